Context: an optimization exercise on an open-source flow, tuned for small area, a short achievable clock period and few clock cycles per item. The choices shown serve that exercise and are no tape-out recipe.
Where RTL was checked, it was by simulation tests only, not by an equivalence proof against the original.
Order is by start time. A run may have started before the one above it ended, and the first run may already hold edits.
The series may have gaps, and a smaller design here may also do less where the tests do not look.
Function not checked in runs 3, 4, 7 to 12, 19, 22 and 30: the RTL went through the layout flow alone.
No activity file was given, so power comes from the tool's default toggle rates.

==> flow/run.sh <==
#!/bin/bash
# synth_recipe.tcl (not shown) runs the flow's synth.tcl, then flattens the netlist and writes it again
# the make line also repeats each setting of config.mk as NAME=value (left out here)
make -C /OpenROAD-flow-scripts/flow DESIGN_CONFIG=/design/flow/config.mk WORK_HOME=/design/flow/orfs CLKGATE_MAP_FILE= SYNTH_SCRIPT=/design/flow/synth_recipe.tcl finish
==> flow/config.mk <==
export PLATFORM = sky130hd
export DESIGN_NAME = bresenham_line_stepper_top
export DESIGN_NICKNAME = bresenham_line_stepper_top
export VERILOG_FILES = /design/flow/design.v
export SDC_FILE = /design/flow/constraint.sdc
export NUM_CORES = 4
export LEC_CHECK = 0
export CAP_MARGIN = 20
export CORE_MARGIN = 2
export CORE_UTILIZATION = 40
export SLEW_MARGIN = 20
==> flow/constraint.sdc <==
create_clock -name core_clock -period 8.5 [get_ports {aclk}]
set_input_delay 1.7000 -clock core_clock [delete_from_list [all_inputs] [get_ports {aclk}]]
set_output_delay 1.7000 -clock core_clock [all_outputs]
set_load 0.01 [all_outputs]
==> flow/design.v <==
`default_nettype none
package bls_pkg;
    localparam int WIN_W      = 13;
    localparam int PITCH_W    = 16;
    localparam int BPP_W      = 4;
    localparam int COLOR_W    = 32;
    localparam int OFFSET_W   = 32;
    localparam int CFG_IDX_W  = 3;
    localparam int CFG_DATA_W = 32;
    typedef enum logic [CFG_IDX_W-1:0] {
        CFG_WIN_WIDTH     = 3'd0,
        CFG_WIN_HEIGHT    = 3'd1,
        CFG_ROW_PITCH     = 3'd2,
        CFG_BYTES_PER_PIX = 3'd3,
        CFG_DEFAULT_COLOR = 3'd4
    } cfg_reg_t;
    typedef enum logic {
        REQ_START = 1'b0,
        REQ_STEP  = 1'b1
    } req_type_t;
    localparam logic [WIN_W-1:0]   WIN_WIDTH_RST     = 13'd1920;
    localparam logic [WIN_W-1:0]   WIN_HEIGHT_RST    = 13'd1080;
    localparam logic [PITCH_W-1:0] ROW_PITCH_RST     = 16'd7680;
    localparam logic [BPP_W-1:0]   BYTES_PER_PIX_RST = 4'd4;
    localparam logic [COLOR_W-1:0] DEFAULT_COLOR_RST = 32'h00FF_FFFF;
endpackage
`default_nettype wire
`default_nettype none
import bls_pkg::*;
module bresenham_line_stepper_top #(
    parameter int COORD_BITS = 16
) (
    input  wire logic                            aclk,
    input  wire logic                            aresetn,
    input  wire logic                            cfg_wr_en,
    input  wire logic [bls_pkg::CFG_IDX_W-1:0]   cfg_index,
    input  wire logic [bls_pkg::CFG_DATA_W-1:0]  cfg_wdata,
    input  wire logic                            s_tvalid,
    output logic                                 s_tready,
    input  wire logic [((4*COORD_BITS+33+7)/8)*8-1:0] s_tdata,
    input  wire logic                            s_tuser,
    output logic                                 m_tvalid,
    input  wire logic                            m_tready,
    output logic [((2*COORD_BITS+65+7)/8)*8-1:0] m_tdata,
    output logic                                 m_tuser,
    output logic                                 m_tlast
);
    localparam int CW     = COORD_BITS;
    localparam int DEL_W  = CW + 1;
    localparam int ERR_W  = CW + 3;
    localparam int TW_W   = CW + 4;
    localparam int OUT_W  = ((2*CW+65+7)/8)*8;
    localparam int PAD_W  = OUT_W - (2*CW+65);
    localparam int PY_W   = CW - 1 + PITCH_W;
    localparam int PX_W   = CW - 1 + BPP_W;
    logic [WIN_W-1:0]   win_width_reg;
    logic [WIN_W-1:0]   win_height_reg;
    logic [PITCH_W-1:0] row_pitch_reg;
    logic [BPP_W-1:0]   bpp_reg;
    logic [COLOR_W-1:0] default_color_reg;
    always_ff @(posedge aclk) begin
        if (!aresetn) begin
            win_width_reg     <= WIN_WIDTH_RST;
            win_height_reg    <= WIN_HEIGHT_RST;
            row_pitch_reg     <= ROW_PITCH_RST;
            bpp_reg           <= BYTES_PER_PIX_RST;
            default_color_reg <= DEFAULT_COLOR_RST;
        end else if (cfg_wr_en) begin
            unique case (cfg_index)
                CFG_WIN_WIDTH:     win_width_reg     <= cfg_wdata[WIN_W-1:0];
                CFG_WIN_HEIGHT:    win_height_reg    <= cfg_wdata[WIN_W-1:0];
                CFG_ROW_PITCH:     row_pitch_reg     <= cfg_wdata[PITCH_W-1:0];
                CFG_BYTES_PER_PIX: bpp_reg           <= cfg_wdata[BPP_W-1:0];
                CFG_DEFAULT_COLOR: default_color_reg <= cfg_wdata[COLOR_W-1:0];
                default: ;
            endcase
        end
    end
    logic st1_valid_reg, st2_valid_reg, m_valid_reg;
    logic out_free, st2_free, st1_free, s_accept;
    assign out_free = !m_valid_reg || m_tready;
    assign st2_free = !st2_valid_reg || out_free;
    assign st1_free = !st1_valid_reg || st2_free;
    assign s_tready = st1_free;
    assign s_accept = s_tvalid && st1_free;
    logic signed [CW-1:0] in_sx, in_sy, in_ex, in_ey;
    logic [COLOR_W-1:0]   in_color;
    logic                 in_use_default;
    assign in_sx          = s_tdata[CW-1:0];
    assign in_sy          = s_tdata[2*CW-1:CW];
    assign in_ex          = s_tdata[3*CW-1:2*CW];
    assign in_ey          = s_tdata[4*CW-1:3*CW];
    assign in_color       = s_tdata[4*CW+31:4*CW];
    assign in_use_default = s_tdata[4*CW+32];
    logic signed [CW-1:0]    cur_x_reg, cur_y_reg, tgt_x_reg, tgt_y_reg;
    logic [DEL_W-1:0]        dx_reg, dy_reg;
    logic                    step_x_neg_reg, step_y_neg_reg;
    logic signed [ERR_W-1:0] err_reg;
    logic [COLOR_W-1:0]      color_reg;
    logic                    line_active_reg;
    logic signed [CW-1:0]    cur_x_next, cur_y_next, tgt_x_next, tgt_y_next;
    logic [DEL_W-1:0]        dx_next, dy_next;
    logic                    step_x_neg_next, step_y_neg_next;
    logic signed [ERR_W-1:0] err_next;
    logic [COLOR_W-1:0]      color_next;
    logic                    line_active_next;
    logic                    emit_pix, emit_last;
    logic [DEL_W-1:0] diff_x, diff_y, dx_abs, dy_abs;
    assign diff_x = {in_ex[CW-1], in_ex} - {in_sx[CW-1], in_sx};
    assign diff_y = {in_ey[CW-1], in_ey} - {in_sy[CW-1], in_sy};
    assign dx_abs = diff_x[DEL_W-1] ? -diff_x : diff_x;
    assign dy_abs = diff_y[DEL_W-1] ? -diff_y : diff_y;
    logic signed [TW_W-1:0] twice, neg_dy, dx_ext;
    logic                   mv_x, mv_y;
    logic [CW-1:0]          x_inc, y_inc;
    logic signed [CW-1:0]   x_step, y_step;
    logic [ERR_W-1:0]       err_sub, err_add;
    assign twice  = {err_reg, 1'b0};
    assign neg_dy = -signed'({3'b000, dy_reg});
    assign dx_ext = {3'b000, dx_reg};
    assign mv_x   = twice > neg_dy;
    assign mv_y   = twice < dx_ext;
    assign x_inc  = mv_x ? (step_x_neg_reg ? {CW{1'b1}} : {{(CW-1){1'b0}}, 1'b1})
                         : '0;
    assign y_inc  = mv_y ? (step_y_neg_reg ? {CW{1'b1}} : {{(CW-1){1'b0}}, 1'b1})
                         : '0;
    assign x_step = cur_x_reg + x_inc;
    assign y_step = cur_y_reg + y_inc;
    assign err_sub = mv_x ? {2'b00, dy_reg} : '0;
    assign err_add = mv_y ? {2'b00, dx_reg} : '0;
    always_comb begin
        cur_x_next       = cur_x_reg;
        cur_y_next       = cur_y_reg;
        tgt_x_next       = tgt_x_reg;
        tgt_y_next       = tgt_y_reg;
        dx_next          = dx_reg;
        dy_next          = dy_reg;
        step_x_neg_next  = step_x_neg_reg;
        step_y_neg_next  = step_y_neg_reg;
        err_next         = err_reg;
        color_next       = color_reg;
        line_active_next = line_active_reg;
        emit_pix         = 1'b0;
        emit_last        = 1'b0;
        if (s_tuser == REQ_START) begin
            cur_x_next       = in_sx;
            cur_y_next       = in_sy;
            tgt_x_next       = in_ex;
            tgt_y_next       = in_ey;
            dx_next          = dx_abs;
            dy_next          = dy_abs;
            step_x_neg_next  = !(in_sx < in_ex);
            step_y_neg_next  = !(in_sy < in_ey);
            err_next         = {2'b00, dx_abs} - {2'b00, dy_abs};
            color_next       = in_use_default ? default_color_reg : in_color;
            emit_pix         = 1'b1;
            emit_last        = (in_sx == in_ex) && (in_sy == in_ey);
            line_active_next = !emit_last;
        end else if (line_active_reg) begin
            cur_x_next       = x_step;
            cur_y_next       = y_step;
            err_next         = err_reg - err_sub + err_add;
            emit_pix         = 1'b1;
            emit_last        = (x_step == tgt_x_reg) && (y_step == tgt_y_reg);
            line_active_next = !emit_last;
        end
    end
    always_ff @(posedge aclk) begin
        if (!aresetn) begin
            line_active_reg <= 1'b0;
        end else if (s_accept) begin
            line_active_reg <= line_active_next;
        end
    end
    always_ff @(posedge aclk) begin
        if (s_accept) begin
            cur_x_reg      <= cur_x_next;
            cur_y_reg      <= cur_y_next;
            tgt_x_reg      <= tgt_x_next;
            tgt_y_reg      <= tgt_y_next;
            dx_reg         <= dx_next;
            dy_reg         <= dy_next;
            step_x_neg_reg <= step_x_neg_next;
            step_y_neg_reg <= step_y_neg_next;
            err_reg        <= err_next;
            color_reg      <= color_next;
        end
    end
    logic [CW-1:0]      st1_x_reg, st1_y_reg;
    logic [COLOR_W-1:0] st1_color_reg;
    logic               st1_pix_reg, st1_last_reg;
    always_ff @(posedge aclk) begin
        if (!aresetn) begin
            st1_valid_reg <= 1'b0;
        end else if (st1_free) begin
            st1_valid_reg <= s_accept;
        end
    end
    always_ff @(posedge aclk) begin
        if (s_accept) begin
            st1_pix_reg   <= emit_pix;
            st1_last_reg  <= emit_last;
            st1_x_reg     <= emit_pix ? cur_x_next : '0;
            st1_y_reg     <= emit_pix ? cur_y_next : '0;
            st1_color_reg <= emit_pix ? color_next : '0;
        end
    end
    logic [CW-2:0]   x_mag, y_mag;
    logic            pix_in_win;
    logic [PY_W-1:0] prod_y;
    logic [PX_W-1:0] prod_x;
    assign x_mag  = st1_x_reg[CW-2:0];
    assign y_mag  = st1_y_reg[CW-2:0];
    assign pix_in_win = st1_pix_reg && !st1_x_reg[CW-1] && !st1_y_reg[CW-1] &&
                        (32'(x_mag) < 32'(win_width_reg)) &&
                        (32'(y_mag) < 32'(win_height_reg));
    assign prod_y = PY_W'(y_mag) * PY_W'(row_pitch_reg);
    assign prod_x = PX_W'(x_mag) * PX_W'(bpp_reg);
    logic [CW-1:0]       st2_x_reg, st2_y_reg;
    logic [COLOR_W-1:0]  st2_color_reg;
    logic                st2_pix_reg, st2_last_reg, st2_inside_reg;
    logic [OFFSET_W-1:0] st2_prod_y_reg, st2_prod_x_reg;
    always_ff @(posedge aclk) begin
        if (!aresetn) begin
            st2_valid_reg <= 1'b0;
        end else if (st2_free) begin
            st2_valid_reg <= st1_valid_reg;
        end
    end
    always_ff @(posedge aclk) begin
        if (st2_free) begin
            st2_x_reg      <= st1_x_reg;
            st2_y_reg      <= st1_y_reg;
            st2_color_reg  <= st1_color_reg;
            st2_pix_reg    <= st1_pix_reg;
            st2_last_reg   <= st1_last_reg;
            st2_inside_reg <= pix_in_win;
            st2_prod_y_reg <= OFFSET_W'(prod_y);
            st2_prod_x_reg <= OFFSET_W'(prod_x);
        end
    end
    logic [CW-1:0]       out_x_reg, out_y_reg;
    logic [COLOR_W-1:0]  out_color_reg;
    logic                out_pix_reg, out_last_reg, out_inside_reg;
    logic [OFFSET_W-1:0] out_offset_reg;
    always_ff @(posedge aclk) begin
        if (!aresetn) begin
            m_valid_reg <= 1'b0;
        end else if (out_free) begin
            m_valid_reg <= st2_valid_reg;
        end
    end
    always_ff @(posedge aclk) begin
        if (out_free) begin
            out_x_reg      <= st2_x_reg;
            out_y_reg      <= st2_y_reg;
            out_color_reg  <= st2_color_reg;
            out_pix_reg    <= st2_pix_reg;
            out_last_reg   <= st2_last_reg;
            out_inside_reg <= st2_inside_reg;
            out_offset_reg <= st2_inside_reg ? st2_prod_y_reg + st2_prod_x_reg : '0;
        end
    end
    assign m_tvalid = m_valid_reg;
    assign m_tuser  = out_pix_reg;
    assign m_tlast  = out_last_reg;
    assign m_tdata  = {{PAD_W{1'b0}}, out_color_reg, out_offset_reg, out_inside_reg,
                       out_y_reg, out_x_reg};
endmodule
`default_nettype wire
==> impl_metrics.yaml, run 1 <==
power:
  clkPwrFrac_pct: 22.2
  power_frac_comb_pct: 48.7
  cellPowerDensity_nw_per_um2: 284.6
  seqPwrFrac_pct: 29.1
  netSwitchingPower_mw: 4.584
  total_power_mw: 11.96
  intPower_mw: 7.373
  max-vdd-ir-drop_v: 0.0004823
  p_leak_nw: 18.31
  p_sw_share_pct: 38.34
clock_tree:
  post-cts-setup-buffer-count: 0
  clk_latency_ps: 640
  cts_tree: "built"
  ctsLongestPathBuffers: 3
  cts_made_buffers: 57
  cts_root_buffer: "clkbuf_16"
  cts.sinks: 515
  h-tree-depth: 2
  clkTransAtPathRegs_ps: 60
die:
  die-area_um2: 93110
  rows: 110
  start_util_pct: 40.36
  core_area_um2: 89870
  io_pins: 253
  die_h_um: 305.1
  die_x_um: 305.1
routing:
  drc: 0
  wl_per_cell_um: 19.64
  wl_um: 97140
  viasPerCell: 5.182
  final_antenna_net_count: 0
  vias: 25636
  drt_pre_antenna_iters: 5
  drtIter0Drc: 1548
synth:
  yosysSeqAreaShare_pct: 40.37
  synth_area_um2: 36270
  yosys-top-cells-count: "nand2_1 (499), edfxtp_1 (433), inv_1 (393)"
  synthArstFlopShare_pct: 0
  netlist.area_leader.share_pct: 35.85
  yosys.cell_types.count: 81
  syn_avg_cell_area_um2: 10.38
  synthCells: 3494
  ys.flop_type: "edfxtp_1"
  synth_enable_flop_cells: 433
  synth_area_leaders: "edfxtp_1 (36%), fa_1 (13%), ha_1 (9.9%)"
  yosysMostFrequentCell: "nand2_1"
  ys_warn_count: 1
  synth-seq-cells: 515
  yosysTopAreaCell: "edfxtp_1"
timing:
  rsz0062_at_grt: "no"
  hold_violations: 0
  fin_crit_sh_pct: 89.67
  drv_slew: 0
  fin_crit_ps: 7622
  slew_headroom_pct: 28.06
  setup_viol: 0
  setup_tns_ps: 0
  worst_slack_ps: 878.3
  final.setup_skew_ps: 27.49
  fmax_ghz: 0.1312
  tightest_slew_ps: 1075
hold_path:
  hp-class: "flip-flop to flip-flop"
placement:
  port_buffers: 238
  dp.cells: 4837
  place_area_um2: 39980
  dp_worst_setup_slack_ps: 340.4
  place_congestion: 0.8865
  hpwl_um: 74300
critical_path:
  end_kind: "flip-flop"
  r2r-end: "st1_last_reg"
  arrival_ps: 8110
  r2r_start: "dy_reg[3]"
  cp_max_fo: 19
  critPathRequiredTime_ps: 8990
  reg2reg_slack_ps: 880
  crit_type: "flip-flop to flip-flop"
  endpoint: "st1_last_reg"
  startpoint_type: "flip-flop"
  r2r_cells: 26
  crit_start: "dy_reg[3]"
layout:
  final_area_um2: 42010
  nets: 4381
  stdcell_count: 4947
  syn_to_final_growth_pct: 15.80
  drive_gt1_share_pct: 4.457
  n_fill_cell: 8417
grt:
  grt_pass1_vias: 25701
  track_usage_pct: 20.91
  grt_max_degree: 73
  grt_remaining_overflow: 0
  grt_pass1_wl_um: 150600
  antenna_found_initial: 2
run_status:
  status: "timing/DRC/antenna clean"
run:
  drv_cap: 0
## per-stage QoR
| step | hold slack, ps | utilization, % |
|---|---|---|
| 6_report | 415.3 | 46.74 |
| 5_1_grt | 420.4 | 46.74 |
| 4_1_cts | 415.3 | 46.73 |
| 3_5_place_dp | 404.5 | 44.49 |
| 3_3_place_gp | 400.7 | 44.49 |
| 2_1_floorplan | 400.3 | - |
## layer usage
metal / up-vias / share of wire, % / track usage, %
met1: 12439 / 43 / 27.23
li1: 12366 / - / -
met5: - / 0 / 0
met3: 145 / 5.8 / 3.432
met4: 0 / 3.1 / 6.461
met2: 686 / 49 / 35.69
## final cells by class
cell class              instances  area, µm²  share of cell area [%]
flip-flops and latches        515      14640                   34.86
well taps                    1176       1471                   3.503
clock buffers                  70       1495                   3.559
clock inverters                38      514.2                   1.224
multi-input cells            2471      19700                   46.90
inverters                     395       1490                   3.547
repair buffers                280       2685                   6.392
diodes                          2      5.005                 0.01191
## critical path: stages, from the launching register on
cell and delay, ps:
edfxtp_1 480, or4_1 600, nor2_1 110, nand2_1 100
nor2_1 170, nand2_1 180, nor4_1 310, ha_1 350
nand4_2 220, nor4_4 430, nand3_2 420, nand3_1 270
a21oi_2 120, nor2_8 360, xnor2_1 110, ha_1 270
nor2_1 230, nand2_1 180, nor3_1 180, buf_4 180
nand3_1 60, o21ai_0 460, xor3_1 300, nor4_1 560
nor4b_1 260, and4b_1 370, a31o_1 170
## timing repair
item                       CTS  global route
hold buffers                 0             0
setup endpoints to repair    0             1
gates resized for setup      0             1
## cell families after synthesis
family	Yosys count	share of synthesized area, %
buffers and inverters	514	5.453
DFF	515	40.37
AOI/OAI and AO/OA	542	9.710
xor gates and xnor gates	219	5.533
other	1	0.01034
muxes	47	1.314
and+or+nand+nor	1140	15.09
adders and majority gates	516	22.52
## placed cells by master, fill, tap and decap left out, types with 18 or more instances in the layout
cell	synthesis	layout
edfxtp_1	433	433
nor2_1	148	145
a21oi_1	113	113
xor2_1	75	75
a21boi_0	52	52
clkdlybuf4s50_1	0	235
o22ai_1	30	30
a21o_1	67	67
nand2_1	499	498
nand4_1	19	19
nor2b_1	30	30
and3_1	34	34
buf_4	8	43
clkbuf_16	0	57
nand3_1	70	70
o21bai_1	18	18
xnor2_1	138	137
nor3_1	46	46
ha_1	288	288
o211ai_1	19	19
nor4_1	21	21
and2_1	188	188
fa_1	228	228
o21ai_0	117	117
o21a_1	22	22
nand2b_1	18	18
mux2i_1	45	45
dfxtp_1	82	82
inv_1	393	391
## power by group through the flow
stage | logic [mW] | registers, mW | clock network, mW
3_3_place_gp | 5.74 | 3.53 | 0
5_1_grt | 6.63 | 3.51 | 2.81
6_report | 5.82 | 3.48 | 2.66
2_1_floorplan | 4.39 | 3.41 | 0
4_1_cts | 5.83 | 3.48 | 2.72
3_5_place_dp | 5.78 | 3.53 | 0
## worst min path at each step
stage	from	endpoint	slack, ps	cells past startpoint
2_1_floorplan	st2_color_reg[0]	out_color_reg[0]	400	0
3_3_place_gp	st1_color_reg[24]	st2_color_reg[24]	400	0
3_5_place_dp	st2_color_reg[26]	out_color_reg[26]	400	0
4_1_cts	st1_color_reg[28]	st2_color_reg[28]	420	0
5_1_grt	st2_y_reg[1]	out_y_reg[1]	420	0
6_report	st1_color_reg[28]	st2_color_reg[28]	420	0
Testbench counts, summed over its fixed seeds: cycles 279,186, items 279,162.
==> inputs of run 2 (changes only) <==
==> flow/design.v (replaced) <==
`default_nettype none
package bls_pkg;
    localparam int WIN_W      = 13;
    localparam int PITCH_W    = 16;
    localparam int BPP_W      = 4;
    localparam int COLOR_W    = 32;
    localparam int OFFSET_W   = 32;
    localparam int CFG_IDX_W  = 3;
    localparam int CFG_DATA_W = 32;
    typedef enum logic [CFG_IDX_W-1:0] {
        CFG_WIN_WIDTH     = 3'd0,
        CFG_WIN_HEIGHT    = 3'd1,
        CFG_ROW_PITCH     = 3'd2,
        CFG_BYTES_PER_PIX = 3'd3,
        CFG_DEFAULT_COLOR = 3'd4
    } cfg_reg_t;
    typedef enum logic {
        REQ_START = 1'b0,
        REQ_STEP  = 1'b1
    } req_type_t;
    localparam logic [WIN_W-1:0]   WIN_WIDTH_RST     = 13'd1920;
    localparam logic [WIN_W-1:0]   WIN_HEIGHT_RST    = 13'd1080;
    localparam logic [PITCH_W-1:0] ROW_PITCH_RST     = 16'd7680;
    localparam logic [BPP_W-1:0]   BYTES_PER_PIX_RST = 4'd4;
    localparam logic [COLOR_W-1:0] DEFAULT_COLOR_RST = 32'h00FF_FFFF;
endpackage
`default_nettype wire
`default_nettype none
import bls_pkg::*;
module bresenham_line_stepper_top #(
    parameter int DPI = 2    
) (
    input  wire logic                            aclk,
    input  wire logic                            aresetn,
    input  wire logic                            cfg_wr_en,
    input  wire logic [bls_pkg::CFG_IDX_W-1:0]   cfg_index,
    input  wire logic [bls_pkg::CFG_DATA_W-1:0]  cfg_wdata,
    input  wire logic                            s_tvalid,
    output logic                                 s_tready,
    input  wire logic [103:0]                    s_tdata,
    input  wire logic                            s_tuser,
    output logic                                 m_tvalid,
    input  wire logic                            m_tready,
    output logic [103:0]                         m_tdata,
    output logic                                 m_tuser,
    output logic                                 m_tlast
);
    localparam int LW  = 29;            
    localparam int NIT = 8 / DPI;       
    localparam int ITW = (NIT > 4) ? 3 : (NIT > 2) ? 2 : 1;
    logic [WIN_W-1:0]   win_width_reg;
    logic [WIN_W-1:0]   win_height_reg;
    logic [PITCH_W-1:0] row_pitch_reg;
    logic [BPP_W-1:0]   bpp_reg;
    logic [COLOR_W-1:0] default_color_reg;
    always_ff @(posedge aclk) begin
        if (!aresetn) begin
            win_width_reg     <= WIN_WIDTH_RST;
            win_height_reg    <= WIN_HEIGHT_RST;
            row_pitch_reg     <= ROW_PITCH_RST;
            bpp_reg           <= BYTES_PER_PIX_RST;
            default_color_reg <= DEFAULT_COLOR_RST;
        end else if (cfg_wr_en) begin
            case (cfg_index)
                CFG_WIN_WIDTH:     win_width_reg     <= cfg_wdata[WIN_W-1:0];
                CFG_WIN_HEIGHT:    win_height_reg    <= cfg_wdata[WIN_W-1:0];
                CFG_ROW_PITCH:     row_pitch_reg     <= cfg_wdata[PITCH_W-1:0];
                CFG_BYTES_PER_PIX: bpp_reg           <= cfg_wdata[BPP_W-1:0];
                CFG_DEFAULT_COLOR: default_color_reg <= cfg_wdata[COLOR_W-1:0];
                default: ;
            endcase
        end
    end
    logic                    vld_reg, busy_reg, stp_reg, act_reg, pix_reg, last_reg;
    logic [ITW-1:0]          it_reg;
    logic signed [15:0]      x_reg, y_reg;
    logic [COLOR_W-1:0]      col_reg;
    logic [15:0]             dx_reg, dy_reg;    
    logic                    sxn_reg, syn_reg;
    logic signed [17:0]      err_reg;
    logic [15:0]             cnt_reg;
    logic [LW-1:0]           lin_reg;
    logic signed [15:0] in_sx, in_sy, in_ex, in_ey;
    logic [COLOR_W-1:0] in_color;
    logic               in_use_default;
    assign in_sx          = s_tdata[15:0];
    assign in_sy          = s_tdata[31:16];
    assign in_ex          = s_tdata[47:32];
    assign in_ey          = s_tdata[63:48];
    assign in_color       = s_tdata[95:64];
    assign in_use_default = s_tdata[96];
    logic accept, start, step, idle_step;
    assign s_tready  = !busy_reg && (!vld_reg || m_tready);
    assign accept    = s_tvalid && s_tready;
    assign start     = accept && (s_tuser == REQ_START);
    assign step      = accept && (s_tuser == REQ_STEP) && act_reg;
    assign idle_step = accept && (s_tuser == REQ_STEP) && !act_reg;
    logic recalc;
    assign recalc = cfg_wr_en && act_reg && (cfg_index[2:1] == 2'b01);
    logic it_first, it_last;
    assign it_first = busy_reg && (it_reg == '0);
    assign it_last  = busy_reg && (it_reg == ITW'(NIT-1));
    logic signed [18:0] twice;
    logic               mv_x, mv_y;
    assign twice = {err_reg, 1'b0};
    assign mv_x  = twice > -signed'({3'b000, dy_reg});
    assign mv_y  = twice < signed'({3'b000, dx_reg});
    logic               e_init, ax, ay;
    logic signed [17:0] err_base, err_new;
    assign e_init   = busy_reg && stp_reg && (it_reg == ITW'(1));
    assign ax       = e_init || mv_x;
    assign ay       = e_init || mv_y;
    assign err_base = e_init ? '0 : err_reg;
    assign err_new  = err_base - (ax ? signed'({2'b00, dy_reg}) : 18'sd0)
                               + (ay ? signed'({2'b00, dx_reg}) : 18'sd0);
    logic signed [16:0] dfx, dfy;
    assign dfx = signed'({dx_reg[15], dx_reg}) - signed'({x_reg[15], x_reg});
    assign dfy = signed'({dy_reg[15], dy_reg}) - signed'({y_reg[15], y_reg});
    function automatic logic [2:0] bwin(input logic [15:0] v, input int i);
        bwin = {v[2*i+1], v[2*i], (i == 0) ? 1'b0 : v[2*i-1]};
    endfunction
    function automatic logic [LW-1:0] brow(input logic [2:0] w, input logic [16:0] m);
        logic neg, one, two;
        logic [LW-1:0] mag;
        neg = w[2];
        one = w[1] ^ w[0];
        two = (w == 3'b011) || (w == 3'b100);
        mag = two ? LW'({m, 1'b0}) : one ? LW'(m) : '0;
        brow = neg ? -mag : mag;
    endfunction
    logic [LW-1:0] lin_base, lin_next;
    logic [LW-1:0] rows [DPI];
    always_comb begin
        logic [2:0] wy, wx;
        lin_base = it_first ? '0 : busy_reg ? (lin_reg << (2*DPI)) : lin_reg;
        for (int t = 0; t < DPI; t++) begin
            wy = '0;
            wx = '0;
            for (int j = 0; j < NIT; j++) begin
                if (it_reg == ITW'(j)) begin
                    wy = bwin(y_reg, 7 - j*DPI - t);
                    wx = bwin(x_reg, 7 - j*DPI - t);
                end
            end
            if (!busy_reg) begin
                wy = (t == DPI-1) ? {mv_y & syn_reg, mv_y & !syn_reg, mv_y & syn_reg} : 3'b000;
                wx = (t == DPI-1) ? {mv_x & sxn_reg, mv_x & !sxn_reg, mv_x & sxn_reg} : 3'b000;
            end
            rows[t] = (brow(wy, {1'b0, row_pitch_reg}) + brow(wx, 17'(bpp_reg)))
                      << (2*(DPI-1-t));
        end
        lin_next = lin_base;
        for (int t = 0; t < DPI; t++) lin_next = lin_next + rows[t];
    end
    always_ff @(posedge aclk) begin
        if (!aresetn) begin
            vld_reg  <= 1'b0;
            busy_reg <= 1'b0;
            act_reg  <= 1'b0;
        end else begin
            if (start) begin
                vld_reg  <= 1'b0;
                busy_reg <= 1'b1;
                act_reg  <= !((in_sx == in_ex) && (in_sy == in_ey));
            end else if (step) begin
                vld_reg  <= 1'b1;
                act_reg  <= (cnt_reg != 16'd1);
            end else if (idle_step) begin
                vld_reg  <= 1'b1;
            end else if (recalc) begin
                busy_reg <= 1'b1;
            end else if (it_last) begin
                vld_reg  <= stp_reg;
                busy_reg <= 1'b0;
            end else if (m_tready) begin
                vld_reg  <= 1'b0;
            end
        end
    end
    always_ff @(posedge aclk) begin
        if (start || recalc) it_reg <= '0;
        else if (busy_reg) it_reg <= it_reg + 1'b1;
        if (start) stp_reg <= 1'b1;
        else if (recalc) stp_reg <= 1'b0;
    end
    always_ff @(posedge aclk) begin
        if (start) begin
            x_reg    <= in_sx;
            y_reg    <= in_sy;
            dx_reg   <= in_ex;
            dy_reg   <= in_ey;
            col_reg  <= in_use_default ? default_color_reg : in_color;
            pix_reg  <= 1'b1;
            last_reg <= (in_sx == in_ex) && (in_sy == in_ey);
        end else if (step) begin
            if (mv_x) x_reg <= sxn_reg ? x_reg - 16'sd1 : x_reg + 16'sd1;
            if (mv_y) y_reg <= syn_reg ? y_reg - 16'sd1 : y_reg + 16'sd1;
            last_reg <= (cnt_reg == 16'd1);
        end else if (idle_step) begin
            x_reg    <= '0;
            y_reg    <= '0;
            col_reg  <= '0;
            pix_reg  <= 1'b0;
            last_reg <= 1'b0;
        end
        if (it_first && stp_reg) begin
            dx_reg  <= dfx[16] ? 16'(-dfx) : dfx[15:0];
            dy_reg  <= dfy[16] ? 16'(-dfy) : dfy[15:0];
            sxn_reg <= dfx[16];
            syn_reg <= dfy[16];
        end
        if (step || e_init) err_reg <= err_new;
        if (e_init) cnt_reg <= err_new[17] ? dy_reg : dx_reg;
        else if (step) cnt_reg <= cnt_reg - 16'd1;
        if (step || busy_reg) lin_reg <= lin_next;
    end
    logic in_win;
    assign in_win = pix_reg && (x_reg[15:13] == 3'b000) && (y_reg[15:13] == 3'b000) &&
                    (x_reg[12:0] < win_width_reg) && (y_reg[12:0] < win_height_reg);
    assign m_tvalid = vld_reg;
    assign m_tuser  = pix_reg;
    assign m_tlast  = last_reg;
    assign m_tdata  = {7'b0, col_reg, 3'b000, in_win ? lin_reg : {LW{1'b0}}, in_win,
                       y_reg, x_reg};
endmodule
`default_nettype wire
==> run 2 against run 1 <==
Via count fell by 15%; highest routed layer is now met5; first-iteration DRC count rose by 7.0%; non-clock buffer count rose by 119; fmax fell by 6.3%; die area fell by 35%; critical path depth rose by 13; sequential power fell by 45%.
==> impl_metrics.yaml, run 2 <==
routing:
  drtIter0Drc: 1657
  vias: 21744
  viasPerCell: 5.560
  drt_pre_antenna_iters: 6
  wl_per_cell_um: 20.19
  drc: 0
  wl_um: 78970
  final_antenna_net_count: 0
placement:
  place_congestion: 0.9538
  hpwl_um: 62590
  dp.cells: 3841
  dp_worst_setup_slack_ps: -141.5
  place_area_um2: 27480
  port_buffers: 235
synth:
  yosysTopAreaCell: "edfxtp_1"
  yosysMostFrequentCell: "nand2_1"
  synth_area_um2: 23470
  ys_warn_count: 2
  synth-seq-cells: 247
  synth_area_leaders: "edfxtp_1 (21%), ha_1 (11%), dfxtp_1 (7.3%)"
  ys.flop_type: "edfxtp_1"
  synthArstFlopShare_pct: 0
  synthCells: 2806
  yosys.cell_types.count: 88
  yosysSeqAreaShare_pct: 27.98
  synth_enable_flop_cells: 162
  yosys-top-cells-count: "nand2_1 (382), inv_1 (252), ha_1 (211)"
  syn_avg_cell_area_um2: 8.364
  netlist.area_leader.share_pct: 20.73
critical_path:
  critPathRequiredTime_ps: 8820
  arrival_ps: 8450
  cp_max_fo: 15
  path_buf_inv: 8
  reg2reg_slack_ps: 370
  r2r_start: "it_reg[1]"
  end_kind: "flip-flop"
  endpoint: "lin_reg[28]"
  crit_type: "flip-flop to flip-flop"
  slowest_stage: "fa_1"
  max_stage_delay_ps: 580
  r2r-end: "lin_reg[28]"
  critical-path-top-delay-family: "compound AO/OA/AOI/OAI gates"
  cp_num_cells: 39
  r2r_cells: 39
  startpoint_type: "flip-flop"
  crit_start: "it_reg[1]"
clock_tree:
  cts.sinks: 247
  cts_made_buffers: 31
  h-tree-depth: 1
  cts_tree: "built"
  cts_hold_buffers: 0
  ctsLongestPathBuffers: 3
  cts_root_buffer: "clkbuf_16"
  clkTransAtPathRegs_ps: 60
  clk_latency_ps: 620
timing:
  setup_tns_ps: 0
  slew_headroom_pct: 32.81
  final.setup_skew_ps: 50.03
  worst_slack_ps: 366.5
  fin_crit_ps: 8134
  drv_slew: 0
  fin_crit_sh_pct: 95.69
  fmax_ghz: 0.1229
  tightest_slew_ps: 1004
  setup_viol: 0
  hold_violations: 0
power:
  p_leak_nw: 12.51
  seqPwrFrac_pct: 19.7
  p_sw_share_pct: 45.09
  total_power_mw: 9.712
  cellPowerDensity_nw_per_um2: 336.0
  intPower_mw: 5.332
  max-vdd-ir-drop_v: 0.0002858
  power_frac_comb_pct: 66.7
  clkPwrFrac_pct: 13.6
  netSwitchingPower_mw: 4.379
grt:
  grt_max_degree: 82
  grt_remaining_overflow: 0
  grt_pass1_wl_um: 119900
  antenna_found_initial: 6
  grt_pass1_vias: 21147
  track_usage_pct: 25.42
layout:
  mostFrequentLayoutCell: "nand2_1"
  nets: 3548
  final_cell_mix: "nand2_1 (380), inv_1 (252), clkdlybuf4s50_1 (233)"
  drive_gt1_share_pct: 10.44
  seq_area_um2: 6570
  final_area_um2: 28900
  n_fill_cell: 5436
  syn_to_final_growth_pct: 23.15
  multi_input_area_um2: 15800
  stdcell_count: 3911
die:
  core_area_um2: 57810
  die_h_um: 246.2
  io_pins: 253
  start_util_pct: 40.60
  die_x_um: 246.2
  die-area_um2: 60630
  rows: 88
run_status:
  status: "timing/DRC/antenna clean"
hold_path:
  hp-class: "flip-flop to flip-flop"
run:
  drv_cap: 0
run 2: area by class of cell:
class	count	area share [%]
Clock buffer	42	3.073
Sequential cell	247	22.73
Tap cell	765	3.312
Inverter	254	3.299
Timing Repair Buffer	399	12.45
Antenna cell	5	0.04329
Clock inverter	16	0.4199
Multi-Input combinational cell	2183	54.67
run 2: worst min-delay path by stage:
stage	start	endpoint	slack (ps)	depth (start not counted)
after floorplan	default_color_reg[15]	default_color_reg[15]	440	2
after global placement	default_color_reg[17]	default_color_reg[17]	450	2
after detailed placement	default_color_reg[10]	default_color_reg[10]	460	2
after CTS	win_width_reg[1]	win_width_reg[1]	470	2
after global routing	win_width_reg[6]	win_width_reg[6]	480	2
final	win_width_reg[1]	win_width_reg[1]	470	2
run 2: cells by family after synthesis:
family	after synthesis	share of synthesized area, %
multiplexers	55	2.463
XOR/XNOR	232	8.716
AO/OA/AOI/OAI	676	18.40
buffers and inverters	385	6.440
AND/OR/NAND/NOR	923	18.26
other	1	0.01598
flip-flops	247	27.98
adder cells (fa/ha/maj)	287	17.73
run 2: worst min-delay path: stages, from the launching register on:
cell and delay (ps):
dfxtp_1 310, nand2_1 50, a21boi_0 60
run 2: stage by stage:
step                      hold slack, ps  util [%]
final                              467.4     50.00
after global routing               484.4     49.98
after CTS                          468.2     49.33
after detailed placement           457.1     47.53
after global placement             449.6     47.53
after floorplan                    440.3         -
run 2: layer usage:
metal	global-route usage, %	wire, µm
met1	34.92	34630
met2	39.44	34560
met3	5.370	7423
met4	8.734	2334
met5	0	30
run 2: power by group through the flow:
stage / clock network (mW) / registers, mW / logic, mW
after floorplan: 0 / 1.88 / 4.37
after global placement: 0 / 1.93 / 6.02
after detailed placement: 0 / 1.93 / 6.18
after CTS: 1.35 / 1.91 / 6.28
after global routing: 1.38 / 1.93 / 7.19
final: 1.32 / 1.91 / 6.48
run 2: repair_timing:
item / in CTS / in global routing
gates resized for setup: 9 / 71
setup endpoints to repair: 2 / 8
pin swaps: 1 / 18
setup buffers: 1 / 4
Testbench counts for the RTL of run 2, summed over its fixed seeds: cycles 307,970, items 279,162.
==> inputs of run 3 (changes only) <==
--- a/flow/design.v
+++ b/flow/design.v
@@ -27,9 +27,7 @@
 `default_nettype wire
 `default_nettype none
 import bls_pkg::*;
-module bresenham_line_stepper_top #(
-    parameter int DPI = 2    
-) (
+module bresenham_line_stepper_top (
     input  wire logic                            aclk,
     input  wire logic                            aresetn,
     input  wire logic                            cfg_wr_en,
@@ -45,9 +43,7 @@
     output logic                                 m_tuser,
     output logic                                 m_tlast
 );
-    localparam int LW  = 29;            
-    localparam int NIT = 8 / DPI;       
-    localparam int ITW = (NIT > 4) ? 3 : (NIT > 2) ? 2 : 1;
+    localparam int LW = 29;             
     logic [WIN_W-1:0]   win_width_reg;
     logic [WIN_W-1:0]   win_height_reg;
     logic [PITCH_W-1:0] row_pitch_reg;
@@ -71,16 +67,17 @@
             endcase
         end
     end
-    logic                    vld_reg, busy_reg, stp_reg, act_reg, pix_reg, last_reg;
-    logic [ITW-1:0]          it_reg;
-    logic signed [15:0]      x_reg, y_reg;
-    logic [COLOR_W-1:0]      col_reg;
-    logic [15:0]             dx_reg, dy_reg;    
-    logic                    sxn_reg, syn_reg;
-    logic signed [17:0]      err_reg;
-    logic [15:0]             cnt_reg;
-    logic [LW-1:0]           lin_reg;
-    logic signed [15:0] in_sx, in_sy, in_ex, in_ey;
+    logic               vld_reg, busy_reg, stp_reg, act_reg, pix_reg, last_reg;
+    logic [1:0]         it_reg;
+    logic [15:0]        x_reg, y_reg;
+    logic [COLOR_W-1:0] col_reg;
+    logic [15:0]        dx_reg, dy_reg;    
+    logic               sxn_reg, syn_reg;
+    logic signed [17:0] err_reg;
+    logic [15:0]        cnt_reg;
+    logic [LW-1:0]      lin_reg;
+    logic [2:0]         syh_reg, syl_reg, sxh_reg, sxl_reg;
+    logic [15:0]        in_sx, in_sy, in_ex, in_ey;
     logic [COLOR_W-1:0] in_color;
     logic               in_use_default;
     assign in_sx          = s_tdata[15:0];
@@ -89,68 +86,86 @@
     assign in_ey          = s_tdata[63:48];
     assign in_color       = s_tdata[95:64];
     assign in_use_default = s_tdata[96];
-    logic accept, start, step, idle_step;
+    logic accept, start, step, idle_step, recalc;
     assign s_tready  = !busy_reg && (!vld_reg || m_tready);
     assign accept    = s_tvalid && s_tready;
     assign start     = accept && (s_tuser == REQ_START);
     assign step      = accept && (s_tuser == REQ_STEP) && act_reg;
     assign idle_step = accept && (s_tuser == REQ_STEP) && !act_reg;
-    logic recalc;
-    assign recalc = cfg_wr_en && act_reg && (cfg_index[2:1] == 2'b01);
-    logic it_first, it_last;
-    assign it_first = busy_reg && (it_reg == '0);
-    assign it_last  = busy_reg && (it_reg == ITW'(NIT-1));
+    assign recalc    = cfg_wr_en && act_reg && (cfg_index[2:1] == 2'b01);
+    logic it_first, it_last, e_init;
+    assign it_first = busy_reg && (it_reg == 2'd0);
+    assign it_last  = busy_reg && (it_reg == 2'd3);
+    assign e_init   = busy_reg && stp_reg && (it_reg == 2'd1);
     logic signed [18:0] twice;
     logic               mv_x, mv_y;
     assign twice = {err_reg, 1'b0};
     assign mv_x  = twice > -signed'({3'b000, dy_reg});
     assign mv_y  = twice < signed'({3'b000, dx_reg});
-    logic               e_init, ax, ay;
+    logic               ax, ay;
     logic signed [17:0] err_base, err_new;
-    assign e_init   = busy_reg && stp_reg && (it_reg == ITW'(1));
     assign ax       = e_init || mv_x;
     assign ay       = e_init || mv_y;
     assign err_base = e_init ? '0 : err_reg;
     assign err_new  = err_base - (ax ? signed'({2'b00, dy_reg}) : 18'sd0)
                                + (ay ? signed'({2'b00, dx_reg}) : 18'sd0);
-    logic signed [16:0] dfx, dfy;
-    assign dfx = signed'({dx_reg[15], dx_reg}) - signed'({x_reg[15], x_reg});
-    assign dfy = signed'({dy_reg[15], dy_reg}) - signed'({y_reg[15], y_reg});
-    function automatic logic [2:0] bwin(input logic [15:0] v, input int i);
-        bwin = {v[2*i+1], v[2*i], (i == 0) ? 1'b0 : v[2*i-1]};
+    logic [16:0] dfx, dfy;
+    assign dfx = {dx_reg[15], dx_reg} - {x_reg[15], x_reg};
+    assign dfy = {dy_reg[15], dy_reg} - {y_reg[15], y_reg};
+    function automatic logic [2:0] bdec(input logic [2:0] w);
+        bdec = {w[2] && (w[1:0] != 2'b11), w[1] ^ w[0], (w == 3'b011) || (w == 3'b100)};
     endfunction
-    function automatic logic [LW-1:0] brow(input logic [2:0] w, input logic [16:0] m);
-        logic neg, one, two;
-        logic [LW-1:0] mag;
-        neg = w[2];
-        one = w[1] ^ w[0];
-        two = (w == 3'b011) || (w == 3'b100);
-        mag = two ? LW'({m, 1'b0}) : one ? LW'(m) : '0;
-        brow = neg ? -mag : mag;
+    function automatic logic [5:0] bpair(input logic [15:0] v, input logic [1:0] j);
+        logic [16:0] ve;
+        ve = {v, 1'b0};
+        case (j)
+            2'd0: bpair = {ve[16:14], ve[14:12]};
+            2'd1: bpair = {ve[12:10], ve[10:8]};
+            2'd2: bpair = {ve[8:6], ve[6:4]};
+            default: bpair = {ve[4:2], ve[2:0]};
+        endcase
     endfunction
-    logic [LW-1:0] lin_base, lin_next;
-    logic [LW-1:0] rows [DPI];
+    logic [15:0] sel_y, sel_x;
+    logic [1:0]  sel_j;
+    logic [5:0]  wy, wx;
+    assign sel_y = start ? in_sy : y_reg;
+    assign sel_x = start ? in_sx : x_reg;
+    assign sel_j = (start || recalc) ? 2'd0 : it_reg + 2'd1;
+    assign wy    = bpair(sel_y, sel_j);
+    assign wx    = bpair(sel_x, sel_j);
+    function automatic logic [LW-1:0] prow(input logic [2:0] s, input logic [15:0] m);
+        logic [16:0] mag;
+        mag = s[0] ? {m, 1'b0} : s[1] ? {1'b0, m} : 17'd0;
+        prow = {{12{s[2]}}, mag ^ {17{s[2]}}};
+    endfunction
+    logic [2:0]    cyh, cyl, cxh, cxl;
+    logic [LW-1:0] lin_base, r_yh, r_yl, r_xh, r_xl, s1, c1, s2, c2, s3, c3, lin_next;
     always_comb begin
-        logic [2:0] wy, wx;
-        lin_base = it_first ? '0 : busy_reg ? (lin_reg << (2*DPI)) : lin_reg;
-        for (int t = 0; t < DPI; t++) begin
-            wy = '0;
-            wx = '0;
-            for (int j = 0; j < NIT; j++) begin
-                if (it_reg == ITW'(j)) begin
-                    wy = bwin(y_reg, 7 - j*DPI - t);
-                    wx = bwin(x_reg, 7 - j*DPI - t);
-                end
-            end
-            if (!busy_reg) begin
-                wy = (t == DPI-1) ? {mv_y & syn_reg, mv_y & !syn_reg, mv_y & syn_reg} : 3'b000;
-                wx = (t == DPI-1) ? {mv_x & sxn_reg, mv_x & !sxn_reg, mv_x & sxn_reg} : 3'b000;
-            end
-            rows[t] = (brow(wy, {1'b0, row_pitch_reg}) + brow(wx, 17'(bpp_reg)))
-                      << (2*(DPI-1-t));
-        end
-        lin_next = lin_base;
-        for (int t = 0; t < DPI; t++) lin_next = lin_next + rows[t];
+        if (busy_reg) begin
+            cyh = syh_reg;
+            cyl = syl_reg;
+            cxh = sxh_reg;
+            cxl = sxl_reg;
+            lin_base = it_first ? '0 : (lin_reg << 4);
+        end else begin
+            cyh = 3'b000;
+            cxh = 3'b000;
+            cyl = {mv_y && syn_reg, mv_y, 1'b0};
+            cxl = {mv_x && sxn_reg, mv_x, 1'b0};
+            lin_base = lin_reg;
+        end
+        lin_base[2] = lin_base[2] | cyh[2];
+        r_yh = (prow(cyh, row_pitch_reg) << 2) | {27'd0, cxh[2], cyl[2]};
+        r_xh = (prow(cxh, 16'(bpp_reg)) << 2) | {27'd0, cxh[2], cxl[2]};
+        r_yl = prow(cyl, row_pitch_reg);
+        r_xl = prow(cxl, 16'(bpp_reg));
+        s1 = lin_base ^ r_yh ^ r_xh;
+        c1 = ((lin_base & r_yh) | (lin_base & r_xh) | (r_yh & r_xh)) << 1;
+        s2 = s1 ^ c1 ^ r_yl;
+        c2 = ((s1 & c1) | (s1 & r_yl) | (c1 & r_yl)) << 1;
+        s3 = s2 ^ c2 ^ r_xl;
+        c3 = ((s2 & c2) | (s2 & r_xl) | (c2 & r_xl)) << 1;
+        lin_next = s3 + c3;
     end
     always_ff @(posedge aclk) begin
         if (!aresetn) begin
@@ -178,10 +193,14 @@
         end
     end
     always_ff @(posedge aclk) begin
-        if (start || recalc) it_reg <= '0;
-        else if (busy_reg) it_reg <= it_reg + 1'b1;
+        if (start || recalc) it_reg <= 2'd0;
+        else if (busy_reg) it_reg <= it_reg + 2'd1;
         if (start) stp_reg <= 1'b1;
         else if (recalc) stp_reg <= 1'b0;
+        syh_reg <= bdec(wy[5:3]);
+        syl_reg <= bdec(wy[2:0]);
+        sxh_reg <= bdec(wx[5:3]);
+        sxl_reg <= bdec(wx[2:0]);
     end
     always_ff @(posedge aclk) begin
         if (start) begin
@@ -193,8 +212,8 @@
             pix_reg  <= 1'b1;
             last_reg <= (in_sx == in_ex) && (in_sy == in_ey);
         end else if (step) begin
-            if (mv_x) x_reg <= sxn_reg ? x_reg - 16'sd1 : x_reg + 16'sd1;
-            if (mv_y) y_reg <= syn_reg ? y_reg - 16'sd1 : y_reg + 16'sd1;
+            if (mv_x) x_reg <= x_reg + {{15{sxn_reg}}, 1'b1};
+            if (mv_y) y_reg <= y_reg + {{15{syn_reg}}, 1'b1};
             last_reg <= (cnt_reg == 16'd1);
         end else if (idle_step) begin
             x_reg    <= '0;
==> run 3 against run 2 <==
Non-clock buffer count fell by 133; count of clock-buffer cells in the layout did not move; hold slack barely moved; register-to-register slack improved by 160 ps; die area fell by 5.1%; power rose by 0.69%; routed wire length fell by 12%; via count fell by 13%; area after synthesis fell by 5.1%; global-route usage fell by 1.5 points; sequential power rose by 15%; clock skew fell by 37 ps; largest power group unchanged; highest routed layer unchanged.
==> impl_metrics.yaml, run 3 <==
run_status:
  status: "timing/DRC/antenna clean"
timing:
  fin_crit_ps: 7969
  final.setup_skew_ps: 12.62
  setup_tns_ps: 0
  drv_slew: 0
  slew_headroom_pct: 26.08
  setup_viol: 0
  worst_slack_ps: 531.4
  tightest_slew_ps: 1109
  fin_crit_sh_pct: 93.75
  rsz0062_at_grt: "no"
  fmax_ghz: 0.1255
  hold_violations: 0
grt:
  grt_max_degree: 82
  track_usage_pct: 23.92
  grt_remaining_overflow: 0
  grt_pass1_wl_um: 106300
  grt_pass1_vias: 18512
  antenna_found_initial: 2
die:
  start_util_pct: 40.41
  die_h_um: 239.9
  rows: 86
  die_x_um: 239.9
  die-area_um2: 57560
  core_area_um2: 55090
  io_pins: 253
critical_path:
  critical-path-top-delay-family: "adder cells"
  arrival_ps: 8260
  slowest_stage: "fa_1"
  path_buf_inv: 2
  cp_max_fo: 5
  crit_type: "flip-flop to flip-flop"
  startpoint_type: "flip-flop"
  critPathRequiredTime_ps: 8800
  end_kind: "flip-flop"
  crit_top_cell: "fa_1"
  max_stage_delay_ps: 520
clock_tree:
  cts_hold_buffers: 0
  cts_made_buffers: 35
  h-tree-depth: 2
  clk_latency_ps: 550
  cts.sinks: 259
  post-cts-setup-buffer-count: 0
  cts_tree: "built"
  ctsLongestPathBuffers: 3
  cts_root_buffer: "clkbuf_16"
  clkTransAtPathRegs_ps: 60
layout:
  multi_input_area_um2: 14140
  final_cell_mix: "nand2_1 (388), inv_1 (252), clkdlybuf4s50_1 (233)"
  final_area_um2: 26630
  nets: 3167
  mostFrequentLayoutCell: "nand2_1"
  final_util_pct: 48.34
  n_fill_cell: 5344
  syn_to_final_growth_pct: 19.61
  stdcell_count: 3516
  seq_area_um2: 6808
  drive_gt1_share_pct: 4.481
synth:
  yosysMostFrequentCell: "nand2_1"
  ys.flop_type: "edfxtp_1"
  syn_avg_cell_area_um2: 8.765
  synth_area_leaders: "edfxtp_1 (22%), ha_1 (10%), fa_1 (9.2%)"
  synth_enable_flop_cells: 162
  synth_area_um2: 22260
  netlist.area_leader.share_pct: 21.85
  yosysTopAreaCell: "edfxtp_1"
  yosys.cell_types.count: 74
  synthCells: 2540
  synthArstFlopShare_pct: 0
  yosysSeqAreaShare_pct: 30.57
  synth-seq-cells: 259
  ys_warn_count: 1
  yosys-top-cells-count: "nand2_1 (389), inv_1 (253), ha_1 (180)"
power:
  max-vdd-ir-drop_v: 0.0002422
  cellPowerDensity_nw_per_um2: 367.2
  p_leak_nw: 11.25
routing:
  wl_met3_um: 4321
  drt_pre_antenna_iters: 8
  wl_met1_um: 31640
  final_antenna_net_count: 0
  vias: 18833
  drc: 0
  viasPerCell: 5.356
  drtIter0Drc: 1422
  route.met2.wl_um: 31390
  wl_per_cell_um: 19.69
  wl_um: 69230
  dr.max_layer_used: "met5"
placement:
  dp_worst_setup_slack_ps: 352.9
  hpwl_um: 54280
  place_congestion: 0.9114
  dp.cells: 3451
  place_area_um2: 25420
  port_buffers: 235
hold_path:
  hp-class: "flip-flop to flip-flop"
run:
  drv_cap: 0
==> run 3: changes by cell type after synthesis, sizes merged, moves of 13 or more <==
cell,change
nor2,-31
xnor2,+18
nand3,-13
ha,-31
a31oi,-18
and3,-18
o21ai,-17
xor2,-19
a21oi,-86
clkbuf,-17
and2,-30
fa,+26
==> run 3: final timing paths <==
kind | start | endpoint | slack, ps | cells past startpoint
max | dy_reg[0] | lin_reg[27] | 530 | 30
min | default_color_reg[26] | default_color_reg[26] | 470 | 2
max reg2reg | dy_reg[0] | lin_reg[27] | 530 | 30
min reg2reg | default_color_reg[26] | default_color_reg[26] | 470 | 2
==> run 3: metrics by stage <==
step / hold WS, ps / total power [mW]
2_1_floorplan: 440.3 / 6.716
4_1_cts: 469.4 / 9.794
6_report: 467.0 / 9.779
5_1_grt: 489.3 / 10.67
3_3_place_gp: 451.7 / 8.052
3_5_place_dp: 454.7 / 8.194
==> run 3: metal layers <==
metal | vias to the layer above | GRT usage, %
li1 | 9117 | -
met1 | 9046 | 33.69
met2 | 569 | 38.38
met3 | 99 | 3.203
met4 | 2 | 6.851
met5 | - | 0
==> run 3: logic make-up after synthesis <==
kind of cell	synth area share, %
AO/OA/AOI/OAI	15.49
XOR/XNOR	9.049
adder cells (fa/ha/maj)	19.29
buffers and inverters	6.340
flip-flops	30.57
multiplexers	2.501
other	0.01684
AND/OR/NAND/NOR	16.74
==> run 3: worst register-to-register path: cells and delay by family (launching register included) <==
| kind | cells | cell delay [ps] |
|---|---|---|
| xor gates and xnor gates | 2 | 230 |
| DFF | 1 | 490 |
| AOI/OAI and AO/OA | 11 | 2340 |
| buffers and inverters | 2 | 250 |
| and+or+nand+nor | 8 | 1890 |
| adders and majority gates | 7 | 2540 |
==> run 3: cell type report <==
| type | instances | share of cell area [%] |
|---|---|---|
| Antenna cell | 1 | 0.009397 |
| Clock buffer | 42 | 3.576 |
| Clock inverter | 22 | 0.9350 |
| Inverter | 253 | 3.566 |
| Multi-Input combinational cell | 1925 | 53.09 |
| Sequential cell | 259 | 25.56 |
| Tap cell | 748 | 3.515 |
| Timing Repair Buffer | 266 | 9.745 |
==> run 3: repair_timing <==
item                                    in CTS  in global routing
gates resized for setup                      0                  3
endpoints found under the setup margin       0                  3
hold endpoints to repair                     0                  0
==> run 3: power breakdown <==
group / leakage [nW] / switching [mW] / internal (mW)
Combinational: 8.32 / 3.37 / 2.66
Sequential: 2.34 / 0.310 / 1.88
Clock: 0.591 / 0.624 / 0.932
Total: 11.2 / 4.31 / 5.47
==> inputs of run 4 (changes only) <==
--- a/flow/config.mk
+++ b/flow/config.mk
@@ -5,7 +5,9 @@
 export SDC_FILE = /design/flow/constraint.sdc
 export NUM_CORES = 4
 export LEC_CHECK = 0
+export ABC_CLOCK_PERIOD_IN_PS = 4000
 export CAP_MARGIN = 20
 export CORE_MARGIN = 2
 export CORE_UTILIZATION = 40
+export SETUP_SLACK_MARGIN = 4.3
 export SLEW_MARGIN = 20
==> run 4 against run 3 <==
Still clean on timing, DRC and antenna; count of clock-buffer cells in the layout down 2; sequential power about the same; power up 15%; cell area up 6.1%; critical path depth up 1; cell count up 2.3%; clock power down 4%; largest cell class unchanged; largest power group unchanged.
==> impl_metrics.yaml, run 4 <==
clock_tree:
  clkTransAtPathRegs_ps: 70
  ctsLongestPathBuffers: 3
  clk_latency_ps: 560
  cts_made_buffers: 34
  cts_tree: "built"
  cts.sinks: 259
  cts_root_buffer: "clkbuf_16"
  h-tree-depth: 2
grt:
  antenna_found_initial: 1
  track_usage_pct: 24.89
  grt_remaining_overflow: 0
  grt_pass1_wl_um: 109900
  grt_pass1_vias: 19181
  grt_max_degree: 82
synth:
  netlist.area_leader.share_pct: 21.85
  yosysTopAreaCell: "edfxtp_1"
  synth_area_um2: 22260
  yosys-top-cells-count: "nand2_1 (389), inv_1 (253), ha_1 (180)"
  ys_warn_count: 1
  synthCells: 2540
  yosys.cell_types.count: 74
  synth_comb_area_leader: "adder cells"
  synth_enable_flop_cells: 162
  synth-simple-area-share_pct: 16.74
  yosysMostFrequentCell: "nand2_1"
  syn_avg_cell_area_um2: 8.765
  synthArstFlopShare_pct: 0
  synth_compound_area_share_pct: 15.49
  synth.area.mux_share_pct: 2.501
  synth_area_leaders: "edfxtp_1 (22%), ha_1 (10%), fa_1 (9.2%)"
  synthAdderAreaFrac_pct: 19.29
  yosysSeqAreaShare_pct: 30.57
  synth_xor_area_share_pct: 9.049
  ys.flop_type: "edfxtp_1"
  synth-seq-cells: 259
die:
  die_h_um: 239.9
  rows: 86
  io_pins: 253
  die_x_um: 239.9
  die-area_um2: 57560
  core_area_um2: 55090
  start_util_pct: 40.41
timing:
  hold_ws_ps: 464.9
  setup_tns_ps: 0
  hold_violations: 0
  fmax_ghz: 0.1378
  rsz0062_at_grt: "yes"
  fin_crit_ps: 7256
  drv_slew: 0
  fin_crit_sh_pct: 85.36
  final.setup_skew_ps: 21.63
  setup_viol: 0
  tightest_slew_ps: 1076
  slew_headroom_pct: 28.03
critical_path:
  slowest_stage: "fa_1"
  startpoint_type: "flip-flop"
  max_stage_delay_ps: 560
  end_kind: "flip-flop"
  crit_type: "flip-flop to flip-flop"
  critPathRequiredTime_ps: 8800
  cp_max_fo: 3
  crit_top_cell: "or3_4"
  arrival_ps: 7560
layout:
  multi_input_area_um2: 14820
  nets: 3250
  seq_area_um2: 6808
  final_cell_mix: "nand2_1 (384), inv_1 (248), clkdlybuf4s50_1 (200)"
  n_fill_cell: 5181
  mostFrequentLayoutCell: "nand2_1"
  drive_gt1_share_pct: 12.61
  syn_to_final_growth_pct: 26.94
routing:
  viasPerCell: 5.455
  drtIter0Drc: 1659
  wl_per_cell_um: 20.19
  drt_pre_antenna_iters: 8
  wl_um: 72620
  final_antenna_net_count: 0
  drc: 0
  vias: 19623
hold_path:
  hp-class: "flip-flop to flip-flop"
power:
  max-vdd-ir-drop_v: 0.0003494
  p_leak_nw: 12.00
  cellPowerDensity_nw_per_um2: 397.6
run_status:
  status: "timing/DRC/antenna clean"
placement:
  port_buffers: 235
  hpwl_um: 53890
  place_congestion: 0.9191
run:
  drv_cap: 0
## run 4: cell count changes in the layout (fill, tap and decap cells not counted), moves of 6 or more
cell,delta
ha_1,-6
o21ai_2,+7
o21ai_0,-12
clkdlybuf4s50_1,-33
and2_4,+31
buf_4,+37
buf_8,+7
buf_12,+8
and2_1,-31
buf_6,+58
a21oi_2,+14
a21oi_1,-16
## run 4: metal layers
layer / track usage [%] / wire (µm)
met2: 38.76 / 32290
met1: 34.77 / 32610
met3: 4.719 / 5642
met5: 0 / 0
met4: 8.093 / 2078
## run 4: cells by family (layout without fill, tap and decap cells)
logic type	Yosys count	after routing
AND/OR/NAND/NOR	823	823
flip-flops	259	259
buffers and inverters	365	664
other	1	11
AO/OA/AOI/OAI	525	525
XOR/XNOR	230	230
multiplexers	55	55
adder cells (fa/ha/maj)	282	282
## run 4: path summary, 6_finish.rpt
| kind | slack (ps) | cells after the start | end | startpoint |
|---|---|---|---|---|
| setup / recovery | 1240 | 31 | lin_reg[28] | dy_reg[1] |
| hold / removal | 460 | 2 | win_width_reg[3] | win_width_reg[3] |
| hold reg to reg | 460 | 2 | win_width_reg[3] | win_width_reg[3] |
| setup reg to reg | 1240 | 31 | lin_reg[28] | dy_reg[1] |
## run 4: worst max-delay path, delay by kind of cell (launching register included)
kind                     cells  cell delay, ps
AO/OA/AOI/OAI               11            2150
XOR/XNOR                     2             270
adder cells (fa/ha/maj)      6            2030
buffers and inverters        5             590
flip-flops                   1             420
AND/OR/NAND/NOR              7            1560
## run 4: where the power goes
group | switching [mW] | leakage, nW | internal, mW
registers | 0.326 | 2.34 | 1.88
logic | 3.99 | 9.10 | 3.54
clock network | 0.615 | 0.554 | 0.886
total | 4.93 | 12.0 | 6.31
## run 4: area by class of cell
type	count	area share, %
Multi-Input combinational cell	1925	52.45
Tap cell	748	3.312
Clock inverter	21	0.7217
Timing Repair Buffer	350	12.75
Clock buffer	40	3.312
Sequential cell	259	24.09
Antenna cell	1	0.008855
Inverter	253	3.360
## run 4: per-stage QoR
stage | setup slack [ps] | instance area [µm²] | utilization [%] | power, mW | std cells
finish | 1244 | 28260 | 51.29 | 11.24 | 3597
global route | 1004 | 28260 | 51.29 | 12.15 | 3597
floorplan | 1381 | 22550 | - | 6.828 | 2549
global placement | 875.6 | 25530 | 46.34 | 8.168 | 3444
detailed placement | 792.5 | 25530 | 46.34 | 8.282 | 3444
CTS | 1272 | 27680 | 50.25 | 10.74 | 3567
## run 4: timing repair
item / 4_1_cts / 5_1_grt
cloned: 4 / 0
hold buffers: 0 / 0
endpoints found under the setup margin: 121 / 122
gates resized for setup: 246 / 67
setup buffers: 58 / 28
pin swaps: 56 / 26
==> inputs of run 5 (changes only) <==
--- a/flow/design.v
+++ b/flow/design.v
@@ -73,7 +73,7 @@
     logic [COLOR_W-1:0] col_reg;
     logic [15:0]        dx_reg, dy_reg;    
     logic               sxn_reg, syn_reg;
-    logic signed [17:0] err_reg;
+    logic signed [18:0] f1_reg, f2_reg;
     logic [15:0]        cnt_reg;
     logic [LW-1:0]      lin_reg;
     logic [2:0]         syh_reg, syl_reg, sxh_reg, sxl_reg;
@@ -93,22 +93,23 @@
     assign step      = accept && (s_tuser == REQ_STEP) && act_reg;
     assign idle_step = accept && (s_tuser == REQ_STEP) && !act_reg;
     assign recalc    = cfg_wr_en && act_reg && (cfg_index[2:1] == 2'b01);
-    logic it_first, it_last, e_init;
+    logic it_first, it_last;
     assign it_first = busy_reg && (it_reg == 2'd0);
     assign it_last  = busy_reg && (it_reg == 2'd3);
-    assign e_init   = busy_reg && stp_reg && (it_reg == 2'd1);
-    logic signed [18:0] twice;
-    logic               mv_x, mv_y;
-    assign twice = {err_reg, 1'b0};
-    assign mv_x  = twice > -signed'({3'b000, dy_reg});
-    assign mv_y  = twice < signed'({3'b000, dx_reg});
-    logic               ax, ay;
-    logic signed [17:0] err_base, err_new;
-    assign ax       = e_init || mv_x;
-    assign ay       = e_init || mv_y;
-    assign err_base = e_init ? '0 : err_reg;
-    assign err_new  = err_base - (ax ? signed'({2'b00, dy_reg}) : 18'sd0)
-                               + (ay ? signed'({2'b00, dx_reg}) : 18'sd0);
+    logic mv_x, mv_y;
+    assign mv_x = !f1_reg[18];
+    assign mv_y = f2_reg[18];
+    logic               f_init;
+    logic signed [18:0] dx2, dy2, f1_base, f2_base, f1_new, f2_new;
+    assign f_init  = busy_reg && stp_reg && (it_reg == 2'd1);
+    assign dx2     = {2'b00, dx_reg, 1'b0};
+    assign dy2     = {2'b00, dy_reg, 1'b0};
+    assign f1_base = f_init ? ~{3'b000, dy_reg} : f1_reg;
+    assign f2_base = f_init ? {3'b000, dx_reg} : f2_reg;
+    assign f1_new  = f1_base + ((f_init || mv_y) ? dx2 : 19'sd0)
+                             - ((!f_init && mv_x) ? dy2 : 19'sd0);
+    assign f2_new  = f2_base + ((!f_init && mv_y) ? dx2 : 19'sd0)
+                             - ((f_init || mv_x) ? dy2 : 19'sd0);
     logic [16:0] dfx, dfy;
     assign dfx = {dx_reg[15], dx_reg} - {x_reg[15], x_reg};
     assign dfy = {dy_reg[15], dy_reg} - {y_reg[15], y_reg};
@@ -228,8 +229,11 @@
             sxn_reg <= dfx[16];
             syn_reg <= dfy[16];
         end
-        if (step || e_init) err_reg <= err_new;
-        if (e_init) cnt_reg <= err_new[17] ? dy_reg : dx_reg;
+        if (step || f_init) begin
+            f1_reg <= f1_new;
+            f2_reg <= f2_new;
+        end
+        if (f_init) cnt_reg <= (dx_reg < dy_reg) ? dy_reg : dx_reg;
         else if (step) cnt_reg <= cnt_reg - 16'd1;
         if (step || busy_reg) lin_reg <= lin_next;
     end
--- a/flow/config.mk
+++ b/flow/config.mk
@@ -5,9 +5,7 @@
 export SDC_FILE = /design/flow/constraint.sdc
 export NUM_CORES = 4
 export LEC_CHECK = 0
-export ABC_CLOCK_PERIOD_IN_PS = 4000
 export CAP_MARGIN = 20
 export CORE_MARGIN = 2
 export CORE_UTILIZATION = 40
-export SETUP_SLACK_MARGIN = 4.3
 export SLEW_MARGIN = 20
==> run 5 against run 4 <==
Fmax up 10%; area after synthesis up 9.0%; utilization down 3.8 points; largest power group unchanged; highest routed layer unchanged; global-route usage down 0.21 points; cell count up 4.9%; worst setup slack better by 660 ps; critical path depth down 12; count of clock-buffer cells in the layout up 8; largest cell class unchanged.
==> impl_metrics.yaml, run 5 <==
synth:
  synth_enable_flop_cells: 180
  ys.flop_type: "edfxtp_1"
  ys_warn_count: 1
  synthCells: 2782
  yosysSeqAreaShare_pct: 30.27
  synth_area_leaders: "edfxtp_1 (22%), fa_1 (9.9%), ha_1 (9.0%)"
  netlist.area_leader.share_pct: 22.27
  synth_area_um2: 24270
  yosysMostFrequentCell: "nand2_1"
  yosys-top-cells-count: "nand2_1 (382), inv_1 (308), nor2_1 (186)"
  yosysTopAreaCell: "edfxtp_1"
  syn_avg_cell_area_um2: 8.723
  synth-seq-cells: 277
  synthArstFlopShare_pct: 0
  yosys.cell_types.count: 80
routing:
  wl_met3_um: 5212
  drc: 0
  wl_met1_um: 34480
  final_antenna_net_count: 0
  vias: 20710
  viasPerCell: 5.490
  drt_pre_antenna_iters: 6
  wl_per_cell_um: 20.73
  dr.max_layer_used: "met4"
  drtIter0Drc: 1602
  route.met2.wl_um: 35910
  wl_um: 78210
placement:
  port_buffers: 235
  place_congestion: 0.9119
  dp_worst_setup_slack_ps: 1965
  hpwl_um: 59600
critical_path:
  end_kind: "flip-flop"
  r2r_start: "it_reg[0]"
  arrival_ps: 6900
  crit_start: "it_reg[0]"
  crit_type: "flip-flop to flip-flop"
  reg2reg_slack_ps: 1900
  cp_max_fo: 21
  r2r_cells: 19
  critPathRequiredTime_ps: 8810
  endpoint: "lin_reg[27]"
  r2r-end: "lin_reg[27]"
  startpoint_type: "flip-flop"
layout:
  final_cell_mix: "nand2_1 (381), inv_1 (308), clkdlybuf4s50_1 (233)"
  final_util_pct: 47.53
  nets: 3401
  drive_gt1_share_pct: 4.650
  syn_to_final_growth_pct: 17.77
  mostFrequentLayoutCell: "nand2_1"
  n_fill_cell: 5744
grt:
  grt_pass1_wl_um: 119900
  grt_max_degree: 82
  grt_remaining_overflow: 0
  track_usage_pct: 24.68
  antenna_found_initial: 0
  grt_pass1_vias: 20368
power:
  seqPwrFrac_pct: 20.9
  p_sw_share_pct: 45.73
  intPower_mw: 6.402
  cellPowerDensity_nw_per_um2: 412.7
  p_leak_nw: 12.15
  power_frac_comb_pct: 65.7
  max-vdd-ir-drop_v: 0.0006363
  netSwitchingPower_mw: 5.394
  clkPwrFrac_pct: 13.3
run_status:
  status: "timing/DRC/antenna clean"
clock_tree:
  post-cts-setup-buffer-count: 0
  ctsResizeCount: 0
  cts_root_buffer: "clkbuf_16"
  cts.sinks: 277
  ctsLongestPathBuffers: 3
  clk_latency_ps: 570
  cts_tree: "built"
  h-tree-depth: 2
  cts_hold_buffers: 0
  cts_made_buffers: 36
  clkTransAtPathRegs_ps: 60
timing:
  final.setup_skew_ps: 35.34
  fmax_ghz: 0.1516
  fin_crit_ps: 6595
  tightest_slew_ps: 1064
  rsz0062_at_grt: "no"
  setup_viol: 0
  slew_headroom_pct: 29.08
  hold_violations: 0
  fin_crit_sh_pct: 77.59
  setup_tns_ps: 0
  drv_slew: 0
  worst_slack_ps: 1905
hold_path:
  hp-class: "flip-flop to flip-flop"
  whs_path_depth: 2
  worstHoldStart: "default_color_reg[29]"
die:
  die-area_um2: 62660
  rows: 90
  core_area_um2: 60130
  start_util_pct: 40.36
  die_x_um: 250.3
  die_h_um: 250.3
  io_pins: 253
run:
  drv_cap: 0
-- run 5: cell count changes after synthesis, moves of 14 or more --
cell      previous run  this run
a21oi_1             92       157
inv_1              253       308
nor2_1             145       186
and2_1              39        13
mux2i_1             50        73
edfxtp_1           162       180
fa_1               102       120
nor3_1              47        65
o311ai_0             0        18
a211oi_1            11        26
o21ai_0            144       129
clkbuf_1            91       105
-- run 5: power groups by stage --
stage / combinational [mW] / sequential [mW] / clock, mW
6_report: 7.75 / 2.47 / 1.57
5_1_grt: 8.75 / 2.50 / 1.65
4_1_cts: 7.74 / 2.46 / 1.60
3_5_place_dp: 7.66 / 2.49 / 0
3_3_place_gp: 7.47 / 2.49 / 0
2_1_floorplan: 6.04 / 2.30 / 0
-- run 5: stage by stage --
stage | instances | hold WS, ps | cell area [µm²] | power (mW)
after floorplan | 2791 | 440.3 | 24300 | 8.332
after global placement | 3704 | 451.7 | 27340 | 9.960
after detailed placement | 3704 | 459.6 | 27340 | 10.15
after CTS | 3770 | 467.5 | 28550 | 11.80
after global routing | 3771 | 482.3 | 28580 | 12.90
final | 3772 | 464.4 | 28580 | 11.80
-- run 5: worst max-delay path, stage by stage (launching register included) --
cell and delay (ps):
dfxtp_1 810, inv_1 330, ha_1 280, buf_4 210, nor2_1 460, nand2_1 110
o21ai_0 130, fa_1 440, inv_1 80, fa_1 450, fa_1 560, inv_1 50
ha_1 380, a2111o_1 380, o21ai_0 410, o21ai_0 260, o41ai_1 470, o211a_1 310
a21oi_1 100, xor2_1 140
-- run 5: worst min path at each step --
| stage | to | slack, ps |
|---|---|---|
| detailed placement | default_color_reg[25] | 460 |
| finish | default_color_reg[29] | 460 |
| CTS | default_color_reg[29] | 470 |
| global route | default_color_reg[29] | 480 |
| floorplan | default_color_reg[15] | 440 |
| global placement | default_color_reg[18] | 450 |
-- run 5: layer usage --
metal / up-vias / global-route usage (%)
met3: 126 / 3.793
li1: 9928 / -
met1: 9966 / 33.76
met2: 690 / 39.98
met4: 0 / 8.075
met5: - / 0
-- run 5: cells by family after synthesis --
kind of cell	count (synthesis)	synth area share (%)
and+or+nand+nor	851	15.54
AOI/OAI and AO/OA	615	16.75
buffers and inverters	440	7.007
adders and majority gates	295	18.92
DFF	277	30.27
xor gates and xnor gates	221	7.976
muxes	82	3.521
other	1	0.01545
-- run 5: final cells by class --
| type | count | area (µm²) | area share [%] |
|---|---|---|---|
| diodes | 1 | 2.502 | 0.008755 |
| clock buffers | 48 | 1060 | 3.708 |
| clock inverters | 18 | 148.9 | 0.5209 |
| inverters | 311 | 1167 | 4.084 |
| multi-input cells | 2074 | 15320 | 53.60 |
| flip-flops and latches | 277 | 7348 | 25.71 |
| well taps | 782 | 978.4 | 3.423 |
| repair buffers | 261 | 2557 | 8.948 |
Testbench counts for the RTL of run 5, summed over its fixed seeds: cycles 307,970, items 279,162.
==> inputs of run 6 (changes only) <==
--- a/flow/config.mk
+++ b/flow/config.mk
@@ -5,7 +5,9 @@
 export SDC_FILE = /design/flow/constraint.sdc
 export NUM_CORES = 4
 export LEC_CHECK = 0
+export ABC_CLOCK_PERIOD_IN_PS = 4000
 export CAP_MARGIN = 20
 export CORE_MARGIN = 2
 export CORE_UTILIZATION = 40
+export SETUP_SLACK_MARGIN = 4.3
 export SLEW_MARGIN = 20
==> run 6 against run 5 <==
Largest power group unchanged; non-clock buffer count up 108; critical endpoint is now lin_reg[28]; largest cell class unchanged; first-iteration DRC count up 14%; highest routed layer unchanged; sequential power about the same.
==> impl_metrics.yaml, run 6 <==
critical_path:
  path_cells: "buf_12, nand2_8, inv_6, a21o_1, fa_1, inv_1, fa_1, inv_2, fa_2, ha_4, a211oi_4, o21bai_2, a2111oi_4, o41a_1, nand3_2, a31o_4, o41a_1, mux2i_1, nand4_1"
  r2r_cells: 19
  end_kind: "flip-flop"
  endpoint: "lin_reg[28]"
  r2r_start: "busy_reg"
  max_stage_delay_ps: 580
  critical-path-top-delay-family: "compound AO/OA/AOI/OAI gates"
  startpoint_type: "flip-flop"
  slowest_stage: "fa_2"
  critPathRequiredTime_ps: 8800
  r2r-end: "lin_reg[28]"
  path_buf_inv: 4
  arrival_ps: 5420
  cp_max_fo: 7
  cp_num_cells: 19
  reg2reg_slack_ps: 3380
  crit_start: "busy_reg"
  crit_type: "flip-flop to flip-flop"
routing:
  viasPerCell: 5.608
  drc: 0
  drtIter0Drc: 1824
  wl_um: 82120
  vias: 21760
  drt_pre_antenna_iters: 6
  final_antenna_net_count: 0
  wl_per_cell_um: 21.16
grt:
  grt_remaining_overflow: 0
  track_usage_pct: 25.50
  antenna_found_initial: 1
  grt_pass1_wl_um: 124500
  grt_max_degree: 82
  grt_pass1_vias: 21187
layout:
  nets: 3510
  final_cell_mix: "nand2_1 (371), inv_1 (294), clkdlybuf4s50_1 (201)"
  diodes: 0
  drive_gt1_share_pct: 14.98
  final_area_um2: 31020
  syn_to_final_growth_pct: 27.84
  stdcell_count: 3880
  n_fill_cell: 5516
  mostFrequentLayoutCell: "nand2_1"
synth:
  synth_enable_flop_cells: 180
  synth_area_leaders: "edfxtp_1 (22%), fa_1 (9.9%), ha_1 (9.0%)"
  synth_area_um2: 24270
  synthArstFlopShare_pct: 0
  yosysTopAreaCell: "edfxtp_1"
  netlist.area_leader.share_pct: 22.27
  yosysMostFrequentCell: "nand2_1"
  ys_warn_count: 1
  yosysSeqAreaShare_pct: 30.27
  yosys.cell_types.count: 80
  ys.flop_type: "edfxtp_1"
  synthCells: 2782
  syn_avg_cell_area_um2: 8.723
  synth-seq-cells: 277
  yosys-top-cells-count: "nand2_1 (382), inv_1 (308), nor2_1 (186)"
die:
  die_x_um: 250.3
  start_util_pct: 40.36
  die-area_um2: 62660
  core_area_um2: 60130
  io_pins: 253
  die_h_um: 250.3
  rows: 90
clock_tree:
  ctsLongestPathBuffers: 3
  cts_root_buffer: "clkbuf_16"
  cts.sinks: 277
  clkTransAtPathRegs_ps: 60
  cts_tree: "built"
  cts_hold_buffers: 0
  h-tree-depth: 2
  cts_made_buffers: 36
  clk_latency_ps: 580
timing:
  worst_slack_ps: 3377
  fin_crit_sh_pct: 60.27
  drv_slew: 0
  slew_headroom_pct: 31.33
  hold_violations: 0
  fmax_ghz: 0.1952
  setup_tns_ps: 0
  fin_crit_ps: 5123
  setup_viol: 0
  rsz0062_at_grt: "yes"
  tightest_slew_ps: 1030
  final.setup_skew_ps: 31.21
placement:
  place_area_um2: 27570
  hpwl_um: 59110
  port_buffers: 235
  place_congestion: 0.9394
  dp_worst_setup_slack_ps: 2175
  dp.cells: 3700
hold_path:
  hp-class: "flip-flop to flip-flop"
power:
  max-vdd-ir-drop_v: 0.0003620
  total_power_mw: 13.79
  p_leak_nw: 13.11
  cellPowerDensity_nw_per_um2: 444.4
run_status:
  status: "timing/DRC/antenna clean"
run:
  drv_cap: 0
[run 6: cell types whose count changed in the layout (fill, tap and decap cells not counted), sizes merged]
| cell | previous run | this run |
|---|---|---|
| bufinv | 1 | 2 |
| clkdlybuf4s15 | 0 | 2 |
| clkinvlp | 2 | 5 |
| bufbuf | 0 | 8 |
| clkbuf | 48 | 51 |
| clkinv | 14 | 12 |
| inv | 312 | 310 |
| buf | 28 | 156 |
| diode | 1 | 0 |
| clkdlybuf4s50 | 233 | 201 |
[run 6: worst reg2reg max path, cell delays in order (launching register included)]
cell and delay [ps]:
dfxtp_4 410, buf_12 180, nand2_8 70, inv_6 30, a21o_1 190, fa_1 510
inv_1 60, fa_1 500, inv_2 40, fa_2 580, ha_4 220, a211oi_4 230
o21bai_2 120, a2111oi_4 350, o41a_1 310, nand3_2 160, a31o_4 250, o41a_1 360
mux2i_1 170, nand4_1 90
[run 6: cell type report]
cell class | count | area [µm²] | share of cell area [%]
clock buffers | 49 | 1065 | 3.432
clock inverters | 17 | 171.4 | 0.5525
inverters | 311 | 1212 | 3.908
multi-input cells | 2074 | 16440 | 52.98
flip-flops and latches | 277 | 7376 | 23.77
well taps | 782 | 978.4 | 3.154
repair buffers | 369 | 3772 | 12.16
repair inverters | 1 | 11.26 | 0.03630
[run 6: timing repair]
| item | 4_1_cts | 5_1_grt |
|---|---|---|
| pin swaps | 46 | 79 |
| gates cloned | 9 | 4 |
| setup endpoints to repair | 86 | 69 |
| setup buffers | 58 | 42 |
| resized for setup | 268 | 140 |
| hold endpoints to repair | 0 | 0 |
[run 6: through the flow]
stage	util, %	hold WS [ps]
after CTS	49.96	468.4
after global routing	51.59	485.3
after floorplan	-	440.3
after detailed placement	45.85	457.4
final	51.59	465.3
after global placement	45.80	450.8
[run 6: kinds of logic (layout without fill, tap and decap cells)]
logic type / count (synthesis) / count (layout) / synth area share, %
buffers and inverters: 440 / 747 / 7.007
multiplexers: 82 / 82 / 3.521
flip-flops: 277 / 277 / 30.27
XOR/XNOR: 221 / 221 / 7.976
AND/OR/NAND/NOR: 851 / 851 / 15.54
other: 1 / 10 / 0.01545
adder cells (fa/ha/maj): 295 / 295 / 18.92
AO/OA/AOI/OAI: 615 / 615 / 16.75
[run 6: how the worst min path moves through the flow]
stage | startpoint | to | slack (ps) | cells past startpoint
global placement | default_color_reg[16] | default_color_reg[16] | 450 | 2
detailed placement | default_color_reg[18] | default_color_reg[18] | 460 | 2
global route | win_height_reg[1] | win_height_reg[1] | 490 | 2
floorplan | default_color_reg[15] | default_color_reg[15] | 440 | 2
CTS | default_color_reg[26] | default_color_reg[26] | 470 | 2
finish | default_color_reg[26] | default_color_reg[26] | 470 | 2
[run 6: power by group]
group | internal (mW) | switching [mW] | total, mW
clock network | 0.951 | 0.671 | 1.62
registers | 2.13 | 0.310 | 2.44
logic | 4.47 | 5.26 | 9.73
[run 6: routing by layer]
metal,part of all wire [%],global-route usage (%)
met1,44,35.75
met2,45,40.60
met5,0,0
met4,3.1,7.220
met3,7.5,4.157
==> inputs of run 7 (changes only) <==
--- a/flow/design.v
+++ b/flow/design.v
@@ -67,8 +67,9 @@
             endcase
         end
     end
-    logic               vld_reg, busy_reg, stp_reg, act_reg, pix_reg, last_reg;
-    logic [1:0]         it_reg;
+    logic               vld_reg, busy_reg, stp_reg, act_reg, pix_reg, last_reg, win_reg;
+    logic               b0_reg, b1_reg;    
+    logic [1:0]         it_reg;            
     logic [15:0]        x_reg, y_reg;
     logic [COLOR_W-1:0] col_reg;
     logic [15:0]        dx_reg, dy_reg;    
@@ -76,7 +77,9 @@
     logic signed [18:0] f1_reg, f2_reg;
     logic [15:0]        cnt_reg;
     logic [LW-1:0]      lin_reg;
-    logic [2:0]         syh_reg, syl_reg, sxh_reg, sxl_reg;
+    logic [2:0]         syh_reg, syl_reg;
+    logic [6:0]         xcm_reg;
+    logic               xcn_reg;
     logic [15:0]        in_sx, in_sy, in_ex, in_ey;
     logic [COLOR_W-1:0] in_color;
     logic               in_use_default;
@@ -86,22 +89,21 @@
     assign in_ey          = s_tdata[63:48];
     assign in_color       = s_tdata[95:64];
     assign in_use_default = s_tdata[96];
-    logic accept, start, step, idle_step, recalc;
+    logic accept, start, step, idle_step, recalc, load;
     assign s_tready  = !busy_reg && (!vld_reg || m_tready);
     assign accept    = s_tvalid && s_tready;
     assign start     = accept && (s_tuser == REQ_START);
     assign step      = accept && (s_tuser == REQ_STEP) && act_reg;
     assign idle_step = accept && (s_tuser == REQ_STEP) && !act_reg;
     assign recalc    = cfg_wr_en && act_reg && (cfg_index[2:1] == 2'b01);
-    logic it_first, it_last;
-    assign it_first = busy_reg && (it_reg == 2'd0);
-    assign it_last  = busy_reg && (it_reg == 2'd3);
+    assign load      = start || recalc;
+    logic it_last, f_init;
+    assign it_last = busy_reg && (it_reg == 2'd3);
+    assign f_init  = busy_reg && stp_reg && b1_reg;
     logic mv_x, mv_y;
     assign mv_x = !f1_reg[18];
     assign mv_y = f2_reg[18];
-    logic               f_init;
     logic signed [18:0] dx2, dy2, f1_base, f2_base, f1_new, f2_new;
-    assign f_init  = busy_reg && stp_reg && (it_reg == 2'd1);
     assign dx2     = {2'b00, dx_reg, 1'b0};
     assign dy2     = {2'b00, dy_reg, 1'b0};
     assign f1_base = f_init ? ~{3'b000, dy_reg} : f1_reg;
@@ -113,60 +115,75 @@
     logic [16:0] dfx, dfy;
     assign dfx = {dx_reg[15], dx_reg} - {x_reg[15], x_reg};
     assign dfy = {dy_reg[15], dy_reg} - {y_reg[15], y_reg};
+    logic [15:0] x_next, y_next;
+    assign x_next = mv_x ? x_reg + {{15{sxn_reg}}, 1'b1} : x_reg;
+    assign y_next = mv_y ? y_reg + {{15{syn_reg}}, 1'b1} : y_reg;
+    function automatic logic inwin(input logic [15:0] x, input logic [15:0] y,
+                                    input logic [12:0] w, input logic [12:0] h);
+        inwin = (x[15:13] == 3'b000) && (y[15:13] == 3'b000) && (x[12:0] < w) &&
+                 (y[12:0] < h);
+    endfunction
     function automatic logic [2:0] bdec(input logic [2:0] w);
         bdec = {w[2] && (w[1:0] != 2'b11), w[1] ^ w[0], (w == 3'b011) || (w == 3'b100)};
     endfunction
-    function automatic logic [5:0] bpair(input logic [15:0] v, input logic [1:0] j);
+    function automatic logic [4:0] bwin(input logic [15:0] v, input logic [1:0] j);
         logic [16:0] ve;
         ve = {v, 1'b0};
         case (j)
-            2'd0: bpair = {ve[16:14], ve[14:12]};
-            2'd1: bpair = {ve[12:10], ve[10:8]};
-            2'd2: bpair = {ve[8:6], ve[6:4]};
-            default: bpair = {ve[4:2], ve[2:0]};
+            2'd0: bwin = ve[16:12];
+            2'd1: bwin = ve[12:8];
+            2'd2: bwin = ve[8:4];
+            default: bwin = ve[4:0];
         endcase
     endfunction
     logic [15:0] sel_y, sel_x;
-    logic [1:0]  sel_j;
-    logic [5:0]  wy, wx;
+    logic [1:0]  skip, sel_j;
+    logic [4:0]  wy, wx;
+    logic [3:0]  xv, xmag;
+    logic        xneg;
     assign sel_y = start ? in_sy : y_reg;
     assign sel_x = start ? in_sx : x_reg;
-    assign sel_j = (start || recalc) ? 2'd0 : it_reg + 2'd1;
-    assign wy    = bpair(sel_y, sel_j);
-    assign wx    = bpair(sel_x, sel_j);
+    assign skip  = ((sel_x[15:7] == {9{sel_x[15]}}) && (sel_y[15:7] == {9{sel_y[15]}})) ? 2'd2 :
+                   ((sel_x[15:11] == {5{sel_x[15]}}) && (sel_y[15:11] == {5{sel_y[15]}})) ? 2'd1 :
+                   2'd0;
+    assign sel_j = load ? skip : it_reg + 2'd1;
+    assign wy    = bwin(sel_y, sel_j);
+    assign wx    = bwin(sel_x, sel_j);
+    assign xv    = {1'b0, wx[3:1]} + {3'b000, wx[0]};
+    assign xneg  = wx[4] && (xv != 4'd8);
+    assign xmag  = wx[4] ? 4'd8 - xv : xv;
+    logic [3:0]  bpp_next;
+    assign bpp_next = (cfg_wr_en && (cfg_index == CFG_BYTES_PER_PIX)) ? cfg_wdata[3:0] : bpp_reg;
     function automatic logic [LW-1:0] prow(input logic [2:0] s, input logic [15:0] m);
         logic [16:0] mag;
         mag = s[0] ? {m, 1'b0} : s[1] ? {1'b0, m} : 17'd0;
         prow = {{12{s[2]}}, mag ^ {17{s[2]}}};
     endfunction
-    logic [2:0]    cyh, cyl, cxh, cxl;
-    logic [LW-1:0] lin_base, r_yh, r_yl, r_xh, r_xl, s1, c1, s2, c2, s3, c3, lin_next;
+    logic [2:0]    cyh, cyl;
+    logic [LW-1:0] lin_base, r_yh, r_yl, r_x, s1, c1, s2, c2, lin_next;
+    logic [4:0]    bstep;
+    assign bstep = sxn_reg ? -{1'b0, bpp_reg} : {1'b0, bpp_reg};
     always_comb begin
         if (busy_reg) begin
             cyh = syh_reg;
             cyl = syl_reg;
-            cxh = sxh_reg;
-            cxl = sxl_reg;
-            lin_base = it_first ? '0 : (lin_reg << 4);
+            lin_base = b0_reg ? '0 : (lin_reg << 4);
+            lin_base[2] = cyh[2];
+            lin_base[0] = xcn_reg;
+            r_x = {{22{xcn_reg}}, {xcm_reg ^ {7{xcn_reg}}}};
         end else begin
             cyh = 3'b000;
-            cxh = 3'b000;
             cyl = {mv_y && syn_reg, mv_y, 1'b0};
-            cxl = {mv_x && sxn_reg, mv_x, 1'b0};
             lin_base = lin_reg;
-        end
-        lin_base[2] = lin_base[2] | cyh[2];
-        r_yh = (prow(cyh, row_pitch_reg) << 2) | {27'd0, cxh[2], cyl[2]};
-        r_xh = (prow(cxh, 16'(bpp_reg)) << 2) | {27'd0, cxh[2], cxl[2]};
+            r_x = mv_x ? {{24{bstep[4]}}, bstep} : '0;
+        end
+        r_yh = (prow(cyh, row_pitch_reg) << 2) | {28'd0, cyl[2]};
         r_yl = prow(cyl, row_pitch_reg);
-        r_xl = prow(cxl, 16'(bpp_reg));
-        s1 = lin_base ^ r_yh ^ r_xh;
-        c1 = ((lin_base & r_yh) | (lin_base & r_xh) | (r_yh & r_xh)) << 1;
-        s2 = s1 ^ c1 ^ r_yl;
-        c2 = ((s1 & c1) | (s1 & r_yl) | (c1 & r_yl)) << 1;
-        s3 = s2 ^ c2 ^ r_xl;
-        c3 = ((s2 & c2) | (s2 & r_xl) | (c2 & r_xl)) << 1;
-        lin_next = s3 + c3;
+        s1 = lin_base ^ r_yh ^ r_yl;
+        c1 = ((lin_base & r_yh) | (lin_base & r_yl) | (r_yh & r_yl)) << 1;
+        s2 = s1 ^ c1 ^ r_x;
+        c2 = ((s1 & c1) | (s1 & r_x) | (c1 & r_x)) << 1;
+        lin_next = s2 + c2;
     end
     always_ff @(posedge aclk) begin
         if (!aresetn) begin
@@ -194,14 +211,16 @@
         end
     end
     always_ff @(posedge aclk) begin
-        if (start || recalc) it_reg <= 2'd0;
+        if (load) it_reg <= skip;
         else if (busy_reg) it_reg <= it_reg + 2'd1;
+        b0_reg <= load;
+        b1_reg <= b0_reg && !load;
         if (start) stp_reg <= 1'b1;
         else if (recalc) stp_reg <= 1'b0;
-        syh_reg <= bdec(wy[5:3]);
+        syh_reg <= bdec(wy[4:2]);
         syl_reg <= bdec(wy[2:0]);
-        sxh_reg <= bdec(wx[5:3]);
-        sxl_reg <= bdec(wx[2:0]);
+        xcm_reg <= 7'(xmag * bpp_next);
+        xcn_reg <= xneg;
     end
     always_ff @(posedge aclk) begin
         if (start) begin
@@ -212,18 +231,21 @@
             col_reg  <= in_use_default ? default_color_reg : in_color;
             pix_reg  <= 1'b1;
             last_reg <= (in_sx == in_ex) && (in_sy == in_ey);
+            win_reg  <= inwin(in_sx, in_sy, win_width_reg, win_height_reg);
         end else if (step) begin
-            if (mv_x) x_reg <= x_reg + {{15{sxn_reg}}, 1'b1};
-            if (mv_y) y_reg <= y_reg + {{15{syn_reg}}, 1'b1};
+            x_reg    <= x_next;
+            y_reg    <= y_next;
             last_reg <= (cnt_reg == 16'd1);
+            win_reg  <= inwin(x_next, y_next, win_width_reg, win_height_reg);
         end else if (idle_step) begin
             x_reg    <= '0;
             y_reg    <= '0;
             col_reg  <= '0;
             pix_reg  <= 1'b0;
             last_reg <= 1'b0;
-        end
-        if (it_first && stp_reg) begin
+            win_reg  <= 1'b0;
+        end
+        if (busy_reg && b0_reg && stp_reg) begin
             dx_reg  <= dfx[16] ? 16'(-dfx) : dfx[15:0];
             dy_reg  <= dfy[16] ? 16'(-dfy) : dfy[15:0];
             sxn_reg <= dfx[16];
@@ -237,13 +259,10 @@
         else if (step) cnt_reg <= cnt_reg - 16'd1;
         if (step || busy_reg) lin_reg <= lin_next;
     end
-    logic in_win;
-    assign in_win = pix_reg && (x_reg[15:13] == 3'b000) && (y_reg[15:13] == 3'b000) &&
-                    (x_reg[12:0] < win_width_reg) && (y_reg[12:0] < win_height_reg);
     assign m_tvalid = vld_reg;
     assign m_tuser  = pix_reg;
     assign m_tlast  = last_reg;
-    assign m_tdata  = {7'b0, col_reg, 3'b000, in_win ? lin_reg : {LW{1'b0}}, in_win,
+    assign m_tdata  = {7'b0, col_reg, 3'b000, win_reg ? lin_reg : {LW{1'b0}}, win_reg,
                        y_reg, x_reg};
 endmodule
 `default_nettype wire
--- a/flow/config.mk
+++ b/flow/config.mk
@@ -5,9 +5,9 @@
 export SDC_FILE = /design/flow/constraint.sdc
 export NUM_CORES = 4
 export LEC_CHECK = 0
-export ABC_CLOCK_PERIOD_IN_PS = 4000
+export ABC_CLOCK_PERIOD_IN_PS = 3000
 export CAP_MARGIN = 20
 export CORE_MARGIN = 2
 export CORE_UTILIZATION = 40
-export SETUP_SLACK_MARGIN = 4.3
+export SETUP_SLACK_MARGIN = 5
 export SLEW_MARGIN = 20
==> run 7 against run 6 <==
Register-to-register slack got worse by 700 ps; worst setup slack got worse by 1300 ps; cell area up 8.2%; critical path depth is 6 higher; sequential share of layout area fell by 1.5 points; cell count rose by 4.0%; clock power about the same; via count rose by 5.0%; fmax is 20% lower; utilization is 3.8 points higher; largest power group unchanged; largest cell class unchanged.
==> impl_metrics.yaml, run 7 <==
run_status:
  status: "timing/DRC/antenna clean"
routing:
  wl_per_cell_um: 22.41
  drtIter0Drc: 1720
  viasPerCell: 5.662
  drt_pre_antenna_iters: 5
  drc: 0
  vias: 22841
  wl_um: 90400
  final_antenna_net_count: 0
clock_tree:
  ctsLongestPathBuffers: 3
  cts_made_buffers: 36
  h-tree-depth: 2
  cts_tree: "built"
  cts_root_buffer: "clkbuf_16"
  cts_hold_buffers: 0
  clkTransAtPathRegs_ps: 60
  clk_latency_ps: 570
  cts.sinks: 282
synth:
  synth_compound_area_share_pct: 16.32
  synth_enable_flop_cells: 183
  synth_xor_area_share_pct: 7.902
  synthCells: 2765
  yosysSeqAreaShare_pct: 30.39
  ys_warn_count: 1
  synthArstFlopShare_pct: 0
  syn_avg_cell_area_um2: 8.899
  synth-seq-cells: 282
  ys.flop_type: "edfxtp_1"
  synth_area_um2: 24600
  synth-simple-area-share_pct: 16.89
  yosys.cell_types.count: 94
  synth.area.mux_share_pct: 4.444
  synth_area_leaders: "edfxtp_1 (22%), ha_1 (11%), dfxtp_1 (8.1%)"
  yosysTopAreaCell: "edfxtp_1"
  synthAdderAreaFrac_pct: 18.34
  yosysMostFrequentCell: "nand2_1"
  yosys-top-cells-count: "nand2_1 (390), inv_1 (239), ha_1 (207)"
  synth_comb_area_leader: "adder cells"
  netlist.area_leader.share_pct: 22.33
placement:
  port_buffers: 235
  place_area_um2: 28140
  hpwl_um: 62610
  dp_worst_setup_slack_ps: 566.9
  dp.cells: 3695
  place_congestion: 0.9281
layout:
  final_util_pct: 55.38
  nets: 3671
  mostFrequentLayoutCell: "nand2_1"
  final_cell_mix: "nand2_1 (363), inv_1 (216), buf_4 (197)"
  stdcell_count: 4034
  drive_gt1_share_pct: 22.92
  final_area_um2: 33550
  syn_to_final_growth_pct: 36.37
timing:
  hold_violations: 0
  tightest_slew_ps: 998.3
  setup_tns_ps: 0
  fin_crit_ps: 6417
  hold_ws_ps: 464.7
  setup_viol: 0
  fmax_ghz: 0.1558
  slew_headroom_pct: 33.45
  drv_slew: 0
  final.setup_skew_ps: 16.35
  worst_slack_ps: 2083
  fin_crit_sh_pct: 75.49
  rsz0062_at_grt: "yes"
die:
  rows: 90
  core_area_um2: 60580
  die-area_um2: 63510
  die_h_um: 252.0
  io_pins: 253
  die_x_um: 252.0
  start_util_pct: 40.61
grt:
  grt_pass1_wl_um: 133400
  grt_remaining_overflow: 0
  grt_use_met3_pct: 5.076
  antenna_found_initial: 3
  busiest_layer: "met2"
  grt_max_degree: 82
  use_met1_pct: 34.38
  grt_pass1_vias: 22633
  use_met2_pct: 45.90
  track_usage_pct: 27.57
critical_path:
  critPathRequiredTime_ps: 9000
  end_kind: "flip-flop"
  arrival_ps: 6920
  cp_max_fo: 4
  startpoint_type: "input pin"
  crit_type: "input pin to flip-flop"
  r2r_cells: 24
run:
  drv_cap: 0
power:
  p_leak_nw: 14.29
  max-vdd-ir-drop_v: 0.0002058
  total_power_mw: 8.079
  cellPowerDensity_nw_per_um2: 240.8
hold_path:
  hp-class: "flip-flop to flip-flop"
  whs_path_depth: 2
## run 7: routing by layer
metal | vias to the layer above | wire (µm)
met5 | - | 25
met4 | 4 | 4758
met3 | 236 | 7262
met2 | 903 | 42440
met1 | 11143 | 35920
li1 | 10555 | -
## run 7: logic make-up after synthesis
logic type,count (synthesis)
compound gates,602
xor+xnor,222
fa+ha+maj,303
buf+inv,358
flops,282
mux,100
other cells,1
simple gates,897
## run 7: final cells by class
class / instances / area (µm²)
Tap cell: 782 / 978.4
Sequential cell: 282 / 7483
Fill cell: 5322 / 27030
Clock buffer: 43 / 989.7
Clock inverter: 22 / 212.7
Timing Repair Buffer: 520 / 5192
Timing Repair inverter: 3 / 20.02
Antenna cell: 2 / 5.005
Multi-Input combinational cell: 2136 / 17710
Inverter: 244 / 959.7
## run 7: path summary, 6_finish.rpt
check / endpoint / slack (ps) / startpoint
hold / removal: win_height_reg[11] / 460 / win_height_reg[11]
hold reg to reg: win_height_reg[11] / 460 / win_height_reg[11]
setup / recovery: xcm_reg[6] / 2080 / s_tdata[13]
setup reg to reg: xcm_reg[6] / 2680 / x_reg[13]
## run 7: repair_timing
action,CTS,global route
endpoints found under the setup margin,292,131
pin swaps,136,134
resized for setup,374,259
setup buffers,172,81
cloned,16,1
## run 7: critical path: stages
cell and delay [ps]:
buf_8 100, or3_4 390, o32ai_2 260, and3_4 240
o211ai_1 110, and2_4 210, inv_8 70, mux4_2 520
nand2_2 80, o21ai_2 70, ha_4 170, ha_4 280
inv_4 40, ha_4 140, nand2b_4 150, xnor2_4 140
or2_1 250, fa_1 500, inv_2 50, fa_2 470
fa_2 360, a21o_1 190, a21oi_2 170, xnor2_2 130
xnor2_1 130
## run 7: where the power goes
group / internal [mW] / switching [mW]
Combinational: 2.19 / 2.31
Clock: 0.930 / 0.670
Sequential: 1.77 / 0.218
Total: 4.88 / 3.20
==> inputs of run 8 (changes only) <==
--- a/flow/config.mk
+++ b/flow/config.mk
@@ -5,9 +5,9 @@
 export SDC_FILE = /design/flow/constraint.sdc
 export NUM_CORES = 4
 export LEC_CHECK = 0
-export ABC_CLOCK_PERIOD_IN_PS = 3000
+export ABC_CLOCK_PERIOD_IN_PS = 4000
 export CAP_MARGIN = 20
 export CORE_MARGIN = 2
 export CORE_UTILIZATION = 40
-export SETUP_SLACK_MARGIN = 5
+export SETUP_SLACK_MARGIN = 4.3
 export SLEW_MARGIN = 20
==> run 8 against run 7 <==
Still clean on timing, DRC and antenna; non-clock buffer count shrank 100; via count down 2.4%; global-route usage shrank 0.34 points; synthesized cell count did not move; worst setup slack lost 26 ps; area after synthesis stayed put; register-to-register slack got worse by 50 ps; clock skew rose by 8.6 ps; count of clock-buffer cells in the layout is 1 higher; sequential power is essentially flat; utilization is 2.7 points lower; critical endpoint unchanged; highest routed layer unchanged.
==> impl_metrics.yaml, run 8 <==
run_status:
  status: "timing/DRC/antenna clean"
layout:
  mostFrequentLayoutCell: "nand2_1"
  nets: 3569
  syn_to_final_growth_pct: 29.72
  final_util_pct: 52.68
  final_cell_mix: "nand2_1 (379), inv_1 (221), clkdlybuf4s50_1 (208)"
  drive_gt1_share_pct: 16.67
clock_tree:
  ctsLongestPathBuffers: 3
  cts_hold_buffers: 0
  cts_tree: "built"
  cts_made_buffers: 37
  h-tree-depth: 2
  clk_latency_ps: 570
  cts.sinks: 282
  cts_root_buffer: "clkbuf_16"
  clkTransAtPathRegs_ps: 60
critical_path:
  arrival_ps: 6950
  startpoint_type: "input pin"
  cp_max_fo: 6
  crit_type: "input pin to flip-flop"
  end_kind: "flip-flop"
  critPathRequiredTime_ps: 9010
grt:
  antenna_found_initial: 5
  track_usage_pct: 27.23
  grt_pass1_wl_um: 131900
  grt_pass1_vias: 22631
  grt_remaining_overflow: 0
  grt_max_degree: 82
timing:
  setup_tns_ps: 0
  final.setup_skew_ps: 24.99
  fin_crit_ps: 6443
  hold_ws_ps: 461.6
  setup_viol: 0
  slew_headroom_pct: 32.01
  hold_violations: 0
  tightest_slew_ps: 1020
  drv_slew: 0
  fin_crit_sh_pct: 75.80
  worst_slack_ps: 2057
  fmax_ghz: 0.1552
  rsz0062_at_grt: "yes"
hold_path:
  hp-class: "flip-flop to flip-flop"
placement:
  hpwl_um: 63660
  dp_worst_setup_slack_ps: 581.4
  port_buffers: 235
  place_congestion: 0.9782
synth:
  netlist.area_leader.share_pct: 22.33
  yosysTopAreaCell: "edfxtp_1"
  synth_enable_flop_cells: 183
  ys_warn_count: 1
  yosysSeqAreaShare_pct: 30.39
  yosysMostFrequentCell: "nand2_1"
  synth_area_um2: 24600
  synthCells: 2765
  ys.flop_type: "edfxtp_1"
  synthArstFlopShare_pct: 0
  synth-seq-cells: 282
  synth_area_leaders: "edfxtp_1 (22%), ha_1 (11%), dfxtp_1 (8.1%)"
  yosys.cell_types.count: 94
  syn_avg_cell_area_um2: 8.899
  yosys-top-cells-count: "nand2_1 (390), inv_1 (239), ha_1 (207)"
routing:
  drtIter0Drc: 1589
  vias: 22295
  drc: 0
  drt_pre_antenna_iters: 5
  wl_um: 88360
  viasPerCell: 5.670
  final_antenna_net_count: 0
  wl_per_cell_um: 22.47
die:
  die_h_um: 252.0
  start_util_pct: 40.61
  die_x_um: 252.0
  io_pins: 253
  rows: 90
  die-area_um2: 63510
  core_area_um2: 60580
power:
  total_power_mw: 7.941
  cellPowerDensity_nw_per_um2: 248.8
  p_leak_nw: 13.50
  max-vdd-ir-drop_v: 0.0001782
run:
  drv_cap: 0
run 8: cell counts after synthesis:
No cell type changed its count.
run 8: what timing repair did:
item | 4_1_cts | 5_1_grt
pin swaps | 95 | 103
resized for setup | 249 | 141
endpoints found under the setup margin | 64 | 63
setup buffers | 104 | 46
gates cloned | 9 | 1
endpoints found under the hold margin | 0 | 0
run 8: final cells by class:
| class | instances | area [µm²] |
|---|---|---|
| Antenna cell | 1 | 2.502 |
| Clock buffer | 44 | 993.5 |
| Clock inverter | 23 | 342.8 |
| Fill cell | 5509 | 28670 |
| Inverter | 244 | 935.9 |
| Multi-Input combinational cell | 2135 | 16980 |
| Sequential cell | 282 | 7486 |
| Tap cell | 782 | 978.4 |
| Timing Repair Buffer | 420 | 4194 |
| Timing Repair inverter | 1 | 7.507 |
run 8: through the flow:
stage | cell area [µm²] | std cells
floorplan | 24900 | 2774
global placement | 27930 | 3703
detailed placement | 27930 | 3703
CTS | 30990 | 3883
global route | 31920 | 3932
finish | 31920 | 3932
run 8: critical path: stages:
cell and delay (ps):
clkbuf_4 160, or3_4 340, o32ai_2 250, and3_4 220
o211ai_1 110, and2_4 210, inv_8 50, mux4_2 500
nand2_2 80, o21ai_2 60, ha_2 220, ha_4 290
inv_4 40, ha_4 140, nand2b_4 150, xnor2_4 140
or2_1 250, fa_1 490, inv_1 50, fa_1 490
fa_2 370, a21o_1 190, a21oi_2 140, xnor2_1 150
xnor2_1 130
run 8: power breakdown:
| part | switching, mW | internal (mW) | total [mW] | leakage, nW |
|---|---|---|---|---|
| clock | 0.668 | 1.08 | 1.75 | 0.646 |
| combinational | 2.22 | 1.98 | 4.20 | 10.3 |
| sequential | 0.220 | 1.77 | 1.99 | 2.54 |
| total | 3.11 | 4.83 | 7.94 | 13.5 |
run 8: final timing paths:
path          startpoint          to  slack, ps  cells after the start
max          s_tdata[15]  xcm_reg[6]       2060                     25
min              pix_reg     pix_reg        460                      2
max reg2reg     x_reg[9]  xcm_reg[6]       2630                     24
min reg2reg      pix_reg     pix_reg        460                      2
run 8: layer usage:
layer,GRT usage (%),share of wire [%],up-vias
met2,44.51,46,896
met5,0,0.057,-
li1,-,-,10366
met1,33.49,40,10778
met3,6.066,8.4,247
met4,14.56,5.8,8
run 8: logic make-up after synthesis:
group	Yosys count	synth area share, %
adders and majority gates	303	18.34
xor gates and xnor gates	222	7.902
and+or+nand+nor	897	16.89
buffers and inverters	358	5.701
DFF	282	30.39
muxes	100	4.444
AOI/OAI and AO/OA	602	16.32
other	1	0.01524
==> inputs of run 9 (changes only) <==
--- a/flow/design.v
+++ b/flow/design.v
@@ -67,6 +67,21 @@
             endcase
         end
     end
+    function automatic logic [28:0] sk_add(input logic [28:0] a, input logic [28:0] b);
+        logic [28:0] g, p, p0;
+        int j;
+        g  = a & b;
+        p  = a ^ b;
+        p0 = p;
+        for (int l = 0; l < 5; l++)
+            for (int i = 0; i < 29; i++)
+                if (i[l]) begin
+                    j = (i & ~((2 << l) - 1)) + (1 << l) - 1;
+                    g[i] = g[i] | (p[i] & g[j]);
+                    p[i] = p[i] & p[j];
+                end
+        sk_add = p0 ^ {g[27:0], 1'b0};
+    endfunction
     logic               vld_reg, busy_reg, stp_reg, act_reg, pix_reg, last_reg, win_reg;
     logic               b0_reg, b1_reg;    
     logic [1:0]         it_reg;            
@@ -74,7 +89,7 @@
     logic [COLOR_W-1:0] col_reg;
     logic [15:0]        dx_reg, dy_reg;    
     logic               sxn_reg, syn_reg;
-    logic signed [18:0] f1_reg, f2_reg;
+    logic [18:0]        f1_reg, f2_reg;
     logic [15:0]        cnt_reg;
     logic [LW-1:0]      lin_reg;
     logic [2:0]         syh_reg, syl_reg;
@@ -103,15 +118,24 @@
     logic mv_x, mv_y;
     assign mv_x = !f1_reg[18];
     assign mv_y = f2_reg[18];
-    logic signed [18:0] dx2, dy2, f1_base, f2_base, f1_new, f2_new;
+    logic [18:0] dx2, dy2, f1_base, f2_base, f1_new, f2_new;
+    logic [18:0] f1_a, f1_b, f2_a, f2_b, f1_s, f1_c, f2_s, f2_c;
     assign dx2     = {2'b00, dx_reg, 1'b0};
     assign dy2     = {2'b00, dy_reg, 1'b0};
     assign f1_base = f_init ? ~{3'b000, dy_reg} : f1_reg;
     assign f2_base = f_init ? {3'b000, dx_reg} : f2_reg;
-    assign f1_new  = f1_base + ((f_init || mv_y) ? dx2 : 19'sd0)
-                             - ((!f_init && mv_x) ? dy2 : 19'sd0);
-    assign f2_new  = f2_base + ((!f_init && mv_y) ? dx2 : 19'sd0)
-                             - ((f_init || mv_x) ? dy2 : 19'sd0);
+    assign f1_a    = (f_init || mv_y) ? dx2 : 19'd0;
+    assign f1_b    = ~((!f_init && mv_x) ? dy2 : 19'd0);
+    assign f2_a    = (!f_init && mv_y) ? dx2 : 19'd0;
+    assign f2_b    = ~((f_init || mv_x) ? dy2 : 19'd0);
+    assign f1_s    = f1_base ^ f1_a ^ f1_b;
+    assign f1_c    = {(f1_base[17:0] & f1_a[17:0]) | (f1_base[17:0] & f1_b[17:0]) |
+                      (f1_a[17:0] & f1_b[17:0]), 1'b1};
+    assign f2_s    = f2_base ^ f2_a ^ f2_b;
+    assign f2_c    = {(f2_base[17:0] & f2_a[17:0]) | (f2_base[17:0] & f2_b[17:0]) |
+                      (f2_a[17:0] & f2_b[17:0]), 1'b1};
+    assign f1_new  = 19'(sk_add({10'd0, f1_s}, {10'd0, f1_c}));
+    assign f2_new  = 19'(sk_add({10'd0, f2_s}, {10'd0, f2_c}));
     logic [16:0] dfx, dfy;
     assign dfx = {dx_reg[15], dx_reg} - {x_reg[15], x_reg};
     assign dfy = {dy_reg[15], dy_reg} - {y_reg[15], y_reg};
@@ -123,6 +147,11 @@
         inwin = (x[15:13] == 3'b000) && (y[15:13] == 3'b000) && (x[12:0] < w) &&
                  (y[12:0] < h);
     endfunction
+    logic [15:0] wcx, wcy;
+    logic        win_next;
+    assign wcx      = start ? in_sx : x_next;
+    assign wcy      = start ? in_sy : y_next;
+    assign win_next = inwin(wcx, wcy, win_width_reg, win_height_reg);
     function automatic logic [2:0] bdec(input logic [2:0] w);
         bdec = {w[2] && (w[1:0] != 2'b11), w[1] ^ w[0], (w == 3'b011) || (w == 3'b100)};
     endfunction
@@ -153,7 +182,24 @@
     assign xneg  = wx[4] && (xv != 4'd8);
     assign xmag  = wx[4] ? 4'd8 - xv : xv;
     logic [3:0]  bpp_next;
+    logic [6:0]  bm3, bm5, bm7, xprod;
     assign bpp_next = (cfg_wr_en && (cfg_index == CFG_BYTES_PER_PIX)) ? cfg_wdata[3:0] : bpp_reg;
+    assign bm3 = {3'b000, bpp_next} + {2'b00, bpp_next, 1'b0};
+    assign bm5 = {3'b000, bpp_next} + {1'b0, bpp_next, 2'b00};
+    assign bm7 = {bpp_next, 3'b000} - {3'b000, bpp_next};
+    always_comb begin
+        case (xmag)
+            4'd1: xprod = {3'b000, bpp_next};
+            4'd2: xprod = {2'b00, bpp_next, 1'b0};
+            4'd3: xprod = bm3;
+            4'd4: xprod = {1'b0, bpp_next, 2'b00};
+            4'd5: xprod = bm5;
+            4'd6: xprod = {bm3[5:0], 1'b0};
+            4'd7: xprod = bm7;
+            4'd8: xprod = {bpp_next, 3'b000};
+            default: xprod = 7'd0;
+        endcase
+    end
     function automatic logic [LW-1:0] prow(input logic [2:0] s, input logic [15:0] m);
         logic [16:0] mag;
         mag = s[0] ? {m, 1'b0} : s[1] ? {1'b0, m} : 17'd0;
@@ -183,7 +229,7 @@
         c1 = ((lin_base & r_yh) | (lin_base & r_yl) | (r_yh & r_yl)) << 1;
         s2 = s1 ^ c1 ^ r_x;
         c2 = ((s1 & c1) | (s1 & r_x) | (c1 & r_x)) << 1;
-        lin_next = s2 + c2;
+        lin_next = sk_add(s2, c2);
     end
     always_ff @(posedge aclk) begin
         if (!aresetn) begin
@@ -219,7 +265,7 @@
         else if (recalc) stp_reg <= 1'b0;
         syh_reg <= bdec(wy[4:2]);
         syl_reg <= bdec(wy[2:0]);
-        xcm_reg <= 7'(xmag * bpp_next);
+        xcm_reg <= xprod;
         xcn_reg <= xneg;
     end
     always_ff @(posedge aclk) begin
@@ -231,12 +277,12 @@
             col_reg  <= in_use_default ? default_color_reg : in_color;
             pix_reg  <= 1'b1;
             last_reg <= (in_sx == in_ex) && (in_sy == in_ey);
-            win_reg  <= inwin(in_sx, in_sy, win_width_reg, win_height_reg);
+            win_reg  <= win_next;
         end else if (step) begin
             x_reg    <= x_next;
             y_reg    <= y_next;
             last_reg <= (cnt_reg == 16'd1);
-            win_reg  <= inwin(x_next, y_next, win_width_reg, win_height_reg);
+            win_reg  <= win_next;
         end else if (idle_step) begin
             x_reg    <= '0;
             y_reg    <= '0;
--- a/flow/config.mk
+++ b/flow/config.mk
@@ -5,9 +5,9 @@
 export SDC_FILE = /design/flow/constraint.sdc
 export NUM_CORES = 4
 export LEC_CHECK = 0
-export ABC_CLOCK_PERIOD_IN_PS = 4000
 export CAP_MARGIN = 20
 export CORE_MARGIN = 2
 export CORE_UTILIZATION = 40
-export SETUP_SLACK_MARGIN = 4.3
+export SETUP_SLACK_MARGIN = 5
 export SLEW_MARGIN = 20
+export TNS_END_PERCENT = 100
==> run 9 against run 8 <==
Still clean; critical path depth down 5; sequential share of layout area down 0.52 points; area after synthesis rose by 0.33%; highest routed layer unchanged.
==> impl_metrics.yaml, run 9 <==
routing:
  vias: 22892
  dr.max_layer_used: "met5"
  drtIter0Drc: 1817
  drc: 0
  wl_met3_um: 6190
  final_antenna_net_count: 0
  wl_met1_um: 35560
  drt_pre_antenna_iters: 7
  wl_um: 88570
  route.met2.wl_um: 42590
  wl_per_cell_um: 21.77
  viasPerCell: 5.627
timing:
  drv_slew: 0
  fmax_ghz: 0.2063
  rsz0062_at_grt: "yes"
  setup_viol: 0
  setup_tns_ps: 0
  slew_headroom_pct: 28.24
  final.setup_skew_ps: 45.54
  fin_crit_sh_pct: 57.03
  tightest_slew_ps: 1076
  hold_violations: 0
  fin_crit_ps: 4847
power:
  cellPowerDensity_nw_per_um2: 233.5
  p_leak_nw: 13.81
  total_power_mw: 7.680
  max-vdd-ir-drop_v: 0.0003318
layout:
  drive_gt1_share_pct: 19.78
  stdcell_count: 4068
  final_util_pct: 53.59
  mostFrequentLayoutCell: "nand2_1"
  syn_to_final_growth_pct: 33.23
  final_cell_mix: "nand2_1 (362), inv_1 (254), nor2_1 (185), edfxtp_1 (185), clkdlybuf4s50_1 (171)"
  nets: 3686
synth:
  yosysTopAreaCell: "edfxtp_1"
  ys.flop_type: "edfxtp_1"
  ys_warn_count: 1
  synth_area_leaders: "edfxtp_1 (23%), ha_1 (9.6%), fa_1 (8.4%)"
  netlist.area_leader.share_pct: 22.50
  yosysMostFrequentCell: "nand2_1"
  yosys-top-cells-count: "nand2_1 (382), inv_1 (273), nor2_1 (220)"
  yosys.cell_types.count: 85
  synth_area_um2: 24690
  yosysSeqAreaShare_pct: 30.53
  synthArstFlopShare_pct: 0
  synthCells: 2859
  synth-seq-cells: 284
  syn_avg_cell_area_um2: 8.635
  synth_enable_flop_cells: 185
die:
  start_util_pct: 40.23
  rows: 91
  core_area_um2: 61370
  die_x_um: 252.4
  io_pins: 253
  die_h_um: 252.4
  die-area_um2: 63720
grt:
  grt_max_degree: 82
  grt_remaining_overflow: 0
  grt_pass1_wl_um: 133000
  grt_pass1_vias: 23046
  track_usage_pct: 27.04
  antenna_found_initial: 7
run_status:
  status: "timing/DRC/antenna clean"
critical_path:
  arrival_ps: 5190
  critPathRequiredTime_ps: 8840
  crit_type: "flip-flop to flip-flop"
  end_kind: "flip-flop"
  startpoint_type: "flip-flop"
  cp_max_fo: 8
clock_tree:
  h-tree-depth: 2
  cts.sinks: 284
  ctsLongestPathBuffers: 3
  clkTransAtPathRegs_ps: 60
  clk_latency_ps: 600
  cts_made_buffers: 38
  cts_root_buffer: "clkbuf_16"
  cts_hold_buffers: 0
  cts_tree: "built"
run:
  drv_cap: 0
hold_path:
  hp-class: "flip-flop to flip-flop"
placement:
  port_buffers: 235
  dp.cells: 3777
  place_congestion: 0.9166
  hpwl_um: 61290
==> run 9: cells by family after synthesis <==
| logic type | count (synthesis) | synth area share, % |
|---|---|---|
| AO/OA/AOI/OAI | 620 | 16.44 |
| XOR/XNOR | 209 | 7.471 |
| adder cells (fa/ha/maj) | 292 | 17.93 |
| buffers and inverters | 408 | 6.391 |
| flip-flops | 284 | 30.53 |
| multiplexers | 90 | 3.715 |
| other | 1 | 0.01519 |
| AND/OR/NAND/NOR | 955 | 17.51 |
==> run 9: area by class of cell <==
cell class | instances | area [µm²]
Antenna cell | 2 | 5.005
Clock buffer | 49 | 1052
Clock inverter | 18 | 143.9
Fill cell | 5486 | 28480
Inverter | 276 | 1077
Multi-Input combinational cell | 2182 | 17540
Sequential cell | 284 | 7545
Tap cell | 790 | 988.4
Timing Repair Buffer | 465 | 4524
Timing Repair inverter | 2 | 10.01
==> run 9: routing by layer <==
metal	up-vias	global-route usage, %
met5	-	0
met4	2	11.29
met3	225	4.511
met2	819	46.08
met1	11146	33.87
li1	10700	-
==> run 9: final timing paths <==
check	end	depth (start not counted)	slack, ps	from
hold / removal	default_color_reg[27]	2	470	default_color_reg[27]
hold reg to reg	default_color_reg[27]	2	470	default_color_reg[27]
setup / recovery	lin_reg[28]	20	3650	f2_reg[18]
setup reg to reg	lin_reg[28]	20	3650	f2_reg[18]
==> run 9: what timing repair did <==
action / 4_1_cts / 5_1_grt
gates cloned: 12 / 1
resized for setup: 414 / 182
setup buffers: 154 / 55
pin swaps: 123 / 99
setup endpoints to repair: 351 / 143
==> run 9: critical path, cell delays in order (launching register included) <==
cell,delay (ps)
edfxtp_1,370
buf_12,150
clkinvlp_4,160
o22ai_4,200
buf_12,160
a22oi_2,90
xor2_2,160
fa_1,470
fa_1,580
ha_1,230
a21o_1,150
a21o_1,190
a21o_1,190
o31a_1,320
a21boi_4,210
a21oi_4,90
o211ai_1,290
a31oi_2,160
a21o_1,210
a21oi_2,150
xnor2_1,70
==> run 9: report_power, final <==
part | switching, mW | internal [mW] | total (mW)
sequential | 0.206 | 1.77 | 1.98
combinational | 2.16 | 1.96 | 4.11
clock | 0.705 | 0.885 | 1.59
total | 3.07 | 4.61 | 7.68
==> run 9: through the flow <==
step                worst slack [ps]  area, µm²  hold WS [ps]
finish                          3653      32890         466.4
global route                    3485      32890         485.9
CTS                             3571      31830         468.8
detailed placement              1927      28140         456.1
global placement                2012      28110         449.0
floorplan                       3270      25420         440.0
==> inputs of run 10 (changes only) <==
--- a/flow/config.mk
+++ b/flow/config.mk
@@ -5,9 +5,9 @@
 export SDC_FILE = /design/flow/constraint.sdc
 export NUM_CORES = 4
 export LEC_CHECK = 0
+export ABC_CLOCK_PERIOD_IN_PS = 4000
 export CAP_MARGIN = 20
 export CORE_MARGIN = 2
 export CORE_UTILIZATION = 40
-export SETUP_SLACK_MARGIN = 5
+export SETUP_SLACK_MARGIN = 4.3
 export SLEW_MARGIN = 20
-export TNS_END_PERCENT = 100
==> run 10 against run 9 <==
Sequential share of layout area increased by 0.87 points; cell count decreased by 1.5%; combinational power decreased by 1%; worst setup slack got worse by 160 ps; count of clock-buffer cells in the layout decreased by 1; register-to-register slack got worse by 160 ps; critical path type unchanged; non-clock buffer count decreased by 63; sequential cell count unchanged; largest cell class unchanged.
==> impl_metrics.yaml, run 10 <==
synth:
  synth-seq-cells: 284
  synth-simple-area-share_pct: 17.51
  synthCells: 2859
  syn_avg_cell_area_um2: 8.635
  yosysMostFrequentCell: "nand2_1"
  synth_compound_area_share_pct: 16.44
  synth_xor_area_share_pct: 7.471
  yosysSeqAreaShare_pct: 30.53
  netlist.area_leader.share_pct: 22.50
  yosys.cell_types.count: 85
  synthArstFlopShare_pct: 0
  synth.area.mux_share_pct: 3.715
  synth_area_leaders: "edfxtp_1 (23%), ha_1 (9.6%), fa_1 (8.4%)"
  yosys-top-cells-count: "nand2_1 (382), inv_1 (273), nor2_1 (220)"
  synthAdderAreaFrac_pct: 17.93
  yosysTopAreaCell: "edfxtp_1"
  synth_area_um2: 24690
  synth_enable_flop_cells: 185
  synth_comb_area_leader: "adder cells"
  ys_warn_count: 1
  ys.flop_type: "edfxtp_1"
die:
  io_pins: 253
  die_h_um: 252.4
  core_area_um2: 61370
  rows: 91
  die-area_um2: 63720
  start_util_pct: 40.23
  die_x_um: 252.4
clock_tree:
  clkTransAtPathRegs_ps: 60
  cts_tree: "built"
  cts_root_buffer: "clkbuf_16"
  cts.sinks: 284
  cts_made_buffers: 38
  clk_latency_ps: 570
  h-tree-depth: 2
  ctsLongestPathBuffers: 3
critical_path:
  reg2reg_slack_ps: 3490
  crit_start: "f2_reg[18]"
  critPathRequiredTime_ps: 8820
  crit_type: "flip-flop to flip-flop"
  slowest_stage: "fa_1"
  arrival_ps: 5330
  cp_max_fo: 5
  r2r-end: "f2_reg[15]"
  end_kind: "flip-flop"
  r2r_cells: 28
  r2r_start: "f2_reg[18]"
  max_stage_delay_ps: 520
  crit_top_cell: "buf_6"
  startpoint_type: "flip-flop"
hold_path:
  hold_path_end: "default_color_reg[20]"
  whs_path_depth: 2
  hp-class: "flip-flop to flip-flop"
  worstHoldStart: "default_color_reg[20]"
timing:
  hold_violations: 0
  fin_crit_ps: 5012
  rsz0062_at_grt: "yes"
  final.setup_skew_ps: 40.29
  fin_crit_sh_pct: 58.96
  setup_tns_ps: 0
  slew_headroom_pct: 30.04
  fmax_ghz: 0.1995
  drv_slew: 0
  worst_slack_ps: 3488
  setup_viol: 0
  tightest_slew_ps: 1049
grt:
  antenna_found_initial: 8
  grt_pass1_wl_um: 129700
  track_usage_pct: 26.29
  grt_pass1_vias: 22238
  grt_remaining_overflow: 0
  grt_max_degree: 82
routing:
  drt_pre_antenna_iters: 6
  final_antenna_net_count: 0
  wl_per_cell_um: 21.55
  drc: 0
  drtIter0Drc: 1973
  wl_um: 86340
  vias: 22642
  viasPerCell: 5.651
run:
  drv_cap: 0
placement:
  dp_worst_setup_slack_ps: 1690
  place_congestion: 0.9002
  port_buffers: 235
  dp.cells: 3782
  hpwl_um: 61730
power:
  cellPowerDensity_nw_per_um2: 240.7
  p_leak_nw: 13.07
  total_power_mw: 7.626
  max-vdd-ir-drop_v: 0.0004457
layout:
  final_util_pct: 51.64
  syn_to_final_growth_pct: 28.37
  mostFrequentLayoutCell: "nand2_1"
  stdcell_count: 4007
  nets: 3622
  drive_gt1_share_pct: 15.81
  final_cell_mix: "nand2_1 (368), inv_1 (251), clkdlybuf4s50_1 (209)"
run_status:
  status: "timing/DRC/antenna clean"
## run 10: cell counts after synthesis
No cell type changed its count.
## run 10: how the worst max path moves through the flow
| stage | endpoint | cells after the start | slack [ps] |
|---|---|---|---|
| final | f2_reg[15] | 28 | 3490 |
| after global routing | f2_reg[15] | 28 | 3380 |
| after CTS | lin_reg[28] | 19 | 3460 |
| after detailed placement | xcm_reg[3] | 18 | 1690 |
| after global placement | xcm_reg[3] | 18 | 1740 |
| after floorplan | xcm_reg[5] | 19 | 3270 |
## run 10: layout make-up
cell class	instances	area, µm²
fill	5597	29680
antenna	4	10.01
clock buffer	48	1040
tap	790	988.4
inverter	276	1066
multi-input combinational	2181	17020
clock inverter	20	161.4
timing repair inverter	2	13.76
timing repair buffer	402	3844
sequential	284	7546
## run 10: kinds of logic after synthesis
logic type | count (synthesis)
multiplexers | 90
AO/OA/AOI/OAI | 620
adder cells (fa/ha/maj) | 292
other | 1
AND/OR/NAND/NOR | 955
flip-flops | 284
XOR/XNOR | 209
buffers and inverters | 408
## run 10: what timing repair did
action / CTS / global route
cloned: 7 / 0
hold buffers: 0 / 0
endpoints found under the setup margin: 197 / 164
setup buffers: 89 / 57
pin swaps: 73 / 103
resized for setup: 223 / 163
## run 10: per-stage QoR
step / area (µm²) / hold slack [ps]
floorplan: 25170 / 440.0
global placement: 27980 / 452.9
detailed placement: 28010 / 458.1
CTS: 30530 / 468.5
global route: 31690 / 486.6
finish: 31690 / 463.0
## run 10: power breakdown
| group | internal (mW) | leakage (nW) | total [mW] | switching [mW] |
|---|---|---|---|---|
| Clock | 0.928 | 0.598 | 1.59 | 0.658 |
| Combinational | 1.94 | 9.91 | 4.07 | 2.13 |
| Sequential | 1.77 | 2.56 | 1.97 | 0.199 |
| Total | 4.64 | 13.1 | 7.63 | 2.99 |
## run 10: critical path: cells and delay by family (launching register included)
family | cells | cell delay (ps)
AO/OA/AOI/OAI | 9 | 1610
XOR/XNOR | 1 | 80
adder cells (fa/ha/maj) | 2 | 780
buffers and inverters | 13 | 1550
flip-flops | 1 | 370
AND/OR/NAND/NOR | 3 | 370
## run 10: routing by layer
| metal | GRT usage (%) | share of wire [%] |
|---|---|---|
| met5 | 0 | 0.041 |
| met4 | 9.163 | 3.4 |
| met3 | 5.788 | 8.1 |
| met2 | 42.97 | 47 |
| met1 | 34.24 | 42 |
==> inputs of run 11 (changes only) <==
--- a/flow/config.mk
+++ b/flow/config.mk
@@ -5,9 +5,8 @@
 export SDC_FILE = /design/flow/constraint.sdc
 export NUM_CORES = 4
 export LEC_CHECK = 0
-export ABC_CLOCK_PERIOD_IN_PS = 4000
 export CAP_MARGIN = 20
 export CORE_MARGIN = 2
 export CORE_UTILIZATION = 40
-export SETUP_SLACK_MARGIN = 4.3
+export SETUP_SLACK_MARGIN = 3.5
 export SLEW_MARGIN = 20
==> run 11 against run 10 <==
Still clean on timing, DRC and antenna; hold slack improved by 3.0 ps; count of clock-buffer cells in the layout is 3 higher; cell count is 2.4% lower; clock skew fell by 14 ps; sequential share of layout area up 1.5 points; critical endpoint is now lin_reg[28]; largest cell class unchanged; largest power group unchanged.
==> impl_metrics.yaml, run 11 <==
layout:
  syn_to_final_growth_pct: 20.98
  n_fill_cell: 5826
  final_cell_mix: "nand2_1 (375), inv_1 (268), nor2_1 (215)"
  mostFrequentLayoutCell: "nand2_1"
  final_area_um2: 29870
  final_util_pct: 48.67
  drive_gt1_share_pct: 8.494
  nets: 3530
die:
  die-area_um2: 63720
  rows: 91
  io_pins: 253
  die_h_um: 252.4
  core_area_um2: 61370
  start_util_pct: 40.23
  die_x_um: 252.4
synth:
  netlist.area_leader.share_pct: 22.50
  synth_enable_flop_cells: 185
  synth_area_um2: 24690
  syn_avg_cell_area_um2: 8.635
  synthArstFlopShare_pct: 0
  yosys-top-cells-count: "nand2_1 (382), inv_1 (273), nor2_1 (220)"
  synthCells: 2859
  yosys.cell_types.count: 85
  synth_area_leaders: "edfxtp_1 (23%), ha_1 (9.6%), fa_1 (8.4%)"
  ys.flop_type: "edfxtp_1"
  ys_warn_count: 1
  synth-seq-cells: 284
  yosysTopAreaCell: "edfxtp_1"
  yosysSeqAreaShare_pct: 30.53
  yosysMostFrequentCell: "nand2_1"
timing:
  setup_viol: 0
  drv_slew: 0
  fmax_ghz: 0.2008
  final.setup_skew_ps: 25.91
  rsz0062_at_grt: "yes"
  setup_tns_ps: 0
  slew_headroom_pct: 30.44
  hold_violations: 0
  fin_crit_sh_pct: 58.59
  tightest_slew_ps: 1043
  fin_crit_ps: 4980
grt:
  track_usage_pct: 25.44
  grt_remaining_overflow: 0
  grt_pass1_vias: 21522
  antenna_found_initial: 3
  grt_pass1_wl_um: 125200
  grt_max_degree: 86
critical_path:
  end_kind: "flip-flop"
  arrival_ps: 5280
  critPathRequiredTime_ps: 8800
  cp_max_fo: 4
  startpoint_type: "flip-flop"
  crit_type: "flip-flop to flip-flop"
routing:
  final_antenna_net_count: 0
  drc: 0
  drtIter0Drc: 1645
  drt_pre_antenna_iters: 7
  wl_um: 82140
  wl_per_cell_um: 21.00
  vias: 21916
  viasPerCell: 5.604
placement:
  place_area_um2: 27900
  hpwl_um: 61630
  place_congestion: 0.8954
  port_buffers: 235
clock_tree:
  cts_tree: "built"
  clkTransAtPathRegs_ps: 60
  clk_latency_ps: 570
  cts_root_buffer: "clkbuf_16"
  cts_hold_buffers: 0
  ctsLongestPathBuffers: 3
  h-tree-depth: 2
  cts.sinks: 284
  cts_made_buffers: 37
power:
  max-vdd-ir-drop_v: 0.0001851
  cellPowerDensity_nw_per_um2: 229.2
  p_leak_nw: 12.50
  total_power_mw: 6.844
hold_path:
  hp-class: "flip-flop to flip-flop"
run_status:
  status: "timing/DRC/antenna clean"
run:
  drv_cap: 0
==> run 11: worst paths after layout <==
check | slack, ps | start | to | depth (start not counted)
max reg2reg | 3520 | f2_reg[18] | lin_reg[28] | 21
max | 3520 | f2_reg[18] | lin_reg[28] | 21
min reg2reg | 470 | win_height_reg[2] | win_height_reg[2] | 2
min | 470 | win_height_reg[2] | win_height_reg[2] | 2
==> run 11: metrics by stage <==
step	cells	hold WS, ps	worst slack, ps
2_1_floorplan	2868	440.0	3270
5_1_grt	3911	484.9	3358
3_3_place_gp	3786	450.5	1918
4_1_cts	3889	469.6	3447
6_report	3911	466.0	3520
3_5_place_dp	3787	459.7	1825
==> run 11: what timing repair did <==
action | CTS | global route
pin swaps | 19 | 39
setup buffers | 32 | 21
resized for setup | 91 | 80
cloned | 4 | 0
setup endpoints to repair | 49 | 23
hold endpoints to repair | 0 | 0
==> run 11: area by class of cell <==
class,instances,area [µm²],area share (%)
multi-input cells,2180,16140,54.03
flip-flops and latches,284,7546,25.27
repair buffers,314,3008,10.07
inverters,276,1055,3.532
clock buffers,51,1021,3.419
well taps,790,988.4,3.310
clock inverters,15,110.1,0.3687
diodes,1,2.502,0.008379
==> run 11: power by group <==
group          switching (mW)  total, mW  internal, mW
Sequential              0.207       1.98          1.77
Clock                   0.645       1.52         0.875
Combinational            1.83       3.35          1.52
==> run 11: metal layers <==
metal / vias to the layer above / GRT usage [%] / part of all wire (%)
li1: 10381 / - / -
met1: 10650 / 33.12 / 42
met2: 748 / 42.09 / 47
met3: 133 / 5.376 / 7.9
met4: 4 / 8.199 / 3.0
met5: - / 0 / 0.033
==> run 11: cell families (layout without fill, tap and decap cells) <==
kind of cell    Yosys count  count (layout)  share of synthesized area (%)
fa+ha+maj               292             292                          17.93
other cells               1              11                        0.01519
buf+inv                 408             656                          6.391
mux                      90              90                          3.715
flops                   284             284                          30.53
compound gates          620             620                          16.44
xor+xnor                209             209                          7.471
simple gates            955             959                          17.51
==> run 11: critical path: stages, from the launching register on <==
cell and delay, ps:
edfxtp_1 380, buf_12 140, clkinvlp_4 160, o22ai_4 250
buf_6 150, a22oi_2 70, xor2_1 180, fa_1 570
fa_1 460, ha_1 290, a21o_1 150, a21o_1 170
a21o_1 170, o31a_1 380, a21boi_4 210, a21oi_4 100
o211ai_1 190, buf_4 160, a31oi_4 90, a21o_1 230
a21oi_2 130, xnor2_1 70
==> inputs of run 12 (changes only) <==
--- a/flow/config.mk
+++ b/flow/config.mk
@@ -7,6 +7,7 @@
 export LEC_CHECK = 0
 export CAP_MARGIN = 20
 export CORE_MARGIN = 2
-export CORE_UTILIZATION = 40
-export SETUP_SLACK_MARGIN = 3.5
+export CORE_UTILIZATION = 65
+export PLACE_DENSITY = 0.75
+export SETUP_SLACK_MARGIN = 4.5
 export SLEW_MARGIN = 20
==> run 12 against run 11 <==
Critical endpoint is now xcm_reg[6]; largest cell class unchanged; critical path depth is 5 lower; area after synthesis stayed put; worst setup slack worse by 140 ps; cell count is 4.7% lower.
==> impl_metrics.yaml, run 12 <==
run_status:
  status: "timing/DRC/antenna clean"
critical_path:
  path_cells: "clkdlybuf4s15_1, nand4b_1, buf_4, buf_4, o21ai_0, o21bai_4, a21oi_1, nor3_1, nor2_1, ha_2, ha_4, or3_4, and3_4, a211o_4, and3_4, a22o_1"
  critPathRequiredTime_ps: 8960
  slowest_stage: "a21oi_1"
  end_kind: "flip-flop"
  startpoint_type: "input pin"
  arrival_ps: 5580
  max_stage_delay_ps: 430
  cp_max_fo: 7
  path_buf_inv: 3
  crit_type: "input pin to flip-flop"
  critical-path-top-delay-family: "simple AND/OR/NAND/NOR gates"
grt:
  grt_remaining_overflow: 0
  grt_pass1_vias: 23749
  antenna_found_initial: 2
  track_usage_pct: 42.77
  grt_pass1_wl_um: 129700
  grt_max_degree: 82
run:
  drv_cap: 0
clock_tree:
  cts.sinks: 284
  cts_hold_buffers: 0
  cts_tree: "built"
  h-tree-depth: 2
  clk_latency_ps: 590
  ctsLongestPathBuffers: 3
  clkTransAtPathRegs_ps: 60
  cts_made_buffers: 35
  cts_root_buffer: "clkbuf_16"
synth:
  synthArstFlopShare_pct: 0
  synthCells: 2859
  ys_warn_count: 1
  yosysMostFrequentCell: "nand2_1"
  synth_enable_flop_cells: 185
  yosys-top-cells-count: "nand2_1 (382), inv_1 (273), nor2_1 (220)"
  syn_avg_cell_area_um2: 8.635
  yosys.cell_types.count: 85
  netlist.area_leader.share_pct: 22.50
  synth-seq-cells: 284
  synth_area_um2: 24690
  ys.flop_type: "edfxtp_1"
  synth_area_leaders: "edfxtp_1 (23%), ha_1 (9.6%), fa_1 (8.4%)"
  yosysSeqAreaShare_pct: 30.53
  yosysTopAreaCell: "edfxtp_1"
placement:
  port_buffers: 235
  dp_worst_setup_slack_ps: 1963
  place_congestion: 0.9664
  dp.cells: 3498
  hpwl_um: 56050
die:
  start_util_pct: 65.69
  die_h_um: 198.9
  io_pins: 253
  die-area_um2: 39550
  rows: 71
  die_x_um: 198.9
  core_area_um2: 37580
routing:
  wl_um: 89140
  viasPerCell: 6.566
  final_antenna_net_count: 0
  drt_pre_antenna_iters: 9
  drc: 0
  vias: 24465
  wl_met1_um: 31320
  drtIter0Drc: 3309
  wl_met3_um: 9922
  dr.max_layer_used: "met5"
  route.met2.wl_um: 40650
  wl_per_cell_um: 23.92
layout:
  syn_to_final_growth_pct: 27.43
  drive_gt1_share_pct: 15.84
  final_cell_mix: "nand2_1 (365), inv_1 (255), clkdlybuf4s50_1 (208)"
  mostFrequentLayoutCell: "nand2_1"
  stdcell_count: 3726
  nets: 3624
  final_util_pct: 83.71
  n_fill_cell: 2118
timing:
  final.setup_skew_ps: 28.73
  hold_ws_ps: 462.5
  setup_viol: 0
  drv_slew: 0
  fin_crit_ps: 5117
  fin_crit_sh_pct: 60.20
  worst_slack_ps: 3383
  tightest_slew_ps: 1145
  setup_tns_ps: 0
  fmax_ghz: 0.1954
  slew_headroom_pct: 23.67
  hold_violations: 0
  rsz0062_at_grt: "yes"
power:
  max-vdd-ir-drop_v: 0.0004472
  cellPowerDensity_nw_per_um2: 249.5
  p_leak_nw: 13.22
hold_path:
  hp-class: "flip-flop to flip-flop"
==> run 12: cell counts after synthesis <==
Identical to the previous run, type by type.
==> run 12: timing repair <==
item,4_1_cts,5_1_grt
gates resized for setup,294,111
setup endpoints to repair,230,81
pin swaps,98,90
setup buffers,112,40
gates cloned,9,1
==> run 12: worst paths after layout <==
kind	from	end	slack, ps	cells after the start
max	cfg_index[1]	xcm_reg[6]	3380	16
min	pix_reg	pix_reg	460	2
max reg2reg	f2_reg[18]	lin_reg[25]	3460	20
min reg2reg	pix_reg	pix_reg	460	2
==> run 12: where the power goes <==
group | internal, mW | switching [mW] | total [mW] | leakage (nW)
clock network | 0.848 | 0.681 | 1.53 | 0.570
registers | 1.77 | 0.214 | 1.98 | 2.56
logic | 2.02 | 2.32 | 4.34 | 10.1
==> run 12: metal layers <==
layer	GRT usage [%]	up-vias
met1	51.82	11488
met2	69.37	1840
li1	-	10586
met5	0	-
met3	9.580	549
met4	26.67	2
==> run 12: final cells by class <==
class                      count  area [µm²]  area share (%)
timing repair buffer         407        4041           12.85
antenna                        2       5.005         0.01591
clock inverter                16       117.6          0.3739
clock buffer                  47        1013           3.222
sequential                   284        7545           23.98
timing repair inverter         1       5.005         0.01591
multi-input combinational   2182       17030           54.13
tap                          511       639.4           2.032
inverter                     276        1062           3.377
==> run 12: cells by family (layout without fill, tap and decap cells) <==
group	after synthesis	in the layout	synth area share, %
adders and majority gates	292	292	17.93
and+or+nand+nor	955	961	17.51
AOI/OAI and AO/OA	620	620	16.44
xor gates and xnor gates	209	209	7.471
muxes	90	90	3.715
DFF	284	284	30.53
buffers and inverters	408	747	6.391
other	1	12	0.01519
==> run 12: worst min-delay path: stages, from the launching register on <==
cell and delay [ps]:
dfxtp_1 300, o21ai_0 60, nand2_1 50
==> run 12: through the flow <==
step	cell area [µm²]	total power, mW
floorplan	25250	4.284
global placement	27640	4.963
detailed placement	27670	5.123
CTS	30650	7.231
global route	31460	8.200
finish	31460	7.849
==> inputs of run 13 (changes only) <==
--- a/flow/design.v
+++ b/flow/design.v
@@ -83,8 +83,8 @@
         sk_add = p0 ^ {g[27:0], 1'b0};
     endfunction
     logic               vld_reg, busy_reg, stp_reg, act_reg, pix_reg, last_reg, win_reg;
-    logic               b0_reg, b1_reg;    
-    logic [1:0]         it_reg;            
+    logic               b0_reg, b1_reg, b2_reg;    
+    logic [1:0]         it_reg;                    
     logic [15:0]        x_reg, y_reg;
     logic [COLOR_W-1:0] col_reg;
     logic [15:0]        dx_reg, dy_reg;    
@@ -112,40 +112,74 @@
     assign idle_step = accept && (s_tuser == REQ_STEP) && !act_reg;
     assign recalc    = cfg_wr_en && act_reg && (cfg_index[2:1] == 2'b01);
     assign load      = start || recalc;
-    logic it_last, f_init;
+    logic it_last, s_diff, s_abs, s_init;
     assign it_last = busy_reg && (it_reg == 2'd3);
-    assign f_init  = busy_reg && stp_reg && b1_reg;
+    assign s_diff  = busy_reg && stp_reg && b0_reg;
+    assign s_abs   = busy_reg && stp_reg && b1_reg;
+    assign s_init  = busy_reg && stp_reg && b2_reg;
     logic mv_x, mv_y;
     assign mv_x = !f1_reg[18];
     assign mv_y = f2_reg[18];
-    logic [18:0] dx2, dy2, f1_base, f2_base, f1_new, f2_new;
-    logic [18:0] f1_a, f1_b, f2_a, f2_b, f1_s, f1_c, f2_s, f2_c;
-    assign dx2     = {2'b00, dx_reg, 1'b0};
-    assign dy2     = {2'b00, dy_reg, 1'b0};
-    assign f1_base = f_init ? ~{3'b000, dy_reg} : f1_reg;
-    assign f2_base = f_init ? {3'b000, dx_reg} : f2_reg;
-    assign f1_a    = (f_init || mv_y) ? dx2 : 19'd0;
-    assign f1_b    = ~((!f_init && mv_x) ? dy2 : 19'd0);
-    assign f2_a    = (!f_init && mv_y) ? dx2 : 19'd0;
-    assign f2_b    = ~((f_init || mv_x) ? dy2 : 19'd0);
-    assign f1_s    = f1_base ^ f1_a ^ f1_b;
-    assign f1_c    = {(f1_base[17:0] & f1_a[17:0]) | (f1_base[17:0] & f1_b[17:0]) |
-                      (f1_a[17:0] & f1_b[17:0]), 1'b1};
-    assign f2_s    = f2_base ^ f2_a ^ f2_b;
-    assign f2_c    = {(f2_base[17:0] & f2_a[17:0]) | (f2_base[17:0] & f2_b[17:0]) |
-                      (f2_a[17:0] & f2_b[17:0]), 1'b1};
-    assign f1_new  = 19'(sk_add({10'd0, f1_s}, {10'd0, f1_c}));
-    assign f2_new  = 19'(sk_add({10'd0, f2_s}, {10'd0, f2_c}));
-    logic [16:0] dfx, dfy;
-    assign dfx = {dx_reg[15], dx_reg} - {x_reg[15], x_reg};
-    assign dfy = {dy_reg[15], dy_reg} - {y_reg[15], y_reg};
+    logic [18:0] dx2, dy2, f1_base, f2_base, f1_a, f2_a, f1_b, f2_b;
+    logic [18:0] f1_s, f1_c, f2_s, f2_c, f1_new, f2_new;
+    logic        f1_neg, f2_neg;
+    assign dx2    = {2'b00, dx_reg, 1'b0};
+    assign dy2    = {2'b00, dy_reg, 1'b0};
+    assign f1_neg = f1_reg[18];
+    assign f2_neg = f2_reg[18];
+    always_comb begin
+        if (s_diff) begin
+            f1_base = {{3{dx_reg[15]}}, dx_reg};
+            f1_a    = 19'd0;
+            f1_b    = ~{{3{x_reg[15]}}, x_reg};
+            f2_base = {{3{dy_reg[15]}}, dy_reg};
+            f2_a    = 19'd0;
+            f2_b    = ~{{3{y_reg[15]}}, y_reg};
+        end else if (s_abs) begin
+            f1_base = f1_reg ^ {19{f1_neg}};
+            f1_a    = {18'd0, f1_neg};
+            f1_b    = '1;
+            f2_base = f2_reg ^ {19{f2_neg}};
+            f2_a    = {18'd0, f2_neg};
+            f2_b    = '1;
+        end else if (s_init) begin
+            f1_base = ~{3'b000, dy_reg};
+            f1_a    = dx2;
+            f1_b    = '1;
+            f2_base = {3'b000, dx_reg};
+            f2_a    = 19'd0;
+            f2_b    = ~dy2;
+        end else begin
+            f1_base = f1_reg;
+            f1_a    = mv_y ? dx2 : 19'd0;
+            f1_b    = ~(mv_x ? dy2 : 19'd0);
+            f2_base = f2_reg;
+            f2_a    = mv_y ? dx2 : 19'd0;
+            f2_b    = ~(mv_x ? dy2 : 19'd0);
+        end
+    end
+    assign f1_s   = f1_base ^ f1_a ^ f1_b;
+    assign f1_c   = {(f1_base[17:0] & f1_a[17:0]) | (f1_base[17:0] & f1_b[17:0]) |
+                     (f1_a[17:0] & f1_b[17:0]), 1'b1};
+    assign f2_s   = f2_base ^ f2_a ^ f2_b;
+    assign f2_c   = {(f2_base[17:0] & f2_a[17:0]) | (f2_base[17:0] & f2_b[17:0]) |
+                     (f2_a[17:0] & f2_b[17:0]), 1'b1};
+    assign f1_new = 19'(sk_add({10'd0, f1_s}, {10'd0, f1_c}));
+    assign f2_new = 19'(sk_add({10'd0, f2_s}, {10'd0, f2_c}));
+    function automatic logic [15:0] step1(input logic [15:0] v, input logic neg);
+        logic [15:0] t, m;
+        t = v ^ {16{neg}};
+        m[0] = 1'b1;
+        for (int i = 1; i < 16; i++) m[i] = m[i-1] & t[i-1];
+        step1 = v ^ m;
+    endfunction
     logic [15:0] x_next, y_next;
-    assign x_next = mv_x ? x_reg + {{15{sxn_reg}}, 1'b1} : x_reg;
-    assign y_next = mv_y ? y_reg + {{15{syn_reg}}, 1'b1} : y_reg;
+    assign x_next = mv_x ? step1(x_reg, sxn_reg) : x_reg;
+    assign y_next = mv_y ? step1(y_reg, syn_reg) : y_reg;
     function automatic logic inwin(input logic [15:0] x, input logic [15:0] y,
-                                    input logic [12:0] w, input logic [12:0] h);
+                                   input logic [12:0] w, input logic [12:0] h);
         inwin = (x[15:13] == 3'b000) && (y[15:13] == 3'b000) && (x[12:0] < w) &&
-                 (y[12:0] < h);
+                (y[12:0] < h);
     endfunction
     logic [15:0] wcx, wcy;
     logic        win_next;
@@ -165,41 +199,49 @@
             default: bwin = ve[4:0];
         endcase
     endfunction
-    logic [15:0] sel_y, sel_x;
-    logic [1:0]  skip, sel_j;
-    logic [4:0]  wy, wx;
-    logic [3:0]  xv, xmag;
-    logic        xneg;
-    assign sel_y = start ? in_sy : y_reg;
-    assign sel_x = start ? in_sx : x_reg;
-    assign skip  = ((sel_x[15:7] == {9{sel_x[15]}}) && (sel_y[15:7] == {9{sel_y[15]}})) ? 2'd2 :
-                   ((sel_x[15:11] == {5{sel_x[15]}}) && (sel_y[15:11] == {5{sel_y[15]}})) ? 2'd1 :
-                   2'd0;
-    assign sel_j = load ? skip : it_reg + 2'd1;
-    assign wy    = bwin(sel_y, sel_j);
-    assign wx    = bwin(sel_x, sel_j);
-    assign xv    = {1'b0, wx[3:1]} + {3'b000, wx[0]};
-    assign xneg  = wx[4] && (xv != 4'd8);
-    assign xmag  = wx[4] ? 4'd8 - xv : xv;
-    logic [3:0]  bpp_next;
-    logic [6:0]  bm3, bm5, bm7, xprod;
+    logic [3:0] bpp_next;
+    logic [6:0] bm3, bm5, bm7;
     assign bpp_next = (cfg_wr_en && (cfg_index == CFG_BYTES_PER_PIX)) ? cfg_wdata[3:0] : bpp_reg;
     assign bm3 = {3'b000, bpp_next} + {2'b00, bpp_next, 1'b0};
     assign bm5 = {3'b000, bpp_next} + {1'b0, bpp_next, 2'b00};
     assign bm7 = {bpp_next, 3'b000} - {3'b000, bpp_next};
-    always_comb begin
-        case (xmag)
-            4'd1: xprod = {3'b000, bpp_next};
-            4'd2: xprod = {2'b00, bpp_next, 1'b0};
-            4'd3: xprod = bm3;
-            4'd4: xprod = {1'b0, bpp_next, 2'b00};
-            4'd5: xprod = bm5;
-            4'd6: xprod = {bm3[5:0], 1'b0};
-            4'd7: xprod = bm7;
-            4'd8: xprod = {bpp_next, 3'b000};
-            default: xprod = 7'd0;
+    function automatic logic [7:0] xrow(input logic [4:0] w, input logic [3:0] b,
+                                        input logic [6:0] m3, input logic [6:0] m5,
+                                        input logic [6:0] m7);
+        logic [6:0] p;
+        logic [3:0] k;
+        k = w[4] ? 4'd8 - ({1'b0, w[3:1]} + {3'b000, w[0]}) : {1'b0, w[3:1]} + {3'b000, w[0]};
+        case (k)
+            4'd1: p = {3'b000, b};
+            4'd2: p = {2'b00, b, 1'b0};
+            4'd3: p = m3;
+            4'd4: p = {1'b0, b, 2'b00};
+            4'd5: p = m5;
+            4'd6: p = {m3[5:0], 1'b0};
+            4'd7: p = m7;
+            4'd8: p = {b, 3'b000};
+            default: p = 7'd0;
         endcase
-    end
+        xrow = {w[4] && (k != 4'd0), p};
+    endfunction
+    function automatic logic lead0(input logic [15:0] x, input logic [15:0] y);
+        lead0 = (x[15:11] == {5{x[15]}}) && (y[15:11] == {5{y[15]}});
+    endfunction
+    logic       skip_in, skip_rg;
+    logic [1:0] rj;
+    logic [4:0] wy_in0, wy_in1, wy_rg, wy;
+    logic [7:0] xr_in0, xr_in1, xr_rg, xr;
+    assign skip_in = lead0(in_sx, in_sy);
+    assign skip_rg = lead0(x_reg, y_reg);
+    assign rj      = recalc ? {1'b0, skip_rg} : it_reg + 2'd1;
+    assign wy_in0  = bwin(in_sy, 2'd0);
+    assign wy_in1  = bwin(in_sy, 2'd1);
+    assign wy_rg   = bwin(y_reg, rj);
+    assign xr_in0  = xrow(bwin(in_sx, 2'd0), bpp_next, bm3, bm5, bm7);
+    assign xr_in1  = xrow(bwin(in_sx, 2'd1), bpp_next, bm3, bm5, bm7);
+    assign xr_rg   = xrow(bwin(x_reg, rj), bpp_next, bm3, bm5, bm7);
+    assign wy      = start ? (skip_in ? wy_in1 : wy_in0) : wy_rg;
+    assign xr      = start ? (skip_in ? xr_in1 : xr_in0) : xr_rg;
     function automatic logic [LW-1:0] prow(input logic [2:0] s, input logic [15:0] m);
         logic [16:0] mag;
         mag = s[0] ? {m, 1'b0} : s[1] ? {1'b0, m} : 17'd0;
@@ -257,16 +299,18 @@
         end
     end
     always_ff @(posedge aclk) begin
-        if (load) it_reg <= skip;
+        if (start) it_reg <= {1'b0, skip_in};
+        else if (recalc) it_reg <= {1'b0, skip_rg};
         else if (busy_reg) it_reg <= it_reg + 2'd1;
         b0_reg <= load;
         b1_reg <= b0_reg && !load;
+        b2_reg <= b1_reg && !load;
         if (start) stp_reg <= 1'b1;
         else if (recalc) stp_reg <= 1'b0;
         syh_reg <= bdec(wy[4:2]);
         syl_reg <= bdec(wy[2:0]);
-        xcm_reg <= xprod;
-        xcn_reg <= xneg;
+        xcm_reg <= xr[6:0];
+        xcn_reg <= xr[7];
     end
     always_ff @(posedge aclk) begin
         if (start) begin
@@ -291,17 +335,17 @@
             last_reg <= 1'b0;
             win_reg  <= 1'b0;
         end
-        if (busy_reg && b0_reg && stp_reg) begin
-            dx_reg  <= dfx[16] ? 16'(-dfx) : dfx[15:0];
-            dy_reg  <= dfy[16] ? 16'(-dfy) : dfy[15:0];
-            sxn_reg <= dfx[16];
-            syn_reg <= dfy[16];
+        if (s_abs) begin
+            dx_reg  <= f1_new[15:0];
+            dy_reg  <= f2_new[15:0];
+            sxn_reg <= f1_neg;
+            syn_reg <= f2_neg;
         end
-        if (step || f_init) begin
+        if (step || s_diff || s_abs || s_init) begin
             f1_reg <= f1_new;
             f2_reg <= f2_new;
         end
-        if (f_init) cnt_reg <= (dx_reg < dy_reg) ? dy_reg : dx_reg;
+        if (s_init) cnt_reg <= (dx_reg < dy_reg) ? dy_reg : dx_reg;
         else if (step) cnt_reg <= cnt_reg - 16'd1;
         if (step || busy_reg) lin_reg <= lin_next;
     end
--- a/flow/config.mk
+++ b/flow/config.mk
@@ -7,7 +7,6 @@
 export LEC_CHECK = 0
 export CAP_MARGIN = 20
 export CORE_MARGIN = 2
-export CORE_UTILIZATION = 65
-export PLACE_DENSITY = 0.75
-export SETUP_SLACK_MARGIN = 4.5
+export CORE_UTILIZATION = 40
+export SETUP_SLACK_MARGIN = 3.5
 export SLEW_MARGIN = 20
==> run 13 against run 12 <==
Fmax increased by 1.5%; clock power up 5%; sequential share of layout area up 2.0 points; via count down 12%; largest power group unchanged.
==> impl_metrics.yaml, run 13 <==
run_status:
  status: "timing/DRC/antenna clean"
timing:
  rsz0062_at_grt: "yes"
  worst_slack_ps: 3460
  setup_viol: 0
  hold_violations: 0
  final.setup_skew_ps: 27.44
  drv_slew: 0
  tightest_slew_ps: 1028
  slew_headroom_pct: 31.24
  fmax_ghz: 0.1984
  fin_crit_ps: 5040
  fin_crit_sh_pct: 59.30
  setup_tns_ps: 0
layout:
  mostFrequentLayoutCell: "nand2_1"
  nets: 3317
  final_cell_mix: "nand2_1 (411), clkdlybuf4s50_1 (229), nor2_1 (206)"
  final_util_pct: 49.55
  drive_gt1_share_pct: 9.939
  syn_to_final_growth_pct: 22.80
  stdcell_count: 3742
  final_area_um2: 29130
grt:
  grt_remaining_overflow: 0
  grt_pass1_vias: 20946
  track_usage_pct: 26.93
  antenna_found_initial: 6
  grt_max_degree: 82
  grt_pass1_wl_um: 125600
critical_path:
  startpoint_type: "input pin"
  crit_type: "input pin to output port"
  critical-path-top-delay-family: "buffers and inverters"
  crit_top_cell: "clkdlybuf4s50_1"
  endpoint: "s_tready"
  crit_start: "m_tready"
  path_cells: "clkdlybuf4s50_1, o21a_1, clkdlybuf4s50_1"
  reg2reg_slack_ps: 3650
  cp_num_cells: 3
  max_stage_delay_ps: 810
  critPathRequiredTime_ps: 6800
  r2r-end: "f2_reg[17]"
  slowest_stage: "clkdlybuf4s50_1"
  path_buf_inv: 2
  r2r_start: "busy_reg"
  end_kind: "output port"
  r2r_cells: 20
  arrival_ps: 3340
  cp_max_fo: 6
synth:
  synth_enable_flop_cells: 184
  yosysMostFrequentCell: "nand2_1"
  synthCells: 2718
  yosys.cell_types.count: 88
  yosysSeqAreaShare_pct: 31.81
  synth-seq-cells: 285
  synth_area_um2: 23720
  synthArstFlopShare_pct: 0
  synth_area_leaders: "edfxtp_1 (23%), fa_1 (8.7%), dfxtp_1 (8.5%)"
  netlist.area_leader.share_pct: 23.29
  syn_avg_cell_area_um2: 8.728
  ys.flop_type: "edfxtp_1"
  yosysTopAreaCell: "edfxtp_1"
  yosys-top-cells-count: "nand2_1 (414), nor2_1 (209), edfxtp_1 (184)"
  ys_warn_count: 1
placement:
  hpwl_um: 60210
  port_buffers: 235
  dp.cells: 3597
  dp_worst_setup_slack_ps: 1752
  place_congestion: 0.9417
  place_area_um2: 26800
routing:
  drtIter0Drc: 1793
  viasPerCell: 5.768
  final_antenna_net_count: 0
  wl_per_cell_um: 22.50
  wl_um: 84200
  drc: 0
  drt_pre_antenna_iters: 5
  vias: 21585
die:
  rows: 89
  core_area_um2: 58800
  die_h_um: 247.5
  die-area_um2: 61270
  die_x_um: 247.5
  io_pins: 253
  start_util_pct: 40.35
clock_tree:
  clkTransAtPathRegs_ps: 60
  cts_hold_buffers: 0
  cts_made_buffers: 37
  clk_latency_ps: 580
  ctsLongestPathBuffers: 3
  cts.sinks: 285
  cts_tree: "built"
  cts_root_buffer: "clkbuf_16"
  h-tree-depth: 2
run:
  drv_cap: 0
power:
  p_leak_nw: 11.35
  max-vdd-ir-drop_v: 0.0002637
  cellPowerDensity_nw_per_um2: 284.0
hold_path:
  hp-class: "flip-flop to flip-flop"
-- run 13: cell types whose count changed after synthesis, sizes merged, moves of 14 or more --
cell / change
a21oi: -14
nand2: +32
a22oi: +49
mux2i: -15
a2111oi: +14
inv: -108
clkbuf: +42
o21a: -33
o31a: -21
and2: +31
o221ai: +20
nor3: -38
ha: -59
-- run 13: area by class of cell --
type	instances	area (µm²)
Fill cell	5547	29660
Multi-Input combinational cell	2097	15310
Sequential cell	285	7559
Timing Repair Buffer	348	3381
Clock buffer	47	1015
Tap cell	773	967.2
Inverter	169	685.7
Clock inverter	21	211.5
Timing Repair inverter	1	6.256
Antenna cell	1	2.502
-- run 13: worst min path at each step --
stage / startpoint / end / cells past startpoint
finish: win_height_reg[2] / win_height_reg[2] / 2
global route: win_width_reg[11] / win_width_reg[11] / 2
CTS: win_width_reg[1] / win_width_reg[1] / 2
detailed placement: default_color_reg[11] / default_color_reg[11] / 2
global placement: default_color_reg[16] / default_color_reg[16] / 2
floorplan: f1_reg[18] / sxn_reg / 0
-- run 13: stage by stage --
step / hold WS [ps] / total power [mW]
global route: 492.8 / 8.891
floorplan: 424.4 / 5.256
finish: 469.6 / 8.273
global placement: 451.3 / 6.265
CTS: 470.9 / 8.157
detailed placement: 461.2 / 6.369
-- run 13: logic make-up after synthesis --
| logic type | count (synthesis) | share of synthesized area [%] |
|---|---|---|
| flip-flops | 285 | 31.81 |
| other | 1 | 0.01581 |
| AND/OR/NAND/NOR | 960 | 18.69 |
| multiplexers | 81 | 3.750 |
| AO/OA/AOI/OAI | 611 | 16.89 |
| XOR/XNOR | 200 | 7.447 |
| adder cells (fa/ha/maj) | 233 | 15.55 |
| buffers and inverters | 347 | 5.844 |
-- run 13: layer usage --
metal / wire (µm) / vias up / track usage [%] / share of wire, %
li1: - / 9948 / - / -
met1: 34720 / 10456 / 35.35 / 41
met2: 37160 / 977 / 42.15 / 44
met3: 8067 / 194 / 6.099 / 9.6
met4: 4197 / 10 / 12.45 / 5.0
met5: 55 / - / 0 / 0.065
-- run 13: timing repair --
action	in CTS	in global routing
gates resized for setup	59	54
hold endpoints to repair	0	0
setup buffers	34	36
pin swaps	8	17
cloned	2	4
endpoints found under the setup margin	84	31
-- run 13: tightest hold or removal path: stages, from the launching register on --
cell and delay, ps:
dfxtp_1 310, nand2_1 50, a21boi_0 60
-- run 13: power by group --
group | leakage [nW] | internal, mW | switching (mW)
Sequential | 2.57 | 1.92 | 0.263
Clock | 0.598 | 0.944 | 0.669
Combinational | 8.18 | 2.01 | 2.47
Total | 11.4 | 4.87 | 3.40
Testbench counts for the RTL of run 13, summed over its fixed seeds: cycles 300,770, items 279,162.
==> inputs of run 14 (changes only) <==
--- a/flow/config.mk
+++ b/flow/config.mk
@@ -8,5 +8,5 @@
 export CAP_MARGIN = 20
 export CORE_MARGIN = 2
 export CORE_UTILIZATION = 40
-export SETUP_SLACK_MARGIN = 3.5
+export SETUP_SLACK_MARGIN = 2.5
 export SLEW_MARGIN = 20
==> run 14 against run 13 <==
Still clean; synthesized cell count unchanged; routed wire length fell by 1.2%; sequential share of layout area rose by 0.92 points; clock power up 4%; cell count down 1.7%; critical endpoint is now f2_reg[17]; largest power group unchanged.
==> impl_metrics.yaml, run 14 <==
run_status:
  status: "timing/DRC/antenna clean"
die:
  start_util_pct: 40.35
  core_area_um2: 58800
  rows: 89
  die_h_um: 247.5
  io_pins: 253
  die-area_um2: 61270
  die_x_um: 247.5
clock_tree:
  cts_made_buffers: 39
  cts_tree: "built"
  cts.sinks: 285
  post-cts-setup-buffer-count: 0
  clkTransAtPathRegs_ps: 60
  h-tree-depth: 2
  cts_root_buffer: "clkbuf_16"
  clk_latency_ps: 580
  ctsLongestPathBuffers: 3
grt:
  grt_pass1_vias: 21026
  track_usage_pct: 26.91
  grt_remaining_overflow: 0
  antenna_found_initial: 2
  grt_max_degree: 82
  grt_pass1_wl_um: 125900
routing:
  viasPerCell: 5.792
  drtIter0Drc: 1792
  wl_um: 83200
  final_antenna_net_count: 0
  drc: 0
  wl_per_cell_um: 22.61
  vias: 21310
  drt_pre_antenna_iters: 8
synth:
  ys.flop_type: "edfxtp_1"
  netlist.area_leader.share_pct: 23.29
  synth_area_leaders: "edfxtp_1 (23%), fa_1 (8.7%), dfxtp_1 (8.5%)"
  synthArstFlopShare_pct: 0
  syn_avg_cell_area_um2: 8.728
  yosysTopAreaCell: "edfxtp_1"
  synth_enable_flop_cells: 184
  yosysMostFrequentCell: "nand2_1"
  yosys-top-cells-count: "nand2_1 (414), nor2_1 (209), edfxtp_1 (184)"
  synth-seq-cells: 285
  yosysSeqAreaShare_pct: 31.81
  ys_warn_count: 1
  synthCells: 2718
  yosys.cell_types.count: 88
  synth_area_um2: 23720
critical_path:
  end_kind: "flip-flop"
  endpoint: "f2_reg[17]"
  arrival_ps: 6130
  startpoint_type: "flip-flop"
  cp_max_fo: 8
  r2r-end: "f2_reg[17]"
  crit_start: "f2_reg[18]"
  critPathRequiredTime_ps: 8810
  reg2reg_slack_ps: 2690
  crit_type: "flip-flop to flip-flop"
  r2r_cells: 17
  r2r_start: "f2_reg[18]"
timing:
  setup_tns_ps: 0
  hold_violations: 0
  setup_viol: 0
  drv_slew: 0
  fin_crit_sh_pct: 68.40
  slew_headroom_pct: 29.46
  rsz0062_at_grt: "yes"
  tightest_slew_ps: 1054
  final.setup_skew_ps: 26.09
  fmax_ghz: 0.1720
  fin_crit_ps: 5814
layout:
  final_cell_mix: "nand2_1 (412), clkdlybuf4s50_1 (233), nor2_1 (209)"
  syn_to_final_growth_pct: 18.41
  drive_gt1_share_pct: 5.919
  nets: 3254
  n_fill_cell: 5680
  mostFrequentLayoutCell: "nand2_1"
  final_area_um2: 28090
  diodes: 0
run:
  drv_cap: 0
power:
  max-vdd-ir-drop_v: 0.0001884
  cellPowerDensity_nw_per_um2: 287.5
  p_leak_nw: 10.91
hold_path:
  hp-class: "flip-flop to flip-flop"
placement:
  hpwl_um: 60990
  place_congestion: 0.9491
  port_buffers: 235
  place_area_um2: 26750
-- run 14: cell count changes in the layout (fill, tap and decap cells not counted), sizes merged --
cell	change
buf	-60
bufbuf	-1
bufinv	-1
clkbuf	+12
clkdlybuf4s50	+4
clkinv	-10
clkinvlp	-4
diode	-1
dlygate4sd2	-1
dlymetal6s2s	-2
inv	+3
o2111ai	-2
-- run 14: worst min path at each step --
stage / startpoint / to / slack [ps] / cells past startpoint
global placement: default_color_reg[3] / default_color_reg[3] / 450 / 2
finish: win_height_reg[8] / win_height_reg[8] / 470 / 2
detailed placement: default_color_reg[3] / default_color_reg[3] / 450 / 2
CTS: default_color_reg[27] / default_color_reg[27] / 470 / 2
floorplan: f1_reg[18] / sxn_reg / 420 / 0
global route: default_color_reg[3] / default_color_reg[3] / 480 / 2
-- run 14: where the power goes --
part           leakage (nW)  switching (mW)  internal, mW
sequential             2.57           0.260          1.92
combinational          7.72            2.37          1.84
clock                 0.624           0.677          1.01
total                  10.9            3.31          4.77
-- run 14: routing by layer --
metal | global-route usage [%] | wire [µm] | vias to the layer above | share of wire [%]
li1 | - | - | 9846 | -
met3 | 5.807 | 7769 | 165 | 9.3
met2 | 43.82 | 38330 | 964 | 46
met5 | 0 | 26 | - | 0.031
met1 | 34.99 | 33920 | 10331 | 41
met4 | 10.13 | 3148 | 4 | 3.8
-- run 14: final cells by class --
cell class | instances | area [µm²] | share of cell area, %
multi-input combinational | 2095 | 14920 | 53.12
tap | 773 | 967.2 | 3.443
inverter | 169 | 634.4 | 2.258
clock buffer | 61 | 1164 | 4.142
sequential | 285 | 7547 | 26.87
timing repair buffer | 286 | 2736 | 9.741
clock inverter | 10 | 120.1 | 0.4276
-- run 14: worst max-delay path, cell delays in order (launching register included) --
cell and delay, ps:
edfxtp_1 550, clkinv_1 410, o21ai_2 520, o221ai_1 210
nand2_1 100, o21ai_0 100, fa_1 520, inv_1 70
fa_1 480, a21o_1 180, a21o_1 230, a2111oi_2 520
o31a_1 290, o21ai_1 150, or4_1 450, and2_1 180
fa_1 430, xor2_1 160
-- run 14: kinds of logic (layout without fill, tap and decap cells) --
family	Yosys count	after routing	synth area share (%)
AO/OA/AOI/OAI	611	611	16.89
XOR/XNOR	200	200	7.447
adder cells (fa/ha/maj)	233	233	15.55
buffers and inverters	347	526	5.844
flip-flops	285	285	31.81
multiplexers	81	81	3.750
other	1	10	0.01581
AND/OR/NAND/NOR	960	960	18.69
-- run 14: per-stage QoR --
stage               power, mW  utilization [%]  std cells  worst slack, ps  hold WS, ps
floorplan               5.199                -       2727             2542        424.4
global placement        6.238            45.48       3606             2065        450.6
detailed placement      6.350            45.50       3607             2008        454.8
CTS                     8.087            47.71       3678             2573        469.6
global route            8.728            47.78       3679             2419        484.3
finish                  8.077            47.78       3679             2686        465.6
-- run 14: what timing repair did --
action,CTS,global route
gates resized for setup,6,8
hold endpoints to repair,0,0
hold buffers,0,0
endpoints found under the setup margin,11,20
==> inputs of run 15 (changes only) <==
--- a/flow/design.v
+++ b/flow/design.v
@@ -84,6 +84,7 @@
     endfunction
     logic               vld_reg, busy_reg, stp_reg, act_reg, pix_reg, last_reg, win_reg;
     logic               b0_reg, b1_reg, b2_reg;    
+    logic               prep_reg;                  
     logic [1:0]         it_reg;                    
     logic [15:0]        x_reg, y_reg;
     logic [COLOR_W-1:0] col_reg;
@@ -201,7 +202,7 @@
     endfunction
     logic [3:0] bpp_next;
     logic [6:0] bm3, bm5, bm7;
-    assign bpp_next = (cfg_wr_en && (cfg_index == CFG_BYTES_PER_PIX)) ? cfg_wdata[3:0] : bpp_reg;
+    assign bpp_next = bpp_reg;
     assign bm3 = {3'b000, bpp_next} + {2'b00, bpp_next, 1'b0};
     assign bm5 = {3'b000, bpp_next} + {1'b0, bpp_next, 2'b00};
     assign bm7 = {bpp_next, 3'b000} - {3'b000, bpp_next};
@@ -233,7 +234,7 @@
     logic [7:0] xr_in0, xr_in1, xr_rg, xr;
     assign skip_in = lead0(in_sx, in_sy);
     assign skip_rg = lead0(x_reg, y_reg);
-    assign rj      = recalc ? {1'b0, skip_rg} : it_reg + 2'd1;
+    assign rj      = prep_reg ? it_reg : it_reg + 2'd1;
     assign wy_in0  = bwin(in_sy, 2'd0);
     assign wy_in1  = bwin(in_sy, 2'd1);
     assign wy_rg   = bwin(y_reg, rj);
@@ -301,8 +302,9 @@
     always_ff @(posedge aclk) begin
         if (start) it_reg <= {1'b0, skip_in};
         else if (recalc) it_reg <= {1'b0, skip_rg};
-        else if (busy_reg) it_reg <= it_reg + 2'd1;
-        b0_reg <= load;
+        else if (busy_reg && !prep_reg) it_reg <= it_reg + 2'd1;
+        prep_reg <= recalc;
+        b0_reg <= start || (prep_reg && !load);
         b1_reg <= b0_reg && !load;
         b2_reg <= b1_reg && !load;
         if (start) stp_reg <= 1'b1;
@@ -347,7 +349,7 @@
         end
         if (s_init) cnt_reg <= (dx_reg < dy_reg) ? dy_reg : dx_reg;
         else if (step) cnt_reg <= cnt_reg - 16'd1;
-        if (step || busy_reg) lin_reg <= lin_next;
+        if (step || (busy_reg && !prep_reg)) lin_reg <= lin_next;
     end
     assign m_tvalid = vld_reg;
     assign m_tuser  = pix_reg;
--- a/flow/config.mk
+++ b/flow/config.mk
@@ -8,5 +8,5 @@
 export CAP_MARGIN = 20
 export CORE_MARGIN = 2
 export CORE_UTILIZATION = 40
-export SETUP_SLACK_MARGIN = 2.5
+export SETUP_SLACK_MARGIN = 3.5
 export SLEW_MARGIN = 20
==> run 15 against run 14 <==
Clock skew fell by 6.3 ps; sequential share of layout area shrank 0.26 points; global-route usage down 0.071 points.
==> impl_metrics.yaml, run 15 <==
run_status:
  status: "timing/DRC/antenna clean"
timing:
  fmax_ghz: 0.2022
  slew_headroom_pct: 27.94
  setup_tns_ps: 0
  fin_crit_ps: 4945
  hold_ws_ps: 465.4
  setup_viol: 0
  final.setup_skew_ps: 19.77
  fin_crit_sh_pct: 58.18
  drv_slew: 0
  hold_violations: 0
  rsz0062_at_grt: "yes"
  tightest_slew_ps: 1077
critical_path:
  end_kind: "output port"
  startpoint_type: "input pin"
  path_cells: "clkdlybuf4s50_1, nor2b_1, nor2_1, clkdlybuf4s50_1"
  slowest_stage: "clkdlybuf4s50_1"
  critPathRequiredTime_ps: 6800
  crit_start: "m_tready"
  crit_top_cell: "clkdlybuf4s50_1"
  endpoint: "s_tready"
  r2r_start: "busy_reg"
  cp_max_fo: 3
  reg2reg_slack_ps: 3580
  crit_type: "input pin to output port"
  r2r_cells: 23
  r2r-end: "f1_reg[17]"
  max_stage_delay_ps: 610
  arrival_ps: 3250
clock_tree:
  clk_latency_ps: 570
  clkTransAtPathRegs_ps: 60
  cts_made_buffers: 38
  ctsLongestPathBuffers: 3
  cts.sinks: 286
  h-tree-depth: 2
  cts_root_buffer: "clkbuf_16"
  cts_tree: "built"
hold_path:
  hp-class: "flip-flop to flip-flop"
synth:
  synth-seq-cells: 286
  netlist.area_leader.share_pct: 23.78
  synthAdderAreaFrac_pct: 15.87
  synth_xor_area_share_pct: 7.678
  synth_area_um2: 23240
  synth_compound_area_share_pct: 16.03
  synth.area.mux_share_pct: 4.238
  synth_area_leaders: "edfxtp_1 (24%), fa_1 (8.9%), dfxtp_1 (8.8%)"
  synth_enable_flop_cells: 184
  ys.flop_type: "edfxtp_1"
  ys_warn_count: 1
  synth-simple-area-share_pct: 17.92
  synthCells: 2643
  synth_comb_area_leader: "simple AND/OR/NAND/NOR gates"
  yosysSeqAreaShare_pct: 32.57
  yosysMostFrequentCell: "nand2_1"
  yosysTopAreaCell: "edfxtp_1"
  yosys-top-cells-count: "nand2_1 (413), nor2_1 (198), edfxtp_1 (184)"
  syn_avg_cell_area_um2: 8.792
  synthArstFlopShare_pct: 0
  yosys.cell_types.count: 79
placement:
  port_buffers: 235
  place_congestion: 0.9534
  hpwl_um: 58690
grt:
  grt_remaining_overflow: 0
  grt_max_degree: 82
  antenna_found_initial: 2
  track_usage_pct: 26.84
  grt_pass1_wl_um: 123200
  grt_pass1_vias: 20302
routing:
  viasPerCell: 5.661
  vias: 20653
  final_antenna_net_count: 0
  wl_um: 82060
  drc: 0
  wl_per_cell_um: 22.49
  drt_pre_antenna_iters: 5
  drtIter0Drc: 1854
layout:
  final_cell_mix: "nand2_1 (409), clkdlybuf4s50_1 (232), nor2_1 (195)"
  drive_gt1_share_pct: 9.542
  nets: 3231
  syn_to_final_growth_pct: 22.56
  mostFrequentLayoutCell: "nand2_1"
  final_util_pct: 49.45
power:
  p_leak_nw: 11.18
  max-vdd-ir-drop_v: 0.0002795
  cellPowerDensity_nw_per_um2: 300.8
die:
  rows: 88
  die_x_um: 245.0
  die_h_um: 245.0
  start_util_pct: 40.35
  core_area_um2: 57590
  io_pins: 253
  die-area_um2: 60040
run:
  drv_cap: 0
run 15: critical path, delay by kind of cell:
family        cells  cell delay [ps]
buf+inv           2             1160
simple gates      2              380
run 15: worst min path at each step:
stage	startpoint	end	slack, ps	depth (start not counted)
floorplan	f1_reg[18]	sxn_reg	420	0
global placement	default_color_reg[16]	default_color_reg[16]	450	2
detailed placement	stp_reg	stp_reg	460	2
CTS	win_height_reg[11]	win_height_reg[11]	470	2
global route	default_color_reg[11]	default_color_reg[11]	490	2
finish	default_color_reg[28]	default_color_reg[28]	470	2
run 15: layout make-up:
cell class	instances	area (µm²)
multi-input cells	2029	14830
repair buffers	326	3197
flip-flops and latches	286	7577
well taps	765	957.2
inverters	171	668.1
fillers	5413	29110
repair inverters	1	8.758
clock buffers	54	1157
diodes	1	2.502
clock inverters	15	77.57
run 15: cell families after synthesis:
family	after synthesis
AO/OA/AOI/OAI	581
XOR/XNOR	202
adder cells (fa/ha/maj)	233
buffers and inverters	337
flip-flops	286
multiplexers	86
other	1
AND/OR/NAND/NOR	917
run 15: stage by stage:
stage | total power [mW] | instances | area (µm²) | setup WS, ps
4_1_cts | 8.329 | 3628 | 28060 | 3403
3_5_place_dp | 6.488 | 3527 | 26280 | 1834
3_3_place_gp | 6.378 | 3527 | 26280 | 1921
2_1_floorplan | 5.272 | 2652 | 23330 | 3459
5_1_grt | 9.202 | 3647 | 28480 | 3387
6_report | 8.567 | 3648 | 28480 | 3555
run 15: routing by layer:
layer	global-route usage, %	up-vias	share of wire [%]
met5	0	-	0.016
met4	9.344	2	3.5
met3	6.024	161	9.4
met2	44.21	893	46
met1	34.58	10021	41
li1	-	9576	-
run 15: what timing repair did:
item | CTS | global route
pin swaps | 18 | 25
gates cloned | 2 | 1
resized for setup | 74 | 50
hold buffers | 0 | 0
setup buffers | 30 | 17
endpoints found under the hold margin | 0 | 0
setup endpoints to repair | 78 | 26
run 15: power breakdown:
group	leakage (nW)	internal [mW]	switching, mW
Clock	0.615	0.949	0.669
Sequential	2.58	1.94	0.252
Combinational	7.99	2.11	2.65
Total	11.2	5.00	3.57
Testbench counts for the RTL of run 15, summed over its fixed seeds: cycles 300,770, items 279,162.
==> inputs of run 16 (changes only) <==
--- a/flow/config.mk
+++ b/flow/config.mk
@@ -8,5 +8,5 @@
 export CAP_MARGIN = 20
 export CORE_MARGIN = 2
 export CORE_UTILIZATION = 40
-export SETUP_SLACK_MARGIN = 3.5
+export SETUP_SLACK_MARGIN = 4.0
 export SLEW_MARGIN = 20
==> run 16 against run 15 <==
Still clean; synthesized cell count unchanged; sequential power about the same; first-iteration DRC count increased by 12%; sequential cell count unchanged; via count increased by 2.6%; non-clock buffer count increased by 59; die area unchanged; area after synthesis unchanged; power increased by 7.8%; fmax increased by 5.7%; combinational power increased by 14%; critical endpoint is now f1_reg[17]; highest routed layer unchanged.
==> impl_metrics.yaml, run 16 <==
clock_tree:
  cts_root_buffer: "clkbuf_16"
  cts_made_buffers: 37
  cts_tree: "built"
  clk_latency_ps: 560
  cts_hold_buffers: 0
  h-tree-depth: 2
  ctsLongestPathBuffers: 3
  clkTransAtPathRegs_ps: 60
  cts.sinks: 286
synth:
  yosysTopAreaCell: "edfxtp_1"
  yosysMostFrequentCell: "nand2_1"
  synthCells: 2643
  yosysSeqAreaShare_pct: 32.57
  ys.flop_type: "edfxtp_1"
  yosys-top-cells-count: "nand2_1 (413), nor2_1 (198), edfxtp_1 (184)"
  netlist.area_leader.share_pct: 23.78
  synth_enable_flop_cells: 184
  yosys.cell_types.count: 79
  synth-seq-cells: 286
  synth_area_um2: 23240
  synth_area_leaders: "edfxtp_1 (24%), fa_1 (8.9%), dfxtp_1 (8.8%)"
  ys_warn_count: 1
  synthArstFlopShare_pct: 0
  syn_avg_cell_area_um2: 8.792
power:
  total_power_mw: 9.239
  netSwitchingPower_mw: 3.795
  max-vdd-ir-drop_v: 0.0002246
  cellPowerDensity_nw_per_um2: 311.9
  p_sw_share_pct: 41.07
  p_leak_nw: 11.70
  power_frac_comb_pct: 58.9
  clkPwrFrac_pct: 17.2
  intPower_mw: 5.444
  seqPwrFrac_pct: 23.9
timing:
  tightest_slew_ps: 1047
  worst_slack_ps: 3823
  hold_violations: 0
  fmax_ghz: 0.2138
  hold_ws_ps: 462.6
  fin_crit_ps: 4677
  fin_crit_sh_pct: 55.02
  setup_viol: 0
  final.setup_skew_ps: 16.18
  setup_tns_ps: 0
  drv_slew: 0
  slew_headroom_pct: 30.22
  rsz0062_at_grt: "yes"
critical_path:
  startpoint_type: "flip-flop"
  endpoint: "f1_reg[17]"
  end_kind: "flip-flop"
  r2r_cells: 20
  cp_max_fo: 17
  critPathRequiredTime_ps: 8810
  crit_start: "busy_reg"
  arrival_ps: 4990
  crit_type: "flip-flop to flip-flop"
  r2r-end: "f1_reg[17]"
  reg2reg_slack_ps: 3820
  r2r_start: "busy_reg"
routing:
  drc: 0
  wl_um: 84220
  viasPerCell: 5.717
  drt_pre_antenna_iters: 5
  vias: 21187
  wl_per_cell_um: 22.73
  drtIter0Drc: 2077
  final_antenna_net_count: 0
placement:
  port_buffers: 235
  place_area_um2: 26400
  hpwl_um: 58910
  place_congestion: 0.9764
  dp.cells: 3519
  dp_worst_setup_slack_ps: 2356
grt:
  antenna_found_initial: 2
  grt_pass1_wl_um: 126000
  track_usage_pct: 27.50
  grt_max_degree: 82
  grt_pass1_vias: 20432
  grt_remaining_overflow: 0
die:
  die_h_um: 245.0
  rows: 88
  io_pins: 253
  start_util_pct: 40.35
  die-area_um2: 60040
  die_x_um: 245.0
  core_area_um2: 57590
hold_path:
  whs_path_depth: 2
  hp-class: "flip-flop to flip-flop"
layout:
  syn_to_final_growth_pct: 27.50
  mostFrequentLayoutCell: "nand2_1"
  final_cell_mix: "nand2_1 (408), clkdlybuf4s50_1 (225), nor2_1 (192)"
  drive_gt1_share_pct: 14.21
  n_fill_cell: 5229
  nets: 3291
  final_util_pct: 51.45
  diodes: 0
  final_area_um2: 29630
  stdcell_count: 3706
  seq_area_um2: 7584
  multi_input_area_um2: 15380
run_status:
  status: "timing/DRC/antenna clean"
run:
  drv_cap: 0
run 16: power by group through the flow:
stage	clock (mW)	sequential, mW	combinational (mW)
floorplan	0	2.08	3.32
global placement	0	2.22	4.28
detailed placement	0	2.22	4.35
CTS	1.63	2.19	4.91
global route	1.67	2.23	5.99
finish	1.59	2.21	5.44
run 16: per-layer routing:
layer	vias up	global-route usage, %	routed length, µm
met1	10249	37.25	35300
li1	9704	-	-
met4	4	11.73	4008
met2	1026	42.14	36820
met3	204	6.167	8072
met5	-	0	24
run 16: worst min-delay path by stage:
stage / endpoint / slack, ps / startpoint
CTS: default_color_reg[25] / 470 / default_color_reg[25]
detailed placement: default_color_reg[7] / 460 / default_color_reg[7]
global placement: stp_reg / 450 / stp_reg
global route: default_color_reg[22] / 490 / default_color_reg[22]
finish: default_color_reg[25] / 460 / default_color_reg[25]
floorplan: sxn_reg / 420 / f1_reg[18]
run 16: cells by family (layout without fill, tap and decap cells):
| kind of cell | Yosys count | after routing | share of synthesized area (%) |
|---|---|---|---|
| compound gates | 581 | 581 | 16.03 |
| xor+xnor | 202 | 202 | 7.678 |
| fa+ha+maj | 233 | 233 | 15.87 |
| buf+inv | 337 | 624 | 5.670 |
| flops | 286 | 286 | 32.57 |
| mux | 86 | 86 | 4.238 |
| other cells | 1 | 10 | 0.01614 |
| simple gates | 917 | 919 | 17.92 |
run 16: what timing repair did:
action,4_1_cts,5_1_grt
endpoints found under the setup margin,91,36
cloned,7,3
gates resized for setup,138,90
setup buffers,76,34
pin swaps,57,66
run 16: area by class of cell:
type	count	area share, %
Multi-Input combinational cell	2031	51.92
Sequential cell	286	25.60
Timing Repair Buffer	385	12.85
Clock buffer	54	3.763
Tap cell	765	3.231
Inverter	171	2.280
Clock inverter	13	0.3336
Timing Repair inverter	1	0.02956
run 16: worst max-delay path, stage by stage (launching register included):
cell	delay, ps
dfxtp_4	360
buf_4	140
and3_4	180
nand2b_4	120
buf_12	180
nand2b_4	90
buf_4	160
buf_4	160
o221ai_2	160
a21oi_2	90
fa_1	490
ha_1	330
a21o_4	250
a2111oi_4	370
o221ai_2	190
and3_4	200
o21ai_4	140
a21boi_2	90
or2_4	230
fa_2	330
xor2_1	150
==> inputs of run 17 (changes only) <==
==> flow/flow/run.sh (new file) <==
#!/bin/bash
# The standard layout (standard.sh), with the port buffers made from buf_1 cells
# instead of the buffer that buffer_ports picks by default. Every port still gets a buffer.
set -euo pipefail
export BUFFER_PORTS_ARGS="-buffer_cell sky130_fd_sc_hd__buf_1"
bash standard.sh > standard.log 2>&1
==> flow/standard.sh (new file) <==
#!/bin/bash
# synth_recipe.tcl (not shown) runs the flow's synth.tcl, then flattens the netlist and writes it again
# the make line also repeats each setting of config.mk as NAME=value (left out here)
make -C /OpenROAD-flow-scripts/flow DESIGN_CONFIG=/design/flow/config.mk WORK_HOME=/design/flow/orfs CLKGATE_MAP_FILE= SYNTH_SCRIPT=/design/flow/synth_recipe.tcl "${@:-finish}"
--- a/flow/config.mk
+++ b/flow/config.mk
@@ -8,5 +8,5 @@
 export CAP_MARGIN = 20
 export CORE_MARGIN = 2
 export CORE_UTILIZATION = 40
-export SETUP_SLACK_MARGIN = 4.0
+export SETUP_SLACK_MARGIN = 4.25
 export SLEW_MARGIN = 20
removed: flow/run.sh
==> run 17 against run 16 <==
Combinational power increased by 9.2%; hold slack improved by 3.9 ps; critical endpoint unchanged; worst setup slack worse by 76 ps; routed wire length rose by 0.55%; highest routed layer unchanged; power rose by 5.5%; non-clock buffer count is 18 higher; area after synthesis unchanged; synthesized cell count unchanged; clock power about the same; cell area down 2.5%.
==> impl_metrics.yaml, run 17 <==
run:
  drv_cap: 0
routing:
  drt_pre_antenna_iters: 6
  viasPerCell: 5.708
  vias: 21296
  final_antenna_net_count: 0
  drtIter0Drc: 1913
  wl_um: 84690
  wl_per_cell_um: 22.70
  drc: 0
critical_path:
  cp_max_fo: 17
  critPathRequiredTime_ps: 8790
  crit_type: "flip-flop to flip-flop"
  arrival_ps: 5050
  startpoint_type: "flip-flop"
  end_kind: "flip-flop"
layout:
  mostFrequentLayoutCell: "nand2_1"
  final_cell_mix: "nand2_1 (400), buf_1 (227), nor2_1 (190)"
  final_util_pct: 50.15
  multi_input_area_um2: 15730
  nets: 3313
  seq_area_um2: 7590
  n_fill_cell: 5290
  drive_gt1_share_pct: 16.54
  syn_to_final_growth_pct: 24.28
  stdcell_count: 3731
  final_area_um2: 28880
power:
  total_power_mw: 9.747
  cellPowerDensity_nw_per_um2: 337.5
  p_leak_nw: 11.33
  max-vdd-ir-drop_v: 0.0002109
clock_tree:
  clkTransAtPathRegs_ps: 60
  cts_tree: "built"
  cts.sinks: 286
  h-tree-depth: 2
  clk_latency_ps: 570
  cts_made_buffers: 37
  ctsLongestPathBuffers: 3
  cts_root_buffer: "clkbuf_16"
die:
  rows: 88
  io_pins: 253
  die_h_um: 245.0
  die_x_um: 245.0
  start_util_pct: 40.35
  core_area_um2: 57590
  die-area_um2: 60040
grt:
  grt_max_degree: 82
  antenna_found_initial: 5
  grt_pass1_wl_um: 127200
  grt_remaining_overflow: 0
  track_usage_pct: 27.68
  grt_pass1_vias: 21074
hold_path:
  hp-class: "flip-flop to flip-flop"
timing:
  slew_headroom_pct: 31.08
  final.setup_skew_ps: 35.20
  setup_tns_ps: 0
  fmax_ghz: 0.2104
  setup_viol: 0
  drv_slew: 0
  fin_crit_ps: 4753
  rsz0062_at_grt: "yes"
  tightest_slew_ps: 1034
  fin_crit_sh_pct: 55.92
  hold_violations: 0
synth:
  synthCells: 2643
  synth_compound_area_share_pct: 16.03
  yosys.cell_types.count: 79
  yosysSeqAreaShare_pct: 32.57
  yosysMostFrequentCell: "nand2_1"
  synth_area_leaders: "edfxtp_1 (24%), fa_1 (8.9%), dfxtp_1 (8.8%)"
  ys_warn_count: 1
  syn_avg_cell_area_um2: 8.792
  synth_comb_area_leader: "simple AND/OR/NAND/NOR gates"
  synth_enable_flop_cells: 184
  synth_area_um2: 23240
  ys.flop_type: "edfxtp_1"
  yosysTopAreaCell: "edfxtp_1"
  netlist.area_leader.share_pct: 23.78
  synth.area.mux_share_pct: 4.238
  synthAdderAreaFrac_pct: 15.87
  synth-seq-cells: 286
  yosys-top-cells-count: "nand2_1 (413), nor2_1 (198), edfxtp_1 (184)"
  synth-simple-area-share_pct: 17.92
  synthArstFlopShare_pct: 0
  synth_xor_area_share_pct: 7.678
placement:
  place_congestion: 0.9556
  place_area_um2: 25070
  hpwl_um: 57730
  dp.cells: 3517
  port_buffers: 235
run_status:
  status: "timing/DRC/antenna clean"
[run 17: changes by cell type in the layout (fill, tap and decap cells not counted), moves of 6 or more]
cell | previous run | this run
clkdlybuf4s50_1 | 225 | 0
buf_1 | 0 | 227
buf_6 | 19 | 33
nand2_1 | 408 | 400
xnor2_1 | 136 | 130
a21oi_4 | 3 | 9
[run 17: final timing paths]
check	endpoint	start	slack, ps	depth (start not counted)
min	default_color_reg[24]	default_color_reg[24]	470	2
min reg2reg	default_color_reg[24]	default_color_reg[24]	470	2
max	f1_reg[17]	busy_reg	3750	21
max reg2reg	f1_reg[17]	busy_reg	3750	21
[run 17: where the power goes]
| group | internal (mW) | switching (mW) | leakage [nW] | total [mW] |
|---|---|---|---|---|
| logic | 2.78 | 3.16 | 8.14 | 5.94 |
| registers | 1.94 | 0.250 | 2.58 | 2.19 |
| clock network | 0.953 | 0.665 | 0.617 | 1.62 |
[run 17: area by class of cell]
cell class / count / share of cell area, %
diodes: 3 / 0.02600
clock buffers: 56 / 4.034
clock inverters: 11 / 0.2556
inverters: 171 / 2.353
multi-input cells: 2033 / 54.46
flip-flops and latches: 286 / 26.28
well taps: 765 / 3.314
repair buffers: 403 / 9.185
repair inverters: 3 / 0.08665
[run 17: metal layers]
metal / up-vias / track usage [%] / wire length, µm
met1: 10333 / 35.58 / 33700
met4: 8 / 13.29 / 4480
met5: - / 0 / 51
li1: 9751 / - / -
met2: 979 / 44.73 / 39040
met3: 225 / 5.292 / 7414
[run 17: cells by family (layout without fill, tap and decap cells)]
group	count (synthesis)	count (layout)
muxes	86	86
adders and majority gates	233	233
buffers and inverters	337	644
DFF	286	286
AOI/OAI and AO/OA	581	581
xor gates and xnor gates	202	203
and+or+nand+nor	917	920
other	1	13
[run 17: stage by stage]
step	setup WS [ps]	hold slack, ps
after global placement	2445	451.6
after floorplan	3883	424.4
after global routing	3619	484.7
after CTS	3737	467.8
after detailed placement	2385	456.1
final	3747	466.5
[run 17: repair_timing]
action / in CTS / in global routing
endpoints found under the setup margin: 163 / 111
pin swaps: 62 / 67
hold buffers: 0 / 0
gates resized for setup: 176 / 95
gates cloned: 12 / 3
setup buffers: 98 / 30
[run 17: critical path, cell delays in order (launching register included)]
cell and delay (ps):
dfxtp_4 350, buf_12 100, and2_4 170, buf_4 140, buf_8 160, nand2_4 130, buf_12 190, nand2_1 100
o21ai_2 70, fa_1 560, inv_2 60, fa_2 360, a21o_1 190, a21o_4 240, a2111oi_4 350, o221ai_2 180
and3_4 190, o21ai_4 150, a21boi_2 90, or2_4 230, fa_2 350, xor2_1 140
==> inputs of run 18 (changes only) <==
--- a/flow/config.mk
+++ b/flow/config.mk
@@ -8,5 +8,5 @@
 export CAP_MARGIN = 20
 export CORE_MARGIN = 2
 export CORE_UTILIZATION = 40
-export SETUP_SLACK_MARGIN = 4.25
+export SETUP_SLACK_MARGIN = 3.75
 export SLEW_MARGIN = 20
==> run 18 against run 17 <==
First-iteration DRC count shrank 13%; clock power about the same; count of clock-buffer cells in the layout shrank 9; cell area decreased by 5.2%; non-clock buffer count fell by 56; fmax fell by 1.1%; utilization down 2.6 points; critical path type unchanged; largest power group unchanged; highest routed layer unchanged.
==> impl_metrics.yaml, run 18 <==
synth:
  syn_avg_cell_area_um2: 8.792
  synth_enable_flop_cells: 184
  synthCells: 2643
  ys.flop_type: "edfxtp_1"
  yosysTopAreaCell: "edfxtp_1"
  netlist.area_leader.share_pct: 23.78
  synthArstFlopShare_pct: 0
  yosysSeqAreaShare_pct: 32.57
  yosys.cell_types.count: 79
  synth_area_leaders: "edfxtp_1 (24%), fa_1 (8.9%), dfxtp_1 (8.8%)"
  synth-seq-cells: 286
  yosysMostFrequentCell: "nand2_1"
  synth_area_um2: 23240
  yosys-top-cells-count: "nand2_1 (413), nor2_1 (198), edfxtp_1 (184)"
  ys_warn_count: 1
routing:
  drt_pre_antenna_iters: 7
  wl_per_cell_um: 22.03
  vias: 20959
  final_antenna_net_count: 0
  drc: 0
  wl_um: 80870
  drtIter0Drc: 1663
  viasPerCell: 5.711
critical_path:
  path_buf_inv: 3
  startpoint_type: "flip-flop"
  crit_type: "flip-flop to flip-flop"
  max_stage_delay_ps: 500
  slowest_stage: "fa_1"
  critPathRequiredTime_ps: 8820
  cp_max_fo: 33
  critical-path-top-delay-family: "compound AO/OA/AOI/OAI gates"
  end_kind: "flip-flop"
  path_cells: "and2_4, buf_4, nand2_1, buf_6, a21boi_1, buf_6, and2_1, fa_1, fa_2, a21o_1, a21o_4, a2111oi_4, o221ai_2, and3_4, o21ai_4, a21boi_2, or2_4, fa_2, xor2_1"
  arrival_ps: 5120
grt:
  grt_remaining_overflow: 0
  antenna_found_initial: 7
  grt_max_degree: 82
  grt_pass1_wl_um: 121700
  track_usage_pct: 26.31
  grt_pass1_vias: 20588
timing:
  tightest_slew_ps: 1105
  setup_tns_ps: 0
  hold_violations: 0
  rsz0062_at_grt: "yes"
  drv_slew: 0
  setup_viol: 0
  fmax_ghz: 0.2081
  slew_headroom_pct: 26.09
  fin_crit_ps: 4805
  fin_crit_sh_pct: 56.53
  final.setup_skew_ps: 21.15
die:
  die_x_um: 245.0
  die_h_um: 245.0
  rows: 88
  core_area_um2: 57590
  io_pins: 253
  start_util_pct: 40.35
  die-area_um2: 60040
hold_path:
  hp-class: "flip-flop to flip-flop"
power:
  cellPowerDensity_nw_per_um2: 315.2
  p_leak_nw: 10.74
  max-vdd-ir-drop_v: 0.0003154
  total_power_mw: 8.629
run:
  drv_cap: 0
clock_tree:
  cts.sinks: 286
  clkTransAtPathRegs_ps: 60
  ctsLongestPathBuffers: 3
  cts_hold_buffers: 0
  clk_latency_ps: 570
  cts_made_buffers: 37
  cts_root_buffer: "clkbuf_16"
  cts_tree: "built"
  h-tree-depth: 2
placement:
  hpwl_um: 57180
  port_buffers: 235
  place_congestion: 0.9343
layout:
  final_cell_mix: "nand2_1 (408), buf_1 (233), nor2_1 (195)"
  nets: 3252
  n_fill_cell: 5477
  mostFrequentLayoutCell: "nand2_1"
  syn_to_final_growth_pct: 17.81
  multi_input_area_um2: 14920
  drive_gt1_share_pct: 10.89
  final_util_pct: 47.54
  seq_area_um2: 7580
run_status:
  status: "timing/DRC/antenna clean"
-- run 18: report_power, final --
group,leakage [nW],internal (mW),switching [mW]
registers,2.58,1.94,0.248
logic,7.55,2.13,2.69
clock network,0.614,0.927,0.693
total,10.7,4.99,3.64
-- run 18: metrics by stage --
stage | cell area (µm²) | instances | hold slack, ps | worst slack, ps
3_5_place_dp | 24860 | 3524 | 451.3 | 2100
2_1_floorplan | 23390 | 2652 | 424.4 | 3730
3_3_place_gp | 24830 | 3523 | 444.9 | 2167
4_1_cts | 26900 | 3640 | 460.6 | 3587
5_1_grt | 27380 | 3670 | 486.8 | 3568
6_report | 27380 | 3670 | 462.2 | 3695
-- run 18: per-layer routing --
metal  GRT usage, %  wire [µm]  up-vias  share of wire, %
met4          9.505       2968        8               3.7
met1          34.09      33070    10193                41
met5              0         51        -             0.063
met2          42.86      37260      947                46
li1               -          -     9617                 -
met3          6.035       7510      194               9.3
-- run 18: cells by family (layout without fill, tap and decap cells) --
group,Yosys count,count (layout),synth area share [%]
simple gates,917,917,17.92
other cells,1,12,0.01614
mux,86,86,4.238
flops,286,286,32.57
fa+ha+maj,233,233,15.87
xor+xnor,202,202,7.678
compound gates,581,581,16.03
buf+inv,337,588,5.670
-- run 18: what timing repair did --
action / in CTS / in global routing
setup buffers: 44 / 23
endpoints found under the setup margin: 78 / 31
gates resized for setup: 86 / 49
gates cloned: 4 / 3
endpoints found under the hold margin: 0 / 0
pin swaps: 23 / 32
-- run 18: worst register-to-register path: cells and delay by family, from the launching register on --
| family | cells | cell delay [ps] |
|---|---|---|
| fa+ha+maj | 3 | 1250 |
| compound gates | 7 | 1360 |
| buf+inv | 3 | 580 |
| flops | 1 | 360 |
| simple gates | 5 | 840 |
| xor+xnor | 1 | 140 |
-- run 18: area by class of cell --
cell class,count,area share [%]
flip-flops and latches,286,27.69
clock buffers,47,3.899
inverters,171,2.464
repair buffers,347,7.281
diodes,2,0.01828
multi-input cells,2029,54.51
well taps,765,3.497
repair inverters,2,0.07313
clock inverters,21,0.5713
-- run 18: worst paths after layout --
| check | slack (ps) | end | from | cells after the start |
|---|---|---|---|---|
| max | 3690 | f1_reg[17] | busy_reg | 19 |
| min | 460 | default_color_reg[26] | default_color_reg[26] | 2 |
| max reg2reg | 3690 | f1_reg[17] | busy_reg | 19 |
| min reg2reg | 460 | default_color_reg[26] | default_color_reg[26] | 2 |
==> inputs of run 19 (changes only) <==
--- a/flow/design.v
+++ b/flow/design.v
@@ -85,6 +85,8 @@
     logic               vld_reg, busy_reg, stp_reg, act_reg, pix_reg, last_reg, win_reg;
     logic               b0_reg, b1_reg, b2_reg;    
     logic               prep_reg;                  
+    logic               hm_reg;                    
+    logic               sd_reg, sa_reg, si_reg;    
     logic [1:0]         it_reg;                    
     logic [15:0]        x_reg, y_reg;
     logic [COLOR_W-1:0] col_reg;
@@ -115,9 +117,9 @@
     assign load      = start || recalc;
     logic it_last, s_diff, s_abs, s_init;
     assign it_last = busy_reg && (it_reg == 2'd3);
-    assign s_diff  = busy_reg && stp_reg && b0_reg;
-    assign s_abs   = busy_reg && stp_reg && b1_reg;
-    assign s_init  = busy_reg && stp_reg && b2_reg;
+    assign s_diff  = sd_reg;
+    assign s_abs   = sa_reg;
+    assign s_init  = si_reg;
     logic mv_x, mv_y;
     assign mv_x = !f1_reg[18];
     assign mv_y = f2_reg[18];
@@ -253,7 +255,7 @@
     logic [4:0]    bstep;
     assign bstep = sxn_reg ? -{1'b0, bpp_reg} : {1'b0, bpp_reg};
     always_comb begin
-        if (busy_reg) begin
+        if (hm_reg) begin
             cyh = syh_reg;
             cyl = syl_reg;
             lin_base = b0_reg ? '0 : (lin_reg << 4);
@@ -304,6 +306,10 @@
         else if (recalc) it_reg <= {1'b0, skip_rg};
         else if (busy_reg && !prep_reg) it_reg <= it_reg + 2'd1;
         prep_reg <= recalc;
+        hm_reg   <= aresetn && !recalc && (start || prep_reg || (hm_reg && !it_last));
+        sd_reg   <= start;
+        sa_reg   <= sd_reg && aresetn;
+        si_reg   <= sa_reg && aresetn;
         b0_reg <= start || (prep_reg && !load);
         b1_reg <= b0_reg && !load;
         b2_reg <= b1_reg && !load;
@@ -349,7 +355,7 @@
         end
         if (s_init) cnt_reg <= (dx_reg < dy_reg) ? dy_reg : dx_reg;
         else if (step) cnt_reg <= cnt_reg - 16'd1;
-        if (step || (busy_reg && !prep_reg)) lin_reg <= lin_next;
+        if (step || hm_reg) lin_reg <= lin_next;
     end
     assign m_tvalid = vld_reg;
     assign m_tuser  = pix_reg;
==> run 19 against run 18 <==
Count of clock-buffer cells in the layout up 8; hold slack worse by 13 ps; clock power up 4%; register-to-register slack better by 110 ps; sequential power up 15%; highest routed layer is now met4.
==> impl_metrics.yaml, run 19 <==
clock_tree:
  cts_root_buffer: "clkbuf_16"
  cts_hold_buffers: 0
  clkTransAtPathRegs_ps: 60
  cts_tree: "built"
  h-tree-depth: 2
  cts.sinks: 288
  cts_made_buffers: 39
  ctsLongestPathBuffers: 3
  clk_latency_ps: 580
grt:
  grt_pass1_wl_um: 123300
  track_usage_pct: 25.34
  grt_max_degree: 85
  grt_remaining_overflow: 0
  grt_pass1_vias: 20730
  antenna_found_initial: 2
routing:
  viasPerCell: 5.677
  drc: 0
  wl_per_cell_um: 21.62
  vias: 21420
  wl_um: 81580
  final_antenna_net_count: 0
  drtIter0Drc: 2069
  drt_pre_antenna_iters: 6
placement:
  hpwl_um: 57870
  dp.cells: 3639
  place_congestion: 0.9736
  port_buffers: 235
  dp_worst_setup_slack_ps: 2422
synth:
  synth-seq-cells: 288
  synth_xor_area_share_pct: 8.919
  synth_area_um2: 24270
  synth_comb_area_leader: "simple AND/OR/NAND/NOR gates"
  yosysMostFrequentCell: "nand2_1"
  synth_enable_flop_cells: 184
  netlist.area_leader.share_pct: 22.77
  synthAdderAreaFrac_pct: 15.20
  ys_warn_count: 1
  yosys-top-cells-count: "nand2_1 (394), nor2_1 (213), edfxtp_1 (184)"
  synth_compound_area_share_pct: 15.71
  yosysSeqAreaShare_pct: 31.35
  yosysTopAreaCell: "edfxtp_1"
  synth.area.mux_share_pct: 5.681
  syn_avg_cell_area_um2: 8.784
  ys.flop_type: "edfxtp_1"
  synth_area_leaders: "edfxtp_1 (23%), dfxtp_1 (8.6%), fa_1 (8.5%)"
  synthCells: 2763
  yosys.cell_types.count: 84
  synthArstFlopShare_pct: 0
  synth-simple-area-share_pct: 17.48
timing:
  fmax_ghz: 0.2131
  hold_ws_ps: 448.8
  worst_slack_ps: 3808
  hold_violations: 0
  fin_crit_sh_pct: 55.20
  drv_slew: 0
  rsz0062_at_grt: "yes"
  fin_crit_ps: 4692
  tightest_slew_ps: 1085
  final.setup_skew_ps: 37.09
  setup_viol: 0
  setup_tns_ps: 0
  slew_headroom_pct: 27.64
power:
  cellPowerDensity_nw_per_um2: 406.3
  max-vdd-ir-drop_v: 0.0001875
  p_leak_nw: 10.93
layout:
  syn_to_final_growth_pct: 16.10
  drive_gt1_share_pct: 9.973
  final_cell_mix: "nand2_1 (393), buf_1 (233), nor2_1 (212)"
  nets: 3335
  stdcell_count: 3773
  mostFrequentLayoutCell: "nand2_1"
run:
  drv_cap: 0
critical_path:
  startpoint_type: "flip-flop"
  critPathRequiredTime_ps: 8810
  end_kind: "flip-flop"
  cp_max_fo: 4
  crit_type: "flip-flop to flip-flop"
  arrival_ps: 5000
die:
  io_pins: 253
  core_area_um2: 60130
  die-area_um2: 62660
  die_x_um: 250.3
  rows: 90
  die_h_um: 250.3
  start_util_pct: 40.36
run_status:
  status: "timing/DRC/antenna clean"
hold_path:
  hp-class: "flip-flop to flip-flop"
## run 19: changes by cell type after synthesis, moves of 11 or more
cell and delta:
nor2b_1 +16, nand2_1 -19, a211oi_1 +26, mux2_2 +34, a22o_1 -12, o221ai_1 -19, nand3_1 +11, o2bb2ai_1 +14
xor2_1 +28, nor2_1 +15, a21oi_1 +11, a22oi_1 -13, or2_2 -13
## run 19: final cells by class
| cell class | count | area, µm² |
|---|---|---|
| tap | 782 | 978.4 |
| inverter | 169 | 641.9 |
| antenna | 3 | 7.507 |
| multi-input combinational | 2134 | 15810 |
| clock inverter | 17 | 178.9 |
| sequential | 288 | 7624 |
| fill | 5684 | 31960 |
| timing repair buffer | 325 | 1836 |
| clock buffer | 55 | 1097 |
## run 19: stage by stage
step / util (%) / cell area, µm² / power (mW)
finish: 46.86 / 28180 / 11.45
floorplan: - / 24330 / 7.225
detailed placement: 42.85 / 25770 / 8.771
global route: 46.85 / 28170 / 12.36
global placement: 42.84 / 25760 / 8.577
CTS: 45.71 / 27490 / 10.81
## run 19: path summary, 6_finish.rpt
| kind | startpoint | to | slack, ps | depth (start not counted) |
|---|---|---|---|---|
| setup / recovery | f2_reg[18] | lin_reg[27] | 3810 | 20 |
| hold / removal | stp_reg | stp_reg | 450 | 2 |
| setup reg to reg | f2_reg[18] | lin_reg[27] | 3810 | 20 |
| hold reg to reg | stp_reg | stp_reg | 450 | 2 |
## run 19: what timing repair did
item	4_1_cts	5_1_grt
resized for setup	35	53
cloned	4	2
endpoints found under the setup margin	61	31
pin swaps	8	35
setup buffers	17	35
## run 19: cell families (layout without fill, tap and decap cells)
logic type      after synthesis  count (layout)
compound gates              595             596
xor+xnor                    239             239
fa+ha+maj                   233             233
buf+inv                     351             566
flops                       288             288
mux                         123             123
other cells                   1              13
simple gates                933             933
## run 19: routing by layer
layer,share of wire (%),vias to the layer above,track usage [%]
met3,8.9,153,5.082
met1,43,10411,35.11
met4,3.5,0,8.281
met2,44,920,39.60
met5,0,-,0
li1,-,9936,-
## run 19: power by group
group / switching, mW / total [mW] / leakage (nW) / internal [mW]
registers: 0.349 / 2.52 / 2.61 / 2.17
clock network: 0.686 / 1.68 / 0.629 / 0.994
logic: 4.01 / 7.25 / 7.69 / 3.24
## run 19: critical path: stages, from the launching register on
cell	delay (ps)
edfxtp_1	390
buf_12	140
clkinvlp_4	130
o22ai_4	240
buf_6	150
a22oi_1	100
xor2_1	190
fa_1	550
inv_1	50
fa_1	480
inv_1	70
ha_4	290
o21ai_2	70
o21ai_2	170
a21o_1	210
a21oi_4	100
o31ai_4	310
nand4_1	220
a21oi_4	270
o22ai_1	140
xnor2_1	140
==> inputs of run 20 (changes only) <==
--- a/flow/design.v
+++ b/flow/design.v
@@ -85,8 +85,6 @@
     logic               vld_reg, busy_reg, stp_reg, act_reg, pix_reg, last_reg, win_reg;
     logic               b0_reg, b1_reg, b2_reg;    
     logic               prep_reg;                  
-    logic               hm_reg;                    
-    logic               sd_reg, sa_reg, si_reg;    
     logic [1:0]         it_reg;                    
     logic [15:0]        x_reg, y_reg;
     logic [COLOR_W-1:0] col_reg;
@@ -117,9 +115,9 @@
     assign load      = start || recalc;
     logic it_last, s_diff, s_abs, s_init;
     assign it_last = busy_reg && (it_reg == 2'd3);
-    assign s_diff  = sd_reg;
-    assign s_abs   = sa_reg;
-    assign s_init  = si_reg;
+    assign s_diff  = busy_reg && stp_reg && b0_reg;
+    assign s_abs   = busy_reg && stp_reg && b1_reg;
+    assign s_init  = busy_reg && stp_reg && b2_reg;
     logic mv_x, mv_y;
     assign mv_x = !f1_reg[18];
     assign mv_y = f2_reg[18];
@@ -255,7 +253,7 @@
     logic [4:0]    bstep;
     assign bstep = sxn_reg ? -{1'b0, bpp_reg} : {1'b0, bpp_reg};
     always_comb begin
-        if (hm_reg) begin
+        if (busy_reg) begin
             cyh = syh_reg;
             cyl = syl_reg;
             lin_base = b0_reg ? '0 : (lin_reg << 4);
@@ -306,10 +304,6 @@
         else if (recalc) it_reg <= {1'b0, skip_rg};
         else if (busy_reg && !prep_reg) it_reg <= it_reg + 2'd1;
         prep_reg <= recalc;
-        hm_reg   <= aresetn && !recalc && (start || prep_reg || (hm_reg && !it_last));
-        sd_reg   <= start;
-        sa_reg   <= sd_reg && aresetn;
-        si_reg   <= sa_reg && aresetn;
         b0_reg <= start || (prep_reg && !load);
         b1_reg <= b0_reg && !load;
         b2_reg <= b1_reg && !load;
@@ -355,7 +349,7 @@
         end
         if (s_init) cnt_reg <= (dx_reg < dy_reg) ? dy_reg : dx_reg;
         else if (step) cnt_reg <= cnt_reg - 16'd1;
-        if (step || hm_reg) lin_reg <= lin_next;
+        if (step || (busy_reg && !prep_reg)) lin_reg <= lin_next;
     end
     assign m_tvalid = vld_reg;
     assign m_tuser  = pix_reg;
--- a/flow/config.mk
+++ b/flow/config.mk
@@ -8,5 +8,7 @@
 export CAP_MARGIN = 20
 export CORE_MARGIN = 2
 export CORE_UTILIZATION = 40
+export CTS_BUF_LIST = sky130_fd_sc_hd__clkbuf_8
+export CTS_CLUSTER_SIZE = 30
 export SETUP_SLACK_MARGIN = 3.75
 export SLEW_MARGIN = 20
==> run 20 against run 19 <==
Still clean; non-clock buffer count up 22; sequential share of layout area up 0.75 points; power down 26%; largest power group unchanged.
==> impl_metrics.yaml, run 20 <==
synth:
  synthAdderAreaFrac_pct: 15.87
  synth_area_um2: 23240
  yosysTopAreaCell: "edfxtp_1"
  synth_area_leaders: "edfxtp_1 (24%), fa_1 (8.9%), dfxtp_1 (8.8%)"
  ys.flop_type: "edfxtp_1"
  yosys-top-cells-count: "nand2_1 (413), nor2_1 (198), edfxtp_1 (184)"
  synth-simple-area-share_pct: 17.92
  ys_warn_count: 1
  yosys.cell_types.count: 79
  synth_comb_area_leader: "simple AND/OR/NAND/NOR gates"
  syn_avg_cell_area_um2: 8.792
  synth.area.mux_share_pct: 4.238
  synth_xor_area_share_pct: 7.678
  netlist.area_leader.share_pct: 23.78
  synthCells: 2643
  synth-seq-cells: 286
  synthArstFlopShare_pct: 0
  yosysSeqAreaShare_pct: 32.57
  synth_compound_area_share_pct: 16.03
  synth_enable_flop_cells: 184
  yosysMostFrequentCell: "nand2_1"
placement:
  place_area_um2: 24860
  dp_worst_setup_slack_ps: 2100
  hpwl_um: 57180
  place_congestion: 0.9343
  port_buffers: 235
grt:
  grt_max_degree: 82
  grt_remaining_overflow: 0
  grt_pass1_vias: 20727
  grt_pass1_wl_um: 122500
  track_usage_pct: 26.49
  antenna_found_initial: 8
clock_tree:
  cts_made_buffers: 55
  cts_tree: "built"
  ctsLongestPathBuffers: 3
  cts.sinks: 286
  cts_root_buffer: "clkbuf_8"
  h-tree-depth: 2
  clk_latency_ps: 710
  clkTransAtPathRegs_ps: 70
routing:
  viasPerCell: 5.673
  drc: 0
  drt_pre_antenna_iters: 6
  wl_um: 81240
  wl_per_cell_um: 21.92
  drtIter0Drc: 1901
  vias: 21023
  final_antenna_net_count: 0
layout:
  final_area_um2: 27260
  syn_to_final_growth_pct: 17.32
  mostFrequentLayoutCell: "nand2_1"
  drive_gt1_share_pct: 11.64
  n_fill_cell: 5490
  nets: 3270
  final_cell_mix: "nand2_1 (408), buf_1 (233), nor2_1 (195)"
timing:
  setup_viol: 0
  fmax_ghz: 0.2073
  final.setup_skew_ps: 74.90
  slew_headroom_pct: 25.75
  rsz0062_at_grt: "yes"
  fin_crit_sh_pct: 56.76
  worst_slack_ps: 3675
  setup_tns_ps: 0
  tightest_slew_ps: 1110
  fin_crit_ps: 4825
  drv_slew: 0
  hold_violations: 0
  hold_ws_ps: 463.3
critical_path:
  startpoint_type: "flip-flop"
  crit_type: "flip-flop to flip-flop"
  end_kind: "flip-flop"
  arrival_ps: 5230
  cp_max_fo: 16
  critPathRequiredTime_ps: 8900
hold_path:
  hp-class: "flip-flop to flip-flop"
die:
  io_pins: 253
  rows: 88
  core_area_um2: 57590
  die_h_um: 245.0
  die-area_um2: 60040
  die_x_um: 245.0
  start_util_pct: 40.35
power:
  max-vdd-ir-drop_v: 0.0002975
  cellPowerDensity_nw_per_um2: 310.5
  p_leak_nw: 10.78
run:
  drv_cap: 0
run_status:
  status: "timing/DRC/antenna clean"
[run 20: changes by cell type in the layout (fill, tap and decap cells not counted), moves of 17 or more]
cell       previous run  this run
a211oi_1             34         9
buf_4                68        92
clkbuf_16            42         1
clkbuf_8              4        65
inv_1               161       184
mux2_2               49        15
nor2_1              212       195
xor2_1               78        52
[run 20: repair_timing]
item                                   CTS  global route
setup buffers                           40            28
pin swaps                               22            39
hold buffers                             0             0
resized for setup                       87            53
endpoints found under the hold margin    0             0
gates cloned                             4             2
setup endpoints to repair               78            27
[run 20: where the power goes]
part | total, mW | internal (mW) | switching [mW] | leakage [nW]
registers | 2.19 | 1.94 | 0.249 | 2.58
logic | 4.88 | 2.16 | 2.72 | 7.56
clock network | 1.40 | 0.701 | 0.696 | 0.648
total | 8.46 | 4.80 | 3.66 | 10.8
[run 20: layout make-up]
cell class,count,area (µm²),share of cell area (%)
Sequential cell,286,7580,27.80
Antenna cell,3,7.507,0.02754
Timing Repair Buffer,347,1948,7.146
Inverter,171,674.4,2.474
Clock inverter,38,183.9,0.6747
Tap cell,765,957.2,3.511
Multi-Input combinational cell,2029,15000,55.03
Timing Repair inverter,2,15.01,0.05508
Clock buffer,65,894.6,3.282
[run 20: final timing paths]
check	slack [ps]	endpoint	startpoint	cells after the start
setup / recovery	3680	f1_reg[17]	busy_reg	19
setup reg to reg	3680	f1_reg[17]	busy_reg	19
hold / removal	460	default_color_reg[26]	default_color_reg[26]	2
hold reg to reg	460	default_color_reg[26]	default_color_reg[26]	2
[run 20: layer usage]
layer,vias to the layer above,track usage [%],share of wire [%]
met1,10207,34.41,41
met3,191,5.839,9.2
met4,8,10.31,3.8
met5,-,0,0.063
li1,9665,-,-
met2,952,42.90,46
[run 20: worst max-delay path, cell delays in order, from the launching register on]
cell and delay, ps:
dfxtp_4 360, and2_4 160, nand2_8 80, buf_16 130, inv_16 40, nor4_2 270
buf_6 260, a22oi_1 140, fa_1 540, fa_2 420, a21o_1 180, a21o_4 230
a2111oi_4 370, o221ai_2 200, and3_4 200, o21ai_4 140, a21boi_2 90, or2_4 240
fa_2 330, xor2_1 140
[run 20: metrics by stage]
step | power [mW] | utilization, % | std cells
2_1_floorplan | 5.305 | - | 2652
3_3_place_gp | 6.247 | 43.12 | 3523
3_5_place_dp | 6.369 | 43.17 | 3524
4_1_cts | 8.134 | 46.38 | 3671
5_1_grt | 9.119 | 47.34 | 3706
6_report | 8.464 | 47.34 | 3706
[run 20: cells by family (layout without fill, tap and decap cells)]
| group | Yosys count | count (layout) |
|---|---|---|
| flip-flops | 286 | 286 |
| AO/OA/AOI/OAI | 581 | 581 |
| multiplexers | 86 | 86 |
| buffers and inverters | 337 | 623 |
| adder cells (fa/ha/maj) | 233 | 233 |
| other | 1 | 13 |
| XOR/XNOR | 202 | 202 |
| AND/OR/NAND/NOR | 917 | 917 |
Testbench counts for the RTL of run 20, summed over its fixed seeds: cycles 300,770, items 279,162.
==> inputs of run 21 (changes only) <==
--- a/flow/config.mk
+++ b/flow/config.mk
@@ -8,7 +8,7 @@
 export CAP_MARGIN = 20
 export CORE_MARGIN = 2
 export CORE_UTILIZATION = 40
-export CTS_BUF_LIST = sky130_fd_sc_hd__clkbuf_8
-export CTS_CLUSTER_SIZE = 30
+export CTS_BUF_LIST = sky130_fd_sc_hd__clkbuf_4
+export CTS_CLUSTER_SIZE = 20
 export SETUP_SLACK_MARGIN = 3.75
 export SLEW_MARGIN = 20
==> run 21 against run 20 <==
Non-clock buffer count decreased by 3; utilization up 0.056 points; sequential share of layout area about the same; first-iteration DRC count is 9.3% lower; power down 0.35%; synthesized cell count stayed put; clock power up 4%; sequential power about the same; largest cell class unchanged.
==> impl_metrics.yaml, run 21 <==
run_status:
  status: "timing/DRC/antenna clean"
timing:
  tightest_slew_ps: 1079
  fmax_ghz: 0.2079
  final.setup_skew_ps: 42.25
  setup_viol: 0
  slew_headroom_pct: 27.82
  rsz0062_at_grt: "yes"
  hold_violations: 0
  fin_crit_sh_pct: 56.60
  drv_slew: 0
  setup_tns_ps: 0
  fin_crit_ps: 4811
routing:
  drt_pre_antenna_iters: 6
  drtIter0Drc: 1725
  wl_um: 81570
  final_antenna_net_count: 0
  vias: 21221
  viasPerCell: 5.639
  drc: 0
  wl_per_cell_um: 21.68
grt:
  busiest_layer: "met2"
  grt_remaining_overflow: 0
  grt_pass1_vias: 20980
  track_usage_pct: 26.59
  use_met1_pct: 34.16
  grt_use_met3_pct: 7.063
  use_met2_pct: 42.66
  grt_max_degree: 82
  antenna_found_initial: 8
  grt_pass1_wl_um: 122400
layout:
  final_area_um2: 27290
  stdcell_count: 3763
  syn_to_final_growth_pct: 17.46
  drive_gt1_share_pct: 13.24
  seq_area_um2: 7582
  multi_input_area_um2: 14910
  mostFrequentLayoutCell: "nand2_1"
  final_util_pct: 47.40
  final_cell_mix: "nand2_1 (408), buf_1 (233), nor2_1 (194)"
  n_fill_cell: 5538
  nets: 3301
clock_tree:
  h-tree-depth: 3
  cts_tree: "built"
  clkTransAtPathRegs_ps: 60
  clk_latency_ps: 890
  cts_root_buffer: "clkbuf_4"
  ctsLongestPathBuffers: 3
  cts.sinks: 286
  cts_made_buffers: 89
synth:
  synth_area_leaders: "edfxtp_1 (24%), fa_1 (8.9%), dfxtp_1 (8.8%)"
  yosys.cell_types.count: 79
  syn_avg_cell_area_um2: 8.792
  synth_enable_flop_cells: 184
  synth_area_um2: 23240
  synthCells: 2643
  yosysTopAreaCell: "edfxtp_1"
  ys_warn_count: 1
  yosysMostFrequentCell: "nand2_1"
  synthArstFlopShare_pct: 0
  synth-seq-cells: 286
  netlist.area_leader.share_pct: 23.78
  yosys-top-cells-count: "nand2_1 (413), nor2_1 (198), edfxtp_1 (184)"
  yosysSeqAreaShare_pct: 32.57
  ys.flop_type: "edfxtp_1"
placement:
  place_congestion: 0.9343
  hpwl_um: 57180
  port_buffers: 235
  place_area_um2: 24860
  dp.cells: 3524
hold_path:
  hp-class: "flip-flop to flip-flop"
  hold_path_end: "default_color_reg[26]"
  worstHoldStart: "default_color_reg[26]"
  whs_path_depth: 2
power:
  max-vdd-ir-drop_v: 0.0002510
  total_power_mw: 8.434
  cellPowerDensity_nw_per_um2: 309.0
  p_leak_nw: 10.80
critical_path:
  critPathRequiredTime_ps: 9110
  startpoint_type: "flip-flop"
  r2r_start: "busy_reg"
  cp_max_fo: 33
  crit_type: "flip-flop to flip-flop"
  arrival_ps: 5420
  slowest_stage: "fa_1"
  reg2reg_slack_ps: 3690
  r2r-end: "f1_reg[17]"
  path_cells: "and2_4, buf_4, nand2_1, buf_6, a21boi_1, buf_6, and2_1, fa_1, fa_2, a21o_1, a21o_4, a2111oi_4, o221ai_2, and3_4, o21ai_4, a21boi_2, or2_4, fa_2, xor2_1"
  r2r_cells: 19
  max_stage_delay_ps: 500
  end_kind: "flip-flop"
die:
  start_util_pct: 40.35
  rows: 88
  die_h_um: 245.0
  die-area_um2: 60040
  die_x_um: 245.0
  io_pins: 253
  core_area_um2: 57590
run:
  drv_cap: 0
## run 21: cell counts after synthesis
No cell type changed its count.
## run 21: routing by layer
metal  share of wire [%]  wire length (µm)
met1                  41             33220
met3                 9.5              7763
met4                 3.2              2585
met2                  47             37940
met5               0.066                54
## run 21: how the worst max path moves through the flow
stage	slack, ps	depth (start not counted)	startpoint	endpoint
after global routing	3600	19	busy_reg	f1_reg[17]
after detailed placement	2100	21	busy_reg	f1_reg[17]
after CTS	3580	23	busy_reg	f1_reg[17]
after floorplan	3730	17	busy_reg	lin_reg[17]
final	3690	19	busy_reg	f1_reg[17]
after global placement	2170	17	stp_reg	f2_reg[16]
## run 21: layout make-up
| cell class | instances | share of cell area, % |
|---|---|---|
| Inverter | 171 | 2.471 |
| Sequential cell | 286 | 27.78 |
| Timing Repair inverter | 2 | 0.06418 |
| Clock buffer | 135 | 3.713 |
| Timing Repair Buffer | 344 | 7.197 |
| Clock inverter | 25 | 0.5684 |
| Antenna cell | 6 | 0.05501 |
| Multi-Input combinational cell | 2029 | 54.64 |
| Tap cell | 765 | 3.507 |
## run 21: cells by family after synthesis
group           count (synthesis)  share of synthesized area (%)
simple gates                  917                          17.92
compound gates                581                          16.03
buf+inv                       337                          5.670
flops                         286                          32.57
fa+ha+maj                     233                          15.87
xor+xnor                      202                          7.678
mux                            86                          4.238
other cells                     1                        0.01614
## run 21: repair_timing
| action | in CTS | in global routing |
|---|---|---|
| cloned | 4 | 3 |
| pin swaps | 20 | 33 |
| hold buffers | 0 | 0 |
| resized for setup | 83 | 47 |
| setup buffers | 32 | 32 |
| endpoints found under the setup margin | 80 | 26 |
## run 21: report_power, final
part           total (mW)  switching [mW]  internal (mW)
registers            2.19           0.248           1.94
logic                4.78            2.69           2.10
clock network        1.46           0.704          0.760
total                8.43            3.64           4.80
## run 21: critical path, delay by kind of cell (launching register included)
family	cells	cell delay [ps]
buffers and inverters	3	580
flip-flops	1	360
XOR/XNOR	1	140
adder cells (fa/ha/maj)	3	1250
AND/OR/NAND/NOR	5	850
AO/OA/AOI/OAI	7	1340
## run 21: stage by stage
step / worst slack, ps / hold slack [ps]
global route: 3597 / 486.8
global placement: 2167 / 444.9
CTS: 3579 / 460.2
detailed placement: 2100 / 451.3
floorplan: 3730 / 424.4
finish: 3689 / 463.6
==> inputs of run 22 (changes only) <==
--- a/flow/design.v
+++ b/flow/design.v
@@ -85,6 +85,8 @@
     logic               vld_reg, busy_reg, stp_reg, act_reg, pix_reg, last_reg, win_reg;
     logic               b0_reg, b1_reg, b2_reg;    
     logic               prep_reg;                  
+    logic               hm_reg;                    
+    logic               sd_reg, sa_reg, si_reg;    
     logic [1:0]         it_reg;                    
     logic [15:0]        x_reg, y_reg;
     logic [COLOR_W-1:0] col_reg;
@@ -115,9 +117,9 @@
     assign load      = start || recalc;
     logic it_last, s_diff, s_abs, s_init;
     assign it_last = busy_reg && (it_reg == 2'd3);
-    assign s_diff  = busy_reg && stp_reg && b0_reg;
-    assign s_abs   = busy_reg && stp_reg && b1_reg;
-    assign s_init  = busy_reg && stp_reg && b2_reg;
+    assign s_diff  = sd_reg;
+    assign s_abs   = sa_reg;
+    assign s_init  = si_reg;
     logic mv_x, mv_y;
     assign mv_x = !f1_reg[18];
     assign mv_y = f2_reg[18];
@@ -253,7 +255,7 @@
     logic [4:0]    bstep;
     assign bstep = sxn_reg ? -{1'b0, bpp_reg} : {1'b0, bpp_reg};
     always_comb begin
-        if (busy_reg) begin
+        if (hm_reg) begin
             cyh = syh_reg;
             cyl = syl_reg;
             lin_base = b0_reg ? '0 : (lin_reg << 4);
@@ -304,6 +306,10 @@
         else if (recalc) it_reg <= {1'b0, skip_rg};
         else if (busy_reg && !prep_reg) it_reg <= it_reg + 2'd1;
         prep_reg <= recalc;
+        hm_reg   <= aresetn && !recalc && (start || prep_reg || (hm_reg && !it_last));
+        sd_reg   <= start;
+        sa_reg   <= sd_reg && aresetn;
+        si_reg   <= sa_reg && aresetn;
         b0_reg <= start || (prep_reg && !load);
         b1_reg <= b0_reg && !load;
         b2_reg <= b1_reg && !load;
@@ -349,7 +355,7 @@
         end
         if (s_init) cnt_reg <= (dx_reg < dy_reg) ? dy_reg : dx_reg;
         else if (step) cnt_reg <= cnt_reg - 16'd1;
-        if (step || (busy_reg && !prep_reg)) lin_reg <= lin_next;
+        if (step || hm_reg) lin_reg <= lin_next;
     end
     assign m_tvalid = vld_reg;
     assign m_tuser  = pix_reg;
--- a/flow/config.mk
+++ b/flow/config.mk
@@ -8,7 +8,7 @@
 export CAP_MARGIN = 20
 export CORE_MARGIN = 2
 export CORE_UTILIZATION = 40
-export CTS_BUF_LIST = sky130_fd_sc_hd__clkbuf_4
-export CTS_CLUSTER_SIZE = 20
+export CTS_BUF_LIST = sky130_fd_sc_hd__clkbuf_8
+export CTS_CLUSTER_SIZE = 30
 export SETUP_SLACK_MARGIN = 3.75
 export SLEW_MARGIN = 20
==> run 22 against run 21 <==
Area after synthesis grew 4.4%; still clean; sequential power is 15% higher; cell area rose by 2.3%; power rose by 31%; largest power group unchanged; global-route usage decreased by 1.1 points; count of clock-buffer cells in the layout is 74 lower; highest routed layer is now met4; fmax up 3.1%; critical endpoint is now win_reg; cell count is 0.96% higher; hold slack got worse by 15 ps; worst setup slack better by 140 ps; critical path type is now input pin to flip-flop; critical path depth shrank 7.
==> impl_metrics.yaml, run 22 <==
synth:
  syn_avg_cell_area_um2: 8.784
  yosysMostFrequentCell: "nand2_1"
  synth_area_leaders: "edfxtp_1 (23%), dfxtp_1 (8.6%), fa_1 (8.5%)"
  ys.flop_type: "edfxtp_1"
  synth_enable_flop_cells: 184
  synth_area_um2: 24270
  yosysTopAreaCell: "edfxtp_1"
  netlist.area_leader.share_pct: 22.77
  synthCells: 2763
  synthArstFlopShare_pct: 0
  yosys-top-cells-count: "nand2_1 (394), nor2_1 (213), edfxtp_1 (184)"
  yosysSeqAreaShare_pct: 31.35
  ys_warn_count: 1
  yosys.cell_types.count: 84
  synth-seq-cells: 288
timing:
  worst_slack_ps: 3833
  setup_viol: 0
  drv_slew: 0
  setup_tns_ps: 0
  final.setup_skew_ps: 73.65
  fmax_ghz: 0.2143
  rsz0062_at_grt: "yes"
  fin_crit_sh_pct: 54.91
  tightest_slew_ps: 1113
  fin_crit_ps: 4667
  slew_headroom_pct: 25.78
  hold_violations: 0
placement:
  dp_worst_setup_slack_ps: 2422
  place_congestion: 0.9736
  port_buffers: 235
  hpwl_um: 57870
critical_path:
  crit_top_cell: "a21o_1"
  startpoint_type: "input pin"
  cp_max_fo: 45
  arrival_ps: 5140
  path_cells: "buf_1, o2111ai_4, buf_4, clkinv_1, buf_4, nand2_1, o211ai_1, a21o_1, a21o_1, a21o_1, a21o_1, a211oi_1"
  critical-path-top-delay-family: "compound AO/OA/AOI/OAI gates"
  crit_type: "input pin to flip-flop"
  cp_num_cells: 12
  path_buf_inv: 4
  end_kind: "flip-flop"
  slowest_stage: "o2111ai_4"
  critPathRequiredTime_ps: 8980
  r2r_cells: 15
  max_stage_delay_ps: 620
routing:
  viasPerCell: 5.679
  wl_per_cell_um: 21.57
  wl_um: 81950
  vias: 21575
  drtIter0Drc: 1987
  final_antenna_net_count: 0
  drt_pre_antenna_iters: 6
  drc: 0
grt:
  track_usage_pct: 25.46
  grt_max_degree: 85
  grt_pass1_wl_um: 124100
  antenna_found_initial: 4
  grt_remaining_overflow: 0
  grt_pass1_vias: 20976
layout:
  syn_to_final_growth_pct: 15.03
  n_fill_cell: 5750
  mostFrequentLayoutCell: "nand2_1"
  nets: 3343
  drive_gt1_share_pct: 10.19
  final_cell_mix: "nand2_1 (392), buf_1 (233), nor2_1 (212)"
die:
  start_util_pct: 40.36
  die_h_um: 250.3
  die-area_um2: 62660
  rows: 90
  core_area_um2: 60130
  die_x_um: 250.3
  io_pins: 253
clock_tree:
  ctsLongestPathBuffers: 3
  cts_tree: "built"
  cts_made_buffers: 56
  h-tree-depth: 2
  cts_hold_buffers: 0
  clk_latency_ps: 700
  clkTransAtPathRegs_ps: 70
  cts_root_buffer: "clkbuf_8"
  cts.sinks: 288
power:
  p_leak_nw: 10.89
  cellPowerDensity_nw_per_um2: 396.9
  max-vdd-ir-drop_v: 0.0001924
run_status:
  status: "timing/DRC/antenna clean"
run:
  drv_cap: 0
hold_path:
  whs_path_depth: 2
  hp-class: "flip-flop to flip-flop"
## run 22: cell types whose count changed in the layout (fill, tap and decap cells not counted), moves of 15 or more
cell / before / now
a211oi_1: 9 / 32
xor2_1: 52 / 78
o221ai_1: 19 / 3
nor2b_1: 21 / 37
clkbuf_8: 0 / 61
clkbuf_4: 135 / 0
a21oi_1: 143 / 158
nor2_1: 194 / 212
a22oi_1: 68 / 53
mux2_2: 15 / 49
buf_4: 85 / 56
nand2_1: 408 / 392
## run 22: timing repair
item / in CTS / in global routing
setup buffers: 27 / 15
cloned: 6 / 1
resized for setup: 39 / 45
pin swaps: 12 / 29
endpoints found under the setup margin: 59 / 25
## run 22: power breakdown
| group | leakage, nW | internal, mW | switching (mW) | total [mW] |
|---|---|---|---|---|
| clock | 0.611 | 0.701 | 0.690 | 1.39 |
| combinational | 7.67 | 3.20 | 3.97 | 7.17 |
| sequential | 2.61 | 2.17 | 0.349 | 2.52 |
| total | 10.9 | 6.07 | 5.01 | 11.1 |
## run 22: final cells by class
type | count | area, µm² | area share, %
Timing Repair Buffer | 316 | 1808 | 6.476
Clock inverter | 45 | 245.2 | 0.8784
Inverter | 169 | 641.9 | 2.299
Tap cell | 782 | 978.4 | 3.505
Sequential cell | 288 | 7624 | 27.31
Antenna cell | 4 | 10.01 | 0.03586
Multi-Input combinational cell | 2134 | 15770 | 56.49
Clock buffer | 61 | 839.6 | 3.007
## run 22: cell families (layout without fill, tap and decap cells)
kind of cell | after synthesis | count (layout) | synth area share [%]
compound gates | 595 | 596 | 15.71
xor+xnor | 239 | 239 | 8.919
fa+ha+maj | 233 | 233 | 15.20
buf+inv | 351 | 591 | 5.645
flops | 288 | 288 | 31.35
mux | 123 | 123 | 5.681
other cells | 1 | 14 | 0.01545
simple gates | 933 | 933 | 17.48
## run 22: path summary, 6_finish.rpt
| path | startpoint | to | slack, ps |
|---|---|---|---|
| setup / recovery | m_tready | win_reg | 3830 |
| hold / removal | stp_reg | stp_reg | 450 |
| setup reg to reg | si_reg | f2_reg[17] | 3840 |
| hold reg to reg | stp_reg | stp_reg | 450 |
## run 22: through the flow
step / hold WS [ps] / area (µm²) / instances / utilization, % / power [mW]
6_report: 448.3 / 27920 / 3799 / 46.43 / 11.08
5_1_grt: 482.6 / 27910 / 3798 / 46.42 / 12.02
4_1_cts: 446.8 / 27450 / 3778 / 45.64 / 10.59
3_5_place_dp: 434.1 / 25770 / 3639 / 42.85 / 8.771
3_3_place_gp: 433.0 / 25760 / 3639 / 42.84 / 8.577
2_1_floorplan: 422.8 / 24330 / 2772 / - / 7.225
## run 22: tightest hold or removal path: cells and delay by family, from the launching register on
family | cells | cell delay [ps]
flops | 1 | 310
simple gates | 2 | 90
## run 22: layer usage
layer  share of wire, %  wire [µm]  up-vias  track usage, %
met1                 43      35330    10461           35.69
met5                  0          0        -               0
met4                3.8       3142        0           9.666
li1                   -          -     9978               -
met2                 44      36250      970           39.22
met3                8.8       7231      166           4.365
==> inputs of run 23 (changes only) <==
--- a/flow/design.v
+++ b/flow/design.v
@@ -85,8 +85,6 @@
     logic               vld_reg, busy_reg, stp_reg, act_reg, pix_reg, last_reg, win_reg;
     logic               b0_reg, b1_reg, b2_reg;    
     logic               prep_reg;                  
-    logic               hm_reg;                    
-    logic               sd_reg, sa_reg, si_reg;    
     logic [1:0]         it_reg;                    
     logic [15:0]        x_reg, y_reg;
     logic [COLOR_W-1:0] col_reg;
@@ -117,9 +115,9 @@
     assign load      = start || recalc;
     logic it_last, s_diff, s_abs, s_init;
     assign it_last = busy_reg && (it_reg == 2'd3);
-    assign s_diff  = sd_reg;
-    assign s_abs   = sa_reg;
-    assign s_init  = si_reg;
+    assign s_diff  = busy_reg && stp_reg && b0_reg;
+    assign s_abs   = busy_reg && stp_reg && b1_reg;
+    assign s_init  = busy_reg && stp_reg && b2_reg;
     logic mv_x, mv_y;
     assign mv_x = !f1_reg[18];
     assign mv_y = f2_reg[18];
@@ -255,7 +253,7 @@
     logic [4:0]    bstep;
     assign bstep = sxn_reg ? -{1'b0, bpp_reg} : {1'b0, bpp_reg};
     always_comb begin
-        if (hm_reg) begin
+        if (busy_reg) begin
             cyh = syh_reg;
             cyl = syl_reg;
             lin_base = b0_reg ? '0 : (lin_reg << 4);
@@ -306,10 +304,6 @@
         else if (recalc) it_reg <= {1'b0, skip_rg};
         else if (busy_reg && !prep_reg) it_reg <= it_reg + 2'd1;
         prep_reg <= recalc;
-        hm_reg   <= aresetn && !recalc && (start || prep_reg || (hm_reg && !it_last));
-        sd_reg   <= start;
-        sa_reg   <= sd_reg && aresetn;
-        si_reg   <= sa_reg && aresetn;
         b0_reg <= start || (prep_reg && !load);
         b1_reg <= b0_reg && !load;
         b2_reg <= b1_reg && !load;
@@ -355,7 +349,7 @@
         end
         if (s_init) cnt_reg <= (dx_reg < dy_reg) ? dy_reg : dx_reg;
         else if (step) cnt_reg <= cnt_reg - 16'd1;
-        if (step || hm_reg) lin_reg <= lin_next;
+        if (step || (busy_reg && !prep_reg)) lin_reg <= lin_next;
     end
     assign m_tvalid = vld_reg;
     assign m_tuser  = pix_reg;
--- a/flow/config.mk
+++ b/flow/config.mk
@@ -8,7 +8,8 @@
 export CAP_MARGIN = 20
 export CORE_MARGIN = 2
 export CORE_UTILIZATION = 40
-export CTS_BUF_LIST = sky130_fd_sc_hd__clkbuf_8
-export CTS_CLUSTER_SIZE = 30
+export CTS_BUF_LIST = sky130_fd_sc_hd__clkbuf_16
+export CTS_CLUSTER_DIAMETER = 80
+export CTS_CLUSTER_SIZE = 40
 export SETUP_SLACK_MARGIN = 3.75
 export SLEW_MARGIN = 20
==> run 23 against run 22 <==
Non-clock buffer count increased by 30; clock power decreased by 12%; synthesized cell count decreased by 4.3%; die area decreased by 4.2%; worst setup slack got worse by 140 ps; combinational power decreased by 32%; global-route usage increased by 0.45 points; sequential power decreased by 13%; first-iteration DRC count decreased by 8.6%; critical endpoint is now f1_reg[17]; largest power group unchanged; highest routed layer is now met5.
==> impl_metrics.yaml, run 23 <==
clock_tree:
  clk_latency_ps: 590
  cts_made_buffers: 25
  cts_root_buffer: "clkbuf_16"
  clkTransAtPathRegs_ps: 90
  ctsLongestPathBuffers: 3
  cts.sinks: 286
  h-tree-depth: 1
  cts_tree: "built"
timing:
  drv_slew: 0
  fmax_ghz: 0.2079
  fin_crit_sh_pct: 56.59
  slew_headroom_pct: 26.81
  final.setup_skew_ps: 35.14
  tightest_slew_ps: 1094
  setup_viol: 0
  worst_slack_ps: 3690
  setup_tns_ps: 0
  rsz0062_at_grt: "yes"
  hold_violations: 0
  fin_crit_ps: 4810
hold_path:
  hp-class: "flip-flop to flip-flop"
  worstHoldStart: "default_color_reg[26]"
  whs_path_depth: 2
  hold_path_end: "default_color_reg[26]"
power:
  max-vdd-ir-drop_v: 0.0002353
  p_leak_nw: 10.55
  cellPowerDensity_nw_per_um2: 306.1
placement:
  dp_worst_setup_slack_ps: 2100
  hpwl_um: 57180
  place_congestion: 0.9343
  port_buffers: 235
grt:
  grt_max_degree: 82
  grt_pass1_vias: 20287
  track_usage_pct: 25.91
  antenna_found_initial: 7
  grt_pass1_wl_um: 120300
  grt_remaining_overflow: 0
synth:
  yosysMostFrequentCell: "nand2_1"
  yosys-top-cells-count: "nand2_1 (413), nor2_1 (198), edfxtp_1 (184)"
  synth_enable_flop_cells: 184
  synth_area_leaders: "edfxtp_1 (24%), fa_1 (8.9%), dfxtp_1 (8.8%)"
  ys.flop_type: "edfxtp_1"
  synthCells: 2643
  synth_area_um2: 23240
  yosysSeqAreaShare_pct: 32.57
  ys_warn_count: 1
  synth-seq-cells: 286
  netlist.area_leader.share_pct: 23.78
  yosysTopAreaCell: "edfxtp_1"
  syn_avg_cell_area_um2: 8.792
  synthArstFlopShare_pct: 0
  yosys.cell_types.count: 79
run_status:
  status: "timing/DRC/antenna clean"
critical_path:
  critPathRequiredTime_ps: 8810
  startpoint_type: "flip-flop"
  reg2reg_slack_ps: 3690
  r2r_start: "busy_reg"
  r2r-end: "f1_reg[17]"
  crit_type: "flip-flop to flip-flop"
  r2r_cells: 19
  end_kind: "flip-flop"
  cp_max_fo: 33
  arrival_ps: 5120
layout:
  seq_area_um2: 7584
  syn_to_final_growth_pct: 16.20
  n_fill_cell: 5495
  mostFrequentLayoutCell: "nand2_1"
  nets: 3239
  final_cell_mix: "nand2_1 (408), buf_1 (233), nor2_1 (195)"
  drive_gt1_share_pct: 10.52
  multi_input_area_um2: 14960
routing:
  final_antenna_net_count: 0
  wl_per_cell_um: 22.05
  wl_um: 80390
  viasPerCell: 5.712
  vias: 20825
  drc: 0
  drt_pre_antenna_iters: 6
  drtIter0Drc: 1816
die:
  die-area_um2: 60040
  rows: 88
  start_util_pct: 40.35
  io_pins: 253
  core_area_um2: 57590
  die_x_um: 245.0
  die_h_um: 245.0
run:
  drv_cap: 0
[run 23: changes by cell type after synthesis, moves of 16 or more]
cell / delta
a211oi_1: -26
nor2b_1: -16
nand2_1: +19
mux2_2: -34
o221ai_1: +19
xor2_1: -28
[run 23: cell type report]
cell class / instances / share of cell area, %
repair buffers: 346 / 7.349
clock buffers: 25 / 2.317
diodes: 2 / 0.01853
flip-flops and latches: 286 / 28.08
repair inverters: 2 / 0.05560
clock inverters: 20 / 0.7275
inverters: 171 / 2.498
multi-input cells: 2029 / 55.41
well taps: 765 / 3.545
[run 23: critical path, stage by stage, from the launching register on]
cell       delay [ps]
dfxtp_4           370
and2_4            160
buf_4             170
nand2_1            80
buf_6             270
a21boi_1          130
buf_6             140
and2_1            170
fa_1              500
fa_2              420
a21o_1            180
a21o_4            230
a2111oi_4         370
o221ai_2          190
and3_4            200
o21ai_4           130
a21boi_2           80
or2_4             230
fa_2              330
xor2_1            140
[run 23: cell families after synthesis]
family	after synthesis	share of synthesized area [%]
adder cells (fa/ha/maj)	233	15.87
XOR/XNOR	202	7.678
AND/OR/NAND/NOR	917	17.92
multiplexers	86	4.238
flip-flops	286	32.57
AO/OA/AOI/OAI	581	16.03
buffers and inverters	337	5.670
other	1	0.01614
[run 23: how the worst max path moves through the flow]
stage          startpoint           to  slack, ps  cells past startpoint
5_1_grt          busy_reg   f1_reg[17]       3580                     19
2_1_floorplan    busy_reg  lin_reg[17]       3730                     17
4_1_cts          busy_reg   f1_reg[17]       3550                     23
3_3_place_gp      stp_reg   f2_reg[16]       2170                     17
3_5_place_dp     busy_reg   f1_reg[17]       2100                     21
6_report         busy_reg   f1_reg[17]       3690                     19
[run 23: power breakdown]
group	switching (mW)	internal, mW
Clock	0.630	0.596
Combinational	2.71	2.15
Sequential	0.248	1.94
Total	3.59	4.68
[run 23: metal layers]
metal	global-route usage, %	share of wire (%)
met1	34.11	41
met2	42.52	46
met3	5.489	9.5
met4	8.034	3.5
met5	0	0.063
[run 23: metrics by stage]
stage | util, % | instance area (µm²) | power [mW] | hold slack [ps] | instances
after global placement | 43.12 | 24830 | 6.247 | 444.9 | 3523
after floorplan | - | 23390 | 5.305 | 424.4 | 2652
final | 46.89 | 27000 | 8.264 | 467.7 | 3646
after detailed placement | 43.17 | 24860 | 6.369 | 451.3 | 3524
after global routing | 46.89 | 27000 | 8.895 | 491.0 | 3646
after CTS | 45.76 | 26350 | 7.853 | 473.1 | 3608
[run 23: repair_timing]
item,4_1_cts,5_1_grt
hold buffers,0,0
gates cloned,4,2
setup buffers,35,33
endpoints found under the setup margin,79,35
resized for setup,73,72
pin swaps,20,44
Testbench counts for the RTL of run 23, summed over its fixed seeds: cycles 300,770, items 279,162.
==> inputs of run 24 (changes only) <==
--- a/flow/design.v
+++ b/flow/design.v
@@ -248,26 +248,26 @@
         mag = s[0] ? {m, 1'b0} : s[1] ? {1'b0, m} : 17'd0;
         prow = {{12{s[2]}}, mag ^ {17{s[2]}}};
     endfunction
-    logic [2:0]    cyh, cyl;
     logic [LW-1:0] lin_base, r_yh, r_yl, r_x, s1, c1, s2, c2, lin_next;
+    logic [LW-1:0] st_p, st_b;
     logic [4:0]    bstep;
     assign bstep = sxn_reg ? -{1'b0, bpp_reg} : {1'b0, bpp_reg};
+    assign st_p  = {{13{syn_reg}}, row_pitch_reg ^ {16{syn_reg}}};
+    assign st_b  = {{24{bstep[4]}}, bstep};
     always_comb begin
         if (busy_reg) begin
-            cyh = syh_reg;
-            cyl = syl_reg;
             lin_base = b0_reg ? '0 : (lin_reg << 4);
-            lin_base[2] = cyh[2];
+            lin_base[2] = syh_reg[2];
             lin_base[0] = xcn_reg;
-            r_x = {{22{xcn_reg}}, {xcm_reg ^ {7{xcn_reg}}}};
+            r_yh = (prow(syh_reg, row_pitch_reg) << 2) | {28'd0, syl_reg[2]};
+            r_yl = prow(syl_reg, row_pitch_reg);
+            r_x  = {{22{xcn_reg}}, {xcm_reg ^ {7{xcn_reg}}}};
         end else begin
-            cyh = 3'b000;
-            cyl = {mv_y && syn_reg, mv_y, 1'b0};
             lin_base = lin_reg;
-            r_x = mv_x ? {{24{bstep[4]}}, bstep} : '0;
+            r_yh = {28'd0, mv_y && syn_reg};
+            r_yl = st_p & {LW{mv_y}};
+            r_x  = st_b & {LW{mv_x}};
         end
-        r_yh = (prow(cyh, row_pitch_reg) << 2) | {28'd0, cyl[2]};
-        r_yl = prow(cyl, row_pitch_reg);
         s1 = lin_base ^ r_yh ^ r_yl;
         c1 = ((lin_base & r_yh) | (lin_base & r_yl) | (r_yh & r_yl)) << 1;
         s2 = s1 ^ c1 ^ r_x;
--- a/flow/config.mk
+++ b/flow/config.mk
@@ -8,8 +8,7 @@
 export CAP_MARGIN = 20
 export CORE_MARGIN = 2
 export CORE_UTILIZATION = 40
-export CTS_BUF_LIST = sky130_fd_sc_hd__clkbuf_16
-export CTS_CLUSTER_DIAMETER = 80
-export CTS_CLUSTER_SIZE = 40
+export CTS_BUF_LIST = sky130_fd_sc_hd__clkbuf_8
+export CTS_CLUSTER_SIZE = 30
 export SETUP_SLACK_MARGIN = 3.75
 export SLEW_MARGIN = 20
==> run 24 against run 23 <==
Via count up 4.3%; clock power up 15%; global-route usage up 1.3 points; critical path type unchanged; critical endpoint unchanged; largest power group unchanged.
==> impl_metrics.yaml, run 24 <==
layout:
  nets: 3360
  syn_to_final_growth_pct: 16.61
  final_util_pct: 47.16
  drive_gt1_share_pct: 11.07
  final_cell_mix: "nand2_1 (453), buf_1 (233), inv_1 (192)"
  stdcell_count: 3803
  mostFrequentLayoutCell: "nand2_1"
grt:
  grt_remaining_overflow: 0
  grt_pass1_vias: 21308
  grt_pass1_wl_um: 127400
  grt_max_degree: 82
  antenna_found_initial: 7
  track_usage_pct: 27.26
routing:
  drc: 0
  drt_pre_antenna_iters: 5
  viasPerCell: 5.713
  final_antenna_net_count: 0
  wl_um: 85840
  drtIter0Drc: 1960
  wl_per_cell_um: 22.57
  vias: 21728
hold_path:
  hp-class: "flip-flop to flip-flop"
  worstHoldStart: "win_height_reg[12]"
  hold_path_end: "win_height_reg[12]"
  whs_path_depth: 2
critical_path:
  slowest_stage: "fa_1"
  max_stage_delay_ps: 510
  r2r_cells: 18
  cp_max_fo: 6
  critPathRequiredTime_ps: 8920
  path_cells: "buf_12, and3_4, nand2b_4, nand2_4, buf_6, o211ai_1, o21ai_2, fa_1, fa_2, a21o_1, a311o_1, o311ai_2, a311oi_2, o21ai_2, a21boi_2, or2_4, fa_2, xor2_1"
  crit_type: "flip-flop to flip-flop"
  arrival_ps: 5100
  startpoint_type: "flip-flop"
  r2r-end: "f1_reg[17]"
  reg2reg_slack_ps: 3810
  path_buf_inv: 2
  r2r_start: "stp_reg"
  end_kind: "flip-flop"
  critical-path-top-delay-family: "compound AO/OA/AOI/OAI gates"
synth:
  synth_enable_flop_cells: 184
  synth_area_um2: 23820
  yosysSeqAreaShare_pct: 31.76
  yosys-top-cells-count: "nand2_1 (456), edfxtp_1 (184), inv_1 (179), nor2_1 (179), o21ai_0 (146)"
  synth_area_leaders: "edfxtp_1 (23%), fa_1 (8.7%), dfxtp_1 (8.6%)"
  yosysMostFrequentCell: "nand2_1"
  ys.flop_type: "edfxtp_1"
  synthArstFlopShare_pct: 0
  synthCells: 2732
  netlist.area_leader.share_pct: 23.19
  ys_warn_count: 1
  synth-seq-cells: 286
  yosys.cell_types.count: 86
  syn_avg_cell_area_um2: 8.720
  yosysTopAreaCell: "edfxtp_1"
clock_tree:
  h-tree-depth: 2
  cts.sinks: 286
  ctsLongestPathBuffers: 3
  cts_root_buffer: "clkbuf_8"
  clkTransAtPathRegs_ps: 60
  clk_latency_ps: 710
  cts_tree: "built"
  cts_made_buffers: 56
timing:
  tightest_slew_ps: 1093
  drv_slew: 0
  setup_tns_ps: 0
  fin_crit_sh_pct: 55.14
  rsz0062_at_grt: "yes"
  setup_viol: 0
  final.setup_skew_ps: 49.31
  hold_violations: 0
  hold_ws_ps: 464.5
  fin_crit_ps: 4687
  fmax_ghz: 0.2133
  slew_headroom_pct: 27.13
run:
  drv_cap: 0
die:
  core_area_um2: 58910
  die_x_um: 248.0
  die_h_um: 248.0
  die-area_um2: 61530
  io_pins: 253
  rows: 89
  start_util_pct: 40.44
placement:
  port_buffers: 235
  hpwl_um: 60680
  place_congestion: 0.9313
  dp.cells: 3604
power:
  max-vdd-ir-drop_v: 0.0001695
  total_power_mw: 8.171
  cellPowerDensity_nw_per_um2: 294.1
  p_leak_nw: 11.15
run_status:
  status: "timing/DRC/antenna clean"
run 24: changes by cell type after synthesis, sizes merged, moves of 18 or more:
cell,previous run,this run
nand2,413,456
xor2,53,95
a21oi,154,114
xnor2,149,119
nor2,198,180
o221ai,24,6
run 24: worst reg2reg max path, delay by kind of cell, from the launching register on:
family          cells  cell delay (ps)
flops               1              360
fa+ha+maj           3             1230
xor+xnor            1              150
buf+inv             2              270
simple gates        4              620
compound gates      8             1800
run 24: per-layer routing:
| layer | global-route usage (%) | wire length (µm) | vias to the layer above |
|---|---|---|---|
| met5 | 0 | 54 | - |
| met4 | 11.48 | 3790 | 8 |
| met3 | 5.538 | 8532 | 205 |
| met2 | 44.00 | 39190 | 1031 |
| met1 | 35.51 | 34280 | 10473 |
| li1 | - | - | 10011 |
run 24: timing repair:
item                                    in CTS  in global routing
hold buffers                                 0                  0
gates resized for setup                     73                 60
gates cloned                                 9                  4
endpoints found under the setup margin      86                 26
pin swaps                                   24                 42
setup buffers                               45                 33
run 24: cell families after synthesis:
kind of cell / after synthesis / synth area share [%]
buffers and inverters: 360 / 5.919
muxes: 79 / 3.713
xor gates and xnor gates: 214 / 8.041
other: 1 / 0.01574
and+or+nand+nor: 951 / 18.07
adders and majority gates: 234 / 15.57
DFF: 286 / 31.76
AOI/OAI and AO/OA: 607 / 16.91
run 24: where the power goes:
group,internal [mW],switching [mW],leakage [nW]
combinational,1.96,2.57,7.93
sequential,1.94,0.291,2.58
clock,0.723,0.688,0.639
run 24: how the worst max path moves through the flow:
stage	start	end	slack (ps)	cells after the start
floorplan	bpp_reg[0]	lin_reg[17]	3730	16
global route	busy_reg	f2_reg[18]	3670	20
CTS	stp_reg	f2_reg[17]	3750	20
detailed placement	stp_reg	f2_reg[17]	1670	20
global placement	stp_reg	f2_reg[17]	1760	18
finish	stp_reg	f1_reg[17]	3810	18
run 24: cell type report:
| class | instances | area (µm²) |
|---|---|---|
| fill | 5667 | 31130 |
| multi-input combinational | 2099 | 15300 |
| sequential | 286 | 7595 |
| timing repair buffer | 353 | 2037 |
| tap | 773 | 967.2 |
| clock buffer | 64 | 880.8 |
| inverter | 182 | 723.2 |
| clock inverter | 40 | 221.5 |
| timing repair inverter | 3 | 43.79 |
| antenna | 3 | 7.507 |
run 24: stage by stage:
stage          instance area [µm²]  setup slack [ps]
2_1_floorplan                23910              3729
3_3_place_gp                 25310              1764
3_5_place_dp                 25310              1669
4_1_cts                      27210              3747
5_1_grt                      27780              3672
6_report                     27780              3813
Testbench counts for the RTL of run 24, summed over its fixed seeds: cycles 300,770, items 279,162.
==> inputs of run 25 (changes only) <==
--- a/flow/design.v
+++ b/flow/design.v
@@ -248,26 +248,26 @@
         mag = s[0] ? {m, 1'b0} : s[1] ? {1'b0, m} : 17'd0;
         prow = {{12{s[2]}}, mag ^ {17{s[2]}}};
     endfunction
+    logic [2:0]    cyh, cyl;
     logic [LW-1:0] lin_base, r_yh, r_yl, r_x, s1, c1, s2, c2, lin_next;
-    logic [LW-1:0] st_p, st_b;
     logic [4:0]    bstep;
     assign bstep = sxn_reg ? -{1'b0, bpp_reg} : {1'b0, bpp_reg};
-    assign st_p  = {{13{syn_reg}}, row_pitch_reg ^ {16{syn_reg}}};
-    assign st_b  = {{24{bstep[4]}}, bstep};
     always_comb begin
         if (busy_reg) begin
+            cyh = syh_reg;
+            cyl = syl_reg;
             lin_base = b0_reg ? '0 : (lin_reg << 4);
-            lin_base[2] = syh_reg[2];
+            lin_base[2] = cyh[2];
             lin_base[0] = xcn_reg;
-            r_yh = (prow(syh_reg, row_pitch_reg) << 2) | {28'd0, syl_reg[2]};
-            r_yl = prow(syl_reg, row_pitch_reg);
-            r_x  = {{22{xcn_reg}}, {xcm_reg ^ {7{xcn_reg}}}};
+            r_x = {{22{xcn_reg}}, {xcm_reg ^ {7{xcn_reg}}}};
         end else begin
+            cyh = 3'b000;
+            cyl = {mv_y && syn_reg, mv_y, 1'b0};
             lin_base = lin_reg;
-            r_yh = {28'd0, mv_y && syn_reg};
-            r_yl = st_p & {LW{mv_y}};
-            r_x  = st_b & {LW{mv_x}};
+            r_x = mv_x ? {{24{bstep[4]}}, bstep} : '0;
         end
+        r_yh = (prow(cyh, row_pitch_reg) << 2) | {28'd0, cyl[2]};
+        r_yl = prow(cyl, row_pitch_reg);
         s1 = lin_base ^ r_yh ^ r_yl;
         c1 = ((lin_base & r_yh) | (lin_base & r_yl) | (r_yh & r_yl)) << 1;
         s2 = s1 ^ c1 ^ r_x;
--- a/flow/config.mk
+++ b/flow/config.mk
@@ -8,7 +8,8 @@
 export CAP_MARGIN = 20
 export CORE_MARGIN = 2
 export CORE_UTILIZATION = 40
-export CTS_BUF_LIST = sky130_fd_sc_hd__clkbuf_8
-export CTS_CLUSTER_SIZE = 30
+export CTS_BUF_LIST = sky130_fd_sc_hd__clkbuf_16
+export CTS_CLUSTER_DIAMETER = 60
+export CTS_CLUSTER_SIZE = 50
 export SETUP_SLACK_MARGIN = 3.75
 export SLEW_MARGIN = 20
==> run 25 against run 24 <==
Fmax fell by 2.7%; clock skew fell by 12 ps; non-clock buffer count fell by 7; highest routed layer unchanged; still clean on timing, DRC and antenna; count of clock-buffer cells in the layout fell by 24.
==> impl_metrics.yaml, run 25 <==
synth:
  yosysSeqAreaShare_pct: 32.57
  synthArstFlopShare_pct: 0
  ys_warn_count: 1
  yosys.cell_types.count: 79
  yosysTopAreaCell: "edfxtp_1"
  yosys-top-cells-count: "nand2_1 (413), nor2_1 (198), edfxtp_1 (184)"
  ys.flop_type: "edfxtp_1"
  synth_enable_flop_cells: 184
  netlist.area_leader.share_pct: 23.78
  syn_avg_cell_area_um2: 8.792
  yosysMostFrequentCell: "nand2_1"
  synth_area_leaders: "edfxtp_1 (24%), fa_1 (8.9%), dfxtp_1 (8.8%)"
  synthCells: 2643
  synth_area_um2: 23240
  synth-seq-cells: 286
grt:
  grt_max_degree: 82
  grt_remaining_overflow: 0
  grt_pass1_vias: 20492
  track_usage_pct: 26.20
  grt_pass1_wl_um: 121300
  antenna_found_initial: 8
power:
  p_sw_share_pct: 41.82
  clkPwrFrac_pct: 19.9
  intPower_mw: 5.113
  max-vdd-ir-drop_v: 0.0002623
  p_leak_nw: 10.76
  seqPwrFrac_pct: 24.9
  cellPowerDensity_nw_per_um2: 320.1
  netSwitchingPower_mw: 3.675
  power_frac_comb_pct: 55.2
die:
  start_util_pct: 40.35
  core_area_um2: 57590
  die_h_um: 245.0
  rows: 88
  die_x_um: 245.0
  io_pins: 253
  die-area_um2: 60040
clock_tree:
  clkTransAtPathRegs_ps: 70
  cts_root_buffer: "clkbuf_16"
  cts.sinks: 286
  h-tree-depth: 2
  cts_made_buffers: 39
  cts_tree: "built"
  ctsLongestPathBuffers: 3
  clk_latency_ps: 580
timing:
  final.setup_skew_ps: 37.45
  rsz0062_at_grt: "yes"
  fmax_ghz: 0.2077
  slew_headroom_pct: 26.62
  fin_crit_sh_pct: 56.65
  fin_crit_ps: 4815
  setup_viol: 0
  setup_tns_ps: 0
  drv_slew: 0
  tightest_slew_ps: 1097
  hold_violations: 0
routing:
  final_antenna_net_count: 0
  vias: 20933
  drt_pre_antenna_iters: 6
  drc: 0
  wl_um: 80770
  wl_per_cell_um: 21.99
  drtIter0Drc: 1953
  viasPerCell: 5.699
layout:
  n_fill_cell: 5464
  nets: 3253
  stdcell_count: 3673
  final_cell_mix: "nand2_1 (408), buf_1 (233), nor2_1 (195)"
  syn_to_final_growth_pct: 18.13
  multi_input_area_um2: 14950
  seq_area_um2: 7580
  final_area_um2: 27450
  mostFrequentLayoutCell: "nand2_1"
  drive_gt1_share_pct: 11.15
critical_path:
  crit_type: "flip-flop to flip-flop"
  critPathRequiredTime_ps: 8800
  cp_max_fo: 33
  slowest_stage: "fa_1"
  startpoint_type: "flip-flop"
  path_cells: "and2_4, buf_4, nand2_1, buf_6, a21boi_1, buf_6, and2_1, fa_1, fa_2, a21o_1, a21o_4, a2111oi_4, o221ai_2, and3_4, o21ai_4, a21boi_2, or2_4, fa_2, xor2_1"
  end_kind: "flip-flop"
  arrival_ps: 5110
  max_stage_delay_ps: 500
placement:
  hpwl_um: 57180
  dp.cells: 3524
  port_buffers: 235
  place_area_um2: 24860
  place_congestion: 0.9343
hold_path:
  hp-class: "flip-flop to flip-flop"
run:
  drv_cap: 0
run_status:
  status: "timing/DRC/antenna clean"
-- run 25: changes by cell type after synthesis, sizes merged, moves of 13 or more --
cell	previous run	this run
xnor2	119	149
o21ai	148	133
nand2	456	413
nor2	180	198
o211ai	43	28
xor2	95	53
a221oi	16	3
nand3	75	61
o221ai	6	24
a21oi	114	154
-- run 25: final cells by class --
cell class,instances,share of cell area (%)
repair buffers,346,7.001
multi-input cells,2029,54.44
diodes,2,0.01823
flip-flops and latches,286,27.61
clock buffers,40,3.646
clock inverters,32,1.281
inverters,171,2.457
well taps,765,3.487
repair inverters,2,0.05469
-- run 25: per-stage QoR --
stage	hold slack, ps	power (mW)	setup slack [ps]	utilization [%]
2_1_floorplan	424.4	5.305	3730	-
3_3_place_gp	444.9	6.247	2167	43.12
3_5_place_dp	451.3	6.369	2100	43.17
4_1_cts	460.3	8.393	3576	46.56
5_1_grt	487.5	9.441	3570	47.67
6_report	462.7	8.788	3685	47.67
-- run 25: cell families after synthesis --
family	share of synthesized area, %
buffers and inverters	5.670
muxes	4.238
and+or+nand+nor	17.92
other	0.01614
DFF	32.57
xor gates and xnor gates	7.678
adders and majority gates	15.87
AOI/OAI and AO/OA	16.03
-- run 25: final timing paths --
path                                            start  cells after the start  slack (ps)                    end
worst min register to register  default_color_reg[26]                      2         460  default_color_reg[26]
worst max-delay path                         busy_reg                     19        3690             f1_reg[17]
worst min-delay path            default_color_reg[26]                      2         460  default_color_reg[26]
worst max register to register               busy_reg                     19        3690             f1_reg[17]
-- run 25: layer usage --
metal | part of all wire [%] | vias up | GRT usage, %
li1 | - | 9632 | -
met1 | 40 | 10148 | 33.87
met2 | 47 | 959 | 42.46
met3 | 9.4 | 186 | 6.057
met4 | 3.7 | 8 | 10.08
met5 | 0.063 | - | 0
-- run 25: what timing repair did --
action / in CTS / in global routing
setup endpoints to repair: 79 / 34
gates cloned: 2 / 4
setup buffers: 36 / 31
resized for setup: 74 / 62
pin swaps: 21 / 35
hold buffers: 0 / 0
-- run 25: power groups by stage --
| stage | registers (mW) | logic (mW) | clock network (mW) |
|---|---|---|---|
| 2_1_floorplan | 2.07 | 3.23 | 0 |
| 3_3_place_gp | 2.20 | 4.04 | 0 |
| 3_5_place_dp | 2.21 | 4.16 | 0 |
| 4_1_cts | 2.18 | 4.43 | 1.78 |
| 5_1_grt | 2.20 | 5.41 | 1.83 |
| 6_report | 2.18 | 4.85 | 1.75 |
-- run 25: worst max-delay path, delay by kind of cell (launching register included) --
| family | cells | cell delay [ps] |
|---|---|---|
| and+or+nand+nor | 5 | 840 |
| adders and majority gates | 3 | 1250 |
| DFF | 1 | 360 |
| xor gates and xnor gates | 1 | 140 |
| buffers and inverters | 3 | 580 |
| AOI/OAI and AO/OA | 7 | 1330 |
Testbench counts for the RTL of run 25, summed over its fixed seeds: cycles 300,770, items 279,162.
==> inputs of run 26 (changes only) <==
--- a/flow/design.v
+++ b/flow/design.v
@@ -248,26 +248,26 @@
         mag = s[0] ? {m, 1'b0} : s[1] ? {1'b0, m} : 17'd0;
         prow = {{12{s[2]}}, mag ^ {17{s[2]}}};
     endfunction
-    logic [2:0]    cyh, cyl;
     logic [LW-1:0] lin_base, r_yh, r_yl, r_x, s1, c1, s2, c2, lin_next;
+    logic [LW-1:0] st_p, st_b;
     logic [4:0]    bstep;
     assign bstep = sxn_reg ? -{1'b0, bpp_reg} : {1'b0, bpp_reg};
+    assign st_p  = {{13{syn_reg}}, row_pitch_reg ^ {16{syn_reg}}};
+    assign st_b  = {{24{bstep[4]}}, bstep};
     always_comb begin
         if (busy_reg) begin
-            cyh = syh_reg;
-            cyl = syl_reg;
             lin_base = b0_reg ? '0 : (lin_reg << 4);
-            lin_base[2] = cyh[2];
+            lin_base[2] = syh_reg[2];
             lin_base[0] = xcn_reg;
-            r_x = {{22{xcn_reg}}, {xcm_reg ^ {7{xcn_reg}}}};
+            r_yh = (prow(syh_reg, row_pitch_reg) << 2) | {28'd0, syl_reg[2]};
+            r_yl = prow(syl_reg, row_pitch_reg);
+            r_x  = {{22{xcn_reg}}, {xcm_reg ^ {7{xcn_reg}}}};
         end else begin
-            cyh = 3'b000;
-            cyl = {mv_y && syn_reg, mv_y, 1'b0};
             lin_base = lin_reg;
-            r_x = mv_x ? {{24{bstep[4]}}, bstep} : '0;
+            r_yh = {28'd0, mv_y && syn_reg};
+            r_yl = st_p & {LW{mv_y}};
+            r_x  = st_b & {LW{mv_x}};
         end
-        r_yh = (prow(cyh, row_pitch_reg) << 2) | {28'd0, cyl[2]};
-        r_yl = prow(cyl, row_pitch_reg);
         s1 = lin_base ^ r_yh ^ r_yl;
         c1 = ((lin_base & r_yh) | (lin_base & r_yl) | (r_yh & r_yl)) << 1;
         s2 = s1 ^ c1 ^ r_x;
--- a/flow/config.mk
+++ b/flow/config.mk
@@ -9,7 +9,7 @@
 export CORE_MARGIN = 2
 export CORE_UTILIZATION = 40
 export CTS_BUF_LIST = sky130_fd_sc_hd__clkbuf_16
-export CTS_CLUSTER_DIAMETER = 60
-export CTS_CLUSTER_SIZE = 50
+export CTS_CLUSTER_DIAMETER = 80
+export CTS_CLUSTER_SIZE = 40
 export SETUP_SLACK_MARGIN = 3.75
 export SLEW_MARGIN = 20
==> run 26 against run 25 <==
Still clean; cell area decreased by 0.66%; synthesized cell count increased by 3.4%; sequential power increased by 2%; area after synthesis increased by 2.5%; worst setup slack improved by 93 ps; critical path depth unchanged; largest power group unchanged; highest routed layer unchanged.
==> impl_metrics.yaml, run 26 <==
critical_path:
  slowest_stage: "fa_1"
  critPathRequiredTime_ps: 8840
  cp_num_cells: 19
  cp_max_fo: 8
  endpoint: "f2_reg[17]"
  r2r_cells: 19
  path_buf_inv: 3
  crit_start: "busy_reg"
  end_kind: "flip-flop"
  crit_type: "flip-flop to flip-flop"
  r2r-end: "f2_reg[17]"
  path_cells: "nand3_4, buf_12, clkinv_16, and2_4, or2_4, buf_6, o211ai_1, o21ai_1, fa_1, fa_2, a21o_1, a311o_1, o311ai_4, a311oi_2, o21ai_2, a21boi_2, or2_4, fa_2, xor2_1"
  arrival_ps: 5060
  startpoint_type: "flip-flop"
  critical-path-top-delay-family: "compound AO/OA/AOI/OAI gates"
  reg2reg_slack_ps: 3780
  r2r_start: "busy_reg"
  max_stage_delay_ps: 460
synth:
  synthCells: 2732
  yosysTopAreaCell: "edfxtp_1"
  synth_area_leaders: "edfxtp_1 (23%), fa_1 (8.7%), dfxtp_1 (8.6%)"
  yosysMostFrequentCell: "nand2_1"
  ys_warn_count: 1
  syn_avg_cell_area_um2: 8.720
  netlist.area_leader.share_pct: 23.19
  ys.flop_type: "edfxtp_1"
  synth_enable_flop_cells: 184
  synth_area_um2: 23820
  yosys.cell_types.count: 86
  synth-seq-cells: 286
  yosysSeqAreaShare_pct: 31.76
  synthArstFlopShare_pct: 0
  yosys-top-cells-count: "nand2_1 (456), edfxtp_1 (184), inv_1 (179), nor2_1 (179), o21ai_0 (146)"
clock_tree:
  clkTransAtPathRegs_ps: 90
  cts_root_buffer: "clkbuf_16"
  h-tree-depth: 1
  clk_latency_ps: 580
  cts_tree: "built"
  cts_made_buffers: 25
  cts.sinks: 286
  ctsLongestPathBuffers: 3
timing:
  rsz0062_at_grt: "yes"
  hold_violations: 0
  final.setup_skew_ps: 21.65
  tightest_slew_ps: 1097
  slew_headroom_pct: 26.85
  setup_tns_ps: 0
  setup_viol: 0
  drv_slew: 0
  fin_crit_ps: 4722
  fmax_ghz: 0.2118
  hold_ws_ps: 468.3
  fin_crit_sh_pct: 55.55
layout:
  mostFrequentLayoutCell: "nand2_1"
  drive_gt1_share_pct: 9.211
  stdcell_count: 3730
  final_util_pct: 46.29
  final_cell_mix: "nand2_1 (453), buf_1 (233), edfxtp_1 (184)"
  syn_to_final_growth_pct: 14.47
  nets: 3314
  final_area_um2: 27270
grt:
  grt_max_degree: 82
  grt_pass1_vias: 20980
  grt_pass1_wl_um: 126900
  track_usage_pct: 27.02
  antenna_found_initial: 7
  grt_remaining_overflow: 0
die:
  start_util_pct: 40.44
  core_area_um2: 58910
  die_h_um: 248.0
  die-area_um2: 61530
  io_pins: 253
  die_x_um: 248.0
  rows: 89
routing:
  route.met2.wl_um: 38460
  drtIter0Drc: 1929
  wl_per_cell_um: 22.71
  wl_met3_um: 7594
  final_antenna_net_count: 0
  drc: 0
  dr.max_layer_used: "met5"
  viasPerCell: 5.757
  wl_um: 84710
  drt_pre_antenna_iters: 7
  vias: 21472
  wl_met1_um: 34590
hold_path:
  hp-class: "flip-flop to flip-flop"
power:
  intPower_mw: 4.471
  p_sw_share_pct: 43.74
  power_frac_comb_pct: 56.4
  netSwitchingPower_mw: 3.476
  seqPwrFrac_pct: 28.1
  max-vdd-ir-drop_v: 0.0001528
  p_leak_nw: 10.82
  clkPwrFrac_pct: 15.6
  cellPowerDensity_nw_per_um2: 291.4
run_status:
  status: "timing/DRC/antenna clean"
run:
  drv_cap: 0
placement:
  port_buffers: 235
  dp.cells: 3604
  place_congestion: 0.9313
  place_area_um2: 25310
  hpwl_um: 60680
## run 26: changes by cell type after synthesis, moves of 18 or more
cell | before | now
o221ai_1 | 24 | 6
nor2_1 | 198 | 179
a21oi_1 | 153 | 113
nand2_1 | 413 | 456
xor2_1 | 52 | 93
xnor2_1 | 148 | 117
## run 26: area by class of cell
type,instances,area (µm²)
antenna,4,10.01
clock buffer,25,625.6
clock inverter,20,197.7
fill,5714,31640
inverter,182,723.2
multi-input combinational,2099,15250
sequential,286,7595
tap,773,967.2
timing repair buffer,339,1873
timing repair inverter,2,32.53
## run 26: repair_timing
action / in CTS / in global routing
setup endpoints to repair: 86 / 23
gates resized for setup: 74 / 44
cloned: 9 / 2
hold buffers: 0 / 0
setup buffers: 45 / 20
pin swaps: 22 / 25
## run 26: how the worst min path moves through the flow
stage / start / to / slack [ps] / cells after the start
after floorplan: f2_reg[18] / syn_reg / 440 / 0
after global placement: win_width_reg[3] / win_width_reg[3] / 450 / 2
after detailed placement: win_height_reg[12] / win_height_reg[12] / 460 / 2
after CTS: win_height_reg[12] / win_height_reg[12] / 470 / 2
after global routing: default_color_reg[22] / default_color_reg[22] / 490 / 2
final: default_color_reg[31] / default_color_reg[31] / 470 / 2
## run 26: kinds of logic after synthesis
| logic type | after synthesis | share of synthesized area, % |
|---|---|---|
| adder cells (fa/ha/maj) | 234 | 15.57 |
| multiplexers | 79 | 3.713 |
| other | 1 | 0.01574 |
| XOR/XNOR | 214 | 8.041 |
| AND/OR/NAND/NOR | 951 | 18.07 |
| AO/OA/AOI/OAI | 607 | 16.91 |
| flip-flops | 286 | 31.76 |
| buffers and inverters | 360 | 5.919 |
## run 26: per-stage QoR
stage | setup WS (ps) | power, mW
after floorplan | 3729 | 5.360
after global placement | 1764 | 6.297
after detailed placement | 1669 | 6.401
after CTS | 3714 | 7.809
after global routing | 3644 | 8.566
final | 3778 | 7.947
## run 26: worst reg2reg max path, cell delays in order (launching register included)
cell,delay (ps)
dfxtp_4,390
nand3_4,100
buf_12,130
clkinv_16,60
and2_4,170
or2_4,270
buf_6,130
o211ai_1,170
o21ai_1,110
fa_1,460
fa_2,370
a21o_1,200
a311o_1,440
o311ai_4,270
a311oi_2,170
o21ai_2,200
a21boi_2,90
or2_4,250
fa_2,350
xor2_1,150
## run 26: power by group through the flow
stage | clock (mW) | combinational, mW | sequential (mW)
CTS | 1.25 | 4.34 | 2.21
finish | 1.24 | 4.48 | 2.23
detailed placement | 0 | 4.16 | 2.24
global placement | 0 | 4.06 | 2.23
floorplan | 0 | 3.29 | 2.07
global route | 1.29 | 5.02 | 2.25
## run 26: routing by layer
layer	up-vias	GRT usage, %
li1	9880	-
met1	10401	35.69
met2	984	44.16
met3	199	4.643
met4	8	10.39
met5	-	0
Testbench counts for the RTL of run 26, summed over its fixed seeds: cycles 300,770, items 279,162.
==> inputs of run 27 (changes only) <==
--- a/flow/config.mk
+++ b/flow/config.mk
@@ -11,5 +11,5 @@
 export CTS_BUF_LIST = sky130_fd_sc_hd__clkbuf_16
 export CTS_CLUSTER_DIAMETER = 80
 export CTS_CLUSTER_SIZE = 40
-export SETUP_SLACK_MARGIN = 3.75
+export SETUP_SLACK_MARGIN = 4.0
 export SLEW_MARGIN = 20
==> run 27 against run 26 <==
Critical path depth is 3 higher; combinational power is about 20% higher; synthesized cell count stayed put; routed wire length is 2.7% higher; power is 13% higher; via count is 2.5% higher; highest routed layer unchanged.
==> impl_metrics.yaml, run 27 <==
grt:
  antenna_found_initial: 7
  grt_remaining_overflow: 0
  grt_max_degree: 82
  grt_pass1_vias: 20973
  track_usage_pct: 27.41
  grt_pass1_wl_um: 128300
run_status:
  status: "timing/DRC/antenna clean"
routing:
  viasPerCell: 5.797
  final_antenna_net_count: 0
  drc: 0
  drtIter0Drc: 2255
  wl_um: 87020
  wl_per_cell_um: 22.92
  drt_pre_antenna_iters: 6
  vias: 22005
placement:
  dp.cells: 3604
  place_congestion: 0.9428
  port_buffers: 235
  hpwl_um: 60930
timing:
  fin_crit_ps: 4780
  rsz0062_at_grt: "yes"
  slew_headroom_pct: 25.62
  fmax_ghz: 0.2092
  fin_crit_sh_pct: 56.23
  final.setup_skew_ps: 14.66
  tightest_slew_ps: 1116
  setup_viol: 0
  hold_violations: 0
  drv_slew: 0
  setup_tns_ps: 0
die:
  start_util_pct: 40.44
  io_pins: 253
  die_h_um: 248.0
  die-area_um2: 61530
  die_x_um: 248.0
  rows: 89
  core_area_um2: 58910
clock_tree:
  cts_tree: "built"
  clk_latency_ps: 590
  h-tree-depth: 1
  clkTransAtPathRegs_ps: 90
  cts_root_buffer: "clkbuf_16"
  cts.sinks: 286
  ctsLongestPathBuffers: 3
  cts_made_buffers: 26
  cts_hold_buffers: 0
synth:
  netlist.area_leader.share_pct: 23.19
  synth_enable_flop_cells: 184
  syn_avg_cell_area_um2: 8.720
  synthArstFlopShare_pct: 0
  synth_area_leaders: "edfxtp_1 (23%), fa_1 (8.7%), dfxtp_1 (8.6%)"
  synthCells: 2732
  yosys-top-cells-count: "nand2_1 (456), edfxtp_1 (184), inv_1 (179), nor2_1 (179), o21ai_0 (146)"
  synth_area_um2: 23820
  ys.flop_type: "edfxtp_1"
  yosysSeqAreaShare_pct: 31.76
  synth-seq-cells: 286
  yosysTopAreaCell: "edfxtp_1"
  yosys.cell_types.count: 86
  ys_warn_count: 1
  yosysMostFrequentCell: "nand2_1"
critical_path:
  crit_type: "flip-flop to flip-flop"
  startpoint_type: "flip-flop"
  critPathRequiredTime_ps: 8840
  cp_max_fo: 16
  arrival_ps: 5120
  end_kind: "flip-flop"
power:
  power_frac_comb_pct: 59.9
  p_leak_nw: 11.29
  cellPowerDensity_nw_per_um2: 312.1
  clkPwrFrac_pct: 15.0
  p_sw_share_pct: 43.10
  intPower_mw: 5.098
  max-vdd-ir-drop_v: 0.0002593
  seqPwrFrac_pct: 25.0
  total_power_mw: 8.961
  netSwitchingPower_mw: 3.862
layout:
  stdcell_count: 3796
  drive_gt1_share_pct: 14.16
  syn_to_final_growth_pct: 20.50
  final_util_pct: 48.73
  nets: 3381
  n_fill_cell: 5501
  final_cell_mix: "nand2_1 (452), buf_1 (232), edfxtp_1 (184)"
  mostFrequentLayoutCell: "nand2_1"
hold_path:
  hp-class: "flip-flop to flip-flop"
run:
  drv_cap: 0
-- run 27: power groups by stage --
| stage | combinational (mW) | sequential (mW) | clock, mW |
|---|---|---|---|
| after floorplan | 3.30 | 2.07 | 0 |
| after global placement | 4.10 | 2.24 | 0 |
| after detailed placement | 4.21 | 2.25 | 0 |
| after CTS | 4.68 | 2.22 | 1.36 |
| after global routing | 5.89 | 2.26 | 1.41 |
| final | 5.37 | 2.24 | 1.35 |
-- run 27: per-layer routing --
layer / GRT usage (%) / vias to the layer above / share of wire (%)
li1: - / 10023 / -
met1: 36.35 / 10639 / 40
met2: 43.81 / 1083 / 45
met3: 5.117 / 248 / 9.6
met4: 11.62 / 12 / 5.1
met5: 0 / - / 0.076
-- run 27: cell type report --
cell class,instances,area (µm²),share of cell area [%]
Clock inverter,21,264.0,0.9196
Tap cell,773,967.2,3.369
Antenna cell,1,2.502,0.008717
Sequential cell,286,7607,26.50
Inverter,182,706.9,2.463
Clock buffer,27,675.6,2.354
Multi-Input combinational cell,2098,15870,55.27
Timing Repair Buffer,407,2610,9.092
Timing Repair inverter,1,8.758,0.03051
-- run 27: repair_timing --
action | 4_1_cts | 5_1_grt
setup buffers | 88 | 44
endpoints found under the setup margin | 150 | 54
gates resized for setup | 137 | 124
cloned | 8 | 3
pin swaps | 55 | 87
-- run 27: kinds of logic (layout without fill, tap and decap cells) --
logic type,Yosys count,in the layout,share of synthesized area [%]
and+or+nand+nor,951,954,18.07
AOI/OAI and AO/OA,607,607,16.91
buffers and inverters,360,638,5.919
DFF,286,286,31.76
adders and majority gates,234,234,15.57
xor gates and xnor gates,214,214,8.041
muxes,79,79,3.713
other,1,11,0.01574
-- run 27: stage by stage --
stage,area [µm²],setup slack [ps],hold WS [ps]
after detailed placement,25410,2168,458.6
after global placement,25370,2179,450.7
after CTS,27670,3604,470.1
after global routing,28710,3608,489.6
after floorplan,24030,3924,439.2
final,28710,3720,466.2
-- run 27: path summary, 6_finish.rpt --
check                                      startpoint                    end  slack [ps]  depth (start not counted)
worst min-delay path            default_color_reg[25]  default_color_reg[25]         470                          2
worst max-delay path                         busy_reg             dy_reg[15]        3720                         22
worst max register to register               busy_reg             dy_reg[15]        3720                         22
worst min register to register  default_color_reg[25]  default_color_reg[25]         470                          2
-- run 27: critical path, stage by stage (launching register included) --
cell	delay, ps
dfxtp_4	360
buf_12	130
buf_6	110
and3_4	190
buf_4	150
a211oi_2	150
buf_4	270
a22oi_1	140
fa_1	530
fa_2	380
a21o_1	180
a311o_1	350
o311ai_4	310
a311oi_2	170
o21ai_2	230
buf_4	150
buf_6	80
buf_6	80
buf_6	80
buf_6	80
buf_6	90
a21oi_4	40
mux2_4	250
==> inputs of run 28 (changes only) <==
--- a/flow/config.mk
+++ b/flow/config.mk
@@ -5,11 +5,11 @@
 export SDC_FILE = /design/flow/constraint.sdc
 export NUM_CORES = 4
 export LEC_CHECK = 0
-export CAP_MARGIN = 20
+export CAP_MARGIN = 5
 export CORE_MARGIN = 2
 export CORE_UTILIZATION = 40
 export CTS_BUF_LIST = sky130_fd_sc_hd__clkbuf_16
 export CTS_CLUSTER_DIAMETER = 80
 export CTS_CLUSTER_SIZE = 40
-export SETUP_SLACK_MARGIN = 4.0
-export SLEW_MARGIN = 20
+export SETUP_SLACK_MARGIN = 3.75
+export SLEW_MARGIN = 5
==> run 28 against run 27 <==
Still clean on timing, DRC and antenna; sequential cell count unchanged; cell count decreased by 1.8%; die area unchanged; power decreased by 12%; first-iteration DRC count decreased by 13%; register-to-register slack improved by 80 ps; count of clock-buffer cells in the layout decreased by 1; hold slack got worse by 1.9 ps; critical path type unchanged; highest routed layer unchanged.
==> impl_metrics.yaml, run 28 <==
clock_tree:
  cts_tree: "built"
  ctsLongestPathBuffers: 3
  cts_hold_buffers: 0
  clk_latency_ps: 610
  h-tree-depth: 1
  clkTransAtPathRegs_ps: 90
  cts_made_buffers: 26
  cts_root_buffer: "clkbuf_16"
  cts.sinks: 286
grt:
  antenna_found_initial: 6
  grt_remaining_overflow: 0
  track_usage_pct: 26.85
  use_met2_pct: 43.80
  grt_pass1_vias: 21022
  grt_pass1_wl_um: 126200
  use_met1_pct: 35.46
  grt_use_met3_pct: 4.999
  busiest_layer: "met2"
  grt_max_degree: 82
synth:
  synthArstFlopShare_pct: 0
  synth_enable_flop_cells: 184
  ys.flop_type: "edfxtp_1"
  synth-seq-cells: 286
  ys_warn_count: 1
  synth_area_leaders: "edfxtp_1 (23%), fa_1 (8.7%), dfxtp_1 (8.6%)"
  yosysMostFrequentCell: "nand2_1"
  syn_avg_cell_area_um2: 8.720
  yosys.cell_types.count: 86
  yosysSeqAreaShare_pct: 31.76
  netlist.area_leader.share_pct: 23.19
  yosysTopAreaCell: "edfxtp_1"
  yosys-top-cells-count: "nand2_1 (456), edfxtp_1 (184), inv_1 (179), nor2_1 (179), o21ai_0 (146)"
  synth_area_um2: 23820
  synthCells: 2732
critical_path:
  crit_type: "flip-flop to flip-flop"
  r2r_start: "stp_reg"
  cp_max_fo: 11
  max_stage_delay_ps: 400
  arrival_ps: 5040
  critPathRequiredTime_ps: 8840
  path_cells: "buf_12, and3_4, nand2b_4, nand2_4, buf_4, buf_4, o211ai_1, o21ai_0, fa_2, ha_1, and2_1, a311o_1, o311ai_2, a311oi_2, o21ai_2, a21boi_2, or2_4, fa_2, xor2_1"
  end_kind: "flip-flop"
  reg2reg_slack_ps: 3800
  slowest_stage: "fa_2"
  r2r-end: "f1_reg[17]"
  r2r_cells: 19
  critical-path-top-delay-family: "compound AO/OA/AOI/OAI gates"
  startpoint_type: "flip-flop"
  path_buf_inv: 3
die:
  start_util_pct: 40.44
  rows: 89
  io_pins: 253
  die_h_um: 248.0
  die-area_um2: 61530
  core_area_um2: 58910
  die_x_um: 248.0
timing:
  rsz0062_at_grt: "yes"
  drv_slew: 0
  final.setup_skew_ps: 42.01
  hold_violations: 0
  setup_viol: 0
  fmax_ghz: 0.2128
  fin_crit_sh_pct: 55.28
  setup_tns_ps: 0
  fin_crit_ps: 4699
  tightest_slew_ps: 1243
  slew_headroom_pct: 16.24
hold_path:
  hp-class: "flip-flop to flip-flop"
  whs_path_depth: 2
  worstHoldStart: "default_color_reg[31]"
  hold_path_end: "default_color_reg[31]"
layout:
  nets: 3311
  seq_area_um2: 7590
  syn_to_final_growth_pct: 14.25
  drive_gt1_share_pct: 9.282
  final_util_pct: 46.21
  final_cell_mix: "nand2_1 (453), buf_1 (232), edfxtp_1 (184)"
  n_fill_cell: 5661
  mostFrequentLayoutCell: "nand2_1"
  multi_input_area_um2: 15260
routing:
  drc: 0
  wl_per_cell_um: 22.72
  drtIter0Drc: 1961
  viasPerCell: 5.788
  drt_pre_antenna_iters: 6
  wl_um: 84670
  final_antenna_net_count: 0
  vias: 21572
power:
  p_leak_nw: 10.80
  max-vdd-ir-drop_v: 0.0001609
  cellPowerDensity_nw_per_um2: 291.3
placement:
  port_buffers: 235
  place_congestion: 0.9313
  hpwl_um: 60630
run_status:
  status: "timing/DRC/antenna clean"
run:
  drv_cap: 0
==> run 28: changes by cell type in the layout (fill, tap and decap cells not counted), sizes merged <==
cell,delta
clkbuf,-3
buf,-70
diode,+1
nor2,+1
bufinv,-2
and2,+1
nand3,-1
inv,+3
clkinv,+2
clkinvlp,-1
==> run 28: what timing repair did <==
| action | in CTS | in global routing |
|---|---|---|
| pin swaps | 24 | 34 |
| cloned | 8 | 3 |
| setup endpoints to repair | 87 | 27 |
| resized for setup | 74 | 40 |
| setup buffers | 42 | 21 |
==> run 28: layer usage <==
| metal | part of all wire [%] | vias to the layer above | wire [µm] |
|---|---|---|---|
| met1 | 41 | 10453 | 34620 |
| li1 | - | 9888 | - |
| met2 | 46 | 1027 | 38610 |
| met3 | 9.4 | 196 | 7927 |
| met5 | 0.054 | - | 46 |
| met4 | 4.1 | 8 | 3460 |
==> run 28: worst max path at each step <==
stage / slack (ps) / from / cells past startpoint / end
detailed placement: 1630 / stp_reg / 20 / f2_reg[17]
global placement: 1760 / stp_reg / 18 / f2_reg[17]
floorplan: 3730 / bpp_reg[0] / 16 / lin_reg[17]
CTS: 3690 / busy_reg / 20 / f2_reg[17]
global route: 3670 / busy_reg / 19 / f2_reg[17]
finish: 3800 / stp_reg / 19 / f1_reg[17]
==> run 28: power by group <==
| group | internal (mW) | total (mW) | switching [mW] |
|---|---|---|---|
| clock network | 0.582 | 1.22 | 0.638 |
| registers | 1.94 | 2.23 | 0.292 |
| logic | 1.92 | 4.48 | 2.55 |
==> run 28: logic make-up after synthesis <==
kind of cell    count (synthesis)  share of synthesized area [%]
simple gates                  951                          18.07
other cells                     1                        0.01574
fa+ha+maj                     234                          15.57
compound gates                607                          16.91
buf+inv                       360                          5.919
flops                         286                          31.76
mux                            79                          3.713
xor+xnor                      214                          8.041
==> run 28: tightest hold or removal path, cell delays in order, from the launching register on <==
cell and delay, ps:
dfxtp_1 310, nand2_1 40, a21boi_0 60
==> run 28: metrics by stage <==
stage	power (mW)	hold WS, ps	cells	area (µm²)	worst slack, ps
3_3_place_gp	6.297	451.6	3603	25310	1764
5_1_grt	8.547	492.4	3726	27220	3671
2_1_floorplan	5.360	439.2	2741	23910	3729
4_1_cts	7.785	469.9	3701	26860	3689
3_5_place_dp	6.399	459.4	3603	25310	1634
6_report	7.928	464.3	3727	27220	3801
==> run 28: cell type report <==
| cell class | instances | area share, % |
|---|---|---|
| multi-input combinational | 2099 | 56.06 |
| sequential | 286 | 27.88 |
| timing repair buffer | 335 | 6.675 |
| tap | 773 | 3.553 |
| inverter | 182 | 2.657 |
| clock buffer | 26 | 2.390 |
| clock inverter | 22 | 0.6436 |
| timing repair inverter | 2 | 0.1195 |
| antenna | 2 | 0.01839 |
==> inputs of run 29 (changes only) <==
--- a/flow/config.mk
+++ b/flow/config.mk
@@ -5,11 +5,11 @@
 export SDC_FILE = /design/flow/constraint.sdc
 export NUM_CORES = 4
 export LEC_CHECK = 0
-export CAP_MARGIN = 5
+export CAP_MARGIN = 20
 export CORE_MARGIN = 2
-export CORE_UTILIZATION = 40
+export CORE_UTILIZATION = 50
 export CTS_BUF_LIST = sky130_fd_sc_hd__clkbuf_16
 export CTS_CLUSTER_DIAMETER = 80
 export CTS_CLUSTER_SIZE = 40
 export SETUP_SLACK_MARGIN = 3.75
-export SLEW_MARGIN = 5
+export SLEW_MARGIN = 20
==> run 29 against run 28 <==
Clock skew fell by 20 ps; power rose by 2.7%; synthesized cell count did not move; count of clock-buffer cells in the layout fell by 3; cell area rose by 1.4%; non-clock buffer count rose by 39; largest power group unchanged.
==> impl_metrics.yaml, run 29 <==
power:
  cellPowerDensity_nw_per_um2: 295.0
  p_sw_share_pct: 43.88
  power_frac_comb_pct: 57.9
  clkPwrFrac_pct: 14.7
  seqPwrFrac_pct: 27.4
  netSwitchingPower_mw: 3.574
  intPower_mw: 4.571
  max-vdd-ir-drop_v: 0.0003123
  p_leak_nw: 11.06
synth:
  netlist.area_leader.share_pct: 23.19
  synthCells: 2732
  synth_comb_area_leader: "simple AND/OR/NAND/NOR gates"
  syn_avg_cell_area_um2: 8.720
  ys.flop_type: "edfxtp_1"
  yosys-top-cells-count: "nand2_1 (456), edfxtp_1 (184), inv_1 (179), nor2_1 (179), o21ai_0 (146)"
  yosysTopAreaCell: "edfxtp_1"
  synth-seq-cells: 286
  yosys.cell_types.count: 86
  ys_warn_count: 1
  yosysSeqAreaShare_pct: 31.76
  yosysMostFrequentCell: "nand2_1"
  synth_xor_area_share_pct: 8.041
  synth_enable_flop_cells: 184
  synth.area.mux_share_pct: 3.713
  synth_area_leaders: "edfxtp_1 (23%), fa_1 (8.7%), dfxtp_1 (8.6%)"
  synthArstFlopShare_pct: 0
  synth_area_um2: 23820
  synth_compound_area_share_pct: 16.91
  synthAdderAreaFrac_pct: 15.57
  synth-simple-area-share_pct: 18.07
die:
  die_h_um: 222.3
  die_x_um: 222.3
  start_util_pct: 50.95
  io_pins: 253
  die-area_um2: 49410
  core_area_um2: 46750
  rows: 79
critical_path:
  critical-path-top-delay-family: "compound AO/OA/AOI/OAI gates"
  crit_top_cell: "buf_6"
  r2r_start: "busy_reg"
  end_kind: "flip-flop"
  cp_max_fo: 8
  reg2reg_slack_ps: 3730
  critPathRequiredTime_ps: 8820
  crit_type: "flip-flop to flip-flop"
  slowest_stage: "fa_1"
  startpoint_type: "flip-flop"
  r2r-end: "dy_reg[15]"
  max_stage_delay_ps: 440
  path_buf_inv: 10
  path_cells: "nand3_4, buf_12, clkinv_16, buf_4, nor2_2, and3_4, and2_1, fa_1, fa_2, a21o_1, a311o_1, o311ai_4, a311oi_2, o21ai_2, buf_4, buf_6, buf_6, buf_6, buf_6, buf_6, buf_6, a21oi_4, mux2_4"
  arrival_ps: 5090
  crit_start: "busy_reg"
  r2r_cells: 23
layout:
  mostFrequentLayoutCell: "nand2_1"
  syn_to_final_growth_pct: 15.88
  final_cell_mix: "nand2_1 (454), buf_1 (232), edfxtp_1 (184)"
  multi_input_area_um2: 15350
  n_fill_cell: 4207
  diodes: 0
  seq_area_um2: 7596
  drive_gt1_share_pct: 10.61
  nets: 3341
timing:
  worst_slack_ps: 3733
  setup_viol: 0
  fin_crit_sh_pct: 56.08
  hold_ws_ps: 470.2
  drv_slew: 0
  fmax_ghz: 0.2098
  final.setup_skew_ps: 22.17
  tightest_slew_ps: 1082
  setup_tns_ps: 0
  hold_violations: 0
  slew_headroom_pct: 27.85
  rsz0062_at_grt: "yes"
  fin_crit_ps: 4767
hold_path:
  hold_path_end: "win_height_reg[8]"
  worstHoldStart: "win_height_reg[8]"
  hp-class: "flip-flop to flip-flop"
  whs_path_depth: 2
placement:
  place_congestion: 0.9418
  hpwl_um: 58000
  dp_worst_setup_slack_ps: 2253
  port_buffers: 235
routing:
  drtIter0Drc: 2006
  final_antenna_net_count: 0
  vias: 21544
  viasPerCell: 6.009
  drt_pre_antenna_iters: 11
  wl_per_cell_um: 22.67
  drc: 0
  wl_um: 81270
clock_tree:
  cts_made_buffers: 22
  cts_root_buffer: "clkbuf_16"
  clkTransAtPathRegs_ps: 100
  clk_latency_ps: 570
  h-tree-depth: 1
  ctsLongestPathBuffers: 3
  cts.sinks: 286
  cts_tree: "built"
  cts_hold_buffers: 0
grt:
  track_usage_pct: 31.81
  grt_pass1_wl_um: 122300
  grt_max_degree: 82
  grt_pass1_vias: 20651
  grt_remaining_overflow: 0
  antenna_found_initial: 2
run_status:
  status: "timing/DRC/antenna clean"
run:
  drv_cap: 0
run 29: cell counts after synthesis:
No cell type changed its count.
run 29: metrics by stage:
step	cell area, µm²	std cells	utilization, %	power [mW]
2_1_floorplan	23910	2741	-	5.360
3_3_place_gp	25120	3439	53.73	6.297
3_5_place_dp	25120	3439	53.73	6.404
4_1_cts	27030	3551	57.82	7.879
5_1_grt	27610	3585	59.05	8.737
6_report	27610	3585	59.05	8.145
run 29: power groups by stage:
| stage | sequential (mW) | clock (mW) | combinational (mW) |
|---|---|---|---|
| 2_1_floorplan | 2.07 | 0 | 3.29 |
| 3_3_place_gp | 2.24 | 0 | 4.06 |
| 3_5_place_dp | 2.24 | 0 | 4.16 |
| 4_1_cts | 2.21 | 1.21 | 4.45 |
| 5_1_grt | 2.26 | 1.26 | 5.22 |
| 6_report | 2.23 | 1.20 | 4.72 |
run 29: cell type report:
class,count,area share (%)
clock inverters,17,0.8883
well taps,607,2.751
flip-flops and latches,286,27.52
inverters,182,2.624
clock buffers,23,2.085
repair buffers,374,8.480
multi-input cells,2095,55.60
repair inverters,1,0.05892
run 29: cell families (layout without fill, tap and decap cells):
group | after synthesis | count (layout)
simple gates | 951 | 951
compound gates | 607 | 607
buf+inv | 360 | 597
flops | 286 | 286
fa+ha+maj | 234 | 234
xor+xnor | 214 | 214
mux | 79 | 79
other cells | 1 | 10
run 29: how the worst max path moves through the flow:
stage	to	depth (start not counted)
2_1_floorplan	lin_reg[17]	16
3_3_place_gp	f2_reg[17]	18
5_1_grt	dy_reg[15]	23
3_5_place_dp	f2_reg[17]	18
6_report	dy_reg[15]	23
4_1_cts	dy_reg[15]	24
run 29: repair_timing:
item	4_1_cts	5_1_grt
pin swaps	31	36
gates cloned	7	3
setup endpoints to repair	75	31
gates resized for setup	102	74
setup buffers	65	30
run 29: tightest hold or removal path, stage by stage, from the launching register on:
cell	delay, ps
dfxtp_1	320
nand2_1	50
a21boi_0	60
run 29: metal layers:
| layer | track usage, % | share of wire (%) |
|---|---|---|
| met1 | 43.76 | 42 |
| met2 | 49.34 | 44 |
| met3 | 6.361 | 9.5 |
| met4 | 12.40 | 4.7 |
| met5 | 0 | 0.026 |
==> inputs of run 30 (changes only) <==
--- a/flow/design.v
+++ b/flow/design.v
@@ -85,6 +85,7 @@
     logic               vld_reg, busy_reg, stp_reg, act_reg, pix_reg, last_reg, win_reg;
     logic               b0_reg, b1_reg, b2_reg;    
     logic               prep_reg;                  
+    logic               sd_reg, sa_reg, si_reg;    
     logic [1:0]         it_reg;                    
     logic [15:0]        x_reg, y_reg;
     logic [COLOR_W-1:0] col_reg;
@@ -115,9 +116,9 @@
     assign load      = start || recalc;
     logic it_last, s_diff, s_abs, s_init;
     assign it_last = busy_reg && (it_reg == 2'd3);
-    assign s_diff  = busy_reg && stp_reg && b0_reg;
-    assign s_abs   = busy_reg && stp_reg && b1_reg;
-    assign s_init  = busy_reg && stp_reg && b2_reg;
+    assign s_diff  = sd_reg;
+    assign s_abs   = sa_reg;
+    assign s_init  = si_reg;
     logic mv_x, mv_y;
     assign mv_x = !f1_reg[18];
     assign mv_y = f2_reg[18];
@@ -304,6 +305,9 @@
         else if (recalc) it_reg <= {1'b0, skip_rg};
         else if (busy_reg && !prep_reg) it_reg <= it_reg + 2'd1;
         prep_reg <= recalc;
+        sd_reg   <= start;
+        sa_reg   <= sd_reg && aresetn;
+        si_reg   <= sa_reg && aresetn;
         b0_reg <= start || (prep_reg && !load);
         b1_reg <= b0_reg && !load;
         b2_reg <= b1_reg && !load;
--- a/flow/config.mk
+++ b/flow/config.mk
@@ -7,7 +7,7 @@
 export LEC_CHECK = 0
 export CAP_MARGIN = 20
 export CORE_MARGIN = 2
-export CORE_UTILIZATION = 50
+export CORE_UTILIZATION = 40
 export CTS_BUF_LIST = sky130_fd_sc_hd__clkbuf_16
 export CTS_CLUSTER_DIAMETER = 80
 export CTS_CLUSTER_SIZE = 40
==> run 30 against run 29 <==
Still clean; first-iteration DRC count decreased by 0.50%; clock skew increased by 32 ps; cell area increased by 0.72%; count of clock-buffer cells in the layout increased by 4; die area increased by 27%; sequential cell count increased by 1; worst setup slack improved by 18 ps; via count decreased by 2.5%; power increased by 36%; critical path type unchanged; highest routed layer unchanged.
==> impl_metrics.yaml, run 30 <==
run_status:
  status: "timing/DRC/antenna clean"
timing:
  setup_tns_ps: 0
  setup_viol: 0
  final.setup_skew_ps: 53.95
  slew_headroom_pct: 26.07
  hold_ws_ps: 473.6
  rsz0062_at_grt: "yes"
  drv_slew: 0
  tightest_slew_ps: 1109
  fin_crit_sh_pct: 55.87
  fmax_ghz: 0.2106
  fin_crit_ps: 4749
  hold_violations: 0
grt:
  track_usage_pct: 25.25
  use_met2_pct: 40.45
  grt_pass1_wl_um: 123100
  grt_pass1_vias: 20414
  use_met1_pct: 35.27
  busiest_layer: "met2"
  grt_max_degree: 84
  antenna_found_initial: 5
  grt_use_met3_pct: 3.357
  grt_remaining_overflow: 0
routing:
  drtIter0Drc: 1996
  vias: 21012
  drt_pre_antenna_iters: 6
  wl_per_cell_um: 22.01
  wl_um: 81840
  final_antenna_net_count: 0
  drc: 0
  viasPerCell: 5.650
die:
  die-area_um2: 62790
  core_area_um2: 60250
  io_pins: 253
  start_util_pct: 40.37
  rows: 90
  die_x_um: 250.6
  die_h_um: 250.6
layout:
  drive_gt1_share_pct: 9.741
  stdcell_count: 3719
  mostFrequentLayoutCell: "nand2_1"
  multi_input_area_um2: 15700
  nets: 3295
  final_cell_mix: "nand2_1 (394), buf_1 (232), nor2_1 (187)"
  final_area_um2: 27810
  seq_area_um2: 7637
  syn_to_final_growth_pct: 14.32
  n_fill_cell: 5793
clock_tree:
  clkTransAtPathRegs_ps: 100
  h-tree-depth: 1
  cts.sinks: 287
  clk_latency_ps: 610
  cts_hold_buffers: 0
  cts_root_buffer: "clkbuf_16"
  ctsLongestPathBuffers: 3
  cts_made_buffers: 26
  cts_tree: "built"
synth:
  synthArstFlopShare_pct: 0
  synth_compound_area_share_pct: 15.09
  yosysMostFrequentCell: "nand2_1"
  netlist.area_leader.share_pct: 22.72
  yosys.cell_types.count: 88
  ys.flop_type: "edfxtp_1"
  ys_warn_count: 1
  syn_avg_cell_area_um2: 8.877
  synth_enable_flop_cells: 184
  synthCells: 2740
  yosys-top-cells-count: "nand2_1 (394), nor2_1 (188), edfxtp_1 (184)"
  synth_xor_area_share_pct: 8.997
  yosysTopAreaCell: "edfxtp_1"
  synthAdderAreaFrac_pct: 15.25
  synth-seq-cells: 287
  yosysSeqAreaShare_pct: 31.20
  synth-simple-area-share_pct: 16.84
  synth_area_leaders: "edfxtp_1 (23%), fa_1 (8.6%), dfxtp_1 (8.5%)"
  synth_comb_area_leader: "simple AND/OR/NAND/NOR gates"
  synth.area.mux_share_pct: 6.888
  synth_area_um2: 24320
critical_path:
  arrival_ps: 5050
  end_kind: "flip-flop"
  path_cells: "buf_12, xnor2_2, mux2_4, o21ai_2, fa_1, fa_2, a21o_1, a21o_4, a2111oi_4, o31ai_4, o41ai_4, o21ai_2, o21a_1, or2_4, fa_2, xor2_1"
  startpoint_type: "flip-flop"
  r2r-end: "f1_reg[17]"
  slowest_stage: "edfxtp_1"
  crit_type: "flip-flop to flip-flop"
  reg2reg_slack_ps: 3750
  cp_max_fo: 7
  critPathRequiredTime_ps: 8800
  r2r_start: "f1_reg[18]"
  max_stage_delay_ps: 500
  r2r_cells: 16
placement:
  dp.cells: 3617
  place_congestion: 0.9464
  hpwl_um: 58260
  port_buffers: 235
  place_area_um2: 25820
hold_path:
  hp-class: "flip-flop to flip-flop"
  whs_path_depth: 2
  hold_path_end: "win_height_reg[1]"
  worstHoldStart: "win_height_reg[1]"
run:
  drv_cap: 0
power:
  max-vdd-ir-drop_v: 0.0002071
  cellPowerDensity_nw_per_um2: 398.0
  p_leak_nw: 10.92
  total_power_mw: 11.07
[run 30: changes by cell type after synthesis, sizes merged, moves of 30 or more]
| cell | delta |
|---|---|
| nand2 | -61 |
| a21oi | +39 |
| xnor2 | +31 |
| mux2i | +30 |
| a22oi | -32 |
| mux2 | +35 |
[run 30: critical path, delay by kind of cell (launching register included)]
family          cells  cell delay (ps)
compound gates      8             1760
xor+xnor            2              270
fa+ha+maj           3             1210
buf+inv             1              200
flops               1              500
mux                 1              270
simple gates        1              230
[run 30: worst max path at each step]
| stage | end | from |
|---|---|---|
| detailed placement | lin_reg[17] | busy_reg |
| floorplan | lin_reg[17] | syn_reg |
| global route | f1_reg[17] | f1_reg[18] |
| finish | f1_reg[17] | f1_reg[18] |
| CTS | lin_reg[17] | syl_reg[0] |
| global placement | lin_reg[28] | busy_reg |
[run 30: metrics by stage]
stage / worst slack, ps / util (%)
6_report: 3751 / 46.15
5_1_grt: 3596 / 46.15
4_1_cts: 3751 / 45.58
3_5_place_dp: 2537 / 42.87
3_3_place_gp: 2653 / 42.87
2_1_floorplan: 3654 / -
[run 30: layer usage]
layer	vias to the layer above	wire, µm
met5	-	41
met4	6	2623
met3	128	6178
met2	808	37490
met1	10271	35510
li1	9799	-
[run 30: area by class of cell]
class | count | area share (%)
multi-input cells | 2108 | 56.46
well taps | 782 | 3.519
clock inverters | 21 | 1.089
repair buffers | 321 | 6.606
diodes | 1 | 0.009000
clock buffers | 27 | 2.430
flip-flops and latches | 287 | 27.47
inverters | 172 | 2.416
[run 30: timing repair]
| item | 4_1_cts | 5_1_grt |
|---|---|---|
| gates resized for setup | 72 | 45 |
| setup buffers | 28 | 16 |
| pin swaps | 14 | 8 |
| setup endpoints to repair | 59 | 26 |
| gates cloned | 6 | 2 |
[run 30: cell families after synthesis]
| kind of cell | after synthesis |
|---|---|
| compound gates | 575 |
| other cells | 1 |
| mux | 149 |
| simple gates | 889 |
| flops | 287 |
| xor+xnor | 249 |
| fa+ha+maj | 234 |
| buf+inv | 356 |
[run 30: report_power, final]
group	switching [mW]	internal (mW)	leakage, nW
Clock	0.706	0.643	0.462
Combinational	4.00	3.14	7.85
Sequential	0.370	2.20	2.61
==> inputs of run 31 (changes only) <==
--- a/flow/design.v
+++ b/flow/design.v
@@ -85,7 +85,6 @@
     logic               vld_reg, busy_reg, stp_reg, act_reg, pix_reg, last_reg, win_reg;
     logic               b0_reg, b1_reg, b2_reg;    
     logic               prep_reg;                  
-    logic               sd_reg, sa_reg, si_reg;    
     logic [1:0]         it_reg;                    
     logic [15:0]        x_reg, y_reg;
     logic [COLOR_W-1:0] col_reg;
@@ -116,9 +115,9 @@
     assign load      = start || recalc;
     logic it_last, s_diff, s_abs, s_init;
     assign it_last = busy_reg && (it_reg == 2'd3);
-    assign s_diff  = sd_reg;
-    assign s_abs   = sa_reg;
-    assign s_init  = si_reg;
+    assign s_diff  = busy_reg && stp_reg && b0_reg;
+    assign s_abs   = busy_reg && stp_reg && b1_reg;
+    assign s_init  = busy_reg && stp_reg && b2_reg;
     logic mv_x, mv_y;
     assign mv_x = !f1_reg[18];
     assign mv_y = f2_reg[18];
@@ -305,9 +304,6 @@
         else if (recalc) it_reg <= {1'b0, skip_rg};
         else if (busy_reg && !prep_reg) it_reg <= it_reg + 2'd1;
         prep_reg <= recalc;
-        sd_reg   <= start;
-        sa_reg   <= sd_reg && aresetn;
-        si_reg   <= sa_reg && aresetn;
         b0_reg <= start || (prep_reg && !load);
         b1_reg <= b0_reg && !load;
         b2_reg <= b1_reg && !load;
--- a/flow/config.mk
+++ b/flow/config.mk
@@ -11,5 +11,5 @@
 export CTS_BUF_LIST = sky130_fd_sc_hd__clkbuf_16
 export CTS_CLUSTER_DIAMETER = 80
 export CTS_CLUSTER_SIZE = 40
-export SETUP_SLACK_MARGIN = 3.75
+export SETUP_SLACK_MARGIN = 3.5
 export SLEW_MARGIN = 20
==> run 31 against run 30 <==
Clock power shrank 3%; combinational power decreased by 38%; utilization fell by 0.32 points; still clean on timing, DRC and antenna; worst setup slack worse by 170 ps; synthesized cell count down 0.29%; cell count shrank 0.48%; non-clock buffer count is 7 lower; global-route usage increased by 1.2 points.
==> impl_metrics.yaml, run 31 <==
synth:
  yosysSeqAreaShare_pct: 31.76
  ys_warn_count: 1
  synth_area_leaders: "edfxtp_1 (23%), fa_1 (8.7%), dfxtp_1 (8.6%)"
  netlist.area_leader.share_pct: 23.19
  synth_area_um2: 23820
  synthCells: 2732
  synth_enable_flop_cells: 184
  yosysMostFrequentCell: "nand2_1"
  yosys-top-cells-count: "nand2_1 (456), edfxtp_1 (184), inv_1 (179), nor2_1 (179), o21ai_0 (146)"
  syn_avg_cell_area_um2: 8.720
  yosysTopAreaCell: "edfxtp_1"
  synthArstFlopShare_pct: 0
  synth-seq-cells: 286
  yosys.cell_types.count: 86
  ys.flop_type: "edfxtp_1"
grt:
  grt_remaining_overflow: 0
  grt_pass1_wl_um: 124600
  grt_max_degree: 82
  grt_pass1_vias: 20607
  track_usage_pct: 26.46
  antenna_found_initial: 8
routing:
  viasPerCell: 5.763
  vias: 21330
  drtIter0Drc: 1966
  wl_um: 82740
  drc: 0
  wl_per_cell_um: 22.36
  drt_pre_antenna_iters: 7
  final_antenna_net_count: 0
critical_path:
  startpoint_type: "flip-flop"
  crit_top_cell: "fa_1"
  reg2reg_slack_ps: 3580
  endpoint: "f1_reg[17]"
  r2r-end: "f1_reg[17]"
  slowest_stage: "fa_1"
  critPathRequiredTime_ps: 8840
  crit_type: "flip-flop to flip-flop"
  arrival_ps: 5260
  cp_max_fo: 37
  end_kind: "flip-flop"
  critical-path-top-delay-family: "compound AO/OA/AOI/OAI gates"
  r2r_cells: 17
  path_buf_inv: 3
  r2r_start: "busy_reg"
  crit_start: "busy_reg"
  path_cells: "buf_12, and3_1, clkbuf_8, nor4_2, buf_6, a22oi_1, fa_1, fa_2, a21o_1, a311o_1, o311ai_2, a311oi_2, o21ai_2, a21boi_2, or2_2, fa_1, xor2_1"
  cp_num_cells: 17
  max_stage_delay_ps: 520
power:
  p_leak_nw: 10.71
  total_power_mw: 7.926
  cellPowerDensity_nw_per_um2: 293.6
  max-vdd-ir-drop_v: 0.0001833
layout:
  drive_gt1_share_pct: 7.521
  final_cell_mix: "nand2_1 (454), buf_1 (233), edfxtp_1 (184)"
  stdcell_count: 3701
  syn_to_final_growth_pct: 13.33
  n_fill_cell: 5735
  nets: 3285
  mostFrequentLayoutCell: "nand2_1"
die:
  start_util_pct: 40.44
  io_pins: 253
  die_x_um: 248.0
  rows: 89
  core_area_um2: 58910
  die-area_um2: 61530
  die_h_um: 248.0
clock_tree:
  ctsLongestPathBuffers: 3
  cts.sinks: 286
  cts_tree: "built"
  clkTransAtPathRegs_ps: 90
  cts_made_buffers: 25
  h-tree-depth: 1
  cts_root_buffer: "clkbuf_16"
  clk_latency_ps: 600
placement:
  hpwl_um: 60610
  dp.cells: 3605
  dp_worst_setup_slack_ps: 1782
  place_congestion: 0.9836
  port_buffers: 235
timing:
  fin_crit_sh_pct: 57.89
  drv_slew: 0
  slew_headroom_pct: 23.65
  final.setup_skew_ps: 32.15
  fmax_ghz: 0.2032
  worst_slack_ps: 3579
  tightest_slew_ps: 1137
  rsz0062_at_grt: "no"
  fin_crit_ps: 4921
  hold_violations: 0
  setup_tns_ps: 0
  setup_viol: 0
run_status:
  status: "timing/DRC/antenna clean"
run:
  drv_cap: 0
hold_path:
  hp-class: "flip-flop to flip-flop"
## run 31: logic make-up (layout without fill, tap and decap cells)
kind of cell | after synthesis | after routing | synth area share (%)
xor gates and xnor gates | 214 | 214 | 8.041
adders and majority gates | 234 | 234 | 15.57
other | 1 | 13 | 0.01574
DFF | 286 | 286 | 31.76
muxes | 79 | 79 | 3.713
and+or+nand+nor | 951 | 953 | 18.07
AOI/OAI and AO/OA | 607 | 607 | 16.91
buffers and inverters | 360 | 542 | 5.919
## run 31: worst reg2reg max path: cells and delay by family, from the launching register on
family	cells	cell delay, ps
AO/OA/AOI/OAI	7	1420
adder cells (fa/ha/maj)	3	1330
AND/OR/NAND/NOR	3	840
buffers and inverters	3	580
flip-flops	1	370
XOR/XNOR	1	150
## run 31: where the power goes
| part | leakage, nW | total (mW) | internal, mW | switching (mW) |
|---|---|---|---|---|
| Clock | 0.445 | 1.31 | 0.638 | 0.674 |
| Combinational | 7.68 | 4.40 | 1.87 | 2.52 |
| Sequential | 2.58 | 2.22 | 1.93 | 0.287 |
## run 31: how the worst min path moves through the flow
stage,startpoint,to,cells after the start
2_1_floorplan,f2_reg[18],syn_reg,0
3_3_place_gp,win_height_reg[0],win_height_reg[0],2
3_5_place_dp,default_color_reg[26],default_color_reg[26],2
4_1_cts,default_color_reg[26],default_color_reg[26],2
5_1_grt,win_height_reg[0],win_height_reg[0],2
6_report,win_height_reg[1],win_height_reg[1],2
## run 31: metal layers
layer  vias up  global-route usage (%)  wire, µm
met5         -                       0        49
met4         8                   8.947      3188
met3       173                   5.010      7341
met2       959                   43.40     38140
met1     10354                   34.99     34020
li1       9836                       -         -
## run 31: area by class of cell
class / count / area [µm²] / share of cell area (%)
diodes: 3 / 7.507 / 0.02781
clock inverters: 20 / 267.8 / 0.9918
multi-input cells: 2097 / 15090 / 55.91
clock buffers: 26 / 650.6 / 2.410
inverters: 182 / 691.9 / 2.563
flip-flops and latches: 286 / 7591 / 28.12
repair buffers: 314 / 1728 / 6.400
well taps: 773 / 967.2 / 3.582
## run 31: repair_timing
item                       in CTS  in global routing
setup endpoints to repair      66                 16
hold buffers                    0                  0
gates cloned                    6                  1
pin swaps                      13                 19
gates resized for setup        64                 17
setup buffers                  26                 14
## run 31: per-stage QoR
step | hold WS [ps] | cell area, µm² | utilization (%)
finish | 470.2 | 27000 | 45.83
global route | 486.9 | 27000 | 45.83
CTS | 470.8 | 26820 | 45.54
detailed placement | 459.6 | 25330 | 42.99
global placement | 449.1 | 25300 | 42.95
floorplan | 439.2 | 23880 | -
Testbench counts for the RTL of run 31, summed over its fixed seeds: cycles 300,770, items 279,162.
==> inputs of run 32 (changes only) <==
--- a/flow/config.mk
+++ b/flow/config.mk
@@ -11,5 +11,5 @@
 export CTS_BUF_LIST = sky130_fd_sc_hd__clkbuf_16
 export CTS_CLUSTER_DIAMETER = 80
 export CTS_CLUSTER_SIZE = 40
-export SETUP_SLACK_MARGIN = 3.5
+export SETUP_SLACK_MARGIN = 3.25
 export SLEW_MARGIN = 20
==> run 32 against run 31 <==
Clock skew is 3.0 ps lower; utilization increased by 0.35 points; cell area rose by 0.76%; cell count grew 0.38%; global-route usage increased by 0.82 points; still clean; combinational power up 2%; sequential power is essentially flat; critical path depth grew 5; synthesized cell count unchanged; first-iteration DRC count grew 1.8%; critical path type unchanged; sequential cell count unchanged.
==> impl_metrics.yaml, run 32 <==
die:
  start_util_pct: 40.44
  io_pins: 253
  core_area_um2: 58910
  die_h_um: 248.0
  rows: 89
  die-area_um2: 61530
  die_x_um: 248.0
layout:
  mostFrequentLayoutCell: "nand2_1"
  stdcell_count: 3715
  final_util_pct: 46.18
  syn_to_final_growth_pct: 14.19
  drive_gt1_share_pct: 8.092
  final_cell_mix: "nand2_1 (453), buf_1 (233), edfxtp_1 (184)"
  final_area_um2: 27200
  nets: 3298
grt:
  grt_pass1_wl_um: 127800
  grt_max_degree: 82
  grt_pass1_vias: 20965
  antenna_found_initial: 3
  grt_remaining_overflow: 0
  track_usage_pct: 27.28
synth:
  ys.flop_type: "edfxtp_1"
  ys_warn_count: 1
  yosysTopAreaCell: "edfxtp_1"
  netlist.area_leader.share_pct: 23.19
  synth_enable_flop_cells: 184
  synth-seq-cells: 286
  yosys-top-cells-count: "nand2_1 (456), edfxtp_1 (184), inv_1 (179), nor2_1 (179), o21ai_0 (146)"
  syn_avg_cell_area_um2: 8.720
  yosysMostFrequentCell: "nand2_1"
  synthCells: 2732
  synth_area_leaders: "edfxtp_1 (23%), fa_1 (8.7%), dfxtp_1 (8.6%)"
  yosys.cell_types.count: 86
  yosysSeqAreaShare_pct: 31.76
  synth_area_um2: 23820
  synthArstFlopShare_pct: 0
hold_path:
  hold_path_end: "win_height_reg[2]"
  worstHoldStart: "win_height_reg[2]"
  hp-class: "flip-flop to flip-flop"
  whs_path_depth: 2
critical_path:
  max_stage_delay_ps: 500
  arrival_ps: 5540
  critPathRequiredTime_ps: 8850
  cp_max_fo: 10
  r2r-end: "f2_reg[17]"
  slowest_stage: "fa_1"
  startpoint_type: "flip-flop"
  crit_type: "flip-flop to flip-flop"
  crit_top_cell: "buf_12"
  path_cells: "nand3_4, buf_12, clkinv_8, buf_12, and2_4, buf_12, or2_4, buf_4, buf_4, o221ai_2, a21oi_1, fa_1, ha_1, and2_1, a311o_2, o311ai_4, a311oi_2, o21ai_2, a21boi_2, or2_2, fa_1, xor2_1"
  end_kind: "flip-flop"
  r2r_cells: 22
  r2r_start: "busy_reg"
  reg2reg_slack_ps: 3310
run_status:
  status: "timing/DRC/antenna clean"
timing:
  drv_slew: 0
  final.setup_skew_ps: 29.13
  tightest_slew_ps: 1090
  hold_violations: 0
  setup_tns_ps: 0
  rsz0062_at_grt: "yes"
  slew_headroom_pct: 27.08
  fin_crit_ps: 5188
  fmax_ghz: 0.1927
  fin_crit_sh_pct: 61.04
  setup_viol: 0
power:
  cellPowerDensity_nw_per_um2: 297.6
  clkPwrFrac_pct: 17.4
  power_frac_comb_pct: 55.3
  max-vdd-ir-drop_v: 0.0001953
  netSwitchingPower_mw: 3.506
  p_sw_share_pct: 43.31
  p_leak_nw: 10.80
  intPower_mw: 4.589
  seqPwrFrac_pct: 27.4
clock_tree:
  cts_root_buffer: "clkbuf_16"
  cts.sinks: 286
  cts_tree: "built"
  h-tree-depth: 1
  clk_latency_ps: 610
  ctsLongestPathBuffers: 3
  cts_made_buffers: 28
  clkTransAtPathRegs_ps: 80
routing:
  wl_um: 85130
  drt_pre_antenna_iters: 6
  viasPerCell: 5.754
  wl_per_cell_um: 22.91
  drc: 0
  vias: 21375
  final_antenna_net_count: 0
  drtIter0Drc: 2001
placement:
  place_area_um2: 25320
  hpwl_um: 61680
  dp.cells: 3608
  port_buffers: 235
  place_congestion: 0.9492
run:
  drv_cap: 0
-- run 32: cell counts after synthesis --
No cell type changed its count.
-- run 32: worst max-delay path, delay by kind of cell, from the launching register on --
kind	cells	cell delay, ps
compound gates	7	1490
fa+ha+maj	3	1230
simple gates	5	910
buf+inv	6	770
flops	1	370
xor+xnor	1	160
-- run 32: cell type report --
type,instances,area [µm²]
timing repair buffer,326,1831
fill,5667,31710
tap,773,967.2
antenna,1,2.502
clock inverter,22,260.3
clock buffer,30,750.7
inverter,182,695.7
sequential,286,7586
multi-input combinational,2095,15110
-- run 32: logic make-up (layout without fill, tap and decap cells) --
logic type	count (synthesis)	count (layout)	synth area share, %
other	1	11	0.01574
adder cells (fa/ha/maj)	234	234	15.57
multiplexers	79	79	3.713
AND/OR/NAND/NOR	951	951	18.07
XOR/XNOR	214	214	8.041
buffers and inverters	360	560	5.919
AO/OA/AOI/OAI	607	607	16.91
flip-flops	286	286	31.76
-- run 32: metrics by stage --
| stage | hold slack (ps) | power (mW) | setup WS (ps) |
|---|---|---|---|
| floorplan | 439.2 | 5.350 | 3321 |
| global placement | 451.9 | 6.304 | 1653 |
| detailed placement | 460.6 | 6.426 | 1530 |
| CTS | 473.3 | 8.036 | 3254 |
| global route | 493.5 | 8.716 | 3191 |
| finish | 469.5 | 8.095 | 3312 |
-- run 32: metal layers --
layer	share of wire (%)	GRT usage, %	vias up
met5	0.032	0	-
met4	3.8	9.510	4
met3	8.6	4.342	153
met2	45	43.94	928
met1	42	37.15	10430
li1	-	-	9860
-- run 32: power groups by stage --
| stage | Combinational, mW | Clock [mW] | Sequential [mW] |
|---|---|---|---|
| after floorplan | 3.28 | 0 | 2.07 |
| after global placement | 4.07 | 0 | 2.23 |
| after detailed placement | 4.19 | 0 | 2.24 |
| after CTS | 4.40 | 1.43 | 2.21 |
| after global routing | 5.00 | 1.47 | 2.25 |
| final | 4.47 | 1.41 | 2.21 |
-- run 32: worst max-delay path by stage --
stage               start     endpoint  slack [ps]  depth (start not counted)
6_report         busy_reg   f2_reg[17]        3310                         22
5_1_grt          busy_reg   dy_reg[15]        3190                         26
3_3_place_gp      stp_reg   f2_reg[17]        1650                         22
3_5_place_dp      stp_reg   f2_reg[17]        1530                         22
4_1_cts        bpp_reg[0]  lin_reg[17]        3250                         16
2_1_floorplan    busy_reg   f2_reg[17]        3320                         20
-- run 32: timing repair --
action                                  CTS  global route
cloned                                    5             2
hold buffers                              0             0
pin swaps                                14            19
resized for setup                        62            23
endpoints found under the setup margin   47            18
setup buffers                            32            14
==> inputs of run 33 (changes only) <==
--- a/flow/config.mk
+++ b/flow/config.mk
@@ -11,5 +11,6 @@
 export CTS_BUF_LIST = sky130_fd_sc_hd__clkbuf_16
 export CTS_CLUSTER_DIAMETER = 80
 export CTS_CLUSTER_SIZE = 40
-export SETUP_SLACK_MARGIN = 3.25
+export GPL_ROUTABILITY_DRIVEN = 0
+export SETUP_SLACK_MARGIN = 3.75
 export SLEW_MARGIN = 20
==> run 33 against run 32 <==
Hold slack better by 1.6 ps; largest power group unchanged; utilization rose by 0.55 points; still clean on timing, DRC and antenna; synthesized cell count stayed put; sequential cell count stayed put.
==> impl_metrics.yaml, run 33 <==
grt:
  grt_pass1_wl_um: 126000
  antenna_found_initial: 9
  grt_max_degree: 82
  grt_pass1_vias: 20871
  track_usage_pct: 26.81
  grt_remaining_overflow: 0
routing:
  wl_per_cell_um: 22.48
  dr.max_layer_used: "met5"
  viasPerCell: 5.814
  drtIter0Drc: 2147
  drc: 0
  route.met2.wl_um: 37760
  drt_pre_antenna_iters: 6
  wl_met3_um: 7582
  vias: 21708
  final_antenna_net_count: 0
  wl_met1_um: 34230
  wl_um: 83960
critical_path:
  end_kind: "flip-flop"
  cp_max_fo: 7
  crit_type: "flip-flop to flip-flop"
  arrival_ps: 5110
  startpoint_type: "flip-flop"
  critPathRequiredTime_ps: 8860
clock_tree:
  clk_latency_ps: 600
  clkTransAtPathRegs_ps: 100
  ctsLongestPathBuffers: 3
  cts_root_buffer: "clkbuf_16"
  cts_made_buffers: 25
  cts.sinks: 286
  h-tree-depth: 1
  cts_tree: "built"
layout:
  stdcell_count: 3734
  nets: 3320
  n_fill_cell: 5551
  drive_gt1_share_pct: 9.865
  syn_to_final_growth_pct: 15.54
  mostFrequentLayoutCell: "nand2_1"
  final_cell_mix: "nand2_1 (453), buf_1 (233), edfxtp_1 (184)"
  final_util_pct: 46.73
  final_area_um2: 27530
die:
  die_x_um: 248.0
  start_util_pct: 40.44
  rows: 89
  io_pins: 253
  die_h_um: 248.0
  die-area_um2: 61530
  core_area_um2: 58910
timing:
  fin_crit_ps: 4758
  rsz0062_at_grt: "yes"
  hold_ws_ps: 471.1
  tightest_slew_ps: 1093
  fin_crit_sh_pct: 55.98
  setup_tns_ps: 0
  setup_viol: 0
  fmax_ghz: 0.2102
  worst_slack_ps: 3742
  hold_violations: 0
  slew_headroom_pct: 27.12
  drv_slew: 0
  final.setup_skew_ps: 25.44
synth:
  yosysSeqAreaShare_pct: 31.76
  yosys.cell_types.count: 86
  yosysMostFrequentCell: "nand2_1"
  syn_avg_cell_area_um2: 8.720
  yosys-top-cells-count: "nand2_1 (456), edfxtp_1 (184), inv_1 (179), nor2_1 (179), o21ai_0 (146)"
  netlist.area_leader.share_pct: 23.19
  yosysTopAreaCell: "edfxtp_1"
  synthArstFlopShare_pct: 0
  synth_enable_flop_cells: 184
  ys.flop_type: "edfxtp_1"
  synth_area_um2: 23820
  synth_area_leaders: "edfxtp_1 (23%), fa_1 (8.7%), dfxtp_1 (8.6%)"
  ys_warn_count: 1
  synthCells: 2732
  synth-seq-cells: 286
power:
  total_power_mw: 8.165
  seqPwrFrac_pct: 27.3
  max-vdd-ir-drop_v: 0.0001717
  cellPowerDensity_nw_per_um2: 296.6
  p_leak_nw: 10.91
  intPower_mw: 4.548
  clkPwrFrac_pct: 16.4
  p_sw_share_pct: 44.29
  power_frac_comb_pct: 56.2
  netSwitchingPower_mw: 3.617
run:
  drv_cap: 0
placement:
  place_area_um2: 25310
  dp_worst_setup_slack_ps: 1807
  hpwl_um: 59640
  port_buffers: 235
  dp.cells: 3600
run_status:
  status: "timing/DRC/antenna clean"
hold_path:
  hp-class: "flip-flop to flip-flop"
run 33: changes by cell type in the layout (fill, tap and decap cells not counted), sizes merged:
cell / before / now
and2: 73 / 74
and3: 21 / 22
buf: 318 / 338
bufinv: 2 / 0
clkbuf: 34 / 29
clkinv: 11 / 12
clkinvlp: 3 / 2
inv: 188 / 191
nor2: 180 / 181
run 33: what timing repair did:
action | CTS | global route
setup buffers | 55 | 21
pin swaps | 20 | 18
gates resized for setup | 80 | 56
cloned | 10 | 1
hold buffers | 0 | 0
endpoints found under the setup margin | 88 | 26
run 33: kinds of logic (layout without fill, tap and decap cells):
family	Yosys count	after routing	share of synthesized area, %
adders and majority gates	234	234	15.57
DFF	286	286	31.76
muxes	79	79	3.713
buffers and inverters	360	576	5.919
AOI/OAI and AO/OA	607	607	16.91
and+or+nand+nor	951	954	18.07
other	1	11	0.01574
xor gates and xnor gates	214	214	8.041
run 33: layout make-up:
class,instances,area [µm²],share of cell area [%]
timing repair inverter,2,32.53,0.1182
sequential,286,7597,27.60
clock inverter,21,319.1,1.159
inverter,182,720.7,2.618
timing repair buffer,346,1954,7.100
multi-input combinational,2098,15310,55.61
antenna,1,2.502,0.009091
clock buffer,25,625.6,2.273
tap,773,967.2,3.514
run 33: worst paths after layout:
kind	slack, ps	depth (start not counted)	startpoint	endpoint
setup / recovery	3740	21	busy_reg	dx_reg[15]
hold / removal	470	2	default_color_reg[25]	default_color_reg[25]
hold reg to reg	470	2	default_color_reg[25]	default_color_reg[25]
setup reg to reg	3740	21	busy_reg	dx_reg[15]
run 33: power groups by stage:
stage / registers [mW] / clock network, mW / logic (mW)
4_1_cts: 2.21 / 1.37 / 4.38
5_1_grt: 2.26 / 1.41 / 5.09
2_1_floorplan: 2.07 / 0 / 3.29
3_3_place_gp: 2.24 / 0 / 4.04
3_5_place_dp: 2.24 / 0 / 4.16
6_report: 2.23 / 1.34 / 4.59
run 33: worst max-delay path, cell delays in order, from the launching register on:
cell      delay [ps]
dfxtp_4          390
buf_12           150
and3_4           160
buf_12           130
nor4_4           240
buf_4            180
a22oi_2           70
fa_1             530
fa_2             410
a21o_1           200
a311o_1          420
o311ai_2         290
a311oi_2         190
o21ai_2          230
buf_4            150
buf_6             80
buf_6             80
buf_6             90
buf_6             90
buf_6             90
a21oi_4           50
mux2_4           250
run 33: routing by layer:
metal	GRT usage (%)	vias to the layer above
met2	42.59	1071
met5	0	-
met4	12.24	16
met1	35.29	10452
met3	5.247	243
li1	-	9926
==> inputs of run 34 (changes only) <==
--- a/flow/config.mk
+++ b/flow/config.mk
@@ -11,6 +11,5 @@
 export CTS_BUF_LIST = sky130_fd_sc_hd__clkbuf_16
 export CTS_CLUSTER_DIAMETER = 80
 export CTS_CLUSTER_SIZE = 40
-export GPL_ROUTABILITY_DRIVEN = 0
-export SETUP_SLACK_MARGIN = 3.75
+export SETUP_SLACK_MARGIN = 3.85
 export SLEW_MARGIN = 20
==> run 34 against run 33 <==
Still clean on timing, DRC and antenna; cell count rose by 0.54%; die area did not move; clock skew fell by 3.1 ps; worst setup slack got worse by 77 ps; critical path depth rose by 3; fmax fell by 1.6%; first-iteration DRC count fell by 11%; clock power fell by 5%.
==> impl_metrics.yaml, run 34 <==
run_status:
  status: "timing/DRC/antenna clean"
power:
  cellPowerDensity_nw_per_um2: 297.0
  total_power_mw: 8.285
  p_leak_nw: 11.06
  max-vdd-ir-drop_v: 0.0002960
timing:
  final.setup_skew_ps: 22.34
  setup_tns_ps: 0
  hold_violations: 0
  setup_viol: 0
  fin_crit_sh_pct: 56.89
  drv_slew: 0
  hold_ws_ps: 468.5
  slew_headroom_pct: 28.09
  rsz0062_at_grt: "yes"
  fmax_ghz: 0.2068
  fin_crit_ps: 4836
  worst_slack_ps: 3664
  tightest_slew_ps: 1079
critical_path:
  arrival_ps: 5190
  end_kind: "flip-flop"
  startpoint_type: "flip-flop"
  r2r_start: "stp_reg"
  cp_max_fo: 8
  crit_start: "stp_reg"
  crit_type: "flip-flop to flip-flop"
  critPathRequiredTime_ps: 8860
clock_tree:
  clkTransAtPathRegs_ps: 100
  ctsLongestPathBuffers: 3
  cts.sinks: 286
  cts_tree: "built"
  h-tree-depth: 1
  clk_latency_ps: 590
  cts_made_buffers: 24
  cts_root_buffer: "clkbuf_16"
  cts_hold_buffers: 0
synth:
  yosys.cell_types.count: 86
  yosysMostFrequentCell: "nand2_1"
  synth_enable_flop_cells: 184
  synth-seq-cells: 286
  synthCells: 2732
  netlist.area_leader.share_pct: 23.19
  yosys-top-cells-count: "nand2_1 (456), edfxtp_1 (184), inv_1 (179), nor2_1 (179), o21ai_0 (146)"
  synth_area_um2: 23820
  synthArstFlopShare_pct: 0
  ys.flop_type: "edfxtp_1"
  syn_avg_cell_area_um2: 8.720
  yosysSeqAreaShare_pct: 31.76
  yosysTopAreaCell: "edfxtp_1"
  synth_area_leaders: "edfxtp_1 (23%), fa_1 (8.7%), dfxtp_1 (8.6%)"
  ys_warn_count: 1
routing:
  drc: 0
  final_antenna_net_count: 0
  wl_per_cell_um: 22.77
  drtIter0Drc: 1920
  wl_um: 85470
  viasPerCell: 5.771
  drt_pre_antenna_iters: 8
  vias: 21664
die:
  die_h_um: 248.0
  die_x_um: 248.0
  die-area_um2: 61530
  rows: 89
  io_pins: 253
  core_area_um2: 58910
  start_util_pct: 40.44
grt:
  grt_pass1_vias: 21121
  track_usage_pct: 27.28
  antenna_found_initial: 8
  grt_max_degree: 82
  grt_pass1_wl_um: 127900
  grt_remaining_overflow: 0
placement:
  dp.cells: 3602
  dp_worst_setup_slack_ps: 2076
  port_buffers: 235
  place_area_um2: 25350
  place_congestion: 0.9293
  hpwl_um: 60520
hold_path:
  worstHoldStart: "default_color_reg[25]"
  hp-class: "flip-flop to flip-flop"
layout:
  stdcell_count: 3754
  nets: 3340
  final_cell_mix: "nand2_1 (453), buf_1 (232), edfxtp_1 (184)"
  mostFrequentLayoutCell: "nand2_1"
  drive_gt1_share_pct: 10.61
  final_area_um2: 27900
  syn_to_final_growth_pct: 17.11
  final_util_pct: 47.36
run:
  drv_cap: 0
==> run 34: worst max-delay path: stages (launching register included) <==
cell and delay (ps):
dfxtp_4 390, nand3_4 90, buf_12 140, clkinv_16 70
and2_4 170, or2_4 230, buf_12 140, o211ai_1 140
o21ai_1 110, fa_1 490, fa_2 390, a21o_1 180
a311o_1 440, o311ai_2 300, a311oi_2 180, o21ai_2 190
buf_4 140, buf_6 80, buf_6 80, buf_6 80
buf_6 80, buf_6 80, buf_6 90, a21oi_4 50
mux2_4 260
==> run 34: final timing paths <==
path	to	slack, ps	cells after the start
worst max register to register	dy_reg[15]	3660	24
worst max-delay path	dy_reg[15]	3660	24
worst min register to register	default_color_reg[25]	470	2
worst min-delay path	default_color_reg[25]	470	2
==> run 34: cell families after synthesis <==
family          after synthesis  synth area share (%)
compound gates              607                 16.91
xor+xnor                    214                 8.041
fa+ha+maj                   234                 15.57
buf+inv                     360                 5.919
flops                       286                 31.76
mux                          79                 3.713
other cells                   1               0.01574
simple gates                951                 18.07
==> run 34: final cells by class <==
| cell class | count | area (µm²) |
|---|---|---|
| multi-input cells | 2097 | 15380 |
| repair buffers | 369 | 2312 |
| clock inverters | 19 | 257.7 |
| diodes | 2 | 5.005 |
| clock buffers | 25 | 625.6 |
| repair inverters | 1 | 16.27 |
| well taps | 773 | 967.2 |
| fillers | 5610 | 31010 |
| flip-flops and latches | 286 | 7609 |
| inverters | 182 | 726.9 |
==> run 34: routing by layer <==
layer | GRT usage (%) | routed length (µm) | vias up
li1 | - | - | 9950
met1 | 35.70 | 34730 | 10484
met5 | 0 | 79 | -
met4 | 10.60 | 3693 | 12
met3 | 6.130 | 8080 | 221
met2 | 43.84 | 38890 | 997
==> run 34: repair_timing <==
item | CTS | global route
setup buffers | 68 | 27
gates cloned | 10 | 0
gates resized for setup | 109 | 49
endpoints found under the setup margin | 78 | 85
pin swaps | 33 | 23
==> run 34: power breakdown <==
part	switching (mW)	internal [mW]	total (mW)
combinational	2.68	2.12	4.79
sequential	0.285	1.94	2.22
clock	0.658	0.610	1.27

separate check: timing with driven ports:
Ports are ideal in the flow. The routed layouts listed here were re-timed in OpenROAD. Step 1 sets driving cells, clkbuf_16 on the clock port and buf_2 on the other inputs (assumed; they add their load-dependent delay and slew). Step 2 moves the port delays by t, midway between the first and last clock arrival at a register: inputs arrive t later, outputs are due t later. That takes back most of the time a late clock gives input paths. Slacks: ideal / step 1 / step 2; pairs: ideal / step 1.
run | t, ns | setup WS [ns] | hold slack, ns | latest minus earliest clock arrival (ns) | worst data-port slew with drivers (ns)
run 1 | 0.693 | 0.878 / 0.878 / 0.292 | 0.415 / 0.415 / 0.415 | 0.032 / 0.032 | 0.11
run 2 | 0.660 | 0.366 / 0.366 / 0.366 | 0.467 / 0.467 / 0.467 | 0.050 / 0.050 | 0.06
run 3 | 0.603 | 0.531 / 0.531 / 0.531 | 0.467 / 0.467 / 0.467 | 0.013 / 0.013 | 0.09
run 4 | 0.602 | 1.244 / 1.244 / 1.244 | 0.465 / 0.465 / 0.465 | 0.022 / 0.022 | 0.08
run 5 | 0.608 | 1.905 / 1.905 / 1.905 | 0.464 / 0.464 / 0.464 | 0.037 / 0.036 | 0.10
run 6 | 0.621 | 3.377 / 3.377 / 3.377 | 0.465 / 0.465 / 0.465 | 0.031 / 0.032 | 0.11
run 7 | 0.625 | 2.083 / 2.054 / 1.429 | 0.465 / 0.465 / 0.465 | 0.020 / 0.020 | 0.13
run 8 | 0.622 | 2.057 / 2.059 / 1.437 | 0.462 / 0.462 / 0.462 | 0.029 / 0.028 | 0.10
run 9 | 0.641 | 3.653 / 3.622 / 2.981 | 0.466 / 0.466 / 0.466 | 0.048 / 0.048 | 0.19
run 10 | 0.609 | 3.488 / 3.488 / 2.958 | 0.463 / 0.463 / 0.463 | 0.041 / 0.041 | 0.11
run 11 | 0.613 | 3.520 / 3.520 / 2.963 | 0.466 / 0.466 / 0.466 | 0.026 / 0.027 | 0.08
run 12 | 0.639 | 3.383 / 3.394 / 2.755 | 0.463 / 0.463 / 0.463 | 0.029 / 0.029 | 0.12
run 13 | 0.631 | 3.460 / 3.364 / 2.956 | 0.470 / 0.470 / 0.470 | 0.029 / 0.029 | 0.09
run 14 | 0.625 | 2.686 / 2.686 / 2.215 | 0.466 / 0.466 / 0.466 | 0.027 / 0.027 | 0.08
run 15 | 0.619 | 3.555 / 3.530 / 3.144 | 0.465 / 0.465 / 0.465 | 0.021 / 0.021 | 0.10
run 16 | 0.623 | 3.823 / 3.823 / 3.550 | 0.463 / 0.463 / 0.463 | 0.020 / 0.020 | 0.09
run 17 | 0.617 | 3.747 / 3.747 / 3.747 | 0.466 / 0.466 / 0.466 | 0.035 / 0.036 | 0.11
run 18 | 0.625 | 3.695 / 3.695 / 3.321 | 0.462 / 0.462 / 0.462 | 0.026 / 0.026 | 0.11
run 19 | 0.625 | 3.808 / 3.808 / 3.449 | 0.449 / 0.449 / 0.449 | 0.038 / 0.037 | 0.09
run 20 | 0.737 | 3.675 / 3.675 / 3.253 | 0.463 / 0.463 / 0.463 | 0.075 / 0.074 | 0.11
run 21 | 0.925 | 3.689 / 3.689 / 3.161 | 0.464 / 0.464 / 0.464 | 0.046 / 0.046 | 0.11
run 22 | 0.721 | 3.833 / 3.844 / 3.135 | 0.448 / 0.448 / 0.448 | 0.073 / 0.074 | 0.09
run 23 | 0.633 | 3.690 / 3.690 / 3.362 | 0.468 / 0.468 / 0.468 | 0.037 / 0.038 | 0.11
run 24 | 0.727 | 3.813 / 3.813 / 3.274 | 0.465 / 0.465 / 0.465 | 0.059 / 0.058 | 0.10
run 25 | 0.624 | 3.685 / 3.685 / 3.310 | 0.463 / 0.463 / 0.463 | 0.037 / 0.038 | 0.11
run 26 | 0.623 | 3.778 / 3.778 / 3.372 | 0.468 / 0.468 / 0.468 | 0.025 / 0.025 | 0.10
run 27 | 0.648 | 3.720 / 3.720 / 3.412 | 0.466 / 0.466 / 0.466 | 0.018 / 0.018 | 0.08
run 28 | 0.649 | 3.801 / 3.801 / 3.311 | 0.464 / 0.464 / 0.464 | 0.043 / 0.043 | 0.09
run 29 | 0.621 | 3.733 / 3.733 / 3.337 | 0.470 / 0.470 / 0.470 | 0.022 / 0.023 | 0.08
run 30 | 0.634 | 3.751 / 3.751 / 3.416 | 0.474 / 0.474 / 0.474 | 0.062 / 0.062 | 0.10
run 31 | 0.645 | 3.579 / 3.579 / 3.255 | 0.470 / 0.470 / 0.470 | 0.037 / 0.037 | 0.10
run 32 | 0.661 | 3.312 / 3.312 / 3.245 | 0.469 / 0.469 / 0.469 | 0.031 / 0.031 | 0.09
run 33 | 0.657 | 3.742 / 3.742 / 3.241 | 0.471 / 0.471 / 0.471 | 0.039 / 0.039 | 0.09
run 34 | 0.649 | 3.664 / 3.664 / 3.421 | 0.468 / 0.468 / 0.468 | 0.031 / 0.031 | 0.08
After both steps setup and hold are still met in every run listed. The setup slack of run 22, which loses most, moves by +0.011 ns with the drivers and by -0.698 ns with both steps.
